Context: an optimization exercise on an open-source flow, tuned for small area. The choices shown serve that exercise and are no tape-out recipe.
RTL that was checked went through simulation tests only; none was proved equivalent to the original.
Order is by start time. A run may have started before the one above it ended, and the first run may already hold edits.
Some runs may be left out. An edit can pass the tests and still lose a function that they never use.
The RTL of runs 7, 15, 24, 29, 30, 34 and 39 was laid out without a check of its function. The clock port is modelled as an ideal driver; clocking choices that lean on that would not hold on a real chip.

--- flow/design.v ---
package console_geom_pkg;
  localparam int LINE_WIDTH   = 16;   
  localparam int SCREEN_LINES = 4;    
  localparam int FONT_ROWS    = 2;    
  localparam int BUF_LINES    = 16;
  localparam int COL_BITS     = 4;
  localparam int LINE_BITS    = 4;
  localparam int ADDR_BITS    = 8;    
  localparam int MAX_TAB      = 7;    
  typedef logic [LINE_BITS-1:0] line_idx_t;   
  typedef logic [COL_BITS-1:0]  col_idx_t;    
  typedef struct packed {
    line_idx_t line;
    col_idx_t  col;
  } line_col_t;
  typedef union packed {
    logic [ADDR_BITS-1:0] flat;
    line_col_t            lc;
  } buf_addr_u;
endpackage
package console_code_pkg;
  localparam logic [7:0] BS_CODE    = 8'h08;   
  localparam logic [7:0] HT_CODE    = 8'h09;   
  localparam logic [7:0] LF_CODE    = 8'h0A;   
  localparam logic [7:0] CR_CODE    = 8'h0D;   
  localparam logic [7:0] DEL_CODE   = 8'h7F;   
  localparam logic [7:0] CTRL_LIMIT = 8'd32;   
  localparam logic [7:0] BLANK_CHAR = 8'h00;   
  typedef enum logic [2:0] {
    op_print,
    op_backspace,
    op_newline,     
    op_tab
  } write_op_e;
  typedef struct packed {
    write_op_e  op;
    logic [7:0] ch;
  } write_cmd_t;
endpackage
`timescale 1ns/1ns
module char_decoder (
  input  logic                        clk,
  input  logic                        rst,
  input  logic                        i_char_stb,
  input  logic [7:0]                  i_char,
  input  logic                        i_alt_func_en,   
  input  logic                        i_busy,          
  output logic                        o_cmd_valid,
  output console_code_pkg::write_cmd_t o_cmd,
  output logic                        o_wr_char_rdy
);
  console_code_pkg::write_cmd_t dec_cmd;
  logic                         dec_keep;   
  logic                         accept;
  always_comb begin
    dec_cmd.ch = i_char;
    dec_cmd.op = console_code_pkg::op_print;
    dec_keep   = 1'b1;
    if (!i_alt_func_en) begin
      case (i_char)
        console_code_pkg::BS_CODE: dec_cmd.op = console_code_pkg::op_backspace;
        console_code_pkg::HT_CODE: dec_cmd.op = console_code_pkg::op_tab;
        console_code_pkg::LF_CODE,
        console_code_pkg::CR_CODE: dec_cmd.op = console_code_pkg::op_newline;
        default: begin
          if ((i_char < console_code_pkg::CTRL_LIMIT) || (i_char == console_code_pkg::DEL_CODE)) begin
            dec_keep = 1'b0;
          end
        end
      endcase
    end
  end
  assign o_wr_char_rdy = !i_busy && !o_cmd_valid;   
  assign accept        = i_char_stb && o_wr_char_rdy;
  always_ff @(posedge clk) begin
    if (rst) begin
      o_cmd_valid <= 1'b0;
    end else begin
      o_cmd_valid <= accept && dec_keep;   
    end
  end
  always_ff @(posedge clk) begin
    if (accept) begin
      o_cmd <= dec_cmd;
    end
  end
endmodule
`timescale 1ns/1ns
module cursor_writer (
  input  logic                          clk,
  input  logic                          rst,
  input  logic                          i_cmd_valid,
  input  console_code_pkg::write_cmd_t  i_cmd,
  input  logic [2:0]                    i_tab_count,
  input  logic                          i_clear_screen_stb,
  input  logic                          i_reader_busy,
  output logic                          o_busy,
  output logic                          o_we,
  output console_geom_pkg::buf_addr_u   o_wr_addr,
  output logic [7:0]                    o_wr_data,
  output console_geom_pkg::line_idx_t   o_top_line,
  output logic                          o_line_clear   
);
  typedef enum logic [2:0] {
    st_idle,
    st_print,
    st_backspace,
    st_pad_line,     
    st_clear_line,   
    st_tab,
    st_clear_all
  } wr_state_e;
  wr_state_e                   state;
  console_geom_pkg::buf_addr_u cur;   
  logic [7:0]                  wr_ch;
  logic [$clog2(console_geom_pkg::MAX_TAB+1)-1:0]  tab_cnt;
  logic                        clear_req;
  logic [$clog2(console_geom_pkg::SCREEN_LINES)-1:0] lines_used;   
  console_geom_pkg::line_idx_t top_line;
  logic                        col_last;
  logic                        new_line;
  assign col_last = (cur.lc.col == console_geom_pkg::LINE_WIDTH - 1);
  assign new_line = col_last && ((state == st_print) || (state == st_pad_line) ||
                                 ((state == st_tab) && (tab_cnt != '0)));
  assign o_busy     = (state != st_idle) || (clear_req && !i_cmd_valid);
  assign o_we       = (state == st_print) || (state == st_backspace) || (state == st_pad_line) ||
                      (state == st_clear_line) || (state == st_clear_all) ||
                      ((state == st_tab) && (tab_cnt != '0));
  assign o_wr_addr  = cur;
  assign o_wr_data  = (state == st_print) ? wr_ch : console_code_pkg::BLANK_CHAR;
  assign o_top_line = top_line;
  assign o_line_clear = (state == st_clear_line);
  always_ff @(posedge clk) begin
    if (rst) begin
      state     <= st_clear_all;   
      cur       <= '0;
      tab_cnt   <= '0;
      clear_req <= 1'b0;
    end else begin
      case (state)
        st_idle: begin
          if (i_cmd_valid) begin
            tab_cnt <= i_tab_count;
            case (i_cmd.op)
              console_code_pkg::op_print:   state <= st_print;
              console_code_pkg::op_backspace: begin
                if (cur.lc.col != '0) begin
                  cur.lc.col <= cur.lc.col - 1'b1;   
                end
                state <= st_backspace;
              end
              console_code_pkg::op_newline: state <= st_pad_line;
              console_code_pkg::op_tab:     state <= st_tab;
              default:                      state <= st_idle;
            endcase
          end else if (clear_req && !i_reader_busy) begin
            clear_req <= 1'b0;
            cur       <= '0;
            state     <= st_clear_all;
          end
        end
        st_print: begin
          cur.lc.col <= cur.lc.col + 1'b1;
          state      <= st_idle;
        end
        st_backspace:  state <= st_idle;
        st_pad_line:   cur.lc.col <= cur.lc.col + 1'b1;   
        st_clear_line: begin
          cur.lc.col <= cur.lc.col + 1'b1;   
          if (col_last) begin
            state <= st_idle;
          end
        end
        st_tab: begin
          if (tab_cnt == '0) begin
            state <= st_idle;
          end else begin
            tab_cnt    <= tab_cnt - 1'b1;
            cur.lc.col <= cur.lc.col + 1'b1;
          end
        end
        st_clear_all: begin
          cur.flat <= cur.flat + 1'b1;   
          if ((cur.lc.line == console_geom_pkg::BUF_LINES - 1) && col_last) begin
            state <= st_idle;
          end
        end
        default: state <= st_idle;
      endcase
      if (new_line) begin
        cur.lc.line <= cur.lc.line + 1'b1;
        cur.lc.col  <= '0;
        state       <= st_clear_line;
      end
      if (i_clear_screen_stb) begin
        clear_req <= 1'b1;
      end
    end
  end
  always_ff @(posedge clk) begin
    if ((state == st_idle) && i_cmd_valid) begin
      wr_ch <= i_cmd.ch;
    end
  end
  always_ff @(posedge clk) begin
    if (rst || (state == st_clear_all)) begin
      lines_used <= '0;
      top_line   <= '0;
    end else if (new_line) begin
      if (lines_used == console_geom_pkg::SCREEN_LINES - 1) begin
        top_line <= top_line + 1'b1;
      end else begin
        lines_used <= lines_used + 1'b1;
      end
    end
  end
endmodule
`timescale 1ns/1ns
module char_ram (
  input  logic                        clk,
  input  logic                        i_we,
  input  console_geom_pkg::buf_addr_u i_wr_addr,
  input  logic [7:0]                  i_wr_data,
  input  console_geom_pkg::buf_addr_u i_rd_addr,
  output logic [7:0]                  o_rd_data
);
  logic [7:0] mem [2**console_geom_pkg::ADDR_BITS];   
  always_ff @(posedge clk) begin
    if (i_we) begin
      mem[i_wr_addr.flat] <= i_wr_data;
    end
  end
  always_ff @(posedge clk) begin
    o_rd_data <= mem[i_rd_addr.flat];
  end
endmodule
`timescale 1ns/1ns
module frame_reader (
  input  logic                        clk,
  input  logic                        rst,
  input  logic                        i_read_frame_stb,
  input  logic                        i_char_req_en,   
  input  logic                        i_writer_busy,
  input  console_geom_pkg::line_idx_t i_top_line,
  input  logic                        i_line_clear,    
  output logic                        o_busy,
  output console_geom_pkg::buf_addr_u o_rd_addr,
  output logic                        o_char_rdy
);
  typedef enum logic [2:0] {
    rd_idle,
    rd_wait_writer,
    rd_setup,
    rd_request,
    rd_delay
  } rd_state_e;
  rd_state_e                   state;
  console_geom_pkg::col_idx_t  col;
  logic [$clog2(console_geom_pkg::FONT_ROWS)-1:0]    font_row;
  logic [$clog2(console_geom_pkg::SCREEN_LINES)-1:0] scr_line;   
  logic                        last_char;
  logic                        req_hit;
  logic                        rdy_d1;   
  console_geom_pkg::buf_addr_u rd_addr;
  assign req_hit   = (state == rd_request) && i_char_req_en && !i_line_clear;
  assign o_busy    = (state == rd_setup) || (state == rd_request) || (state == rd_delay);
  assign o_rd_addr = rd_addr;
  always_ff @(posedge clk) begin
    if (rst) begin
      state      <= rd_idle;
      col        <= '0;
      font_row   <= '0;
      scr_line   <= '0;
      last_char  <= 1'b0;
      rdy_d1     <= 1'b0;
      o_char_rdy <= 1'b0;
    end else begin
      rdy_d1     <= req_hit;
      o_char_rdy <= rdy_d1;
      case (state)
        rd_wait_writer: begin
          if (!i_writer_busy) begin   
            col       <= '0;
            font_row  <= '0;
            scr_line  <= '0;
            last_char <= 1'b0;
            state     <= rd_setup;
          end
        end
        rd_setup: state <= rd_request;
        rd_request: begin
          if (req_hit) begin
            col <= col + 1'b1;
            if (col == console_geom_pkg::LINE_WIDTH - 1) begin
              if (font_row == console_geom_pkg::FONT_ROWS - 1) begin
                font_row  <= '0;
                scr_line  <= scr_line + 1'b1;
                last_char <= (scr_line == console_geom_pkg::SCREEN_LINES - 1);
              end else begin
                font_row  <= font_row + 1'b1;   
              end
            end
            state <= rd_delay;
          end
        end
        rd_delay: state <= last_char ? rd_idle : rd_request;
        default:  state <= rd_idle;
      endcase
      if (i_read_frame_stb) begin
        state <= rd_wait_writer;   
      end
    end
  end
  always_ff @(posedge clk) begin
    if (req_hit) begin
      rd_addr.lc.line <= i_top_line + console_geom_pkg::line_idx_t'(scr_line);
      rd_addr.lc.col  <= col;
    end
  end
endmodule
`timescale 1ns/1ns
module console_buffer (
  input  logic       clk,
  input  logic       rst,
  input  logic       i_char_stb,
  input  logic [7:0] i_char,
  input  logic       i_alt_func_en,
  input  logic [2:0] i_tab_count,
  input  logic       i_clear_screen_stb,
  output logic       o_wr_char_rdy,
  input  logic       i_read_frame_stb,
  input  logic       i_char_req_en,
  output logic       o_char_rdy,
  output logic [7:0] o_char
);
  logic                         cmd_valid;
  console_code_pkg::write_cmd_t cmd;
  logic                         writer_busy;
  logic                         reader_busy;
  logic                         we;
  console_geom_pkg::buf_addr_u  wr_addr;
  logic [7:0]                   wr_data;
  console_geom_pkg::buf_addr_u  rd_addr;
  console_geom_pkg::line_idx_t  top_line;   
  logic                         line_clear;
  char_decoder u_char_decoder (
    .clk(clk), .rst(rst),
    .i_char_stb(i_char_stb), .i_char(i_char), .i_alt_func_en(i_alt_func_en),
    .i_busy(writer_busy),
    .o_cmd_valid(cmd_valid), .o_cmd(cmd), .o_wr_char_rdy(o_wr_char_rdy)
  );
  cursor_writer u_cursor_writer (
    .clk(clk), .rst(rst),
    .i_cmd_valid(cmd_valid), .i_cmd(cmd), .i_tab_count(i_tab_count),
    .i_clear_screen_stb(i_clear_screen_stb), .i_reader_busy(reader_busy),
    .o_busy(writer_busy), .o_we(we), .o_wr_addr(wr_addr), .o_wr_data(wr_data),
    .o_top_line(top_line), .o_line_clear(line_clear)
  );
  char_ram u_char_ram (
    .clk(clk), .i_we(we), .i_wr_addr(wr_addr), .i_wr_data(wr_data),
    .i_rd_addr(rd_addr), .o_rd_data(o_char)
  );
  frame_reader u_frame_reader (
    .clk(clk), .rst(rst),
    .i_read_frame_stb(i_read_frame_stb), .i_char_req_en(i_char_req_en),
    .i_writer_busy(writer_busy), .i_top_line(top_line), .i_line_clear(line_clear),
    .o_busy(reader_busy), .o_rd_addr(rd_addr), .o_char_rdy(o_char_rdy)
  );
endmodule
--- flow/run.sh ---
#!/bin/bash
# synth_recipe.tcl (not shown) runs the flow's synth.tcl, then flattens the netlist and writes it again
# the make line also repeats each setting of config.mk as NAME=value (left out here)
make -C /OpenROAD-flow-scripts/flow DESIGN_CONFIG=/design/flow/config.mk WORK_HOME=/design/flow/orfs CLKGATE_MAP_FILE= SYNTH_SCRIPT=/design/flow/synth_recipe.tcl finish
--- flow/config.mk ---
export PLATFORM = sky130hd
export DESIGN_NAME = console_buffer
export DESIGN_NICKNAME = console_buffer
export VERILOG_FILES = /design/flow/design.v
export SDC_FILE = /design/flow/constraint.sdc
export NUM_CORES = 4
export LEC_CHECK = 0
export CAP_MARGIN = 20
export CORE_MARGIN = 2
export CORE_UTILIZATION = 40
export SLEW_MARGIN = 20
export SYNTH_MEMORY_MAX_BITS = 4096
--- flow/constraint.sdc ---
create_clock -name core_clock -period 5.0 [get_ports {clk}]
set_input_delay 1.0000 -clock core_clock [delete_from_list [all_inputs] [get_ports {clk}]]
set_output_delay 1.0000 -clock core_clock [all_outputs]
set_load 0.01 [all_outputs]
==> results.json, run 1 <==
{
  "slowest_stage": "and2_2",
  "cts_buffer_depth": 3,
  "grt-busiest-layer": "met2",
  "crit_family": "simple AND/OR/NAND/NOR gates",
  "dp_hpwl_mm": 125,
  "initialDrtViolationCount": 4748,
  "ios": 28,
  "met2_usage_pct": 29.7,
  "setup_tns_ps": 0,
  "insertion_delay_ps": 860,
  "ys_seq_elements": 2117,
  "tightest_slew_ps": 1140,
  "drtPass1Iterations": 5,
  "dieArea_um2": 212000,
  "initial_core_util_pct": 40.3,
  "numCtsBuffers": 210,
  "grt_pass1_wl_mm": 295,
  "fin_crit_ps": 3900,
  "post_cts_buffers": 0,
  "worstPathCellList": "buf_4 -> and2_2 -> and3_1 -> a211oi_1 -> a31oi_1 -> nor4_2 -> nor4_2",
  "layout-drive-gt1-share_pct": 18.2,
  "rsz0062_at_grt": "false",
  "yosys_warnings": 4,
  "layout_common_cells": "2,074 x edfxtp_1, 329 x mux4_2, 303 x nor2_1",
  "grt_pass1_vias": 40600,
  "fill_cells": 17600,
  "synth_top_flop_cell": "edfxtp_1",
  "syn_nets": 4089,
  "fin_nets": 4207,
  "worst-path-buf-inv": 1,
  "syn_inst": 4051,
  "final_antenna_net_count": 0,
  "die_h_um": 461,
  "io_buffers": 27,
  "critPathLaunchType": "flop",
  "gr-usage-met3_pct": 3.44,
  "htreeDepth": 4,
  "layout_commonest_cell": "edfxtp_1",
  "fin_worst_skew_ps": 42.8,
  "met1_usage_pct": 27.8,
  "async_flop_share_pct": 0,
  "viasPerCell": 5.72,
  "path_max_fanout": 39,
  "final_area_um2": 93300,
  "drc": 0,
  "gp_congestion": 0.820,
  "die_w_um": 461,
  "core_um2": 207000,
  "fin_cells": 7130,
  "max_cap_violations": 0,
  "worstPathArrival_ps": 4670,
  "setup_slack_ps": 1100,
  "gr-total-overflow": 0,
  "drt_wl_total_mm": 205,
  "tritoncts": "done",
  "cts.clk_slew.worst_paths_ps": 60,
  "place_area_um2": 86600,
  "crit_type": "reg -> reg",
  "finalHoldViolations": 0,
  "synth_area_um2": 83500,
  "antenna_found_initial": 3,
  "fin_crit_sh_pct": 78.0,
  "grtUsageTotal_pct": 19.2,
  "cp.required_ps": 5770,
  "root_buffer": "clkbuf_16",
  "max_slew_margin_pct": 23.6,
  "post_drt_wl_per_cell_um": 28.8,
  "synth_edf_count": 2074,
  "slew_violations": 0,
  "worst_hold_path_type": "reg -> reg",
  "cts.sinks": 2117,
  "cts_resized": 0,
  "syn_to_final_growth_pct": 11.7,
  "cpMostUsedCell": "nor4_2",
  "cts_hold_buf": 0,
  "multi_input_area_um2": 18400,
  "synth.avg_cell_area_um2": 20.6,
  "vias": 40800,
  "cp-end-kind": "flop",
  "regArea_um2": 63100,
  "ys_types": 86,
  "status": "no timing/DRC/antenna violations",
  "grt_max_degree": 165,
  "finalSetupViolCount": 0,
  "placementRows": 167,
  "dpl_worst_slack_ps": 1090,
  "place_inst": 6745,
  "clock.fmax_mhz": 257,
  "ys_seq_area_share_pct": 75.6,
  "max_stage_delay_ps": 970
}
==> Yosys cell counts, types with 21 or more instances <==
cell type | count | area (um2)
o221ai_1 | 30 | 263
mux4_1 | 118 | 3100
edfxtp_1 | 2074 | 62300
o22ai_1 | 32 | 200
a21oi_1 | 112 | 561
nor2_1 | 307 | 1150
buf_6 | 29 | 327
o21ai_0 | 35 | 175
mux4_2 | 329 | 7410
nor3_1 | 26 | 130
clkbuf_1 | 73 | 274
clkbuf_8 | 21 | 289
buf_2 | 58 | 290
dfxtp_1 | 43 | 861
mux2i_1 | 141 | 1410
a22oi_1 | 150 | 1130
nand3_1 | 46 | 230
nand2_1 | 82 | 308
==> flip-flops by register name, summed over array words and instances, names as in the netlist <==
register,flops
u_frame_reader.o_char_rdy,1
u_frame_reader.last_char,1
u_cursor_writer.wr_ch,8
u_char_decoder.o_cmd,10
u_cursor_writer.tab_cnt,3
u_frame_reader.state,3
u_cursor_writer.state,3
u_cursor_writer.lines_used,2
u_cursor_writer.top_line,4
u_frame_reader.font_row,1
u_frame_reader.scr_line,2
u_cursor_writer.clear_req,1
u_char_decoder.o_cmd_valid,1
u_frame_reader.rd_addr,8
u_cursor_writer.cur,8
u_frame_reader.rdy_d1,1
u_frame_reader.col,4
u_char_ram.o_rd_data,8
u_char_ram.mem,2048
==> path summary, 6_finish.rpt <==
path	from	endpoint	slack [ps]	cells past startpoint
max	u_frame_reader.rd_addr[2]	u_char_ram.o_rd_data[7]	1100	7
min	u_char_decoder.o_cmd[4]	u_cursor_writer.wr_ch[4]	420	0
max reg2reg	u_frame_reader.rd_addr[2]	u_char_ram.o_rd_data[7]	1100	7
min reg2reg	u_char_decoder.o_cmd[4]	u_cursor_writer.wr_ch[4]	420	0
==> per-layer routing <==
metal  routed length (um)  share of wire (%)
met4                 5450                2.7
met3                14500                7.1
met1                88400                 43
met5                    0                  0
met2                96800                 47
==> metrics by stage <==
step	util (%)	hold slack (ps)
floorplan	-	400
global placement	41.8	408
detailed placement	41.8	409
CTS	45.0	423
global route	45.0	427
finish	45.0	422
==> area by class of cell <==
cell class,count,share of cell area [%]
clock buffer,276,6.09
timing repair buffer,145,1.62
sequential,2117,67.7
inverter,19,0.0765
tap,2788,3.74
multi-input combinational,1676,19.7
antenna,3,0.00805
clock inverter,106,1.03
==> cells by family (layout without fill, tap and decap cells) <==
family / count (synthesis) / count (layout) / share of synthesized area (%)
xor gates and xnor gates: 9 / 9 / 0.0944
buffers and inverters: 258 / 546 / 2.43
adders and majority gates: 20 / 20 / 0.309
DFF: 2117 / 2117 / 75.6
muxes: 590 / 590 / 14.3
AOI/OAI and AO/OA: 475 / 475 / 4.04
and+or+nand+nor: 582 / 582 / 3.21
other: 0 / 3 / 0
Power of run 1 is not shown: the default activity estimate is doubtful for this run.
==> inputs of run 2 (changes only) <==
==> flow/design.v (replaced) <==
package console_geom_pkg;
  localparam int LINE_WIDTH   = 16;   
  localparam int SCREEN_LINES = 4;    
  localparam int FONT_ROWS    = 2;    
  localparam int BUF_LINES    = 16;
  localparam int COL_BITS     = 4;
  localparam int LINE_BITS    = 4;
  localparam int ADDR_BITS    = 8;    
  localparam int MAX_TAB      = 7;    
  typedef logic [LINE_BITS-1:0] line_idx_t;   
  typedef logic [COL_BITS-1:0]  col_idx_t;    
  typedef struct packed {
    line_idx_t line;
    col_idx_t  col;
  } line_col_t;
  typedef union packed {
    logic [ADDR_BITS-1:0] flat;
    line_col_t            lc;
  } buf_addr_u;
endpackage
package console_code_pkg;
  localparam logic [7:0] BS_CODE    = 8'h08;   
  localparam logic [7:0] HT_CODE    = 8'h09;   
  localparam logic [7:0] LF_CODE    = 8'h0A;   
  localparam logic [7:0] CR_CODE    = 8'h0D;   
  localparam logic [7:0] DEL_CODE   = 8'h7F;   
  localparam logic [7:0] CTRL_LIMIT = 8'd32;   
  localparam logic [7:0] BLANK_CHAR = 8'h00;   
  typedef enum logic [2:0] {
    op_print,
    op_backspace,
    op_newline,     
    op_tab
  } write_op_e;
  typedef struct packed {
    write_op_e  op;
    logic [7:0] ch;
  } write_cmd_t;
endpackage
`timescale 1ns/1ns
module char_decoder (
  input  logic       clk,
  input  logic       rst,
  input  logic       i_char_stb,
  input  logic [7:0] i_char,
  input  logic       i_alt_func_en,   
  input  logic       i_idle,          
  output logic       o_cmd_valid,
  output logic       o_cmd_ctrl,      
  output logic [7:0] o_cmd_ch,
  output logic       o_wr_char_rdy
);
  logic ctrl;    
  logic drop;    
  always_comb begin
    ctrl = 1'b0;
    drop = 1'b0;
    if (!i_alt_func_en) begin
      ctrl = (i_char == console_code_pkg::BS_CODE) || (i_char == console_code_pkg::HT_CODE) ||
             (i_char == console_code_pkg::LF_CODE) || (i_char == console_code_pkg::CR_CODE);
      drop = ((i_char < console_code_pkg::CTRL_LIMIT) && !ctrl) ||
             (i_char == console_code_pkg::DEL_CODE);
    end
  end
  assign o_wr_char_rdy = i_idle && !o_cmd_valid;
  always_ff @(posedge clk) begin
    if (rst) begin
      o_cmd_valid <= 1'b0;
    end else begin
      o_cmd_valid <= i_char_stb && o_wr_char_rdy && !drop;   
    end
  end
  always_ff @(posedge clk) begin
    if (o_wr_char_rdy) begin
      o_cmd_ch   <= i_char;
      o_cmd_ctrl <= ctrl;
    end
  end
endmodule
`timescale 1ns/1ns
module cursor_writer (
  input  logic       clk,
  input  logic       rst,
  input  logic       i_cmd_valid,
  input  logic       i_cmd_ctrl,
  input  logic [7:0] i_cmd_ch,
  input  logic [2:0] i_tab_count,
  input  logic       i_clear_screen_stb,
  input  logic       i_reader_busy,
  output logic       o_idle,         
  output logic       o_busy,
  output logic       o_we,
  output logic [5:0] o_wr_addr,
  output logic [7:0] o_wr_data,
  output logic [1:0] o_top_row,      
  output logic       o_line_clear    
);
  typedef enum logic [2:0] {
    st_idle,
    st_print,
    st_backspace,
    st_pad_line,     
    st_clear_line,   
    st_tab,
    st_clear_all
  } wr_state_e;
  wr_state_e  state;
  logic [3:0] line;     
  logic [3:0] col;
  logic [2:0] tab_cnt;
  logic       clear_req;
  logic       sat;      
  logic       col_last;
  logic       tab_nz;
  logic       new_line;
  logic       col_inc;
  logic       start_clear;
  assign col_last = (col == 4'd15);
  assign tab_nz   = (tab_cnt != 3'd0);
  assign new_line = col_last && ((state == st_print) || (state == st_pad_line) ||
                                 ((state == st_tab) && tab_nz));
  assign col_inc = (state == st_print) || (state == st_pad_line) || (state == st_clear_line) ||
                   ((state == st_tab) && tab_nz) || (state == st_clear_all);
  assign start_clear = (state == st_idle) && !i_cmd_valid && clear_req && !i_reader_busy;
  assign o_idle       = (state == st_idle) && !clear_req;
  assign o_busy       = (state != st_idle) || (clear_req && !i_cmd_valid);
  assign o_we         = col_inc || (state == st_backspace);
  assign o_wr_addr    = {line[1:0], col};
  assign o_wr_data    = (state == st_print) ? i_cmd_ch : console_code_pkg::BLANK_CHAR;
  assign o_top_row    = sat ? line[1:0] + 2'd1 : 2'd0;
  assign o_line_clear = (state == st_clear_line);
  always_ff @(posedge clk) begin
    if (rst) begin
      state     <= st_clear_all;   
      line      <= '0;
      col       <= '0;
      clear_req <= 1'b0;
    end else begin
      if (col_inc) begin
        col <= col + 4'd1;
      end
      if (col_inc && col_last && (state != st_clear_line)) begin
        line <= line + 4'd1;
      end
      case (state)
        st_idle: begin
          if (i_cmd_valid) begin
            if (!i_cmd_ctrl) begin
              state <= st_print;
            end else begin
              case (i_cmd_ch[2:0])
                3'd0: begin   
                  if (col != 4'd0) begin
                    col <= col - 4'd1;
                  end
                  state <= st_backspace;
                end
                3'd1:    state <= st_tab;
                default: state <= st_pad_line;   
              endcase
            end
          end else if (start_clear) begin
            clear_req <= 1'b0;
            line      <= '0;
            col       <= '0;
            state     <= st_clear_all;
          end
        end
        st_print:      state <= st_idle;
        st_backspace:  state <= st_idle;
        st_clear_line: if (col_last) state <= st_idle;
        st_tab:        if (!tab_nz) state <= st_idle;
        st_clear_all:  if ((line == 4'd15) && col_last) state <= st_idle;
        default: ;
      endcase
      if (new_line) begin
        state <= st_clear_line;
      end
      if (i_clear_screen_stb) begin
        clear_req <= 1'b1;
      end
    end
  end
  always_ff @(posedge clk) begin
    if ((state == st_idle) && i_cmd_valid) begin
      tab_cnt <= i_tab_count;
    end else if (state == st_tab) begin
      tab_cnt <= tab_cnt - 3'd1;
    end
  end
  always_ff @(posedge clk) begin
    if (rst || (state == st_clear_all)) begin
      sat <= 1'b0;
    end else if (new_line && line[1]) begin
      sat <= 1'b1;
    end
  end
endmodule
`timescale 1ns/1ns
module char_ram (
  input  logic       clk,
  input  logic       i_we,
  input  logic [5:0] i_wr_addr,
  input  logic [7:0] i_wr_data,
  input  logic [5:0] i_rd_addr,
  output logic [7:0] o_rd_data
);
  logic [7:0] mem [64];
  always_ff @(posedge clk) begin
    if (i_we) begin
      mem[i_wr_addr] <= i_wr_data;
    end
  end
  always_ff @(posedge clk) begin
    o_rd_data <= mem[i_rd_addr];
  end
endmodule
`timescale 1ns/1ns
module frame_reader (
  input  logic       clk,
  input  logic       rst,
  input  logic       i_read_frame_stb,
  input  logic       i_char_req_en,   
  input  logic       i_writer_busy,
  input  logic [1:0] i_top_row,
  input  logic       i_line_clear,    
  output logic       o_busy,
  output logic [5:0] o_rd_addr,
  output logic       o_char_rdy
);
  typedef enum logic [2:0] {
    rd_idle,
    rd_wait_writer,
    rd_setup,
    rd_request,
    rd_delay
  } rd_state_e;
  rd_state_e  state;
  logic [6:0] pos;      
  logic       req_hit;
  logic       rdy_d1;   
  assign req_hit = (state == rd_request) && i_char_req_en && !i_line_clear;
  assign o_busy  = (state == rd_setup) || (state == rd_request) || (state == rd_delay);
  always_ff @(posedge clk) begin
    if (rst) begin
      state      <= rd_idle;
      rdy_d1     <= 1'b0;
      o_char_rdy <= 1'b0;
    end else begin
      rdy_d1     <= req_hit;
      o_char_rdy <= rdy_d1;
      case (state)
        rd_wait_writer: if (!i_writer_busy) state <= rd_setup;   
        rd_setup:       state <= rd_request;
        rd_request:     if (req_hit) state <= rd_delay;
        rd_delay:       state <= (pos == 7'd0) ? rd_idle : rd_request;   
        default:        state <= rd_idle;
      endcase
      if (i_read_frame_stb) begin
        state <= rd_wait_writer;   
      end
    end
  end
  always_ff @(posedge clk) begin
    if (state == rd_wait_writer) begin
      pos <= '0;
    end else if (req_hit) begin
      pos <= pos + 7'd1;
    end
  end
  always_ff @(posedge clk) begin
    o_rd_addr <= {i_top_row + pos[6:5], pos[3:0]};
  end
endmodule
`timescale 1ns/1ns
module console_buffer (
  input  logic       clk,
  input  logic       rst,
  input  logic       i_char_stb,
  input  logic [7:0] i_char,
  input  logic       i_alt_func_en,
  input  logic [2:0] i_tab_count,
  input  logic       i_clear_screen_stb,
  output logic       o_wr_char_rdy,
  input  logic       i_read_frame_stb,
  input  logic       i_char_req_en,
  output logic       o_char_rdy,
  output logic [7:0] o_char
);
  logic       cmd_valid;
  logic       cmd_ctrl;
  logic [7:0] cmd_ch;
  logic       writer_idle;
  logic       writer_busy;
  logic       reader_busy;
  logic       we;
  logic [5:0] wr_addr;
  logic [7:0] wr_data;
  logic [5:0] rd_addr;
  logic [1:0] top_row;   
  logic       line_clear;
  char_decoder u_char_decoder (
    .clk(clk), .rst(rst),
    .i_char_stb(i_char_stb), .i_char(i_char), .i_alt_func_en(i_alt_func_en),
    .i_idle(writer_idle),
    .o_cmd_valid(cmd_valid), .o_cmd_ctrl(cmd_ctrl), .o_cmd_ch(cmd_ch),
    .o_wr_char_rdy(o_wr_char_rdy)
  );
  cursor_writer u_cursor_writer (
    .clk(clk), .rst(rst),
    .i_cmd_valid(cmd_valid), .i_cmd_ctrl(cmd_ctrl), .i_cmd_ch(cmd_ch), .i_tab_count(i_tab_count),
    .i_clear_screen_stb(i_clear_screen_stb), .i_reader_busy(reader_busy),
    .o_idle(writer_idle), .o_busy(writer_busy), .o_we(we), .o_wr_addr(wr_addr), .o_wr_data(wr_data),
    .o_top_row(top_row), .o_line_clear(line_clear)
  );
  char_ram u_char_ram (
    .clk(clk), .i_we(we), .i_wr_addr(wr_addr), .i_wr_data(wr_data),
    .i_rd_addr(rd_addr), .o_rd_data(o_char)
  );
  frame_reader u_frame_reader (
    .clk(clk), .rst(rst),
    .i_read_frame_stb(i_read_frame_stb), .i_char_req_en(i_char_req_en),
    .i_writer_busy(writer_busy), .i_top_row(top_row), .i_line_clear(line_clear),
    .o_busy(reader_busy), .o_rd_addr(rd_addr), .o_char_rdy(o_char_rdy)
  );
endmodule
==> run 2 against run 1 <==
  * Synthesized cell count is 71% lower
  * Clock-buffer cell count is 197 lower
  * Setup slack better by 450 ps
  * Core utilization is 0.51 points higher
  * Via count shrank 72%
  * Routed wire length down 75%
  * First-iteration DRC count shrank 77%
  * Final cell count is 72% lower
  * Synthesized area is 73% lower
==> results.json, run 2 <==
{
  "tritoncts": "done",
  "synth_top_area_share_pct": 70.6,
  "dp_hpwl_mm": 31.6,
  "grt_pass1_vias": 11500,
  "clock.fmax_mhz": 290,
  "setup_tns_ps": 0,
  "antenna_found_initial": 2,
  "ys_types": 61,
  "tightest_slew_ps": 971,
  "cts_resized": 0,
  "synth_common_cells": "524 x edfxtp_1, 113 x mux4_2, 95 x nor2_1",
  "drc": 0,
  "yosys_warnings": 4,
  "crit_type": "reg -> out",
  "syn_to_final_growth_pct": 12.5,
  "finalHoldViolations": 0,
  "synth_top_flop_cell": "edfxtp_1",
  "synth_area_um2": 22300,
  "fin_cells": 1998,
  "cts_hold_buf": 0,
  "layout-drive-gt1-share_pct": 19.2,
  "ys_seq_elements": 564,
  "slowest_stage": "clkdlybuf4s50_1",
  "cts.clk_slew.worst_paths_ps": 60,
  "fin_crit_ps": 3440,
  "antenna_cells": 0,
  "root_buffer": "clkbuf_16",
  "top_register": "u_char_ram.mem",
  "synth_area_leaders": "edfxtp_1 71%, mux4_2 11%, dfxtp_1 3.6%, nor2_1 1.6%, mux2i_1 1.4%",
  "initial_core_util_pct": 40.4,
  "fin_nets": 1234,
  "fin_crit_sh_pct": 68.9,
  "finalSetupViolCount": 0,
  "ios": 28,
  "grt_max_degree": 65,
  "die_w_um": 240,
  "initialDrtViolationCount": 1110,
  "cts_buffer_depth": 3,
  "worst_hold_path_type": "reg -> reg",
  "drtPass1Iterations": 5,
  "worstPathArrival_ps": 2440,
  "fin_worst_skew_ps": 19.0,
  "synth.avg_cell_area_um2": 19.1,
  "reg_top3": "u_char_ram.mem: 512 flops, u_char_decoder.o_cmd_ch: 8 flops, u_char_ram.o_rd_data: 8 flops",
  "grtUsageTotal_pct": 18.3,
  "layout_common_cells": "524 x edfxtp_1, 113 x mux4_2, 95 x nor2_1",
  "synth_edf_count": 524,
  "die_h_um": 240,
  "max_stage_delay_ps": 560,
  "cp.required_ps": 4000,
  "rsz0062_at_grt": "false",
  "syn_nets": 1197,
  "insertion_delay_ps": 620,
  "synth_most_common_cell": "edfxtp_1",
  "post_drt_wl_per_cell_um": 25.8,
  "gr-total-overflow": 0,
  "numCtsBuffers": 56,
  "htreeDepth": 2,
  "place_inst": 1895,
  "syn_inst": 1168,
  "max_slew_margin_pct": 35.0,
  "worstPathCellList": "or3_1 -> nor3_1 -> buf_4 -> clkdlybuf4s50_1",
  "largest_reg_flops": 512,
  "async_flop_share_pct": 0,
  "drt_wl_total_mm": 51.6,
  "dieArea_um2": 57600,
  "gp_congestion": 0.767,
  "ys_seq_area_share_pct": 74.2,
  "final_antenna_net_count": 0,
  "viasPerCell": 5.63,
  "placementRows": 86,
  "io_buffers": 27,
  "core_um2": 55100,
  "slew_violations": 0,
  "synth_top_area_cell": "edfxtp_1",
  "vias": 11200,
  "path_max_fanout": 13,
  "grt_pass1_wl_mm": 76.4,
  "critPathLaunchType": "flop",
  "max_cap_violations": 0,
  "status": "no timing/DRC/antenna violations",
  "cts.sinks": 564,
  "cp-end-kind": "primary output",
  "post_cts_buffers": 0,
  "layout_commonest_cell": "edfxtp_1"
}
-- run 2: changes by cell type after synthesis, moves of 26 or more --
cell,previous run,this run
a22oi_1,150,12
buf_2,58,16
clkbuf_1,73,23
a21oi_1,112,19
buf_6,29,3
edfxtp_1,2074,524
o221ai_1,30,4
nand2_1,82,38
mux4_2,329,113
nand3_1,46,14
nor2_1,307,95
mux2i_1,141,32
mux4_1,118,8
-- run 2: worst paths after layout --
check / startpoint / end / slack (ps) / depth (start not counted)
worst max-delay path: u_cursor_writer.state[1] / o_wr_char_rdy / 1560 / 4
worst min register to register: u_frame_reader.pos[2] / u_frame_reader.o_rd_addr[2] / 410 / 0
worst max register to register: u_cursor_writer.tab_cnt[0] / u_char_ram.mem[6][3] / 1910 / 8
worst min-delay path: u_frame_reader.pos[2] / u_frame_reader.o_rd_addr[2] / 410 / 0
-- run 2: layout make-up --
class                           instances  area, um2
Fill cell                            4727      30000
Sequential cell                       564      16500
Multi-Input combinational cell        532       5400
Clock buffer                           79       1520
Tap cell                              748        936
Timing Repair Buffer                   38        365
Clock inverter                         24        258
Inverter                               13       48.8
-- run 2: cell families (layout without fill, tap and decap cells) --
logic type                 after synthesis  in the layout  share of synthesized area [%]
AOI/OAI and AO/OA                      114            114                           3.49
xor gates and xnor gates                13             13                          0.511
adders and majority gates               11             11                          0.618
buffers and inverters                   72            154                           1.67
DFF                                    564            564                           74.2
muxes                                  171            171                           14.7
and+or+nand+nor                        223            223                           4.77
-- run 2: layer usage --
metal / vias up / global-route usage [%] / wire [um]
met5: - / 0 / 32
met4: 4 / 5.95 / 1270
met3: 80 / 3.87 / 3490
met2: 416 / 29.0 / 24800
met1: 5932 / 25.2 / 22000
li1: 4817 / - / -
-- run 2: through the flow --
step                hold WS (ps)  utilization, %  worst slack, ps  area, um2
floorplan                    375               -             2250      22300
detailed placement           401            42.3             1990      23300
finish                       406            45.5             1560      25100
global placement             400            42.3             1990      23300
CTS                          412            45.5             1490      25100
global route                 421            45.5             1360      25100
-- run 2: critical path: cells and delay by family, from the launching register on --
family / cells / cell delay [ps]
buf+inv: 2 / 800
simple gates: 2 / 610
flops: 1 / 430
Power of run 2 is not shown: the default activity estimate is doubtful for this run.
==> inputs of run 3 (changes only) <==
--- a/flow/config.mk
+++ b/flow/config.mk
@@ -7,6 +7,8 @@
 export LEC_CHECK = 0
 export CAP_MARGIN = 20
 export CORE_MARGIN = 2
-export CORE_UTILIZATION = 40
+export CORE_UTILIZATION = 60
+export CTS_BUF_LIST = sky130_fd_sc_hd__clkbuf_4
+export CTS_CLUSTER_SIZE = 30
 export SLEW_MARGIN = 20
 export SYNTH_MEMORY_MAX_BITS = 4096
==> run 3 against run 2 <==
  * Non-clock buffer count grew 2
  * Routed wire length shrank 1.2%
  * Hold slack lost 16 ps
  * Register-to-register slack is essentially flat
  * Sequential share of layout area grew 1.0 points
  * Core utilization grew 22 points
  * Still clean on timing, DRC and antenna
  * Via count grew 3.1%
  * Global-route usage grew 9.5 points
==> results.json, run 3 <==
{
  "grtUsageTotal_pct": 27.7,
  "fin_worst_skew_ps": 38.2,
  "crit_type": "reg -> out",
  "initialDrtViolationCount": 1142,
  "reg_top3": "u_char_ram.mem: 512 flops, u_char_decoder.o_cmd_ch: 8 flops, u_char_ram.o_rd_data: 8 flops",
  "dpl_worst_slack_ps": 1970,
  "htreeDepth": 4,
  "gp_congestion": 0.815,
  "synth_edf_count": 524,
  "tightest_slew_ps": 1130,
  "ios": 28,
  "synth_area_um2": 22300,
  "io_buffers": 27,
  "drt_wl_total_mm": 50.9,
  "regArea_um2": 16500,
  "largest_reg_flops": 512,
  "layout_commonest_cell": "edfxtp_1",
  "max_cap_violations": 0,
  "syn_to_final_growth_pct": 10.9,
  "numCtsBuffers": 142,
  "cp.required_ps": 4000,
  "grt_pass1_wl_mm": 76.1,
  "reg2reg_from": "u_cursor_writer.tab_cnt[0]",
  "synth_area_leaders": "edfxtp_1 71%, mux4_2 11%, dfxtp_1 3.6%, nor2_1 1.6%, mux2i_1 1.4%",
  "layout_common_cells": "524 x edfxtp_1, 205 x clkbuf_4, 113 x mux4_2",
  "fin_crit_sh_pct": 71.6,
  "path_max_fanout": 13,
  "finalHoldViolations": 0,
  "synth_common_cells": "524 x edfxtp_1, 113 x mux4_2, 95 x nor2_1",
  "core_um2": 36600,
  "viasPerCell": 6.23,
  "syn_inst": 1168,
  "gr-total-overflow": 0,
  "post_cts_buffers": 0,
  "dp_hpwl_mm": 30.8,
  "crit_family": "buffers and inverters",
  "drtPass1Iterations": 5,
  "fill_cells": 2535,
  "synth_top_area_share_pct": 70.6,
  "critPathLaunchType": "flop",
  "ys_types": 61,
  "layout-drive-gt1-share_pct": 27.0,
  "timing.hold.ws_ps": 390,
  "grt_pass1_vias": 11900,
  "clock.fmax_mhz": 279,
  "top_register": "u_char_ram.mem",
  "cts.clk_slew.worst_paths_ps": 60,
  "slew_violations": 0,
  "initial_core_util_pct": 60.9,
  "setup_tns_ps": 0,
  "ys_seq_area_share_pct": 74.2,
  "slowest_stage": "clkdlybuf4s50_1",
  "die_h_um": 197,
  "insertion_delay_ps": 830,
  "post_drt_wl_per_cell_um": 27.3,
  "synth.avg_cell_area_um2": 19.1,
  "root_buffer": "clkbuf_4",
  "async_flop_share_pct": 0,
  "rsz0062_at_grt": "false",
  "setup_slack_ps": 1420,
  "fin_crit_ps": 3580,
  "fin_nets": 1322,
  "yosys_warnings": 4,
  "cts_buffer_depth": 3,
  "drc": 0,
  "final_area_um2": 24700,
  "worst-path-buf-inv": 2,
  "synth_top_area_cell": "edfxtp_1",
  "max_stage_delay_ps": 550,
  "ys_seq_elements": 564,
  "status": "no timing/DRC/antenna violations",
  "synth_top_flop_cell": "edfxtp_1",
  "cts_hold_buf": 0,
  "finalSetupViolCount": 0,
  "min-delay-start": "u_frame_reader.pos[1]",
  "die_w_um": 197,
  "dieArea_um2": 38700,
  "vias": 11600,
  "cts_resized": 0,
  "syn_nets": 1197,
  "tritoncts": "done",
  "antenna_found_initial": 1,
  "final_antenna_net_count": 0,
  "cts.sinks": 564,
  "worstPathArrival_ps": 2580,
  "worst_hold_path_type": "reg -> reg",
  "cp-startpoint": "u_cursor_writer.state[1]",
  "synth_most_common_cell": "edfxtp_1",
  "multi_input_area_um2": 5400,
  "cp-end-kind": "primary output",
  "placementRows": 70,
  "worstPathCellList": "or3_1 -> nor3_1 -> buf_4 -> clkdlybuf4s50_1",
  "grt_max_degree": 65,
  "place_area_um2": 23000,
  "max_slew_margin_pct": 24.7
}
-- run 3: changes by cell type in the layout (fill, tap and decap cells not counted), sizes merged, moves of 2 or more --
cell	previous run	this run
bufinv	4	1
clkinvlp	3	0
clkbuf	79	205
inv	15	18
buf	11	13
clkinv	15	33
-- run 3: cell type report --
type	count	share of cell area, %
Timing Repair Buffer	40	1.64
Multi-Input combinational cell	532	21.8
Clock inverter	39	0.704
Sequential cell	564	67.0
Inverter	13	0.198
Antenna cell	1	0.0101
Tap cell	468	2.37
Clock buffer	205	6.23
-- run 3: path summary, 6_finish.rpt --
path                            cells past startpoint                           to  slack, ps
worst min-delay path                                0  u_frame_reader.o_rd_addr[1]        390
worst min register to register                      0  u_frame_reader.o_rd_addr[1]        390
worst max register to register                      9        u_char_ram.mem[33][0]       1900
worst max-delay path                                4                o_wr_char_rdy       1420
-- run 3: metal layers --
layer	GRT usage (%)	up-vias	routed length, um
li1	-	5081	-
met1	40.3	5939	21300
met2	41.9	513	24300
met3	7.51	69	4320
met4	8.60	0	1020
met5	0	-	0
-- run 3: metrics by stage --
| stage | utilization (%) | instances |
|---|---|---|
| after CTS | 67.4 | 1860 |
| after global placement | 62.7 | 1616 |
| after global routing | 67.5 | 1862 |
| after detailed placement | 62.7 | 1616 |
| after floorplan | - | 1168 |
| final | 67.5 | 1862 |
-- run 3: cell families after synthesis --
family,count (synthesis),synth area share (%)
flip-flops,564,74.2
buffers and inverters,72,1.67
AND/OR/NAND/NOR,223,4.77
multiplexers,171,14.7
XOR/XNOR,13,0.511
adder cells (fa/ha/maj),11,0.618
AO/OA/AOI/OAI,114,3.49
Power of run 3 is not shown: the default activity estimate is doubtful for this run.
==> inputs of run 4 (changes only) <==
--- a/flow/design.v
+++ b/flow/design.v
@@ -92,7 +92,7 @@
   output logic       o_we,
   output logic [5:0] o_wr_addr,
   output logic [7:0] o_wr_data,
-  output logic [1:0] o_top_row,      
+  output logic [1:0] o_rd_top_row,   
   output logic       o_line_clear    
 );
   typedef enum logic [2:0] {
@@ -127,7 +127,8 @@
   assign o_we         = col_inc || (state == st_backspace);
   assign o_wr_addr    = {line[1:0], col};
   assign o_wr_data    = (state == st_print) ? i_cmd_ch : console_code_pkg::BLANK_CHAR;
-  assign o_top_row    = sat ? line[1:0] + 2'd1 : 2'd0;
+  assign o_rd_top_row = !sat ? 2'd0 :
+                        ((state == st_clear_line) && (col == 4'd0)) ? line[1:0] : line[1:0] + 2'd1;
   assign o_line_clear = (state == st_clear_line);
   always_ff @(posedge clk) begin
     if (rst) begin
@@ -191,7 +192,7 @@
   always_ff @(posedge clk) begin
     if (rst || (state == st_clear_all)) begin
       sat <= 1'b0;
-    end else if (new_line && line[1]) begin
+    end else if (new_line && (line[1:0] == 2'd3)) begin
       sat <= 1'b1;
     end
   end
@@ -222,10 +223,10 @@
   input  logic       i_read_frame_stb,
   input  logic       i_char_req_en,   
   input  logic       i_writer_busy,
-  input  logic [1:0] i_top_row,
+  input  logic [1:0] i_rd_top_row,   
   input  logic       i_line_clear,    
   output logic       o_busy,
-  output logic [5:0] o_rd_addr,
+  output logic [5:0] o_rd_addr,      
   output logic       o_char_rdy
 );
   typedef enum logic [2:0] {
@@ -253,7 +254,7 @@
         rd_wait_writer: if (!i_writer_busy) state <= rd_setup;   
         rd_setup:       state <= rd_request;
         rd_request:     if (req_hit) state <= rd_delay;
-        rd_delay:       state <= (pos == 7'd0) ? rd_idle : rd_request;   
+        rd_delay:       state <= (pos == 7'd127) ? rd_idle : rd_request;   
         default:        state <= rd_idle;
       endcase
       if (i_read_frame_stb) begin
@@ -264,13 +265,11 @@
   always_ff @(posedge clk) begin
     if (state == rd_wait_writer) begin
       pos <= '0;
-    end else if (req_hit) begin
+    end else if (state == rd_delay) begin
       pos <= pos + 7'd1;
     end
   end
-  always_ff @(posedge clk) begin
-    o_rd_addr <= {i_top_row + pos[6:5], pos[3:0]};
-  end
+  assign o_rd_addr = {i_rd_top_row + pos[6:5], pos[3:0]};
 endmodule
 `timescale 1ns/1ns
 module console_buffer (
@@ -297,7 +296,7 @@
   logic [5:0] wr_addr;
   logic [7:0] wr_data;
   logic [5:0] rd_addr;
-  logic [1:0] top_row;   
+  logic [1:0] rd_top_row;   
   logic       line_clear;
   char_decoder u_char_decoder (
     .clk(clk), .rst(rst),
@@ -311,7 +310,7 @@
     .i_cmd_valid(cmd_valid), .i_cmd_ctrl(cmd_ctrl), .i_cmd_ch(cmd_ch), .i_tab_count(i_tab_count),
     .i_clear_screen_stb(i_clear_screen_stb), .i_reader_busy(reader_busy),
     .o_idle(writer_idle), .o_busy(writer_busy), .o_we(we), .o_wr_addr(wr_addr), .o_wr_data(wr_data),
-    .o_top_row(top_row), .o_line_clear(line_clear)
+    .o_rd_top_row(rd_top_row), .o_line_clear(line_clear)
   );
   char_ram u_char_ram (
     .clk(clk), .i_we(we), .i_wr_addr(wr_addr), .i_wr_data(wr_data),
@@ -320,7 +319,7 @@
   frame_reader u_frame_reader (
     .clk(clk), .rst(rst),
     .i_read_frame_stb(i_read_frame_stb), .i_char_req_en(i_char_req_en),
-    .i_writer_busy(writer_busy), .i_top_row(top_row), .i_line_clear(line_clear),
+    .i_writer_busy(writer_busy), .i_rd_top_row(rd_top_row), .i_line_clear(line_clear),
     .o_busy(reader_busy), .o_rd_addr(rd_addr), .o_char_rdy(o_char_rdy)
   );
 endmodule
--- a/flow/config.mk
+++ b/flow/config.mk
@@ -8,7 +8,8 @@
 export CAP_MARGIN = 20
 export CORE_MARGIN = 2
 export CORE_UTILIZATION = 60
-export CTS_BUF_LIST = sky130_fd_sc_hd__clkbuf_4
-export CTS_CLUSTER_SIZE = 30
+export CTS_BUF_LIST = sky130_fd_sc_hd__clkbuf_8
+export CTS_CLUSTER_DIAMETER = 60
+export CTS_CLUSTER_SIZE = 20
 export SLEW_MARGIN = 20
 export SYNTH_MEMORY_MAX_BITS = 4096
==> run 4 against run 3 <==
  * Still clean on timing, DRC and antenna
  * Synthesized area is 0.31% higher
  * Core utilization is 2.6 points lower
  * Register-to-register slack worse by 400 ps
  * Largest cell class unchanged
==> results.json, run 4 <==
{
  "status": "no timing/DRC/antenna violations",
  "r2r-end": "u_char_ram.o_rd_data[6]",
  "hold_end": "u_frame_reader.o_char_rdy",
  "layout-drive-gt1-share_pct": 16.8,
  "wl_met1_mm": 21.8,
  "synth_common_cells": "524 x edfxtp_1, 106 x mux4_2, 103 x nor2_1",
  "fin_cells": 1726,
  "gr-total-overflow": 0,
  "io_buffers": 27,
  "grt_pass1_wl_mm": 73.5,
  "final_antenna_net_count": 0,
  "timing.hold.ws_ps": 453,
  "syn_to_final_growth_pct": 6.32,
  "dieArea_um2": 38800,
  "post_cts_buffers": 0,
  "fin_worst_skew_ps": 28.0,
  "drc": 0,
  "cts.clk_slew.worst_paths_ps": 110,
  "synth_top_area_share_pct": 70.4,
  "cts.sinks": 558,
  "reg2regPathDepth": 13,
  "htreeDepth": 2,
  "syn_inst": 1210,
  "fin_crit_ps": 3530,
  "slew_violations": 0,
  "clock.fmax_mhz": 284,
  "antenna_found_initial": 0,
  "max_stage_delay_ps": 630,
  "viasPerCell": 6.47,
  "cp-end-kind": "primary output",
  "core_um2": 36600,
  "min-delay-start": "u_frame_reader.rdy_d1",
  "fin_nets": 1262,
  "layout_commonest_cell": "edfxtp_1",
  "rsz0062_at_grt": "false",
  "finalSetupViolCount": 0,
  "top_register": "u_char_ram.mem",
  "critPathLaunchType": "flop",
  "insertion_delay_ps": 640,
  "synth_top_flop_cell": "edfxtp_1",
  "synth.avg_cell_area_um2": 18.5,
  "synth_top_area_cell": "edfxtp_1",
  "place_inst": 1663,
  "reg_top3": "u_char_ram.mem: 512 flops, u_char_decoder.o_cmd_ch: 8 flops, u_char_ram.o_rd_data: 8 flops",
  "async_flop_share_pct": 0,
  "numCtsBuffers": 36,
  "yosys_warnings": 4,
  "grtUsageTotal_pct": 26.7,
  "post_drt_wl_per_cell_um": 29.0,
  "drtPass1Iterations": 5,
  "cts_hold_buf": 0,
  "tightest_slew_ps": 1050,
  "setup_tns_ps": 0,
  "placementRows": 70,
  "worstPathCellList": "nor4_1 -> and2_1 -> clkdlybuf4s50_1",
  "grt_max_degree": 65,
  "crit_type": "reg -> out",
  "top_layer": "met4",
  "hold_depth": 1,
  "syn_nets": 1239,
  "synth_area_leaders": "edfxtp_1 70%, mux4_2 11%, dfxtp_1 3.0%, mux2i_1 3.0%, nor2_1 1.7%",
  "grt_pass1_vias": 11000,
  "synth_area_um2": 22300,
  "layout_common_cells": "524 x edfxtp_1, 106 x mux4_2, 103 x nor2_1",
  "cts_buffer_depth": 3,
  "initial_core_util_pct": 61.0,
  "wl_met2_mm": 23.6,
  "synth_edf_count": 524,
  "worst_hold_path_type": "reg -> reg",
  "synth_most_common_cell": "edfxtp_1",
  "antenna_cells": 0,
  "ys_seq_elements": 558,
  "fill_cells": 2571,
  "met3WireLength_mm": 3.52,
  "vias": 11200,
  "gp_congestion": 0.893,
  "initialDrtViolationCount": 1045,
  "max_slew_margin_pct": 29.7,
  "tritoncts": "done",
  "rrSetupSlack_ps": 1500,
  "die_w_um": 197,
  "path_max_fanout": 15,
  "finalHoldViolations": 0,
  "cp.required_ps": 4000,
  "fin_crit_sh_pct": 70.5,
  "reg2reg_from": "u_cursor_writer.col[0]",
  "max_cap_violations": 0,
  "ys_seq_area_share_pct": 73.5,
  "ios": 28,
  "drt_wl_total_mm": 50.1,
  "cts_resized": 0,
  "dp_hpwl_mm": 32.0,
  "root_buffer": "clkbuf_8",
  "ys_types": 63,
  "die_h_um": 197,
  "worstPathArrival_ps": 2530,
  "slowest_stage": "clkdlybuf4s50_1",
  "largest_reg_flops": 512
}
-- run 4: cell types whose count changed after synthesis, moves of 6 or more --
| cell | previous run | this run |
|---|---|---|
| o21ai_0 | 15 | 22 |
| o221ai_1 | 4 | 12 |
| mux2_2 | 18 | 12 |
| dfxtp_1 | 40 | 34 |
| mux4_1 | 8 | 0 |
| mux2i_1 | 32 | 66 |
| a211oi_1 | 16 | 6 |
| mux4_2 | 113 | 106 |
| nor2_1 | 95 | 103 |
| o22ai_1 | 20 | 14 |
-- run 4: logic make-up (layout without fill, tap and decap cells) --
kind of cell,count (synthesis),after routing,synth area share [%]
flip-flops,558,558,73.5
AO/OA/AOI/OAI,135,135,4.23
XOR/XNOR,9,9,0.437
AND/OR/NAND/NOR,233,233,4.99
adder cells (fa/ha/maj),11,11,0.616
buffers and inverters,80,128,2.03
multiplexers,184,184,14.2
-- run 4: cell type report --
type,count,area [um2],area share [%]
multi-input combinational,572,5490,23.1
clock buffer,38,523,2.20
tap,468,586,2.46
clock inverter,25,209,0.879
inverter,18,67.6,0.284
timing repair buffer,47,458,1.93
sequential,558,16400,69.1
-- run 4: worst max path at each step --
stage	cells past startpoint	slack, ps	from	endpoint
3_3_place_gp	13	1550	u_cursor_writer.col[0]	u_char_ram.o_rd_data[6]
4_1_cts	3	1410	u_cursor_writer.state[2]	o_wr_char_rdy
3_5_place_dp	13	1530	u_cursor_writer.col[0]	u_char_ram.o_rd_data[6]
6_report	3	1470	u_cursor_writer.state[2]	o_wr_char_rdy
5_1_grt	3	1220	u_cursor_writer.state[2]	o_wr_char_rdy
2_1_floorplan	13	2010	u_cursor_writer.col[0]	u_char_ram.o_rd_data[4]
-- run 4: through the flow --
| step | setup slack, ps | instance area (um2) | utilization, % |
|---|---|---|---|
| 6_report | 1470 | 23800 | 64.9 |
| 5_1_grt | 1220 | 23800 | 64.9 |
| 4_1_cts | 1410 | 23800 | 64.9 |
| 3_5_place_dp | 1530 | 23000 | 62.9 |
| 3_3_place_gp | 1550 | 23000 | 62.9 |
| 2_1_floorplan | 2010 | 22300 | - |
-- run 4: per-layer routing --
layer / GRT usage [%] / vias up
met4: 7.05 / 0
li1: - / 4886
met5: 0 / -
met1: 40.4 / 5820
met2: 41.3 / 392
met3: 4.55 / 66
-- run 4: critical path, delay by kind of cell, from the launching register on --
family                 cells  cell delay, ps
buffers and inverters      1             630
and+or+nand+nor            2             840
DFF                        1             440
Power of run 4 is not shown: the default activity estimate is doubtful for this run.
==> inputs of run 5 (changes only) <==
==> flow/flow/run.sh (new file) <==
#!/bin/bash
# Standard layout, with port buffers of the smallest buffer and no dummy clock loads.
set -e
export BUFFER_PORTS_ARGS="-buffer_cell sky130_fd_sc_hd__buf_1"
export CTS_ARGS="-sink_clustering_enable -repair_clock_nets -dont_use_dummy_load -sink_clustering_size 16 -sink_clustering_max_diameter 60 -buf_list sky130_fd_sc_hd__clkbuf_8"
bash standard.sh > standard.log 2>&1
==> flow/standard.sh (new file) <==
#!/bin/bash
# synth_recipe.tcl (not shown) runs the flow's synth.tcl, then flattens the netlist and writes it again
# the make line also repeats each setting of config.mk as NAME=value (left out here)
make -C /OpenROAD-flow-scripts/flow DESIGN_CONFIG=/design/flow/config.mk WORK_HOME=/design/flow/orfs CLKGATE_MAP_FILE= SYNTH_SCRIPT=/design/flow/synth_recipe.tcl "${@:-finish}"
--- a/flow/config.mk
+++ b/flow/config.mk
@@ -10,6 +10,6 @@
 export CORE_UTILIZATION = 60
 export CTS_BUF_LIST = sky130_fd_sc_hd__clkbuf_8
 export CTS_CLUSTER_DIAMETER = 60
-export CTS_CLUSTER_SIZE = 20
+export CTS_CLUSTER_SIZE = 16
 export SLEW_MARGIN = 20
 export SYNTH_MEMORY_MAX_BITS = 4096
removed: flow/run.sh
==> run 5 against run 4 <==
  * Register-to-register slack better by 140 ps
  * Final area down 1.4%
  * Synthesized area is the same
  * Core utilization decreased by 0.91 points
  * Critical path type is now reg -> reg
  * Largest cell class unchanged
  * Highest routed layer unchanged
==> results.json, run 5 <==
{
  "finalHoldViolations": 0,
  "synth_area_leaders": "edfxtp_1 70%, mux4_2 11%, dfxtp_1 3.0%, mux2i_1 3.0%, nor2_1 1.7%",
  "synth.avg_cell_area_um2": 18.5,
  "finalSetupViolCount": 0,
  "cp-end-kind": "flop",
  "synth_top_area_share_pct": 70.4,
  "layout-drive-gt1-share_pct": 16.3,
  "synth_top_area_cell": "edfxtp_1",
  "fin_crit_ps": 3360,
  "syn_inst": 1210,
  "setup_tns_ps": 0,
  "tritoncts": "done",
  "largest_reg_flops": 512,
  "grt_max_degree": 65,
  "layout_commonest_cell": "edfxtp_1",
  "post_drt_wl_per_cell_um": 30.0,
  "gr-total-overflow": 0,
  "max_slew_margin_pct": 27.4,
  "wl_met1_mm": 22.3,
  "post_cts_buffers": 0,
  "antenna_cells": 0,
  "synth_area_um2": 22300,
  "wl_met2_mm": 22.9,
  "synth_top_flop_cell": "edfxtp_1",
  "max_cap_violations": 0,
  "fin_crit_sh_pct": 67.2,
  "top_layer": "met4",
  "worstPathArrival_ps": 3880,
  "ys_types": 63,
  "layout_common_cells": "524 x edfxtp_1, 106 x mux4_2, 103 x nor2_1",
  "ys_seq_elements": 558,
  "ys_seq_area_share_pct": 73.5,
  "fin_worst_skew_ps": 73.5,
  "drtPass1Iterations": 5,
  "placementRows": 70,
  "io_buffers": 27,
  "cts.sinks": 558,
  "ios": 28,
  "synth_common_cells": "524 x edfxtp_1, 106 x mux4_2, 103 x nor2_1",
  "grt_pass1_vias": 11200,
  "die_h_um": 197,
  "fin_nets": 1267,
  "grtUsageTotal_pct": 27.3,
  "rsz0062_at_grt": "false",
  "reg_top3": "u_char_ram.mem: 512 flops, u_char_decoder.o_cmd_ch: 8 flops, u_char_ram.o_rd_data: 8 flops",
  "top_register": "u_char_ram.mem",
  "status": "no timing/DRC/antenna violations",
  "initialDrtViolationCount": 1428,
  "initial_core_util_pct": 61.0,
  "cts.clk_slew.worst_paths_ps": 100,
  "synth_most_common_cell": "edfxtp_1",
  "reg2regPathDepth": 12,
  "yosys_warnings": 4,
  "grt_pass1_wl_mm": 75.0,
  "async_flop_share_pct": 0,
  "path_max_fanout": 32,
  "tightest_slew_ps": 1090,
  "viasPerCell": 6.66,
  "synth_edf_count": 524,
  "root_buffer": "clkbuf_8",
  "met3WireLength_mm": 4.25,
  "vias": 11300,
  "clock.fmax_mhz": 298,
  "final_antenna_net_count": 0,
  "antenna_found_initial": 0,
  "core_um2": 36600,
  "fill_cells": 2546,
  "htreeDepth": 2,
  "cts_buffer_depth": 3,
  "insertion_delay_ps": 640,
  "drc": 0,
  "critPathLaunchType": "flop",
  "cp.required_ps": 5520,
  "numCtsBuffers": 42,
  "cts_resized": 0,
  "slew_violations": 0,
  "die_w_um": 197,
  "drt_wl_total_mm": 51.2,
  "gp_congestion": 0.896,
  "worst_hold_path_type": "reg -> reg",
  "syn_to_final_growth_pct": 4.84,
  "crit_type": "reg -> reg",
  "dieArea_um2": 38800,
  "cts_hold_buf": 0,
  "syn_nets": 1239,
  "hold_depth": 1,
  "dp_hpwl_mm": 32.0
}
[run 5: cell counts after synthesis]
No cell type changed its count.
[run 5: worst paths after layout]
kind              slack (ps)                    from                   endpoint
setup / recovery        1640  u_cursor_writer.col[0]    u_char_ram.o_rd_data[6]
hold / removal           450   u_frame_reader.rdy_d1  u_frame_reader.o_char_rdy
setup reg to reg        1640  u_cursor_writer.col[0]    u_char_ram.o_rd_data[6]
hold reg to reg          450   u_frame_reader.rdy_d1  u_frame_reader.o_char_rdy
[run 5: critical path: stages (launching register included)]
cell and delay [ps]:
dfxtp_1 400, inv_1 180, ha_1 160, or3b_2 460, nor2_1 240, xnor2_1 90
and2_1 160, ha_1 320, buf_4 260, o211ai_1 140, a21oi_1 50, or4_1 520
mux2_2 270
[run 5: kinds of logic (layout without fill, tap and decap cells)]
| logic type | after synthesis | in the layout | share of synthesized area, % |
|---|---|---|---|
| AO/OA/AOI/OAI | 135 | 135 | 4.23 |
| XOR/XNOR | 9 | 9 | 0.437 |
| adder cells (fa/ha/maj) | 11 | 11 | 0.616 |
| buffers and inverters | 80 | 106 | 2.03 |
| flip-flops | 558 | 558 | 73.5 |
| multiplexers | 184 | 184 | 14.2 |
| AND/OR/NAND/NOR | 233 | 233 | 4.99 |
[run 5: area by class of cell]
| type | count | area [um2] | share of cell area [%] |
|---|---|---|---|
| Clock buffer | 42 | 578 | 2.47 |
| Inverter | 18 | 67.6 | 0.288 |
| Multi-Input combinational cell | 572 | 5490 | 23.4 |
| Sequential cell | 558 | 16400 | 70.1 |
| Tap cell | 468 | 586 | 2.50 |
| Timing Repair Buffer | 46 | 282 | 1.20 |
[run 5: metal layers]
metal / global-route usage (%) / vias up
met5: 0 / -
met4: 9.36 / 0
met3: 4.95 / 100
met2: 39.9 / 505
met1: 42.2 / 5876
li1: - / 4862
[run 5: stage by stage]
step           utilization, %  instances  instance area [um2]  hold slack (ps)  setup WS [ps]
6_report                 64.0       1704                23400              452           1640
5_1_grt                  64.0       1704                23400              475           1480
4_1_cts                  64.0       1704                23400              456           1640
3_5_place_dp             62.4       1662                22900              431           1680
3_3_place_gp             62.4       1662                22900              418           1740
2_1_floorplan               -       1210                22300              414           2010
Power of run 5 is not shown: the default activity estimate is doubtful for this run.
==> inputs of run 6 (changes only) <==
==> flow/flow/run.sh (replaced) <==
#!/bin/bash
# Standard layout, with port buffers of the smallest buffer and no dummy clock loads.
set -e
export BUFFER_PORTS_ARGS="-buffer_cell sky130_fd_sc_hd__buf_1"
export CTS_ARGS="-sink_clustering_enable -repair_clock_nets -dont_use_dummy_load -sink_clustering_size 28 -sink_clustering_max_diameter 60 -buf_list sky130_fd_sc_hd__clkbuf_16"
bash standard.sh > standard.log 2>&1
--- a/flow/config.mk
+++ b/flow/config.mk
@@ -7,9 +7,6 @@
 export LEC_CHECK = 0
 export CAP_MARGIN = 20
 export CORE_MARGIN = 2
-export CORE_UTILIZATION = 60
-export CTS_BUF_LIST = sky130_fd_sc_hd__clkbuf_8
-export CTS_CLUSTER_DIAMETER = 60
-export CTS_CLUSTER_SIZE = 16
+export CORE_UTILIZATION = 75
 export SLEW_MARGIN = 20
 export SYNTH_MEMORY_MAX_BITS = 4096
==> run 6 against run 5 <==
  * Die area shrank 20%
  * Register-to-register slack lost 260 ps
  * Largest cell class unchanged
  * Still clean on timing, DRC and antenna
  * Clock skew shrank 25 ps
  * Highest routed layer is now met5
  * Maximum frequency shrank 7.1%
==> results.json, run 6 <==
{
  "viasPerCell": 7.19,
  "synth.avg_cell_area_um2": 18.5,
  "max_cap_violations": 0,
  "worst-path-buf-inv": 2,
  "top_register": "u_char_ram.mem",
  "grtUsageTotal_pct": 33.9,
  "cts_buffer_depth": 3,
  "rsz0062_at_grt": "false",
  "fin_crit_sh_pct": 72.4,
  "cts.sinks": 558,
  "slew_violations": 0,
  "tightest_slew_ps": 1050,
  "synth_area_um2": 22300,
  "die_h_um": 177,
  "ys_seq_elements": 558,
  "synth_top_flop_cell": "edfxtp_1",
  "rrSetupSlack_ps": 1380,
  "synth_area_leaders": "edfxtp_1 70%, mux4_2 11%, dfxtp_1 3.0%, mux2i_1 3.0%, nor2_1 1.7%",
  "placementRows": 63,
  "clock.fmax_mhz": 276,
  "max_slew_margin_pct": 29.6,
  "post_drt_wl_per_cell_um": 31.1,
  "root_buffer": "clkbuf_16",
  "cts_resized": 0,
  "worstPathCellList": "inv_1 -> ha_1 -> or3b_2 -> nor2_1 -> xnor2_1 -> and2_1 -> ha_1 -> buf_4 -> nor2b_1 -> o21ai_0 -> nor3_1 -> or4_1 -> mux2_2",
  "syn_nets": 1239,
  "layout_commonest_cell": "edfxtp_1",
  "worst_hold_path_type": "reg -> reg",
  "core_um2": 29500,
  "htreeDepth": 2,
  "setup_tns_ps": 0,
  "synth_most_common_cell": "edfxtp_1",
  "synth_common_cells": "524 x edfxtp_1, 106 x mux4_2, 103 x nor2_1",
  "cts.clk_slew.worst_paths_ps": 90,
  "gp_congestion": 0.889,
  "numCtsBuffers": 36,
  "fin_crit_ps": 3620,
  "synth_edf_count": 524,
  "fill_cells": 1484,
  "slowest_stage": "or4_1",
  "layout-drive-gt1-share_pct": 15.7,
  "syn_inst": 1210,
  "post_cts_buffers": 0,
  "drc": 0,
  "regArea_um2": 16400,
  "vias": 11600,
  "max_stage_delay_ps": 500,
  "ys_types": 63,
  "yosys_warnings": 4,
  "drtPass1Iterations": 6,
  "die_w_um": 177,
  "status": "no timing/DRC/antenna violations",
  "grt_pass1_vias": 11400,
  "syn_to_final_growth_pct": 5.82,
  "multi_input_area_um2": 5490,
  "critPathLaunchType": "flop",
  "grt_pass1_wl_mm": 74.7,
  "drt_wl_total_mm": 50.3,
  "fin_nets": 1258,
  "ios": 28,
  "layout_common_cells": "524 x edfxtp_1, 106 x mux4_2, 103 x nor2_1",
  "synth_top_area_cell": "edfxtp_1",
  "path_max_fanout": 33,
  "async_flop_share_pct": 0,
  "gr-total-overflow": 0,
  "reg_top3": "u_char_ram.mem: 512 flops, u_char_decoder.o_cmd_ch: 8 flops, u_char_ram.o_rd_data: 8 flops",
  "synth_top_area_share_pct": 70.4,
  "ys_seq_area_share_pct": 73.5,
  "crit_family": "simple AND/OR/NAND/NOR gates",
  "io_buffers": 27,
  "final_antenna_net_count": 0,
  "cp-end-kind": "flop",
  "insertion_delay_ps": 540,
  "finalHoldViolations": 0,
  "antenna_found_initial": 1,
  "tritoncts": "done",
  "crit_type": "reg -> reg",
  "antenna_cells": 0,
  "dp_hpwl_mm": 31.2,
  "grt_max_degree": 65,
  "cpMostUsedCell": "ha_1",
  "initial_core_util_pct": 75.8,
  "cts_hold_buf": 0,
  "worstPathArrival_ps": 4020,
  "initialDrtViolationCount": 1581,
  "fin_worst_skew_ps": 48.9,
  "largest_reg_flops": 512,
  "dieArea_um2": 31200,
  "cp.required_ps": 5410,
  "finalSetupViolCount": 0
}
-- run 6: area by class of cell --
type	count	share of cell area, %
sequential	558	69.5
tap	390	2.06
timing repair buffer	43	1.15
multi-input combinational	572	23.2
clock buffer	36	3.81
inverter	18	0.286
-- run 6: metrics by stage --
step / instances / instance area [um2] / util (%) / hold WS [ps] / worst slack, ps
floorplan: 1210 / 22300 / - / 414 / 2010
global placement: 1580 / 22700 / 77.1 / 420 / 1600
detailed placement: 1581 / 22700 / 77.1 / 442 / 1450
CTS: 1617 / 23600 / 80.2 / 453 / 1420
global route: 1617 / 23600 / 80.2 / 479 / 1220
finish: 1617 / 23600 / 80.2 / 447 / 1380
-- run 6: kinds of logic (layout without fill, tap and decap cells) --
logic type	after synthesis	in the layout	synth area share [%]
and+or+nand+nor	233	233	4.99
buffers and inverters	80	97	2.03
xor gates and xnor gates	9	9	0.437
adders and majority gates	11	11	0.616
muxes	184	184	14.2
DFF	558	558	73.5
AOI/OAI and AO/OA	135	135	4.23
-- run 6: per-layer routing --
metal  track usage, %  vias to the layer above  wire length (um)
li1                 -                     4856                 -
met1             49.9                     5890             19000
met2             52.3                      776             24000
met3             7.56                      109              5600
met4             10.6                        2              1720
met5                0                        -                 9
-- run 6: path summary, 6_finish.rpt --
kind | from | to | cells past startpoint
max | u_cursor_writer.col[0] | u_char_ram.o_rd_data[6] | 13
min | u_frame_reader.rdy_d1 | u_frame_reader.o_char_rdy | 1
max reg2reg | u_cursor_writer.col[0] | u_char_ram.o_rd_data[6] | 13
min reg2reg | u_frame_reader.rdy_d1 | u_frame_reader.o_char_rdy | 1
Power of run 6 is not shown: the default activity estimate is doubtful for this run.
==> inputs of run 7 (changes only) <==
--- a/flow/design.v
+++ b/flow/design.v
@@ -40,38 +40,27 @@
 `timescale 1ns/1ns
 module char_decoder (
   input  logic       clk,
-  input  logic       rst,
   input  logic       i_char_stb,
   input  logic [7:0] i_char,
   input  logic       i_alt_func_en,   
-  input  logic       i_idle,          
-  output logic       o_cmd_valid,
+  input  logic       i_rdy,           
+  output logic       o_keep,          
   output logic       o_cmd_ctrl,      
-  output logic [7:0] o_cmd_ch,
-  output logic       o_wr_char_rdy
+  output logic [7:0] o_cmd_ch
 );
   logic ctrl;    
-  logic drop;    
   always_comb begin
-    ctrl = 1'b0;
-    drop = 1'b0;
+    ctrl   = 1'b0;
+    o_keep = 1'b1;
     if (!i_alt_func_en) begin
-      ctrl = (i_char == console_code_pkg::BS_CODE) || (i_char == console_code_pkg::HT_CODE) ||
-             (i_char == console_code_pkg::LF_CODE) || (i_char == console_code_pkg::CR_CODE);
-      drop = ((i_char < console_code_pkg::CTRL_LIMIT) && !ctrl) ||
-             (i_char == console_code_pkg::DEL_CODE);
-    end
-  end
-  assign o_wr_char_rdy = i_idle && !o_cmd_valid;
-  always_ff @(posedge clk) begin
-    if (rst) begin
-      o_cmd_valid <= 1'b0;
-    end else begin
-      o_cmd_valid <= i_char_stb && o_wr_char_rdy && !drop;   
+      ctrl   = (i_char == console_code_pkg::BS_CODE) || (i_char == console_code_pkg::HT_CODE) ||
+               (i_char == console_code_pkg::LF_CODE) || (i_char == console_code_pkg::CR_CODE);
+      o_keep = !(((i_char < console_code_pkg::CTRL_LIMIT) && !ctrl) ||
+                 (i_char == console_code_pkg::DEL_CODE));
     end
   end
   always_ff @(posedge clk) begin
-    if (o_wr_char_rdy) begin
+    if (i_rdy) begin
       o_cmd_ch   <= i_char;
       o_cmd_ctrl <= ctrl;
     end
@@ -81,13 +70,14 @@
 module cursor_writer (
   input  logic       clk,
   input  logic       rst,
-  input  logic       i_cmd_valid,
+  input  logic       i_char_stb,
+  input  logic       i_keep,         
   input  logic       i_cmd_ctrl,
   input  logic [7:0] i_cmd_ch,
   input  logic [2:0] i_tab_count,
   input  logic       i_clear_screen_stb,
   input  logic       i_reader_busy,
-  output logic       o_idle,         
+  output logic       o_rdy,          
   output logic       o_busy,
   output logic       o_we,
   output logic [5:0] o_wr_addr,
@@ -97,6 +87,7 @@
 );
   typedef enum logic [2:0] {
     st_idle,
+    st_cmd,
     st_print,
     st_backspace,
     st_pad_line,     
@@ -121,15 +112,15 @@
                                  ((state == st_tab) && tab_nz));
   assign col_inc = (state == st_print) || (state == st_pad_line) || (state == st_clear_line) ||
                    ((state == st_tab) && tab_nz) || (state == st_clear_all);
-  assign start_clear = (state == st_idle) && !i_cmd_valid && clear_req && !i_reader_busy;
-  assign o_idle       = (state == st_idle) && !clear_req;
-  assign o_busy       = (state != st_idle) || (clear_req && !i_cmd_valid);
+  assign start_clear = (state == st_idle) && clear_req && !i_reader_busy;
+  assign o_rdy        = (state == st_idle) && !clear_req;
+  assign o_busy       = ((state != st_idle) && (state != st_cmd)) || ((state == st_idle) && clear_req);
   assign o_we         = col_inc || (state == st_backspace);
   assign o_wr_addr    = {line[1:0], col};
   assign o_wr_data    = (state == st_print) ? i_cmd_ch : console_code_pkg::BLANK_CHAR;
+  assign o_line_clear = (state == st_clear_line);
   assign o_rd_top_row = !sat ? 2'd0 :
                         ((state == st_clear_line) && (col == 4'd0)) ? line[1:0] : line[1:0] + 2'd1;
-  assign o_line_clear = (state == st_clear_line);
   always_ff @(posedge clk) begin
     if (rst) begin
       state     <= st_clear_all;   
@@ -145,20 +136,9 @@
       end
       case (state)
         st_idle: begin
-          if (i_cmd_valid) begin
-            if (!i_cmd_ctrl) begin
-              state <= st_print;
-            end else begin
-              case (i_cmd_ch[2:0])
-                3'd0: begin   
-                  if (col != 4'd0) begin
-                    col <= col - 4'd1;
-                  end
-                  state <= st_backspace;
-                end
-                3'd1:    state <= st_tab;
-                default: state <= st_pad_line;   
-              endcase
+          if (o_rdy) begin
+            if (i_char_stb && i_keep) begin
+              state <= st_cmd;
             end
           end else if (start_clear) begin
             clear_req <= 1'b0;
@@ -167,6 +147,22 @@
             state     <= st_clear_all;
           end
         end
+        st_cmd: begin
+          if (!i_cmd_ctrl) begin
+            state <= st_print;
+          end else begin
+            case (i_cmd_ch[2:0])
+              3'd0: begin   
+                if (col != 4'd0) begin
+                  col <= col - 4'd1;
+                end
+                state <= st_backspace;
+              end
+              3'd1:    state <= st_tab;
+              default: state <= st_pad_line;   
+            endcase
+          end
+        end
         st_print:      state <= st_idle;
         st_backspace:  state <= st_idle;
         st_clear_line: if (col_last) state <= st_idle;
@@ -183,7 +179,7 @@
     end
   end
   always_ff @(posedge clk) begin
-    if ((state == st_idle) && i_cmd_valid) begin
+    if (state == st_cmd) begin
       tab_cnt <= i_tab_count;
     end else if (state == st_tab) begin
       tab_cnt <= tab_cnt - 3'd1;
@@ -206,15 +202,22 @@
   input  logic [5:0] i_rd_addr,
   output logic [7:0] o_rd_data
 );
-  logic [7:0] mem [64];
-  always_ff @(posedge clk) begin
-    if (i_we) begin
-      mem[i_wr_addr] <= i_wr_data;
+  logic [7:0]  mem [64];
+  always_ff @(posedge clk) if (i_we) mem[i_wr_addr] <= i_wr_data;
+  logic [3:0] clo, chi; logic [7:0] grp [16]; logic [7:0] rowd [4];
+  always_comb begin
+    for (int c = 0; c < 4; c++) clo[c] = (i_rd_addr[1:0] == c[1:0]);
+    for (int c = 0; c < 4; c++) chi[c] = (i_rd_addr[3:2] == c[1:0]);
+    for (int g = 0; g < 16; g++) begin
+      grp[g] = '0;
+      for (int c = 0; c < 4; c++) grp[g] |= mem[g*4 + c] & {8{clo[c]}};
+    end
+    for (int r = 0; r < 4; r++) begin
+      rowd[r] = '0;
+      for (int c = 0; c < 4; c++) rowd[r] |= grp[r*4 + c] & {8{chi[c]}};
     end
   end
-  always_ff @(posedge clk) begin
-    o_rd_data <= mem[i_rd_addr];
-  end
+  always_ff @(posedge clk) o_rd_data <= rowd[i_rd_addr[5:4]];
 endmodule
 `timescale 1ns/1ns
 module frame_reader (
@@ -229,19 +232,20 @@
   output logic [5:0] o_rd_addr,      
   output logic       o_char_rdy
 );
-  typedef enum logic [2:0] {
+  typedef enum logic [1:0] {
     rd_idle,
     rd_wait_writer,
     rd_setup,
-    rd_request,
-    rd_delay
+    rd_request
   } rd_state_e;
   rd_state_e  state;
   logic [6:0] pos;      
   logic       req_hit;
+  logic       in_delay;
   logic       rdy_d1;   
-  assign req_hit = (state == rd_request) && i_char_req_en && !i_line_clear;
-  assign o_busy  = (state == rd_setup) || (state == rd_request) || (state == rd_delay);
+  assign in_delay = (state == rd_request) && rdy_d1;
+  assign req_hit  = (state == rd_request) && !rdy_d1 && i_char_req_en && !i_line_clear;
+  assign o_busy   = (state == rd_setup) || (state == rd_request);
   always_ff @(posedge clk) begin
     if (rst) begin
       state      <= rd_idle;
@@ -253,9 +257,8 @@
       case (state)
         rd_wait_writer: if (!i_writer_busy) state <= rd_setup;   
         rd_setup:       state <= rd_request;
-        rd_request:     if (req_hit) state <= rd_delay;
-        rd_delay:       state <= (pos == 7'd127) ? rd_idle : rd_request;   
-        default:        state <= rd_idle;
+        rd_request:     if (in_delay && (pos == 7'd127)) state <= rd_idle;   
+        default: ;
       endcase
       if (i_read_frame_stb) begin
         state <= rd_wait_writer;   
@@ -265,7 +268,7 @@
   always_ff @(posedge clk) begin
     if (state == rd_wait_writer) begin
       pos <= '0;
-    end else if (state == rd_delay) begin
+    end else if (in_delay) begin
       pos <= pos + 7'd1;
     end
   end
@@ -286,10 +289,10 @@
   output logic       o_char_rdy,
   output logic [7:0] o_char
 );
-  logic       cmd_valid;
+  logic       keep;
+  logic       rdy;
   logic       cmd_ctrl;
   logic [7:0] cmd_ch;
-  logic       writer_idle;
   logic       writer_busy;
   logic       reader_busy;
   logic       we;
@@ -299,17 +302,17 @@
   logic [1:0] rd_top_row;   
   logic       line_clear;
   char_decoder u_char_decoder (
-    .clk(clk), .rst(rst),
+    .clk(clk),
     .i_char_stb(i_char_stb), .i_char(i_char), .i_alt_func_en(i_alt_func_en),
-    .i_idle(writer_idle),
-    .o_cmd_valid(cmd_valid), .o_cmd_ctrl(cmd_ctrl), .o_cmd_ch(cmd_ch),
-    .o_wr_char_rdy(o_wr_char_rdy)
+    .i_rdy(rdy),
+    .o_keep(keep), .o_cmd_ctrl(cmd_ctrl), .o_cmd_ch(cmd_ch)
   );
+  assign o_wr_char_rdy = rdy;
   cursor_writer u_cursor_writer (
     .clk(clk), .rst(rst),
-    .i_cmd_valid(cmd_valid), .i_cmd_ctrl(cmd_ctrl), .i_cmd_ch(cmd_ch), .i_tab_count(i_tab_count),
+    .i_char_stb(i_char_stb), .i_keep(keep), .i_cmd_ctrl(cmd_ctrl), .i_cmd_ch(cmd_ch), .i_tab_count(i_tab_count),
     .i_clear_screen_stb(i_clear_screen_stb), .i_reader_busy(reader_busy),
-    .o_idle(writer_idle), .o_busy(writer_busy), .o_we(we), .o_wr_addr(wr_addr), .o_wr_data(wr_data),
+    .o_rdy(rdy), .o_busy(writer_busy), .o_we(we), .o_wr_addr(wr_addr), .o_wr_data(wr_data),
     .o_rd_top_row(rd_top_row), .o_line_clear(line_clear)
   );
   char_ram u_char_ram (
==> flow/flow/run.sh (replaced) <==
#!/bin/bash
# Standard layout, with port buffers of the smallest buffer and no dummy clock loads.
set -e
export BUFFER_PORTS_ARGS="-buffer_cell sky130_fd_sc_hd__buf_1"
export CTS_ARGS="-sink_clustering_enable -repair_clock_nets -dont_use_dummy_load -sink_clustering_size 16 -sink_clustering_max_diameter 60 -buf_list sky130_fd_sc_hd__clkbuf_8"
bash standard.sh > standard.log 2>&1
--- a/flow/config.mk
+++ b/flow/config.mk
@@ -7,6 +7,9 @@
 export LEC_CHECK = 0
 export CAP_MARGIN = 20
 export CORE_MARGIN = 2
-export CORE_UTILIZATION = 75
+export CORE_UTILIZATION = 60
+export CTS_BUF_LIST = sky130_fd_sc_hd__clkbuf_8
+export CTS_CLUSTER_DIAMETER = 60
+export CTS_CLUSTER_SIZE = 16
 export SLEW_MARGIN = 20
 export SYNTH_MEMORY_MAX_BITS = 4096
==> run 7 against run 6 <==
  * Critical endpoint unchanged
  * Die area rose by 19%
  * Register-to-register slack improved by 20 ps
  * Core utilization fell by 17 points
  * Setup slack improved by 23 ps
  * Critical path type unchanged
  * Critical path depth fell by 5
  * Synthesized cell count rose by 9.3%
  * Via count rose by 4.2%
==> results.json, run 7 <==
{
  "cts_hold_buf": 0,
  "ios": 28,
  "die_h_um": 193,
  "top_register": "u_char_ram.mem",
  "dpl_worst_slack_ps": 1500,
  "grtUsageTotal_pct": 28.8,
  "synth_most_common_cell": "edfxtp_1",
  "cts_buffer_depth": 3,
  "setup_slack_ps": 1410,
  "initial_core_util_pct": 60.5,
  "synth_top_area_cell": "edfxtp_1",
  "layout_common_cells": "524 x edfxtp_1, 184 x a22oi_1, 97 x a21oi_1",
  "largest_reg_flops": 512,
  "cts.sinks": 556,
  "fin_nets": 1358,
  "core_um2": 35300,
  "synth_common_cells": "524 x edfxtp_1, 184 x a22oi_1, 97 x a21oi_1",
  "synth_edf_count": 524,
  "crit_type": "reg -> reg",
  "syn_to_final_growth_pct": 5.16,
  "reg2regPathDepth": 8,
  "post_drt_wl_per_cell_um": 29.3,
  "gr-total-overflow": 0,
  "fin_worst_skew_ps": 45.0,
  "finalSetupViolCount": 0,
  "clock.fmax_mhz": 278,
  "rsz0062_at_grt": "false",
  "initialDrtViolationCount": 1340,
  "hold_depth": 2,
  "fin_crit_ps": 3590,
  "rrSetupSlack_ps": 1410,
  "io_buffers": 27,
  "finalHoldViolations": 0,
  "die_w_um": 193,
  "synth_top_flop_cell": "edfxtp_1",
  "synth_area_leaders": "edfxtp_1 74%, a22oi_1 6.5%, dfxtp_1 3.0%, a21oi_1 2.3%, a22o_1 1.5%",
  "insertion_delay_ps": 610,
  "cts.clk_slew.worst_paths_ps": 90,
  "tightest_slew_ps": 1090,
  "async_flop_share_pct": 0,
  "yosys_warnings": 6,
  "status": "no timing/DRC/antenna violations",
  "ys_seq_elements": 556,
  "viasPerCell": 6.79,
  "cp.required_ps": 5470,
  "drc": 0,
  "layout_commonest_cell": "edfxtp_1",
  "max_slew_margin_pct": 27.4,
  "setup_tns_ps": 0,
  "critPathLaunchType": "flop",
  "place_area_um2": 21900,
  "gp_congestion": 0.867,
  "drtPass1Iterations": 6,
  "cp-end-kind": "flop",
  "post_cts_buffers": 0,
  "worst_hold_path_type": "reg -> reg",
  "grt_pass1_wl_mm": 77.2,
  "syn_inst": 1322,
  "dp_hpwl_mm": 31.0,
  "grt_pass1_vias": 11700,
  "cts_resized": 0,
  "synth_area_um2": 21400,
  "final_area_um2": 22500,
  "tritoncts": "done",
  "synth_top_area_share_pct": 73.6,
  "reg_top3": "u_char_ram.mem: 512 flops, u_char_decoder.o_cmd_ch: 8 flops, u_char_ram.o_rd_data: 8 flops",
  "max_cap_violations": 0,
  "placementRows": 69,
  "htreeDepth": 2,
  "path_max_fanout": 19,
  "vias": 12100,
  "grt_max_degree": 76,
  "ys_seq_area_share_pct": 76.6,
  "layout-drive-gt1-share_pct": 7.48,
  "fin_crit_sh_pct": 71.9,
  "fill_cells": 2569,
  "slew_violations": 0,
  "synth.avg_cell_area_um2": 16.2,
  "root_buffer": "clkbuf_8",
  "numCtsBuffers": 42,
  "worstPathArrival_ps": 4070,
  "drt_wl_total_mm": 52.3,
  "syn_nets": 1354,
  "ys_types": 55,
  "antenna_found_initial": 2,
  "final_antenna_net_count": 0,
  "dieArea_um2": 37100
}
run 7: path summary, 6_finish.rpt:
kind / startpoint / endpoint
worst max-delay path: u_cursor_writer.state[0] / u_char_ram.o_rd_data[6]
worst min-delay path: u_frame_reader.pos[5] / u_frame_reader.pos[5]
worst max register to register: u_cursor_writer.state[0] / u_char_ram.o_rd_data[6]
worst min register to register: u_frame_reader.pos[5] / u_frame_reader.pos[5]
run 7: layout make-up:
class / instances / area [um2] / share of cell area (%)
well taps: 461 / 577 / 2.57
diodes: 1 / 2.50 / 0.0111
clock buffers: 42 / 578 / 2.57
flip-flops and latches: 556 / 16400 / 72.9
multi-input cells: 662 / 4580 / 20.4
repair buffers: 46 / 294 / 1.31
inverters: 18 / 67.6 / 0.301
run 7: cells by family after synthesis:
logic type,count (synthesis),synth area share (%)
xor+xnor,6,0.281
fa+ha+maj,14,0.820
mux,21,1.48
flops,556,76.6
buf+inv,104,2.32
simple gates,215,4.93
compound gates,406,13.5
run 7: critical path, stage by stage, from the launching register on:
cell	delay, ps
dfxtp_1	710
and3b_1	430
nand3_1	110
and3b_1	190
ha_1	870
o21ai_0	240
a311o_1	440
mux2_2	300
a22o_1	170
run 7: stage by stage:
step,instances,utilization (%),hold slack [ps]
finish,1786,63.6,526
global route,1785,63.6,563
CTS,1785,63.6,528
detailed placement,1743,62.0,512
global placement,1743,62.0,500
floorplan,1322,-,482
run 7: per-layer routing:
metal / vias to the layer above / wire [um] / GRT usage, %
met5: - / 0 / 0
met4: 0 / 1200 / 7.81
met3: 73 / 4460 / 5.96
met2: 515 / 25100 / 45.0
met1: 6218 / 21500 / 41.8
li1: 5314 / - / -
Power of run 7 is not shown: the default activity estimate is doubtful for this run.
==> inputs of run 8 (changes only) <==
--- a/flow/design.v
+++ b/flow/design.v
@@ -204,10 +204,11 @@
 );
   logic [7:0]  mem [64];
   always_ff @(posedge clk) if (i_we) mem[i_wr_addr] <= i_wr_data;
-  logic [3:0] clo, chi; logic [7:0] grp [16]; logic [7:0] rowd [4];
+  logic [3:0] clo, chi, rs; logic [7:0] grp [16]; logic [7:0] rowd [4]; logic [7:0] rd;
   always_comb begin
     for (int c = 0; c < 4; c++) clo[c] = (i_rd_addr[1:0] == c[1:0]);
     for (int c = 0; c < 4; c++) chi[c] = (i_rd_addr[3:2] == c[1:0]);
+    for (int c = 0; c < 4; c++) rs[c]  = (i_rd_addr[5:4] == c[1:0]);
     for (int g = 0; g < 16; g++) begin
       grp[g] = '0;
       for (int c = 0; c < 4; c++) grp[g] |= mem[g*4 + c] & {8{clo[c]}};
@@ -216,8 +217,10 @@
       rowd[r] = '0;
       for (int c = 0; c < 4; c++) rowd[r] |= grp[r*4 + c] & {8{chi[c]}};
     end
+    rd = '0;
+    for (int r = 0; r < 4; r++) rd |= rowd[r] & {8{rs[r]}};
   end
-  always_ff @(posedge clk) o_rd_data <= rowd[i_rd_addr[5:4]];
+  always_ff @(posedge clk) o_rd_data <= rd;
 endmodule
 `timescale 1ns/1ns
 module frame_reader (
==> run 8 against run 7 <==
  * Via count is 0.74% higher
  * First-iteration DRC count grew 15%
  * Still clean
  * Hold slack better by 0.93 ps
  * Register-to-register slack got worse by 80 ps
  * Highest routed layer unchanged
==> results.json, run 8 <==
{
  "cts_resized": 0,
  "viasPerCell": 6.86,
  "reg2regPathDepth": 4,
  "cts_hold_buf": 0,
  "fin_crit_ps": 3670,
  "dieArea_um2": 36900,
  "ys_seq_area_share_pct": 77.2,
  "synth_top_area_cell": "edfxtp_1",
  "reg_top3": "u_char_ram.mem: 512 flops, u_char_decoder.o_cmd_ch: 8 flops, u_char_ram.o_rd_data: 8 flops",
  "hold_end": "u_frame_reader.pos[4]",
  "final_antenna_net_count": 0,
  "synth_comb_area_leader": "compound AO/OA/AOI/OAI gates",
  "syn_inst": 1323,
  "vias": 12200,
  "fin_cells": 1779,
  "antenna_cells": 0,
  "dp_hpwl_mm": 30.7,
  "layout_common_cells": "524 x edfxtp_1, 136 x a22oi_1, 85 x nor2_1",
  "synth_top_area_share_pct": 74.2,
  "setup_tns_ps": 0,
  "async_flop_share_pct": 0,
  "ys_seq_elements": 556,
  "fin_util_pct": 64.5,
  "clock.fmax_mhz": 272,
  "layout_commonest_cell": "edfxtp_1",
  "synth_top_flop_cell": "edfxtp_1",
  "slew_violations": 0,
  "gp_congestion": 0.836,
  "status": "no timing/DRC/antenna violations",
  "synthAdderAreaFrac_pct": 0.826,
  "place_inst": 1737,
  "fin_nets": 1358,
  "cts.clk_slew.worst_paths_ps": 100,
  "numCtsBuffers": 42,
  "antenna_found_initial": 0,
  "synth_edf_count": 524,
  "cts.sinks": 556,
  "hold_depth": 2,
  "htreeDepth": 2,
  "rrSetupSlack_ps": 1330,
  "placementRows": 68,
  "max_stage_delay_ps": 940,
  "worst-path-buf-inv": 0,
  "synth_xor_area_share_pct": 0.407,
  "crit_family": "simple AND/OR/NAND/NOR gates",
  "cpMostUsedCell": "nor2_1",
  "max_cap_violations": 0,
  "path_max_fanout": 21,
  "top_register": "u_char_ram.mem",
  "fin_crit_sh_pct": 73.4,
  "initialDrtViolationCount": 1544,
  "grt_max_degree": 73,
  "die_h_um": 192,
  "yosys_warnings": 6,
  "layout-drive-gt1-share_pct": 6.42,
  "syn_to_final_growth_pct": 5.52,
  "core_um2": 34700,
  "drtPass1Iterations": 5,
  "gr-total-overflow": 0,
  "grt_pass1_wl_mm": 75.6,
  "worst_hold_path_type": "reg -> reg",
  "synth_most_common_cell": "edfxtp_1",
  "root_buffer": "clkbuf_8",
  "io_buffers": 27,
  "initial_core_util_pct": 61.1,
  "grtUsageTotal_pct": 28.3,
  "ys_types": 56,
  "fill_cells": 2509,
  "ios": 28,
  "drt_wl_total_mm": 51.3,
  "r2r-end": "u_char_ram.mem[19][5]",
  "finalHoldViolations": 0,
  "cp.required_ps": 5220,
  "worstPathArrival_ps": 3890,
  "worstPathCellList": "nor2_1 -> a31oi_1 -> nand4_1 -> nor2_1",
  "post_cts_buffers": 0,
  "synth_area_leaders": "edfxtp_1 74%, a22oi_1 4.8%, dfxtp_1 3.0%, a221oi_1 2.7%, a22o_1 2.0%",
  "max_slew_margin_pct": 30.7,
  "min-delay-start": "u_frame_reader.pos[4]",
  "cts_buffer_depth": 3,
  "largest_reg_flops": 512,
  "grt_pass1_vias": 11700,
  "synth_area_um2": 21200,
  "post_drt_wl_per_cell_um": 28.8,
  "timing.hold.ws_ps": 527,
  "crit_type": "reg -> reg",
  "fin_worst_skew_ps": 32.7,
  "die_w_um": 192,
  "cp-end-kind": "flop",
  "syn_nets": 1355,
  "yosys.area_share.simple_pct": 5.27,
  "synth.avg_cell_area_um2": 16.0,
  "synth-compound-area-share_pct": 14.0,
  "reg2reg_from": "u_cursor_writer.state[1]",
  "finalSetupViolCount": 0,
  "tightest_slew_ps": 1040,
  "rsz0062_at_grt": "false",
  "synth.area.mux_share_pct": 0.295,
  "drc": 0,
  "synth_common_cells": "524 x edfxtp_1, 136 x a22oi_1, 85 x nor2_1",
  "critPathLaunchType": "flop",
  "insertion_delay_ps": 600,
  "tritoncts": "done",
  "slowest_stage": "nand4_1"
}
==> run 8: changes by cell type after synthesis, moves of 8 or more <==
cell,before,now
a22oi_1,184,136
clkbuf_1,21,57
a221oi_1,35,66
buf_2,40,10
a21oi_1,97,69
o22ai_1,14,27
a22o_1,37,48
nor4_1,21,11
and3_1,1,10
buf_1,13,22
buf_4,9,0
a311oi_1,0,8
mux4_2,8,0
==> run 8: metal layers <==
layer | up-vias | wire [um] | track usage (%)
met5 | - | 0 | 0
met4 | 0 | 1250 | 7.19
met2 | 564 | 24500 | 44.9
met3 | 75 | 3790 | 3.49
met1 | 6220 | 21800 | 42.3
li1 | 5351 | - | -
==> run 8: cell families after synthesis <==
group | Yosys count
AOI/OAI and AO/OA | 405
muxes | 6
buffers and inverters | 106
adders and majority gates | 14
and+or+nand+nor | 227
DFF | 556
xor gates and xnor gates | 9
==> run 8: per-stage QoR <==
stage                     worst slack [ps]  cell area [um2]
after floorplan                       2120            21200
after global placement                1590            21800
after detailed placement              1370            21800
after CTS                             1360            22400
after global routing                  1130            22400
final                                 1330            22400
==> run 8: worst max path at each step <==
stage | start | to | cells past startpoint
final | u_cursor_writer.state[1] | u_char_ram.mem[19][5] | 4
after global routing | u_cursor_writer.col[0] | u_char_ram.o_rd_data[1] | 11
after CTS | u_cursor_writer.col[0] | u_char_ram.o_rd_data[7] | 9
after detailed placement | u_cursor_writer.col[0] | u_char_ram.o_rd_data[7] | 9
after global placement | u_cursor_writer.state[1] | u_char_ram.mem[59][7] | 4
after floorplan | u_cursor_writer.col[0] | u_char_ram.o_rd_data[2] | 13
==> run 8: tightest hold or removal path, delay by kind of cell, from the launching register on <==
kind | cells | cell delay, ps
AO/OA/AOI/OAI | 1 | 70
buffers and inverters | 1 | 60
flip-flops | 1 | 350
==> run 8: cell type report <==
class / instances / area, um2 / share of cell area, %
well taps: 455 / 569 / 2.54
inverters: 16 / 60.1 / 0.268
flip-flops and latches: 556 / 16400 / 73.2
repair buffers: 49 / 292 / 1.30
clock buffers: 42 / 578 / 2.58
multi-input cells: 661 / 4510 / 20.1
Power of run 8 is not shown: the default activity estimate is doubtful for this run.
==> inputs of run 9 (changes only) <==
==> flow/flow/run.sh (replaced) <==
#!/bin/bash
# Standard layout, with port buffers of the smallest buffer and no dummy clock loads.
set -e
export BUFFER_PORTS_ARGS="-buffer_cell sky130_fd_sc_hd__buf_1"
export CTS_ARGS="-sink_clustering_enable -repair_clock_nets -dont_use_dummy_load -sink_clustering_size 30 -sink_clustering_max_diameter 50 -buf_list sky130_fd_sc_hd__clkbuf_16"
bash standard.sh > standard.log 2>&1
==> run 9 against run 8 <==
  * Final cell count rose by 0.17%
  * Core utilization is 1.5 points higher
  * First-iteration DRC count decreased by 2.8%
  * Still clean
  * Setup slack got worse by 11 ps
  * Die area stayed put
  * Hold slack got worse by 6.3 ps
  * Flip-flop and latch count unchanged
  * Via count hardly changed
==> results.json, run 9 <==
{
  "max_slew_margin_pct": 27.8,
  "syn_to_final_growth_pct": 8.00,
  "cpMostUsedCell": "nor2_1",
  "path_max_fanout": 21,
  "ys_seq_elements": 556,
  "cp-end-kind": "flop",
  "synth.avg_cell_area_um2": 16.0,
  "yosys_warnings": 6,
  "cts_hold_buf": 0,
  "root_buffer": "clkbuf_16",
  "layout-drive-gt1-share_pct": 6.56,
  "grt_pass1_vias": 11800,
  "fin_worst_skew_ps": 52.4,
  "io_buffers": 27,
  "max_cap_violations": 0,
  "numCtsBuffers": 44,
  "syn_nets": 1355,
  "syn_inst": 1323,
  "final_antenna_net_count": 0,
  "fin_crit_ps": 3680,
  "regArea_um2": 16400,
  "cts_resized": 0,
  "dp_hpwl_mm": 30.7,
  "core_um2": 34700,
  "insertion_delay_ps": 560,
  "layout_common_cells": "524 x edfxtp_1, 136 x a22oi_1, 85 x nor2_1",
  "initial_core_util_pct": 61.1,
  "gp_congestion": 0.836,
  "synth_area_um2": 21200,
  "viasPerCell": 6.86,
  "synth_common_cells": "524 x edfxtp_1, 136 x a22oi_1, 85 x nor2_1",
  "drt_wl_total_mm": 51.3,
  "fin_nets": 1360,
  "cts.sinks": 556,
  "die_w_um": 192,
  "rsz0062_at_grt": "false",
  "grtUsageTotal_pct": 28.4,
  "antenna_found_initial": 0,
  "synth_edf_count": 524,
  "grt_pass1_wl_mm": 75.5,
  "slew_violations": 0,
  "async_flop_share_pct": 0,
  "cts.clk_slew.worst_paths_ps": 70,
  "finalHoldViolations": 0,
  "setup_tns_ps": 0,
  "die_h_um": 192,
  "cts_buffer_depth": 3,
  "critPathLaunchType": "flop",
  "ios": 28,
  "reg_top3": "u_char_ram.mem: 512 flops, u_char_decoder.o_cmd_ch: 8 flops, u_char_ram.o_rd_data: 8 flops",
  "cp.required_ps": 5170,
  "ys_types": 56,
  "fin_crit_sh_pct": 73.6,
  "fill_cells": 2448,
  "synth_top_area_share_pct": 74.2,
  "drtPass1Iterations": 5,
  "synth_top_area_cell": "edfxtp_1",
  "gr-total-overflow": 0,
  "grt_max_degree": 73,
  "multi_input_area_um2": 4510,
  "synth_top_flop_cell": "edfxtp_1",
  "tritoncts": "done",
  "vias": 12200,
  "placementRows": 68,
  "finalSetupViolCount": 0,
  "status": "no timing/DRC/antenna violations",
  "post_drt_wl_per_cell_um": 28.8,
  "slowest_stage": "nand4_1",
  "htreeDepth": 2,
  "largest_reg_flops": 512,
  "crit_type": "reg -> reg",
  "post_cts_buffers": 0,
  "drc": 0,
  "initialDrtViolationCount": 1501,
  "clock.fmax_mhz": 272,
  "synth_most_common_cell": "edfxtp_1",
  "synth_area_leaders": "edfxtp_1 74%, a22oi_1 4.8%, dfxtp_1 3.0%, a221oi_1 2.7%, a22o_1 2.0%",
  "worstPathCellList": "nor2_1 -> a31oi_1 -> nand4_1 -> nor2_1",
  "top_register": "u_char_ram.mem",
  "worst_hold_path_type": "reg -> reg",
  "max_stage_delay_ps": 930,
  "worstPathArrival_ps": 3850,
  "layout_commonest_cell": "edfxtp_1",
  "dieArea_um2": 36900,
  "ys_seq_area_share_pct": 77.2,
  "tightest_slew_ps": 1080
}
[run 9: changes by cell type in the layout (fill, tap and decap cells not counted), sizes merged]
cell,delta
clkbuf,+2
diode,+1
[run 9: worst max-delay path, delay by kind of cell (launching register included)]
family             cells  cell delay [ps]
AOI/OAI and AO/OA      1              610
and+or+nand+nor        3             1980
DFF                    1              720
[run 9: per-stage QoR]
stage / instance area, um2 / hold slack (ps) / util, % / worst slack (ps) / cells
2_1_floorplan: 21200 / 479 / - / 2120 / 1323
3_3_place_gp: 21800 / 495 / 62.8 / 1590 / 1737
3_5_place_dp: 21800 / 505 / 62.8 / 1370 / 1737
4_1_cts: 22900 / 522 / 66.0 / 1410 / 1781
5_1_grt: 22900 / 552 / 66.0 / 1160 / 1781
6_report: 22900 / 521 / 66.0 / 1320 / 1782
[run 9: final timing paths]
path                             end  slack (ps)                     start  cells past startpoint
max            u_char_ram.mem[19][2]        1320  u_cursor_writer.state[1]                      4
min reg2reg  u_cursor_writer.line[3]         520   u_cursor_writer.line[3]                      2
min          u_cursor_writer.line[3]         520   u_cursor_writer.line[3]                      2
max reg2reg    u_char_ram.mem[19][2]        1320  u_cursor_writer.state[1]                      4
[run 9: logic make-up (layout without fill, tap and decap cells)]
family,Yosys count,count (layout),share of synthesized area (%)
XOR/XNOR,9,9,0.407
multiplexers,6,6,0.295
adder cells (fa/ha/maj),14,14,0.826
AO/OA/AOI/OAI,405,405,14.0
AND/OR/NAND/NOR,227,227,5.27
buffers and inverters,106,109,1.97
flip-flops,556,556,77.2
other,0,1,0
[run 9: routing by layer]
layer,vias up,GRT usage [%],part of all wire (%)
met5,-,0,0
met3,89,4.07,7.7
met4,0,9.42,3.2
met1,6195,41.9,42
met2,561,44.1,47
li1,5377,-,-
[run 9: cell type report]
| type | count | share of cell area (%) |
|---|---|---|
| Inverter | 16 | 0.262 |
| Sequential cell | 556 | 71.5 |
| Clock buffer | 44 | 4.81 |
| Timing Repair Buffer | 49 | 1.27 |
| Antenna cell | 1 | 0.0109 |
| Tap cell | 455 | 2.48 |
| Multi-Input combinational cell | 661 | 19.7 |
Power of run 9 is not shown: the default activity estimate is doubtful for this run.
==> inputs of run 10 (changes only) <==
==> flow/flow/run.sh (replaced) <==
#!/bin/bash
# Standard layout, with port buffers of the smallest buffer and no dummy clock loads.
set -e
export BUFFER_PORTS_ARGS="-buffer_cell sky130_fd_sc_hd__buf_1"
export CTS_ARGS="-sink_clustering_enable -repair_clock_nets -dont_use_dummy_load -sink_clustering_size 20 -sink_clustering_max_diameter 45 -buf_list sky130_fd_sc_hd__clkbuf_8"
bash standard.sh > standard.log 2>&1
==> run 10 against run 9 <==
  * Final area shrank 1.9%
  * Clock skew grew 13 ps
  * Still clean on timing, DRC and antenna
  * Clock-buffer cell count grew 4
  * Register-to-register slack lost 40 ps
  * Largest cell class unchanged
  * Synthesized area is the same
  * Die area is the same
  * Routed wire length shrank 0.39%
  * Setup slack lost 45 ps
  * Synthesized cell count is the same
  * Maximum frequency shrank 1.2%
  * First-iteration DRC count grew 0.47%
  * Critical path depth is the same
==> results.json, run 10 <==
{
  "status": "no timing/DRC/antenna violations",
  "drtPass1Iterations": 5,
  "cts.sinks": 556,
  "gp_congestion": 0.836,
  "grtUsageTotal_pct": 28.2,
  "cts_hold_buf": 0,
  "synth.avg_cell_area_um2": 16.0,
  "ys_seq_area_share_pct": 77.2,
  "cts.clk_slew.worst_paths_ps": 70,
  "dp_hpwl_mm": 30.7,
  "drc": 0,
  "viasPerCell": 6.79,
  "insertion_delay_ps": 620,
  "die_h_um": 192,
  "finalSetupViolCount": 0,
  "synth_top_area_share_pct": 74.2,
  "post_cts_buffers": 0,
  "rsz0062_at_grt": "false",
  "drt_wl_total_mm": 51.1,
  "initial_core_util_pct": 61.1,
  "syn_to_final_growth_pct": 5.91,
  "final_antenna_net_count": 0,
  "ys_types": 56,
  "layout-drive-gt1-share_pct": 6.84,
  "numCtsBuffers": 48,
  "post_drt_wl_per_cell_um": 28.6,
  "synth_common_cells": "524 x edfxtp_1, 136 x a22oi_1, 85 x nor2_1",
  "fill_cells": 2513,
  "ys_seq_elements": 556,
  "vias": 12100,
  "die_w_um": 192,
  "final_area_um2": 22500,
  "synth_edf_count": 524,
  "syn_inst": 1323,
  "top_register": "u_char_ram.mem",
  "path_max_fanout": 21,
  "placementRows": 68,
  "root_buffer": "clkbuf_8",
  "core_um2": 34700,
  "place_area_um2": 21800,
  "setup_tns_ps": 0,
  "fin_crit_sh_pct": 74.5,
  "grt_pass1_wl_mm": 75.5,
  "finalHoldViolations": 0,
  "max_cap_violations": 0,
  "synth_most_common_cell": "edfxtp_1",
  "worst_hold_path_type": "reg -> reg",
  "cts_resized": 0,
  "io_buffers": 27,
  "synth_top_area_cell": "edfxtp_1",
  "fin_util_pct": 64.7,
  "yosys_warnings": 6,
  "synth_area_leaders": "edfxtp_1 74%, a22oi_1 4.8%, dfxtp_1 3.0%, a221oi_1 2.7%, a22o_1 2.0%",
  "cp-end-kind": "flop",
  "synth_area_um2": 21200,
  "htreeDepth": 2,
  "grt_pass1_vias": 11800,
  "synth_top_flop_cell": "edfxtp_1",
  "tritoncts": "done",
  "syn_nets": 1355,
  "layout_common_cells": "524 x edfxtp_1, 136 x a22oi_1, 85 x nor2_1",
  "dieArea_um2": 36900,
  "clock.fmax_mhz": 268,
  "antenna_found_initial": 0,
  "slew_violations": 0,
  "antenna_cells": 0,
  "initialDrtViolationCount": 1508,
  "fin_crit_ps": 3730,
  "largest_reg_flops": 512,
  "grt_max_degree": 73,
  "worstPathArrival_ps": 3950,
  "crit_type": "reg -> reg",
  "tightest_slew_ps": 1070,
  "cts_buffer_depth": 3,
  "critPathLaunchType": "flop",
  "gr-total-overflow": 0,
  "layout_commonest_cell": "edfxtp_1",
  "async_flop_share_pct": 0,
  "fin_nets": 1364,
  "cp.required_ps": 5220,
  "fin_worst_skew_ps": 65.8,
  "reg_top3": "u_char_ram.mem: 512 flops, u_char_decoder.o_cmd_ch: 8 flops, u_char_ram.o_rd_data: 8 flops",
  "max_slew_margin_pct": 29.0,
  "ios": 28
}
run 10: logic make-up (layout without fill, tap and decap cells):
kind of cell    after synthesis  after routing  share of synthesized area (%)
fa+ha+maj                    14             14                          0.826
compound gates              405            405                           14.0
buf+inv                     106            113                           1.97
flops                       556            556                           77.2
mux                           6              6                          0.295
xor+xnor                      9              9                          0.407
simple gates                227            227                           5.27
run 10: critical path, cell delays in order (launching register included):
cell and delay [ps]:
dfxtp_1 720, nor2_1 160, a31oi_1 630, nand4_1 940, nor2_1 900
run 10: routing by layer:
| metal | vias up | GRT usage, % | wire length, um |
|---|---|---|---|
| li1 | 5365 | - | - |
| met1 | 6143 | 41.6 | 22100 |
| met2 | 519 | 44.8 | 24200 |
| met3 | 85 | 3.69 | 3360 |
| met4 | 0 | 8.22 | 1430 |
| met5 | - | 0 | 0 |
run 10: area by class of cell:
cell class              count  area (um2)  area share [%]
multi-input cells         661        4510            20.1
well taps                 455         569            2.53
clock buffers              48         661            2.94
flip-flops and latches    556       16400            72.9
inverters                  16        60.1           0.267
repair buffers             49         292            1.30
run 10: worst paths after layout:
kind / slack, ps / cells after the start / end / from
worst max-delay path: 1270 / 4 / u_char_ram.mem[43][6] / u_cursor_writer.state[1]
worst min-delay path: 520 / 2 / u_cursor_writer.line[3] / u_cursor_writer.line[3]
worst max register to register: 1270 / 4 / u_char_ram.mem[43][6] / u_cursor_writer.state[1]
worst min register to register: 520 / 2 / u_cursor_writer.line[3] / u_cursor_writer.line[3]
run 10: stage by stage:
| stage | cells | hold WS, ps | setup slack [ps] |
|---|---|---|---|
| 2_1_floorplan | 1323 | 479 | 2120 |
| 3_3_place_gp | 1737 | 495 | 1590 |
| 3_5_place_dp | 1737 | 505 | 1370 |
| 4_1_cts | 1785 | 524 | 1360 |
| 5_1_grt | 1785 | 554 | 1100 |
| 6_report | 1785 | 520 | 1270 |
Power of run 10 is not shown: the default activity estimate is doubtful for this run.
==> inputs of run 11 (changes only) <==
==> flow/flow/run.sh (replaced) <==
#!/bin/bash
# Standard layout, with port buffers of the smallest buffer and no dummy clock loads.
set -e
export BUFFER_PORTS_ARGS="-buffer_cell sky130_fd_sc_hd__buf_1"
export CTS_ARGS="-sink_clustering_enable -repair_clock_nets -dont_use_dummy_load -sink_clustering_size 16 -sink_clustering_max_diameter 60 -buf_list sky130_fd_sc_hd__clkbuf_8"
bash standard.sh > standard.log 2>&1
==> flow/config.mk (replaced) <==
export PLATFORM = sky130hd
export DESIGN_NAME = console_buffer
export DESIGN_NICKNAME = console_buffer
export VERILOG_FILES = /design/flow/design.v
export SDC_FILE = /design/flow/constraint.sdc
export NUM_CORES = 4
export LEC_CHECK = 0
export CAP_MARGIN = 5
export CORE_MARGIN = 2
export CORE_UTILIZATION = 60
export SLEW_MARGIN = 5
export SYNTH_MEMORY_MAX_BITS = 4096
==> run 11 against run 10 <==
  * Via count grew 0.44%
  * Setup slack gained 120 ps
  * Global-route usage grew 0.28 points
  * Hold slack gained 4.4 ps
  * Final cell count shrank 0.34%
  * Routed wire length grew 0.71%
  * First-iteration DRC count shrank 3.4%
  * Clock-buffer cell count shrank 6
  * Largest cell class unchanged
  * Synthesized area is the same
  * Clock skew shrank 20 ps
  * Register-to-register slack gained 120 ps
  * Final area shrank 0.45%
==> results.json, run 11 <==
{
  "rsz0062_at_grt": "false",
  "vias": 12200,
  "path_max_fanout": 21,
  "htreeDepth": 2,
  "layout-drive-gt1-share_pct": 6.42,
  "ys_seq_area_share_pct": 77.2,
  "crit_type": "reg -> reg",
  "fin_crit_ps": 3610,
  "gp_congestion": 0.836,
  "finalHoldViolations": 0,
  "syn_to_final_growth_pct": 5.44,
  "slew_violations": 0,
  "fin_nets": 1358,
  "cts_buffer_depth": 3,
  "initial_core_util_pct": 61.1,
  "ys_seq_elements": 556,
  "fin_util_pct": 64.4,
  "die_h_um": 192,
  "synth_top_area_cell": "edfxtp_1",
  "status": "no timing/DRC/antenna violations",
  "drt_wl_total_mm": 51.5,
  "insertion_delay_ps": 640,
  "synth.avg_cell_area_um2": 16.0,
  "ys_types": 56,
  "cts.sinks": 556,
  "final_antenna_net_count": 0,
  "cts_hold_buf": 0,
  "worstPathArrival_ps": 3860,
  "synth_edf_count": 524,
  "io_buffers": 27,
  "cts_resized": 0,
  "max_slew_margin_pct": 18.8,
  "synth_most_common_cell": "edfxtp_1",
  "placementRows": 68,
  "tightest_slew_ps": 1210,
  "synth_top_flop_cell": "edfxtp_1",
  "cp-end-kind": "flop",
  "yosys_warnings": 6,
  "fin_crit_sh_pct": 72.1,
  "syn_inst": 1323,
  "numCtsBuffers": 42,
  "grt_pass1_wl_mm": 75.5,
  "grt_max_degree": 73,
  "critPathLaunchType": "flop",
  "finalSetupViolCount": 0,
  "largest_reg_flops": 512,
  "layout_commonest_cell": "edfxtp_1",
  "synth_top_area_share_pct": 74.2,
  "tritoncts": "done",
  "ios": 28,
  "drtPass1Iterations": 6,
  "worst_hold_path_type": "reg -> reg",
  "reg_top3": "u_char_ram.mem: 512 flops, u_char_decoder.o_cmd_ch: 8 flops, u_char_ram.o_rd_data: 8 flops",
  "post_drt_wl_per_cell_um": 28.9,
  "top_register": "u_char_ram.mem",
  "root_buffer": "clkbuf_8",
  "synth_area_leaders": "edfxtp_1 74%, a22oi_1 4.8%, dfxtp_1 3.0%, a221oi_1 2.7%, a22o_1 2.0%",
  "fin_worst_skew_ps": 45.4,
  "initialDrtViolationCount": 1457,
  "dieArea_um2": 36900,
  "die_w_um": 192,
  "gr-total-overflow": 0,
  "cts.clk_slew.worst_paths_ps": 100,
  "dp_hpwl_mm": 30.7,
  "core_um2": 34700,
  "layout_common_cells": "524 x edfxtp_1, 136 x a22oi_1, 85 x nor2_1",
  "setup_tns_ps": 0,
  "synth_common_cells": "524 x edfxtp_1, 136 x a22oi_1, 85 x nor2_1",
  "syn_nets": 1355,
  "grtUsageTotal_pct": 28.5,
  "max_cap_violations": 0,
  "async_flop_share_pct": 0,
  "antenna_found_initial": 0,
  "grt_pass1_vias": 11600,
  "synth_area_um2": 21200,
  "clock.fmax_mhz": 277,
  "antenna_cells": 0,
  "cp.required_ps": 5250,
  "post_cts_buffers": 0,
  "drc": 0,
  "viasPerCell": 6.84
}
## run 11: cell types whose count changed in the layout (fill, tap and decap cells not counted)
| cell | change |
|---|---|
| nor4_4 | -2 |
| clkbuf_8 | -6 |
| nor4_2 | +2 |
## run 11: final cells by class
type                       instances  area, um2
sequential                       556      16400
tap                              455        569
clock buffer                      42        578
timing repair buffer              49        292
multi-input combinational        661       4490
inverter                          16       60.1
fill                            2479      12300
## run 11: through the flow
step | hold WS (ps) | setup slack (ps) | instances | instance area (um2)
CTS | 521 | 1410 | 1779 | 22400
global placement | 495 | 1590 | 1737 | 21800
finish | 524 | 1390 | 1779 | 22400
detailed placement | 513 | 1440 | 1737 | 21800
global route | 552 | 1120 | 1779 | 22400
floorplan | 479 | 2120 | 1323 | 21200
## run 11: worst max-delay path, cell delays in order (launching register included)
cell	delay (ps)
dfxtp_1	730
nor2_1	160
a31oi_1	610
nand4_1	880
nor2_1	860
## run 11: worst paths after layout
path | start | to | slack [ps] | cells after the start
setup / recovery | u_cursor_writer.state[1] | u_char_ram.mem[19][2] | 1390 | 4
hold / removal | u_frame_reader.pos[4] | u_frame_reader.pos[4] | 520 | 2
setup reg to reg | u_cursor_writer.state[1] | u_char_ram.mem[19][2] | 1390 | 4
hold reg to reg | u_frame_reader.pos[4] | u_frame_reader.pos[4] | 520 | 2
## run 11: cells by family after synthesis
group | count (synthesis) | share of synthesized area (%)
adder cells (fa/ha/maj) | 14 | 0.826
buffers and inverters | 106 | 1.97
multiplexers | 6 | 0.295
AND/OR/NAND/NOR | 227 | 5.27
XOR/XNOR | 9 | 0.407
AO/OA/AOI/OAI | 405 | 14.0
flip-flops | 556 | 77.2
## run 11: layer usage
| layer | track usage (%) | wire [um] | up-vias |
|---|---|---|---|
| li1 | - | - | 5358 |
| met1 | 42.0 | 22000 | 6163 |
| met2 | 44.0 | 24100 | 562 |
| met3 | 4.18 | 3870 | 82 |
| met4 | 10.1 | 1570 | 0 |
| met5 | 0 | 0 | - |
Power of run 11 is not shown: the default activity estimate is doubtful for this run.
==> inputs of run 12 (changes only) <==
--- a/flow/design.v
+++ b/flow/design.v
@@ -61,10 +61,12 @@
   end
   always_ff @(posedge clk) begin
     if (i_rdy) begin
-      o_cmd_ch   <= i_char;
-      o_cmd_ctrl <= ctrl;
+      o_cmd_ch <= i_char;
     end
   end
+  always_ff @(posedge clk) begin
+    o_cmd_ctrl <= ctrl;
+  end
 endmodule
 `timescale 1ns/1ns
 module cursor_writer (
@@ -181,7 +183,7 @@
   always_ff @(posedge clk) begin
     if (state == st_cmd) begin
       tab_cnt <= i_tab_count;
-    end else if (state == st_tab) begin
+    end else begin
       tab_cnt <= tab_cnt - 3'd1;
     end
   end
@@ -197,30 +199,43 @@
 module char_ram (
   input  logic       clk,
   input  logic       i_we,
-  input  logic [5:0] i_wr_addr,
+  input  logic [5:0] i_wr_addr,   
   input  logic [7:0] i_wr_data,
   input  logic [5:0] i_rd_addr,
   output logic [7:0] o_rd_data
 );
-  logic [7:0]  mem [64];
-  always_ff @(posedge clk) if (i_we) mem[i_wr_addr] <= i_wr_data;
-  logic [3:0] clo, chi, rs; logic [7:0] grp [16]; logic [7:0] rowd [4]; logic [7:0] rd;
+  logic [7:0] mem [64];
+  logic [3:0] col_lo;    
+  logic [3:0] col_hi;    
+  logic [3:0] row;       
+  logic [7:0] quad [16];
+  logic [7:0] line [4];
+  logic [7:0] rd;
+  always_ff @(posedge clk) begin
+    if (i_we) begin
+      mem[i_wr_addr] <= i_wr_data;
+    end
+  end
   always_comb begin
-    for (int c = 0; c < 4; c++) clo[c] = (i_rd_addr[1:0] == c[1:0]);
-    for (int c = 0; c < 4; c++) chi[c] = (i_rd_addr[3:2] == c[1:0]);
-    for (int c = 0; c < 4; c++) rs[c]  = (i_rd_addr[5:4] == c[1:0]);
-    for (int g = 0; g < 16; g++) begin
-      grp[g] = '0;
-      for (int c = 0; c < 4; c++) grp[g] |= mem[g*4 + c] & {8{clo[c]}};
+    for (int i = 0; i < 4; i++) begin
+      col_lo[i] = (i_rd_addr[1:0] == i[1:0]);
+      col_hi[i] = (i_rd_addr[3:2] == i[1:0]);
+      row[i]    = (i_rd_addr[5:4] == i[1:0]);
+    end
+    for (int q = 0; q < 16; q++) begin
+      quad[q] = '0;
+      for (int i = 0; i < 4; i++) quad[q] |= mem[q*4 + i] & {8{col_lo[i]}};
     end
     for (int r = 0; r < 4; r++) begin
-      rowd[r] = '0;
-      for (int c = 0; c < 4; c++) rowd[r] |= grp[r*4 + c] & {8{chi[c]}};
+      line[r] = '0;
+      for (int i = 0; i < 4; i++) line[r] |= quad[r*4 + i] & {8{col_hi[i]}};
     end
     rd = '0;
-    for (int r = 0; r < 4; r++) rd |= rowd[r] & {8{rs[r]}};
+    for (int r = 0; r < 4; r++) rd |= line[r] & {8{row[r]}};
+  end
+  always_ff @(posedge clk) begin
+    o_rd_data <= rd;
   end
-  always_ff @(posedge clk) o_rd_data <= rd;
 endmodule
 `timescale 1ns/1ns
 module frame_reader (
==> flow/flow/run.sh (replaced) <==
#!/bin/bash
# Standard layout, with port buffers of the smallest buffer and no dummy clock loads.
set -e
export BUFFER_PORTS_ARGS="-buffer_cell sky130_fd_sc_hd__buf_1"
export CTS_ARGS="-sink_clustering_enable -repair_clock_nets -dont_use_dummy_load -sink_clustering_size 32 -sink_clustering_max_diameter 100 -buf_list sky130_fd_sc_hd__clkbuf_16"
bash standard.sh > standard.log 2>&1
--- a/flow/config.mk
+++ b/flow/config.mk
@@ -5,8 +5,11 @@
 export SDC_FILE = /design/flow/constraint.sdc
 export NUM_CORES = 4
 export LEC_CHECK = 0
-export CAP_MARGIN = 5
+export CAP_MARGIN = 20
 export CORE_MARGIN = 2
 export CORE_UTILIZATION = 60
-export SLEW_MARGIN = 5
+export CTS_BUF_LIST = sky130_fd_sc_hd__clkbuf_8
+export CTS_CLUSTER_DIAMETER = 60
+export CTS_CLUSTER_SIZE = 16
+export SLEW_MARGIN = 20
 export SYNTH_MEMORY_MAX_BITS = 4096
==> run 12 against run 11 <==
  * Flip-flop and latch count unchanged
  * Non-clock buffer count down 4
  * Die area down 0.29%
  * Register-to-register slack better by 280 ps
  * Maximum frequency up 8.5%
  * Critical path depth up 3
  * Synthesized area down 0.29%
==> results.json, run 12 <==
{
  "slew_violations": 0,
  "ys_types": 53,
  "path_max_fanout": 8,
  "grt_pass1_wl_mm": 75.2,
  "initialDrtViolationCount": 1464,
  "grtUsageTotal_pct": 28.3,
  "viasPerCell": 6.93,
  "post_drt_wl_per_cell_um": 29.4,
  "hold_depth": 1,
  "layout-drive-gt1-share_pct": 4.95,
  "syn_to_final_growth_pct": 5.15,
  "clock.fmax_mhz": 301,
  "wl_met1_mm": 21.8,
  "gr-total-overflow": 0,
  "insertion_delay_ps": 570,
  "cts_hold_buf": 0,
  "initial_core_util_pct": 61.1,
  "layout_commonest_cell": "edfxtp_1",
  "dp_hpwl_mm": 31.3,
  "post_cts_buffers": 0,
  "die_h_um": 192,
  "tightest_slew_ps": 1100,
  "drtPass1Iterations": 7,
  "tritoncts": "done",
  "htreeDepth": 1,
  "synth_top_flop_cell": "edfxtp_1",
  "synth_edf_count": 520,
  "setup_tns_ps": 0,
  "grt_pass1_vias": 11500,
  "synth_most_common_cell": "edfxtp_1",
  "die_w_um": 192,
  "io_buffers": 27,
  "layout_common_cells": "520 x edfxtp_1, 138 x a22oi_1, 91 x nor2_1",
  "synth_area_um2": 21200,
  "ios": 28,
  "drc": 0,
  "vias": 12100,
  "max_stage_delay_ps": 810,
  "synth_top_area_share_pct": 73.8,
  "cts_buffer_depth": 3,
  "synth_top_area_cell": "edfxtp_1",
  "syn_inst": 1311,
  "worst-path-buf-inv": 1,
  "fin_crit_ps": 3320,
  "status": "no timing/DRC/antenna violations",
  "path_depth": 7,
  "syn_nets": 1343,
  "reg_top3": "u_char_ram.mem: 512 flops, u_char_decoder.o_cmd_ch: 8 flops, u_char_ram.o_rd_data: 8 flops",
  "synth_common_cells": "520 x edfxtp_1, 138 x a22oi_1, 91 x nor2_1",
  "max_slew_margin_pct": 26.6,
  "worstPathCellList": "inv_1 -> ha_1 -> ha_1 -> nand4b_1 -> nor3b_1 -> nand3_1 -> nor2_1",
  "crit_family": "simple AND/OR/NAND/NOR gates",
  "core_um2": 34600,
  "crit_type": "reg -> reg",
  "critPathLaunchType": "flop",
  "rrSetupSlack_ps": 1680,
  "cp-end-kind": "flop",
  "synth.avg_cell_area_um2": 16.1,
  "fin_crit_sh_pct": 66.5,
  "gp_congestion": 0.820,
  "async_flop_share_pct": 0,
  "cts.clk_slew.worst_paths_ps": 110,
  "fin_worst_skew_ps": 53.0,
  "antenna_found_initial": 2,
  "cp.required_ps": 5200,
  "final_antenna_net_count": 0,
  "cts.sinks": 556,
  "numCtsBuffers": 21,
  "cpMostUsedCell": "ha_1",
  "grt_max_degree": 77,
  "worstPathArrival_ps": 3530,
  "drt_wl_total_mm": 51.5,
  "ys_seq_area_share_pct": 77.2,
  "slowest_stage": "nor2_1",
  "wl_met2_mm": 24.0,
  "yosys_warnings": 6,
  "ys_seq_elements": 556,
  "reg2regPathDepth": 7,
  "root_buffer": "clkbuf_16",
  "finalHoldViolations": 0,
  "max_cap_violations": 0,
  "cts_resized": 0,
  "met3WireLength_mm": 4.28,
  "placementRows": 68,
  "top_register": "u_char_ram.mem",
  "fin_nets": 1326,
  "dieArea_um2": 36800,
  "rsz0062_at_grt": "false",
  "finalSetupViolCount": 0,
  "largest_reg_flops": 512,
  "fill_cells": 2460,
  "top_layer": "met4",
  "worst_hold_path_type": "reg -> reg",
  "synth_area_leaders": "edfxtp_1 74%, a22oi_1 4.9%, dfxtp_1 3.4%, a22o_1 2.5%, a221oi_1 2.5%"
}
-- run 12: changes by cell type after synthesis, sizes merged, moves of 7 or more --
cell / before / now
clkbuf: 57 / 35
buf: 33 / 50
and2: 3 / 10
nand3: 22 / 32
a22o: 48 / 61
nand2: 41 / 27
a21oi: 69 / 56
a311oi: 8 / 1
o22ai: 27 / 20
a32oi: 1 / 20
a221o: 7 / 0
o21ai: 16 / 28
-- run 12: cells by family (layout without fill, tap and decap cells) --
family                   count (synthesis)  count (layout)  share of synthesized area (%)
flip-flops                             556             556                           77.2
multiplexers                            10              10                          0.532
buffers and inverters                  100              81                           1.90
other                                    0               1                              0
XOR/XNOR                                10              10                          0.450
AO/OA/AOI/OAI                          402             402                           14.0
AND/OR/NAND/NOR                        219             219                           5.02
adder cells (fa/ha/maj)                 14              14                          0.828
-- run 12: path summary, 6_finish.rpt --
kind,start,end
worst max-delay path,u_cursor_writer.tab_cnt[0],u_char_ram.mem[7][5]
worst min register to register,u_cursor_writer.tab_cnt[0],u_cursor_writer.tab_cnt[0]
worst min-delay path,u_cursor_writer.tab_cnt[0],u_cursor_writer.tab_cnt[0]
worst max register to register,u_cursor_writer.tab_cnt[0],u_char_ram.mem[7][5]
-- run 12: layout make-up --
type / count / area (um2) / area share, %
Antenna cell: 1 / 2.50 / 0.0113
Inverter: 15 / 56.3 / 0.253
Tap cell: 455 / 569 / 2.56
Clock buffer: 21 / 526 / 2.36
Sequential cell: 556 / 16300 / 73.5
Timing Repair Buffer: 45 / 274 / 1.23
Multi-Input combinational cell: 655 / 4480 / 20.1
-- run 12: layer usage --
metal / vias up / GRT usage (%)
met3: 77 / 4.75
met1: 6177 / 42.3
met2: 602 / 43.5
li1: 5251 / -
met5: - / 0
met4: 0 / 8.20
-- run 12: worst register-to-register path, cell delays in order, from the launching register on --
cell      delay [ps]
dfxtp_1          340
inv_1             50
ha_1             180
ha_1             220
nand4b_1         170
nor3b_1          440
nand3_1          740
nor2_1           820
-- run 12: stage by stage --
step                area [um2]  utilization, %  hold slack [ps]  worst slack [ps]  instances
detailed placement       21700            62.7              422              1720       1726
global placement         21700            62.7              424              1750       1726
floorplan                21200               -              406              2240       1311
CTS                      22200            64.2              439              1680       1747
finish                   22200            64.2              434              1680       1748
global route             22200            64.2              480              1390       1747
Power of run 12 is not shown: the default activity estimate is doubtful for this run.
==> inputs of run 13 (changes only) <==
==> flow/flow/run.sh (replaced) <==
#!/bin/bash
# Standard layout, with port buffers of the smallest buffer and no dummy clock loads.
set -e
export BUFFER_PORTS_ARGS="-buffer_cell sky130_fd_sc_hd__buf_1"
export CTS_ARGS="-sink_clustering_enable -repair_clock_nets -dont_use_dummy_load -sink_clustering_size 16 -sink_clustering_max_diameter 60 -buf_list sky130_fd_sc_hd__clkbuf_8"
bash standard.sh > standard.log 2>&1
==> run 13 against run 12 <==
  * Flip-flop and latch count unchanged
  * Critical path type unchanged
  * Highest routed layer is now met5
  * Non-clock buffer count unchanged
  * Still clean
  * Final cell count up 1.1%
==> results.json, run 13 <==
{
  "root_buffer": "clkbuf_8",
  "fin_nets": 1346,
  "max_stage_delay_ps": 790,
  "syn_inst": 1311,
  "tritoncts": "done",
  "drtPass1Iterations": 5,
  "ys_seq_area_share_pct": 77.2,
  "max_cap_violations": 0,
  "dp_hpwl_mm": 31.3,
  "ys_seq_elements": 556,
  "synth_edf_count": 520,
  "status": "no timing/DRC/antenna violations",
  "synth_top_area_cell": "edfxtp_1",
  "initial_core_util_pct": 61.1,
  "ys_types": 53,
  "cp-end-kind": "flop",
  "grt-busiest-layer": "met2",
  "cts_resized": 0,
  "gr-total-overflow": 0,
  "fin_crit_ps": 3290,
  "antenna_found_initial": 2,
  "cts.sinks": 556,
  "numCtsBuffers": 41,
  "die_w_um": 192,
  "top_register": "u_char_ram.mem",
  "cts_buffer_depth": 3,
  "synth_area_leaders": "edfxtp_1 74%, a22oi_1 4.9%, dfxtp_1 3.4%, a22o_1 2.5%, a221oi_1 2.5%",
  "cp.required_ps": 5220,
  "die_h_um": 192,
  "initialDrtViolationCount": 1544,
  "cp-startpoint": "u_cursor_writer.tab_cnt[0]",
  "worstPathArrival_ps": 3510,
  "synth_top_area_share_pct": 73.8,
  "synth_most_common_cell": "edfxtp_1",
  "layout-drive-gt1-share_pct": 6.40,
  "drt_wl_total_mm": 51.7,
  "crit_type": "reg -> reg",
  "synth_common_cells": "520 x edfxtp_1, 138 x a22oi_1, 91 x nor2_1",
  "met1_usage_pct": 42.0,
  "critPathLaunchType": "flop",
  "viasPerCell": 6.89,
  "fin_worst_skew_ps": 64.2,
  "cpMostUsedCell": "ha_1",
  "worstPathCellList": "inv_1 -> ha_1 -> ha_1 -> nand4b_1 -> nor3b_1 -> nand3_1 -> nor2_1",
  "post_drt_wl_per_cell_um": 29.2,
  "rsz0062_at_grt": "false",
  "largest_reg_flops": 512,
  "crit_family": "simple AND/OR/NAND/NOR gates",
  "reg_top3": "u_char_ram.mem: 512 flops, u_char_decoder.o_cmd_ch: 8 flops, u_char_ram.o_rd_data: 8 flops",
  "core_um2": 34600,
  "worst-path-buf-inv": 1,
  "synth_top_flop_cell": "edfxtp_1",
  "insertion_delay_ps": 600,
  "grtUsageTotal_pct": 28.7,
  "gr-usage-met3_pct": 6.49,
  "slowest_stage": "nor2_1",
  "layout_common_cells": "520 x edfxtp_1, 138 x a22oi_1, 91 x nor2_1",
  "dieArea_um2": 36800,
  "gp_congestion": 0.820,
  "clock.fmax_mhz": 304,
  "setup_tns_ps": 0,
  "grt_pass1_vias": 11700,
  "synth_area_um2": 21200,
  "tightest_slew_ps": 1110,
  "worst_hold_path_type": "reg -> reg",
  "min-delay-start": "u_cursor_writer.tab_cnt[0]",
  "final_antenna_net_count": 0,
  "reg2reg_from": "u_cursor_writer.tab_cnt[0]",
  "max_slew_margin_pct": 26.2,
  "met2_usage_pct": 43.5,
  "syn_to_final_growth_pct": 5.33,
  "grt_pass1_wl_mm": 75.8,
  "slew_violations": 0,
  "layout_commonest_cell": "edfxtp_1",
  "finalSetupViolCount": 0,
  "fin_crit_sh_pct": 65.8,
  "ios": 28,
  "synth.avg_cell_area_um2": 16.1,
  "cts_hold_buf": 0,
  "cts.clk_slew.worst_paths_ps": 90,
  "io_buffers": 27,
  "placementRows": 68,
  "post_cts_buffers": 0,
  "grt_max_degree": 77,
  "path_max_fanout": 8,
  "syn_nets": 1343,
  "htreeDepth": 2,
  "async_flop_share_pct": 0,
  "drc": 0,
  "vias": 12200,
  "yosys_warnings": 6,
  "finalHoldViolations": 0
}
-- run 13: final timing paths --
check | to | slack (ps) | depth (start not counted)
worst max-delay path | u_char_ram.mem[63][2] | 1710 | 7
worst min-delay path | u_cursor_writer.tab_cnt[0] | 430 | 1
worst max register to register | u_char_ram.mem[63][2] | 1710 | 7
worst min register to register | u_cursor_writer.tab_cnt[0] | 430 | 1
-- run 13: cell families (layout without fill, tap and decap cells) --
group	Yosys count	in the layout	share of synthesized area, %
adders and majority gates	14	14	0.828
buffers and inverters	100	101	1.90
DFF	556	556	77.2
muxes	10	10	0.532
AOI/OAI and AO/OA	402	402	14.0
and+or+nand+nor	219	219	5.02
xor gates and xnor gates	10	10	0.450
other	0	1	0
-- run 13: layer usage --
| metal | vias up | wire, um |
|---|---|---|
| met5 | - | 11 |
| met4 | 2 | 1440 |
| met3 | 80 | 4860 |
| met2 | 599 | 24000 |
| met1 | 6204 | 21400 |
| li1 | 5289 | - |
-- run 13: layout make-up --
class / count / area (um2)
flip-flops and latches: 556 / 16300
fillers: 2464 / 12400
multi-input cells: 655 / 4480
well taps: 455 / 569
clock buffers: 41 / 564
repair buffers: 45 / 274
inverters: 15 / 56.3
diodes: 1 / 2.50
-- run 13: through the flow --
step	hold slack (ps)	utilization [%]	area, um2	cells	setup slack (ps)
floorplan	406	-	21200	1311	2240
CTS	435	64.3	22300	1767	1700
finish	429	64.3	22300	1768	1710
global placement	424	62.7	21700	1726	1750
global route	476	64.3	22300	1767	1440
detailed placement	422	62.7	21700	1726	1720
-- run 13: worst register-to-register path: cells and delay by family (launching register included) --
kind / cells / cell delay (ps)
flops: 1 / 330
buf+inv: 1 / 40
fa+ha+maj: 2 / 400
simple gates: 4 / 2140
Power of run 13 is not shown: the default activity estimate is doubtful for this run.
==> inputs of run 14 (changes only) <==
--- a/flow/design.v
+++ b/flow/design.v
@@ -81,10 +81,15 @@
   input  logic       i_reader_busy,
   output logic       o_rdy,          
   output logic       o_busy,
-  output logic       o_we,
-  output logic [5:0] o_wr_addr,
+  output logic       o_we,           
+  output logic [3:0] o_wr_col,
   output logic [7:0] o_wr_data,
-  output logic [1:0] o_rd_top_row,   
+  output logic       o_move,         
+  output logic [1:0] o_move_slot,
+  output logic       o_hist_clear,
+  output logic       o_sat,          
+  output logic [1:0] o_line,         
+  output logic [1:0] o_slot,         
   output logic       o_line_clear    
 );
   typedef enum logic [2:0] {
@@ -103,6 +108,8 @@
   logic [2:0] tab_cnt;
   logic       clear_req;
   logic       sat;      
+  logic [1:0] slot;     
+  logic       move_last;
   logic       col_last;
   logic       tab_nz;
   logic       new_line;
@@ -117,12 +124,19 @@
   assign start_clear = (state == st_idle) && clear_req && !i_reader_busy;
   assign o_rdy        = (state == st_idle) && !clear_req;
   assign o_busy       = ((state != st_idle) && (state != st_cmd)) || ((state == st_idle) && clear_req);
-  assign o_we         = col_inc || (state == st_backspace);
-  assign o_wr_addr    = {line[1:0], col};
+  assign o_we         = (col_inc && (state != st_clear_line)) || (state == st_backspace);
+  assign o_wr_col     = col;
   assign o_wr_data    = (state == st_print) ? i_cmd_ch : console_code_pkg::BLANK_CHAR;
   assign o_line_clear = (state == st_clear_line);
-  assign o_rd_top_row = !sat ? 2'd0 :
-                        ((state == st_clear_line) && (col == 4'd0)) ? line[1:0] : line[1:0] + 2'd1;
+  assign o_hist_clear = (state == st_clear_all);
+  assign o_sat        = sat;
+  assign o_line       = line[1:0];
+  assign o_slot       = slot;
+  assign o_move      = ((state == st_clear_line) && (col != 4'd0)) || move_last;
+  assign o_move_slot = (slot == 2'd0) ? 2'd2 : slot - 2'd1;
+  always_ff @(posedge clk) begin
+    move_last <= (state == st_clear_line) && col_last;
+  end
   always_ff @(posedge clk) begin
     if (rst) begin
       state     <= st_clear_all;   
@@ -189,49 +203,90 @@
   end
   always_ff @(posedge clk) begin
     if (rst || (state == st_clear_all)) begin
-      sat <= 1'b0;
-    end else if (new_line && (line[1:0] == 2'd3)) begin
-      sat <= 1'b1;
+      sat  <= 1'b0;
+      slot <= 2'd0;
+    end else if (new_line) begin
+      if (line[1:0] == 2'd3) begin
+        sat <= 1'b1;
+      end
+      slot <= (slot == 2'd2) ? 2'd0 : slot + 2'd1;
     end
   end
 endmodule
 `timescale 1ns/1ns
 module char_ram (
   input  logic       clk,
-  input  logic       i_we,
-  input  logic [5:0] i_wr_addr,   
+  input  logic       rst,
+  input  logic       i_we,         
+  input  logic [3:0] i_wr_col,
   input  logic [7:0] i_wr_data,
-  input  logic [5:0] i_rd_addr,
+  input  logic       i_move,       
+  input  logic [1:0] i_move_slot,
+  input  logic       i_hist_clear,  
+  input  logic [3:0] i_rd_col,
+  input  logic [2:0] i_rd_src,     
   output logic [7:0] o_rd_data
 );
-  logic [7:0] mem [64];
-  logic [3:0] col_lo;    
-  logic [3:0] col_hi;    
-  logic [3:0] row;       
-  logic [7:0] quad [16];
-  logic [7:0] line [4];
-  logic [7:0] rd;
+  logic [7:0]  cur [16];
+  logic [7:0]  hist [3][16];
+  logic [3:0]  turn;
+  logic [3:0]  cur_col;
+  logic [3:0]  hist_col;
+  logic [15:0] cur_sel;    
+  logic [15:0] hist_sel;   
+  logic [7:0]  cur_d;
+  logic [7:0]  hist_d [3];
+  logic [7:0]  rd;
+  always_ff @(posedge clk) begin
+    if (rst) begin
+      turn <= '0;
+    end else begin
+      turn <= turn + 4'd1;
+    end
+  end
   always_ff @(posedge clk) begin
-    if (i_we) begin
-      mem[i_wr_addr] <= i_wr_data;
+    if (i_move) begin
+      cur[turn] <= console_code_pkg::BLANK_CHAR;
+    end else if (i_we) begin
+      cur[i_wr_col] <= i_wr_data;
     end
   end
+  assign cur_col  = i_move ? turn : i_rd_col;
+  assign hist_col = i_rd_col - turn;   
   always_comb begin
-    for (int i = 0; i < 4; i++) begin
-      col_lo[i] = (i_rd_addr[1:0] == i[1:0]);
-      col_hi[i] = (i_rd_addr[3:2] == i[1:0]);
-      row[i]    = (i_rd_addr[5:4] == i[1:0]);
-    end
-    for (int q = 0; q < 16; q++) begin
-      quad[q] = '0;
-      for (int i = 0; i < 4; i++) quad[q] |= mem[q*4 + i] & {8{col_lo[i]}};
-    end
-    for (int r = 0; r < 4; r++) begin
-      line[r] = '0;
-      for (int i = 0; i < 4; i++) line[r] |= quad[r*4 + i] & {8{col_hi[i]}};
+    for (int i = 0; i < 16; i++) begin
+      cur_sel[i]  = (cur_col == i[3:0]);
+      hist_sel[i] = (hist_col == i[3:0]);
+    end
+    cur_d = '0;
+    for (int i = 0; i < 16; i++) cur_d |= cur[i] & {8{cur_sel[i]}};
+    for (int k = 0; k < 3; k++) begin
+      hist_d[k] = '0;
+      for (int i = 0; i < 16; i++) hist_d[k] |= hist[k][i] & {8{hist_sel[i]}};
+    end
+  end
+  always_ff @(posedge clk) begin
+    for (int k = 0; k < 3; k++) begin
+      for (int i = 0; i < 15; i++) begin
+        hist[k][i] <= hist[k][i+1];
+      end
+      if (i_hist_clear) begin
+        hist[k][15] <= console_code_pkg::BLANK_CHAR;
+      end else if (i_move && (i_move_slot == k[1:0])) begin
+        hist[k][15] <= cur_d;
+      end else begin
+        hist[k][15] <= hist[k][0];
+      end
     end
-    rd = '0;
-    for (int r = 0; r < 4; r++) rd |= line[r] & {8{row[r]}};
+  end
+  always_comb begin
+    case (i_rd_src)
+      3'd0:    rd = hist_d[0];
+      3'd1:    rd = hist_d[1];
+      3'd2:    rd = hist_d[2];
+      3'd3:    rd = cur_d;
+      default: rd = console_code_pkg::BLANK_CHAR;
+    endcase
   end
   always_ff @(posedge clk) begin
     o_rd_data <= rd;
@@ -244,10 +299,13 @@
   input  logic       i_read_frame_stb,
   input  logic       i_char_req_en,   
   input  logic       i_writer_busy,
-  input  logic [1:0] i_rd_top_row,   
+  input  logic       i_sat,          
+  input  logic [1:0] i_line,         
+  input  logic [1:0] i_slot,         
   input  logic       i_line_clear,    
   output logic       o_busy,
-  output logic [5:0] o_rd_addr,      
+  output logic [3:0] o_rd_col,       
+  output logic [2:0] o_rd_src,       
   output logic       o_char_rdy
 );
   typedef enum logic [1:0] {
@@ -290,7 +348,30 @@
       pos <= pos + 7'd1;
     end
   end
-  assign o_rd_addr = {i_rd_top_row + pos[6:5], pos[3:0]};
+  logic [1:0] scr;    
+  logic [2:0] src;
+  logic [2:0] sum;
+  assign scr = pos[6:5];
+  assign sum = {1'b0, i_slot} + {1'b0, scr} + 3'd3;   
+  always_comb begin
+    if (i_sat) begin
+      if (scr == 2'd3) begin
+        src = 3'd3;
+      end else begin
+        src = (sum >= 3'd6) ? sum - 3'd6 : sum - 3'd3;
+      end
+    end else if (scr == i_line) begin
+      src = 3'd3;
+    end else if (scr < i_line) begin
+      src = {1'b0, scr};   
+    end else begin
+      src = 3'd4;          
+    end
+  end
+  always_ff @(posedge clk) begin
+    o_rd_col <= pos[3:0];
+    o_rd_src <= src;
+  end
 endmodule
 `timescale 1ns/1ns
 module console_buffer (
@@ -314,10 +395,16 @@
   logic       writer_busy;
   logic       reader_busy;
   logic       we;
-  logic [5:0] wr_addr;
+  logic [3:0] wr_col;
   logic [7:0] wr_data;
-  logic [5:0] rd_addr;
-  logic [1:0] rd_top_row;   
+  logic       move;
+  logic [1:0] move_slot;
+  logic       hist_clear;
+  logic       sat;
+  logic [1:0] cur_line;
+  logic [1:0] cur_slot;
+  logic [3:0] rd_col;
+  logic [2:0] rd_src;
   logic       line_clear;
   char_decoder u_char_decoder (
     .clk(clk),
@@ -330,17 +417,20 @@
     .clk(clk), .rst(rst),
     .i_char_stb(i_char_stb), .i_keep(keep), .i_cmd_ctrl(cmd_ctrl), .i_cmd_ch(cmd_ch), .i_tab_count(i_tab_count),
     .i_clear_screen_stb(i_clear_screen_stb), .i_reader_busy(reader_busy),
-    .o_rdy(rdy), .o_busy(writer_busy), .o_we(we), .o_wr_addr(wr_addr), .o_wr_data(wr_data),
-    .o_rd_top_row(rd_top_row), .o_line_clear(line_clear)
+    .o_rdy(rdy), .o_busy(writer_busy), .o_we(we), .o_wr_col(wr_col), .o_wr_data(wr_data),
+    .o_move(move), .o_move_slot(move_slot), .o_hist_clear(hist_clear),
+    .o_sat(sat), .o_line(cur_line), .o_slot(cur_slot), .o_line_clear(line_clear)
   );
   char_ram u_char_ram (
-    .clk(clk), .i_we(we), .i_wr_addr(wr_addr), .i_wr_data(wr_data),
-    .i_rd_addr(rd_addr), .o_rd_data(o_char)
+    .clk(clk), .rst(rst), .i_we(we), .i_wr_col(wr_col), .i_wr_data(wr_data),
+    .i_move(move), .i_move_slot(move_slot), .i_hist_clear(hist_clear),
+    .i_rd_col(rd_col), .i_rd_src(rd_src), .o_rd_data(o_char)
   );
   frame_reader u_frame_reader (
     .clk(clk), .rst(rst),
     .i_read_frame_stb(i_read_frame_stb), .i_char_req_en(i_char_req_en),
-    .i_writer_busy(writer_busy), .i_rd_top_row(rd_top_row), .i_line_clear(line_clear),
-    .o_busy(reader_busy), .o_rd_addr(rd_addr), .o_char_rdy(o_char_rdy)
+    .i_writer_busy(writer_busy), .i_sat(sat), .i_line(cur_line), .i_slot(cur_slot),
+    .i_line_clear(line_clear),
+    .o_busy(reader_busy), .o_rd_col(rd_col), .o_rd_src(rd_src), .o_char_rdy(o_char_rdy)
   );
 endmodule
==> run 14 against run 13 <==
  * Still clean
  * Synthesized area shrank 8.8%
  * Hold slack got worse by 140 ps
  * Die area down 8.6%
  * Critical endpoint is now u_char_ram.o_rd_data[1]
==> results.json, run 14 <==
{
  "root_buffer": "clkbuf_8",
  "slew_violations": 0,
  "grt_max_degree": 49,
  "core_um2": 31600,
  "tritoncts": "done",
  "grt_pass1_vias": 12300,
  "drc": 0,
  "fin_nets": 1661,
  "met2_usage_pct": 45.2,
  "top_register": "u_char_ram.hist",
  "fin_crit_ps": 4100,
  "clock.fmax_mhz": 244,
  "dp_hpwl_mm": 29.1,
  "htreeDepth": 2,
  "finalHoldViolations": 0,
  "synth_most_common_cell": "dfxtp_1",
  "max_stage_delay_ps": 790,
  "synth_top_flop_cell": "dfxtp_1",
  "antenna_found_initial": 0,
  "insertion_delay_ps": 610,
  "reg_top3": "u_char_ram.hist: 384 flops, u_char_ram.cur: 128 flops",
  "cts_buffer_depth": 3,
  "cp.required_ps": 5520,
  "post_drt_wl_per_cell_um": 22.3,
  "hold_depth": 0,
  "cts.clk_slew.worst_paths_ps": 100,
  "synth_area_um2": 19300,
  "antenna_cells": 0,
  "ios": 28,
  "cp-end-kind": "flop",
  "met1_usage_pct": 37.5,
  "die_w_um": 183,
  "syn_to_final_growth_pct": 5.79,
  "synth_top_area_share_pct": 45.0,
  "io_buffers": 27,
  "crit_type": "reg -> reg",
  "worst-path-buf-inv": 2,
  "initial_core_util_pct": 61.0,
  "critPathLaunchType": "flop",
  "max_cap_violations": 0,
  "placementRows": 65,
  "rrSetupSlack_ps": 900,
  "cts.sinks": 570,
  "vias": 12300,
  "numCtsBuffers": 42,
  "cts_hold_buf": 0,
  "grt-busiest-layer": "met2",
  "syn_nets": 1647,
  "die_h_um": 183,
  "gr-total-overflow": 0,
  "status": "no timing/DRC/antenna violations",
  "synth_edf_count": 136,
  "grt_pass1_wl_mm": 70.8,
  "cts_resized": 0,
  "layout-drive-gt1-share_pct": 7.61,
  "gr-usage-met3_pct": 3.34,
  "crit_family": "simple AND/OR/NAND/NOR gates",
  "post_cts_buffers": 0,
  "fin_worst_skew_ps": 81.4,
  "setup_tns_ps": 0,
  "rsz0062_at_grt": "false",
  "drtPass1Iterations": 5,
  "synth_common_cells": "434 x dfxtp_1, 140 x nand2_1, 136 x edfxtp_1",
  "synth_area_leaders": "dfxtp_1 45%, edfxtp_1 21%, mux2i_1 4.2%, a21oi_1 2.7%, nand2_1 2.7%",
  "initialDrtViolationCount": 1011,
  "ys_types": 71,
  "path_depth": 11,
  "drt_wl_total_mm": 44.9,
  "ys_seq_elements": 570,
  "largest_reg_flops": 384,
  "path_max_fanout": 21,
  "viasPerCell": 6.11,
  "syn_inst": 1605,
  "finalSetupViolCount": 0,
  "ys_seq_area_share_pct": 66.2,
  "worstPathArrival_ps": 4620,
  "gp_congestion": 0.847,
  "max_slew_margin_pct": 34.2,
  "fin_crit_sh_pct": 81.9,
  "worst_hold_path_type": "reg -> reg",
  "dieArea_um2": 33600,
  "yosys_warnings": 6,
  "reg2regPathDepth": 11,
  "layout_commonest_cell": "dfxtp_1",
  "grtUsageTotal_pct": 27.3,
  "slowest_stage": "fa_4",
  "async_flop_share_pct": 0,
  "worstPathCellList": "inv_1 -> ha_2 -> inv_1 -> fa_4 -> nor2_1 -> nand2_1 -> nor2_1 -> nand2_1 -> o221ai_1 -> o21ai_0 -> o2111ai_1",
  "synth.avg_cell_area_um2": 12.0,
  "synth_top_area_cell": "dfxtp_1",
  "layout_common_cells": "434 x dfxtp_1, 140 x nand2_1, 136 x edfxtp_1",
  "final_antenna_net_count": 0,
  "tightest_slew_ps": 982
}
run 14: cell types whose count changed after synthesis, sizes merged, moves of 50 or more:
cell	delta
a21oi	+50
a22oi	-105
dfxtp	+398
edfxtp	-384
mux2i	+75
nand2	+113
run 14: metrics by stage:
| step | utilization [%] | cells | setup slack [ps] | area, um2 | hold WS (ps) |
|---|---|---|---|---|---|
| 2_1_floorplan | - | 1605 | 2080 | 19300 | 324 |
| 3_3_place_gp | 62.7 | 1977 | 994 | 19800 | 328 |
| 3_5_place_dp | 62.7 | 1977 | 889 | 19800 | 332 |
| 4_1_cts | 64.5 | 2019 | 909 | 20400 | 301 |
| 5_1_grt | 64.5 | 2019 | 651 | 20400 | 300 |
| 6_report | 64.5 | 2019 | 903 | 20400 | 292 |
run 14: cell families (layout without fill, tap and decap cells):
| kind of cell | count (synthesis) | count (layout) | synth area share, % |
|---|---|---|---|
| DFF | 570 | 570 | 66.2 |
| xor gates and xnor gates | 16 | 16 | 0.726 |
| and+or+nand+nor | 385 | 385 | 9.11 |
| muxes | 98 | 98 | 5.68 |
| adders and majority gates | 24 | 24 | 1.63 |
| buffers and inverters | 120 | 132 | 2.73 |
| AOI/OAI and AO/OA | 392 | 392 | 13.9 |
run 14: layer usage:
metal	vias up	routed length, um
met3	82	2090
met1	6042	20200
met4	0	1440
met5	-	0
li1	5865	-
met2	340	21200
run 14: layout make-up:
class,instances,area (um2)
clock buffers,42,578
fillers,2467,11200
inverters,31,116
multi-input cells,915,6090
flip-flops and latches,570,12800
well taps,402,503
repair buffers,59,354
run 14: final timing paths:
check | start | to
min reg2reg | u_char_ram.hist[28][5] | u_char_ram.hist[27][5]
max reg2reg | u_frame_reader.o_rd_col[0] | u_char_ram.o_rd_data[1]
min | u_char_ram.hist[28][5] | u_char_ram.hist[27][5]
max | u_frame_reader.o_rd_col[0] | u_char_ram.o_rd_data[1]
Power of run 14 is not shown: the default activity estimate is doubtful for this run.
==> inputs of run 15 (changes only) <==
--- a/flow/design.v
+++ b/flow/design.v
@@ -232,10 +232,8 @@
   logic [3:0]  turn;
   logic [3:0]  cur_col;
   logic [3:0]  hist_col;
-  logic [15:0] cur_sel;    
-  logic [15:0] hist_sel;   
+  logic [7:0]  row_d [4];   
   logic [7:0]  cur_d;
-  logic [7:0]  hist_d [3];
   logic [7:0]  rd;
   always_ff @(posedge clk) begin
     if (rst) begin
@@ -254,17 +252,21 @@
   assign cur_col  = i_move ? turn : i_rd_col;
   assign hist_col = i_rd_col - turn;   
   always_comb begin
-    for (int i = 0; i < 16; i++) begin
-      cur_sel[i]  = (cur_col == i[3:0]);
-      hist_sel[i] = (hist_col == i[3:0]);
-    end
-    cur_d = '0;
-    for (int i = 0; i < 16; i++) cur_d |= cur[i] & {8{cur_sel[i]}};
-    for (int k = 0; k < 3; k++) begin
-      hist_d[k] = '0;
-      for (int i = 0; i < 16; i++) hist_d[k] |= hist[k][i] & {8{hist_sel[i]}};
+    logic [7:0] quad [4];
+    logic [3:0] c;
+    for (int k = 0; k < 4; k++) begin
+      c = (k == 3) ? cur_col : hist_col;
+      for (int q = 0; q < 4; q++) begin
+        quad[q] = '0;
+        for (int i = 0; i < 4; i++) begin
+          quad[q] |= ((k == 3) ? cur[q*4 + i] : hist[k][q*4 + i]) & {8{c[1:0] == i[1:0]}};
+        end
+      end
+      row_d[k] = '0;
+      for (int q = 0; q < 4; q++) row_d[k] |= quad[q] & {8{c[3:2] == q[1:0]}};
     end
   end
+  assign cur_d = row_d[3];
   always_ff @(posedge clk) begin
     for (int k = 0; k < 3; k++) begin
       for (int i = 0; i < 15; i++) begin
@@ -281,10 +283,10 @@
   end
   always_comb begin
     case (i_rd_src)
-      3'd0:    rd = hist_d[0];
-      3'd1:    rd = hist_d[1];
-      3'd2:    rd = hist_d[2];
-      3'd3:    rd = cur_d;
+      3'd0:    rd = row_d[0];
+      3'd1:    rd = row_d[1];
+      3'd2:    rd = row_d[2];
+      3'd3:    rd = row_d[3];
       default: rd = console_code_pkg::BLANK_CHAR;
     endcase
   end
==> run 15 against run 14 <==
  * Non-clock buffer count decreased by 11
  * Die area decreased by 0.64%
  * Final area down 0.47%
  * Still clean
  * Register-to-register slack better by 190 ps
  * Critical path depth shrank 3
==> results.json, run 15 <==
{
  "critPathLaunchType": "flop",
  "synth_area_leaders": "dfxtp_1 45%, edfxtp_1 21%, mux4_2 13%, mux2i_1 2.1%, ha_1 1.4%",
  "cts_buffer_depth": 3,
  "syn_inst": 1277,
  "ys_seq_area_share_pct": 66.6,
  "htreeDepth": 2,
  "status": "no timing/DRC/antenna violations",
  "worst_hold_path_type": "reg -> reg",
  "path_max_fanout": 34,
  "crit_type": "reg -> reg",
  "tightest_slew_ps": 1120,
  "worst-path-buf-inv": 2,
  "cts.sinks": 570,
  "crit_family": "multiplexers",
  "cp-end-kind": "flop",
  "ios": 28,
  "initial_core_util_pct": 60.9,
  "finalHoldViolations": 0,
  "initialDrtViolationCount": 700,
  "antenna_cells": 0,
  "synth_edf_count": 136,
  "largest_reg_flops": 384,
  "synth_common_cells": "434 x dfxtp_1, 136 x edfxtp_1, 110 x mux4_2",
  "ys_types": 73,
  "grt_pass1_vias": 10600,
  "yosys_warnings": 7,
  "drtPass1Iterations": 5,
  "timing.hold.ws_ps": 312,
  "dp_hpwl_mm": 24.3,
  "place_area_um2": 19700,
  "cts_resized": 0,
  "reg_top3": "u_char_ram.hist: 384 flops, u_char_ram.cur: 128 flops",
  "layout-drive-gt1-share_pct": 15.3,
  "fin_worst_skew_ps": 69.4,
  "ys_seq_elements": 570,
  "max_stage_delay_ps": 1080,
  "dpl_worst_slack_ps": 1060,
  "slowest_stage": "fa_4",
  "worstPathArrival_ps": 4330,
  "syn_to_final_growth_pct": 5.98,
  "worstPathCellList": "ha_4 -> inv_1 -> fa_4 -> buf_12 -> mux4_2 -> mux4_2 -> mux2i_1 -> o22ai_1",
  "synth_top_area_cell": "dfxtp_1",
  "drt_wl_total_mm": 37.5,
  "fin_crit_ps": 3900,
  "cpMostUsedCell": "mux4_2",
  "vias": 10300,
  "antenna_found_initial": 0,
  "path_depth": 8,
  "placementRows": 65,
  "cts_hold_buf": 0,
  "slew_violations": 0,
  "gp_congestion": 0.827,
  "max_cap_violations": 0,
  "synth_most_common_cell": "dfxtp_1",
  "synth.avg_cell_area_um2": 15.0,
  "dieArea_um2": 33400,
  "die_h_um": 183,
  "finalSetupViolCount": 0,
  "root_buffer": "clkbuf_8",
  "die_w_um": 183,
  "grtUsageTotal_pct": 23.2,
  "numCtsBuffers": 42,
  "core_um2": 31500,
  "layout_common_cells": "434 x dfxtp_1, 136 x edfxtp_1, 110 x mux4_2",
  "layout_commonest_cell": "dfxtp_1",
  "hold_depth": 0,
  "synth_top_area_share_pct": 45.3,
  "fin_nets": 1348,
  "fin_crit_sh_pct": 78.1,
  "grt_max_degree": 69,
  "rsz0062_at_grt": "false",
  "max_slew_margin_pct": 25.1,
  "final_antenna_net_count": 0,
  "cp.required_ps": 5430,
  "async_flop_share_pct": 0,
  "gr-total-overflow": 0,
  "io_buffers": 27,
  "setup_tns_ps": 0,
  "final_area_um2": 20300,
  "synth_area_um2": 19200,
  "post_cts_buffers": 0,
  "setup_slack_ps": 1100,
  "tritoncts": "done",
  "top_register": "u_char_ram.hist",
  "drc": 0,
  "post_drt_wl_per_cell_um": 22.0,
  "cts.clk_slew.worst_paths_ps": 100,
  "reg2regPathDepth": 8,
  "clock.fmax_mhz": 256,
  "viasPerCell": 6.05,
  "grt_pass1_wl_mm": 59.5,
  "syn_nets": 1319,
  "insertion_delay_ps": 590,
  "synth_top_flop_cell": "dfxtp_1"
}
==> run 15: cell count changes in the layout (fill, tap and decap cells not counted), moves of 16 or more <==
cell / change
nand3_1: -28
nand2_1: -107
a22oi_1: -16
o21ai_0: -27
mux2i_1: -39
a21oi_1: -67
a31oi_1: -24
a21boi_0: +20
a221oi_1: -22
mux4_2: +102
nor2_1: -53
==> run 15: path summary, 6_finish.rpt <==
check / slack [ps] / from / endpoint
worst max register to register: 1100 / u_char_ram.turn[0] / u_char_ram.o_rd_data[2]
worst min register to register: 310 / u_char_ram.hist[9][7] / u_char_ram.hist[8][7]
worst max-delay path: 1100 / u_char_ram.turn[0] / u_char_ram.o_rd_data[2]
worst min-delay path: 310 / u_char_ram.hist[9][7] / u_char_ram.hist[8][7]
==> run 15: through the flow <==
step	instances	utilization (%)
2_1_floorplan	1277	-
3_3_place_gp	1664	62.7
5_1_grt	1706	64.5
4_1_cts	1706	64.5
3_5_place_dp	1664	62.7
6_report	1706	64.5
==> run 15: logic make-up after synthesis <==
logic type	share of synthesized area (%)
multiplexers	15.1
adder cells (fa/ha/maj)	1.65
AND/OR/NAND/NOR	5.06
AO/OA/AOI/OAI	8.95
flip-flops	66.6
XOR/XNOR	0.594
buffers and inverters	1.99
==> run 15: metal layers <==
metal	GRT usage (%)	wire, um	up-vias	share of wire [%]
met5	0	0	-	0
met4	6.03	794	0	2.1
met3	3.69	1750	57	4.7
met2	37.8	17700	225	47
met1	32.8	17200	5184	46
li1	-	-	4856	-
==> run 15: final cells by class <==
cell class              instances  area (um2)
fillers                      2311       11200
repair buffers                 48         284
clock buffers                  42         578
flip-flops and latches        570       12800
multi-input cells             615        6070
inverters                      29         109
well taps                     402         503
==> run 15: worst reg2reg max path, cell delays in order (launching register included) <==
cell,delay [ps]
dfxtp_1,600
ha_4,190
inv_1,50
fa_4,1080
buf_12,330
mux4_2,590
mux4_2,470
mux2i_1,350
o22ai_1,140
Power of run 15 is not shown: the default activity estimate is doubtful for this run.
==> inputs of run 16 (changes only) <==
--- a/flow/design.v
+++ b/flow/design.v
@@ -223,7 +223,8 @@
   input  logic       i_move,       
   input  logic [1:0] i_move_slot,
   input  logic       i_hist_clear,  
-  input  logic [3:0] i_rd_col,
+  input  logic [3:0] i_rd_col,      
+  output logic [3:0] o_turn,
   input  logic [2:0] i_rd_src,     
   output logic [7:0] o_rd_data
 );
@@ -242,14 +243,15 @@
       turn <= turn + 4'd1;
     end
   end
+  assign o_turn = turn;
   always_ff @(posedge clk) begin
     if (i_move) begin
-      cur[turn] <= console_code_pkg::BLANK_CHAR;
+      cur[i_rd_col] <= console_code_pkg::BLANK_CHAR;
     end else if (i_we) begin
       cur[i_wr_col] <= i_wr_data;
     end
   end
-  assign cur_col  = i_move ? turn : i_rd_col;
+  assign cur_col  = i_rd_col;
   assign hist_col = i_rd_col - turn;   
   always_comb begin
     logic [7:0] quad [4];
@@ -305,6 +307,7 @@
   input  logic [1:0] i_line,         
   input  logic [1:0] i_slot,         
   input  logic       i_line_clear,    
+  input  logic [3:0] i_turn,
   output logic       o_busy,
   output logic [3:0] o_rd_col,       
   output logic [2:0] o_rd_src,       
@@ -371,7 +374,7 @@
     end
   end
   always_ff @(posedge clk) begin
-    o_rd_col <= pos[3:0];
+    o_rd_col <= i_line_clear ? i_turn + 4'd1 : pos[3:0];
     o_rd_src <= src;
   end
 endmodule
@@ -406,6 +409,7 @@
   logic [1:0] cur_line;
   logic [1:0] cur_slot;
   logic [3:0] rd_col;
+  logic [3:0] turn;
   logic [2:0] rd_src;
   logic       line_clear;
   char_decoder u_char_decoder (
@@ -426,13 +430,13 @@
   char_ram u_char_ram (
     .clk(clk), .rst(rst), .i_we(we), .i_wr_col(wr_col), .i_wr_data(wr_data),
     .i_move(move), .i_move_slot(move_slot), .i_hist_clear(hist_clear),
-    .i_rd_col(rd_col), .i_rd_src(rd_src), .o_rd_data(o_char)
+    .i_rd_col(rd_col), .o_turn(turn), .i_rd_src(rd_src), .o_rd_data(o_char)
   );
   frame_reader u_frame_reader (
     .clk(clk), .rst(rst),
     .i_read_frame_stb(i_read_frame_stb), .i_char_req_en(i_char_req_en),
     .i_writer_busy(writer_busy), .i_sat(sat), .i_line(cur_line), .i_slot(cur_slot),
-    .i_line_clear(line_clear),
+    .i_line_clear(line_clear), .i_turn(turn),
     .o_busy(reader_busy), .o_rd_col(rd_col), .o_rd_src(rd_src), .o_char_rdy(o_char_rdy)
   );
 endmodule
==> run 16 against run 15 <==
  * Still clean
  * Critical path depth grew 1
  * Die area shrank 0.49%
  * Sequential share of layout area up 0.44 points
==> results.json, run 16 <==
{
  "die_w_um": 182,
  "drc": 0,
  "tightest_slew_ps": 1070,
  "grt_max_degree": 67,
  "io_buffers": 27,
  "worst_hold_path_type": "reg -> reg",
  "fin_nets": 1317,
  "core_um2": 31400,
  "crit_type": "reg -> reg",
  "ios": 28,
  "finalSetupViolCount": 0,
  "multi_input_area_um2": 5970,
  "grt_pass1_vias": 10100,
  "layout_common_cells": "433 x dfxtp_1, 136 x edfxtp_1, 131 x mux4_2",
  "largest_reg_flops": 384,
  "layout_commonest_cell": "dfxtp_1",
  "cts.clk_slew.worst_paths_ps": 90,
  "tritoncts": "done",
  "max_slew_margin_pct": 28.1,
  "setup_tns_ps": 0,
  "vias": 9799,
  "fin_crit_sh_pct": 69.2,
  "cts_hold_buf": 0,
  "grt_pass1_wl_mm": 56.1,
  "synth_comb_area_leader": "multiplexers",
  "post_drt_wl_per_cell_um": 20.9,
  "syn_inst": 1248,
  "htreeDepth": 2,
  "finalHoldViolations": 0,
  "yosys_warnings": 7,
  "place_inst": 1632,
  "antenna_cells": 0,
  "yosys.area_share.simple_pct": 5.59,
  "viasPerCell": 5.85,
  "rsz0062_at_grt": "false",
  "synth.area.mux_share_pct": 18.4,
  "dp_hpwl_mm": 22.6,
  "insertion_delay_ps": 590,
  "slew_violations": 0,
  "status": "no timing/DRC/antenna violations",
  "timing.hold.ws_ps": 307,
  "synthAdderAreaFrac_pct": 1.65,
  "fill_cells": 2349,
  "die_h_um": 182,
  "initialDrtViolationCount": 530,
  "gr-total-overflow": 0,
  "syn_nets": 1290,
  "synth_area_um2": 19100,
  "cts.sinks": 570,
  "cts_resized": 0,
  "gp_congestion": 0.764,
  "final_antenna_net_count": 0,
  "cp.required_ps": 5450,
  "initial_core_util_pct": 60.7,
  "layout-drive-gt1-share_pct": 16.7,
  "placementRows": 65,
  "synth.avg_cell_area_um2": 15.3,
  "root_buffer": "clkbuf_8",
  "syn_to_final_growth_pct": 5.79,
  "regArea_um2": 12800,
  "reg_top3": "u_char_ram.hist: 384 flops, u_char_ram.cur: 128 flops",
  "fin_crit_ps": 3460,
  "synth_area_leaders": "dfxtp_1 46%, edfxtp_1 21%, mux4_2 15%, mux2i_1 1.8%, nand2_1 1.5%",
  "dieArea_um2": 33200,
  "ys_seq_area_share_pct": 67.0,
  "drtPass1Iterations": 4,
  "numCtsBuffers": 43,
  "reg2regPathDepth": 9,
  "clock.fmax_mhz": 289,
  "top_register": "u_char_ram.hist",
  "path_max_fanout": 18,
  "grtUsageTotal_pct": 21.7,
  "cp-end-kind": "flop",
  "synth_top_flop_cell": "dfxtp_1",
  "fin_worst_skew_ps": 80.7,
  "drt_wl_total_mm": 34.9,
  "hold_depth": 0,
  "synth_edf_count": 136,
  "synth_top_area_cell": "dfxtp_1",
  "synth_most_common_cell": "dfxtp_1",
  "async_flop_share_pct": 0,
  "synth_xor_area_share_pct": 0.781,
  "fin_cells": 1675,
  "ys_types": 57,
  "synth_common_cells": "434 x dfxtp_1, 136 x edfxtp_1, 131 x mux4_2",
  "post_cts_buffers": 0,
  "max_cap_violations": 0,
  "worstPathArrival_ps": 3910,
  "antenna_found_initial": 0,
  "cts_buffer_depth": 3,
  "synth-compound-area-share_pct": 4.59,
  "critPathLaunchType": "flop",
  "ys_seq_elements": 570,
  "synth_top_area_share_pct": 45.6
}
run 16: cell count changes in the layout (fill, tap and decap cells not counted), sizes merged, moves of 14 or more:
cell and change:
nand3 +14, a22o -19, nand2 +41, a21boi -26, o21ai -23, mux4 +25
run 16: area by class of cell:
class                   instances  share of cell area [%]
inverters                      26                   0.484
repair buffers                 44                    1.20
flip-flops and latches        570                    63.3
multi-input cells             590                    29.6
clock buffers                  43                    2.93
well taps                     402                    2.49
run 16: path summary, 6_finish.rpt:
check / startpoint / endpoint / slack, ps
worst max-delay path: u_frame_reader.o_rd_col[2] / u_char_ram.o_rd_data[6] / 1540
worst min-delay path: u_char_ram.hist[33][0] / u_char_ram.hist[32][0] / 310
worst max register to register: u_frame_reader.o_rd_col[2] / u_char_ram.o_rd_data[6] / 1540
worst min register to register: u_char_ram.hist[33][0] / u_char_ram.hist[32][0] / 310
run 16: logic make-up after synthesis:
| kind of cell | after synthesis |
|---|---|
| AO/OA/AOI/OAI | 140 |
| XOR/XNOR | 17 |
| adder cells (fa/ha/maj) | 24 |
| buffers and inverters | 88 |
| flip-flops | 570 |
| multiplexers | 180 |
| AND/OR/NAND/NOR | 229 |
run 16: through the flow:
| stage | area (um2) | setup WS [ps] | utilization, % |
|---|---|---|---|
| 3_3_place_gp | 19600 | 1500 | 62.4 |
| 3_5_place_dp | 19600 | 1440 | 62.4 |
| 5_1_grt | 20200 | 1260 | 64.3 |
| 4_1_cts | 20200 | 1490 | 64.3 |
| 2_1_floorplan | 19100 | 738 | - |
| 6_report | 20200 | 1540 | 64.3 |
run 16: worst max-delay path: stages (launching register included):
cell	delay [ps]
dfxtp_1	640
ha_1	390
a21oi_1	160
o21ai_0	150
xnor2_2	490
buf_4	310
buf_4	350
mux2_2	380
a221oi_1	360
o211ai_1	150
run 16: per-layer routing:
metal / vias up / share of wire (%) / track usage (%)
met5: - / 0 / 0
met2: 145 / 47 / 35.8
li1: 4669 / - / -
met3: 57 / 3.2 / 2.99
met4: 0 / 2.3 / 5.45
met1: 4928 / 47 / 31.0
Power of run 16 is not shown: the default activity estimate is doubtful for this run.
==> inputs of run 17 (changes only) <==
--- a/flow/config.mk
+++ b/flow/config.mk
@@ -5,6 +5,7 @@
 export SDC_FILE = /design/flow/constraint.sdc
 export NUM_CORES = 4
 export LEC_CHECK = 0
+export ABC_AREA = 1
 export CAP_MARGIN = 20
 export CORE_MARGIN = 2
 export CORE_UTILIZATION = 60
==> run 17 against run 16 <==
  * Highest routed layer unchanged
  * Global-route usage up 4.2 points
  * Synthesized cell count up 74%
  * Routed wire length up 27%
  * Register-to-register slack worse by 100 ps
  * Synthesized area up 4.9%
  * Maximum frequency down 2.8%
  * Final cell count up 56%
  * First-iteration DRC count up 80%
==> results.json, run 17 <==
{
  "io_buffers": 27,
  "drt_wl_total_mm": 44.4,
  "rsz0062_at_grt": "false",
  "dpl_worst_slack_ps": 1480,
  "max_slew_margin_pct": 41.3,
  "syn_inst": 2175,
  "drtPass1Iterations": 5,
  "core_um2": 32700,
  "grt_max_degree": 80,
  "root_buffer": "clkbuf_8",
  "synth_top_flop_cell": "dfxtp_1",
  "die_w_um": 187,
  "layout_commonest_cell": "nand2_1",
  "dp_hpwl_mm": 26.4,
  "synth_top_area_share_pct": 43.4,
  "synth_top_area_cell": "dfxtp_1",
  "layout_common_cells": "678 x nand2_1, 434 x dfxtp_1, 264 x nand3_1",
  "worstPathCellList": "clkinv_1 -> ha_2 -> fa_2 -> inv_1 -> nor2_4 -> buf_4 -> nand2_1 -> nand2_1 -> inv_1 -> nand2_1 -> nand3_1 -> nand2_1 -> nor2_1 -> nor2_1 -> nor2_1 -> nand2_1",
  "fin_worst_skew_ps": 49.8,
  "grtUsageTotal_pct": 25.9,
  "cp.required_ps": 5580,
  "slowest_stage": "fa_2",
  "crit_type": "reg -> reg",
  "synth_area_leaders": "dfxtp_1 43%, edfxtp_1 20%, nand2_1 13%, nand3_1 6.6%, inv_1 2.8%",
  "synth.avg_cell_area_um2": 9.20,
  "gp_congestion": 0.815,
  "status": "no timing/DRC/antenna violations",
  "setup_tns_ps": 0,
  "worstPathArrival_ps": 4130,
  "synth_common_cells": "680 x nand2_1, 434 x dfxtp_1, 264 x nand3_1",
  "path_max_fanout": 32,
  "post_cts_buffers": 0,
  "drc": 0,
  "placementRows": 66,
  "grt_pass1_vias": 13900,
  "finalSetupViolCount": 0,
  "antenna_found_initial": 0,
  "syn_nets": 2217,
  "syn_to_final_growth_pct": 5.53,
  "fin_nets": 2220,
  "yosys_warnings": 7,
  "ys_seq_elements": 570,
  "synth_area_um2": 20000,
  "largest_reg_flops": 384,
  "cp-end-kind": "flop",
  "cts_resized": 0,
  "clock.fmax_mhz": 281,
  "critPathLaunchType": "flop",
  "fin_crit_sh_pct": 71.1,
  "initial_core_util_pct": 61.2,
  "gr-total-overflow": 0,
  "ys_seq_area_share_pct": 63.8,
  "fin_crit_ps": 3560,
  "post_drt_wl_per_cell_um": 17.0,
  "finalHoldViolations": 0,
  "setup_slack_ps": 1440,
  "initialDrtViolationCount": 953,
  "cts.sinks": 570,
  "layout-drive-gt1-share_pct": 4.78,
  "synth_edf_count": 136,
  "cts.clk_slew.worst_paths_ps": 100,
  "top_register": "u_char_ram.hist",
  "vias": 14100,
  "worst-path-buf-inv": 4,
  "reg_top3": "u_char_ram.hist: 384 flops, u_char_ram.cur: 128 flops",
  "htreeDepth": 2,
  "numCtsBuffers": 42,
  "viasPerCell": 5.39,
  "dieArea_um2": 34800,
  "cpMostUsedCell": "nand2_1",
  "reg2regPathDepth": 16,
  "path_depth": 16,
  "cts_buffer_depth": 3,
  "max_stage_delay_ps": 1030,
  "insertion_delay_ps": 620,
  "crit_family": "adder cells",
  "final_antenna_net_count": 0,
  "worst_hold_path_type": "reg -> reg",
  "hold_depth": 0,
  "ios": 28,
  "die_h_um": 187,
  "antenna_cells": 0,
  "synth_most_common_cell": "nand2_1",
  "slew_violations": 0,
  "tightest_slew_ps": 877,
  "max_cap_violations": 0,
  "grt_pass1_wl_mm": 72.5,
  "ys_types": 41,
  "async_flop_share_pct": 0,
  "cts_hold_buf": 0,
  "tritoncts": "done"
}
-- run 17: worst paths after layout --
check	startpoint	endpoint	slack, ps
max reg2reg	u_frame_reader.o_rd_col[0]	u_char_ram.o_rd_data[5]	1440
min	u_char_ram.hist[25][2]	u_char_ram.hist[24][2]	320
max	u_frame_reader.o_rd_col[0]	u_char_ram.o_rd_data[5]	1440
min reg2reg	u_char_ram.hist[25][2]	u_char_ram.hist[24][2]	320
-- run 17: stage by stage --
stage	utilization, %	hold WS, ps	cells	area [um2]
floorplan	-	331	2175	20000
global placement	62.7	332	2575	20500
detailed placement	62.7	335	2575	20500
CTS	64.5	326	2617	21100
global route	64.6	338	2618	21100
finish	64.6	317	2618	21100
-- run 17: routing by layer --
layer / up-vias / GRT usage (%) / wire length, um
met2: 282 / 44.4 / 21300
met5: - / 0 / 0
met3: 70 / 3.89 / 1810
li1: 7053 / - / -
met1: 6709 / 34.3 / 20200
met4: 0 / 7.57 / 1040
-- run 17: kinds of logic after synthesis --
kind of cell / after synthesis / synth area share, %
AND/OR/NAND/NOR: 1207 / 25.9
flip-flops: 570 / 63.8
buffers and inverters: 256 / 5.09
AO/OA/AOI/OAI: 107 / 3.09
adder cells (fa/ha/maj): 24 / 1.58
XOR/XNOR: 11 / 0.481
-- run 17: layout make-up --
class	instances	area, um2
Sequential cell	570	12800
Fill cell	2780	11600
Multi-Input combinational cell	1349	6270
Inverter	159	597
Clock buffer	42	578
Tap cell	442	553
Timing Repair Buffer	56	344
Power of run 17 is not shown: the default activity estimate is doubtful for this run.
==> inputs of run 18 (changes only) <==
==> flow/flow/run.sh (replaced) <==
#!/bin/bash
# Standard layout, with port buffers of the smallest buffer and no dummy clock loads.
set -e
export BUFFER_PORTS_ARGS="-buffer_cell sky130_fd_sc_hd__buf_1"
export CTS_ARGS="-sink_clustering_enable -repair_clock_nets -dont_use_dummy_load -sink_clustering_size 19 -sink_clustering_max_diameter 60 -buf_list sky130_fd_sc_hd__clkbuf_8"
bash standard.sh > standard.log 2>&1
--- a/flow/config.mk
+++ b/flow/config.mk
@@ -5,7 +5,6 @@
 export SDC_FILE = /design/flow/constraint.sdc
 export NUM_CORES = 4
 export LEC_CHECK = 0
-export ABC_AREA = 1
 export CAP_MARGIN = 20
 export CORE_MARGIN = 2
 export CORE_UTILIZATION = 60
==> run 18 against run 17 <==
  * Final area down 4.7%
  * Clock skew up 6.7 ps
  * Largest cell class unchanged
  * Synthesized area shrank 4.7%
  * Still clean on timing, DRC and antenna
  * Sequential share of layout area up 3.0 points
==> results.json, run 18 <==
{
  "place_inst": 1632,
  "fill_cells": 2349,
  "layout_common_cells": "433 x dfxtp_1, 136 x edfxtp_1, 131 x mux4_2",
  "initial_core_util_pct": 60.7,
  "grt_max_degree": 67,
  "root_buffer": "clkbuf_8",
  "path_max_fanout": 18,
  "synth_top_area_cell": "dfxtp_1",
  "cts.clk_slew.worst_paths_ps": 110,
  "synth.avg_cell_area_um2": 15.3,
  "insertion_delay_ps": 580,
  "synth_most_common_cell": "dfxtp_1",
  "synth_comb_area_leader": "multiplexers",
  "top_register": "u_char_ram.hist",
  "grt_pass1_vias": 10100,
  "synth_edf_count": 136,
  "tightest_slew_ps": 1040,
  "max_slew_margin_pct": 31.0,
  "vias": 9796,
  "fin_nets": 1313,
  "gr-total-overflow": 0,
  "crit_type": "reg -> reg",
  "post_drt_wl_per_cell_um": 20.9,
  "cts_hold_buf": 0,
  "grt_pass1_wl_mm": 56.0,
  "layout_commonest_cell": "dfxtp_1",
  "cp.required_ps": 5420,
  "cp-end-kind": "flop",
  "yosys.area_share.simple_pct": 5.59,
  "post_cts_buffers": 0,
  "status": "no timing/DRC/antenna violations",
  "cts_resized": 0,
  "final_antenna_net_count": 0,
  "ys_seq_elements": 570,
  "worstPathArrival_ps": 3930,
  "cts_buffer_depth": 3,
  "async_flop_share_pct": 0,
  "largest_reg_flops": 384,
  "ios": 28,
  "htreeDepth": 2,
  "synthAdderAreaFrac_pct": 1.65,
  "max_cap_violations": 0,
  "critPathLaunchType": "flop",
  "die_w_um": 182,
  "fin_crit_sh_pct": 70.2,
  "synth-compound-area-share_pct": 4.59,
  "ys_seq_area_share_pct": 67.0,
  "cts.sinks": 570,
  "initialDrtViolationCount": 530,
  "met2_usage_pct": 35.9,
  "antenna_cells": 0,
  "finalHoldViolations": 0,
  "reg2regPathDepth": 9,
  "synth_xor_area_share_pct": 0.781,
  "core_um2": 31400,
  "final_area_um2": 20100,
  "multi_input_area_um2": 5970,
  "rsz0062_at_grt": "false",
  "gr-usage-met3_pct": 2.91,
  "dieArea_um2": 33200,
  "layout-drive-gt1-share_pct": 16.5,
  "reg2reg_from": "u_frame_reader.o_rd_col[2]",
  "syn_nets": 1290,
  "r2r-end": "u_char_ram.o_rd_data[6]",
  "drt_wl_total_mm": 34.9,
  "die_h_um": 182,
  "min-delay-start": "u_char_ram.hist[13][4]",
  "rrSetupSlack_ps": 1490,
  "placementRows": 65,
  "gp_congestion": 0.764,
  "tritoncts": "done",
  "grtUsageTotal_pct": 21.7,
  "synth.area.mux_share_pct": 18.4,
  "synth_area_um2": 19100,
  "dp_hpwl_mm": 22.6,
  "place_area_um2": 19600,
  "fin_crit_ps": 3510,
  "synth_common_cells": "434 x dfxtp_1, 136 x edfxtp_1, 131 x mux4_2",
  "grt-busiest-layer": "met2",
  "synth_top_flop_cell": "dfxtp_1",
  "met1_usage_pct": 30.9,
  "drtPass1Iterations": 5,
  "hold_depth": 0,
  "clock.fmax_mhz": 285,
  "setup_tns_ps": 0,
  "reg_top3": "u_char_ram.hist: 384 flops, u_char_ram.cur: 128 flops",
  "yosys_warnings": 7,
  "syn_to_final_growth_pct": 5.50,
  "synth_area_leaders": "dfxtp_1 46%, edfxtp_1 21%, mux4_2 15%, mux2i_1 1.8%, nand2_1 1.5%",
  "worst_hold_path_type": "reg -> reg",
  "antenna_found_initial": 0,
  "viasPerCell": 5.86,
  "fin_cells": 1671,
  "regArea_um2": 12800,
  "hold_end": "u_char_ram.hist[12][4]",
  "fin_worst_skew_ps": 56.6,
  "synth_top_area_share_pct": 45.6,
  "syn_inst": 1248,
  "numCtsBuffers": 39,
  "slew_violations": 0,
  "finalSetupViolCount": 0,
  "ys_types": 57,
  "io_buffers": 27,
  "drc": 0
}
[run 18: cell type report]
type	instances	area share [%]
Tap cell	402	2.50
Inverter	26	0.485
Clock buffer	39	2.67
Multi-Input combinational cell	590	29.7
Sequential cell	570	63.5
Timing Repair Buffer	44	1.21
[run 18: kinds of logic (layout without fill, tap and decap cells)]
logic type	Yosys count	after routing
buffers and inverters	88	109
muxes	180	180
adders and majority gates	24	24
xor gates and xnor gates	17	17
and+or+nand+nor	229	229
DFF	570	570
AOI/OAI and AO/OA	140	140
[run 18: layer usage]
layer | wire length [um] | vias up
li1 | - | 4665
met1 | 16400 | 4922
met2 | 16700 | 155
met3 | 1180 | 54
met4 | 630 | 0
met5 | 0 | -
[run 18: how the worst max path moves through the flow]
stage / start / slack [ps] / to / depth (start not counted)
finish: u_frame_reader.o_rd_col[2] / 1490 / u_char_ram.o_rd_data[6] / 9
global route: u_frame_reader.o_rd_col[2] / 1200 / u_char_ram.o_rd_data[2] / 9
CTS: u_frame_reader.o_rd_col[2] / 1420 / u_char_ram.o_rd_data[6] / 9
detailed placement: u_frame_reader.o_rd_col[2] / 1440 / u_char_ram.o_rd_data[2] / 9
global placement: u_frame_reader.o_rd_col[2] / 1500 / u_char_ram.o_rd_data[2] / 9
floorplan: u_frame_reader.o_rd_col[1] / 740 / u_char_ram.o_rd_data[0] / 13
[run 18: worst max-delay path: stages (launching register included)]
cell,delay (ps)
dfxtp_1,640
ha_1,390
a21oi_1,150
o21ai_0,150
xnor2_2,490
buf_4,310
buf_4,350
mux2_2,380
a221oi_1,370
o211ai_1,150
[run 18: stage by stage]
step           worst slack (ps)  utilization (%)  hold WS (ps)
6_report                   1490             64.1           314
3_5_place_dp               1440             62.4           330
3_3_place_gp               1500             62.4           328
2_1_floorplan               738                -           323
5_1_grt                    1200             64.1           318
4_1_cts                    1420             64.1           315
Power of run 18 is not shown: the default activity estimate is doubtful for this run.
==> inputs of run 19 (changes only) <==
--- a/flow/config.mk
+++ b/flow/config.mk
@@ -7,7 +7,7 @@
 export LEC_CHECK = 0
 export CAP_MARGIN = 20
 export CORE_MARGIN = 2
-export CORE_UTILIZATION = 60
+export CORE_UTILIZATION = 75
 export CTS_BUF_LIST = sky130_fd_sc_hd__clkbuf_8
 export CTS_CLUSTER_DIAMETER = 60
 export CTS_CLUSTER_SIZE = 16
==> run 19 against run 18 <==
  * Still clean
  * Critical path depth unchanged
  * Register-to-register slack worse by 470 ps
  * Flip-flop and latch count unchanged
  * Setup slack worse by 470 ps
  * First-iteration DRC count up 83%
  * Sequential share of layout area up 0.31 points
  * Global-route usage up 5.6 points
  * Routed wire length up 0.61%
  * Die area down 20%
  * Maximum frequency down 12%
  * Hold slack worse by 7.6 ps
  * Largest cell class unchanged
==> results.json, run 19 <==
{
  "status": "no timing/DRC/antenna violations",
  "dieArea_um2": 26700,
  "numCtsBuffers": 38,
  "clock.fmax_mhz": 251,
  "fill_cells": 1411,
  "met2_usage_pct": 45.1,
  "synth.avg_cell_area_um2": 15.3,
  "tightest_slew_ps": 1040,
  "synth_top_area_share_pct": 45.6,
  "reg_top3": "u_char_ram.hist: 384 flops, u_char_ram.cur: 128 flops",
  "io_buffers": 27,
  "syn_to_final_growth_pct": 4.99,
  "final_area_um2": 20000,
  "cpMostUsedCell": "buf_4",
  "synth_most_common_cell": "dfxtp_1",
  "die_w_um": 163,
  "slew_violations": 0,
  "slowest_stage": "fa_4",
  "gr-usage-met3_pct": 4.01,
  "htreeDepth": 2,
  "yosys_warnings": 7,
  "worstPathCellList": "buf_4 -> inv_1 -> fa_4 -> buf_4 -> mux4_2 -> nand2_1 -> mux2i_1 -> a221oi_1 -> o211ai_1",
  "fin_worst_skew_ps": 53.6,
  "worst_hold_path_type": "reg -> reg",
  "grtUsageTotal_pct": 27.3,
  "finalSetupViolCount": 0,
  "cp-end-kind": "flop",
  "cts_resized": 0,
  "placementRows": 58,
  "cts.clk_slew.worst_paths_ps": 110,
  "layout_commonest_cell": "dfxtp_1",
  "max_stage_delay_ps": 1560,
  "max_cap_violations": 0,
  "vias": 10100,
  "synth_area_leaders": "dfxtp_1 46%, edfxtp_1 21%, mux4_2 15%, mux2i_1 1.8%, nand2_1 1.5%",
  "async_flop_share_pct": 0,
  "drtPass1Iterations": 5,
  "met1_usage_pct": 38.0,
  "grt_max_degree": 69,
  "dp_hpwl_mm": 23.3,
  "initialDrtViolationCount": 970,
  "gp_congestion": 0.774,
  "ys_seq_area_share_pct": 67.0,
  "drc": 0,
  "worst-path-buf-inv": 3,
  "syn_inst": 1248,
  "synth_edf_count": 136,
  "multi_input_area_um2": 6000,
  "antenna_found_initial": 0,
  "post_drt_wl_per_cell_um": 22.0,
  "root_buffer": "clkbuf_8",
  "synth_top_flop_cell": "dfxtp_1",
  "place_inst": 1557,
  "crit_type": "reg -> reg",
  "initial_core_util_pct": 76.0,
  "syn_nets": 1290,
  "post_cts_buffers": 0,
  "setup_tns_ps": 0,
  "die_h_um": 163,
  "critPathLaunchType": "flop",
  "finalHoldViolations": 0,
  "cp.required_ps": 5440,
  "max_slew_margin_pct": 30.6,
  "fin_nets": 1309,
  "insertion_delay_ps": 580,
  "top_register": "u_char_ram.hist",
  "grt_pass1_wl_mm": 55.3,
  "ys_types": 57,
  "fin_crit_sh_pct": 79.7,
  "synth_area_um2": 19100,
  "drt_wl_total_mm": 35.1,
  "cts_hold_buf": 0,
  "crit_family": "adder cells",
  "synth_top_area_cell": "dfxtp_1",
  "worstPathArrival_ps": 4430,
  "cts_buffer_depth": 3,
  "antenna_cells": 0,
  "core_um2": 25100,
  "tritoncts": "done",
  "grt_pass1_vias": 10300,
  "regArea_um2": 12800,
  "layout_common_cells": "433 x dfxtp_1, 136 x edfxtp_1, 131 x mux4_2",
  "viasPerCell": 6.31,
  "grt-busiest-layer": "met2",
  "cts.sinks": 570,
  "fin_cells": 1595,
  "ios": 28,
  "rrSetupSlack_ps": 1020,
  "final_antenna_net_count": 0,
  "path_max_fanout": 68,
  "rsz0062_at_grt": "false",
  "layout-drive-gt1-share_pct": 16.4,
  "synth_common_cells": "434 x dfxtp_1, 136 x edfxtp_1, 131 x mux4_2",
  "ys_seq_elements": 570,
  "place_area_um2": 19500,
  "largest_reg_flops": 384,
  "gr-total-overflow": 0,
  "fin_crit_ps": 3980
}
run 19: area by class of cell:
class                   instances  share of cell area, %
clock buffers                  38                   2.61
multi-input cells             590                   29.9
inverters                      26                  0.487
flip-flops and latches        570                   63.8
well taps                     330                   2.06
repair buffers                 41                   1.09
run 19: cells by family (layout without fill, tap and decap cells):
group	after synthesis	after routing	synth area share [%]
buf+inv	88	105	1.96
xor+xnor	17	17	0.781
simple gates	229	229	5.59
flops	570	570	67.0
compound gates	140	140	4.59
mux	180	180	18.4
fa+ha+maj	24	24	1.65
run 19: final timing paths:
path / cells after the start / to / startpoint
max: 9 / u_char_ram.o_rd_data[6] / u_frame_reader.o_rd_col[1]
min: 0 / u_char_ram.hist[39][5] / u_char_ram.hist[40][5]
max reg2reg: 9 / u_char_ram.o_rd_data[6] / u_frame_reader.o_rd_col[1]
min reg2reg: 0 / u_char_ram.hist[39][5] / u_char_ram.hist[40][5]
run 19: per-layer routing:
metal	up-vias	part of all wire [%]
li1	4635	-
met1	5081	43
met2	281	49
met3	72	4.8
met4	0	2.9
met5	-	0
run 19: per-stage QoR:
stage                     utilization [%]  setup slack, ps  hold WS, ps
after floorplan                         -              738          323
after global placement               77.5             1030          324
after detailed placement             77.6              971          330
after CTS                            79.6              957          309
after global routing                 79.7              808          309
final                                79.7             1020          306
Power of run 19 is not shown: the default activity estimate is doubtful for this run.
==> inputs of run 20 (changes only) <==
--- a/flow/config.mk
+++ b/flow/config.mk
@@ -7,7 +7,7 @@
 export LEC_CHECK = 0
 export CAP_MARGIN = 20
 export CORE_MARGIN = 2
-export CORE_UTILIZATION = 75
+export CORE_UTILIZATION = 45
 export CTS_BUF_LIST = sky130_fd_sc_hd__clkbuf_8
 export CTS_CLUSTER_DIAMETER = 60
 export CTS_CLUSTER_SIZE = 16
==> run 20 against run 19 <==
  * Non-clock buffer count up 1
  * Critical path depth fell by 1
  * Core utilization shrank 31 points
  * Final area is 1.3% higher
  * Sequential share of layout area decreased by 0.82 points
==> results.json, run 20 <==
{
  "final_area_um2": 20300,
  "path_max_fanout": 25,
  "reg_top3": "u_char_ram.hist: 384 flops, u_char_ram.cur: 128 flops",
  "grt_pass1_vias": 10100,
  "tritoncts": "done",
  "synth_most_common_cell": "dfxtp_1",
  "htreeDepth": 2,
  "layout-drive-gt1-share_pct": 16.4,
  "drc": 0,
  "dieArea_um2": 44000,
  "die_w_um": 210,
  "gr-total-overflow": 0,
  "yosys.area_share.simple_pct": 5.59,
  "critPathLaunchType": "flop",
  "setup_tns_ps": 0,
  "numCtsBuffers": 39,
  "root_buffer": "clkbuf_8",
  "fin_crit_sh_pct": 73.6,
  "antenna_found_initial": 0,
  "ys_types": 57,
  "antenna_cells": 0,
  "hold_depth": 0,
  "max_cap_violations": 0,
  "finalSetupViolCount": 0,
  "initialDrtViolationCount": 604,
  "cts.clk_slew.worst_paths_ps": 110,
  "ys_seq_area_share_pct": 67.0,
  "place_area_um2": 19700,
  "crit_type": "reg -> reg",
  "gp_congestion": 0.761,
  "hold_end": "u_char_ram.hist[3][7]",
  "tightest_slew_ps": 1050,
  "ys_seq_elements": 570,
  "synth.area.mux_share_pct": 18.4,
  "core_um2": 41900,
  "grt_pass1_wl_mm": 57.7,
  "top_register": "u_char_ram.hist",
  "max_slew_margin_pct": 30.0,
  "cts_hold_buf": 0,
  "drt_wl_total_mm": 36.1,
  "insertion_delay_ps": 590,
  "largest_reg_flops": 384,
  "synth_comb_area_leader": "multiplexers",
  "synth-compound-area-share_pct": 4.59,
  "layout_common_cells": "433 x dfxtp_1, 136 x edfxtp_1, 131 x mux4_2",
  "rsz0062_at_grt": "false",
  "io_buffers": 27,
  "status": "no timing/DRC/antenna violations",
  "final_antenna_net_count": 0,
  "synth_common_cells": "434 x dfxtp_1, 136 x edfxtp_1, 131 x mux4_2",
  "placementRows": 75,
  "yosys_warnings": 7,
  "reg2reg_from": "u_frame_reader.o_rd_col[2]",
  "worstPathArrival_ps": 4160,
  "layout_commonest_cell": "dfxtp_1",
  "reg2regPathDepth": 8,
  "rrSetupSlack_ps": 1320,
  "cts_buffer_depth": 3,
  "cp.required_ps": 5480,
  "vias": 9849,
  "clock.fmax_mhz": 272,
  "fin_crit_ps": 3680,
  "grtUsageTotal_pct": 16.8,
  "worst_hold_path_type": "reg -> reg",
  "cp-end-kind": "flop",
  "synthAdderAreaFrac_pct": 1.65,
  "syn_inst": 1248,
  "synth_area_um2": 19100,
  "initial_core_util_pct": 45.6,
  "min-delay-start": "u_char_ram.hist[4][7]",
  "fin_nets": 1311,
  "fin_worst_skew_ps": 60.7,
  "syn_to_final_growth_pct": 6.35,
  "synth_top_area_share_pct": 45.6,
  "async_flop_share_pct": 0,
  "dp_hpwl_mm": 23.1,
  "synth.avg_cell_area_um2": 15.3,
  "synth_area_leaders": "dfxtp_1 46%, edfxtp_1 21%, mux4_2 15%, mux2i_1 1.8%, nand2_1 1.5%",
  "post_drt_wl_per_cell_um": 20.0,
  "ios": 28,
  "synth_edf_count": 136,
  "synth_top_flop_cell": "dfxtp_1",
  "drtPass1Iterations": 4,
  "synth_top_area_cell": "dfxtp_1",
  "post_cts_buffers": 0,
  "synth_xor_area_share_pct": 0.781,
  "finalHoldViolations": 0,
  "slew_violations": 0,
  "viasPerCell": 5.45,
  "grt_max_degree": 43,
  "cts_resized": 0,
  "die_h_um": 210,
  "syn_nets": 1290,
  "r2r-end": "u_char_ram.o_rd_data[7]",
  "cts.sinks": 570
}
-- run 20: worst max-delay path by stage --
stage | from | to
floorplan | u_frame_reader.o_rd_col[1] | u_char_ram.o_rd_data[0]
global placement | u_frame_reader.o_rd_col[2] | u_char_ram.o_rd_data[7]
global route | u_frame_reader.o_rd_col[2] | u_char_ram.o_rd_data[7]
finish | u_frame_reader.o_rd_col[2] | u_char_ram.o_rd_data[7]
detailed placement | u_frame_reader.o_rd_col[2] | u_char_ram.o_rd_data[7]
CTS | u_frame_reader.o_rd_col[2] | u_char_ram.o_rd_data[7]
-- run 20: per-stage QoR --
step	hold WS [ps]	util (%)	cells	setup WS, ps
6_report	315	48.5	1806	1320
5_1_grt	323	48.5	1806	1130
4_1_cts	318	48.4	1806	1310
3_5_place_dp	329	47.2	1767	1320
3_3_place_gp	327	47.2	1767	1340
2_1_floorplan	323	-	1248	738
-- run 20: area by class of cell --
class / count / area [um2]
Fill cell: 3578 / 21600
Inverter: 26 / 97.6
Multi-Input combinational cell: 590 / 5970
Sequential cell: 570 / 12800
Timing Repair Buffer: 42 / 226
Clock buffer: 39 / 537
Tap cell: 539 / 674
-- run 20: routing by layer --
| metal | part of all wire (%) | wire length, um | up-vias | GRT usage [%] |
|---|---|---|---|---|
| li1 | - | - | 4642 | - |
| met1 | 48 | 17200 | 5003 | 24.0 |
| met2 | 47 | 16900 | 160 | 27.1 |
| met3 | 4.0 | 1460 | 44 | 2.99 |
| met4 | 1.7 | 630 | 0 | 3.86 |
| met5 | 0 | 0 | - | 0 |
-- run 20: critical path: stages, from the launching register on --
cell     delay, ps
dfxtp_1        650
ha_1           390
a21oi_1        160
o21ai_0        160
xnor2_2        570
buf_4          520
mux2_2         390
a32o_1         250
or4_1          500
-- run 20: cells by family after synthesis --
kind of cell / Yosys count
xor gates and xnor gates: 17
and+or+nand+nor: 229
AOI/OAI and AO/OA: 140
buffers and inverters: 88
DFF: 570
muxes: 180
adders and majority gates: 24
Power of run 20 is not shown: the default activity estimate is doubtful for this run.
==> inputs of run 21 (changes only) <==
==> flow/flow/run.sh (replaced) <==
#!/bin/bash
# Standard layout, with port buffers of the smallest buffer and no dummy clock loads.
set -e
export BUFFER_PORTS_ARGS="-buffer_cell sky130_fd_sc_hd__buf_1"
export CTS_ARGS="-sink_clustering_enable -repair_clock_nets -dont_use_dummy_load -sink_clustering_size 21 -sink_clustering_max_diameter 60 -buf_list sky130_fd_sc_hd__clkbuf_8"
bash standard.sh > standard.log 2>&1
--- a/flow/config.mk
+++ b/flow/config.mk
@@ -7,7 +7,7 @@
 export LEC_CHECK = 0
 export CAP_MARGIN = 20
 export CORE_MARGIN = 2
-export CORE_UTILIZATION = 45
+export CORE_UTILIZATION = 60
 export CTS_BUF_LIST = sky130_fd_sc_hd__clkbuf_8
 export CTS_CLUSTER_DIAMETER = 60
 export CTS_CLUSTER_SIZE = 16
==> run 21 against run 20 <==
  * Die area fell by 25%
  * Largest cell class unchanged
  * Non-clock buffer count rose by 2
  * Final cell count fell by 7.5%
  * Clock-buffer cell count fell by 1
  * Maximum frequency rose by 6.1%
==> results.json, run 21 <==
{
  "hold_end": "u_char_ram.hist[32][0]",
  "ys_seq_area_share_pct": 67.0,
  "tritoncts": "done",
  "dieArea_um2": 33200,
  "synthAdderAreaFrac_pct": 1.65,
  "met2_usage_pct": 35.9,
  "root_buffer": "clkbuf_8",
  "antenna_cells": 0,
  "regArea_um2": 12800,
  "met1_usage_pct": 30.8,
  "initialDrtViolationCount": 492,
  "fin_util_pct": 64.0,
  "cts.clk_slew.worst_paths_ps": 120,
  "fill_cells": 2336,
  "antenna_found_initial": 0,
  "multi_input_area_um2": 5970,
  "synth.avg_cell_area_um2": 15.3,
  "synth_comb_area_leader": "multiplexers",
  "ios": 28,
  "synth_xor_area_share_pct": 0.781,
  "vias": 9756,
  "synth-compound-area-share_pct": 4.59,
  "worstPathArrival_ps": 3930,
  "viasPerCell": 5.84,
  "synth.area.mux_share_pct": 18.4,
  "syn_nets": 1290,
  "reg2regPathDepth": 9,
  "reg2reg_from": "u_frame_reader.o_rd_col[2]",
  "worst_hold_path_type": "reg -> reg",
  "tightest_slew_ps": 1050,
  "critPathLaunchType": "flop",
  "grt_pass1_wl_mm": 55.8,
  "synth_edf_count": 136,
  "post_drt_wl_per_cell_um": 20.8,
  "cts_hold_buf": 0,
  "worstPathCellList": "ha_1 -> a21oi_1 -> o21ai_0 -> xnor2_2 -> buf_4 -> buf_4 -> mux2_2 -> a221oi_1 -> o211ai_1",
  "crit_type": "reg -> reg",
  "yosys_warnings": 7,
  "layout_common_cells": "433 x dfxtp_1, 136 x edfxtp_1, 131 x mux4_2",
  "fin_worst_skew_ps": 61.7,
  "slew_violations": 0,
  "grt_max_degree": 67,
  "gr-usage-met3_pct": 2.81,
  "fin_nets": 1312,
  "async_flop_share_pct": 0,
  "r2r-end": "u_char_ram.o_rd_data[6]",
  "final_antenna_net_count": 0,
  "cpMostUsedCell": "buf_4",
  "fin_crit_sh_pct": 69.4,
  "grt-busiest-layer": "met2",
  "min-delay-start": "u_char_ram.hist[33][0]",
  "drt_wl_total_mm": 34.8,
  "max_cap_violations": 0,
  "rsz0062_at_grt": "false",
  "max_stage_delay_ps": 640,
  "die_h_um": 182,
  "synth_area_um2": 19100,
  "cts_resized": 0,
  "synth_top_flop_cell": "dfxtp_1",
  "synth_top_area_share_pct": 45.6,
  "core_um2": 31400,
  "initial_core_util_pct": 60.7,
  "largest_reg_flops": 384,
  "ys_types": 57,
  "syn_inst": 1248,
  "post_cts_buffers": 0,
  "drtPass1Iterations": 5,
  "synth_top_area_cell": "dfxtp_1",
  "synth_most_common_cell": "dfxtp_1",
  "max_slew_margin_pct": 29.9,
  "reg_top3": "u_char_ram.hist: 384 flops, u_char_ram.cur: 128 flops",
  "status": "no timing/DRC/antenna violations",
  "hold_depth": 0,
  "htreeDepth": 2,
  "clock.fmax_mhz": 288,
  "die_w_um": 182,
  "drc": 0,
  "gr-total-overflow": 0,
  "rrSetupSlack_ps": 1530,
  "path_max_fanout": 18,
  "synth_common_cells": "434 x dfxtp_1, 136 x edfxtp_1, 131 x mux4_2",
  "finalHoldViolations": 0,
  "gp_congestion": 0.764,
  "io_buffers": 27,
  "layout-drive-gt1-share_pct": 16.4,
  "worst-path-buf-inv": 2,
  "dp_hpwl_mm": 22.6,
  "grt_pass1_vias": 10100,
  "cts.sinks": 570,
  "top_register": "u_char_ram.hist",
  "setup_tns_ps": 0,
  "synth_area_leaders": "dfxtp_1 46%, edfxtp_1 21%, mux4_2 15%, mux2i_1 1.8%, nand2_1 1.5%",
  "final_area_um2": 20100,
  "yosys.area_share.simple_pct": 5.59,
  "layout_commonest_cell": "dfxtp_1",
  "ys_seq_elements": 570,
  "place_area_um2": 19600,
  "cp.required_ps": 5460,
  "crit_family": "compound AO/OA/AOI/OAI gates",
  "syn_to_final_growth_pct": 5.43,
  "grtUsageTotal_pct": 21.6,
  "slowest_stage": "dfxtp_1",
  "numCtsBuffers": 38,
  "cp-end-kind": "flop",
  "finalSetupViolCount": 0,
  "placementRows": 65,
  "cts_buffer_depth": 3,
  "fin_crit_ps": 3470,
  "insertion_delay_ps": 590
}
## run 21: cell counts after synthesis
Identical to the previous run, type by type.
## run 21: logic make-up after synthesis
family	Yosys count
flops	570
simple gates	229
mux	180
compound gates	140
buf+inv	88
fa+ha+maj	24
xor+xnor	17
## run 21: worst max path at each step
stage	slack [ps]	depth (start not counted)	from	to
4_1_cts	1430	9	u_frame_reader.o_rd_col[2]	u_char_ram.o_rd_data[2]
6_report	1530	9	u_frame_reader.o_rd_col[2]	u_char_ram.o_rd_data[6]
3_3_place_gp	1500	9	u_frame_reader.o_rd_col[2]	u_char_ram.o_rd_data[2]
2_1_floorplan	740	13	u_frame_reader.o_rd_col[1]	u_char_ram.o_rd_data[0]
3_5_place_dp	1440	9	u_frame_reader.o_rd_col[2]	u_char_ram.o_rd_data[2]
5_1_grt	1220	9	u_frame_reader.o_rd_col[2]	u_char_ram.o_rd_data[2]
## run 21: area by class of cell
type | instances | area share (%)
flip-flops and latches | 570 | 63.5
multi-input cells | 590 | 29.7
clock buffers | 38 | 2.60
well taps | 402 | 2.50
repair buffers | 44 | 1.21
inverters | 26 | 0.485
## run 21: metal layers
layer / part of all wire [%] / up-vias / wire length [um]
met5: 0 / - / 0
met4: 2.0 / 0 / 710
met3: 2.8 / 48 / 989
met2: 48 / 125 / 16600
met1: 48 / 4921 / 16500
li1: - / 4662 / -
## run 21: through the flow
step	worst slack (ps)	cells	hold slack (ps)
floorplan	738	1248	323
global placement	1500	1632	328
detailed placement	1440	1632	330
CTS	1430	1670	318
global route	1220	1670	317
finish	1530	1670	307
## run 21: worst reg2reg max path, delay by kind of cell, from the launching register on
family,cells,cell delay [ps]
buffers and inverters,2,660
AO/OA/AOI/OAI,4,830
flip-flops,1,640
XOR/XNOR,1,490
adder cells (fa/ha/maj),1,390
multiplexers,1,380
Power of run 21 is not shown: the default activity estimate is doubtful for this run.
==> inputs of run 22 (changes only) <==
==> flow/flow/run.sh (replaced) <==
#!/bin/bash
# Standard layout, with port buffers of the smallest buffer and no dummy clock loads.
set -e
export BUFFER_PORTS_ARGS="-buffer_cell sky130_fd_sc_hd__buf_1"
export CTS_ARGS="-sink_clustering_enable -repair_clock_nets -dont_use_dummy_load -sink_clustering_size 19 -sink_clustering_max_diameter 90 -buf_list sky130_fd_sc_hd__clkbuf_8"
bash standard.sh > standard.log 2>&1
==> run 22 against run 21 <==
  * Still clean on timing, DRC and antenna
  * Core utilization is 0.13 points lower
  * Critical endpoint unchanged
  * Global-route usage hardly changed
  * Synthesized area stayed put
  * Largest cell class unchanged
  * Final cell count is 0.18% lower
  * Sequential share of layout area is 0.13 points higher
  * Highest routed layer unchanged
  * Critical path depth stayed put
  * Final area is 0.21% lower
==> results.json, run 22 <==
{
  "status": "no timing/DRC/antenna violations",
  "drtPass1Iterations": 5,
  "syn_to_final_growth_pct": 5.21,
  "drt_wl_total_mm": 34.7,
  "gp_congestion": 0.764,
  "viasPerCell": 5.85,
  "path_max_fanout": 18,
  "gr-total-overflow": 0,
  "core_um2": 31400,
  "max_slew_margin_pct": 31.6,
  "htreeDepth": 2,
  "ys_seq_area_share_pct": 67.0,
  "cp.required_ps": 5440,
  "setup_tns_ps": 0,
  "synth-compound-area-share_pct": 4.59,
  "fin_crit_sh_pct": 69.4,
  "yosys.area_share.simple_pct": 5.59,
  "cts_buffer_depth": 3,
  "largest_reg_flops": 384,
  "synth_edf_count": 136,
  "die_h_um": 182,
  "dp_hpwl_mm": 22.6,
  "grt_pass1_wl_mm": 56.0,
  "yosys_warnings": 7,
  "insertion_delay_ps": 580,
  "syn_inst": 1248,
  "grtUsageTotal_pct": 21.7,
  "vias": 9758,
  "top_register": "u_char_ram.hist",
  "antenna_found_initial": 0,
  "finalHoldViolations": 0,
  "synthAdderAreaFrac_pct": 1.65,
  "root_buffer": "clkbuf_8",
  "placementRows": 65,
  "cts.sinks": 570,
  "synth.area.mux_share_pct": 18.4,
  "synth_comb_area_leader": "multiplexers",
  "clock.fmax_mhz": 288,
  "drc": 0,
  "crit_type": "reg -> reg",
  "synth_area_leaders": "dfxtp_1 46%, edfxtp_1 21%, mux4_2 15%, mux2i_1 1.8%, nand2_1 1.5%",
  "crit_family": "compound AO/OA/AOI/OAI gates",
  "fin_worst_skew_ps": 72.3,
  "finalSetupViolCount": 0,
  "async_flop_share_pct": 0,
  "worst_hold_path_type": "reg -> reg",
  "post_drt_wl_per_cell_um": 20.8,
  "max_cap_violations": 0,
  "synth_top_area_cell": "dfxtp_1",
  "antenna_cells": 0,
  "worstPathArrival_ps": 3910,
  "cts.clk_slew.worst_paths_ps": 110,
  "synth_common_cells": "434 x dfxtp_1, 136 x edfxtp_1, 131 x mux4_2",
  "reg_top3": "u_char_ram.hist: 384 flops, u_char_ram.cur: 128 flops",
  "rsz0062_at_grt": "false",
  "final_antenna_net_count": 0,
  "worst-path-buf-inv": 2,
  "cts_hold_buf": 0,
  "layout_common_cells": "433 x dfxtp_1, 136 x edfxtp_1, 131 x mux4_2",
  "synth.avg_cell_area_um2": 15.3,
  "numCtsBuffers": 35,
  "grt_max_degree": 67,
  "layout-drive-gt1-share_pct": 16.2,
  "synth_top_flop_cell": "dfxtp_1",
  "fill_cells": 2358,
  "tightest_slew_ps": 1030,
  "syn_nets": 1290,
  "synth_most_common_cell": "dfxtp_1",
  "dieArea_um2": 33200,
  "fin_crit_ps": 3470,
  "initialDrtViolationCount": 554,
  "post_cts_buffers": 0,
  "initial_core_util_pct": 60.7,
  "synth_xor_area_share_pct": 0.781,
  "ios": 28,
  "synth_area_um2": 19100,
  "cts_resized": 0,
  "max_stage_delay_ps": 650,
  "worstPathCellList": "ha_1 -> a21oi_1 -> o21ai_0 -> xnor2_2 -> buf_4 -> buf_4 -> mux2_2 -> a221oi_1 -> o211ai_1",
  "ys_types": 57,
  "ys_seq_elements": 570,
  "cp-end-kind": "flop",
  "critPathLaunchType": "flop",
  "synth_top_area_share_pct": 45.6,
  "slew_violations": 0,
  "io_buffers": 27,
  "slowest_stage": "dfxtp_1",
  "cpMostUsedCell": "buf_4",
  "layout_commonest_cell": "dfxtp_1",
  "tritoncts": "done",
  "die_w_um": 182,
  "grt_pass1_vias": 9998,
  "fin_nets": 1309
}
[run 22: kinds of logic (layout without fill, tap and decap cells)]
| group | count (synthesis) | count (layout) |
|---|---|---|
| compound gates | 140 | 140 |
| xor+xnor | 17 | 17 |
| fa+ha+maj | 24 | 24 |
| buf+inv | 88 | 105 |
| flops | 570 | 570 |
| mux | 180 | 180 |
| simple gates | 229 | 229 |
[run 22: final cells by class]
class | count | area, um2 | share of cell area (%)
timing repair buffer | 44 | 243 | 1.21
multi-input combinational | 590 | 5970 | 29.7
sequential | 570 | 12800 | 63.7
clock buffer | 35 | 482 | 2.40
inverter | 26 | 97.6 | 0.486
tap | 402 | 503 | 2.51
[run 22: worst paths after layout]
kind              slack [ps]                        from                 endpoint  cells after the start
setup / recovery        1530  u_frame_reader.o_rd_col[2]  u_char_ram.o_rd_data[6]                      9
hold / removal           290      u_char_ram.hist[35][7]   u_char_ram.hist[34][7]                      0
setup reg to reg        1530  u_frame_reader.o_rd_col[2]  u_char_ram.o_rd_data[6]                      9
hold reg to reg          290      u_char_ram.hist[35][7]   u_char_ram.hist[34][7]                      0
[run 22: routing by layer]
layer / global-route usage [%] / vias up / share of wire (%)
li1: - / 4648 / -
met1: 31.0 / 4930 / 47
met2: 35.9 / 137 / 47
met3: 2.81 / 43 / 3.3
met4: 5.13 / 0 / 2.1
met5: 0 / - / 0
[run 22: per-stage QoR]
step | setup WS (ps) | utilization, % | hold WS, ps | cells | cell area [um2]
global placement | 1500 | 62.4 | 328 | 1632 | 19600
finish | 1530 | 63.9 | 286 | 1667 | 20100
global route | 1260 | 63.9 | 304 | 1667 | 20100
floorplan | 738 | - | 323 | 1248 | 19100
detailed placement | 1440 | 62.4 | 330 | 1632 | 19600
CTS | 1460 | 63.9 | 287 | 1667 | 20100
Power of run 22 is not shown: the default activity estimate is doubtful for this run.
==> inputs of run 23 (changes only) <==
--- a/flow/design.v
+++ b/flow/design.v
@@ -81,12 +81,14 @@
   input  logic       i_reader_busy,
   output logic       o_rdy,          
   output logic       o_busy,
+  input  logic [3:0] i_turn,
   output logic       o_we,           
   output logic [3:0] o_wr_col,
   output logic [7:0] o_wr_data,
+  output logic       o_rd_hide,      
   output logic       o_move,         
   output logic [1:0] o_move_slot,
-  output logic       o_hist_clear,
+  output logic       o_clear,
   output logic       o_sat,          
   output logic [1:0] o_line,         
   output logic [1:0] o_slot,         
@@ -109,7 +111,8 @@
   logic       clear_req;
   logic       sat;      
   logic [1:0] slot;     
-  logic       move_last;
+  logic       bs_d;     
+  logic       wr_now;   
   logic       col_last;
   logic       tab_nz;
   logic       new_line;
@@ -124,18 +127,21 @@
   assign start_clear = (state == st_idle) && clear_req && !i_reader_busy;
   assign o_rdy        = (state == st_idle) && !clear_req;
   assign o_busy       = ((state != st_idle) && (state != st_cmd)) || ((state == st_idle) && clear_req);
-  assign o_we         = (col_inc && (state != st_clear_line)) || (state == st_backspace);
-  assign o_wr_col     = col;
-  assign o_wr_data    = (state == st_print) ? i_cmd_ch : console_code_pkg::BLANK_CHAR;
+  assign wr_now    = (col[0] != i_turn[0]);
+  assign o_we      = wr_now && (((state == st_cmd) && !i_cmd_ctrl) || (state == st_print) ||
+                                (state == st_backspace) || bs_d);
+  assign o_wr_col  = col;
+  assign o_wr_data = ((state == st_cmd) || (state == st_print)) ? i_cmd_ch : console_code_pkg::BLANK_CHAR;
+  assign o_rd_hide = ((state == st_print) && !wr_now) || (bs_d && wr_now);
   assign o_line_clear = (state == st_clear_line);
-  assign o_hist_clear = (state == st_clear_all);
+  assign o_clear      = (state == st_clear_all);
   assign o_sat        = sat;
   assign o_line       = line[1:0];
   assign o_slot       = slot;
-  assign o_move      = ((state == st_clear_line) && (col != 4'd0)) || move_last;
+  assign o_move      = (state == st_clear_line);
   assign o_move_slot = (slot == 2'd0) ? 2'd2 : slot - 2'd1;
   always_ff @(posedge clk) begin
-    move_last <= (state == st_clear_line) && col_last;
+    bs_d <= (state == st_backspace);
   end
   always_ff @(posedge clk) begin
     if (rst) begin
@@ -217,25 +223,25 @@
 module char_ram (
   input  logic       clk,
   input  logic       rst,
-  input  logic       i_we,         
+  input  logic       i_we,          
   input  logic [3:0] i_wr_col,
   input  logic [7:0] i_wr_data,
-  input  logic       i_move,       
+  input  logic       i_move,        
   input  logic [1:0] i_move_slot,
-  input  logic       i_hist_clear,  
-  input  logic [3:0] i_rd_col,      
+  input  logic       i_clear,       
   output logic [3:0] o_turn,
-  input  logic [2:0] i_rd_src,     
+  input  logic [3:0] i_rd_col,
+  input  logic [2:0] i_rd_src,      
+  input  logic       i_rd_hide,     
   output logic [7:0] o_rd_data
 );
-  logic [7:0]  cur [16];
-  logic [7:0]  hist [3][16];
-  logic [3:0]  turn;
-  logic [3:0]  cur_col;
-  logic [3:0]  hist_col;
-  logic [7:0]  row_d [4];   
-  logic [7:0]  cur_d;
-  logic [7:0]  rd;
+  logic [7:0] rows [4][16];   
+  logic [3:0] turn;
+  logic [3:0] rd_place;
+  logic [3:0] wr_place;
+  logic [7:0] row_d [4];
+  logic [7:0] port_d;
+  logic [7:0] rd;
   always_ff @(posedge clk) begin
     if (rst) begin
       turn <= '0;
@@ -243,44 +249,38 @@
       turn <= turn + 4'd1;
     end
   end
-  assign o_turn = turn;
+  assign o_turn   = turn;
+  assign rd_place = i_rd_col - turn;
+  assign wr_place = i_wr_col - turn - 4'd1;   
+  assign port_d   = (i_clear || i_move) ? console_code_pkg::BLANK_CHAR : i_wr_data;
   always_ff @(posedge clk) begin
-    if (i_move) begin
-      cur[i_rd_col] <= console_code_pkg::BLANK_CHAR;
-    end else if (i_we) begin
-      cur[i_wr_col] <= i_wr_data;
+    for (int k = 0; k < 4; k++) begin
+      for (int i = 0; i < 16; i++) begin
+        rows[k][i] <= rows[k][(i + 1) % 16];
+      end
+    end
+    for (int k = 0; k < 3; k++) begin
+      if (i_clear) begin
+        rows[k][14] <= console_code_pkg::BLANK_CHAR;
+      end else if (i_move && (i_move_slot == k[1:0])) begin
+        rows[k][14] <= rows[3][15];
+      end
+    end
+    for (int i = 0; i < 16; i += 2) begin
+      if (i_clear || (i_move && (i == 14)) || (i_we && (wr_place[3:1] == i[3:1]))) begin
+        rows[3][i] <= port_d;
+      end
     end
   end
-  assign cur_col  = i_rd_col;
-  assign hist_col = i_rd_col - turn;   
   always_comb begin
     logic [7:0] quad [4];
-    logic [3:0] c;
     for (int k = 0; k < 4; k++) begin
-      c = (k == 3) ? cur_col : hist_col;
       for (int q = 0; q < 4; q++) begin
         quad[q] = '0;
-        for (int i = 0; i < 4; i++) begin
-          quad[q] |= ((k == 3) ? cur[q*4 + i] : hist[k][q*4 + i]) & {8{c[1:0] == i[1:0]}};
-        end
+        for (int i = 0; i < 4; i++) quad[q] |= rows[k][q*4 + i] & {8{rd_place[1:0] == i[1:0]}};
       end
       row_d[k] = '0;
-      for (int q = 0; q < 4; q++) row_d[k] |= quad[q] & {8{c[3:2] == q[1:0]}};
-    end
-  end
-  assign cur_d = row_d[3];
-  always_ff @(posedge clk) begin
-    for (int k = 0; k < 3; k++) begin
-      for (int i = 0; i < 15; i++) begin
-        hist[k][i] <= hist[k][i+1];
-      end
-      if (i_hist_clear) begin
-        hist[k][15] <= console_code_pkg::BLANK_CHAR;
-      end else if (i_move && (i_move_slot == k[1:0])) begin
-        hist[k][15] <= cur_d;
-      end else begin
-        hist[k][15] <= hist[k][0];
-      end
+      for (int q = 0; q < 4; q++) row_d[k] |= quad[q] & {8{rd_place[3:2] == q[1:0]}};
     end
   end
   always_comb begin
@@ -288,7 +288,7 @@
       3'd0:    rd = row_d[0];
       3'd1:    rd = row_d[1];
       3'd2:    rd = row_d[2];
-      3'd3:    rd = row_d[3];
+      3'd3:    rd = (i_rd_hide && (i_rd_col == i_wr_col)) ? console_code_pkg::BLANK_CHAR : row_d[3];
       default: rd = console_code_pkg::BLANK_CHAR;
     endcase
   end
@@ -307,7 +307,6 @@
   input  logic [1:0] i_line,         
   input  logic [1:0] i_slot,         
   input  logic       i_line_clear,    
-  input  logic [3:0] i_turn,
   output logic       o_busy,
   output logic [3:0] o_rd_col,       
   output logic [2:0] o_rd_src,       
@@ -373,8 +372,8 @@
       src = 3'd4;          
     end
   end
+  assign o_rd_col = pos[3:0];
   always_ff @(posedge clk) begin
-    o_rd_col <= i_line_clear ? i_turn + 4'd1 : pos[3:0];
     o_rd_src <= src;
   end
 endmodule
@@ -404,7 +403,8 @@
   logic [7:0] wr_data;
   logic       move;
   logic [1:0] move_slot;
-  logic       hist_clear;
+  logic       clear;
+  logic       rd_hide;
   logic       sat;
   logic [1:0] cur_line;
   logic [1:0] cur_slot;
@@ -423,20 +423,21 @@
     .clk(clk), .rst(rst),
     .i_char_stb(i_char_stb), .i_keep(keep), .i_cmd_ctrl(cmd_ctrl), .i_cmd_ch(cmd_ch), .i_tab_count(i_tab_count),
     .i_clear_screen_stb(i_clear_screen_stb), .i_reader_busy(reader_busy),
-    .o_rdy(rdy), .o_busy(writer_busy), .o_we(we), .o_wr_col(wr_col), .o_wr_data(wr_data),
-    .o_move(move), .o_move_slot(move_slot), .o_hist_clear(hist_clear),
+    .o_rdy(rdy), .o_busy(writer_busy), .i_turn(turn),
+    .o_we(we), .o_wr_col(wr_col), .o_wr_data(wr_data), .o_rd_hide(rd_hide),
+    .o_move(move), .o_move_slot(move_slot), .o_clear(clear),
     .o_sat(sat), .o_line(cur_line), .o_slot(cur_slot), .o_line_clear(line_clear)
   );
   char_ram u_char_ram (
     .clk(clk), .rst(rst), .i_we(we), .i_wr_col(wr_col), .i_wr_data(wr_data),
-    .i_move(move), .i_move_slot(move_slot), .i_hist_clear(hist_clear),
-    .i_rd_col(rd_col), .o_turn(turn), .i_rd_src(rd_src), .o_rd_data(o_char)
+    .i_move(move), .i_move_slot(move_slot), .i_clear(clear), .o_turn(turn),
+    .i_rd_col(rd_col), .i_rd_src(rd_src), .i_rd_hide(rd_hide), .o_rd_data(o_char)
   );
   frame_reader u_frame_reader (
     .clk(clk), .rst(rst),
     .i_read_frame_stb(i_read_frame_stb), .i_char_req_en(i_char_req_en),
     .i_writer_busy(writer_busy), .i_sat(sat), .i_line(cur_line), .i_slot(cur_slot),
-    .i_line_clear(line_clear), .i_turn(turn),
+    .i_line_clear(line_clear),
     .o_busy(reader_busy), .o_rd_col(rd_col), .o_rd_src(rd_src), .o_char_rdy(o_char_rdy)
   );
 endmodule
==> run 23 against run 22 <==
  * First-iteration DRC count is 25% higher
  * Highest routed layer unchanged
  * Critical endpoint unchanged
  * Non-clock buffer count is 4 higher
  * Flip-flop and latch count is 4 lower
==> results.json, run 23 <==
{
  "post_drt_wl_per_cell_um": 21.5,
  "insertion_delay_ps": 570,
  "fin_crit_sh_pct": 67.6,
  "synth_edf_count": 8,
  "viasPerCell": 5.85,
  "initial_core_util_pct": 60.9,
  "finalHoldViolations": 0,
  "fin_nets": 1465,
  "grtUsageTotal_pct": 24.2,
  "root_buffer": "clkbuf_8",
  "final_area_um2": 19600,
  "io_buffers": 27,
  "reg_top3": "u_char_ram.rows: 512 flops, u_char_decoder.o_cmd_ch: 8 flops, u_char_ram.o_rd_data: 8 flops",
  "syn_inst": 1405,
  "fill_cells": 2397,
  "drtPass1Iterations": 4,
  "rsz0062_at_grt": "false",
  "numCtsBuffers": 35,
  "synth_top_area_share_pct": 60.0,
  "ys_types": 56,
  "yosys_warnings": 7,
  "placementRows": 64,
  "cts.clk_slew.worst_paths_ps": 120,
  "layout_commonest_cell": "dfxtp_1",
  "top_register": "u_char_ram.rows",
  "finalSetupViolCount": 0,
  "ys_seq_area_share_pct": 61.3,
  "grt_pass1_wl_mm": 61.5,
  "dp_hpwl_mm": 25.8,
  "antenna_found_initial": 0,
  "synth_top_area_cell": "dfxtp_1",
  "gp_congestion": 0.771,
  "die_w_um": 180,
  "tritoncts": "done",
  "drt_wl_total_mm": 38.9,
  "post_cts_buffers": 0,
  "largest_reg_flops": 512,
  "htreeDepth": 2,
  "place_area_um2": 19100,
  "synth.avg_cell_area_um2": 13.3,
  "ys_seq_elements": 566,
  "layout_common_cells": "558 x dfxtp_1, 156 x nand2_1, 113 x mux4_2",
  "status": "no timing/DRC/antenna violations",
  "final_antenna_net_count": 0,
  "die_h_um": 180,
  "fin_worst_skew_ps": 41.0,
  "path_max_fanout": 20,
  "antenna_cells": 0,
  "core_um2": 30600,
  "cp-end-kind": "flop",
  "async_flop_share_pct": 0,
  "synth_area_um2": 18600,
  "syn_to_final_growth_pct": 5.40,
  "ios": 28,
  "clock.fmax_mhz": 296,
  "layout-drive-gt1-share_pct": 17.2,
  "cts_hold_buf": 0,
  "max_cap_violations": 0,
  "cts_resized": 0,
  "cts_buffer_depth": 3,
  "setup_tns_ps": 0,
  "gr-total-overflow": 0,
  "worstPathArrival_ps": 3820,
  "synth_common_cells": "558 x dfxtp_1, 156 x nand2_1, 113 x mux4_2",
  "synth_top_flop_cell": "dfxtp_1",
  "initialDrtViolationCount": 693,
  "cts.sinks": 566,
  "max_slew_margin_pct": 22.7,
  "syn_nets": 1451,
  "worst_hold_path_type": "reg -> reg",
  "grt_pass1_vias": 10700,
  "crit_type": "reg -> reg",
  "slew_violations": 0,
  "synth_most_common_cell": "dfxtp_1",
  "drc": 0,
  "critPathLaunchType": "flop",
  "dieArea_um2": 32500,
  "cp.required_ps": 5440,
  "tightest_slew_ps": 1160,
  "fin_crit_ps": 3380,
  "synth_area_leaders": "dfxtp_1 60%, mux4_2 14%, mux2_2 3.6%, nand2_1 3.1%, mux2i_1 2.3%",
  "grt_max_degree": 80,
  "vias": 10600
}
[run 23: cell count changes in the layout (fill, tap and decap cells not counted), moves of 14 or more]
cell and delta:
mux4_2 -18, mux2_2 +50, nor2_1 -19, dfxtp_1 +125, nand2_1 +79, nand4_1 +14
edfxtp_1 -128
[run 23: path summary, 6_finish.rpt]
check                              start                 endpoint  slack, ps  depth (start not counted)
setup / recovery   u_frame_reader.pos[0]  u_char_ram.o_rd_data[6]       1620                          8
hold / removal    u_char_ram.rows[46][0]   u_char_ram.rows[45][0]        330                          0
setup reg to reg   u_frame_reader.pos[0]  u_char_ram.o_rd_data[6]       1620                          8
hold reg to reg   u_char_ram.rows[46][0]   u_char_ram.rows[45][0]        330                          0
[run 23: final cells by class]
cell class	instances	area (um2)	share of cell area, %
inverter	26	97.6	0.497
sequential	566	11400	58.1
timing repair buffer	48	297	1.51
multi-input combinational	742	6840	34.9
clock buffer	35	482	2.45
tap	396	495	2.52
[run 23: metrics by stage]
stage / hold WS, ps / worst slack, ps / instances / util [%]
floorplan: 323 / 1840 / 1405 / -
global placement: 326 / 1610 / 1778 / 62.6
detailed placement: 331 / 1560 / 1778 / 62.6
CTS: 336 / 1560 / 1813 / 64.2
global route: 327 / 1420 / 1813 / 64.2
finish: 331 / 1620 / 1813 / 64.2
[run 23: logic make-up (layout without fill, tap and decap cells)]
group | count (synthesis) | after routing | share of synthesized area [%]
buffers and inverters | 97 | 109 | 2.28
DFF | 566 | 566 | 61.3
and+or+nand+nor | 325 | 325 | 8.14
AOI/OAI and AO/OA | 142 | 142 | 4.76
muxes | 221 | 221 | 20.3
adders and majority gates | 28 | 28 | 2.00
xor gates and xnor gates | 26 | 26 | 1.22
[run 23: metal layers]
metal	track usage [%]	vias to the layer above	part of all wire, %
met5	0	-	0
met4	6.45	0	2.6
met3	3.05	57	3.7
met2	36.9	210	45
met1	37.0	5295	49
li1	-	5048	-
[run 23: worst max-delay path: stages, from the launching register on]
cell     delay, ps
dfxtp_1        390
inv_1          120
ha_4           180
fa_4          1020
buf_4          370
mux4_2         530
mux2i_1        330
o221a_2        250
nand4_1         60
Power of run 23 is not shown: the default activity estimate is doubtful for this run.
==> inputs of run 24 (changes only) <==
--- a/flow/design.v
+++ b/flow/design.v
@@ -260,9 +260,7 @@
       end
     end
     for (int k = 0; k < 3; k++) begin
-      if (i_clear) begin
-        rows[k][14] <= console_code_pkg::BLANK_CHAR;
-      end else if (i_move && (i_move_slot == k[1:0])) begin
+      if (i_clear || (i_move && (i_move_slot == k[1:0]))) begin
         rows[k][14] <= rows[3][15];
       end
     end
==> run 24 against run 23 <==
  * Flip-flop and latch count unchanged
  * Routed wire length decreased by 9.6%
  * Hold slack got worse by 15 ps
  * Final cell count decreased by 7.8%
  * Critical endpoint is now u_char_ram.o_rd_data[0]
  * Still clean on timing, DRC and antenna
==> results.json, run 24 <==
{
  "reg2regPathDepth": 8,
  "met3WireLength_mm": 1.25,
  "synth_most_common_cell": "dfxtp_1",
  "fill_cells": 2360,
  "regArea_um2": 11400,
  "ys_seq_elements": 566,
  "cts.clk_slew.worst_paths_ps": 110,
  "wl_met1_mm": 16.9,
  "max_slew_margin_pct": 22.7,
  "antenna_found_initial": 0,
  "drtPass1Iterations": 4,
  "cts_buffer_depth": 3,
  "post_cts_buffers": 0,
  "grt_pass1_vias": 10100,
  "timing.hold.ws_ps": 316,
  "cts.sinks": 566,
  "largest_reg_flops": 512,
  "cp-startpoint": "u_frame_reader.pos[0]",
  "top_register": "u_char_ram.rows",
  "syn_inst": 1259,
  "synth.avg_cell_area_um2": 14.9,
  "io_buffers": 27,
  "multi_input_area_um2": 6930,
  "synth_top_area_share_pct": 59.7,
  "initial_core_util_pct": 61.1,
  "ios": 28,
  "synth_top_flop_cell": "dfxtp_1",
  "worst_hold_path_type": "reg -> reg",
  "root_buffer": "clkbuf_8",
  "rsz0062_at_grt": "false",
  "dieArea_um2": 32600,
  "ys_seq_area_share_pct": 60.9,
  "htreeDepth": 2,
  "cp.required_ps": 5440,
  "setup_tns_ps": 0,
  "setup_slack_ps": 1390,
  "grt_max_degree": 44,
  "tritoncts": "done",
  "reg_top3": "u_char_ram.rows: 512 flops, u_char_decoder.o_cmd_ch: 8 flops, u_char_ram.o_rd_data: 8 flops",
  "yosys_warnings": 7,
  "synth_top_area_cell": "dfxtp_1",
  "rrSetupSlack_ps": 1390,
  "syn_to_final_growth_pct": 5.14,
  "synth_edf_count": 8,
  "tightest_slew_ps": 1160,
  "reg2reg_from": "u_frame_reader.pos[0]",
  "viasPerCell": 5.85,
  "synth_common_cells": "558 x dfxtp_1, 128 x mux4_2, 118 x mux2_2",
  "critPathLaunchType": "flop",
  "final_antenna_net_count": 0,
  "async_flop_share_pct": 0,
  "drt_wl_total_mm": 35.2,
  "clock.fmax_mhz": 277,
  "slew_violations": 0,
  "top_layer": "met4",
  "placementRows": 64,
  "layout_commonest_cell": "dfxtp_1",
  "post_drt_wl_per_cell_um": 21.1,
  "ys_types": 63,
  "wl_met2_mm": 16.4,
  "gp_congestion": 0.784,
  "gr-total-overflow": 0,
  "finalHoldViolations": 0,
  "path_max_fanout": 39,
  "initialDrtViolationCount": 526,
  "cts_hold_buf": 0,
  "crit_type": "reg -> reg",
  "drc": 0,
  "grtUsageTotal_pct": 22.0,
  "cts_resized": 0,
  "grt_pass1_wl_mm": 56.6,
  "worstPathArrival_ps": 4040,
  "core_um2": 30700,
  "dpl_worst_slack_ps": 1340,
  "max_cap_violations": 0,
  "layout_common_cells": "558 x dfxtp_1, 128 x mux4_2, 118 x mux2_2",
  "fin_crit_sh_pct": 72.1,
  "insertion_delay_ps": 580,
  "vias": 9776,
  "synth_area_leaders": "dfxtp_1 60%, mux4_2 15%, mux2_2 7.1%, ha_1 1.7%, mux2i_1 1.6%",
  "numCtsBuffers": 35,
  "status": "no timing/DRC/antenna violations",
  "syn_nets": 1305,
  "dp_hpwl_mm": 22.1,
  "layout-drive-gt1-share_pct": 25.6,
  "die_w_um": 181,
  "synth_area_um2": 18700,
  "fin_worst_skew_ps": 51.9,
  "finalSetupViolCount": 0,
  "r2r-end": "u_char_ram.o_rd_data[0]",
  "crit_end": "u_char_ram.o_rd_data[0]",
  "die_h_um": 181,
  "fin_crit_ps": 3610,
  "fin_nets": 1323,
  "cp-end-kind": "flop",
  "antenna_cells": 0
}
run 24: changes by cell type after synthesis, moves of 19 or more:
cell,delta
clkbuf_1,-26
nand3_1,-22
nand2_1,-131
buf_2,+19
a21oi_1,-31
mux2_2,+58
run 24: cells by family after synthesis:
family | after synthesis | share of synthesized area [%]
buffers and inverters | 91 | 2.46
XOR/XNOR | 23 | 1.24
AO/OA/AOI/OAI | 130 | 5.17
AND/OR/NAND/NOR | 143 | 4.00
flip-flops | 566 | 60.9
adder cells (fa/ha/maj) | 28 | 1.99
multiplexers | 278 | 24.2
run 24: layout make-up:
type | instances | share of cell area (%)
Clock buffer | 35 | 2.45
Multi-Input combinational cell | 602 | 35.2
Inverter | 30 | 0.572
Sequential cell | 566 | 58.0
Timing Repair Buffer | 42 | 1.34
Tap cell | 396 | 2.52
run 24: how the worst min path moves through the flow:
stage	from	endpoint	cells after the start
final	u_char_ram.rows[58][3]	u_char_ram.rows[57][3]	0
after global routing	u_char_ram.rows[7][4]	u_char_ram.rows[6][4]	0
after CTS	u_char_ram.rows[58][3]	u_char_ram.rows[57][3]	0
after detailed placement	u_char_ram.rows[45][7]	u_char_ram.rows[44][7]	0
after global placement	u_char_ram.rows[41][7]	u_char_ram.rows[40][7]	0
after floorplan	u_char_ram.rows[1][0]	u_char_ram.rows[0][0]	0
run 24: through the flow:
stage                     instance area [um2]  instances  util [%]
after floorplan                         18700       1259         -
after global placement                  19200       1636      62.6
after detailed placement                19200       1636      62.6
after CTS                               19700       1671      64.2
after global routing                    19700       1671      64.2
final                                   19700       1671      64.2
run 24: layer usage:
layer | up-vias | GRT usage (%)
li1 | 4632 | -
met1 | 4953 | 32.1
met2 | 141 | 35.0
met3 | 50 | 3.42
met4 | 0 | 5.26
met5 | - | 0
run 24: worst max-delay path, cell delays in order (launching register included):
cell	delay (ps)
dfxtp_1	440
inv_1	130
ha_4	180
fa_4	1260
buf_4	390
mux4_2	520
mux2_2	260
o211ai_1	150
nand4_1	110
Power of run 24 is not shown: the default activity estimate is doubtful for this run.
==> inputs of run 25 (changes only) <==
--- a/flow/design.v
+++ b/flow/design.v
@@ -87,11 +87,8 @@
   output logic [7:0] o_wr_data,
   output logic       o_rd_hide,      
   output logic       o_move,         
-  output logic [1:0] o_move_slot,
   output logic       o_clear,
-  output logic       o_sat,          
-  output logic [1:0] o_line,         
-  output logic [1:0] o_slot,         
+  output logic [1:0] o_frame_cur,    
   output logic       o_line_clear    
 );
   typedef enum logic [2:0] {
@@ -109,8 +106,7 @@
   logic [3:0] col;
   logic [2:0] tab_cnt;
   logic       clear_req;
-  logic       sat;      
-  logic [1:0] slot;     
+  logic [1:0] frame_cur;   
   logic       bs_d;     
   logic       wr_now;   
   logic       col_last;
@@ -135,11 +131,8 @@
   assign o_rd_hide = ((state == st_print) && !wr_now) || (bs_d && wr_now);
   assign o_line_clear = (state == st_clear_line);
   assign o_clear      = (state == st_clear_all);
-  assign o_sat        = sat;
-  assign o_line       = line[1:0];
-  assign o_slot       = slot;
-  assign o_move      = (state == st_clear_line);
-  assign o_move_slot = (slot == 2'd0) ? 2'd2 : slot - 2'd1;
+  assign o_frame_cur  = frame_cur;
+  assign o_move = (state == st_clear_line);
   always_ff @(posedge clk) begin
     bs_d <= (state == st_backspace);
   end
@@ -209,13 +202,9 @@
   end
   always_ff @(posedge clk) begin
     if (rst || (state == st_clear_all)) begin
-      sat  <= 1'b0;
-      slot <= 2'd0;
-    end else if (new_line) begin
-      if (line[1:0] == 2'd3) begin
-        sat <= 1'b1;
-      end
-      slot <= (slot == 2'd2) ? 2'd0 : slot + 2'd1;
+      frame_cur <= 2'd0;
+    end else if (new_line && (frame_cur != 2'd3)) begin
+      frame_cur <= frame_cur + 2'd1;
     end
   end
 endmodule
@@ -227,7 +216,6 @@
   input  logic [3:0] i_wr_col,
   input  logic [7:0] i_wr_data,
   input  logic       i_move,        
-  input  logic [1:0] i_move_slot,
   input  logic       i_clear,       
   output logic [3:0] o_turn,
   input  logic [3:0] i_rd_col,
@@ -259,10 +247,10 @@
         rows[k][i] <= rows[k][(i + 1) % 16];
       end
     end
-    for (int k = 0; k < 3; k++) begin
-      if (i_clear || (i_move && (i_move_slot == k[1:0]))) begin
-        rows[k][14] <= rows[3][15];
-      end
+    if (i_clear || i_move) begin
+      rows[0][14] <= rows[3][15];
+      rows[1][14] <= rows[0][15];
+      rows[2][14] <= rows[1][15];
     end
     for (int i = 0; i < 16; i += 2) begin
       if (i_clear || (i_move && (i == 14)) || (i_we && (wr_place[3:1] == i[3:1]))) begin
@@ -301,9 +289,7 @@
   input  logic       i_read_frame_stb,
   input  logic       i_char_req_en,   
   input  logic       i_writer_busy,
-  input  logic       i_sat,          
-  input  logic [1:0] i_line,         
-  input  logic [1:0] i_slot,         
+  input  logic [1:0] i_frame_cur,    
   input  logic       i_line_clear,    
   output logic       o_busy,
   output logic [3:0] o_rd_col,       
@@ -352,22 +338,14 @@
   end
   logic [1:0] scr;    
   logic [2:0] src;
-  logic [2:0] sum;
   assign scr = pos[6:5];
-  assign sum = {1'b0, i_slot} + {1'b0, scr} + 3'd3;   
   always_comb begin
-    if (i_sat) begin
-      if (scr == 2'd3) begin
-        src = 3'd3;
-      end else begin
-        src = (sum >= 3'd6) ? sum - 3'd6 : sum - 3'd3;
-      end
-    end else if (scr == i_line) begin
+    if (scr == i_frame_cur) begin
       src = 3'd3;
-    end else if (scr < i_line) begin
-      src = {1'b0, scr};   
+    end else if (scr < i_frame_cur) begin
+      src = {1'b0, i_frame_cur - scr - 2'd1};
     end else begin
-      src = 3'd4;          
+      src = 3'd4;
     end
   end
   assign o_rd_col = pos[3:0];
@@ -400,12 +378,9 @@
   logic [3:0] wr_col;
   logic [7:0] wr_data;
   logic       move;
-  logic [1:0] move_slot;
   logic       clear;
   logic       rd_hide;
-  logic       sat;
-  logic [1:0] cur_line;
-  logic [1:0] cur_slot;
+  logic [1:0] frame_cur;
   logic [3:0] rd_col;
   logic [3:0] turn;
   logic [2:0] rd_src;
@@ -423,18 +398,18 @@
     .i_clear_screen_stb(i_clear_screen_stb), .i_reader_busy(reader_busy),
     .o_rdy(rdy), .o_busy(writer_busy), .i_turn(turn),
     .o_we(we), .o_wr_col(wr_col), .o_wr_data(wr_data), .o_rd_hide(rd_hide),
-    .o_move(move), .o_move_slot(move_slot), .o_clear(clear),
-    .o_sat(sat), .o_line(cur_line), .o_slot(cur_slot), .o_line_clear(line_clear)
+    .o_move(move), .o_clear(clear),
+    .o_frame_cur(frame_cur), .o_line_clear(line_clear)
   );
   char_ram u_char_ram (
     .clk(clk), .rst(rst), .i_we(we), .i_wr_col(wr_col), .i_wr_data(wr_data),
-    .i_move(move), .i_move_slot(move_slot), .i_clear(clear), .o_turn(turn),
+    .i_move(move), .i_clear(clear), .o_turn(turn),
     .i_rd_col(rd_col), .i_rd_src(rd_src), .i_rd_hide(rd_hide), .o_rd_data(o_char)
   );
   frame_reader u_frame_reader (
     .clk(clk), .rst(rst),
     .i_read_frame_stb(i_read_frame_stb), .i_char_req_en(i_char_req_en),
-    .i_writer_busy(writer_busy), .i_sat(sat), .i_line(cur_line), .i_slot(cur_slot),
+    .i_writer_busy(writer_busy), .i_frame_cur(frame_cur),
     .i_line_clear(line_clear),
     .o_busy(reader_busy), .o_rd_col(rd_col), .o_rd_src(rd_src), .o_char_rdy(o_char_rdy)
   );
==> run 25 against run 24 <==
  * Synthesized area fell by 1.5%
  * Via count up 4.6%
  * Setup slack gained 36 ps
  * Clock skew is 9.4 ps lower
  * Routed wire length up 2.0%
  * Clock-buffer cell count did not move
  * Final area is 1.8% lower
  * Non-clock buffer count shrank 4
  * Register-to-register slack better by 40 ps
  * Still clean on timing, DRC and antenna
  * Critical path depth is 1 higher
  * Hold slack improved by 22 ps
  * First-iteration DRC count down 1.3%
==> results.json, run 25 <==
{
  "fin_crit_ps": 3570,
  "drc": 0,
  "worstPathCellList": "inv_1 -> ha_4 -> fa_4 -> inv_2 -> nand2_1 -> o22ai_1 -> nor3_1 -> nor3_1 -> o21ai_1",
  "synth_area_leaders": "dfxtp_1 60%, mux4_2 11%, mux2i_1 6.1%, mux2_2 4.8%, nand2_1 2.6%",
  "crit_type": "reg -> reg",
  "clock.fmax_mhz": 280,
  "layout-drive-gt1-share_pct": 17.0,
  "core_um2": 30400,
  "vias": 10200,
  "reg_top3": "u_char_ram.rows: 512 flops, u_char_decoder.o_cmd_ch: 8 flops, u_char_ram.o_rd_data: 8 flops",
  "grt_pass1_vias": 10200,
  "final_antenna_net_count": 0,
  "grtUsageTotal_pct": 22.8,
  "fin_worst_skew_ps": 42.5,
  "ios": 28,
  "finalHoldViolations": 0,
  "die_w_um": 179,
  "post_drt_wl_per_cell_um": 20.1,
  "synth_most_common_cell": "dfxtp_1",
  "die_h_um": 179,
  "syn_nets": 1421,
  "drt_wl_total_mm": 35.9,
  "dieArea_um2": 32200,
  "synth_top_area_cell": "dfxtp_1",
  "slowest_stage": "fa_4",
  "synth_edf_count": 8,
  "layout_commonest_cell": "dfxtp_1",
  "fin_nets": 1425,
  "cpMostUsedCell": "nor3_1",
  "cts_resized": 0,
  "cts_hold_buf": 0,
  "initial_core_util_pct": 60.6,
  "tritoncts": "done",
  "synth_area_um2": 18400,
  "ys_types": 61,
  "critPathLaunchType": "flop",
  "grt_pass1_wl_mm": 56.7,
  "antenna_found_initial": 0,
  "gr-total-overflow": 0,
  "cp-end-kind": "flop",
  "synth_common_cells": "557 x dfxtp_1, 127 x nand2_1, 113 x mux2i_1",
  "cp-startpoint": "u_frame_reader.pos[0]",
  "fin_crit_sh_pct": 71.4,
  "fin_util_pct": 63.6,
  "tightest_slew_ps": 1180,
  "rsz0062_at_grt": "false",
  "async_flop_share_pct": 0,
  "status": "no timing/DRC/antenna violations",
  "insertion_delay_ps": 570,
  "yosys_warnings": 7,
  "layout_common_cells": "557 x dfxtp_1, 126 x nand2_1, 113 x mux2i_1",
  "io_buffers": 27,
  "ys_seq_elements": 565,
  "root_buffer": "clkbuf_8",
  "synth_top_area_share_pct": 60.5,
  "cts_buffer_depth": 3,
  "largest_reg_flops": 512,
  "min-delay-start": "u_char_ram.rows[52][0]",
  "slew_violations": 0,
  "numCtsBuffers": 35,
  "initialDrtViolationCount": 519,
  "syn_inst": 1384,
  "max_slew_margin_pct": 20.9,
  "finalSetupViolCount": 0,
  "syn_to_final_growth_pct": 4.88,
  "worst_hold_path_type": "reg -> reg",
  "antenna_cells": 0,
  "worstPathArrival_ps": 4030,
  "post_cts_buffers": 0,
  "path_max_fanout": 24,
  "viasPerCell": 5.74,
  "htreeDepth": 2,
  "cp.required_ps": 5460,
  "placementRows": 64,
  "ys_seq_area_share_pct": 61.8,
  "dp_hpwl_mm": 22.8,
  "cts.sinks": 565,
  "setup_tns_ps": 0,
  "max_cap_violations": 0,
  "synth.avg_cell_area_um2": 13.3,
  "gp_congestion": 0.786,
  "drtPass1Iterations": 5,
  "max_stage_delay_ps": 850,
  "reg2reg_from": "u_frame_reader.pos[0]",
  "grt_max_degree": 67,
  "top_register": "u_char_ram.rows",
  "synth_top_flop_cell": "dfxtp_1",
  "cts.clk_slew.worst_paths_ps": 110
}
==> run 25: cell count changes after synthesis, sizes merged, moves of 16 or more <==
cell | previous run | this run
clkbuf | 15 | 36
nand2 | 25 | 127
nor2 | 30 | 51
o22ai | 1 | 42
nor3 | 12 | 38
mux4 | 128 | 94
mux2 | 120 | 79
o211ai | 19 | 1
mux2i | 30 | 113
o21ai | 38 | 22
==> run 25: logic make-up after synthesis <==
group	after synthesis	synth area share [%]
adders and majority gates	19	1.37
muxes	286	22.5
DFF	565	61.8
xor gates and xnor gates	23	1.13
buffers and inverters	93	2.33
AOI/OAI and AO/OA	125	4.32
and+or+nand+nor	273	6.63
==> run 25: area by class of cell <==
| type | instances | area, um2 |
|---|---|---|
| Tap cell | 396 | 495 |
| Clock buffer | 35 | 482 |
| Timing Repair Buffer | 38 | 209 |
| Inverter | 22 | 82.6 |
| Sequential cell | 565 | 11400 |
| Fill cell | 2366 | 11100 |
| Multi-Input combinational cell | 726 | 6690 |
==> run 25: critical path: cells and delay by family (launching register included) <==
family | cells | cell delay [ps]
buffers and inverters | 2 | 740
flip-flops | 1 | 410
AO/OA/AOI/OAI | 2 | 400
AND/OR/NAND/NOR | 3 | 870
adder cells (fa/ha/maj) | 2 | 1030
==> run 25: routing by layer <==
metal	share of wire [%]	track usage (%)	vias up
met3	3.7	3.39	48
met4	1.6	4.87	0
met5	0	0	-
met2	44	35.4	164
met1	51	34.2	5078
li1	-	-	4931
==> run 25: stage by stage <==
stage | cell area [um2] | std cells | hold slack [ps] | setup WS, ps
2_1_floorplan | 18400 | 1384 | 323 | 2100
3_3_place_gp | 18900 | 1747 | 328 | 1460
3_5_place_dp | 18900 | 1747 | 331 | 1430
4_1_cts | 19300 | 1782 | 333 | 1410
5_1_grt | 19300 | 1782 | 339 | 1210
6_report | 19300 | 1782 | 338 | 1430
==> run 25: final timing paths <==
kind	to	slack [ps]	cells past startpoint
min	u_char_ram.rows[51][0]	340	0
min reg2reg	u_char_ram.rows[51][0]	340	0
max reg2reg	u_char_ram.o_rd_data[6]	1430	9
max	u_char_ram.o_rd_data[6]	1430	9
Power of run 25 is not shown: the default activity estimate is doubtful for this run.
==> inputs of run 26 (changes only) <==
--- a/flow/design.v
+++ b/flow/design.v
@@ -81,7 +81,8 @@
   input  logic       i_reader_busy,
   output logic       o_rdy,          
   output logic       o_busy,
-  input  logic [3:0] i_turn,
+  input  logic [3:0] i_turn,         
+  output logic       o_start_clear,  
   output logic       o_we,           
   output logic [3:0] o_wr_col,
   output logic [7:0] o_wr_data,
@@ -102,7 +103,6 @@
     st_clear_all
   } wr_state_e;
   wr_state_e  state;
-  logic [3:0] line;     
   logic [3:0] col;
   logic [2:0] tab_cnt;
   logic       clear_req;
@@ -119,7 +119,7 @@
   assign new_line = col_last && ((state == st_print) || (state == st_pad_line) ||
                                  ((state == st_tab) && tab_nz));
   assign col_inc = (state == st_print) || (state == st_pad_line) || (state == st_clear_line) ||
-                   ((state == st_tab) && tab_nz) || (state == st_clear_all);
+                   ((state == st_tab) && tab_nz) || ((state == st_clear_all) && (i_turn == 4'd15));
   assign start_clear = (state == st_idle) && clear_req && !i_reader_busy;
   assign o_rdy        = (state == st_idle) && !clear_req;
   assign o_busy       = ((state != st_idle) && (state != st_cmd)) || ((state == st_idle) && clear_req);
@@ -130,7 +130,8 @@
   assign o_wr_data = ((state == st_cmd) || (state == st_print)) ? i_cmd_ch : console_code_pkg::BLANK_CHAR;
   assign o_rd_hide = ((state == st_print) && !wr_now) || (bs_d && wr_now);
   assign o_line_clear = (state == st_clear_line);
-  assign o_clear      = (state == st_clear_all);
+  assign o_clear       = (state == st_clear_all);
+  assign o_start_clear = start_clear;
   assign o_frame_cur  = frame_cur;
   assign o_move = (state == st_clear_line);
   always_ff @(posedge clk) begin
@@ -139,16 +140,12 @@
   always_ff @(posedge clk) begin
     if (rst) begin
       state     <= st_clear_all;   
-      line      <= '0;
       col       <= '0;
       clear_req <= 1'b0;
     end else begin
       if (col_inc) begin
         col <= col + 4'd1;
       end
-      if (col_inc && col_last && (state != st_clear_line)) begin
-        line <= line + 4'd1;
-      end
       case (state)
         st_idle: begin
           if (o_rdy) begin
@@ -157,7 +154,6 @@
             end
           end else if (start_clear) begin
             clear_req <= 1'b0;
-            line      <= '0;
             col       <= '0;
             state     <= st_clear_all;
           end
@@ -182,7 +178,7 @@
         st_backspace:  state <= st_idle;
         st_clear_line: if (col_last) state <= st_idle;
         st_tab:        if (!tab_nz) state <= st_idle;
-        st_clear_all:  if ((line == 4'd15) && col_last) state <= st_idle;
+        st_clear_all:  if ((i_turn == 4'd15) && col_last) state <= st_idle;
         default: ;
       endcase
       if (new_line) begin
@@ -212,6 +208,7 @@
 module char_ram (
   input  logic       clk,
   input  logic       rst,
+  input  logic       i_start_clear,  
   input  logic       i_we,          
   input  logic [3:0] i_wr_col,
   input  logic [7:0] i_wr_data,
@@ -231,7 +228,7 @@
   logic [7:0] port_d;
   logic [7:0] rd;
   always_ff @(posedge clk) begin
-    if (rst) begin
+    if (rst || i_start_clear) begin
       turn <= '0;
     end else begin
       turn <= turn + 4'd1;
@@ -379,6 +376,7 @@
   logic [7:0] wr_data;
   logic       move;
   logic       clear;
+  logic       start_clear;
   logic       rd_hide;
   logic [1:0] frame_cur;
   logic [3:0] rd_col;
@@ -396,13 +394,13 @@
     .clk(clk), .rst(rst),
     .i_char_stb(i_char_stb), .i_keep(keep), .i_cmd_ctrl(cmd_ctrl), .i_cmd_ch(cmd_ch), .i_tab_count(i_tab_count),
     .i_clear_screen_stb(i_clear_screen_stb), .i_reader_busy(reader_busy),
-    .o_rdy(rdy), .o_busy(writer_busy), .i_turn(turn),
+    .o_rdy(rdy), .o_busy(writer_busy), .i_turn(turn), .o_start_clear(start_clear),
     .o_we(we), .o_wr_col(wr_col), .o_wr_data(wr_data), .o_rd_hide(rd_hide),
     .o_move(move), .o_clear(clear),
     .o_frame_cur(frame_cur), .o_line_clear(line_clear)
   );
   char_ram u_char_ram (
-    .clk(clk), .rst(rst), .i_we(we), .i_wr_col(wr_col), .i_wr_data(wr_data),
+    .clk(clk), .rst(rst), .i_start_clear(start_clear), .i_we(we), .i_wr_col(wr_col), .i_wr_data(wr_data),
     .i_move(move), .i_clear(clear), .o_turn(turn),
     .i_rd_col(rd_col), .i_rd_src(rd_src), .i_rd_hide(rd_hide), .o_rd_data(o_char)
   );
==> run 26 against run 25 <==
  * Synthesized area decreased by 1.8%
  * Register-to-register slack got worse by 320 ps
  * Critical path type unchanged
  * Routed wire length increased by 0.28%
  * Sequential share of layout area increased by 0.21 points
==> results.json, run 26 <==
{
  "grt_pass1_vias": 10200,
  "initial_core_util_pct": 61.0,
  "tightest_slew_ps": 1140,
  "post_drt_wl_per_cell_um": 20.2,
  "io_buffers": 27,
  "cts_resized": 0,
  "cp-startpoint": "u_frame_reader.pos[0]",
  "path_depth": 9,
  "setup_tns_ps": 0,
  "synth_area_leaders": "dfxtp_1 61%, mux4_2 14%, mux2i_1 4.1%, nand2_1 3.7%, mux2_2 1.7%",
  "core_um2": 29700,
  "reg_top3": "u_char_ram.rows: 512 flops, u_char_decoder.o_cmd_ch: 8 flops, u_char_ram.o_rd_data: 8 flops",
  "cts.sinks": 561,
  "drc": 0,
  "viasPerCell": 5.75,
  "vias": 10200,
  "rrSetupSlack_ps": 1110,
  "cts_hold_buf": 0,
  "dp_hpwl_mm": 23.6,
  "die_h_um": 178,
  "worst-path-buf-inv": 2,
  "largest_reg_flops": 512,
  "insertion_delay_ps": 580,
  "layout_common_cells": "553 x dfxtp_1, 179 x nand2_1, 116 x mux4_2",
  "ios": 28,
  "ys_types": 56,
  "cp.required_ps": 5440,
  "synth_top_flop_cell": "dfxtp_1",
  "slew_violations": 0,
  "syn_inst": 1381,
  "status": "no timing/DRC/antenna violations",
  "gp_congestion": 0.802,
  "slowest_stage": "fa_4",
  "finalHoldViolations": 0,
  "fin_nets": 1429,
  "critPathLaunchType": "flop",
  "crit_family": "simple AND/OR/NAND/NOR gates",
  "max_cap_violations": 0,
  "max_slew_margin_pct": 23.5,
  "root_buffer": "clkbuf_8",
  "rsz0062_at_grt": "false",
  "fin_crit_ps": 3890,
  "ys_seq_area_share_pct": 62.4,
  "cp-end-kind": "flop",
  "final_antenna_net_count": 0,
  "fin_util_pct": 64.4,
  "cts_buffer_depth": 3,
  "finalSetupViolCount": 0,
  "worstPathArrival_ps": 4330,
  "grtUsageTotal_pct": 23.4,
  "fin_crit_sh_pct": 77.8,
  "reg2reg_from": "u_frame_reader.pos[0]",
  "synth_most_common_cell": "dfxtp_1",
  "clock.fmax_mhz": 257,
  "drtPass1Iterations": 5,
  "path_max_fanout": 41,
  "synth_common_cells": "553 x dfxtp_1, 181 x nand2_1, 116 x mux4_2",
  "worstPathCellList": "inv_1 -> ha_4 -> fa_4 -> buf_12 -> nand2b_1 -> a21oi_1 -> nor4_1 -> o22ai_1 -> or4_1",
  "tritoncts": "done",
  "async_flop_share_pct": 0,
  "yosys_warnings": 7,
  "antenna_found_initial": 0,
  "antenna_cells": 0,
  "dieArea_um2": 31600,
  "fin_worst_skew_ps": 67.0,
  "syn_to_final_growth_pct": 5.63,
  "cts.clk_slew.worst_paths_ps": 110,
  "crit_type": "reg -> reg",
  "worst_hold_path_type": "reg -> reg",
  "synth_edf_count": 8,
  "crit_end": "u_char_ram.o_rd_data[1]",
  "placementRows": 63,
  "synth.avg_cell_area_um2": 13.1,
  "synth_top_area_share_pct": 61.1,
  "numCtsBuffers": 35,
  "layout_commonest_cell": "dfxtp_1",
  "max_stage_delay_ps": 1110,
  "layout-drive-gt1-share_pct": 15.6,
  "top_register": "u_char_ram.rows",
  "synth_area_um2": 18100,
  "syn_nets": 1417,
  "drt_wl_total_mm": 36.0,
  "ys_seq_elements": 561,
  "grt_pass1_wl_mm": 57.4,
  "r2r-end": "u_char_ram.o_rd_data[1]",
  "reg2regPathDepth": 9,
  "post_cts_buffers": 0,
  "grt_max_degree": 74,
  "htreeDepth": 2,
  "gr-total-overflow": 0,
  "die_w_um": 178,
  "synth_top_area_cell": "dfxtp_1",
  "initialDrtViolationCount": 684
}
## run 26: cell types whose count changed in the layout (fill, tap and decap cells not counted), sizes merged, moves of 9 or more
cell / change
nand2: +54
mux2: -52
mux2i: -39
a21oi: +38
o22ai: -27
nor3: -26
nand3: +25
mux4: +22
nor2: -15
o21ai: +12
nor4: +9
## run 26: stage by stage
stage	setup WS, ps	instances	area [um2]	hold WS, ps
6_report	1110	1781	19100	327
3_5_place_dp	1070	1745	18600	333
2_1_floorplan	1750	1381	18100	326
3_3_place_gp	1120	1745	18600	328
4_1_cts	1070	1780	19100	335
5_1_grt	869	1781	19100	337
## run 26: routing by layer
layer	vias to the layer above	share of wire, %	track usage (%)
met2	186	44	35.8
met3	45	4.0	2.93
li1	4907	-	-
met5	-	0	0
met1	5102	50	35.9
met4	0	1.8	5.26
## run 26: how the worst min path moves through the flow
stage / from / end / depth (start not counted)
5_1_grt: u_char_ram.rows[52][5] / u_char_ram.rows[51][5] / 0
6_report: u_char_ram.rows[52][5] / u_char_ram.rows[51][5] / 0
2_1_floorplan: u_char_ram.rows[1][0] / u_char_ram.rows[0][0] / 0
4_1_cts: u_char_ram.rows[52][5] / u_char_ram.rows[51][5] / 0
3_3_place_gp: u_char_ram.rows[58][5] / u_char_ram.rows[57][5] / 0
3_5_place_dp: u_char_ram.rows[16][0] / u_char_ram.rows[31][0] / 0
## run 26: worst register-to-register path, stage by stage, from the launching register on
cell	delay, ps
dfxtp_1	380
inv_1	120
ha_4	180
fa_4	1110
buf_12	360
nand2b_1	400
a21oi_1	70
nor4_1	450
o22ai_1	180
or4_1	540
## run 26: layout make-up
cell class	instances	area, um2
well taps	390	488
multi-input cells	727	6470
flip-flops and latches	561	11300
fillers	2301	10600
clock buffers	35	482
repair buffers	44	299
inverters	24	90.1
## run 26: cells by family after synthesis
group | Yosys count | synth area share, %
AO/OA/AOI/OAI | 142 | 4.59
adder cells (fa/ha/maj) | 18 | 1.33
XOR/XNOR | 20 | 1.01
AND/OR/NAND/NOR | 330 | 8.24
flip-flops | 561 | 62.4
buffers and inverters | 93 | 2.23
multiplexers | 217 | 20.2
Power of run 26 is not shown: the default activity estimate is doubtful for this run.
==> inputs of run 27 (changes only) <==
==> flow/flow/run.sh (replaced) <==
#!/bin/bash
# Standard layout, with port buffers of the smallest buffer and no dummy clock loads.
set -e
export BUFFER_PORTS_ARGS="-buffer_cell sky130_fd_sc_hd__buf_1"
export CTS_ARGS="-sink_clustering_enable -repair_clock_nets -dont_use_dummy_load -sink_clustering_size 21 -sink_clustering_max_diameter 90 -buf_list sky130_fd_sc_hd__clkbuf_8"
bash standard.sh > standard.log 2>&1
==> run 27 against run 26 <==
  * Still clean on timing, DRC and antenna
  * Die area unchanged
  * First-iteration DRC count shrank 7.3%
  * Clock skew decreased by 27 ps
  * Synthesized cell count unchanged
  * Global-route usage is 0.19 points lower
  * Critical path depth unchanged
  * Clock-buffer cell count shrank 5
  * Synthesized area unchanged
==> results.json, run 27 <==
{
  "synth-compound-area-share_pct": 4.59,
  "drt_wl_total_mm": 35.9,
  "cts.clk_slew.worst_paths_ps": 120,
  "grt_pass1_vias": 10100,
  "grt_pass1_wl_mm": 57.1,
  "ys_seq_area_share_pct": 62.4,
  "cp-end-kind": "flop",
  "die_h_um": 178,
  "rsz0062_at_grt": "false",
  "antenna_found_initial": 0,
  "fin_crit_sh_pct": 77.6,
  "yosys_warnings": 7,
  "fin_nets": 1424,
  "worstPathArrival_ps": 4400,
  "dp_hpwl_mm": 23.6,
  "reg2regPathDepth": 9,
  "path_depth": 9,
  "vias": 10200,
  "post_cts_buffers": 0,
  "worst-path-buf-inv": 2,
  "synth_comb_area_leader": "multiplexers",
  "worstPathCellList": "inv_1 -> ha_4 -> fa_4 -> buf_12 -> nand2b_1 -> a21oi_1 -> nor4_1 -> o22ai_1 -> or4_1",
  "core_um2": 29700,
  "layout-drive-gt1-share_pct": 15.3,
  "cts_resized": 0,
  "drc": 0,
  "reg_top3": "u_char_ram.rows: 512 flops, u_char_decoder.o_cmd_ch: 8 flops, u_char_ram.o_rd_data: 8 flops",
  "post_drt_wl_per_cell_um": 20.2,
  "antenna_cells": 0,
  "numCtsBuffers": 30,
  "setup_tns_ps": 0,
  "synth_area_um2": 18100,
  "grt_max_degree": 74,
  "placementRows": 63,
  "synthAdderAreaFrac_pct": 1.33,
  "synth_top_area_share_pct": 61.1,
  "synth.area.mux_share_pct": 20.2,
  "synth_edf_count": 8,
  "finalSetupViolCount": 0,
  "critPathLaunchType": "flop",
  "htreeDepth": 1,
  "max_cap_violations": 0,
  "gp_congestion": 0.802,
  "cp.required_ps": 5520,
  "grtUsageTotal_pct": 23.2,
  "top_register": "u_char_ram.rows",
  "fin_worst_skew_ps": 40.3,
  "layout_commonest_cell": "dfxtp_1",
  "viasPerCell": 5.72,
  "syn_inst": 1381,
  "crit_family": "simple AND/OR/NAND/NOR gates",
  "fin_crit_ps": 3880,
  "syn_to_final_growth_pct": 5.25,
  "tritoncts": "done",
  "finalHoldViolations": 0,
  "dieArea_um2": 31600,
  "path_max_fanout": 41,
  "worst_hold_path_type": "reg -> reg",
  "synth_top_flop_cell": "dfxtp_1",
  "largest_reg_flops": 512,
  "cts.sinks": 561,
  "rrSetupSlack_ps": 1120,
  "drtPass1Iterations": 5,
  "cts_hold_buf": 0,
  "reg2reg_from": "u_frame_reader.pos[0]",
  "clock.fmax_mhz": 258,
  "cts_buffer_depth": 3,
  "synth_most_common_cell": "dfxtp_1",
  "cp-startpoint": "u_frame_reader.pos[0]",
  "ios": 28,
  "synth_common_cells": "553 x dfxtp_1, 181 x nand2_1, 116 x mux4_2",
  "gr-total-overflow": 0,
  "final_antenna_net_count": 0,
  "root_buffer": "clkbuf_8",
  "io_buffers": 27,
  "status": "no timing/DRC/antenna violations",
  "insertion_delay_ps": 640,
  "initial_core_util_pct": 61.0,
  "initialDrtViolationCount": 634,
  "crit_type": "reg -> reg",
  "slew_violations": 0,
  "synth.avg_cell_area_um2": 13.1,
  "max_slew_margin_pct": 24.3,
  "max_stage_delay_ps": 1110,
  "slowest_stage": "fa_4",
  "crit_end": "u_char_ram.o_rd_data[1]",
  "ys_seq_elements": 561,
  "synth_top_area_cell": "dfxtp_1",
  "async_flop_share_pct": 0,
  "tightest_slew_ps": 1130,
  "synth_area_leaders": "dfxtp_1 61%, mux4_2 14%, mux2i_1 4.1%, nand2_1 3.7%, mux2_2 1.7%",
  "synth_xor_area_share_pct": 1.01,
  "die_w_um": 178,
  "ys_types": 56,
  "fill_cells": 2296,
  "syn_nets": 1417,
  "r2r-end": "u_char_ram.o_rd_data[1]",
  "yosys.area_share.simple_pct": 8.24,
  "layout_common_cells": "553 x dfxtp_1, 179 x nand2_1, 116 x mux4_2"
}
run 27: worst min path at each step:
stage	start	end	slack (ps)	cells past startpoint
after floorplan	u_char_ram.rows[1][0]	u_char_ram.rows[0][0]	330	0
after global placement	u_char_ram.rows[58][5]	u_char_ram.rows[57][5]	330	0
after detailed placement	u_char_ram.rows[16][0]	u_char_ram.rows[31][0]	330	0
after CTS	u_char_ram.rows[10][5]	u_char_ram.rows[9][5]	330	0
after global routing	u_char_ram.rows[27][3]	u_char_ram.rows[26][3]	330	0
final	u_char_ram.rows[27][3]	u_char_ram.rows[26][3]	340	0
run 27: cell type report:
class | count | area [um2] | share of cell area, %
inverter | 24 | 90.1 | 0.472
tap | 390 | 488 | 2.56
multi-input combinational | 727 | 6470 | 33.9
timing repair buffer | 44 | 299 | 1.57
sequential | 561 | 11300 | 59.3
clock buffer | 30 | 413 | 2.16
run 27: kinds of logic after synthesis:
group / after synthesis
fa+ha+maj: 18
buf+inv: 93
flops: 561
simple gates: 330
xor+xnor: 20
compound gates: 142
mux: 217
run 27: stage by stage:
stage                     hold WS, ps  util, %  area (um2)  std cells  setup WS [ps]
after floorplan                   326        -       18100       1381           1750
after global placement            328     62.7       18600       1745           1120
after detailed placement          333     62.7       18600       1745           1070
after CTS                         331     64.1       19000       1775           1070
after global routing              331     64.2       19100       1776            867
final                             337     64.2       19100       1776           1120
run 27: layer usage:
layer	vias to the layer above	part of all wire (%)	track usage, %
li1	4895	-	-
met1	5052	51	35.8
met3	40	3.6	2.49
met5	-	0	0
met2	180	44	35.9
met4	0	1.8	4.61
Power of run 27 is not shown: the default activity estimate is doubtful for this run.
==> inputs of run 28 (changes only) <==
==> flow/flow/run.sh (replaced) <==
#!/bin/bash
# Standard layout, with port buffers of the smallest buffer and no dummy clock loads.
set -e
export BUFFER_PORTS_ARGS="-buffer_cell sky130_fd_sc_hd__buf_1"
export CTS_ARGS="-sink_clustering_enable -repair_clock_nets -dont_use_dummy_load -sink_clustering_size 17 -sink_clustering_max_diameter 90 -buf_list sky130_fd_sc_hd__clkbuf_8"
bash standard.sh > standard.log 2>&1
==> run 28 against run 27 <==
  * Still clean
  * First-iteration DRC count rose by 9.1%
  * Maximum frequency is 0.60% higher
  * Flip-flop and latch count did not move
  * Non-clock buffer count unchanged
  * Synthesized area is the same
==> results.json, run 28 <==
{
  "status": "no timing/DRC/antenna violations",
  "layout-drive-gt1-share_pct": 15.8,
  "grt_pass1_wl_mm": 57.6,
  "drtPass1Iterations": 5,
  "worst_hold_path_type": "reg -> reg",
  "post_drt_wl_per_cell_um": 20.2,
  "largest_reg_flops": 512,
  "fin_worst_skew_ps": 49.8,
  "rsz0062_at_grt": "false",
  "ys_types": 56,
  "drt_wl_total_mm": 36.1,
  "worstPathArrival_ps": 4300,
  "top_register": "u_char_ram.rows",
  "syn_inst": 1381,
  "gr-total-overflow": 0,
  "crit_type": "reg -> reg",
  "layout_commonest_cell": "dfxtp_1",
  "cp.required_ps": 5440,
  "finalHoldViolations": 0,
  "cts.clk_slew.worst_paths_ps": 100,
  "reg_top3": "u_char_ram.rows: 512 flops, u_char_decoder.o_cmd_ch: 8 flops, u_char_ram.o_rd_data: 8 flops",
  "insertion_delay_ps": 580,
  "max_slew_margin_pct": 43.2,
  "max_stage_delay_ps": 1110,
  "slowest_stage": "fa_4",
  "grtUsageTotal_pct": 23.6,
  "antenna_cells": 0,
  "dp_hpwl_mm": 23.6,
  "die_w_um": 178,
  "synth_edf_count": 8,
  "grt_pass1_vias": 10300,
  "fin_crit_sh_pct": 77.1,
  "synth_top_area_cell": "dfxtp_1",
  "viasPerCell": 5.76,
  "final_antenna_net_count": 0,
  "fin_crit_ps": 3860,
  "ios": 28,
  "vias": 10300,
  "synth_area_leaders": "dfxtp_1 61%, mux4_2 14%, mux2i_1 4.1%, nand2_1 3.7%, mux2_2 1.7%",
  "cts_buffer_depth": 3,
  "tritoncts": "done",
  "synth.avg_cell_area_um2": 13.1,
  "gp_congestion": 0.802,
  "syn_to_final_growth_pct": 5.90,
  "die_h_um": 178,
  "initial_core_util_pct": 61.0,
  "drc": 0,
  "ys_seq_area_share_pct": 62.4,
  "cts_hold_buf": 0,
  "post_cts_buffers": 0,
  "clock.fmax_mhz": 259,
  "finalSetupViolCount": 0,
  "async_flop_share_pct": 0,
  "setup_tns_ps": 0,
  "path_max_fanout": 41,
  "synth_top_area_share_pct": 61.1,
  "worstPathCellList": "inv_1 -> ha_4 -> fa_4 -> buf_12 -> nand2b_1 -> a21oi_1 -> nor4_1 -> o22ai_1 -> or4_1",
  "ys_seq_elements": 561,
  "numCtsBuffers": 38,
  "synth_common_cells": "553 x dfxtp_1, 181 x nand2_1, 116 x mux4_2",
  "max_cap_violations": 0,
  "grt_max_degree": 74,
  "root_buffer": "clkbuf_8",
  "initialDrtViolationCount": 692,
  "synth_top_flop_cell": "dfxtp_1",
  "placementRows": 63,
  "cts.sinks": 561,
  "cp-end-kind": "flop",
  "core_um2": 29700,
  "tightest_slew_ps": 851,
  "layout_common_cells": "553 x dfxtp_1, 179 x nand2_1, 116 x mux4_2",
  "dieArea_um2": 31600,
  "io_buffers": 27,
  "htreeDepth": 2,
  "syn_nets": 1417,
  "synth_area_um2": 18100,
  "critPathLaunchType": "flop",
  "fin_nets": 1432,
  "synth_most_common_cell": "dfxtp_1",
  "cts_resized": 0,
  "yosys_warnings": 7,
  "antenna_found_initial": 0,
  "slew_violations": 0
}
-- run 28: changes by cell type in the layout (fill, tap and decap cells not counted), sizes merged --
cell,delta
clkbuf,+8
-- run 28: worst paths after layout --
| kind | endpoint | startpoint | cells past startpoint | slack, ps |
|---|---|---|---|---|
| min | u_char_ram.rows[24][5] | u_char_ram.rows[25][5] | 0 | 320 |
| min reg2reg | u_char_ram.rows[24][5] | u_char_ram.rows[25][5] | 0 | 320 |
| max | u_char_ram.o_rd_data[1] | u_frame_reader.pos[0] | 9 | 1140 |
| max reg2reg | u_char_ram.o_rd_data[1] | u_frame_reader.pos[0] | 9 | 1140 |
-- run 28: kinds of logic (layout without fill, tap and decap cells) --
logic type / after synthesis / after routing / synth area share, %
flip-flops: 561 / 561 / 62.4
AND/OR/NAND/NOR: 330 / 330 / 8.24
multiplexers: 217 / 217 / 20.2
AO/OA/AOI/OAI: 142 / 142 / 4.59
buffers and inverters: 93 / 106 / 2.23
XOR/XNOR: 20 / 20 / 1.01
adder cells (fa/ha/maj): 18 / 18 / 1.33
-- run 28: worst max-delay path: cells and delay by family, from the launching register on --
| family | cells | cell delay (ps) |
|---|---|---|
| flip-flops | 1 | 380 |
| AND/OR/NAND/NOR | 3 | 1360 |
| buffers and inverters | 2 | 460 |
| adder cells (fa/ha/maj) | 2 | 1290 |
| AO/OA/AOI/OAI | 2 | 250 |
-- run 28: area by class of cell --
cell class / instances / area [um2]
timing repair buffer: 44 / 299
sequential: 561 / 11300
inverter: 24 / 90.1
fill: 2282 / 10500
clock buffer: 38 / 523
tap: 390 / 488
multi-input combinational: 727 / 6480
-- run 28: stage by stage --
step	instances	utilization [%]	hold WS, ps	instance area, um2	setup WS (ps)
floorplan	1381	-	326	18100	1750
global placement	1745	62.7	328	18600	1120
detailed placement	1745	62.7	333	18600	1070
CTS	1783	64.5	313	19200	1090
global route	1784	64.6	316	19200	893
finish	1784	64.6	318	19200	1140
-- run 28: routing by layer --
metal | vias up | global-route usage [%] | wire length (um)
met3 | 43 | 3.00 | 1330
met1 | 5127 | 35.9 | 18200
met2 | 184 | 36.0 | 16000
met4 | 0 | 5.57 | 597
li1 | 4923 | - | -
met5 | - | 0 | 0
Power of run 28 is not shown: the default activity estimate is doubtful for this run.
==> inputs of run 29 (changes only) <==
--- a/flow/design.v
+++ b/flow/design.v
@@ -225,6 +225,7 @@
   logic [3:0] rd_place;
   logic [3:0] wr_place;
   logic [7:0] row_d [4];
+  logic [3:0] row_sel;
   logic [7:0] port_d;
   logic [7:0] rd;
   always_ff @(posedge clk) begin
@@ -256,6 +257,10 @@
     end
   end
   always_comb begin
+    for (int k = 0; k < 3; k++) row_sel[k] = (i_rd_src == k[2:0]);
+    row_sel[3] = (i_rd_src == 3'd3) && !(i_rd_hide && (i_rd_col == i_wr_col));
+  end
+  always_comb begin
     logic [7:0] quad [4];
     for (int k = 0; k < 4; k++) begin
       for (int q = 0; q < 4; q++) begin
@@ -263,18 +268,10 @@
         for (int i = 0; i < 4; i++) quad[q] |= rows[k][q*4 + i] & {8{rd_place[1:0] == i[1:0]}};
       end
       row_d[k] = '0;
-      for (int q = 0; q < 4; q++) row_d[k] |= quad[q] & {8{rd_place[3:2] == q[1:0]}};
+      for (int q = 0; q < 4; q++) row_d[k] |= quad[q] & {8{(rd_place[3:2] == q[1:0]) && row_sel[k]}};
     end
   end
-  always_comb begin
-    case (i_rd_src)
-      3'd0:    rd = row_d[0];
-      3'd1:    rd = row_d[1];
-      3'd2:    rd = row_d[2];
-      3'd3:    rd = (i_rd_hide && (i_rd_col == i_wr_col)) ? console_code_pkg::BLANK_CHAR : row_d[3];
-      default: rd = console_code_pkg::BLANK_CHAR;
-    endcase
-  end
+  assign rd = row_d[0] | row_d[1] | row_d[2] | row_d[3];
   always_ff @(posedge clk) begin
     o_rd_data <= rd;
   end
==> flow/flow/run.sh (replaced) <==
#!/bin/bash
# Standard layout, with port buffers of the smallest buffer and no dummy clock loads.
set -e
export BUFFER_PORTS_ARGS="-buffer_cell sky130_fd_sc_hd__buf_1"
export CTS_ARGS="-sink_clustering_enable -repair_clock_nets -dont_use_dummy_load -sink_clustering_size 19 -sink_clustering_max_diameter 90 -buf_list sky130_fd_sc_hd__clkbuf_8"
bash standard.sh > standard.log 2>&1
==> run 29 against run 28 <==
  * Still clean
  * Clock-buffer cell count shrank 3
  * Non-clock buffer count unchanged
  * Flip-flop and latch count stayed put
  * Via count shrank 1.6%
  * Sequential share of layout area up 0.20 points
  * Die area about the same
  * Critical path type unchanged
  * Critical endpoint is now u_char_ram.o_rd_data[2]
==> results.json, run 29 <==
{
  "status": "no timing/DRC/antenna violations",
  "ys_seq_area_share_pct": 62.4,
  "hold_end": "u_char_ram.rows[57][4]",
  "synth_top_flop_cell": "dfxtp_1",
  "fin_nets": 1362,
  "top_register": "u_char_ram.rows",
  "cp-end-kind": "flop",
  "fin_crit_sh_pct": 69.9,
  "vias": 10100,
  "antenna_cells": 0,
  "initialDrtViolationCount": 779,
  "post_drt_wl_per_cell_um": 21.0,
  "hold_depth": 0,
  "die_w_um": 178,
  "insertion_delay_ps": 560,
  "synth_most_common_cell": "dfxtp_1",
  "reg_top3": "u_char_ram.rows: 512 flops, u_char_decoder.o_cmd_ch: 8 flops, u_char_ram.o_rd_data: 8 flops",
  "dp_hpwl_mm": 22.9,
  "fin_util_pct": 64.4,
  "async_flop_share_pct": 0,
  "layout_commonest_cell": "dfxtp_1",
  "rrSetupSlack_ps": 1510,
  "viasPerCell": 5.90,
  "grt_pass1_vias": 10300,
  "crit_type": "reg -> reg",
  "core_um2": 29700,
  "rsz0062_at_grt": "false",
  "synth_edf_count": 8,
  "synth_top_area_share_pct": 61.1,
  "reg2reg_from": "u_frame_reader.pos[0]",
  "slew_violations": 0,
  "clock.fmax_mhz": 286,
  "ys_types": 66,
  "syn_inst": 1310,
  "drt_wl_total_mm": 36.1,
  "fin_worst_skew_ps": 47.6,
  "reg2regPathDepth": 9,
  "gp_congestion": 0.799,
  "drc": 0,
  "synth_area_leaders": "dfxtp_1 61%, mux4_2 15%, mux2i_1 4.3%, nand2_1 2.5%, mux2_2 1.9%",
  "cts.clk_slew.worst_paths_ps": 120,
  "final_antenna_net_count": 0,
  "synth_comb_area_leader": "multiplexers",
  "synth_area_um2": 18100,
  "synth_xor_area_share_pct": 0.967,
  "regArea_um2": 11300,
  "finalSetupViolCount": 0,
  "gr-total-overflow": 0,
  "r2r-end": "u_char_ram.o_rd_data[2]",
  "synthAdderAreaFrac_pct": 1.33,
  "syn_nets": 1346,
  "critPathLaunchType": "flop",
  "setup_tns_ps": 0,
  "placementRows": 63,
  "die_h_um": 178,
  "ys_seq_elements": 561,
  "tightest_slew_ps": 1120,
  "post_cts_buffers": 0,
  "synth_common_cells": "553 x dfxtp_1, 124 x mux4_2, 123 x nand2_1",
  "cts.sinks": 561,
  "grt_pass1_wl_mm": 57.7,
  "cts_hold_buf": 0,
  "ios": 28,
  "worstPathArrival_ps": 3940,
  "max_cap_violations": 0,
  "grt_max_degree": 65,
  "syn_to_final_growth_pct": 5.55,
  "antenna_found_initial": 0,
  "fill_cells": 2240,
  "path_max_fanout": 64,
  "min-delay-start": "u_char_ram.rows[58][4]",
  "yosys.area_share.simple_pct": 6.74,
  "initial_core_util_pct": 61.0,
  "cp.required_ps": 5450,
  "cts_resized": 0,
  "io_buffers": 27,
  "cts_buffer_depth": 3,
  "synth_top_area_cell": "dfxtp_1",
  "layout-drive-gt1-share_pct": 16.8,
  "yosys_warnings": 7,
  "synth-compound-area-share_pct": 4.75,
  "worst_hold_path_type": "reg -> reg",
  "root_buffer": "clkbuf_8",
  "fin_crit_ps": 3490,
  "synth.avg_cell_area_um2": 13.8,
  "tritoncts": "done",
  "grtUsageTotal_pct": 23.7,
  "drtPass1Iterations": 5,
  "dieArea_um2": 31600,
  "multi_input_area_um2": 6470,
  "finalHoldViolations": 0,
  "largest_reg_flops": 512,
  "htreeDepth": 2,
  "layout_common_cells": "553 x dfxtp_1, 124 x mux4_2, 122 x nand2_1",
  "max_slew_margin_pct": 24.9,
  "numCtsBuffers": 35,
  "synth.area.mux_share_pct": 21.6
}
[run 29: changes by cell type in the layout (fill, tap and decap cells not counted), moves of 7 or more]
cell and delta:
nor4_1 -8, o21ai_0 -19, a22oi_1 +18, or4_1 -8
mux4_2 +8, nand2_1 -57, a21oi_1 -32, o22ai_1 -13
a221oi_1 +7
[run 29: per-stage QoR]
step	area, um2	std cells	hold slack, ps	setup WS, ps
6_report	19100	1714	343	1510
5_1_grt	19100	1714	342	1310
3_3_place_gp	18600	1679	328	1600
3_5_place_dp	18600	1679	331	1530
2_1_floorplan	18100	1310	324	2070
4_1_cts	19100	1714	345	1510
[run 29: logic make-up (layout without fill, tap and decap cells)]
kind of cell / count (synthesis) / after routing
fa+ha+maj: 18 / 18
mux: 232 / 232
compound gates: 123 / 123
simple gates: 267 / 267
xor+xnor: 20 / 20
buf+inv: 89 / 103
flops: 561 / 561
[run 29: per-layer routing]
layer  share of wire, %  GRT usage (%)
met1                 48           35.6
met2                 45           36.4
met3                4.4           2.96
met4                2.6           6.80
met5                  0              0
[run 29: how the worst max path moves through the flow]
stage	cells after the start	end	slack [ps]	startpoint
final	9	u_char_ram.o_rd_data[2]	1510	u_frame_reader.pos[0]
after global routing	10	u_char_ram.o_rd_data[4]	1310	u_frame_reader.pos[0]
after CTS	8	u_char_ram.o_rd_data[4]	1510	u_frame_reader.pos[0]
after detailed placement	8	u_char_ram.o_rd_data[4]	1530	u_frame_reader.pos[0]
after global placement	8	u_char_ram.o_rd_data[1]	1600	u_frame_reader.pos[0]
after floorplan	10	u_char_ram.o_rd_data[2]	2070	u_frame_reader.pos[0]
[run 29: critical path, cell delays in order (launching register included)]
cell	delay [ps]
dfxtp_1	430
inv_1	130
ha_4	180
fa_4	1090
buf_12	390
mux4_2	360
a22o_1	240
a221oi_1	240
nand3_1	110
a22o_1	180
[run 29: area by class of cell]
| cell class | count | area share [%] |
|---|---|---|
| Clock buffer | 35 | 2.52 |
| Tap cell | 390 | 2.55 |
| Multi-Input combinational cell | 660 | 33.9 |
| Inverter | 24 | 0.471 |
| Sequential cell | 561 | 59.1 |
| Timing Repair Buffer | 44 | 1.46 |
Power of run 29 is not shown: the default activity estimate is doubtful for this run.
==> inputs of run 30 (changes only) <==
--- a/flow/design.v
+++ b/flow/design.v
@@ -225,7 +225,6 @@
   logic [3:0] rd_place;
   logic [3:0] wr_place;
   logic [7:0] row_d [4];
-  logic [3:0] row_sel;
   logic [7:0] port_d;
   logic [7:0] rd;
   always_ff @(posedge clk) begin
@@ -257,10 +256,6 @@
     end
   end
   always_comb begin
-    for (int k = 0; k < 3; k++) row_sel[k] = (i_rd_src == k[2:0]);
-    row_sel[3] = (i_rd_src == 3'd3) && !(i_rd_hide && (i_rd_col == i_wr_col));
-  end
-  always_comb begin
     logic [7:0] quad [4];
     for (int k = 0; k < 4; k++) begin
       for (int q = 0; q < 4; q++) begin
@@ -268,10 +263,13 @@
         for (int i = 0; i < 4; i++) quad[q] |= rows[k][q*4 + i] & {8{rd_place[1:0] == i[1:0]}};
       end
       row_d[k] = '0;
-      for (int q = 0; q < 4; q++) row_d[k] |= quad[q] & {8{(rd_place[3:2] == q[1:0]) && row_sel[k]}};
+      for (int q = 0; q < 4; q++) row_d[k] |= quad[q] & {8{(rd_place[3:2] == q[1:0]) && (i_rd_src == k[2:0])}};
     end
   end
-  assign rd = row_d[0] | row_d[1] | row_d[2] | row_d[3];
+  always_comb begin
+    rd = (row_d[0] | row_d[1] | row_d[2]) |
+         ((i_rd_hide && (i_rd_col == i_wr_col)) ? console_code_pkg::BLANK_CHAR : row_d[3]);
+  end
   always_ff @(posedge clk) begin
     o_rd_data <= rd;
   end
==> run 30 against run 29 <==
  * Still clean
  * Maximum frequency shrank 2.7%
  * Setup slack worse by 97 ps
  * Largest cell class unchanged
  * Clock skew up 18 ps
  * Routed wire length is 0.47% higher
  * Critical path type unchanged
==> results.json, run 30 <==
{
  "status": "no timing/DRC/antenna violations",
  "critPathLaunchType": "flop",
  "path_max_fanout": 38,
  "dp_hpwl_mm": 22.9,
  "synth_area_um2": 18100,
  "numCtsBuffers": 35,
  "antenna_found_initial": 1,
  "insertion_delay_ps": 560,
  "fin_nets": 1365,
  "grt_pass1_vias": 10300,
  "layout_common_cells": "553 x dfxtp_1, 128 x mux4_2, 97 x nand2_1",
  "gp_congestion": 0.831,
  "layout_commonest_cell": "dfxtp_1",
  "synth_top_area_cell": "dfxtp_1",
  "viasPerCell": 5.90,
  "die_w_um": 178,
  "drc": 0,
  "synth_common_cells": "553 x dfxtp_1, 128 x mux4_2, 98 x nand2_1",
  "grt_pass1_wl_mm": 58.0,
  "gr-total-overflow": 0,
  "max_cap_violations": 0,
  "die_h_um": 178,
  "syn_to_final_growth_pct": 5.39,
  "grt_max_degree": 57,
  "top_register": "u_char_ram.rows",
  "syn_inst": 1318,
  "cts.clk_slew.worst_paths_ps": 110,
  "fin_worst_skew_ps": 65.2,
  "largest_reg_flops": 512,
  "synth_edf_count": 8,
  "finalSetupViolCount": 0,
  "io_buffers": 27,
  "htreeDepth": 2,
  "cts_buffer_depth": 3,
  "async_flop_share_pct": 0,
  "yosys_warnings": 7,
  "clock.fmax_mhz": 278,
  "worstPathArrival_ps": 4020,
  "ys_types": 68,
  "tightest_slew_ps": 1050,
  "core_um2": 29700,
  "grtUsageTotal_pct": 23.8,
  "max_slew_margin_pct": 29.5,
  "synth_most_common_cell": "dfxtp_1",
  "post_drt_wl_per_cell_um": 21.1,
  "final_antenna_net_count": 0,
  "cp-end-kind": "flop",
  "synth_top_area_share_pct": 61.1,
  "initial_core_util_pct": 61.0,
  "synth_area_leaders": "dfxtp_1 61%, mux4_2 16%, mux2i_1 2.8%, nand2_1 2.0%, mux2_2 1.7%",
  "fin_crit_sh_pct": 71.8,
  "antenna_cells": 0,
  "tritoncts": "done",
  "cts_hold_buf": 0,
  "ios": 28,
  "worst_hold_path_type": "reg -> reg",
  "cts.sinks": 561,
  "fin_util_pct": 64.3,
  "cts_resized": 0,
  "initialDrtViolationCount": 652,
  "drtPass1Iterations": 5,
  "root_buffer": "clkbuf_8",
  "placementRows": 63,
  "setup_tns_ps": 0,
  "synth_top_flop_cell": "dfxtp_1",
  "reg_top3": "u_char_ram.rows: 512 flops, u_char_decoder.o_cmd_ch: 8 flops, u_char_ram.o_rd_data: 8 flops",
  "drt_wl_total_mm": 36.2,
  "syn_nets": 1354,
  "ys_seq_elements": 561,
  "vias": 10100,
  "synth.avg_cell_area_um2": 13.8,
  "cp.required_ps": 5430,
  "slew_violations": 0,
  "crit_type": "reg -> reg",
  "dieArea_um2": 31600,
  "ys_seq_area_share_pct": 62.4,
  "finalHoldViolations": 0,
  "rsz0062_at_grt": "false",
  "rrSetupSlack_ps": 1410,
  "post_cts_buffers": 0,
  "fin_crit_ps": 3590,
  "layout-drive-gt1-share_pct": 17.6
}
[run 30: path summary, 6_finish.rpt]
check,start,to,cells after the start
worst max-delay path,u_frame_reader.pos[0],u_char_ram.o_rd_data[5],9
worst min-delay path,u_char_ram.rows[62][5],u_char_ram.rows[61][5],0
worst max register to register,u_frame_reader.pos[0],u_char_ram.o_rd_data[5],9
worst min register to register,u_char_ram.rows[62][5],u_char_ram.rows[61][5],0
[run 30: layout make-up]
cell class,instances,area (um2)
sequential,561,11300
timing repair buffer,46,269
fill,2213,10600
clock buffer,35,482
tap,390,488
multi-input combinational,660,6460
inverter,25,93.8
[run 30: layer usage]
metal	share of wire [%]	vias up	GRT usage, %
li1	-	4786	-
met1	47	5059	33.8
met4	2.7	0	7.17
met5	0	-	0
met3	4.9	60	4.22
met2	46	225	37.6
[run 30: critical path, stage by stage (launching register included)]
cell       delay (ps)
dfxtp_1           400
inv_1             130
ha_4              190
fa_4             1160
buf_4             340
mux4_2            310
and3_1            200
a2111oi_2         320
a32oi_1            70
or3_1             350
[run 30: cells by family (layout without fill, tap and decap cells)]
group,after synthesis,after routing,synth area share (%)
compound gates,160,160,5.60
buf+inv,97,106,2.45
xor+xnor,22,22,1.21
fa+ha+maj,18,18,1.33
simple gates,253,253,6.56
flops,561,561,62.4
mux,207,207,20.5
[run 30: metrics by stage]
stage,instance area (um2),instances,setup WS [ps],hold WS [ps]
2_1_floorplan,18100,1318,2050,326
3_3_place_gp,18600,1681,1420,327
3_5_place_dp,18600,1681,1370,333
4_1_cts,19100,1716,1380,331
5_1_grt,19100,1717,1230,329
6_report,19100,1717,1410,324
Power of run 30 is not shown: the default activity estimate is doubtful for this run.
==> inputs of run 31 (changes only) <==
--- a/flow/design.v
+++ b/flow/design.v
@@ -263,12 +263,17 @@
         for (int i = 0; i < 4; i++) quad[q] |= rows[k][q*4 + i] & {8{rd_place[1:0] == i[1:0]}};
       end
       row_d[k] = '0;
-      for (int q = 0; q < 4; q++) row_d[k] |= quad[q] & {8{(rd_place[3:2] == q[1:0]) && (i_rd_src == k[2:0])}};
+      for (int q = 0; q < 4; q++) row_d[k] |= quad[q] & {8{rd_place[3:2] == q[1:0]}};
     end
   end
   always_comb begin
-    rd = (row_d[0] | row_d[1] | row_d[2]) |
-         ((i_rd_hide && (i_rd_col == i_wr_col)) ? console_code_pkg::BLANK_CHAR : row_d[3]);
+    case (i_rd_src)
+      3'd0:    rd = row_d[0];
+      3'd1:    rd = row_d[1];
+      3'd2:    rd = row_d[2];
+      3'd3:    rd = (i_rd_hide && (i_rd_col == i_wr_col)) ? console_code_pkg::BLANK_CHAR : row_d[3];
+      default: rd = console_code_pkg::BLANK_CHAR;
+    endcase
   end
   always_ff @(posedge clk) begin
     o_rd_data <= rd;
==> flow/config.mk (replaced) <==
export PLATFORM = sky130hd
export DESIGN_NAME = console_buffer
export DESIGN_NICKNAME = console_buffer
export VERILOG_FILES = /design/flow/design.v
export SDC_FILE = /design/flow/constraint.sdc
export NUM_CORES = 4
export LEC_CHECK = 0
export CAP_MARGIN = 5
export CORE_MARGIN = 2
export CORE_UTILIZATION = 60
export SLEW_MARGIN = 5
export SYNTH_MEMORY_MAX_BITS = 4096
==> run 31 against run 30 <==
  * Flip-flop and latch count is the same
  * Hold slack improved by 1.3 ps
  * Final cell count rose by 3.7%
  * Via count increased by 0.97%
==> results.json, run 31 <==
{
  "root_buffer": "clkbuf_8",
  "place_area_um2": 18600,
  "drt_wl_total_mm": 35.9,
  "core_um2": 29700,
  "synth_top_area_cell": "dfxtp_1",
  "tritoncts": "done",
  "fin_crit_ps": 3870,
  "post_cts_buffers": 0,
  "crit_type": "reg -> reg",
  "cts_hold_buf": 0,
  "ys_seq_elements": 561,
  "finalHoldViolations": 0,
  "post_drt_wl_per_cell_um": 20.2,
  "fin_worst_skew_ps": 68.6,
  "worstPathArrival_ps": 4310,
  "layout_common_cells": "553 x dfxtp_1, 179 x nand2_1, 116 x mux4_2",
  "final_area_um2": 19100,
  "numCtsBuffers": 35,
  "synth_area_leaders": "dfxtp_1 61%, mux4_2 14%, mux2i_1 4.1%, nand2_1 3.7%, mux2_2 1.7%",
  "synth.avg_cell_area_um2": 13.1,
  "fin_crit_sh_pct": 77.4,
  "slew_violations": 0,
  "die_h_um": 178,
  "synth_top_area_share_pct": 61.1,
  "cts.clk_slew.worst_paths_ps": 110,
  "initialDrtViolationCount": 708,
  "ys_seq_area_share_pct": 62.4,
  "critPathLaunchType": "flop",
  "fin_nets": 1428,
  "grt_pass1_wl_mm": 57.4,
  "final_antenna_net_count": 0,
  "cp.required_ps": 5440,
  "layout-drive-gt1-share_pct": 15.5,
  "grt_pass1_vias": 10200,
  "dieArea_um2": 31600,
  "cts_buffer_depth": 3,
  "async_flop_share_pct": 0,
  "die_w_um": 178,
  "ys_types": 56,
  "cp-end-kind": "flop",
  "reg_top3": "u_char_ram.rows: 512 flops, u_char_decoder.o_cmd_ch: 8 flops, u_char_ram.o_rd_data: 8 flops",
  "fin_util_pct": 64.3,
  "antenna_cells": 0,
  "clock.fmax_mhz": 258,
  "max_slew_margin_pct": 24.3,
  "dp_hpwl_mm": 23.6,
  "finalSetupViolCount": 0,
  "drc": 0,
  "placementRows": 63,
  "cts.sinks": 561,
  "gp_congestion": 0.802,
  "fill_cells": 2303,
  "grt_max_degree": 74,
  "cts_resized": 0,
  "setup_tns_ps": 0,
  "grtUsageTotal_pct": 23.4,
  "syn_inst": 1381,
  "io_buffers": 27,
  "yosys_warnings": 7,
  "synth_edf_count": 8,
  "ios": 28,
  "htreeDepth": 2,
  "synth_common_cells": "553 x dfxtp_1, 181 x nand2_1, 116 x mux4_2",
  "tightest_slew_ps": 1130,
  "top_register": "u_char_ram.rows",
  "synth_top_flop_cell": "dfxtp_1",
  "max_cap_violations": 0,
  "path_max_fanout": 41,
  "insertion_delay_ps": 580,
  "viasPerCell": 5.75,
  "drtPass1Iterations": 5,
  "largest_reg_flops": 512,
  "rsz0062_at_grt": "false",
  "synth_area_um2": 18100,
  "syn_nets": 1417,
  "worst_hold_path_type": "reg -> reg",
  "syn_to_final_growth_pct": 5.48,
  "status": "no timing/DRC/antenna violations",
  "gr-total-overflow": 0,
  "vias": 10200,
  "antenna_found_initial": 0,
  "layout_commonest_cell": "dfxtp_1",
  "synth_most_common_cell": "dfxtp_1",
  "initial_core_util_pct": 61.0
}
[run 31: cell count changes after synthesis, moves of 7 or more]
cell and change:
a21oi_1 +24, a22oi_1 -12, a32oi_1 -7, buf_1 +8
clkbuf_1 -8, mux2i_1 +24, mux4_2 -12, nand2_1 +83
nand3_1 -15, nor4_1 +8, o21ai_1 -13, o22ai_1 +8
or4_1 +9
[run 31: metal layers]
layer / wire [um] / share of wire, % / vias to the layer above / track usage [%]
met4: 620 / 1.7 / 0 / 5.26
li1: - / - / 4903 / -
met1: 18200 / 51 / 5094 / 35.9
met5: 0 / 0 / - / 0
met3: 1330 / 3.7 / 43 / 2.93
met2: 15800 / 44 / 188 / 35.8
[run 31: cells by family after synthesis]
kind of cell | after synthesis | synth area share [%]
AO/OA/AOI/OAI | 142 | 4.59
XOR/XNOR | 20 | 1.01
adder cells (fa/ha/maj) | 18 | 1.33
buffers and inverters | 93 | 2.23
flip-flops | 561 | 62.4
multiplexers | 217 | 20.2
AND/OR/NAND/NOR | 330 | 8.24
[run 31: layout make-up]
class | instances | area, um2 | share of cell area, %
Sequential cell | 561 | 11300 | 59.2
Multi-Input combinational cell | 727 | 6470 | 33.9
Tap cell | 390 | 488 | 2.55
Clock buffer | 35 | 482 | 2.52
Timing Repair Buffer | 43 | 272 | 1.42
Inverter | 24 | 90.1 | 0.471
[run 31: path summary, 6_finish.rpt]
path | startpoint | cells after the start | slack, ps | endpoint
min | u_char_ram.rows[52][5] | 0 | 320 | u_char_ram.rows[51][5]
max reg2reg | u_frame_reader.pos[0] | 9 | 1130 | u_char_ram.o_rd_data[1]
max | u_frame_reader.pos[0] | 9 | 1130 | u_char_ram.o_rd_data[1]
min reg2reg | u_char_ram.rows[52][5] | 0 | 320 | u_char_ram.rows[51][5]
[run 31: metrics by stage]
| step | setup WS [ps] | std cells | hold slack [ps] |
|---|---|---|---|
| 2_1_floorplan | 1750 | 1381 | 326 |
| 3_3_place_gp | 1120 | 1745 | 328 |
| 3_5_place_dp | 1070 | 1745 | 333 |
| 4_1_cts | 1070 | 1780 | 335 |
| 5_1_grt | 869 | 1780 | 337 |
| 6_report | 1130 | 1780 | 325 |
[run 31: worst max-delay path, cell delays in order, from the launching register on]
cell      delay (ps)
dfxtp_1          380
inv_1            120
ha_4             180
fa_4            1100
buf_12           340
nand2b_1         380
a21oi_1           70
nor4_1           450
o22ai_1          170
or4_1            530
Power of run 31 is not shown: the default activity estimate is doubtful for this run.
==> inputs of run 32 (changes only) <==
--- a/flow/config.mk
+++ b/flow/config.mk
@@ -5,8 +5,9 @@
 export SDC_FILE = /design/flow/constraint.sdc
 export NUM_CORES = 4
 export LEC_CHECK = 0
-export CAP_MARGIN = 5
+export CAP_MARGIN = 20
 export CORE_MARGIN = 2
 export CORE_UTILIZATION = 60
-export SLEW_MARGIN = 5
+export SLEW_MARGIN = 20
 export SYNTH_MEMORY_MAX_BITS = 4096
+export TNS_END_PERCENT = 0
==> run 32 against run 31 <==
  * Still clean
  * Register-to-register slack got worse by 20 ps
  * Sequential share of layout area down 0.085 points
  * Final cell count about the same
  * Critical endpoint unchanged
==> results.json, run 32 <==
{
  "status": "no timing/DRC/antenna violations",
  "critPathLaunchType": "flop",
  "die_w_um": 178,
  "fin_worst_skew_ps": 67.0,
  "tritoncts": "done",
  "grt-busiest-layer": "met1",
  "worstPathArrival_ps": 4330,
  "cts.clk_slew.worst_paths_ps": 110,
  "slew_violations": 0,
  "synth_top_area_cell": "dfxtp_1",
  "insertion_delay_ps": 580,
  "yosys_warnings": 7,
  "die_h_um": 178,
  "synth_edf_count": 8,
  "grtUsageTotal_pct": 23.4,
  "drc": 0,
  "ys_types": 56,
  "path_depth": 9,
  "clock.fmax_mhz": 257,
  "reg_top3": "u_char_ram.rows: 512 flops, u_char_decoder.o_cmd_ch: 8 flops, u_char_ram.o_rd_data: 8 flops",
  "reg2reg_from": "u_frame_reader.pos[0]",
  "placementRows": 63,
  "rrSetupSlack_ps": 1110,
  "drtPass1Iterations": 5,
  "numCtsBuffers": 35,
  "synth_area_um2": 18100,
  "drt_wl_total_mm": 36.0,
  "synth_common_cells": "553 x dfxtp_1, 181 x nand2_1, 116 x mux4_2",
  "top_register": "u_char_ram.rows",
  "setup_tns_ps": 0,
  "tightest_slew_ps": 1140,
  "crit_end": "u_char_ram.o_rd_data[1]",
  "htreeDepth": 2,
  "root_buffer": "clkbuf_8",
  "gp_congestion": 0.802,
  "rsz0062_at_grt": "false",
  "crit_type": "reg -> reg",
  "max_cap_violations": 0,
  "gr-usage-met3_pct": 2.93,
  "ys_seq_area_share_pct": 62.4,
  "syn_inst": 1381,
  "synth_area_leaders": "dfxtp_1 61%, mux4_2 14%, mux2i_1 4.1%, nand2_1 3.7%, mux2_2 1.7%",
  "fin_crit_ps": 3890,
  "cp.required_ps": 5440,
  "syn_to_final_growth_pct": 5.63,
  "initial_core_util_pct": 61.0,
  "synth.avg_cell_area_um2": 13.1,
  "layout_commonest_cell": "dfxtp_1",
  "layout_common_cells": "553 x dfxtp_1, 179 x nand2_1, 116 x mux4_2",
  "io_buffers": 27,
  "fin_crit_sh_pct": 77.8,
  "finalHoldViolations": 0,
  "async_flop_share_pct": 0,
  "ios": 28,
  "dp_hpwl_mm": 23.6,
  "reg2regPathDepth": 9,
  "ys_seq_elements": 561,
  "syn_nets": 1417,
  "gr-total-overflow": 0,
  "antenna_found_initial": 0,
  "post_cts_buffers": 0,
  "dieArea_um2": 31600,
  "crit_family": "simple AND/OR/NAND/NOR gates",
  "post_drt_wl_per_cell_um": 20.2,
  "r2r-end": "u_char_ram.o_rd_data[1]",
  "met1_usage_pct": 35.9,
  "cts_buffer_depth": 3,
  "viasPerCell": 5.75,
  "core_um2": 29700,
  "cp-end-kind": "flop",
  "cts.sinks": 561,
  "synth_most_common_cell": "dfxtp_1",
  "synth_top_flop_cell": "dfxtp_1",
  "antenna_cells": 0,
  "grt_max_degree": 74,
  "layout-drive-gt1-share_pct": 15.6,
  "path_max_fanout": 41,
  "largest_reg_flops": 512,
  "cts_resized": 0,
  "finalSetupViolCount": 0,
  "max_stage_delay_ps": 1110,
  "worst-path-buf-inv": 2,
  "worst_hold_path_type": "reg -> reg",
  "initialDrtViolationCount": 684,
  "cts_hold_buf": 0,
  "slowest_stage": "fa_4",
  "worstPathCellList": "inv_1 -> ha_4 -> fa_4 -> buf_12 -> nand2b_1 -> a21oi_1 -> nor4_1 -> o22ai_1 -> or4_1",
  "max_slew_margin_pct": 23.5,
  "vias": 10200,
  "fin_nets": 1429,
  "grt_pass1_wl_mm": 57.4,
  "cp-startpoint": "u_frame_reader.pos[0]",
  "final_antenna_net_count": 0,
  "met2_usage_pct": 35.8,
  "synth_top_area_share_pct": 61.1,
  "grt_pass1_vias": 10200
}
## run 32: cell counts after synthesis
No cell type changed its count.
## run 32: through the flow
step	worst slack (ps)	instance area [um2]	util, %	std cells	hold WS [ps]
after floorplan	1750	18100	-	1381	326
after global placement	1120	18600	62.7	1745	328
after detailed placement	1070	18600	62.7	1745	333
after CTS	1070	19100	64.3	1780	335
after global routing	869	19100	64.4	1781	337
final	1110	19100	64.4	1781	327
## run 32: layout make-up
cell class	instances	area (um2)
clock buffers	35	482
fillers	2301	10600
inverters	24	90.1
multi-input cells	727	6470
flip-flops and latches	561	11300
well taps	390	488
repair buffers	44	299
## run 32: how the worst min path moves through the flow
| stage | start | to | slack (ps) | cells after the start |
|---|---|---|---|---|
| 2_1_floorplan | u_char_ram.rows[1][0] | u_char_ram.rows[0][0] | 330 | 0 |
| 3_3_place_gp | u_char_ram.rows[58][5] | u_char_ram.rows[57][5] | 330 | 0 |
| 3_5_place_dp | u_char_ram.rows[16][0] | u_char_ram.rows[31][0] | 330 | 0 |
| 4_1_cts | u_char_ram.rows[52][5] | u_char_ram.rows[51][5] | 330 | 0 |
| 5_1_grt | u_char_ram.rows[52][5] | u_char_ram.rows[51][5] | 340 | 0 |
| 6_report | u_char_ram.rows[52][5] | u_char_ram.rows[51][5] | 330 | 0 |
## run 32: metal layers
layer  part of all wire (%)  wire length (um)
met1                     50             18100
met2                     44             15800
met3                    4.0              1440
met4                    1.8               641
met5                      0                 0
## run 32: worst reg2reg max path, stage by stage (launching register included)
cell and delay [ps]:
dfxtp_1 380, inv_1 120, ha_4 180, fa_4 1110
buf_12 360, nand2b_1 400, a21oi_1 70, nor4_1 450
o22ai_1 180, or4_1 540
## run 32: kinds of logic after synthesis
logic type / share of synthesized area (%)
buffers and inverters: 2.23
AO/OA/AOI/OAI: 4.59
XOR/XNOR: 1.01
AND/OR/NAND/NOR: 8.24
multiplexers: 20.2
adder cells (fa/ha/maj): 1.33
flip-flops: 62.4
Power of run 32 is not shown: the default activity estimate is doubtful for this run.
==> inputs of run 33 (changes only) <==
--- a/flow/config.mk
+++ b/flow/config.mk
@@ -8,6 +8,7 @@
 export CAP_MARGIN = 20
 export CORE_MARGIN = 2
 export CORE_UTILIZATION = 60
+export GPL_ROUTABILITY_DRIVEN = 0
+export GPL_TIMING_DRIVEN = 0
 export SLEW_MARGIN = 20
 export SYNTH_MEMORY_MAX_BITS = 4096
-export TNS_END_PERCENT = 0
==> run 33 against run 32 <==
  * Register-to-register slack lost 310 ps
  * Synthesized area unchanged
  * Flip-flop and latch count unchanged
  * Maximum frequency decreased by 7.3%
  * Setup slack worse by 310 ps
  * Non-clock buffer count rose by 53
  * Clock skew rose by 7.7 ps
  * Synthesized cell count stayed put
  * Routed wire length grew 11%
  * Final area increased by 0.37%
  * Die area stayed put
  * Critical path type unchanged
  * Highest routed layer unchanged
==> results.json, run 33 <==
{
  "synth_common_cells": "553 x dfxtp_1, 181 x nand2_1, 116 x mux4_2",
  "rrSetupSlack_ps": 800,
  "ys_seq_area_share_pct": 62.4,
  "dieArea_um2": 31600,
  "grtUsageTotal_pct": 26.2,
  "cts_resized": 0,
  "crit_type": "reg -> reg",
  "cts.clk_slew.worst_paths_ps": 110,
  "ys_types": 56,
  "synth_top_area_share_pct": 61.1,
  "fin_crit_ps": 4200,
  "max_stage_delay_ps": 780,
  "grt_max_degree": 20,
  "cts.sinks": 561,
  "die_w_um": 178,
  "met1_usage_pct": 37.7,
  "worstPathCellList": "inv_1 -> ha_1 -> fa_1 -> buf_4 -> buf_2 -> buf_2 -> buf_1 -> mux4_2 -> mux2i_1 -> o22ai_1 -> or4_1",
  "fill_cells": 2270,
  "layout_commonest_cell": "dfxtp_1",
  "vias": 10500,
  "cp-end-kind": "flop",
  "placementRows": 63,
  "drtPass1Iterations": 5,
  "layout-drive-gt1-share_pct": 15.4,
  "setup_tns_ps": 0,
  "fin_worst_skew_ps": 74.8,
  "synth_edf_count": 8,
  "post_cts_buffers": 0,
  "cts_buffer_depth": 3,
  "syn_to_final_growth_pct": 6.02,
  "tritoncts": "done",
  "synth.avg_cell_area_um2": 13.1,
  "viasPerCell": 5.74,
  "status": "no timing/DRC/antenna violations",
  "fin_crit_sh_pct": 83.9,
  "gr-total-overflow": 0,
  "synth_top_area_cell": "dfxtp_1",
  "synth_area_um2": 18100,
  "grt_pass1_wl_mm": 61.9,
  "tightest_slew_ps": 1160,
  "largest_reg_flops": 512,
  "gr-usage-met3_pct": 3.58,
  "ys_seq_elements": 561,
  "initialDrtViolationCount": 676,
  "ios": 28,
  "multi_input_area_um2": 6420,
  "die_h_um": 178,
  "layout_common_cells": "553 x dfxtp_1, 181 x nand2_1, 116 x mux4_2",
  "grt-busiest-layer": "met2",
  "core_um2": 29700,
  "syn_nets": 1417,
  "antenna_cells": 0,
  "reg_top3": "u_char_ram.rows: 512 flops, u_char_decoder.o_cmd_ch: 8 flops, u_char_ram.o_rd_data: 8 flops",
  "insertion_delay_ps": 590,
  "numCtsBuffers": 35,
  "drt_wl_total_mm": 39.8,
  "critPathLaunchType": "flop",
  "yosys_warnings": 7,
  "finalHoldViolations": 0,
  "cpMostUsedCell": "buf_2",
  "synth_top_flop_cell": "dfxtp_1",
  "clock.fmax_mhz": 238,
  "htreeDepth": 2,
  "path_max_fanout": 10,
  "io_buffers": 27,
  "antenna_found_initial": 0,
  "worstPathArrival_ps": 4650,
  "met2_usage_pct": 42.1,
  "cp.required_ps": 5450,
  "regArea_um2": 11300,
  "finalSetupViolCount": 0,
  "post_drt_wl_per_cell_um": 21.7,
  "cts_hold_buf": 0,
  "worst_hold_path_type": "reg -> reg",
  "async_flop_share_pct": 0,
  "dp_hpwl_mm": 28.1,
  "top_register": "u_char_ram.rows",
  "synth_most_common_cell": "dfxtp_1",
  "rsz0062_at_grt": "false",
  "initial_core_util_pct": 61.0,
  "syn_inst": 1381,
  "grt_pass1_vias": 10600,
  "synth_area_leaders": "dfxtp_1 61%, mux4_2 14%, mux2i_1 4.1%, nand2_1 3.7%, mux2_2 1.7%",
  "max_cap_violations": 0,
  "max_slew_margin_pct": 22.7,
  "fin_nets": 1482,
  "root_buffer": "clkbuf_8",
  "final_antenna_net_count": 0,
  "drc": 0,
  "slowest_stage": "buf_1",
  "slew_violations": 0
}
-- run 33: logic make-up after synthesis --
group	count (synthesis)	synth area share [%]
flip-flops	561	62.4
multiplexers	217	20.2
buffers and inverters	93	2.23
XOR/XNOR	20	1.01
adder cells (fa/ha/maj)	18	1.33
AND/OR/NAND/NOR	330	8.24
AO/OA/AOI/OAI	142	4.59
-- run 33: path summary, 6_finish.rpt --
kind                               start                 endpoint  cells past startpoint
hold reg to reg   u_char_ram.rows[23][2]   u_char_ram.rows[22][2]                      0
setup / recovery   u_frame_reader.pos[0]  u_char_ram.o_rd_data[1]                     11
setup reg to reg   u_frame_reader.pos[0]  u_char_ram.o_rd_data[1]                     11
hold / removal    u_char_ram.rows[23][2]   u_char_ram.rows[22][2]                      0
-- run 33: per-stage QoR --
stage          util, %  hold WS (ps)  instances  cell area [um2]  setup slack, ps
6_report          64.6           327       1834            19200              805
3_5_place_dp      63.0           331       1799            18700              756
2_1_floorplan        -           326       1381            18100             1750
3_3_place_gp      63.0           327       1798            18700              743
5_1_grt           64.6           333       1834            19200              545
4_1_cts           64.6           326       1834            19200              764
-- run 33: worst max-delay path: cells and delay by family (launching register included) --
family / cells / cell delay (ps)
flip-flops: 1 / 380
buffers and inverters: 5 / 1860
AO/OA/AOI/OAI: 1 / 110
adder cells (fa/ha/maj): 2 / 720
multiplexers: 2 / 580
AND/OR/NAND/NOR: 1 / 450
-- run 33: routing by layer --
metal,vias to the layer above,share of wire (%)
met2,213,46
met1,5235,47
met4,0,2.1
met5,-,0
met3,56,4.1
li1,5014,-
-- run 33: cell type report --
class | instances | area share (%)
inverters | 24 | 0.469
plain buffers | 69 | 1.63
flip-flops and latches | 561 | 58.9
clock buffers | 35 | 2.51
multi-input cells | 727 | 33.4
well taps | 390 | 2.54
repair buffers | 28 | 0.554
Power of run 33 is not shown: the default activity estimate is doubtful for this run.
==> inputs of run 34 (changes only) <==
--- a/flow/design.v
+++ b/flow/design.v
@@ -215,16 +215,17 @@
   input  logic       i_move,        
   input  logic       i_clear,       
   output logic [3:0] o_turn,
-  input  logic [3:0] i_rd_col,
-  input  logic [2:0] i_rd_src,      
+  input  logic [3:0] i_rd_col,      
+  input  logic [3:0] i_rd_src,      
   input  logic       i_rd_hide,     
   output logic [7:0] o_rd_data
 );
   logic [7:0] rows [4][16];   
   logic [3:0] turn;
-  logic [3:0] rd_place;
+  logic [3:0] next_place;   
+  logic [3:0] place_lo;     
+  logic [3:0] place_hi;     
   logic [3:0] wr_place;
-  logic [7:0] row_d [4];
   logic [7:0] port_d;
   logic [7:0] rd;
   always_ff @(posedge clk) begin
@@ -235,7 +236,13 @@
     end
   end
   assign o_turn   = turn;
-  assign rd_place = i_rd_col - turn;
+  assign next_place = i_rd_col - turn - 4'd1;
+  always_ff @(posedge clk) begin
+    for (int i = 0; i < 4; i++) begin
+      place_lo[i] <= (next_place[1:0] == i[1:0]);
+      place_hi[i] <= (next_place[3:2] == i[1:0]);
+    end
+  end
   assign wr_place = i_wr_col - turn - 4'd1;   
   assign port_d   = (i_clear || i_move) ? console_code_pkg::BLANK_CHAR : i_wr_data;
   always_ff @(posedge clk) begin
@@ -257,24 +264,18 @@
   end
   always_comb begin
     logic [7:0] quad [4];
+    logic       row_on;
+    rd = '0;
     for (int k = 0; k < 4; k++) begin
+      row_on = i_rd_src[k];
+      if (k == 3) row_on = row_on && !(i_rd_hide && (i_rd_col == i_wr_col));
       for (int q = 0; q < 4; q++) begin
         quad[q] = '0;
-        for (int i = 0; i < 4; i++) quad[q] |= rows[k][q*4 + i] & {8{rd_place[1:0] == i[1:0]}};
+        for (int i = 0; i < 4; i++) quad[q] |= rows[k][q*4 + i] & {8{place_lo[i]}};
+        rd |= quad[q] & {8{place_hi[q] && row_on}};
       end
-      row_d[k] = '0;
-      for (int q = 0; q < 4; q++) row_d[k] |= quad[q] & {8{rd_place[3:2] == q[1:0]}};
     end
   end
-  always_comb begin
-    case (i_rd_src)
-      3'd0:    rd = row_d[0];
-      3'd1:    rd = row_d[1];
-      3'd2:    rd = row_d[2];
-      3'd3:    rd = (i_rd_hide && (i_rd_col == i_wr_col)) ? console_code_pkg::BLANK_CHAR : row_d[3];
-      default: rd = console_code_pkg::BLANK_CHAR;
-    endcase
-  end
   always_ff @(posedge clk) begin
     o_rd_data <= rd;
   end
@@ -290,7 +291,7 @@
   input  logic       i_line_clear,    
   output logic       o_busy,
   output logic [3:0] o_rd_col,       
-  output logic [2:0] o_rd_src,       
+  output logic [3:0] o_rd_src,       
   output logic       o_char_rdy
 );
   typedef enum logic [1:0] {
@@ -347,7 +348,7 @@
   end
   assign o_rd_col = pos[3:0];
   always_ff @(posedge clk) begin
-    o_rd_src <= src;
+    for (int k = 0; k < 4; k++) o_rd_src[k] <= (src == k[2:0]);
   end
 endmodule
 `timescale 1ns/1ns
@@ -381,7 +382,7 @@
   logic [1:0] frame_cur;
   logic [3:0] rd_col;
   logic [3:0] turn;
-  logic [2:0] rd_src;
+  logic [3:0] rd_src;
   logic       line_clear;
   char_decoder u_char_decoder (
     .clk(clk),
--- a/flow/config.mk
+++ b/flow/config.mk
@@ -8,7 +8,8 @@
 export CAP_MARGIN = 20
 export CORE_MARGIN = 2
 export CORE_UTILIZATION = 60
-export GPL_ROUTABILITY_DRIVEN = 0
-export GPL_TIMING_DRIVEN = 0
+export CTS_BUF_LIST = sky130_fd_sc_hd__clkbuf_8
+export CTS_CLUSTER_DIAMETER = 60
+export CTS_CLUSTER_SIZE = 16
 export SLEW_MARGIN = 20
 export SYNTH_MEMORY_MAX_BITS = 4096
==> run 34 against run 33 <==
  * Still clean
  * Final area is 4.8% lower
  * Global-route usage is 0.88 points lower
  * First-iteration DRC count is 14% higher
  * Via count is 4.5% higher
  * Sequential share of layout area is 4.1 points higher
  * Non-clock buffer count is 61 lower
  * Hold slack better by 2.0 ps
  * Critical endpoint is now o_wr_char_rdy
  * Highest routed layer unchanged
==> results.json, run 34 <==
{
  "antenna_found_initial": 0,
  "largest_reg_flops": 512,
  "worstPathArrival_ps": 2310,
  "syn_inst": 1435,
  "hold_end": "u_char_ram.rows[49][1]",
  "place_area_um2": 17800,
  "grt_max_degree": 67,
  "io_buffers": 27,
  "die_w_um": 175,
  "rsz0062_at_grt": "false",
  "crit_type": "reg -> out",
  "synth_edf_count": 8,
  "finalSetupViolCount": 0,
  "clock.fmax_mhz": 302,
  "worst-path-buf-inv": 2,
  "insertion_delay_ps": 570,
  "ios": 28,
  "initialDrtViolationCount": 769,
  "setup_tns_ps": 0,
  "die_h_um": 175,
  "status": "no timing/DRC/antenna violations",
  "vias": 11000,
  "gr-total-overflow": 0,
  "syn_nets": 1471,
  "cts_buffer_depth": 3,
  "layout-drive-gt1-share_pct": 6.14,
  "synth_most_common_cell": "dfxtp_1",
  "finalHoldViolations": 0,
  "yosys_warnings": 6,
  "layout_commonest_cell": "dfxtp_1",
  "fin_crit_sh_pct": 66.1,
  "initial_core_util_pct": 60.9,
  "cts_hold_buf": 0,
  "syn_to_final_growth_pct": 4.24,
  "cp-end-kind": "primary output",
  "antenna_cells": 0,
  "synthAdderAreaFrac_pct": 1.37,
  "fin_crit_ps": 3310,
  "drtPass1Iterations": 5,
  "fin_worst_skew_ps": 38.6,
  "synth_top_area_cell": "dfxtp_1",
  "ys_seq_area_share_pct": 65.5,
  "fin_nets": 1456,
  "dieArea_um2": 30600,
  "slowest_stage": "or4_1",
  "synth-compound-area-share_pct": 17.0,
  "slew_violations": 0,
  "dp_hpwl_mm": 23.0,
  "reg2reg_from": "u_char_ram.turn[1]",
  "worstPathCellList": "or4_1 -> inv_1 -> buf_1",
  "synth_area_um2": 17500,
  "numCtsBuffers": 35,
  "worst_hold_path_type": "reg -> reg",
  "cts_resized": 0,
  "path_max_fanout": 19,
  "post_cts_buffers": 0,
  "ys_types": 52,
  "final_area_um2": 18300,
  "htreeDepth": 2,
  "cts.clk_slew.worst_paths_ps": 120,
  "r2r-end": "u_char_ram.rows[60][4]",
  "grt_pass1_vias": 10800,
  "critPathLaunchType": "flop",
  "gp_congestion": 0.767,
  "core_um2": 28800,
  "max_slew_margin_pct": 30.2,
  "synth_top_area_share_pct": 64.1,
  "drt_wl_total_mm": 38.7,
  "grtUsageTotal_pct": 25.3,
  "synth_top_flop_cell": "dfxtp_1",
  "reg_top3": "u_char_ram.rows: 512 flops, u_char_decoder.o_cmd_ch: 8 flops, u_char_ram.o_rd_data: 8 flops",
  "synth_comb_area_leader": "compound AO/OA/AOI/OAI gates",
  "final_antenna_net_count": 0,
  "placementRows": 62,
  "fill_cells": 2317,
  "root_buffer": "clkbuf_8",
  "min-delay-start": "u_char_ram.rows[50][1]",
  "synth_common_cells": "562 x dfxtp_1, 129 x nand2_1, 97 x a22o_1",
  "cts.sinks": 570,
  "grt_pass1_wl_mm": 61.1,
  "ys_seq_elements": 570,
  "reg2regPathDepth": 7,
  "cp.required_ps": 4000,
  "layout_common_cells": "558 x dfxtp_1, 128 x nand2_1, 97 x a22o_1",
  "max_cap_violations": 0,
  "tritoncts": "done",
  "max_stage_delay_ps": 710,
  "synth_area_leaders": "dfxtp_1 64%, a22o_1 4.8%, a221oi_1 4.4%, mux2i_1 3.8%, a22oi_1 3.4%",
  "drc": 0,
  "crit_family": "simple AND/OR/NAND/NOR gates",
  "synth.avg_cell_area_um2": 12.2,
  "rrSetupSlack_ps": 2200,
  "synth_xor_area_share_pct": 1.10,
  "synth.area.mux_share_pct": 5.49,
  "top_register": "u_char_ram.rows",
  "tightest_slew_ps": 1040,
  "yosys.area_share.simple_pct": 6.68,
  "hold_depth": 0,
  "viasPerCell": 6.10,
  "async_flop_share_pct": 0,
  "post_drt_wl_per_cell_um": 21.5
}
## run 34: cell count changes after synthesis, moves of 8 or more
cell | before | now
a21oi_1 | 60 | 19
a221oi_1 | 1 | 88
a221oi_2 | 0 | 8
a22o_1 | 0 | 97
a22oi_1 | 0 | 80
clkbuf_1 | 31 | 51
dfxtp_1 | 553 | 562
mux4_2 | 116 | 0
nand2_1 | 181 | 129
nand3_1 | 46 | 11
nor4_1 | 11 | 2
o21ai_0 | 34 | 9
o22ai_1 | 15 | 48
or4_1 | 9 | 19
## run 34: per-layer routing
layer / GRT usage (%) / share of wire [%]
met2: 38.5 / 44
met5: 0 / 0
met1: 37.3 / 49
met4: 7.53 / 2.6
met3: 3.98 / 4.5
## run 34: how the worst max path moves through the flow
| stage | slack [ps] | to | start | depth (start not counted) |
|---|---|---|---|---|
| 5_1_grt | 1580 | o_wr_char_rdy | u_cursor_writer.state[1] | 3 |
| 2_1_floorplan | 2680 | o_wr_char_rdy | u_cursor_writer.state[1] | 3 |
| 3_3_place_gp | 2260 | u_char_ram.o_rd_data[5] | u_char_ram.place_lo[0] | 6 |
| 3_5_place_dp | 2250 | u_char_ram.o_rd_data[1] | u_char_ram.place_lo[0] | 6 |
| 4_1_cts | 1660 | o_wr_char_rdy | u_cursor_writer.state[1] | 3 |
| 6_report | 1690 | o_wr_char_rdy | u_cursor_writer.state[1] | 3 |
## run 34: worst reg2reg max path, cell delays in order, from the launching register on
cell,delay [ps]
dfxtp_1,420
inv_1,120
ha_1,300
a21o_1,150
a21oi_1,240
xnor2_1,230
nand4b_1,840
mux2i_1,400
## run 34: kinds of logic after synthesis
group / count (synthesis)
buffers and inverters: 112
flip-flops: 570
AO/OA/AOI/OAI: 373
adder cells (fa/ha/maj): 18
AND/OR/NAND/NOR: 247
XOR/XNOR: 22
multiplexers: 93
## run 34: metrics by stage
| step | hold WS, ps | util (%) | cells | setup slack [ps] |
|---|---|---|---|---|
| 6_report | 329 | 63.5 | 1802 | 1690 |
| 3_5_place_dp | 337 | 61.8 | 1767 | 2250 |
| 2_1_floorplan | 331 | - | 1435 | 2680 |
| 5_1_grt | 334 | 63.5 | 1802 | 1580 |
| 4_1_cts | 329 | 63.5 | 1802 | 1660 |
| 3_3_place_gp | 333 | 61.8 | 1767 | 2260 |
## run 34: layout make-up
cell class	count	area (um2)	area share (%)
multi-input cells	753	5560	30.4
inverters	24	90.1	0.493
flip-flops and latches	570	11500	62.9
well taps	384	480	2.63
repair buffers	36	169	0.924
clock buffers	35	482	2.63
Power of run 34 is not shown: the default activity estimate is doubtful for this run.
==> inputs of run 35 (changes only) <==
--- a/flow/design.v
+++ b/flow/design.v
@@ -223,8 +223,8 @@
   logic [7:0] rows [4][16];   
   logic [3:0] turn;
   logic [3:0] next_place;   
-  logic [3:0] place_lo;     
-  logic [3:0] place_hi;     
+  logic [7:0] place_lo;     
+  logic [1:0] place_hi;     
   logic [3:0] wr_place;
   logic [7:0] port_d;
   logic [7:0] rd;
@@ -238,10 +238,8 @@
   assign o_turn   = turn;
   assign next_place = i_rd_col - turn - 4'd1;
   always_ff @(posedge clk) begin
-    for (int i = 0; i < 4; i++) begin
-      place_lo[i] <= (next_place[1:0] == i[1:0]);
-      place_hi[i] <= (next_place[3:2] == i[1:0]);
-    end
+    for (int i = 0; i < 8; i++) place_lo[i] <= (next_place[2:0] == i[2:0]);
+    for (int i = 0; i < 2; i++) place_hi[i] <= (next_place[3] == i[0]);
   end
   assign wr_place = i_wr_col - turn - 4'd1;   
   assign port_d   = (i_clear || i_move) ? console_code_pkg::BLANK_CHAR : i_wr_data;
@@ -263,16 +261,16 @@
     end
   end
   always_comb begin
-    logic [7:0] quad [4];
+    logic [7:0] oct [2];
     logic       row_on;
     rd = '0;
     for (int k = 0; k < 4; k++) begin
       row_on = i_rd_src[k];
       if (k == 3) row_on = row_on && !(i_rd_hide && (i_rd_col == i_wr_col));
-      for (int q = 0; q < 4; q++) begin
-        quad[q] = '0;
-        for (int i = 0; i < 4; i++) quad[q] |= rows[k][q*4 + i] & {8{place_lo[i]}};
-        rd |= quad[q] & {8{place_hi[q] && row_on}};
+      for (int q = 0; q < 2; q++) begin
+        oct[q] = '0;
+        for (int i = 0; i < 8; i++) oct[q] |= rows[k][q*8 + i] & {8{place_lo[i]}};
+        rd |= oct[q] & {8{place_hi[q] && row_on}};
       end
     end
   end
==> run 35 against run 34 <==
  * Final area decreased by 1.0%
  * Hold slack got worse by 63 ps
  * Critical path depth rose by 1
  * First-iteration DRC count up 12%
  * Via count shrank 1.4%
  * Setup slack better by 22 ps
  * Final cell count fell by 0.72%
  * Critical path type unchanged
  * Highest routed layer unchanged
==> results.json, run 35 <==
{
  "status": "no timing/DRC/antenna violations",
  "dieArea_um2": 30100,
  "synth_top_flop_cell": "dfxtp_1",
  "viasPerCell": 6.06,
  "grt_pass1_vias": 10700,
  "insertion_delay_ps": 590,
  "fin_crit_sh_pct": 65.7,
  "cp-end-kind": "primary output",
  "numCtsBuffers": 36,
  "drt_wl_total_mm": 38.5,
  "placementRows": 62,
  "grt_max_degree": 57,
  "cts_hold_buf": 0,
  "crit_type": "reg -> out",
  "cts_resized": 0,
  "largest_reg_flops": 512,
  "cts.clk_slew.worst_paths_ps": 110,
  "path_max_fanout": 20,
  "ios": 28,
  "cp.required_ps": 4000,
  "synth_area_leaders": "dfxtp_1 65%, a22oi_1 12%, mux2i_1 3.9%, nand2_1 2.0%, nand4_1 1.9%",
  "gr-total-overflow": 0,
  "dp_hpwl_mm": 22.9,
  "critPathLaunchType": "flop",
  "cp-startpoint": "u_cursor_writer.state[0]",
  "ys_seq_area_share_pct": 66.8,
  "root_buffer": "clkbuf_8",
  "gp_congestion": 0.801,
  "initialDrtViolationCount": 860,
  "worstPathArrival_ps": 2290,
  "drtPass1Iterations": 5,
  "synth_most_common_cell": "dfxtp_1",
  "core_um2": 28500,
  "regArea_um2": 11500,
  "fin_worst_skew_ps": 111,
  "synth_common_cells": "564 x dfxtp_1, 267 x a22oi_1, 94 x nand2_1",
  "drc": 0,
  "finalHoldViolations": 0,
  "synth_area_um2": 17300,
  "ys_types": 56,
  "post_cts_buffers": 0,
  "tightest_slew_ps": 1110,
  "initial_core_util_pct": 60.5,
  "layout_common_cells": "556 x dfxtp_1, 267 x a22oi_1, 93 x nand2_1",
  "die_w_um": 174,
  "fin_nets": 1443,
  "finalSetupViolCount": 0,
  "fin_crit_ps": 3290,
  "io_buffers": 27,
  "grtUsageTotal_pct": 25.7,
  "synth_top_area_share_pct": 65.4,
  "vias": 10800,
  "max_cap_violations": 0,
  "antenna_found_initial": 0,
  "grt_pass1_wl_mm": 61.3,
  "top_register": "u_char_ram.rows",
  "yosys_warnings": 6,
  "worst_hold_path_type": "reg -> reg",
  "async_flop_share_pct": 0,
  "final_antenna_net_count": 0,
  "syn_to_final_growth_pct": 4.80,
  "fill_cells": 2356,
  "antenna_cells": 0,
  "htreeDepth": 2,
  "min-delay-start": "u_char_ram.rows[50][5]",
  "synth.avg_cell_area_um2": 12.2,
  "reg2reg_from": "u_char_ram.turn[0]",
  "clock.fmax_mhz": 304,
  "ys_seq_elements": 572,
  "layout_commonest_cell": "dfxtp_1",
  "syn_inst": 1414,
  "rsz0062_at_grt": "false",
  "syn_nets": 1450,
  "synth_edf_count": 8,
  "cts_buffer_depth": 3,
  "multi_input_area_um2": 5310,
  "synth_top_area_cell": "dfxtp_1",
  "post_drt_wl_per_cell_um": 21.5,
  "setup_tns_ps": 0,
  "tritoncts": "done",
  "max_slew_margin_pct": 26.2,
  "layout-drive-gt1-share_pct": 6.55,
  "die_h_um": 174,
  "slew_violations": 0,
  "cts.sinks": 572
}
==> run 35: changes by cell type after synthesis, moves of 6 or more <==
cell | previous run | this run
a41oi_1 | 1 | 24
buf_2 | 23 | 3
a22oi_1 | 80 | 267
a21oi_1 | 19 | 37
a22o_1 | 97 | 1
or4_1 | 19 | 2
o22ai_1 | 48 | 0
nand4_1 | 12 | 52
buf_1 | 6 | 25
a221oi_2 | 8 | 0
nor2_1 | 29 | 35
nand2_1 | 129 | 94
a221oi_1 | 88 | 0
==> run 35: worst paths after layout <==
check                            to  slack [ps]  cells after the start
max                   o_wr_char_rdy        1710                      4
min          u_char_ram.rows[49][5]         270                      0
max reg2reg  u_char_ram.rows[60][3]        2260                      6
min reg2reg  u_char_ram.rows[49][5]         270                      0
==> run 35: layout make-up <==
cell class                      instances  area share [%]
Tap cell                              384            2.66
Clock buffer                           36            2.74
Sequential cell                       572            63.8
Timing Repair Buffer                   37           0.975
Multi-Input combinational cell        737            29.4
Inverter                               23           0.477
==> run 35: kinds of logic after synthesis <==
group | after synthesis | synth area share (%)
XOR/XNOR | 21 | 1.11
multiplexers | 92 | 5.52
adder cells (fa/ha/maj) | 18 | 1.39
AO/OA/AOI/OAI | 361 | 15.4
AND/OR/NAND/NOR | 245 | 7.32
flip-flops | 572 | 66.8
buffers and inverters | 105 | 2.48
==> run 35: critical path: stages, from the launching register on <==
cell and delay, ps:
dfxtp_1 510, or2_2 370, or3_1 370, inv_1 300, buf_1 190
==> run 35: through the flow <==
| stage | utilization (%) | cells | setup slack (ps) | cell area [um2] | hold WS [ps] |
|---|---|---|---|---|---|
| after floorplan | - | 1414 | 2690 | 17300 | 331 |
| after global placement | 61.6 | 1753 | 2310 | 17600 | 332 |
| after detailed placement | 61.6 | 1753 | 2260 | 17600 | 337 |
| after CTS | 63.4 | 1789 | 1680 | 18100 | 259 |
| after global routing | 63.4 | 1789 | 1590 | 18100 | 255 |
| final | 63.4 | 1789 | 1710 | 18100 | 267 |
==> run 35: metal layers <==
layer  global-route usage [%]  part of all wire (%)
met5                        0                     0
met1                     37.6                    48
met3                     3.75                   5.5
met4                     7.60                   2.5
met2                     39.8                    44
Power of run 35 is not shown: the default activity estimate is doubtful for this run.
==> inputs of run 36 (changes only) <==
==> flow/flow/run.sh (replaced) <==
#!/bin/bash
# Standard layout, with port buffers of the smallest buffer and no dummy clock loads.
set -e
export BUFFER_PORTS_ARGS="-buffer_cell sky130_fd_sc_hd__buf_1"
export CTS_ARGS="-sink_clustering_enable -repair_clock_nets -dont_use_dummy_load -sink_clustering_size 19 -sink_clustering_max_diameter 120 -buf_list sky130_fd_sc_hd__clkbuf_8"
bash standard.sh > standard.log 2>&1
==> run 36 against run 35 <==
  * Register-to-register slack about the same
  * Global-route usage is the same
  * Via count stayed put
  * Synthesized area did not move
  * Highest routed layer unchanged
==> results.json, run 36 <==
{
  "status": "no timing/DRC/antenna violations",
  "worstPathArrival_ps": 2290,
  "largest_reg_flops": 512,
  "clock.fmax_mhz": 304,
  "fin_worst_skew_ps": 111,
  "numCtsBuffers": 36,
  "initialDrtViolationCount": 860,
  "layout_common_cells": "556 x dfxtp_1, 267 x a22oi_1, 93 x nand2_1",
  "place_area_um2": 17600,
  "met1_usage_pct": 37.6,
  "drc": 0,
  "ios": 28,
  "layout-drive-gt1-share_pct": 6.55,
  "root_buffer": "clkbuf_8",
  "synth_edf_count": 8,
  "fin_nets": 1443,
  "core_um2": 28500,
  "max_stage_delay_ps": 510,
  "crit_type": "reg -> out",
  "worst_hold_path_type": "reg -> reg",
  "synth_area_um2": 17300,
  "syn_inst": 1414,
  "htreeDepth": 2,
  "placementRows": 62,
  "critPathLaunchType": "flop",
  "final_area_um2": 18100,
  "gr-total-overflow": 0,
  "reg2regPathDepth": 6,
  "setup_tns_ps": 0,
  "initial_core_util_pct": 60.5,
  "final_antenna_net_count": 0,
  "max_slew_margin_pct": 26.2,
  "synth_top_flop_cell": "dfxtp_1",
  "grt_max_degree": 57,
  "cts.sinks": 572,
  "crit_family": "simple AND/OR/NAND/NOR gates",
  "grt_pass1_wl_mm": 61.3,
  "antenna_found_initial": 0,
  "tightest_slew_ps": 1110,
  "synth_top_area_cell": "dfxtp_1",
  "vias": 10800,
  "grtUsageTotal_pct": 25.7,
  "slew_violations": 0,
  "slowest_stage": "dfxtp_1",
  "drt_wl_total_mm": 38.5,
  "rsz0062_at_grt": "false",
  "timing.hold.ws_ps": 267,
  "async_flop_share_pct": 0,
  "gp_congestion": 0.801,
  "dp_hpwl_mm": 22.9,
  "fin_crit_sh_pct": 65.7,
  "tritoncts": "done",
  "cts_hold_buf": 0,
  "yosys_warnings": 6,
  "gr-usage-met3_pct": 3.75,
  "hold_end": "u_char_ram.rows[49][5]",
  "die_w_um": 174,
  "rrSetupSlack_ps": 2260,
  "worstPathCellList": "or2_2 -> or3_1 -> inv_1 -> buf_1",
  "post_cts_buffers": 0,
  "cp.required_ps": 4000,
  "synth_most_common_cell": "dfxtp_1",
  "finalHoldViolations": 0,
  "synth_common_cells": "564 x dfxtp_1, 267 x a22oi_1, 94 x nand2_1",
  "met2_usage_pct": 39.8,
  "ys_seq_elements": 572,
  "viasPerCell": 6.06,
  "cts.clk_slew.worst_paths_ps": 110,
  "fin_crit_ps": 3290,
  "top_register": "u_char_ram.rows",
  "syn_nets": 1450,
  "grt-busiest-layer": "met2",
  "reg2reg_from": "u_char_ram.turn[0]",
  "worst-path-buf-inv": 2,
  "post_drt_wl_per_cell_um": 21.5,
  "io_buffers": 27,
  "path_max_fanout": 20,
  "ys_seq_area_share_pct": 66.8,
  "ys_types": 56,
  "max_cap_violations": 0,
  "synth_top_area_share_pct": 65.4,
  "min-delay-start": "u_char_ram.rows[50][5]",
  "grt_pass1_vias": 10700,
  "syn_to_final_growth_pct": 4.80,
  "die_h_um": 174,
  "cts_buffer_depth": 3,
  "r2r-end": "u_char_ram.rows[60][3]",
  "layout_commonest_cell": "dfxtp_1",
  "cts_resized": 0,
  "antenna_cells": 0,
  "synth.avg_cell_area_um2": 12.2,
  "hold_depth": 0,
  "finalSetupViolCount": 0,
  "synth_area_leaders": "dfxtp_1 65%, a22oi_1 12%, mux2i_1 3.9%, nand2_1 2.0%, nand4_1 1.9%",
  "cp-end-kind": "primary output",
  "drtPass1Iterations": 5,
  "dieArea_um2": 30100,
  "insertion_delay_ps": 590
}
## run 36: final cells by class
class	instances	area, um2
flip-flops and latches	572	11500
fillers	2356	10500
multi-input cells	737	5310
clock buffers	36	495
well taps	384	480
repair buffers	37	176
inverters	23	86.3
## run 36: cell families (layout without fill, tap and decap cells)
family	after synthesis	in the layout	share of synthesized area (%)
buffers and inverters	105	96	2.48
AOI/OAI and AO/OA	361	361	15.4
muxes	92	92	5.52
adders and majority gates	18	18	1.39
DFF	572	572	66.8
xor gates and xnor gates	21	21	1.11
and+or+nand+nor	245	245	7.32
## run 36: how the worst max path moves through the flow
| stage | start | to | cells past startpoint |
|---|---|---|---|
| global placement | u_cursor_writer.state[0] | o_wr_char_rdy | 4 |
| CTS | u_cursor_writer.state[0] | o_wr_char_rdy | 4 |
| floorplan | u_cursor_writer.state[0] | o_wr_char_rdy | 4 |
| detailed placement | u_char_ram.turn[0] | u_char_ram.rows[60][3] | 6 |
| global route | u_cursor_writer.state[0] | o_wr_char_rdy | 4 |
| finish | u_cursor_writer.state[0] | o_wr_char_rdy | 4 |
## run 36: stage by stage
stage / setup WS [ps] / cells / utilization (%)
2_1_floorplan: 2690 / 1414 / -
3_3_place_gp: 2310 / 1753 / 61.6
3_5_place_dp: 2260 / 1753 / 61.6
4_1_cts: 1680 / 1789 / 63.4
5_1_grt: 1590 / 1789 / 63.4
6_report: 1710 / 1789 / 63.4
## run 36: layer usage
metal | part of all wire (%) | wire length, um
met2 | 44 | 17000
met4 | 2.5 | 974
met1 | 48 | 18300
met3 | 5.5 | 2130
met5 | 0 | 0
Power of run 36 is not shown: the default activity estimate is doubtful for this run.
==> inputs of run 37 (changes only) <==
==> flow/flow/run.sh (replaced) <==
#!/bin/bash
# Standard layout, with port buffers of the smallest buffer and no dummy clock loads.
set -e
export BUFFER_PORTS_ARGS="-buffer_cell sky130_fd_sc_hd__buf_1"
export CTS_ARGS="-sink_clustering_enable -repair_clock_nets -dont_use_dummy_load -sink_clustering_size 18 -sink_clustering_max_diameter 90 -buf_list sky130_fd_sc_hd__clkbuf_8"
bash standard.sh > standard.log 2>&1
==> run 37 against run 36 <==
  * Still clean on timing, DRC and antenna
  * Final area barely moved
  * Die area did not move
  * Routed wire length rose by 0.40%
  * Largest cell class unchanged
  * Core utilization barely moved
  * Sequential share of layout area barely moved
  * Global-route usage rose by 0.14 points
  * Via count barely moved
==> results.json, run 37 <==
{
  "syn_to_final_growth_pct": 4.88,
  "vias": 10800,
  "root_buffer": "clkbuf_8",
  "drt_wl_total_mm": 38.6,
  "synth_top_area_share_pct": 65.4,
  "cts_resized": 0,
  "synth_common_cells": "564 x dfxtp_1, 267 x a22oi_1, 94 x nand2_1",
  "post_drt_wl_per_cell_um": 21.6,
  "grt_pass1_wl_mm": 61.7,
  "clock.fmax_mhz": 305,
  "dieArea_um2": 30100,
  "fill_cells": 2346,
  "antenna_cells": 0,
  "fin_worst_skew_ps": 48.8,
  "yosys_warnings": 6,
  "cp.required_ps": 4000,
  "rsz0062_at_grt": "false",
  "drc": 0,
  "synth_top_area_cell": "dfxtp_1",
  "gp_congestion": 0.801,
  "async_flop_share_pct": 0,
  "die_h_um": 174,
  "grtUsageTotal_pct": 25.8,
  "crit_type": "reg -> out",
  "tightest_slew_ps": 1100,
  "insertion_delay_ps": 580,
  "final_antenna_net_count": 0,
  "setup_tns_ps": 0,
  "fin_crit_ps": 3280,
  "cts_buffer_depth": 3,
  "slew_violations": 0,
  "cp-end-kind": "primary output",
  "die_w_um": 174,
  "tritoncts": "done",
  "ys_types": 56,
  "synth_most_common_cell": "dfxtp_1",
  "layout-drive-gt1-share_pct": 6.61,
  "gr-total-overflow": 0,
  "finalSetupViolCount": 0,
  "cts.clk_slew.worst_paths_ps": 110,
  "slowest_stage": "dfxtp_1",
  "ys_seq_elements": 572,
  "post_cts_buffers": 0,
  "drtPass1Iterations": 5,
  "synth_area_um2": 17300,
  "core_um2": 28500,
  "placementRows": 62,
  "min-delay-start": "u_char_ram.rows[62][1]",
  "htreeDepth": 2,
  "max_cap_violations": 0,
  "antenna_found_initial": 0,
  "initialDrtViolationCount": 792,
  "fin_nets": 1444,
  "cts.sinks": 572,
  "worstPathArrival_ps": 2280,
  "largest_reg_flops": 512,
  "dp_hpwl_mm": 22.9,
  "numCtsBuffers": 37,
  "fin_crit_sh_pct": 65.6,
  "cp-startpoint": "u_cursor_writer.state[0]",
  "worstPathCellList": "or2_2 -> or3_1 -> inv_1 -> buf_1",
  "worst_hold_path_type": "reg -> reg",
  "critPathLaunchType": "flop",
  "layout_commonest_cell": "dfxtp_1",
  "grt_pass1_vias": 10800,
  "top_register": "u_char_ram.rows",
  "initial_core_util_pct": 60.5,
  "viasPerCell": 6.05,
  "synth_area_leaders": "dfxtp_1 65%, a22oi_1 12%, mux2i_1 3.9%, nand2_1 2.0%, nand4_1 1.9%",
  "synth.avg_cell_area_um2": 12.2,
  "path_max_fanout": 20,
  "max_slew_margin_pct": 26.5,
  "cts_hold_buf": 0,
  "layout_common_cells": "556 x dfxtp_1, 267 x a22oi_1, 93 x nand2_1",
  "io_buffers": 27,
  "reg2reg_from": "u_char_ram.turn[0]",
  "ios": 28,
  "ys_seq_area_share_pct": 66.8,
  "syn_inst": 1414,
  "synth_top_flop_cell": "dfxtp_1",
  "grt_max_degree": 57,
  "synth_edf_count": 8,
  "syn_nets": 1450,
  "status": "no timing/DRC/antenna violations",
  "finalHoldViolations": 0,
  "max_stage_delay_ps": 510
}
run 37: changes by cell type in the layout (fill, tap and decap cells not counted):
cell | before | now
clkbuf_8 | 36 | 37
run 37: logic make-up (layout without fill, tap and decap cells):
kind of cell | Yosys count | count (layout) | share of synthesized area, %
xor+xnor | 21 | 21 | 1.11
compound gates | 361 | 361 | 15.4
buf+inv | 105 | 97 | 2.48
fa+ha+maj | 18 | 18 | 1.39
mux | 92 | 92 | 5.52
flops | 572 | 572 | 66.8
simple gates | 245 | 245 | 7.32
run 37: cell type report:
cell class                 count  area [um2]  share of cell area, %
tap                          384         480                   2.65
inverter                      23        86.3                  0.477
timing repair buffer          37         176                  0.974
clock buffer                  37         509                   2.81
multi-input combinational    737        5310                   29.3
sequential                   572       11500                   63.7
run 37: worst paths after layout:
kind / to / slack, ps / cells past startpoint
worst max register to register: u_char_ram.rows[60][1] / 2230 / 6
worst min-delay path: u_char_ram.rows[61][1] / 320 / 0
worst max-delay path: o_wr_char_rdy / 1720 / 4
worst min register to register: u_char_ram.rows[61][1] / 320 / 0
run 37: worst max-delay path: cells and delay by family (launching register included):
kind / cells / cell delay, ps
flops: 1 / 510
simple gates: 2 / 740
buf+inv: 2 / 490
run 37: metrics by stage:
stage	cell area, um2	worst slack, ps	utilization [%]	hold slack [ps]	instances
after global routing	18100	1580	63.4	340	1790
final	18100	1720	63.4	324	1790
after floorplan	17300	2690	-	331	1414
after global placement	17600	2310	61.6	332	1753
after detailed placement	17600	2260	61.6	337	1753
after CTS	18100	1680	63.4	325	1790
run 37: metal layers:
layer,wire length [um],GRT usage (%),vias up
li1,-,-,5137
met5,0,0,-
met4,852,7.14,0
met2,17400,40.2,258
met3,2000,4.17,54
met1,18400,37.6,5386
Power of run 37 is not shown: the default activity estimate is doubtful for this run.
==> inputs of run 38 (changes only) <==
==> flow/flow/run.sh (replaced) <==
#!/bin/bash
# Standard layout, with port buffers of the smallest buffer and no dummy clock loads.
set -e
export BUFFER_PORTS_ARGS="-buffer_cell sky130_fd_sc_hd__buf_1"
export CTS_ARGS="-sink_clustering_enable -repair_clock_nets -dont_use_dummy_load -sink_clustering_size 19 -sink_clustering_max_diameter 90 -buf_list sky130_fd_sc_hd__clkbuf_8"
bash standard.sh > standard.log 2>&1
==> flow/config.mk (replaced) <==
export PLATFORM = sky130hd
export DESIGN_NAME = console_buffer
export DESIGN_NICKNAME = console_buffer
export VERILOG_FILES = /design/flow/design.v
export SDC_FILE = /design/flow/constraint.sdc
export NUM_CORES = 4
export LEC_CHECK = 0
export ABC_AREA = 1
export CAP_MARGIN = 20
export CORE_MARGIN = 2
export CORE_UTILIZATION = 60
export SLEW_MARGIN = 20
export SYNTH_MEMORY_MAX_BITS = 4096
==> run 38 against run 37 <==
  * Clock-buffer cell count fell by 1
  * Routed wire length rose by 9.8%
  * Die area rose by 8.1%
  * Core utilization rose by 0.76 points
  * Via count rose by 28%
  * Critical path depth rose by 1
  * Register-to-register slack improved by 50 ps
==> results.json, run 38 <==
{
  "cp.required_ps": 4000,
  "grt_pass1_vias": 13100,
  "syn_to_final_growth_pct": 5.07,
  "fin_crit_ps": 2780,
  "synth_area_leaders": "dfxtp_1 60%, nand2_1 22%, nand3_1 3.7%, nor2_1 3.6%, inv_1 2.1%",
  "hold_end": "u_char_ram.rows[15][1]",
  "cpMostUsedCell": "nor2_1",
  "drt_wl_total_mm": 42.4,
  "gr-total-overflow": 0,
  "ys_types": 32,
  "path_max_fanout": 12,
  "vias": 13900,
  "drc": 0,
  "post_cts_buffers": 0,
  "syn_nets": 2323,
  "ys_seq_elements": 572,
  "yosys_warnings": 6,
  "synth_common_cells": "1,072 x nand2_1, 564 x dfxtp_1, 180 x nor2_1",
  "critPathLaunchType": "flop",
  "regArea_um2": 11500,
  "fin_worst_skew_ps": 104,
  "fill_cells": 2679,
  "cts_resized": 0,
  "synth_top_area_share_pct": 60.4,
  "cp-startpoint": "u_cursor_writer.state[1]",
  "top_register": "u_char_ram.rows",
  "numCtsBuffers": 36,
  "cts_buffer_depth": 3,
  "dieArea_um2": 32600,
  "worst_hold_path_type": "reg -> reg",
  "grtUsageTotal_pct": 26.0,
  "gp_congestion": 0.849,
  "slew_violations": 0,
  "grt_pass1_wl_mm": 68.4,
  "antenna_found_initial": 0,
  "setup_tns_ps": 0,
  "core_um2": 30600,
  "ios": 28,
  "max_cap_violations": 0,
  "post_drt_wl_per_cell_um": 15.8,
  "htreeDepth": 2,
  "drtPass1Iterations": 5,
  "viasPerCell": 5.15,
  "synth_top_flop_cell": "dfxtp_1",
  "grt_max_degree": 44,
  "crit_type": "reg -> out",
  "largest_reg_flops": 512,
  "io_buffers": 27,
  "dpl_worst_slack_ps": 2310,
  "syn_inst": 2287,
  "rsz0062_at_grt": "false",
  "root_buffer": "clkbuf_8",
  "initial_core_util_pct": 61.1,
  "ys_seq_area_share_pct": 61.7,
  "clock.fmax_mhz": 360,
  "slowest_stage": "dfxtp_1",
  "insertion_delay_ps": 580,
  "fin_crit_sh_pct": 55.6,
  "async_flop_share_pct": 0,
  "rrSetupSlack_ps": 2280,
  "fin_nets": 2331,
  "placementRows": 64,
  "status": "no timing/DRC/antenna violations",
  "worstPathCellList": "nor2_1 -> nand2_1 -> nor2_1 -> buf_4 -> buf_1",
  "layout_common_cells": "1,072 x nand2_1, 556 x dfxtp_1, 180 x nor2_1",
  "die_w_um": 180,
  "r2r-end": "u_char_ram.rows[48][5]",
  "antenna_cells": 0,
  "setup_slack_ps": 2220,
  "reg2regPathDepth": 7,
  "synth.avg_cell_area_um2": 8.17,
  "finalHoldViolations": 0,
  "die_h_um": 180,
  "synth_most_common_cell": "nand2_1",
  "max_slew_margin_pct": 30.5,
  "hold_depth": 0,
  "dp_hpwl_mm": 27.2,
  "initialDrtViolationCount": 933,
  "min-delay-start": "u_char_ram.rows[0][1]",
  "tritoncts": "done",
  "layout_commonest_cell": "nand2_1",
  "synth_area_um2": 18700,
  "synth_top_area_cell": "dfxtp_1",
  "cts_hold_buf": 0,
  "max_stage_delay_ps": 390,
  "synth_edf_count": 8,
  "cts.clk_slew.worst_paths_ps": 110,
  "multi_input_area_um2": 6470,
  "finalSetupViolCount": 0,
  "cp-end-kind": "primary output",
  "reg2reg_from": "u_cursor_writer.state[0]",
  "tightest_slew_ps": 1040,
  "final_antenna_net_count": 0,
  "cts.sinks": 572,
  "worstPathArrival_ps": 1780,
  "layout-drive-gt1-share_pct": 3.58
}
==> run 38: changes by cell type after synthesis, sizes merged, moves of 25 or more <==
cell | previous run | this run
nand2 | 94 | 1081
a22oi | 267 | 1
nor2 | 35 | 180
nand3 | 14 | 145
inv | 23 | 107
mux2i | 67 | 0
buf | 34 | 2
mux2 | 25 | 0
==> run 38: critical path, delay by kind of cell, from the launching register on <==
kind                   cells  cell delay [ps]
AND/OR/NAND/NOR            3              480
flip-flops                 1              390
buffers and inverters      2              370
==> run 38: per-layer routing <==
| metal | global-route usage (%) | vias to the layer above | part of all wire, % |
|---|---|---|---|
| li1 | - | 7036 | - |
| met2 | 42.8 | 325 | 45 |
| met5 | 0 | - | 0 |
| met3 | 2.85 | 77 | 4.6 |
| met4 | 7.35 | 0 | 2.4 |
| met1 | 36.5 | 6420 | 48 |
==> run 38: how the worst max path moves through the flow <==
stage	to	slack, ps	depth (start not counted)
6_report	o_wr_char_rdy	2220	5
5_1_grt	o_wr_char_rdy	2050	5
4_1_cts	o_wr_char_rdy	2170	5
3_5_place_dp	u_char_ram.rows[56][3]	2310	7
3_3_place_gp	u_char_ram.rows[56][0]	2380	7
2_1_floorplan	o_wr_char_rdy	2790	3
==> run 38: cell families after synthesis <==
| logic type | share of synthesized area [%] |
|---|---|
| adders and majority gates | 1.29 |
| xor gates and xnor gates | 0.469 |
| AOI/OAI and AO/OA | 1.25 |
| DFF | 61.7 |
| buffers and inverters | 3.64 |
| and+or+nand+nor | 31.6 |
==> run 38: metrics by stage <==
| stage | cells | area [um2] | hold WS, ps | util, % |
|---|---|---|---|---|
| 2_1_floorplan | 2287 | 18700 | 331 | - |
| 3_3_place_gp | 2653 | 19100 | 332 | 62.6 |
| 3_5_place_dp | 2653 | 19100 | 335 | 62.6 |
| 4_1_cts | 2689 | 19600 | 321 | 64.2 |
| 5_1_grt | 2689 | 19600 | 329 | 64.2 |
| 6_report | 2689 | 19600 | 323 | 64.2 |
==> run 38: final cells by class <==
class / instances / area share [%]
repair buffers: 43 / 1.13
flip-flops and latches: 572 / 58.8
well taps: 396 / 2.52
inverters: 108 / 2.06
clock buffers: 36 / 2.52
multi-input cells: 1534 / 33.0
Power of run 38 is not shown: the default activity estimate is doubtful for this run.
==> inputs of run 39 (changes only) <==
--- a/flow/design.v
+++ b/flow/design.v
@@ -223,8 +223,7 @@
   logic [7:0] rows [4][16];   
   logic [3:0] turn;
   logic [3:0] next_place;   
-  logic [7:0] place_lo;     
-  logic [1:0] place_hi;     
+  logic [15:0] place_oh;    
   logic [3:0] wr_place;
   logic [7:0] port_d;
   logic [7:0] rd;
@@ -238,8 +237,7 @@
   assign o_turn   = turn;
   assign next_place = i_rd_col - turn - 4'd1;
   always_ff @(posedge clk) begin
-    for (int i = 0; i < 8; i++) place_lo[i] <= (next_place[2:0] == i[2:0]);
-    for (int i = 0; i < 2; i++) place_hi[i] <= (next_place[3] == i[0]);
+    for (int i = 0; i < 16; i++) place_oh[i] <= (next_place == i[3:0]);
   end
   assign wr_place = i_wr_col - turn - 4'd1;   
   assign port_d   = (i_clear || i_move) ? console_code_pkg::BLANK_CHAR : i_wr_data;
@@ -267,11 +265,9 @@
     for (int k = 0; k < 4; k++) begin
       row_on = i_rd_src[k];
       if (k == 3) row_on = row_on && !(i_rd_hide && (i_rd_col == i_wr_col));
-      for (int q = 0; q < 2; q++) begin
-        oct[q] = '0;
-        for (int i = 0; i < 8; i++) oct[q] |= rows[k][q*8 + i] & {8{place_lo[i]}};
-        rd |= oct[q] & {8{place_hi[q] && row_on}};
-      end
+      oct[0] = '0;
+      for (int i = 0; i < 16; i++) oct[0] |= rows[k][i] & {8{place_oh[i]}};
+      rd |= oct[0] & {8{row_on}};
     end
   end
   always_ff @(posedge clk) begin
--- a/flow/config.mk
+++ b/flow/config.mk
@@ -5,9 +5,11 @@
 export SDC_FILE = /design/flow/constraint.sdc
 export NUM_CORES = 4
 export LEC_CHECK = 0
-export ABC_AREA = 1
 export CAP_MARGIN = 20
 export CORE_MARGIN = 2
 export CORE_UTILIZATION = 60
+export CTS_BUF_LIST = sky130_fd_sc_hd__clkbuf_8
+export CTS_CLUSTER_DIAMETER = 60
+export CTS_CLUSTER_SIZE = 16
 export SLEW_MARGIN = 20
 export SYNTH_MEMORY_MAX_BITS = 4096
==> run 39 against run 38 <==
  * Sequential share of layout area rose by 4.8 points
  * First-iteration DRC count decreased by 9.6%
  * Final area shrank 6.6%
  * Critical path depth is 2 lower
  * Synthesized cell count down 40%
  * Highest routed layer unchanged
==> results.json, run 39 <==
{
  "status": "no timing/DRC/antenna violations",
  "synth_top_area_share_pct": 65.5,
  "viasPerCell": 6.14,
  "max_cap_violations": 0,
  "ys_types": 65,
  "reg2reg_from": "u_char_ram.turn[0]",
  "hold_end": "u_char_ram.rows[7][1]",
  "async_flop_share_pct": 0,
  "cts.clk_slew.worst_paths_ps": 120,
  "antenna_found_initial": 0,
  "setup_tns_ps": 0,
  "dpl_worst_slack_ps": 2350,
  "gp_congestion": 0.788,
  "path_max_fanout": 15,
  "syn_to_final_growth_pct": 5.36,
  "tritoncts": "done",
  "worstPathCellList": "or3_1 -> nor2_1 -> buf_1",
  "post_cts_buffers": 0,
  "core_um2": 28600,
  "slowest_stage": "nor2_1",
  "fin_util_pct": 64.1,
  "syn_inst": 1377,
  "fin_worst_skew_ps": 60.6,
  "synth_top_flop_cell": "dfxtp_1",
  "die_w_um": 174,
  "antenna_cells": 0,
  "fin_crit_ps": 3260,
  "cp.required_ps": 4000,
  "io_buffers": 27,
  "final_antenna_net_count": 0,
  "fin_cells": 1768,
  "slew_violations": 0,
  "initial_core_util_pct": 60.8,
  "cts_buffer_depth": 3,
  "drt_wl_total_mm": 41.0,
  "max_stage_delay_ps": 530,
  "worst_hold_path_type": "reg -> reg",
  "rrSetupSlack_ps": 2460,
  "grt_max_degree": 57,
  "reg2regPathDepth": 7,
  "vias": 10900,
  "ys_seq_elements": 578,
  "regArea_um2": 11700,
  "drc": 0,
  "hold_depth": 0,
  "ios": 28,
  "dp_hpwl_mm": 24.3,
  "largest_reg_flops": 512,
  "synth_most_common_cell": "dfxtp_1",
  "fill_cells": 2233,
  "placementRows": 62,
  "critPathLaunchType": "flop",
  "min-delay-start": "u_char_ram.rows[8][1]",
  "layout_common_cells": "554 x dfxtp_1, 113 x a22o_1, 112 x a221oi_1",
  "top_register": "u_char_ram.rows",
  "crit_type": "reg -> out",
  "worstPathArrival_ps": 2260,
  "ys_seq_area_share_pct": 66.9,
  "htreeDepth": 2,
  "finalSetupViolCount": 0,
  "setup_slack_ps": 1740,
  "initialDrtViolationCount": 843,
  "synth_common_cells": "570 x dfxtp_1, 113 x a22o_1, 112 x a221oi_1",
  "synth_top_area_cell": "dfxtp_1",
  "post_drt_wl_per_cell_um": 23.2,
  "place_inst": 1732,
  "insertion_delay_ps": 570,
  "drtPass1Iterations": 5,
  "fin_nets": 1422,
  "rsz0062_at_grt": "false",
  "worst-path-buf-inv": 1,
  "clock.fmax_mhz": 307,
  "grt_pass1_vias": 10900,
  "grt_pass1_wl_mm": 63.5,
  "yosys_warnings": 6,
  "finalHoldViolations": 0,
  "cp-end-kind": "primary output",
  "synth_area_um2": 17400,
  "grtUsageTotal_pct": 27.1,
  "cts_resized": 0,
  "layout-drive-gt1-share_pct": 8.45,
  "cts_hold_buf": 0,
  "tightest_slew_ps": 1090,
  "fin_crit_sh_pct": 65.1,
  "synth.avg_cell_area_um2": 12.6,
  "cp-startpoint": "u_cursor_writer.state[1]",
  "root_buffer": "clkbuf_8",
  "layout_commonest_cell": "dfxtp_1",
  "multi_input_area_um2": 5390,
  "dieArea_um2": 30400,
  "syn_nets": 1413,
  "synth_edf_count": 8,
  "r2r-end": "u_char_ram.rows[58][0]",
  "gr-total-overflow": 0,
  "numCtsBuffers": 36,
  "crit_family": "simple AND/OR/NAND/NOR gates",
  "max_slew_margin_pct": 27.2,
  "cts.sinks": 578,
  "reg_top3": "u_char_ram.rows: 512 flops, u_char_ram.place_oh: 16 flops",
  "die_h_um": 174,
  "synth_area_leaders": "dfxtp_1 66%, a22o_1 5.7%, a221oi_1 5.6%, mux2i_1 3.9%, nand2_1 2.0%"
}
-- run 39: cell types whose count changed in the layout (fill, tap and decap cells not counted), sizes merged, moves of 8 or more --
| cell | change |
|---|---|
| a221oi | +112 |
| mux2i | +67 |
| o21ai | +8 |
| inv | -83 |
| nand2 | -984 |
| nor3 | -10 |
| xnor2 | +11 |
| a22o | +113 |
| nor2 | -128 |
| nand3 | -116 |
| a222oi | +8 |
| mux2 | +25 |
| a22oi | +31 |
-- run 39: worst max-delay path by stage --
stage | end | slack, ps | cells after the start
6_report | o_wr_char_rdy | 1740 | 3
5_1_grt | o_wr_char_rdy | 1590 | 3
4_1_cts | o_wr_char_rdy | 1730 | 3
3_5_place_dp | o_wr_char_rdy | 2350 | 3
3_3_place_gp | o_wr_char_rdy | 2370 | 3
2_1_floorplan | u_cursor_writer.state[1] | 2690 | 5
-- run 39: final cells by class --
cell class / count / area share, %
clock buffers: 36 / 2.70
well taps: 384 / 2.62
repair buffers: 42 / 1.17
inverters: 24 / 0.491
multi-input cells: 704 / 29.4
flip-flops and latches: 578 / 63.6
-- run 39: kinds of logic after synthesis --
group,after synthesis,share of synthesized area [%]
DFF,578,66.9
AOI/OAI and AO/OA,330,16.0
and+or+nand+nor,243,6.89
buffers and inverters,95,2.15
muxes,92,5.47
xor gates and xnor gates,21,1.19
adders and majority gates,18,1.38
-- run 39: worst register-to-register path, delay by kind of cell (launching register included) --
kind / cells / cell delay [ps]
buffers and inverters: 1 / 80
AO/OA/AOI/OAI: 1 / 350
multiplexers: 1 / 230
XOR/XNOR: 1 / 330
adder cells (fa/ha/maj): 2 / 650
AND/OR/NAND/NOR: 1 / 450
flip-flops: 1 / 390
-- run 39: metal layers --
metal / track usage (%) / vias up / wire length [um]
met5: 0 / - / 0
met4: 6.83 / 0 / 850
met3: 3.57 / 66 / 2150
met2: 44.6 / 324 / 19100
met1: 38.0 / 5369 / 18900
li1: - / 5093 / -
-- run 39: stage by stage --
step	area (um2)	hold slack [ps]
final	18300	332
after CTS	18300	342
after detailed placement	17800	336
after global placement	17800	334
after global routing	18300	345
after floorplan	17400	331
Power of run 39 is not shown: the default activity estimate is doubtful for this run.
==> inputs of run 40 (changes only) <==
--- a/flow/design.v
+++ b/flow/design.v
@@ -223,7 +223,8 @@
   logic [7:0] rows [4][16];   
   logic [3:0] turn;
   logic [3:0] next_place;   
-  logic [15:0] place_oh;    
+  logic [7:0] place_lo;     
+  logic [1:0] place_hi;     
   logic [3:0] wr_place;
   logic [7:0] port_d;
   logic [7:0] rd;
@@ -237,7 +238,8 @@
   assign o_turn   = turn;
   assign next_place = i_rd_col - turn - 4'd1;
   always_ff @(posedge clk) begin
-    for (int i = 0; i < 16; i++) place_oh[i] <= (next_place == i[3:0]);
+    for (int i = 0; i < 8; i++) place_lo[i] <= (next_place[2:0] == i[2:0]);
+    for (int i = 0; i < 2; i++) place_hi[i] <= (next_place[3] == i[0]);
   end
   assign wr_place = i_wr_col - turn - 4'd1;   
   assign port_d   = (i_clear || i_move) ? console_code_pkg::BLANK_CHAR : i_wr_data;
@@ -265,9 +267,11 @@
     for (int k = 0; k < 4; k++) begin
       row_on = i_rd_src[k];
       if (k == 3) row_on = row_on && !(i_rd_hide && (i_rd_col == i_wr_col));
-      oct[0] = '0;
-      for (int i = 0; i < 16; i++) oct[0] |= rows[k][i] & {8{place_oh[i]}};
-      rd |= oct[0] & {8{row_on}};
+      for (int q = 0; q < 2; q++) begin
+        oct[q] = '0;
+        for (int i = 0; i < 8; i++) oct[q] |= rows[k][q*8 + i] & {8{place_lo[i]}};
+        rd |= oct[q] & {8{place_hi[q] && row_on}};
+      end
     end
   end
   always_ff @(posedge clk) begin
==> flow/flow/run.sh (replaced) <==
#!/bin/bash
# Standard layout, with port buffers of the smallest buffer and no dummy clock loads.
set -e
export BUFFER_PORTS_ARGS="-buffer_cell sky130_fd_sc_hd__buf_1"
export CTS_ARGS="-sink_clustering_enable -repair_clock_nets -dont_use_dummy_load -sink_clustering_size 9 -sink_clustering_max_diameter 60 -buf_list sky130_fd_sc_hd__clkbuf_4"
bash standard.sh > standard.log 2>&1
==> run 40 against run 39 <==
  * Synthesized area decreased by 0.84%
  * Flip-flop and latch count is 6 lower
  * Final cell count increased by 3.3%
  * Largest cell class unchanged
==> results.json, run 40 <==
{
  "top_register": "u_char_ram.rows",
  "placementRows": 62,
  "tritoncts": "done",
  "reg2reg_from": "u_char_ram.turn[0]",
  "viasPerCell": 6.08,
  "numCtsBuffers": 73,
  "synth_top_area_cell": "dfxtp_1",
  "fin_nets": 1480,
  "initial_core_util_pct": 60.5,
  "min-delay-start": "u_char_ram.rows[32][7]",
  "htreeDepth": 3,
  "worst_hold_path_type": "reg -> reg",
  "crit_family": "simple AND/OR/NAND/NOR gates",
  "hold_end": "u_char_ram.rows[47][7]",
  "syn_to_final_growth_pct": 5.12,
  "wl_met1_mm": 18.6,
  "drtPass1Iterations": 5,
  "synth_top_flop_cell": "dfxtp_1",
  "drc": 0,
  "synth.avg_cell_area_um2": 12.2,
  "cp-startpoint": "u_cursor_writer.state[0]",
  "synth_area_leaders": "dfxtp_1 65%, a22oi_1 12%, mux2i_1 3.9%, nand2_1 2.0%, nand4_1 1.9%",
  "rsz0062_at_grt": "false",
  "synth_most_common_cell": "dfxtp_1",
  "cts_buffer_depth": 3,
  "die_h_um": 174,
  "io_buffers": 27,
  "syn_inst": 1414,
  "layout_commonest_cell": "dfxtp_1",
  "worstPathCellList": "or2_2 -> or3_1 -> inv_1 -> buf_1",
  "drt_wl_total_mm": 39.0,
  "synth_area_um2": 17300,
  "synth_top_area_share_pct": 65.4,
  "grtUsageTotal_pct": 26.3,
  "r2r-end": "u_char_ram.rows[60][3]",
  "max_stage_delay_ps": 510,
  "die_w_um": 174,
  "post_drt_wl_per_cell_um": 21.4,
  "critPathLaunchType": "flop",
  "syn_nets": 1450,
  "layout_common_cells": "556 x dfxtp_1, 267 x a22oi_1, 93 x nand2_1",
  "finalHoldViolations": 0,
  "clock.fmax_mhz": 292,
  "antenna_found_initial": 1,
  "cts_hold_buf": 0,
  "core_um2": 28500,
  "cts_resized": 0,
  "root_buffer": "clkbuf_4",
  "cp-end-kind": "primary output",
  "ys_seq_elements": 572,
  "cts.clk_slew.worst_paths_ps": 100,
  "grt_pass1_vias": 11100,
  "insertion_delay_ps": 730,
  "layout-drive-gt1-share_pct": 8.95,
  "synth_common_cells": "564 x dfxtp_1, 267 x a22oi_1, 94 x nand2_1",
  "worst-path-buf-inv": 2,
  "grt_max_degree": 57,
  "tightest_slew_ps": 1120,
  "fin_crit_ps": 3420,
  "gr-total-overflow": 0,
  "cp.required_ps": 4000,
  "largest_reg_flops": 512,
  "slew_violations": 0,
  "path_max_fanout": 20,
  "gp_congestion": 0.801,
  "post_cts_buffers": 0,
  "top_layer": "met4",
  "rrSetupSlack_ps": 2220,
  "finalSetupViolCount": 0,
  "cts.sinks": 572,
  "ios": 28,
  "dp_hpwl_mm": 22.9,
  "max_slew_margin_pct": 25.5,
  "yosys_warnings": 6,
  "vias": 11100,
  "worstPathArrival_ps": 2420,
  "async_flop_share_pct": 0,
  "crit_type": "reg -> out",
  "fill_cells": 2373,
  "setup_tns_ps": 0,
  "slowest_stage": "dfxtp_1",
  "dieArea_um2": 30100,
  "ys_types": 56,
  "fin_crit_sh_pct": 68.5,
  "initialDrtViolationCount": 804,
  "grt_pass1_wl_mm": 62.5,
  "final_antenna_net_count": 0,
  "max_cap_violations": 0,
  "status": "no timing/DRC/antenna violations",
  "fin_worst_skew_ps": 79.2,
  "hold_depth": 0,
  "ys_seq_area_share_pct": 66.8,
  "met3WireLength_mm": 2.03,
  "reg2regPathDepth": 6,
  "synth_edf_count": 8,
  "wl_met2_mm": 17.4
}
==> run 40: cell count changes in the layout (fill, tap and decap cells not counted), moves of 11 or more <==
cell	previous run	this run
clkbuf_4	0	73
nand3_1	28	13
clkbuf_8	36	0
nor2_1	46	35
nand4_1	30	52
a22oi_1	32	267
a22o_1	113	1
a41oi_1	0	24
a221oi_1	112	0
a21oi_1	15	37
o21ai_1	13	0
==> run 40: how the worst max path moves through the flow <==
stage	endpoint	slack (ps)	depth (start not counted)
floorplan	o_wr_char_rdy	2690	4
global placement	o_wr_char_rdy	2310	4
detailed placement	u_char_ram.rows[60][3]	2260	6
CTS	o_wr_char_rdy	1510	4
global route	o_wr_char_rdy	1410	4
finish	o_wr_char_rdy	1580	4
==> run 40: kinds of logic after synthesis <==
kind of cell,synth area share [%]
fa+ha+maj,1.39
mux,5.52
flops,66.8
buf+inv,2.48
compound gates,15.4
simple gates,7.32
xor+xnor,1.11
==> run 40: cell type report <==
class                   count  area [um2]  share of cell area, %
inverters                  23        86.3                  0.476
multi-input cells         737        5310                   29.3
repair buffers             37         176                  0.972
diodes                      1        2.50                 0.0138
clock buffers              73         548                   3.02
well taps                 384         480                   2.65
flip-flops and latches    572       11500                   63.6
==> run 40: routing by layer <==
metal | up-vias | global-route usage [%]
met4 | 0 | 9.35
met1 | 5485 | 37.6
met2 | 295 | 40.2
met3 | 78 | 4.93
met5 | - | 0
li1 | 5246 | -
==> run 40: stage by stage <==
stage	area [um2]	cells	setup slack (ps)	utilization, %	hold WS [ps]
3_5_place_dp	17600	1753	2260	61.6	337
4_1_cts	18100	1826	1510	63.6	295
2_1_floorplan	17300	1414	2690	-	331
3_3_place_gp	17600	1753	2310	61.6	332
6_report	18100	1827	1580	63.6	307
5_1_grt	18100	1827	1410	63.6	305
Power of run 40 is not shown: the default activity estimate is doubtful for this run.
==> inputs of run 41 (changes only) <==
==> flow/flow/run.sh (replaced) <==
#!/bin/bash
# Standard layout, with port buffers of the smallest buffer and no dummy clock loads.
set -e
export BUFFER_PORTS_ARGS="-buffer_cell sky130_fd_sc_hd__buf_1"
export CTS_ARGS="-sink_clustering_enable -repair_clock_nets -dont_use_dummy_load -sink_clustering_size 10 -sink_clustering_max_diameter 60 -buf_list sky130_fd_sc_hd__clkbuf_4"
bash standard.sh > standard.log 2>&1
==> run 41 against run 40 <==
  * Critical path depth stayed put
  * Via count is 0.39% lower
  * Global-route usage is 0.13 points lower
  * Critical path type unchanged
  * Core utilization is 0.16 points lower
  * Synthesized cell count stayed put
  * Flip-flop and latch count stayed put
  * Hold slack worse by 8.0 ps
  * Synthesized area stayed put
  * Setup slack better by 57 ps
  * Sequential share of layout area is 0.16 points higher
  * Register-to-register slack hardly changed
==> results.json, run 41 <==
{
  "cts.clk_slew.worst_paths_ps": 100,
  "finalSetupViolCount": 0,
  "largest_reg_flops": 512,
  "synth_xor_area_share_pct": 1.11,
  "synth_comb_area_leader": "compound AO/OA/AOI/OAI gates",
  "synth_top_area_cell": "dfxtp_1",
  "root_buffer": "clkbuf_4",
  "yosys.area_share.simple_pct": 7.32,
  "grt_pass1_wl_mm": 62.3,
  "viasPerCell": 6.07,
  "min-delay-start": "u_char_ram.rows[2][6]",
  "layout_common_cells": "556 x dfxtp_1, 267 x a22oi_1, 93 x nand2_1",
  "drt_wl_total_mm": 38.8,
  "cts_buffer_depth": 3,
  "tightest_slew_ps": 1090,
  "antenna_found_initial": 1,
  "met3WireLength_mm": 2.06,
  "die_h_um": 174,
  "ys_types": 56,
  "yosys_warnings": 6,
  "synth_top_flop_cell": "dfxtp_1",
  "fin_crit_sh_pct": 67.3,
  "grtUsageTotal_pct": 26.2,
  "dp_hpwl_mm": 22.9,
  "crit_type": "reg -> out",
  "fin_crit_ps": 3370,
  "synth_common_cells": "564 x dfxtp_1, 267 x a22oi_1, 94 x nand2_1",
  "status": "no timing/DRC/antenna violations",
  "drc": 0,
  "regArea_um2": 11500,
  "cts_hold_buf": 0,
  "worst_hold_path_type": "reg -> reg",
  "multi_input_area_um2": 5310,
  "post_cts_buffers": 0,
  "ys_seq_area_share_pct": 66.8,
  "synth.avg_cell_area_um2": 12.2,
  "cts.sinks": 572,
  "cp.required_ps": 4000,
  "clock.fmax_mhz": 297,
  "fin_worst_skew_ps": 117,
  "synth_area_leaders": "dfxtp_1 65%, a22oi_1 12%, mux2i_1 3.9%, nand2_1 2.0%, nand4_1 1.9%",
  "slew_violations": 0,
  "synth.area.mux_share_pct": 5.52,
  "fin_nets": 1474,
  "ys_seq_elements": 572,
  "initialDrtViolationCount": 850,
  "synth-compound-area-share_pct": 15.4,
  "post_drt_wl_per_cell_um": 21.3,
  "synth_area_um2": 17300,
  "wl_met1_mm": 18.4,
  "drtPass1Iterations": 5,
  "cp-startpoint": "u_cursor_writer.state[0]",
  "syn_inst": 1414,
  "grt_max_degree": 57,
  "io_buffers": 27,
  "syn_nets": 1450,
  "dieArea_um2": 30100,
  "fill_cells": 2377,
  "max_slew_margin_pct": 27.6,
  "syn_to_final_growth_pct": 4.86,
  "final_antenna_net_count": 0,
  "critPathLaunchType": "flop",
  "grt_pass1_vias": 11000,
  "worstPathArrival_ps": 2370,
  "setup_tns_ps": 0,
  "gr-total-overflow": 0,
  "cp-end-kind": "primary output",
  "ios": 28,
  "placementRows": 62,
  "vias": 11100,
  "layout_commonest_cell": "dfxtp_1",
  "reg2reg_from": "u_char_ram.turn[0]",
  "async_flop_share_pct": 0,
  "synth_top_area_share_pct": 65.4,
  "initial_core_util_pct": 60.5,
  "max_cap_violations": 0,
  "synth_most_common_cell": "dfxtp_1",
  "insertion_delay_ps": 720,
  "top_register": "u_char_ram.rows",
  "rsz0062_at_grt": "false",
  "die_w_um": 174,
  "layout-drive-gt1-share_pct": 8.57,
  "cts_resized": 0,
  "htreeDepth": 3,
  "finalHoldViolations": 0,
  "synth_edf_count": 8,
  "core_um2": 28500,
  "path_max_fanout": 20,
  "gp_congestion": 0.801,
  "numCtsBuffers": 67,
  "top_layer": "met4",
  "tritoncts": "done",
  "synthAdderAreaFrac_pct": 1.39,
  "wl_met2_mm": 17.3
}
run 41: cell counts after synthesis:
Identical to the previous run, type by type.
run 41: worst max-delay path, cell delays in order (launching register included):
cell	delay [ps]
dfxtp_1	500
or2_2	370
or3_1	370
inv_1	300
buf_1	190
run 41: final cells by class:
type,count,area share (%)
Timing Repair Buffer,37,0.975
Antenna cell,1,0.0138
Tap cell,384,2.65
Multi-Input combinational cell,737,29.3
Sequential cell,572,63.8
Clock buffer,67,2.78
Inverter,23,0.477
run 41: logic make-up (layout without fill, tap and decap cells):
logic type	Yosys count	after routing
other	0	1
adder cells (fa/ha/maj)	18	18
buffers and inverters	105	127
AO/OA/AOI/OAI	361	361
XOR/XNOR	21	21
multiplexers	92	92
flip-flops	572	572
AND/OR/NAND/NOR	245	245
run 41: path summary, 6_finish.rpt:
kind | end | slack, ps | depth (start not counted)
setup / recovery | o_wr_char_rdy | 1630 | 4
hold reg to reg | u_char_ram.rows[1][6] | 300 | 0
setup reg to reg | u_char_ram.rows[60][2] | 2210 | 6
hold / removal | u_char_ram.rows[1][6] | 300 | 0
run 41: metal layers:
metal  vias to the layer above  global-route usage, %
li1                       5241                      -
met1                      5449                   37.7
met2                       299                   40.4
met3                        72                   4.21
met4                         0                   9.14
met5                         -                      0
run 41: stage by stage:
stage	hold slack, ps	worst slack, ps	std cells	util [%]	cell area, um2
6_report	299	1630	1821	63.4	18100
4_1_cts	291	1570	1820	63.4	18100
5_1_grt	287	1480	1821	63.4	18100
3_3_place_gp	332	2310	1753	61.6	17600
3_5_place_dp	337	2260	1753	61.6	17600
2_1_floorplan	331	2690	1414	-	17300
Power of run 41 is not shown: the default activity estimate is doubtful for this run.
==> inputs of run 42 (changes only) <==
==> flow/flow/run.sh (replaced) <==
#!/bin/bash
# Standard layout, with port buffers of the smallest buffer and no dummy clock loads.
set -e
export BUFFER_PORTS_ARGS="-buffer_cell sky130_fd_sc_hd__buf_1"
export CTS_ARGS="-sink_clustering_enable -repair_clock_nets -dont_use_dummy_load -sink_clustering_size 11 -sink_clustering_max_diameter 60 -buf_list sky130_fd_sc_hd__clkbuf_4"
bash standard.sh > standard.log 2>&1
==> run 42 against run 41 <==
  * Still clean
  * Clock-buffer cell count is 10 lower
  * Synthesized area unchanged
  * Maximum frequency shrank 1.6%
  * Critical path depth unchanged
==> results.json, run 42 <==
{
  "layout_commonest_cell": "dfxtp_1",
  "max_stage_delay_ps": 510,
  "core_um2": 28500,
  "slowest_stage": "dfxtp_1",
  "layout_common_cells": "556 x dfxtp_1, 267 x a22oi_1, 93 x nand2_1",
  "yosys_warnings": 6,
  "cts_buffer_depth": 3,
  "finalSetupViolCount": 0,
  "initialDrtViolationCount": 813,
  "io_buffers": 27,
  "critPathLaunchType": "flop",
  "drc": 0,
  "grtUsageTotal_pct": 25.9,
  "clock.fmax_mhz": 292,
  "cts_resized": 0,
  "ios": 28,
  "gr-total-overflow": 0,
  "status": "no timing/DRC/antenna violations",
  "fin_util_pct": 63.1,
  "drt_wl_total_mm": 38.7,
  "setup_tns_ps": 0,
  "root_buffer": "clkbuf_4",
  "fin_crit_sh_pct": 68.4,
  "synth_top_area_share_pct": 65.4,
  "syn_to_final_growth_pct": 4.42,
  "worstPathArrival_ps": 2420,
  "crit_type": "reg -> out",
  "final_antenna_net_count": 0,
  "initial_core_util_pct": 60.5,
  "insertion_delay_ps": 740,
  "top_register": "u_char_ram.rows",
  "reg2regPathDepth": 6,
  "syn_nets": 1450,
  "syn_inst": 1414,
  "gp_congestion": 0.801,
  "ys_seq_area_share_pct": 66.8,
  "die_h_um": 174,
  "post_drt_wl_per_cell_um": 21.3,
  "die_w_um": 174,
  "path_max_fanout": 20,
  "synth_edf_count": 8,
  "cts_hold_buf": 0,
  "synth_top_flop_cell": "dfxtp_1",
  "grt_pass1_vias": 11000,
  "dieArea_um2": 30100,
  "worst_hold_path_type": "reg -> reg",
  "largest_reg_flops": 512,
  "dp_hpwl_mm": 22.9,
  "fin_worst_skew_ps": 77.7,
  "viasPerCell": 6.07,
  "synth_common_cells": "564 x dfxtp_1, 267 x a22oi_1, 94 x nand2_1",
  "numCtsBuffers": 57,
  "tightest_slew_ps": 1110,
  "slew_violations": 0,
  "max_cap_violations": 0,
  "placementRows": 62,
  "drtPass1Iterations": 5,
  "grt_max_degree": 57,
  "rsz0062_at_grt": "false",
  "layout-drive-gt1-share_pct": 7.92,
  "synth_most_common_cell": "dfxtp_1",
  "antenna_found_initial": 1,
  "synth_area_leaders": "dfxtp_1 65%, a22oi_1 12%, mux2i_1 3.9%, nand2_1 2.0%, nand4_1 1.9%",
  "tritoncts": "done",
  "max_slew_margin_pct": 26.2,
  "fin_crit_ps": 3420,
  "cp-end-kind": "primary output",
  "cp.required_ps": 4000,
  "post_cts_buffers": 0,
  "ys_types": 56,
  "cts.clk_slew.worst_paths_ps": 120,
  "worstPathCellList": "or2_2 -> or3_1 -> inv_1 -> buf_1",
  "htreeDepth": 2,
  "synth.avg_cell_area_um2": 12.2,
  "ys_seq_elements": 572,
  "grt_pass1_wl_mm": 61.9,
  "cts.sinks": 572,
  "synth_area_um2": 17300,
  "fin_nets": 1464,
  "hold_depth": 0,
  "vias": 11000,
  "synth_top_area_cell": "dfxtp_1",
  "async_flop_share_pct": 0,
  "finalHoldViolations": 0
}
-- run 42: kinds of logic after synthesis --
logic type	after synthesis	share of synthesized area [%]
AOI/OAI and AO/OA	361	15.4
buffers and inverters	105	2.48
and+or+nand+nor	245	7.32
adders and majority gates	18	1.39
DFF	572	66.8
xor gates and xnor gates	21	1.11
muxes	92	5.52
-- run 42: critical path, delay by kind of cell (launching register included) --
kind	cells	cell delay [ps]
simple gates	2	740
flops	1	510
buf+inv	2	490
-- run 42: final timing paths --
path,from,to,slack [ps]
min reg2reg,u_char_ram.rows[11][5],u_char_ram.rows[10][5],280
max,u_cursor_writer.state[0],o_wr_char_rdy,1580
min,u_char_ram.rows[11][5],u_char_ram.rows[10][5],280
max reg2reg,u_char_ram.turn[0],u_char_ram.rows[60][5],2240
-- run 42: cell type report --
cell class	instances	area (um2)
Antenna cell	1	2.50
Clock buffer	57	428
Fill cell	2372	10500
Inverter	23	86.3
Multi-Input combinational cell	737	5310
Sequential cell	572	11500
Tap cell	384	480
Timing Repair Buffer	37	176
-- run 42: per-stage QoR --
| step | std cells | worst slack (ps) | hold WS (ps) | instance area [um2] |
|---|---|---|---|---|
| floorplan | 1414 | 2690 | 331 | 17300 |
| global placement | 1753 | 2310 | 332 | 17600 |
| detailed placement | 1753 | 2260 | 337 | 17600 |
| CTS | 1810 | 1520 | 264 | 18000 |
| global route | 1811 | 1450 | 246 | 18000 |
| finish | 1811 | 1580 | 284 | 18000 |
-- run 42: layer usage --
metal  GRT usage, %  vias to the layer above  part of all wire (%)
met5              0                        -                     0
met4           9.00                        0                   2.9
met3           4.14                       76                   5.0
met2           40.0                      286                    44
met1           37.4                     5426                    48
li1               -                     5203                     -
Power of run 42 is not shown: the default activity estimate is doubtful for this run.
==> inputs of run 43 (changes only) <==
==> flow/flow/run.sh (replaced) <==
#!/bin/bash
# Standard layout, with port buffers of the smallest buffer and no dummy clock loads.
set -e
export BUFFER_PORTS_ARGS="-buffer_cell sky130_fd_sc_hd__buf_1"
export CTS_ARGS="-sink_clustering_enable -repair_clock_nets -dont_use_dummy_load -sink_clustering_size 12 -sink_clustering_max_diameter 45 -buf_list sky130_fd_sc_hd__clkbuf_4"
bash standard.sh > standard.log 2>&1
==> run 43 against run 42 <==
  * Still clean on timing, DRC and antenna
  * Setup slack improved by 20 ps
  * Sequential share of layout area about the same
  * Non-clock buffer count unchanged
==> results.json, run 43 <==
{
  "final_antenna_net_count": 0,
  "worstPathArrival_ps": 2400,
  "gp_congestion": 0.801,
  "cp-end-kind": "primary output",
  "async_flop_share_pct": 0,
  "synth.avg_cell_area_um2": 12.2,
  "synth_edf_count": 8,
  "ys_seq_area_share_pct": 66.8,
  "clock.fmax_mhz": 294,
  "place_area_um2": 17600,
  "hold_end": "u_char_ram.rows[53][0]",
  "root_buffer": "clkbuf_4",
  "ys_seq_elements": 572,
  "syn_inst": 1414,
  "tightest_slew_ps": 1080,
  "drc": 0,
  "dp_hpwl_mm": 22.9,
  "final_area_um2": 18000,
  "crit_type": "reg -> out",
  "htreeDepth": 2,
  "multi_input_area_um2": 5310,
  "ios": 28,
  "critPathLaunchType": "flop",
  "synth_top_area_share_pct": 65.4,
  "drtPass1Iterations": 5,
  "layout_common_cells": "556 x dfxtp_1, 267 x a22oi_1, 93 x nand2_1",
  "synth_common_cells": "564 x dfxtp_1, 267 x a22oi_1, 94 x nand2_1",
  "synth_area_leaders": "dfxtp_1 65%, a22oi_1 12%, mux2i_1 3.9%, nand2_1 2.0%, nand4_1 1.9%",
  "max_stage_delay_ps": 500,
  "r2r-end": "u_char_ram.rows[60][2]",
  "worst_hold_path_type": "reg -> reg",
  "tritoncts": "done",
  "layout_commonest_cell": "dfxtp_1",
  "drt_wl_total_mm": 38.8,
  "hold_depth": 0,
  "slew_violations": 0,
  "numCtsBuffers": 56,
  "syn_to_final_growth_pct": 4.39,
  "status": "no timing/DRC/antenna violations",
  "grt_max_degree": 57,
  "worst-path-buf-inv": 2,
  "cp.required_ps": 4000,
  "synth_area_um2": 17300,
  "layout-drive-gt1-share_pct": 7.86,
  "fill_cells": 2371,
  "cts.clk_slew.worst_paths_ps": 120,
  "yosys_warnings": 6,
  "min-delay-start": "u_char_ram.rows[54][0]",
  "finalSetupViolCount": 0,
  "insertion_delay_ps": 740,
  "reg2reg_from": "u_char_ram.turn[0]",
  "max_cap_violations": 0,
  "placementRows": 62,
  "cts_hold_buf": 0,
  "dieArea_um2": 30100,
  "io_buffers": 27,
  "cts_buffer_depth": 3,
  "grtUsageTotal_pct": 25.9,
  "syn_nets": 1450,
  "crit_family": "simple AND/OR/NAND/NOR gates",
  "regArea_um2": 11500,
  "synth_top_flop_cell": "dfxtp_1",
  "rrSetupSlack_ps": 2270,
  "top_register": "u_char_ram.rows",
  "setup_tns_ps": 0,
  "largest_reg_flops": 512,
  "reg2regPathDepth": 6,
  "viasPerCell": 6.07,
  "core_um2": 28500,
  "post_drt_wl_per_cell_um": 21.4,
  "initial_core_util_pct": 60.5,
  "finalHoldViolations": 0,
  "max_slew_margin_pct": 27.7,
  "post_cts_buffers": 0,
  "ys_types": 56,
  "fin_worst_skew_ps": 122,
  "fin_crit_ps": 3400,
  "worstPathCellList": "or2_2 -> or3_1 -> inv_1 -> buf_1",
  "initialDrtViolationCount": 813,
  "die_h_um": 174,
  "cts_resized": 0,
  "fin_crit_sh_pct": 68.0,
  "antenna_found_initial": 1,
  "rsz0062_at_grt": "false",
  "gr-total-overflow": 0,
  "synth_most_common_cell": "dfxtp_1",
  "vias": 11000,
  "synth_top_area_cell": "dfxtp_1",
  "path_max_fanout": 20,
  "grt_pass1_wl_mm": 61.9,
  "cts.sinks": 572,
  "die_w_um": 174,
  "slowest_stage": "dfxtp_1",
  "fin_nets": 1463,
  "grt_pass1_vias": 10900
}
[run 43: cell counts after synthesis]
No cell type changed its count.
[run 43: area by class of cell]
type / instances / area share (%)
well taps: 384 / 2.67
repair buffers: 37 / 0.979
flip-flops and latches: 572 / 64.0
diodes: 2 / 0.0278
clock buffers: 56 / 2.33
inverters: 23 / 0.479
multi-input cells: 737 / 29.5
[run 43: worst max-delay path by stage]
stage / from / to / slack, ps / depth (start not counted)
3_5_place_dp: u_char_ram.turn[0] / u_char_ram.rows[60][3] / 2260 / 6
5_1_grt: u_cursor_writer.state[0] / o_wr_char_rdy / 1450 / 4
6_report: u_cursor_writer.state[0] / o_wr_char_rdy / 1600 / 4
2_1_floorplan: u_cursor_writer.state[0] / o_wr_char_rdy / 2690 / 4
4_1_cts: u_cursor_writer.state[0] / o_wr_char_rdy / 1550 / 4
3_3_place_gp: u_cursor_writer.state[0] / o_wr_char_rdy / 2310 / 4
[run 43: metrics by stage]
| stage | setup slack [ps] | util (%) | hold slack, ps | std cells |
|---|---|---|---|---|
| floorplan | 2690 | - | 331 | 1414 |
| global placement | 2310 | 61.6 | 332 | 1753 |
| detailed placement | 2260 | 61.6 | 337 | 1753 |
| CTS | 1550 | 63.1 | 278 | 1809 |
| global route | 1450 | 63.1 | 309 | 1811 |
| finish | 1600 | 63.1 | 297 | 1811 |
[run 43: kinds of logic (layout without fill, tap and decap cells)]
| group | Yosys count | after routing | share of synthesized area (%) |
|---|---|---|---|
| AOI/OAI and AO/OA | 361 | 361 | 15.4 |
| xor gates and xnor gates | 21 | 21 | 1.11 |
| adders and majority gates | 18 | 18 | 1.39 |
| buffers and inverters | 105 | 116 | 2.48 |
| DFF | 572 | 572 | 66.8 |
| muxes | 92 | 92 | 5.52 |
| other | 0 | 2 | 0 |
| and+or+nand+nor | 245 | 245 | 7.32 |
[run 43: per-layer routing]
layer / track usage (%) / routed length (um) / vias up
li1: - / - / 5224
met5: 0 / 0 / -
met3: 4.23 / 2000 / 67
met2: 39.6 / 17200 / 288
met1: 37.6 / 18600 / 5415
met4: 9.07 / 1100 / 0
Power of run 43 is not shown: the default activity estimate is doubtful for this run.
==> inputs of run 44 (changes only) <==
==> flow/flow/run.sh (replaced) <==
#!/bin/bash
# Standard layout, with port buffers of the smallest buffer and no dummy clock loads.
set -e
export BUFFER_PORTS_ARGS="-buffer_cell sky130_fd_sc_hd__buf_1"
export CTS_ARGS="-sink_clustering_enable -repair_clock_nets -dont_use_dummy_load -sink_clustering_size 11 -sink_clustering_max_diameter 45 -buf_list sky130_fd_sc_hd__clkbuf_4"
bash standard.sh > standard.log 2>&1
==> run 44 against run 43 <==
  * Maximum frequency up 0.20%
  * Still clean on timing, DRC and antenna
  * Global-route usage is essentially flat
  * Hold slack lost 17 ps
  * Core utilization rose by 0.070 points
  * Die area unchanged
==> results.json, run 44 <==
{
  "post_drt_wl_per_cell_um": 21.4,
  "synth_edf_count": 8,
  "synth-compound-area-share_pct": 15.4,
  "cp.required_ps": 4000,
  "multi_input_area_um2": 5310,
  "initial_core_util_pct": 60.5,
  "max_slew_margin_pct": 24.9,
  "grt-busiest-layer": "met2",
  "ys_seq_elements": 572,
  "numCtsBuffers": 59,
  "drc": 0,
  "async_flop_share_pct": 0,
  "grt_max_degree": 57,
  "drt_wl_total_mm": 38.9,
  "gr-total-overflow": 0,
  "drtPass1Iterations": 5,
  "ios": 28,
  "slowest_stage": "dfxtp_1",
  "worst_hold_path_type": "reg -> reg",
  "synth.area.mux_share_pct": 5.52,
  "fin_worst_skew_ps": 101,
  "placementRows": 62,
  "layout_commonest_cell": "dfxtp_1",
  "worstPathArrival_ps": 2390,
  "htreeDepth": 2,
  "critPathLaunchType": "flop",
  "yosys.area_share.simple_pct": 7.32,
  "ys_seq_area_share_pct": 66.8,
  "cp-end-kind": "primary output",
  "status": "no timing/DRC/antenna violations",
  "root_buffer": "clkbuf_4",
  "gr-usage-met3_pct": 4.76,
  "fin_crit_sh_pct": 67.8,
  "regArea_um2": 11500,
  "grtUsageTotal_pct": 25.9,
  "die_h_um": 174,
  "synth_top_area_cell": "dfxtp_1",
  "top_register": "u_char_ram.rows",
  "dp_hpwl_mm": 22.9,
  "crit_type": "reg -> out",
  "syn_inst": 1414,
  "slew_violations": 0,
  "max_cap_violations": 0,
  "yosys_warnings": 6,
  "worst-path-buf-inv": 2,
  "post_cts_buffers": 0,
  "synth_area_leaders": "dfxtp_1 65%, a22oi_1 12%, mux2i_1 3.9%, nand2_1 2.0%, nand4_1 1.9%",
  "viasPerCell": 6.09,
  "synth_top_area_share_pct": 65.4,
  "fill_cells": 2368,
  "syn_to_final_growth_pct": 4.51,
  "clock.fmax_mhz": 295,
  "final_antenna_net_count": 0,
  "cts_hold_buf": 0,
  "synth_top_flop_cell": "dfxtp_1",
  "cts.sinks": 572,
  "synth_area_um2": 17300,
  "synthAdderAreaFrac_pct": 1.39,
  "fin_nets": 1466,
  "insertion_delay_ps": 740,
  "timing.hold.ws_ps": 280,
  "dpl_worst_slack_ps": 2260,
  "gp_congestion": 0.801,
  "rsz0062_at_grt": "false",
  "vias": 11000,
  "tritoncts": "done",
  "io_buffers": 27,
  "tightest_slew_ps": 1130,
  "cts.clk_slew.worst_paths_ps": 110,
  "cts_resized": 0,
  "dieArea_um2": 30100,
  "layout-drive-gt1-share_pct": 8.05,
  "setup_slack_ps": 1610,
  "core_um2": 28500,
  "largest_reg_flops": 512,
  "rrSetupSlack_ps": 2220,
  "finalHoldViolations": 0,
  "crit_family": "simple AND/OR/NAND/NOR gates",
  "synth_common_cells": "564 x dfxtp_1, 267 x a22oi_1, 94 x nand2_1",
  "ys_types": 56,
  "max_stage_delay_ps": 500,
  "synth_comb_area_leader": "compound AO/OA/AOI/OAI gates",
  "synth_xor_area_share_pct": 1.11,
  "fin_util_pct": 63.2,
  "met1_usage_pct": 37.2,
  "initialDrtViolationCount": 797,
  "syn_nets": 1450,
  "layout_common_cells": "556 x dfxtp_1, 267 x a22oi_1, 93 x nand2_1",
  "synth.avg_cell_area_um2": 12.2,
  "grt_pass1_wl_mm": 62.0,
  "worstPathCellList": "or2_2 -> or3_1 -> inv_1 -> buf_1",
  "finalSetupViolCount": 0,
  "fin_crit_ps": 3390,
  "cts_buffer_depth": 3,
  "path_max_fanout": 20,
  "synth_most_common_cell": "dfxtp_1",
  "met2_usage_pct": 40.2,
  "die_w_um": 174,
  "antenna_found_initial": 1,
  "setup_tns_ps": 0,
  "grt_pass1_vias": 11000
}
==> run 44: changes by cell type in the layout (fill, tap and decap cells not counted), sizes merged <==
| cell | previous run | this run |
|---|---|---|
| clkbuf | 56 | 59 |
| diode | 2 | 1 |
==> run 44: worst paths after layout <==
check | start | to | cells past startpoint
worst max-delay path | u_cursor_writer.state[0] | o_wr_char_rdy | 4
worst min register to register | u_char_ram.rows[54][0] | u_char_ram.rows[53][0] | 0
worst min-delay path | u_char_ram.rows[54][0] | u_char_ram.rows[53][0] | 0
worst max register to register | u_char_ram.turn[0] | u_char_ram.rows[60][1] | 6
==> run 44: stage by stage <==
stage | cell area [um2] | cells
final | 18000 | 1813
after global routing | 18000 | 1813
after CTS | 18000 | 1812
after detailed placement | 17600 | 1753
after global placement | 17600 | 1753
after floorplan | 17300 | 1414
==> run 44: cell families after synthesis <==
| family | count (synthesis) |
|---|---|
| flops | 572 |
| compound gates | 361 |
| simple gates | 245 |
| buf+inv | 105 |
| mux | 92 |
| xor+xnor | 21 |
| fa+ha+maj | 18 |
==> run 44: final cells by class <==
cell class	count	area share, %
multi-input combinational	737	29.4
antenna	1	0.0139
tap	384	2.66
sequential	572	64.0
inverter	23	0.479
clock buffer	59	2.46
timing repair buffer	37	0.978
==> run 44: per-layer routing <==
metal	vias up	part of all wire, %
li1	5207	-
met1	5468	48
met2	300	45
met3	66	5.3
met4	0	2.4
met5	-	0
Power of run 44 is not shown: the default activity estimate is doubtful for this run.

==> afterwards: timing with drivers on the ports <==
The results above use ideal ports. As a check the final layouts listed here were re-extracted and re-timed, cells and wires unchanged.
Step 1, drivers: a clkbuf_16 drives clk and a buf_2 each remaining input, both assumed.
Step 2 times the ports against the registers' clock, not the clock port: input delays grow and output delays shrink by t, the midpoint of the rising clock arrivals with the driver on.
Slacks: ideal / step 1 / step 2; pairs: ideal / step 1.
| run | shift t [ns] | setup slack, ns | worst setup path at the end | slew at the worst register clock pin (ns) | pins driven straight from the clock port |
|---|---|---|---|---|---|
| run 1 | 0.928 | 1.102 / 1.061 / 1.102 | register to register | 0.07 / 0.07 | 1 |
| run 2 | 0.665 | 1.557 / 1.500 / 1.913 | register to register | 0.07 / 0.07 | 1 |
| run 3 | 0.853 | 1.419 / 1.367 / 1.905 | register to register | 0.08 / 0.08 | 1 |
| run 4 | 0.674 | 1.473 / 1.423 / 1.497 | register to register | 0.12 / 0.12 | 1 |
| run 5 | 0.647 | 1.640 / 1.640 / 1.640 | register to register | 0.10 / 0.10 | 1 |
| run 6 | 0.568 | 1.382 / 1.382 / 1.382 | register to register | 0.09 / 0.09 | 1 |
| run 7 | 0.639 | 1.405 / 1.405 / 1.405 | register to register | 0.10 / 0.10 | 1 |
| run 8 | 0.631 | 1.329 / 1.329 / 1.329 | register to register | 0.11 / 0.11 | 1 |
| run 9 | 0.592 | 1.319 / 1.319 / 1.319 | register to register | 0.08 / 0.08 | 1 |
| run 10 | 0.635 | 1.274 / 1.274 / 1.274 | register to register | 0.11 / 0.11 | 1 |
| run 11 | 0.663 | 1.394 / 1.394 / 1.394 | register to register | 0.10 / 0.10 | 1 |
| run 12 | 0.597 | 1.677 / 1.677 / 1.677 | register to register | 0.12 / 0.12 | 1 |
| run 13 | 0.621 | 1.711 / 1.711 / 1.711 | register to register | 0.10 / 0.10 | 1 |
| run 14 | 0.618 | 0.903 / 0.903 / 0.903 | register to register | 0.10 / 0.10 | 1 |
| run 15 | 0.605 | 1.097 / 1.097 / 1.097 | register to register | 0.10 / 0.10 | 1 |
| run 16 | 0.601 | 1.542 / 1.542 / 1.542 | register to register | 0.10 / 0.10 | 1 |
| run 17 | 0.651 | 1.443 / 1.443 / 1.443 | register to register | 0.10 / 0.10 | 1 |
| run 18 | 0.599 | 1.490 / 1.490 / 1.490 | register to register | 0.11 / 0.11 | 1 |
| run 19 | 0.603 | 1.017 / 1.017 / 1.017 | register to register | 0.11 / 0.11 | 1 |
| run 20 | 0.609 | 1.318 / 1.318 / 1.318 | register to register | 0.12 / 0.12 | 1 |
| run 21 | 0.607 | 1.529 / 1.529 / 1.529 | register to register | 0.12 / 0.12 | 1 |
| run 22 | 0.590 | 1.532 / 1.532 / 1.532 | register to register | 0.11 / 0.11 | 1 |
| run 23 | 0.599 | 1.622 / 1.622 / 1.622 | register to register | 0.12 / 0.12 | 1 |
| run 24 | 0.601 | 1.394 / 1.394 / 1.394 | register to register | 0.11 / 0.11 | 1 |
| run 25 | 0.597 | 1.430 / 1.430 / 1.430 | register to register | 0.12 / 0.12 | 1 |
| run 26 | 0.592 | 1.111 / 1.111 / 1.111 | register to register | 0.12 / 0.12 | 1 |
| run 27 | 0.667 | 1.119 / 1.119 / 1.119 | register to register | 0.12 / 0.12 | 1 |
| run 28 | 0.601 | 1.143 / 1.142 / 1.142 | register to register | 0.11 / 0.11 | 1 |
| run 29 | 0.582 | 1.506 / 1.506 / 1.506 | register to register | 0.12 / 0.12 | 1 |
| run 30 | 0.583 | 1.408 / 1.408 / 1.408 | register to register | 0.12 / 0.12 | 1 |
| run 31 | 0.593 | 1.130 / 1.130 / 1.130 | register to register | 0.12 / 0.12 | 1 |
| run 32 | 0.592 | 1.111 / 1.111 / 1.111 | register to register | 0.12 / 0.12 | 1 |
| run 33 | 0.600 | 0.805 / 0.805 / 0.805 | register to register | 0.11 / 0.11 | 1 |
| run 34 | 0.602 | 1.693 / 1.644 / 2.204 | register to register | 0.12 / 0.12 | 1 |
| run 35 | 0.579 | 1.715 / 1.668 / 2.247 | register to output | 0.12 / 0.12 | 1 |
| run 36 | 0.579 | 1.715 / 1.668 / 2.247 | register to output | 0.12 / 0.12 | 1 |
| run 37 | 0.597 | 1.718 / 1.673 / 2.230 | register to register | 0.11 / 0.11 | 1 |
| run 38 | 0.576 | 2.219 / 2.171 / 2.284 | register to register | 0.12 / 0.12 | 1 |
| run 39 | 0.588 | 1.745 / 1.697 / 2.284 | register to output | 0.12 / 0.12 | 1 |
| run 40 | 0.734 | 1.577 / 1.535 / 2.221 | register to register | 0.10 / 0.10 | 1 |
| run 41 | 0.710 | 1.635 / 1.586 / 2.214 | register to register | 0.12 / 0.12 | 1 |
| run 42 | 0.749 | 1.581 / 1.532 / 2.241 | register to register | 0.12 / 0.12 | 1 |
| run 43 | 0.728 | 1.601 / 1.558 / 2.267 | register to register | 0.13 / 0.13 | 1 |
| run 44 | 0.731 | 1.608 / 1.567 / 2.220 | register to register | 0.12 / 0.12 | 1 |
After both steps setup and hold are still met in every run listed. For run 28, which loses most, drivers alone change the setup slack by -0.001 ns; drivers and shift together by -0.001 ns.
